Context: an optimization exercise on an open-source flow, tuned for small area and a short achievable clock period. The choices shown serve that exercise and are no tape-out recipe. At most, simulation tests tie the RTL to the original design; equivalence was not proved. The runs stand in the order in which they began. Some may have run side by side, so a run need not build on the results above it, and the first need not be the original design. The series may have gaps, and a smaller design here may also do less where the tests do not look. For runs 2 to 8, 10, 11, 24, 25, 30 and 31, only the layout was checked, not whether the RTL still works. Power is estimated from default activity; no workload was simulated.

### config.mk
export PLATFORM = sky130hd
export DESIGN_NAME = coproc_top
export DESIGN_NICKNAME = coproc_top
export VERILOG_FILES = /design/flow/design.v
export SDC_FILE = /design/flow/constraint.sdc
export NUM_CORES = 4
export LEC_CHECK = 0
export CAP_MARGIN = 20
export CORE_MARGIN = 2
export CORE_UTILIZATION = 40
export SLEW_MARGIN = 20
### constraint.sdc
create_clock -name core_clock -period 6.8 [get_ports {CLOCK_50}]
set_input_delay 1.3600 -clock core_clock [delete_from_list [all_inputs] [get_ports {CLOCK_50}]]
set_output_delay 1.3600 -clock core_clock [all_outputs]
set_load 0.01 [all_outputs]
### design.v
package coproc_pkg;
  parameter int operand_w   = 16;    
  parameter int word_w      = 32;    
  parameter int mult_stages = 3;     
  parameter int cold_pulse_ext  = 6;
  parameter int warm_pulse_ext  = 2;
  parameter int debug_pulse_ext = 32;
  parameter int uptime_w = 32;    
  parameter int led_w    = 10;    
  typedef enum logic {
    pulse_idle   = 1'b0,
    pulse_active = 1'b1    
  } pulse_state_t;
endpackage
import coproc_pkg::*;
module pulse_timer #(
  parameter int pulse_ext = cold_pulse_ext    
) (
  input  logic CLOCK_50,
  input  logic hps_fpga_reset_n,
  input  logic load,       
  output logic expired     
);
  localparam int cnt_w = (pulse_ext > 1) ? $clog2(pulse_ext) : 1;
  localparam logic [cnt_w-1:0] load_val = cnt_w'(pulse_ext - 1);
  logic [cnt_w-1:0] cnt_q;
  always_ff @(posedge CLOCK_50 or negedge hps_fpga_reset_n) begin
    if (!hps_fpga_reset_n) begin
      cnt_q <= '0;
    end else if (load) begin
      cnt_q <= load_val;                
    end else if (cnt_q != '0) begin
      cnt_q <= cnt_q - 1'b1;            
    end
  end
  assign expired = (cnt_q == '0) && !load;
endmodule
import coproc_pkg::*;
module reset_req_fsm #(
  parameter int pulse_ext = cold_pulse_ext    
) (
  input  logic CLOCK_50,
  input  logic hps_fpga_reset_n,
  input  logic req,       
  output logic pulse      
);
  logic         req_q;       
  logic         req_prev;    
  logic         rise;
  logic         load;        
  logic         expired;     
  coproc_pkg::pulse_state_t state_q;
  coproc_pkg::pulse_state_t state_d;
  always_ff @(posedge CLOCK_50 or negedge hps_fpga_reset_n) begin
    if (!hps_fpga_reset_n) begin
      req_q    <= 1'b0;
      req_prev <= 1'b0;
    end else begin
      req_q    <= req;        
      req_prev <= req_q;
    end
  end
  assign rise = req_q && !req_prev;    
  always_comb begin
    state_d = state_q;
    case (state_q)
      pulse_idle: begin
        if (rise) state_d = pulse_active;
      end
      pulse_active: begin
        if (expired) state_d = pulse_idle;
      end
      default: state_d = pulse_idle;
    endcase
  end
  always_ff @(posedge CLOCK_50 or negedge hps_fpga_reset_n) begin
    if (!hps_fpga_reset_n) begin
      state_q <= pulse_idle;
    end else begin
      state_q <= state_d;
    end
  end
  assign load  = (state_q == pulse_idle) && rise;
  assign pulse = (state_q == pulse_active);
  pulse_timer #(
    .pulse_ext (pulse_ext)
  ) timer_inst (
    .CLOCK_50         (CLOCK_50),
    .hps_fpga_reset_n (hps_fpga_reset_n),
    .load             (load),
    .expired          (expired)
  );
endmodule
import coproc_pkg::*;
module mult_pipe #(
  parameter int stages = mult_stages    
) (
  input  logic              CLOCK_50,
  input  logic              hps_fpga_reset_n,
  input  logic [word_w-1:0] in_readdata,
  input  logic              in_waitrequest,
  output logic              in_read,
  output logic [word_w-1:0] out_writedata,
  output logic              out_write,
  input  logic              out_waitrequest
);
  logic [operand_w-1:0] op_a;
  logic [operand_w-1:0] op_b;
  logic [word_w-1:0]    prod_d;            
  logic                 stall;
  logic [word_w-1:0]    prod_q [stages];   
  logic [stages-1:0]    vld_q;             
  assign op_a = in_readdata[operand_w-1:0];         
  assign op_b = in_readdata[word_w-1:operand_w];    
  assign prod_d = op_a * op_b;
  assign stall = out_waitrequest;
  assign in_read = !in_waitrequest && !stall;
  always_ff @(posedge CLOCK_50 or negedge hps_fpga_reset_n) begin
    if (!hps_fpga_reset_n) begin
      vld_q <= '0;
    end else if (!stall) begin
      vld_q[0] <= in_read;    
      for (int i = 1; i < stages; i++) begin
        vld_q[i] <= vld_q[i-1];
      end
    end
  end
  always_ff @(posedge CLOCK_50) begin
    if (!stall) begin
      if (in_read) begin
        prod_q[0] <= prod_d;    
      end
      for (int i = 1; i < stages; i++) begin
        prod_q[i] <= prod_q[i-1];
      end
    end
  end
  assign out_write     = vld_q[stages-1];
  assign out_writedata = prod_q[stages-1];
endmodule
import coproc_pkg::*;
module coproc_top (
  input  logic                CLOCK_50,
  input  logic                hps_fpga_reset_n,
  input  logic [word_w-1:0]   in_readdata,
  input  logic                in_waitrequest,
  output logic                in_read,
  output logic [word_w-1:0]   out_writedata,
  output logic                out_write,
  input  logic                out_waitrequest,
  input  logic [2:0]          reset_req,
  output logic                cold_reset,
  output logic                warm_reset,
  output logic                debug_reset,
  output logic [uptime_w-1:0] status_count,
  output logic [led_w-1:0]    ledr
);
  logic [uptime_w-1:0] uptime_q;    
  mult_pipe #(
    .stages (mult_stages)
  ) mult_inst (
    .CLOCK_50         (CLOCK_50),
    .hps_fpga_reset_n (hps_fpga_reset_n),
    .in_readdata      (in_readdata),
    .in_waitrequest   (in_waitrequest),
    .in_read          (in_read),
    .out_writedata    (out_writedata),
    .out_write        (out_write),
    .out_waitrequest  (out_waitrequest)
  );
  reset_req_fsm #(
    .pulse_ext (cold_pulse_ext)
  ) cold_req_inst (
    .CLOCK_50         (CLOCK_50),
    .hps_fpga_reset_n (hps_fpga_reset_n),
    .req              (reset_req[0]),
    .pulse            (cold_reset)
  );
  reset_req_fsm #(
    .pulse_ext (warm_pulse_ext)
  ) warm_req_inst (
    .CLOCK_50         (CLOCK_50),
    .hps_fpga_reset_n (hps_fpga_reset_n),
    .req              (reset_req[1]),
    .pulse            (warm_reset)
  );
  reset_req_fsm #(
    .pulse_ext (debug_pulse_ext)
  ) debug_req_inst (
    .CLOCK_50         (CLOCK_50),
    .hps_fpga_reset_n (hps_fpga_reset_n),
    .req              (reset_req[2]),
    .pulse            (debug_reset)
  );
  always_ff @(posedge CLOCK_50 or negedge hps_fpga_reset_n) begin
    if (!hps_fpga_reset_n) begin
      uptime_q <= '0;
    end else begin
      uptime_q <= uptime_q + 1'b1;    
    end
  end
  assign status_count = uptime_q;                        
  assign ledr         = uptime_q[uptime_w-1 -: led_w];   
endmodule
### run.sh
#!/bin/bash
# synth_recipe.tcl (not shown) runs the flow's synth.tcl, then flattens the netlist and writes it again
# the make line also repeats each setting of config.mk as NAME=value (left out here)
make -C /OpenROAD-flow-scripts/flow DESIGN_CONFIG=/design/flow/config.mk WORK_HOME=/design/flow/orfs CLKGATE_MAP_FILE= SYNTH_SCRIPT=/design/flow/synth_recipe.tcl finish
==> results_tabular.tex, run 1 <==
\begin{tabular}{lr}
\hline
Metric & Value \\
\hline
\multicolumn{2}{l}{\textbf{Global route}} \\
\quad Global route hottest layer & met2 \\
\quad Global routing met2 resource utilization & between 20\% and 30\% \\
\quad Initial antenna violation count & 0 \\
\quad Vias in the first global route & 9841 \\
\quad Met1 layer usage reported by global route & between 20\% and 30\% \\
\quad Pin count of the biggest net entering global routing & between 60 and 70 \\
\quad Wire length of the first global-routing pass & 48300 um \\
\quad Final global-route overflow total & 0 \\
\quad Total GRT Usage & between 10\% and 20\% \\
\quad Met3 global-route usage & under 10\% \\
\multicolumn{2}{l}{\textbf{Timing}} \\
\quad Unrepaired setup endpoints after global routing & no \\
\quad Clock skew after layout & 0.00798 ns \\
\quad Max Freq & between 150 and 200 MHz \\
\quad Final setup violating endpoints & 0 \\
\quad Count of pins over their slew limit & 0 \\
\quad Hold violation total from the final report & 0 \\
\quad Worst slew pin tran & between 0.7 and 0.8 ns \\
\quad Post-layout min period & between 6 and 7 ns \\
\quad Final sum of negative setup slack & 0 ns \\
\quad Relative slew margins & between 40\% and 50\% \\
\quad Worst hold-check slack & $\sim$0.37 ns \\
\quad Tcrit/Tclk final & a little over nine tenths \\
\multicolumn{2}{l}{\textbf{Place}} \\
\quad Number of buffers added on ports & roughly 120 \\
\quad Final weighted congestion in routability-driven placement & $\sim$0.86 \\
\quad Detailed placement HPWL & about 24000 um \\
\quad Inst Count DP & $\sim$1900 \\
\multicolumn{2}{l}{\textbf{Floorplanning}} \\
\quad Die Y-Extent & approximately 190 um \\
\quad Floorplan die area & about 0.035 mm2 \\
\quad Number of top-level design ports & 118 \\
\quad Initial cell density of the core & around 41\% \\
\quad Die X-Extent & about 190 um \\
\quad Core region area & 0.0335 mm2 \\
\quad Placement row count & between 60 and 70 \\
\multicolumn{2}{l}{\textbf{Final layout}} \\
\quad Final net count & 1873 \\
\quad Area Growth Syn to Fin & 27.5\% \\
\quad Share of cells above drive strength 1 & around 16\% \\
\quad Count of non-filler cells in the finished layout & roughly 2000 \\
\quad Diodes inserted & 0 \\
\quad Post-route core utilization & 51.7\% \\
\quad Layout filler cell count & 2997 \\
\multicolumn{2}{l}{\textbf{Drt}} \\
\quad Vias post-DR & 9449 \\
\quad Overall routed net length & slightly below 30000 um \\
\quad Number of iterations in the first detailed-routing pass & 5 \\
\quad Mean number of vias per cell & $\sim$4.7 \\
\quad Remaining antenna violation count after routing & 0 \\
\quad Drt wl/cell & 14.7 um \\
\quad Iteration-0 DRC count of the detailed router & a little under 500 \\
\quad DRC violation count after routing & 0 \\
\multicolumn{2}{l}{\textbf{Setup path}} \\
\quad Type of element capturing the critical path & flop \\
\quad Req. time, crit path & between 6 and 7 ns \\
\quad Crit start category & primary input \\
\quad Signal arrival time at the worst endpoint & between 6 and 7 ns \\
\quad Crit path max fanout & 7 \\
\quad Critical setup path kind & in2reg \\
\multicolumn{2}{l}{\textbf{Clocking}} \\
\quad Cts hold-fix bufs & 0 \\
\quad Clk sink count & between 100 and 150 \\
\quad Insertion delay of the later-clocked pin in the worst-skew pair & roughly 0.41 ns \\
\quad Clock input transition at the sequential cells of the worst setup and hold paths & roughly 0.060 ns \\
\quad Clock buffers created by TritonCTS & 17 \\
\quad Clock tree from TritonCTS & done \\
\quad CTS max path bufs & 2 \\
\quad H-tree depth & 4 \\
\quad Root buffer cell & sky130\_fd\_sc\_hd\_\_clkbuf\_16 \\
\multicolumn{2}{l}{\textbf{Synth}} \\
\quad Number of storage elements in the synthesis netlist & 149 \\
\quad Async set or reset register ratio after synthesis & between 30\% and 40\% \\
\quad Cell types with the highest counts after synthesis & sky130\_fd\_sc\_hd\_\_inv\_1 (239), sky130\_fd\_sc\_hd\_\_fa\_1 (194), sky130\_fd\_sc\_hd\_\_nand2\_1 (172) \\
\quad Dominant cell type by area after synthesis & sky130\_fd\_sc\_hd\_\_fa\_1 \\
\quad Leading post-synthesis cells by cell area & sky130\_fd\_sc\_hd\_\_fa\_1 (29\%), sky130\_fd\_sc\_hd\_\_edfxtp\_1 (21\%), sky130\_fd\_sc\_hd\_\_ha\_1 (10\%), sky130\_fd\_sc\_hd\_\_dfrtp\_1 (9.8\%), sky130\_fd\_sc\_hd\_\_inv\_1 (6.6\%) \\
\quad Post-Synthesis Mean Instance Area & roughly 11 um2 \\
\quad Cell area after synthesis & between 0.01 and 0.015 mm2 \\
\quad Syn\_nets & 1614 \\
\quad Yosys warning count & 9 \\
\quad Share of the synthesized area in the top cell type & 28.6\% \\
\quad Count of cell types in the netlist & 50 \\
\quad Sequential fraction of the synthesis area & 31.0\% \\
\quad Leading cell type by number of instances after synthesis & sky130\_fd\_sc\_hd\_\_inv\_1 \\
\quad Post-Syn Instances & about 1300 \\
\quad Number of synthesized flops with an enable pin & 96 \\
\quad Top flip-flop cell by instance count after synthesis & sky130\_fd\_sc\_hd\_\_edfxtp\_1 \\
\multicolumn{2}{l}{\textbf{Run}} \\
\quad Total of max-cap violations & 0 \\
\multicolumn{2}{l}{\textbf{Hold path}} \\
\quad Hold crit path type & reg2reg \\
\multicolumn{2}{l}{\textbf{Outcome}} \\
\quad Result of the run & complete, no violations \\
\hline
\end{tabular}
per-stage QoR:
| stage | instance area [um2] | setup WS [ns] |
|---|---|---|
| 6_report | 17300 | 0.202 |
| 5_1_grt | 17300 | 0.00279 |
| 4_1_cts | 17000 | -0.0101 |
| 3_5_place_dp | 16300 | -0.626 |
| 3_3_place_gp | 16300 | -0.460 |
| 2_1_floorplan | 13600 | 0.0202 |
placed cells by master (no fill, tap or decap), types with 18 or more instances in the layout:
cell	count
sky130_fd_sc_hd__clkbuf_16	18
sky130_fd_sc_hd__fa_1	186
sky130_fd_sc_hd__ha_1	101
sky130_fd_sc_hd__dlymetal6s2s_1	22
sky130_fd_sc_hd__a21oi_1	21
sky130_fd_sc_hd__nand2_1	169
sky130_fd_sc_hd__dfrtp_1	53
sky130_fd_sc_hd__nor2_1	25
sky130_fd_sc_hd__nand3_1	23
sky130_fd_sc_hd__inv_1	232
sky130_fd_sc_hd__xnor2_1	44
sky130_fd_sc_hd__and2_1	111
sky130_fd_sc_hd__edfxtp_1	96
sky130_fd_sc_hd__buf_4	146
sky130_fd_sc_hd__clkdlybuf4s50_1	90
state kept, by name, summed over array words and instances (netlist names):
name / flops
mult_inst.vld_q: 3
cold_req_inst.state_q: 1
warm_req_inst.state_q: 1
cold_req_inst.timer_inst.cnt_q: 3
cold_req_inst.req_q: 1
debug_req_inst.state_q: 1
warm_req_inst.req_prev: 1
uptime_q: 32
debug_req_inst.timer_inst.cnt_q: 5
debug_req_inst.req_q: 1
warm_req_inst.req_q: 1
warm_req_inst.timer_inst.cnt_q: 1
mult_inst.prod_q: 96
debug_req_inst.req_prev: 1
cold_req_inst.req_prev: 1
critical path, cell delays in order:
cell and delay, ns:
sky130_fd_sc_hd__clkdlybuf4s50_1 0.42, sky130_fd_sc_hd__buf_6 0.14, sky130_fd_sc_hd__buf_4 0.15, sky130_fd_sc_hd__and2_4 0.14, sky130_fd_sc_hd__fa_1 0.50, sky130_fd_sc_hd__ha_1 0.14, sky130_fd_sc_hd__inv_1 0.06, sky130_fd_sc_hd__fa_1 0.49
sky130_fd_sc_hd__fa_1 0.54, sky130_fd_sc_hd__inv_2 0.04, sky130_fd_sc_hd__fa_1 0.52, sky130_fd_sc_hd__inv_2 0.04, sky130_fd_sc_hd__fa_1 0.51, sky130_fd_sc_hd__inv_2 0.05, sky130_fd_sc_hd__ha_4 0.25, sky130_fd_sc_hd__a2111oi_4 0.28
sky130_fd_sc_hd__o21ai_1 0.12, sky130_fd_sc_hd__a22o_1 0.29, sky130_fd_sc_hd__and2_4 0.16, sky130_fd_sc_hd__a311o_1 0.32, sky130_fd_sc_hd__a21oi_2 0.16, sky130_fd_sc_hd__xnor2_1 0.08
area by class of cell:
class / count / area (um2) / area share [%]
clock inverter: 14 / 150 / 0.866
inverter: 239 / 897 / 5.17
sequential: 149 / 4210 / 24.3
tap: 448 / 561 / 3.23
multi-input combinational: 837 / 8470 / 48.9
timing repair buffer: 287 / 2620 / 15.1
clock buffer: 18 / 429 / 2.48
what timing repair did:
| item | 4_1_cts | 5_1_grt |
|---|---|---|
| setup buffers | 7 | 14 |
| pin swaps | 8 | 39 |
| resized for setup | 19 | 66 |
| setup endpoints to repair | 11 | 15 |
| cloned | 0 | 5 |
per-layer routing:
metal  vias up  share of wire (%)
li1       4509                  -
met1      4689                 48
met2       227                 47
met3        24                4.3
met4         0               0.96
met5         -                  0
logic make-up (layout without fill, tap and decap cells):
family          Yosys count  after routing  share of synthesized area, %
mux                       2              2                         0.166
simple gates            378            378                          13.7
buf+inv                 286            558                          8.18
compound gates           97             97                          4.69
flops                   149            149                          31.0
xor+xnor                 57             57                          3.67
fa+ha+maj               303            303                          38.6
path summary, 6_finish.rpt:
path | cells after the start | start | slack (ns) | endpoint
max reg2reg | 7 | uptime_q[2]$_DFF_PN0_ | 4.72 | uptime_q[29]$_DFF_PN0_
min in group asynchronous | 1 | hps_fpga_reset_n | 0.81 | warm_req_inst.req_q$_DFF_PN0_
min reg2reg | 0 | cold_req_inst.req_q$_DFF_PN0_ | 0.37 | cold_req_inst.req_prev$_DFF_PN0_
max | 22 | in_readdata[2] | 0.20 | mult_inst.prod_q[0][18]$_DFFE_PP_
min | 0 | cold_req_inst.req_q$_DFF_PN0_ | 0.37 | cold_req_inst.req_prev$_DFF_PN0_
max in group asynchronous | 2 | hps_fpga_reset_n | 5.18 | uptime_q[16]$_DFF_PN0_
Power of run 1 is not shown: the default activity estimate is doubtful for this run.
==> inputs of run 2 (changes only) <==
--- a/design.v
+++ b/design.v
@@ -106,12 +106,8 @@
 );
-  logic [operand_w-1:0] op_a;
-  logic [operand_w-1:0] op_b;
-  logic [word_w-1:0]    prod_d;            
   logic                 stall;
-  logic [word_w-1:0]    prod_q [stages];   
   logic [stages-1:0]    vld_q;             
-  assign op_a = in_readdata[operand_w-1:0];         
-  assign op_b = in_readdata[word_w-1:operand_w];    
-  assign prod_d = op_a * op_b;
-  assign stall = out_waitrequest;
+  logic [word_w-1:0]    op_q;              
+  logic [word_w-1:0]    p1_q;              
+  logic [word_w-1:0]    p2_q;              
+  assign stall   = out_waitrequest;
   assign in_read = !in_waitrequest && !stall;
@@ -121,6 +117,3 @@
     end else if (!stall) begin
-      vld_q[0] <= in_read;    
-      for (int i = 1; i < stages; i++) begin
-        vld_q[i] <= vld_q[i-1];
-      end
+      vld_q <= {vld_q[stages-2:0], in_read};
     end
@@ -129,8 +122,5 @@
     if (!stall) begin
-      if (in_read) begin
-        prod_q[0] <= prod_d;    
-      end
-      for (int i = 1; i < stages; i++) begin
-        prod_q[i] <= prod_q[i-1];
-      end
+      op_q <= in_readdata;
+      p1_q <= op_q[operand_w-1:0] * op_q[word_w-1:operand_w];
+      p2_q <= p1_q;
     end
@@ -138,3 +128,3 @@
   assign out_write     = vld_q[stages-1];
-  assign out_writedata = prod_q[stages-1];
+  assign out_writedata = p2_q;
 endmodule
==> run 2 against run 1 <==
Against the previous run: global-route usage grew 1.2 points; utilization shrank 4.4 points; largest cell class unchanged; still clean; sequential share of layout area grew 2.1 points; synthesized area grew 1.2%; final area shrank 8.0%; fmax grew 2.5%; clock skew grew 0.0098 ns; hold slack is essentially flat; worst setup slack gained 0.16 ns; register-to-register slack lost 4.4 ns; highest routed layer unchanged; via count shrank 3.2%.
==> results_tabular.tex, run 2 <==
\begin{tabular}{lr}
\hline
Metric & Value \\
\hline
\multicolumn{2}{l}{\textbf{Drt}} \\
\quad Number of iterations in the first detailed-routing pass & 6 (+1) \\
\quad DRC violation count after routing & 0 (unchanged) \\
\quad Mean number of vias per cell & 4.94 (+4.1\%) \\
\quad Iteration-0 DRC count of the detailed router & 462 (-6.5\%) \\
\quad Vias post-DR & 9151 (-3.2\%) \\
\quad Drt wl/cell & 16.3 um (+11\%) \\
\quad Overall routed net length & 30300 um (+3.1\%) \\
\quad Remaining antenna violation count after routing & 0 (unchanged) \\
\multicolumn{2}{l}{\textbf{Global route}} \\
\quad Total GRT Usage & 18.0\% (+1.2 points) \\
\quad Pin count of the biggest net entering global routing & 54 (-17\%) \\
\quad Initial antenna violation count & 0 (unchanged) \\
\quad Wire length of the first global-routing pass & 49800 um (+3.1\%) \\
\quad Final global-route overflow total & 0 (unchanged) \\
\quad Vias in the first global route & 9760 (-0.82\%) \\
\multicolumn{2}{l}{\textbf{Final layout}} \\
\quad Count of non-filler cells in the finished layout & 1853 (-7.0\%) \\
\quad Commonest non-fill, non-tap cell in the layout & sky130\_fd\_sc\_hd\_\_inv\_1 \\
\quad Post-route core utilization & 47.3\% (-4.4 points) \\
\quad Diodes inserted & 0 (unchanged) \\
\quad Final net count & 1734 (-7.4\%) \\
\quad Share of cells above drive strength 1 & 3.99\% (-12 points) \\
\quad Area Growth Syn to Fin & 15.9\% \\
\quad Commonest cells after routing, fill and taps aside & sky130\_fd\_sc\_hd\_\_inv\_1 (242), sky130\_fd\_sc\_hd\_\_fa\_1 (194), sky130\_fd\_sc\_hd\_\_nand2\_1 (184) \\
\multicolumn{2}{l}{\textbf{Synth}} \\
\quad Post-Syn Instances & 1300 (+2.2\%) \\
\quad Area share of fa/ha/maj cells after synthesis & 38.1\% (-0.46 points) \\
\quad Async set or reset register ratio after synthesis & 35.6\% (unchanged) \\
\quad Cell area after synthesis & 0.0138 mm2 (+1.2\%) \\
\quad Top flip-flop cell by instance count after synthesis & sky130\_fd\_sc\_hd\_\_edfxtp\_1 \\
\quad Yosys warning count & 8 (-1) \\
\quad XOR/XNOR share of the synthesized area & 3.82\% (+0.15 points) \\
\quad Main combinational cell family by area after synthesis & adder cells \\
\quad Sequential fraction of the synthesis area & 30.6\% (-0.37 points) \\
\quad Number of storage elements in the synthesis netlist & 149 (unchanged) \\
\quad Multiplexer fraction of the synthesized cell area & 0.391\% (+0.23 points) \\
\quad Cell types with the highest counts after synthesis & sky130\_fd\_sc\_hd\_\_inv\_1 (243), sky130\_fd\_sc\_hd\_\_fa\_1 (194), sky130\_fd\_sc\_hd\_\_nand2\_1 (184) \\
\quad Leading post-synthesis cells by cell area & sky130\_fd\_sc\_hd\_\_fa\_1 (28\%), sky130\_fd\_sc\_hd\_\_edfxtp\_1 (21\%), sky130\_fd\_sc\_hd\_\_ha\_1 (9.9\%), sky130\_fd\_sc\_hd\_\_dfrtp\_1 (9.6\%), sky130\_fd\_sc\_hd\_\_inv\_1 (6.6\%) \\
\quad Number of synthesized flops with an enable pin & 96 (unchanged) \\
\quad Area share of and/or/nand/nor cells after synthesis & 14.6\% (+0.85 points) \\
\quad Count of cell types in the netlist & 54 (+8.0\%) \\
\quad Share of the synthesized area in the top cell type & 28.2\% (-0.34 points) \\
\quad Compound-Gate Fraction of Synth Area & 4.13\% (-0.56 points) \\
\quad Post-Synthesis Mean Instance Area & 10.6 um2 (-0.98\%) \\
\quad Syn\_nets & 1642 (+1.7\%) \\
\quad Leading cell type by number of instances after synthesis & sky130\_fd\_sc\_hd\_\_inv\_1 \\
\quad Dominant cell type by area after synthesis & sky130\_fd\_sc\_hd\_\_fa\_1 \\
\multicolumn{2}{l}{\textbf{Clocking}} \\
\quad Clock buffers created by TritonCTS & 17 (unchanged) \\
\quad Cts hold-fix bufs & 0 (unchanged) \\
\quad Root buffer cell & sky130\_fd\_sc\_hd\_\_clkbuf\_16 \\
\quad Cts repair resizes & 0 (-19) \\
\quad CTS max path bufs & 2 (unchanged) \\
\quad Clk sink count & 149 (unchanged) \\
\quad Insertion delay of the later-clocked pin in the worst-skew pair & 0.46 ns (+0.05 ns) \\
\quad Post-CTS setup-driven buffer insertion count & 0 (-7) \\
\quad Clock tree from TritonCTS & done \\
\quad H-tree depth & 4 (unchanged) \\
\quad Clock input transition at the sequential cells of the worst setup and hold paths & 0.07 ns (about the same) \\
\multicolumn{2}{l}{\textbf{Outcome}} \\
\quad Result of the run & complete, no violations \\
\multicolumn{2}{l}{\textbf{Floorplanning}} \\
\quad Placement row count & 67 (unchanged) \\
\quad Floorplan die area & 0.0359 mm2 (+1.2\%) \\
\quad Number of top-level design ports & 118 (unchanged) \\
\quad Die X-Extent & 189 um (+0.58\%) \\
\quad Die Y-Extent & 189 um (+0.58\%) \\
\quad Initial cell density of the core & 40.8\% (+0.28 points) \\
\quad Core region area & 0.0337 mm2 (+0.50\%) \\
\multicolumn{2}{l}{\textbf{Hold path}} \\
\quad Hold crit path type & reg2reg \\
\multicolumn{2}{l}{\textbf{Setup path}} \\
\quad Critical setup path kind & reg2reg \\
\quad Type of element capturing the critical path & flop \\
\quad Crit path launch & mult\_inst.op\_q[23]\$\_DFFE\_PN\_ \\
\quad R2R Setup Slk & 0.37 ns (-4.35 ns) \\
\quad Crit start category & flop \\
\quad Depth of the worst register-to-register path & 19 (+12) \\
\quad Signal arrival time at the worst endpoint & 6.63 ns (-0.12 ns) \\
\quad Startpoint of the lowest-slack register-to-register path & mult\_inst.op\_q[23]\$\_DFFE\_PN\_ \\
\quad Crit path max fanout & 16 (+9) \\
\quad Capture instance of the worst register-to-register path & mult\_inst.p1\_q[28]\$\_DFFE\_PN\_ \\
\quad Req. time, crit path & 7.00 ns (+0.04 ns) \\
\quad CP endpoint & mult\_inst.p1\_q[28]\$\_DFFE\_PN\_ \\
\multicolumn{2}{l}{\textbf{Timing}} \\
\quad Clock skew after layout & 0.0178 ns (+0.00980 ns) \\
\quad Relative slew margins & 48.0\% (-0.078 points) \\
\quad Worst slew pin tran & 0.781 ns (+0.00117 ns) \\
\quad Final sum of negative setup slack & 0 ns (unchanged) \\
\quad Tcrit/Tclk final & 94.6\% (-2.4 points) \\
\quad Count of pins over their slew limit & 0 (unchanged) \\
\quad Worst hold-check slack & 0.369 ns (+0.000113 ns) \\
\quad Post-layout min period & 6.43 ns (-0.163 ns) \\
\quad Max Freq & 155 MHz (+2.5\%) \\
\quad Final setup violating endpoints & 0 (unchanged) \\
\quad Hold violation total from the final report & 0 (unchanged) \\
\quad Unrepaired setup endpoints after global routing & no \\
\multicolumn{2}{l}{\textbf{Place}} \\
\quad Number of buffers added on ports & 117 (unchanged) \\
\quad Inst Count DP & 1821 (-5.8\%) \\
\quad Detailed placement HPWL & 23500 um (-1.2\%) \\
\quad Final weighted congestion in routability-driven placement & 0.946 (+10\%) \\
\multicolumn{2}{l}{\textbf{Run}} \\
\quad Total of max-cap violations & 0 (unchanged) \\
\hline
\end{tabular}
[run 2: final cells by class]
type / instances / area (um2)
flip-flops and latches: 149 / 4210
fillers: 3168 / 17800
clock inverters: 15 / 206
repair buffers: 125 / 1230
multi-input cells: 856 / 8410
inverters: 243 / 915
clock buffers: 17 / 425
well taps: 448 / 561
[run 2: how the worst min path moves through the flow]
| stage | start | to | slack, ns | depth (start not counted) |
|---|---|---|---|---|
| floorplan | cold_req_inst.req_q$_DFF_PN0_ | cold_req_inst.req_prev$_DFF_PN0_ | 0.35 | 0 |
| global placement | cold_req_inst.req_q$_DFF_PN0_ | cold_req_inst.req_prev$_DFF_PN0_ | 0.35 | 0 |
| detailed placement | cold_req_inst.req_q$_DFF_PN0_ | cold_req_inst.req_prev$_DFF_PN0_ | 0.36 | 0 |
| CTS | cold_req_inst.req_q$_DFF_PN0_ | cold_req_inst.req_prev$_DFF_PN0_ | 0.37 | 0 |
| global route | cold_req_inst.req_q$_DFF_PN0_ | cold_req_inst.req_prev$_DFF_PN0_ | 0.38 | 0 |
| finish | cold_req_inst.req_q$_DFF_PN0_ | cold_req_inst.req_prev$_DFF_PN0_ | 0.37 | 0 |
[run 2: worst max-delay path, cell delays in order, from the launching register on]
cell	delay (ns)
sky130_fd_sc_hd__edfxtp_1	0.85
sky130_fd_sc_hd__nand2_1	0.17
sky130_fd_sc_hd__fa_1	0.60
sky130_fd_sc_hd__inv_1	0.07
sky130_fd_sc_hd__fa_1	0.51
sky130_fd_sc_hd__inv_1	0.06
sky130_fd_sc_hd__fa_1	0.52
sky130_fd_sc_hd__inv_1	0.05
sky130_fd_sc_hd__fa_1	0.45
sky130_fd_sc_hd__fa_1	0.49
sky130_fd_sc_hd__inv_1	0.05
sky130_fd_sc_hd__fa_1	0.47
sky130_fd_sc_hd__inv_1	0.04
sky130_fd_sc_hd__ha_1	0.39
sky130_fd_sc_hd__and3_1	0.30
sky130_fd_sc_hd__and3_1	0.19
sky130_fd_sc_hd__nand3_1	0.13
sky130_fd_sc_hd__a311oi_2	0.53
sky130_fd_sc_hd__a2111oi_2	0.15
sky130_fd_sc_hd__xnor2_1	0.15
[run 2: cell families after synthesis]
family                   count (synthesis)
flip-flops                             149
adder cells (fa/ha/maj)                303
AO/OA/AOI/OAI                           86
multiplexers                             5
XOR/XNOR                                60
AND/OR/NAND/NOR                        402
buffers and inverters                  295
[run 2: per-layer routing]
metal | vias up | track usage, % | part of all wire, %
met2 | 220 | 31.3 | 51
met1 | 4653 | 21.8 | 41
met3 | 43 | 3.82 | 4.6
met5 | - | 0 | 0
met4 | 0 | 7.10 | 2.9
li1 | 4235 | - | -
[run 2: stage by stage]
stage	area (um2)	setup slack, ns
6_report	15900	0.365
5_1_grt	15900	0.106
4_1_cts	15900	0.409
3_5_place_dp	15300	0.447
3_3_place_gp	15300	0.481
2_1_floorplan	13800	1.09
Power of run 2 is left out: the tool's default activity adds up to more than one toggle a clock period on the data nets, which glitch-free logic cannot reach.
==> inputs of run 3 (changes only) <==
--- a/design.v
+++ b/design.v
@@ -106,7 +106,14 @@
 );
-  logic                 stall;
-  logic [stages-1:0]    vld_q;             
-  logic [word_w-1:0]    op_q;              
-  logic [word_w-1:0]    p1_q;              
-  logic [word_w-1:0]    p2_q;              
+  logic              stall;
+  logic [2:0]        vld_q;           
+  logic [15:0]       op_b;            
+  logic [16:0]       b_ext;           
+  logic [15:0]       a_q;
+  logic [7:0]        one_q, two_q, neg_q;
+  logic              one8_q;
+  logic [7:0]        one_d, two_d, neg_d;
+  logic [4:0]        lo_q;
+  logic [26:0]       x_d, y_d, x_q, y_q;
+  logic                  cin_q;           
+  logic [word_w-1:0] p_q;
   assign stall   = out_waitrequest;
@@ -117,14 +124,909 @@
     end else if (!stall) begin
-      vld_q <= {vld_q[stages-2:0], in_read};
+      vld_q <= {vld_q[1:0], in_read};
     end
   end
+  assign op_b  = in_readdata[word_w-1:operand_w];
+  assign b_ext = {op_b, 1'b0};
+  always_comb begin
+    for (int i = 0; i < 8; i++) begin
+      one_d[i] = b_ext[2*i+1] ^ b_ext[2*i];
+      two_d[i] = (b_ext[2*i+2] & !b_ext[2*i+1] & !b_ext[2*i]) |
+                 (!b_ext[2*i+2] & b_ext[2*i+1] & b_ext[2*i]);
+      neg_d[i] = b_ext[2*i+2];
+    end
+  end
+  logic pp1;
+  logic pp2;
+  logic pp3;
+  logic pp4;
+  logic pp5;
+  logic pp6;
+  logic pp7;
+  logic pp8;
+  logic pp9;
+  logic pp10;
+  logic pp11;
+  logic pp12;
+  logic pp13;
+  logic pp14;
+  logic pp15;
+  logic pp16;
+  logic pp17;
+  logic ns18;
+  logic pp19;
+  logic pp20;
+  logic pp21;
+  logic pp22;
+  logic pp23;
+  logic pp24;
+  logic pp25;
+  logic pp26;
+  logic pp27;
+  logic pp28;
+  logic pp29;
+  logic pp30;
+  logic pp31;
+  logic pp32;
+  logic pp33;
+  logic pp34;
+  logic pp35;
+  logic ns36;
+  logic pp37;
+  logic pp38;
+  logic pp39;
+  logic pp40;
+  logic pp41;
+  logic pp42;
+  logic pp43;
+  logic pp44;
+  logic pp45;
+  logic pp46;
+  logic pp47;
+  logic pp48;
+  logic pp49;
+  logic pp50;
+  logic pp51;
+  logic pp52;
+  logic pp53;
+  logic ns54;
+  logic pp55;
+  logic pp56;
+  logic pp57;
+  logic pp58;
+  logic pp59;
+  logic pp60;
+  logic pp61;
+  logic pp62;
+  logic pp63;
+  logic pp64;
+  logic pp65;
+  logic pp66;
+  logic pp67;
+  logic pp68;
+  logic pp69;
+  logic pp70;
+  logic pp71;
+  logic ns72;
+  logic pp73;
+  logic pp74;
+  logic pp75;
+  logic pp76;
+  logic pp77;
+  logic pp78;
+  logic pp79;
+  logic pp80;
+  logic pp81;
+  logic pp82;
+  logic pp83;
+  logic pp84;
+  logic pp85;
+  logic pp86;
+  logic pp87;
+  logic pp88;
+  logic pp89;
+  logic ns90;
+  logic pp91;
+  logic pp92;
+  logic pp93;
+  logic pp94;
+  logic pp95;
+  logic pp96;
+  logic pp97;
+  logic pp98;
+  logic pp99;
+  logic pp100;
+  logic pp101;
+  logic pp102;
+  logic pp103;
+  logic pp104;
+  logic pp105;
+  logic pp106;
+  logic pp107;
+  logic ns108;
+  logic pp109;
+  logic pp110;
+  logic pp111;
+  logic pp112;
+  logic pp113;
+  logic pp114;
+  logic pp115;
+  logic pp116;
+  logic pp117;
+  logic pp118;
+  logic pp119;
+  logic pp120;
+  logic pp121;
+  logic pp122;
+  logic pp123;
+  logic pp124;
+  logic pp125;
+  logic ns126;
+  logic pp127;
+  logic pp128;
+  logic pp129;
+  logic pp130;
+  logic pp131;
+  logic pp132;
+  logic pp133;
+  logic pp134;
+  logic pp135;
+  logic pp136;
+  logic pp137;
+  logic pp138;
+  logic pp139;
+  logic pp140;
+  logic pp141;
+  logic pp142;
+  logic pp143;
+  logic ns144;
+  logic pp145;
+  logic pp146;
+  logic pp147;
+  logic pp148;
+  logic pp149;
+  logic pp150;
+  logic pp151;
+  logic pp152;
+  logic pp153;
+  logic pp154;
+  logic pp155;
+  logic pp156;
+  logic pp157;
+  logic pp158;
+  logic pp159;
+  logic pp160;
+  logic s161;
+  logic c162;
+  logic s163;
+  logic c164;
+  logic s165;
+  logic c166;
+  logic s167;
+  logic c168;
+  logic s169;
+  logic c170;
+  logic s171;
+  logic c172;
+  logic s173;
+  logic c174;
+  logic s175;
+  logic c176;
+  logic s177;
+  logic c178;
+  logic s179;
+  logic c180;
+  logic s181;
+  logic c182;
+  logic s183;
+  logic c184;
+  logic s185;
+  logic c186;
+  logic s187;
+  logic c188;
+  logic s189;
+  logic c190;
+  logic s191;
+  logic c192;
+  logic s193;
+  logic c194;
+  logic s195;
+  logic c196;
+  logic s197;
+  logic c198;
+  logic s199;
+  logic c200;
+  logic s201;
+  logic c202;
+  logic s203;
+  logic c204;
+  logic s205;
+  logic c206;
+  logic s207;
+  logic c208;
+  logic s209;
+  logic c210;
+  logic s211;
+  logic c212;
+  logic s213;
+  logic c214;
+  logic s215;
+  logic c216;
+  logic s217;
+  logic c218;
+  logic s219;
+  logic c220;
+  logic s221;
+  logic c222;
+  logic s223;
+  logic c224;
+  logic s225;
+  logic c226;
+  logic s227;
+  logic c228;
+  logic s229;
+  logic c230;
+  logic s231;
+  logic c232;
+  logic s233;
+  logic c234;
+  logic s235;
+  logic c236;
+  logic s237;
+  logic c238;
+  logic s239;
+  logic c240;
+  logic s241;
+  logic c242;
+  logic s243;
+  logic c244;
+  logic s245;
+  logic c246;
+  logic s247;
+  logic c248;
+  logic s249;
+  logic c250;
+  logic s251;
+  logic c252;
+  logic s253;
+  logic c254;
+  logic s255;
+  logic c256;
+  logic s257;
+  logic c258;
+  logic s259;
+  logic c260;
+  logic s261;
+  logic c262;
+  logic s263;
+  logic c264;
+  logic s265;
+  logic c266;
+  logic s267;
+  logic c268;
+  logic s269;
+  logic c270;
+  logic s271;
+  logic c272;
+  logic s273;
+  logic c274;
+  logic s275;
+  logic c276;
+  logic s277;
+  logic c278;
+  logic s279;
+  logic c280;
+  logic s281;
+  logic c282;
+  logic s283;
+  logic c284;
+  logic s285;
+  logic c286;
+  logic s287;
+  logic c288;
+  logic s289;
+  logic c290;
+  logic s291;
+  logic c292;
+  logic s293;
+  logic c294;
+  logic s295;
+  logic c296;
+  logic s297;
+  logic c298;
+  logic s299;
+  logic c300;
+  logic s301;
+  logic c302;
+  logic s303;
+  logic c304;
+  logic s305;
+  logic c306;
+  logic s307;
+  logic c308;
+  logic s309;
+  logic c310;
+  logic s311;
+  logic c312;
+  logic s313;
+  logic c314;
+  logic s315;
+  logic c316;
+  logic s317;
+  logic c318;
+  logic s319;
+  logic c320;
+  logic s321;
+  logic c322;
+  logic s323;
+  logic c324;
+  logic s325;
+  logic c326;
+  logic s327;
+  logic c328;
+  logic s329;
+  logic c330;
+  logic s331;
+  logic c332;
+  logic s333;
+  logic c334;
+  logic s335;
+  logic c336;
+  logic s337;
+  logic c338;
+  logic s339;
+  logic c340;
+  logic s341;
+  logic c342;
+  logic s343;
+  logic c344;
+  logic s345;
+  logic c346;
+  logic s347;
+  logic c348;
+  logic s349;
+  logic c350;
+  logic s351;
+  logic c352;
+  logic s353;
+  logic c354;
+  logic s355;
+  logic c356;
+  logic s357;
+  logic c358;
+  logic s359;
+  logic c360;
+  logic s361;
+  logic c362;
+  logic s363;
+  logic c364;
+  logic s365;
+  logic c366;
+  logic s367;
+  logic c368;
+  logic s369;
+  logic c370;
+  logic s371;
+  logic c372;
+  logic s373;
+  logic c374;
+  logic s375;
+  logic c376;
+  logic s377;
+  logic c378;
+  logic s379;
+  logic c380;
+  logic s381;
+  logic c382;
+  logic s383;
+  logic c384;
+  logic s385;
+  logic c386;
+  logic s387;
+  logic c388;
+  logic s389;
+  logic c390;
+  logic s391;
+  logic c392;
+  logic s393;
+  logic c394;
+  logic s395;
+  logic c396;
+  logic s397;
+  logic c398;
+  logic s399;
+  logic c400;
+  logic s401;
+  logic c402;
+  logic s403;
+  logic c404;
+  logic s405;
+  logic c406;
+  logic s407;
+  logic c408;
+  logic s409;
+  logic c410;
+  logic s411;
+  logic c412;
+  logic s413;
+  logic c414;
+  logic s415;
+  logic c416;
+  logic s417;
+  logic c418;
+  logic s419;
+  logic c420;
+  logic s421;
+  logic c422;
+  logic s423;
+  logic c424;
+  logic s425;
+  logic c426;
+  logic s427;
+  logic c428;
+  logic s429;
+  logic c430;
+  logic s431;
+  logic c432;
+  logic s433;
+  logic c434;
+  logic s435;
+  logic c436;
+  logic s437;
+  logic c438;
+  assign pp1 = ((one_q[0] & a_q[0])) ^ neg_q[0];
+  assign pp2 = ((one_q[0] & a_q[1]) | (two_q[0] & a_q[0])) ^ neg_q[0];
+  assign pp3 = ((one_q[0] & a_q[2]) | (two_q[0] & a_q[1])) ^ neg_q[0];
+  assign pp4 = ((one_q[0] & a_q[3]) | (two_q[0] & a_q[2])) ^ neg_q[0];
+  assign pp5 = ((one_q[0] & a_q[4]) | (two_q[0] & a_q[3])) ^ neg_q[0];
+  assign pp6 = ((one_q[0] & a_q[5]) | (two_q[0] & a_q[4])) ^ neg_q[0];
+  assign pp7 = ((one_q[0] & a_q[6]) | (two_q[0] & a_q[5])) ^ neg_q[0];
+  assign pp8 = ((one_q[0] & a_q[7]) | (two_q[0] & a_q[6])) ^ neg_q[0];
+  assign pp9 = ((one_q[0] & a_q[8]) | (two_q[0] & a_q[7])) ^ neg_q[0];
+  assign pp10 = ((one_q[0] & a_q[9]) | (two_q[0] & a_q[8])) ^ neg_q[0];
+  assign pp11 = ((one_q[0] & a_q[10]) | (two_q[0] & a_q[9])) ^ neg_q[0];
+  assign pp12 = ((one_q[0] & a_q[11]) | (two_q[0] & a_q[10])) ^ neg_q[0];
+  assign pp13 = ((one_q[0] & a_q[12]) | (two_q[0] & a_q[11])) ^ neg_q[0];
+  assign pp14 = ((one_q[0] & a_q[13]) | (two_q[0] & a_q[12])) ^ neg_q[0];
+  assign pp15 = ((one_q[0] & a_q[14]) | (two_q[0] & a_q[13])) ^ neg_q[0];
+  assign pp16 = ((one_q[0] & a_q[15]) | (two_q[0] & a_q[14])) ^ neg_q[0];
+  assign pp17 = ((two_q[0] & a_q[15])) ^ neg_q[0];
+  assign ns18 = ~neg_q[0];
+  assign pp19 = ((one_q[1] & a_q[0])) ^ neg_q[1];
+  assign pp20 = ((one_q[1] & a_q[1]) | (two_q[1] & a_q[0])) ^ neg_q[1];
+  assign pp21 = ((one_q[1] & a_q[2]) | (two_q[1] & a_q[1])) ^ neg_q[1];
+  assign pp22 = ((one_q[1] & a_q[3]) | (two_q[1] & a_q[2])) ^ neg_q[1];
+  assign pp23 = ((one_q[1] & a_q[4]) | (two_q[1] & a_q[3])) ^ neg_q[1];
+  assign pp24 = ((one_q[1] & a_q[5]) | (two_q[1] & a_q[4])) ^ neg_q[1];
+  assign pp25 = ((one_q[1] & a_q[6]) | (two_q[1] & a_q[5])) ^ neg_q[1];
+  assign pp26 = ((one_q[1] & a_q[7]) | (two_q[1] & a_q[6])) ^ neg_q[1];
+  assign pp27 = ((one_q[1] & a_q[8]) | (two_q[1] & a_q[7])) ^ neg_q[1];
+  assign pp28 = ((one_q[1] & a_q[9]) | (two_q[1] & a_q[8])) ^ neg_q[1];
+  assign pp29 = ((one_q[1] & a_q[10]) | (two_q[1] & a_q[9])) ^ neg_q[1];
+  assign pp30 = ((one_q[1] & a_q[11]) | (two_q[1] & a_q[10])) ^ neg_q[1];
+  assign pp31 = ((one_q[1] & a_q[12]) | (two_q[1] & a_q[11])) ^ neg_q[1];
+  assign pp32 = ((one_q[1] & a_q[13]) | (two_q[1] & a_q[12])) ^ neg_q[1];
+  assign pp33 = ((one_q[1] & a_q[14]) | (two_q[1] & a_q[13])) ^ neg_q[1];
+  assign pp34 = ((one_q[1] & a_q[15]) | (two_q[1] & a_q[14])) ^ neg_q[1];
+  assign pp35 = ((two_q[1] & a_q[15])) ^ neg_q[1];
+  assign ns36 = ~neg_q[1];
+  assign pp37 = ((one_q[2] & a_q[0])) ^ neg_q[2];
+  assign pp38 = ((one_q[2] & a_q[1]) | (two_q[2] & a_q[0])) ^ neg_q[2];
+  assign pp39 = ((one_q[2] & a_q[2]) | (two_q[2] & a_q[1])) ^ neg_q[2];
+  assign pp40 = ((one_q[2] & a_q[3]) | (two_q[2] & a_q[2])) ^ neg_q[2];
+  assign pp41 = ((one_q[2] & a_q[4]) | (two_q[2] & a_q[3])) ^ neg_q[2];
+  assign pp42 = ((one_q[2] & a_q[5]) | (two_q[2] & a_q[4])) ^ neg_q[2];
+  assign pp43 = ((one_q[2] & a_q[6]) | (two_q[2] & a_q[5])) ^ neg_q[2];
+  assign pp44 = ((one_q[2] & a_q[7]) | (two_q[2] & a_q[6])) ^ neg_q[2];
+  assign pp45 = ((one_q[2] & a_q[8]) | (two_q[2] & a_q[7])) ^ neg_q[2];
+  assign pp46 = ((one_q[2] & a_q[9]) | (two_q[2] & a_q[8])) ^ neg_q[2];
+  assign pp47 = ((one_q[2] & a_q[10]) | (two_q[2] & a_q[9])) ^ neg_q[2];
+  assign pp48 = ((one_q[2] & a_q[11]) | (two_q[2] & a_q[10])) ^ neg_q[2];
+  assign pp49 = ((one_q[2] & a_q[12]) | (two_q[2] & a_q[11])) ^ neg_q[2];
+  assign pp50 = ((one_q[2] & a_q[13]) | (two_q[2] & a_q[12])) ^ neg_q[2];
+  assign pp51 = ((one_q[2] & a_q[14]) | (two_q[2] & a_q[13])) ^ neg_q[2];
+  assign pp52 = ((one_q[2] & a_q[15]) | (two_q[2] & a_q[14])) ^ neg_q[2];
+  assign pp53 = ((two_q[2] & a_q[15])) ^ neg_q[2];
+  assign ns54 = ~neg_q[2];
+  assign pp55 = ((one_q[3] & a_q[0])) ^ neg_q[3];
+  assign pp56 = ((one_q[3] & a_q[1]) | (two_q[3] & a_q[0])) ^ neg_q[3];
+  assign pp57 = ((one_q[3] & a_q[2]) | (two_q[3] & a_q[1])) ^ neg_q[3];
+  assign pp58 = ((one_q[3] & a_q[3]) | (two_q[3] & a_q[2])) ^ neg_q[3];
+  assign pp59 = ((one_q[3] & a_q[4]) | (two_q[3] & a_q[3])) ^ neg_q[3];
+  assign pp60 = ((one_q[3] & a_q[5]) | (two_q[3] & a_q[4])) ^ neg_q[3];
+  assign pp61 = ((one_q[3] & a_q[6]) | (two_q[3] & a_q[5])) ^ neg_q[3];
+  assign pp62 = ((one_q[3] & a_q[7]) | (two_q[3] & a_q[6])) ^ neg_q[3];
+  assign pp63 = ((one_q[3] & a_q[8]) | (two_q[3] & a_q[7])) ^ neg_q[3];
+  assign pp64 = ((one_q[3] & a_q[9]) | (two_q[3] & a_q[8])) ^ neg_q[3];
+  assign pp65 = ((one_q[3] & a_q[10]) | (two_q[3] & a_q[9])) ^ neg_q[3];
+  assign pp66 = ((one_q[3] & a_q[11]) | (two_q[3] & a_q[10])) ^ neg_q[3];
+  assign pp67 = ((one_q[3] & a_q[12]) | (two_q[3] & a_q[11])) ^ neg_q[3];
+  assign pp68 = ((one_q[3] & a_q[13]) | (two_q[3] & a_q[12])) ^ neg_q[3];
+  assign pp69 = ((one_q[3] & a_q[14]) | (two_q[3] & a_q[13])) ^ neg_q[3];
+  assign pp70 = ((one_q[3] & a_q[15]) | (two_q[3] & a_q[14])) ^ neg_q[3];
+  assign pp71 = ((two_q[3] & a_q[15])) ^ neg_q[3];
+  assign ns72 = ~neg_q[3];
+  assign pp73 = ((one_q[4] & a_q[0])) ^ neg_q[4];
+  assign pp74 = ((one_q[4] & a_q[1]) | (two_q[4] & a_q[0])) ^ neg_q[4];
+  assign pp75 = ((one_q[4] & a_q[2]) | (two_q[4] & a_q[1])) ^ neg_q[4];
+  assign pp76 = ((one_q[4] & a_q[3]) | (two_q[4] & a_q[2])) ^ neg_q[4];
+  assign pp77 = ((one_q[4] & a_q[4]) | (two_q[4] & a_q[3])) ^ neg_q[4];
+  assign pp78 = ((one_q[4] & a_q[5]) | (two_q[4] & a_q[4])) ^ neg_q[4];
+  assign pp79 = ((one_q[4] & a_q[6]) | (two_q[4] & a_q[5])) ^ neg_q[4];
+  assign pp80 = ((one_q[4] & a_q[7]) | (two_q[4] & a_q[6])) ^ neg_q[4];
+  assign pp81 = ((one_q[4] & a_q[8]) | (two_q[4] & a_q[7])) ^ neg_q[4];
+  assign pp82 = ((one_q[4] & a_q[9]) | (two_q[4] & a_q[8])) ^ neg_q[4];
+  assign pp83 = ((one_q[4] & a_q[10]) | (two_q[4] & a_q[9])) ^ neg_q[4];
+  assign pp84 = ((one_q[4] & a_q[11]) | (two_q[4] & a_q[10])) ^ neg_q[4];
+  assign pp85 = ((one_q[4] & a_q[12]) | (two_q[4] & a_q[11])) ^ neg_q[4];
+  assign pp86 = ((one_q[4] & a_q[13]) | (two_q[4] & a_q[12])) ^ neg_q[4];
+  assign pp87 = ((one_q[4] & a_q[14]) | (two_q[4] & a_q[13])) ^ neg_q[4];
+  assign pp88 = ((one_q[4] & a_q[15]) | (two_q[4] & a_q[14])) ^ neg_q[4];
+  assign pp89 = ((two_q[4] & a_q[15])) ^ neg_q[4];
+  assign ns90 = ~neg_q[4];
+  assign pp91 = ((one_q[5] & a_q[0])) ^ neg_q[5];
+  assign pp92 = ((one_q[5] & a_q[1]) | (two_q[5] & a_q[0])) ^ neg_q[5];
+  assign pp93 = ((one_q[5] & a_q[2]) | (two_q[5] & a_q[1])) ^ neg_q[5];
+  assign pp94 = ((one_q[5] & a_q[3]) | (two_q[5] & a_q[2])) ^ neg_q[5];
+  assign pp95 = ((one_q[5] & a_q[4]) | (two_q[5] & a_q[3])) ^ neg_q[5];
+  assign pp96 = ((one_q[5] & a_q[5]) | (two_q[5] & a_q[4])) ^ neg_q[5];
+  assign pp97 = ((one_q[5] & a_q[6]) | (two_q[5] & a_q[5])) ^ neg_q[5];
+  assign pp98 = ((one_q[5] & a_q[7]) | (two_q[5] & a_q[6])) ^ neg_q[5];
+  assign pp99 = ((one_q[5] & a_q[8]) | (two_q[5] & a_q[7])) ^ neg_q[5];
+  assign pp100 = ((one_q[5] & a_q[9]) | (two_q[5] & a_q[8])) ^ neg_q[5];
+  assign pp101 = ((one_q[5] & a_q[10]) | (two_q[5] & a_q[9])) ^ neg_q[5];
+  assign pp102 = ((one_q[5] & a_q[11]) | (two_q[5] & a_q[10])) ^ neg_q[5];
+  assign pp103 = ((one_q[5] & a_q[12]) | (two_q[5] & a_q[11])) ^ neg_q[5];
+  assign pp104 = ((one_q[5] & a_q[13]) | (two_q[5] & a_q[12])) ^ neg_q[5];
+  assign pp105 = ((one_q[5] & a_q[14]) | (two_q[5] & a_q[13])) ^ neg_q[5];
+  assign pp106 = ((one_q[5] & a_q[15]) | (two_q[5] & a_q[14])) ^ neg_q[5];
+  assign pp107 = ((two_q[5] & a_q[15])) ^ neg_q[5];
+  assign ns108 = ~neg_q[5];
+  assign pp109 = ((one_q[6] & a_q[0])) ^ neg_q[6];
+  assign pp110 = ((one_q[6] & a_q[1]) | (two_q[6] & a_q[0])) ^ neg_q[6];
+  assign pp111 = ((one_q[6] & a_q[2]) | (two_q[6] & a_q[1])) ^ neg_q[6];
+  assign pp112 = ((one_q[6] & a_q[3]) | (two_q[6] & a_q[2])) ^ neg_q[6];
+  assign pp113 = ((one_q[6] & a_q[4]) | (two_q[6] & a_q[3])) ^ neg_q[6];
+  assign pp114 = ((one_q[6] & a_q[5]) | (two_q[6] & a_q[4])) ^ neg_q[6];
+  assign pp115 = ((one_q[6] & a_q[6]) | (two_q[6] & a_q[5])) ^ neg_q[6];
+  assign pp116 = ((one_q[6] & a_q[7]) | (two_q[6] & a_q[6])) ^ neg_q[6];
+  assign pp117 = ((one_q[6] & a_q[8]) | (two_q[6] & a_q[7])) ^ neg_q[6];
+  assign pp118 = ((one_q[6] & a_q[9]) | (two_q[6] & a_q[8])) ^ neg_q[6];
+  assign pp119 = ((one_q[6] & a_q[10]) | (two_q[6] & a_q[9])) ^ neg_q[6];
+  assign pp120 = ((one_q[6] & a_q[11]) | (two_q[6] & a_q[10])) ^ neg_q[6];
+  assign pp121 = ((one_q[6] & a_q[12]) | (two_q[6] & a_q[11])) ^ neg_q[6];
+  assign pp122 = ((one_q[6] & a_q[13]) | (two_q[6] & a_q[12])) ^ neg_q[6];
+  assign pp123 = ((one_q[6] & a_q[14]) | (two_q[6] & a_q[13])) ^ neg_q[6];
+  assign pp124 = ((one_q[6] & a_q[15]) | (two_q[6] & a_q[14])) ^ neg_q[6];
+  assign pp125 = ((two_q[6] & a_q[15])) ^ neg_q[6];
+  assign ns126 = ~neg_q[6];
+  assign pp127 = ((one_q[7] & a_q[0])) ^ neg_q[7];
+  assign pp128 = ((one_q[7] & a_q[1]) | (two_q[7] & a_q[0])) ^ neg_q[7];
+  assign pp129 = ((one_q[7] & a_q[2]) | (two_q[7] & a_q[1])) ^ neg_q[7];
+  assign pp130 = ((one_q[7] & a_q[3]) | (two_q[7] & a_q[2])) ^ neg_q[7];
+  assign pp131 = ((one_q[7] & a_q[4]) | (two_q[7] & a_q[3])) ^ neg_q[7];
+  assign pp132 = ((one_q[7] & a_q[5]) | (two_q[7] & a_q[4])) ^ neg_q[7];
+  assign pp133 = ((one_q[7] & a_q[6]) | (two_q[7] & a_q[5])) ^ neg_q[7];
+  assign pp134 = ((one_q[7] & a_q[7]) | (two_q[7] & a_q[6])) ^ neg_q[7];
+  assign pp135 = ((one_q[7] & a_q[8]) | (two_q[7] & a_q[7])) ^ neg_q[7];
+  assign pp136 = ((one_q[7] & a_q[9]) | (two_q[7] & a_q[8])) ^ neg_q[7];
+  assign pp137 = ((one_q[7] & a_q[10]) | (two_q[7] & a_q[9])) ^ neg_q[7];
+  assign pp138 = ((one_q[7] & a_q[11]) | (two_q[7] & a_q[10])) ^ neg_q[7];
+  assign pp139 = ((one_q[7] & a_q[12]) | (two_q[7] & a_q[11])) ^ neg_q[7];
+  assign pp140 = ((one_q[7] & a_q[13]) | (two_q[7] & a_q[12])) ^ neg_q[7];
+  assign pp141 = ((one_q[7] & a_q[14]) | (two_q[7] & a_q[13])) ^ neg_q[7];
+  assign pp142 = ((one_q[7] & a_q[15]) | (two_q[7] & a_q[14])) ^ neg_q[7];
+  assign pp143 = ((two_q[7] & a_q[15])) ^ neg_q[7];
+  assign ns144 = ~neg_q[7];
+  assign pp145 = one8_q & a_q[0];
+  assign pp146 = one8_q & a_q[1];
+  assign pp147 = one8_q & a_q[2];
+  assign pp148 = one8_q & a_q[3];
+  assign pp149 = one8_q & a_q[4];
+  assign pp150 = one8_q & a_q[5];
+  assign pp151 = one8_q & a_q[6];
+  assign pp152 = one8_q & a_q[7];
+  assign pp153 = one8_q & a_q[8];
+  assign pp154 = one8_q & a_q[9];
+  assign pp155 = one8_q & a_q[10];
+  assign pp156 = one8_q & a_q[11];
+  assign pp157 = one8_q & a_q[12];
+  assign pp158 = one8_q & a_q[13];
+  assign pp159 = one8_q & a_q[14];
+  assign pp160 = one8_q & a_q[15];
+  assign s161 = 1'b1 ^ ns18;
+  assign c162 = 1'b1 & ns18;
+  assign s163 = 1'b1 ^ pp147;
+  assign c164 = 1'b1 & pp147;
+  assign s165 = neg_q[5] ^ pp11;
+  assign c166 = neg_q[5] & pp11;
+  assign s167 = pp12 ^ pp28;
+  assign c168 = pp12 & pp28;
+  assign s169 = neg_q[6] ^ pp13 ^ pp29;
+  assign c170 = (neg_q[6] & pp13) | (pp29 & (neg_q[6] ^ pp13));
+  assign s171 = pp45 ^ pp61;
+  assign c172 = pp45 & pp61;
+  assign s173 = pp14 ^ pp30 ^ pp46;
+  assign c174 = (pp14 & pp30) | (pp46 & (pp14 ^ pp30));
+  assign s175 = pp62 ^ pp78;
+  assign c176 = pp62 & pp78;
+  assign s177 = neg_q[7] ^ pp15 ^ pp31;
+  assign c178 = (neg_q[7] & pp15) | (pp31 & (neg_q[7] ^ pp15));
+  assign s179 = pp47 ^ pp63 ^ pp79;
+  assign c180 = (pp47 & pp63) | (pp79 & (pp47 ^ pp63));
+  assign s181 = pp95 ^ pp111;
+  assign c182 = pp95 & pp111;
+  assign s183 = pp16 ^ pp32 ^ pp48;
+  assign c184 = (pp16 & pp32) | (pp48 & (pp16 ^ pp32));
+  assign s185 = pp64 ^ pp80 ^ pp96;
+  assign c186 = (pp64 & pp80) | (pp96 & (pp64 ^ pp80));
+  assign s187 = pp112 ^ pp128;
+  assign c188 = pp112 & pp128;
+  assign s189 = pp145 ^ pp17 ^ pp33;
+  assign c190 = (pp145 & pp17) | (pp33 & (pp145 ^ pp17));
+  assign s191 = pp49 ^ pp65 ^ pp81;
+  assign c192 = (pp49 & pp65) | (pp81 & (pp49 ^ pp65));
+  assign s193 = pp97 ^ pp113 ^ pp129;
+  assign c194 = (pp97 & pp113) | (pp129 & (pp97 ^ pp113));
+  assign s195 = pp146 ^ pp34 ^ pp50;
+  assign c196 = (pp146 & pp34) | (pp50 & (pp146 ^ pp34));
+  assign s197 = pp66 ^ pp82 ^ pp98;
+  assign c198 = (pp66 & pp82) | (pp98 & (pp66 ^ pp82));
+  assign s199 = pp114 ^ pp130 ^ s161;
+  assign c200 = (pp114 & pp130) | (s161 & (pp114 ^ pp130));
+  assign s201 = c162 ^ pp35 ^ pp51;
+  assign c202 = (c162 & pp35) | (pp51 & (c162 ^ pp35));
+  assign s203 = pp67 ^ pp83 ^ pp99;
+  assign c204 = (pp67 & pp83) | (pp99 & (pp67 ^ pp83));
+  assign s205 = pp115 ^ pp131 ^ s163;
+  assign c206 = (pp115 & pp131) | (s163 & (pp115 ^ pp131));
+  assign s207 = ns36 ^ pp148 ^ c164;
+  assign c208 = (ns36 & pp148) | (c164 & (ns36 ^ pp148));
+  assign s209 = pp52 ^ pp68 ^ pp84;
+  assign c210 = (pp52 & pp68) | (pp84 & (pp52 ^ pp68));
+  assign s211 = pp100 ^ pp116 ^ pp132;
+  assign c212 = (pp100 & pp116) | (pp132 & (pp100 ^ pp116));
+  assign s213 = 1'b1 ^ pp149 ^ pp53;
+  assign c214 = (1'b1 & pp149) | (pp53 & (1'b1 ^ pp149));
+  assign s215 = pp69 ^ pp85 ^ pp101;
+  assign c216 = (pp69 & pp85) | (pp101 & (pp69 ^ pp85));
+  assign s217 = pp117 ^ pp133;
+  assign c218 = pp117 & pp133;
+  assign s219 = ns54 ^ pp150 ^ pp70;
+  assign c220 = (ns54 & pp150) | (pp70 & (ns54 ^ pp150));
+  assign s221 = pp86 ^ pp102 ^ pp118;
+  assign c222 = (pp86 & pp102) | (pp118 & (pp86 ^ pp102));
+  assign s223 = 1'b1 ^ pp151 ^ pp71;
+  assign c224 = (1'b1 & pp151) | (pp71 & (1'b1 ^ pp151));
+  assign s225 = pp87 ^ pp103;
+  assign c226 = pp87 & pp103;
+  assign s227 = ns72 ^ pp152 ^ pp88;
+  assign c228 = (ns72 & pp152) | (pp88 & (ns72 ^ pp152));
+  assign s229 = 1'b1 ^ pp153;
+  assign c230 = 1'b1 & pp153;
+  assign s231 = neg_q[3] ^ pp7;
+  assign c232 = neg_q[3] & pp7;
+  assign s233 = pp8 ^ pp24;
+  assign c234 = pp8 & pp24;
+  assign s235 = neg_q[4] ^ pp9 ^ pp25;
+  assign c236 = (neg_q[4] & pp9) | (pp25 & (neg_q[4] ^ pp9));
+  assign s237 = pp41 ^ pp57;
+  assign c238 = pp41 & pp57;
+  assign s239 = pp10 ^ pp26 ^ pp42;
+  assign c240 = (pp10 & pp26) | (pp42 & (pp10 ^ pp26));
+  assign s241 = pp58 ^ pp74;
+  assign c242 = pp58 & pp74;
+  assign s243 = pp27 ^ pp43 ^ pp59;
+  assign c244 = (pp27 & pp43) | (pp59 & (pp27 ^ pp43));
+  assign s245 = pp75 ^ pp91 ^ s165;
+  assign c246 = (pp75 & pp91) | (s165 & (pp75 ^ pp91));
+  assign s247 = pp44 ^ pp60 ^ pp76;
+  assign c248 = (pp44 & pp60) | (pp76 & (pp44 ^ pp60));
+  assign s249 = pp92 ^ c166 ^ s167;
+  assign c250 = (pp92 & c166) | (s167 & (pp92 ^ c166));
+  assign s251 = pp77 ^ pp93 ^ pp109;
+  assign c252 = (pp77 & pp93) | (pp109 & (pp77 ^ pp93));
+  assign s253 = c168 ^ s171 ^ s169;
+  assign c254 = (c168 & s171) | (s169 & (c168 ^ s171));
+  assign s255 = pp94 ^ pp110 ^ c172;
+  assign c256 = (pp94 & pp110) | (c172 & (pp94 ^ pp110));
+  assign s257 = s175 ^ c170 ^ s173;
+  assign c258 = (s175 & c170) | (s173 & (s175 ^ c170));
+  assign s259 = pp127 ^ c176 ^ s181;
+  assign c260 = (pp127 & c176) | (s181 & (pp127 ^ c176));
+  assign s261 = c174 ^ s177 ^ s179;
+  assign c262 = (c174 & s177) | (s179 & (c174 ^ s177));
+  assign s263 = c182 ^ s187 ^ c178;
+  assign c264 = (c182 & s187) | (c178 & (c182 ^ s187));
+  assign s265 = c180 ^ s183 ^ s185;
+  assign c266 = (c180 & s183) | (s185 & (c180 ^ s183));
+  assign s267 = c188 ^ c184 ^ c186;
+  assign c268 = (c188 & c184) | (c186 & (c188 ^ c184));
+  assign s269 = s189 ^ s191 ^ s193;
+  assign c270 = (s189 & s191) | (s193 & (s189 ^ s191));
+  assign s271 = c190 ^ c192 ^ c194;
+  assign c272 = (c190 & c192) | (c194 & (c190 ^ c192));
+  assign s273 = s195 ^ s197 ^ s199;
+  assign c274 = (s195 & s197) | (s199 & (s195 ^ s197));
+  assign s275 = c196 ^ c198 ^ c200;
+  assign c276 = (c196 & c198) | (c200 & (c196 ^ c198));
+  assign s277 = s201 ^ s203 ^ s205;
+  assign c278 = (s201 & s203) | (s205 & (s201 ^ s203));
+  assign s279 = c202 ^ c204 ^ s207;
+  assign c280 = (c202 & c204) | (s207 & (c202 ^ c204));
+  assign s281 = s209 ^ s211 ^ c206;
+  assign c282 = (s209 & s211) | (c206 & (s209 ^ s211));
+  assign s283 = s217 ^ c208 ^ c210;
+  assign c284 = (s217 & c208) | (c210 & (s217 ^ c208));
+  assign s285 = c212 ^ s213 ^ s215;
+  assign c286 = (c212 & s213) | (s215 & (c212 ^ s213));
+  assign s287 = pp134 ^ c218 ^ c214;
+  assign c288 = (pp134 & c218) | (c214 & (pp134 ^ c218));
+  assign s289 = c216 ^ s219 ^ s221;
+  assign c290 = (c216 & s219) | (s221 & (c216 ^ s219));
+  assign s291 = pp119 ^ pp135 ^ s225;
+  assign c292 = (pp119 & pp135) | (s225 & (pp119 ^ pp135));
+  assign s293 = c220 ^ c222 ^ s223;
+  assign c294 = (c220 & c222) | (s223 & (c220 ^ c222));
+  assign s295 = pp104 ^ pp120 ^ pp136;
+  assign c296 = (pp104 & pp120) | (pp136 & (pp104 ^ pp120));
+  assign s297 = c226 ^ c224 ^ s227;
+  assign c298 = (c226 & c224) | (s227 & (c226 ^ c224));
+  assign s299 = pp89 ^ pp105 ^ pp121;
+  assign c300 = (pp89 & pp105) | (pp121 & (pp89 ^ pp105));
+  assign s301 = pp137 ^ s229 ^ c228;
+  assign c302 = (pp137 & s229) | (c228 & (pp137 ^ s229));
+  assign s303 = ns90 ^ pp154 ^ c230;
+  assign c304 = (ns90 & pp154) | (c230 & (ns90 ^ pp154));
+  assign s305 = pp106 ^ pp122 ^ pp138;
+  assign c306 = (pp106 & pp122) | (pp138 & (pp106 ^ pp122));
+  assign s307 = 1'b1 ^ pp155 ^ pp107;
+  assign c308 = (1'b1 & pp155) | (pp107 & (1'b1 ^ pp155));
+  assign s309 = pp123 ^ pp139;
+  assign c310 = pp123 & pp139;
+  assign s311 = ns108 ^ pp156 ^ pp124;
+  assign c312 = (ns108 & pp156) | (pp124 & (ns108 ^ pp156));
+  assign s313 = 1'b1 ^ pp157;
+  assign c314 = 1'b1 & pp157;
+  assign s315 = neg_q[2] ^ pp5;
+  assign c316 = neg_q[2] & pp5;
+  assign s317 = pp6 ^ pp22;
+  assign c318 = pp6 & pp22;
+  assign s319 = pp23 ^ pp39 ^ pp55;
+  assign c320 = (pp23 & pp39) | (pp55 & (pp23 ^ pp39));
+  assign s321 = pp40 ^ pp56 ^ c232;
+  assign c322 = (pp40 & pp56) | (c232 & (pp40 ^ pp56));
+  assign s323 = pp73 ^ c234 ^ s237;
+  assign c324 = (pp73 & c234) | (s237 & (pp73 ^ c234));
+  assign s325 = c238 ^ s241 ^ c236;
+  assign c326 = (c238 & s241) | (c236 & (c238 ^ s241));
+  assign s327 = c242 ^ c240 ^ s243;
+  assign c328 = (c242 & c240) | (s243 & (c242 ^ c240));
+  assign s329 = c244 ^ s247 ^ c246;
+  assign c330 = (c244 & s247) | (c246 & (c244 ^ s247));
+  assign s331 = c248 ^ s251 ^ c250;
+  assign c332 = (c248 & s251) | (c250 & (c248 ^ s251));
+  assign s333 = c252 ^ s255 ^ c254;
+  assign c334 = (c252 & s255) | (c254 & (c252 ^ s255));
+  assign s335 = c256 ^ s259 ^ c258;
+  assign c336 = (c256 & s259) | (c258 & (c256 ^ s259));
+  assign s337 = c260 ^ c262 ^ s263;
+  assign c338 = (c260 & c262) | (s263 & (c260 ^ c262));
+  assign s339 = c264 ^ c266 ^ s267;
+  assign c340 = (c264 & c266) | (s267 & (c264 ^ c266));
+  assign s341 = c268 ^ c270 ^ s271;
+  assign c342 = (c268 & c270) | (s271 & (c268 ^ c270));
+  assign s343 = c272 ^ c274 ^ s275;
+  assign c344 = (c272 & c274) | (s275 & (c272 ^ c274));
+  assign s345 = c276 ^ s279 ^ c278;
+  assign c346 = (c276 & s279) | (c278 & (c276 ^ s279));
+  assign s347 = c280 ^ s283 ^ c282;
+  assign c348 = (c280 & s283) | (c282 & (c280 ^ s283));
+  assign s349 = c284 ^ c286 ^ s287;
+  assign c350 = (c284 & c286) | (s287 & (c284 ^ c286));
+  assign s351 = s291 ^ c288 ^ c290;
+  assign c352 = (s291 & c288) | (c290 & (s291 ^ c288));
+  assign s353 = s295 ^ c292 ^ c294;
+  assign c354 = (s295 & c292) | (c294 & (s295 ^ c292));
+  assign s355 = c296 ^ s299 ^ c298;
+  assign c356 = (c296 & s299) | (c298 & (c296 ^ s299));
+  assign s357 = c300 ^ s303 ^ s305;
+  assign c358 = (c300 & s303) | (s305 & (c300 ^ s303));
+  assign s359 = s309 ^ c304 ^ c306;
+  assign c360 = (s309 & c304) | (c306 & (s309 ^ c304));
+  assign s361 = pp140 ^ c310 ^ c308;
+  assign c362 = (pp140 & c310) | (c308 & (pp140 ^ c310));
+  assign s363 = pp125 ^ pp141 ^ s313;
+  assign c364 = (pp125 & pp141) | (s313 & (pp125 ^ pp141));
+  assign s365 = ns126 ^ pp158 ^ c314;
+  assign c366 = (ns126 & pp158) | (c314 & (ns126 ^ pp158));
+  assign s367 = 1'b1 ^ pp159;
+  assign c368 = 1'b1 & pp159;
+  assign s369 = neg_q[1] ^ pp3;
+  assign c370 = neg_q[1] & pp3;
+  assign s371 = pp4 ^ pp20;
+  assign c372 = pp4 & pp20;
+  assign s373 = pp21 ^ pp37 ^ s315;
+  assign c374 = (pp21 & pp37) | (s315 & (pp21 ^ pp37));
+  assign s375 = pp38 ^ c316 ^ s317;
+  assign c376 = (pp38 & c316) | (s317 & (pp38 ^ c316));
+  assign s377 = c318 ^ s231 ^ s319;
+  assign c378 = (c318 & s231) | (s319 & (c318 ^ s231));
+  assign s379 = s233 ^ c320 ^ s321;
+  assign c380 = (s233 & c320) | (s321 & (s233 ^ c320));
+  assign s381 = s235 ^ c322 ^ s323;
+  assign c382 = (s235 & c322) | (s323 & (s235 ^ c322));
+  assign s383 = s239 ^ c324 ^ s325;
+  assign c384 = (s239 & c324) | (s325 & (s239 ^ c324));
+  assign s385 = s245 ^ c326 ^ s327;
+  assign c386 = (s245 & c326) | (s327 & (s245 ^ c326));
+  assign s387 = s249 ^ c328 ^ s329;
+  assign c388 = (s249 & c328) | (s329 & (s249 ^ c328));
+  assign s389 = s253 ^ c330 ^ s331;
+  assign c390 = (s253 & c330) | (s331 & (s253 ^ c330));
+  assign s391 = s257 ^ c332 ^ s333;
+  assign c392 = (s257 & c332) | (s333 & (s257 ^ c332));
+  assign s393 = s261 ^ c334 ^ s335;
+  assign c394 = (s261 & c334) | (s335 & (s261 ^ c334));
+  assign s395 = s265 ^ c336 ^ s337;
+  assign c396 = (s265 & c336) | (s337 & (s265 ^ c336));
+  assign s397 = s269 ^ c338 ^ s339;
+  assign c398 = (s269 & c338) | (s339 & (s269 ^ c338));
+  assign s399 = s273 ^ c340 ^ s341;
+  assign c400 = (s273 & c340) | (s341 & (s273 ^ c340));
+  assign s401 = s277 ^ c342 ^ s343;
+  assign c402 = (s277 & c342) | (s343 & (s277 ^ c342));
+  assign s403 = s281 ^ c344 ^ s345;
+  assign c404 = (s281 & c344) | (s345 & (s281 ^ c344));
+  assign s405 = s285 ^ c346 ^ s347;
+  assign c406 = (s285 & c346) | (s347 & (s285 ^ c346));
+  assign s407 = s289 ^ c348 ^ s349;
+  assign c408 = (s289 & c348) | (s349 & (s289 ^ c348));
+  assign s409 = s293 ^ c350 ^ s351;
+  assign c410 = (s293 & c350) | (s351 & (s293 ^ c350));
+  assign s411 = s297 ^ c352 ^ s353;
+  assign c412 = (s297 & c352) | (s353 & (s297 ^ c352));
+  assign s413 = s301 ^ c354 ^ s355;
+  assign c414 = (s301 & c354) | (s355 & (s301 ^ c354));
+  assign s415 = c302 ^ s357 ^ c356;
+  assign c416 = (c302 & s357) | (c356 & (c302 ^ s357));
+  assign s417 = s307 ^ c358 ^ s359;
+  assign c418 = (s307 & c358) | (s359 & (s307 ^ c358));
+  assign s419 = s311 ^ c360 ^ s361;
+  assign c420 = (s311 & c360) | (s361 & (s311 ^ c360));
+  assign s421 = c312 ^ s363 ^ c362;
+  assign c422 = (c312 & s363) | (c362 & (c312 ^ s363));
+  assign s423 = pp142 ^ s365 ^ c364;
+  assign c424 = (pp142 & s365) | (c364 & (pp142 ^ s365));
+  assign s425 = pp143 ^ s367 ^ c366;
+  assign c426 = (pp143 & s367) | (c366 & (pp143 ^ s367));
+  assign s427 = ns144 ^ pp160 ^ c368;
+  assign c428 = (ns144 & pp160) | (c368 & (ns144 ^ pp160));
+  assign s429 = neg_q[0] ^ pp1;
+  assign c430 = neg_q[0] & pp1;
+  assign s431 = pp2 ^ c430;
+  assign c432 = pp2 & c430;
+  assign s433 = pp19 ^ s369 ^ c432;
+  assign c434 = (pp19 & s369) | (c432 & (pp19 ^ s369));
+  assign s435 = c370 ^ s371 ^ c434;
+  assign c436 = (c370 & s371) | (c434 & (c370 ^ s371));
+  assign s437 = c372 ^ s373 ^ c436;
+  assign c438 = (c372 & s373) | (c436 & (c372 ^ s373));
+  assign x_d = {s427, s425, s423, c420, c418, s417, s415, c412, c410, c408, c406, c404, c402, c400, c398, c396, c394, c392, c390, c388, c386, c384, c382, c380, c378, c376, c374};
+  assign y_d = {c426, c424, c422, s421, s419, c416, c414, s413, s411, s409, s407, s405, s403, s401, s399, s397, s395, s393, s391, s389, s387, s385, s383, s381, s379, s377, s375};
   always_ff @(posedge CLOCK_50) begin
     if (!stall) begin
-      op_q <= in_readdata;
-      p1_q <= op_q[operand_w-1:0] * op_q[word_w-1:operand_w];
-      p2_q <= p1_q;
+      a_q    <= in_readdata[operand_w-1:0];
+      one_q  <= one_d;
+      two_q  <= two_d;
+      neg_q  <= neg_d;
+      one8_q <= op_b[15];
+      lo_q   <= {s437, s435, s433, s431, s429};
+      x_q    <= x_d;
+      y_q    <= y_d;
+      cin_q  <= c438;
+      p_q    <= {x_q + y_q + 27'(cin_q), lo_q};
     end
   end
-  assign out_write     = vld_q[stages-1];
-  assign out_writedata = p2_q;
+  assign out_write     = vld_q[2];
+  assign out_writedata = p_q;
 endmodule
--- a/config.mk
+++ b/config.mk
@@ -7,5 +7,7 @@
 export LEC_CHECK = 0
+export ABC_CLOCK_PERIOD_IN_PS = 3500
 export CAP_MARGIN = 20
 export CORE_MARGIN = 2
-export CORE_UTILIZATION = 40
+export CORE_UTILIZATION = 55
+export SETUP_SLACK_MARGIN = 3.0
 export SLEW_MARGIN = 20
==> run 3 against run 2 <==
Against the previous run: hold slack improved by 0.011 ns; still clean; worst setup slack improved by 2.8 ns; non-clock buffer count increased by 1; via count decreased by 4.9%; clock skew increased by 0.0013 ns; critical endpoint is now mult_inst.y_q[15]$_DFFE_PN_; largest cell class unchanged.
==> results_tabular.tex, run 3 <==
\begin{tabular}{lr}
\hline
Metric & Value \\
\hline
\multicolumn{2}{l}{\textbf{Synth}} \\
\quad Post-Syn Instances & 1167 (-10\%) \\
\quad Syn\_nets & 1371 (-17\%) \\
\quad Cell area after synthesis & 0.0133 mm2 (-3.5\%) \\
\quad Top flip-flop cell by instance count after synthesis & sky130\_fd\_sc\_hd\_\_edfxtp\_1 \\
\quad Leading cell type by number of instances after synthesis & sky130\_fd\_sc\_hd\_\_xnor2\_1 \\
\quad Post-Synthesis Mean Instance Area & 11.4 um2 (+7.5\%) \\
\quad Dominant cell type by area after synthesis & sky130\_fd\_sc\_hd\_\_edfxtp\_1 \\
\quad Sequential fraction of the synthesis area & 39.9\% (+9.3 points) \\
\quad Async set or reset register ratio after synthesis & 28.6\% (-6.9 points) \\
\quad Count of cell types in the netlist & 55 (+1.9\%) \\
\quad Share of the synthesized area in the top cell type & 29.9\% (+1.6 points) \\
\quad Number of synthesized flops with an enable pin & 132 (+38\%) \\
\quad Leading post-synthesis cells by cell area & sky130\_fd\_sc\_hd\_\_edfxtp\_1 (30\%), sky130\_fd\_sc\_hd\_\_fa\_1 (17\%), sky130\_fd\_sc\_hd\_\_dfrtp\_1 (10\%), sky130\_fd\_sc\_hd\_\_xnor2\_1 (9.2\%), sky130\_fd\_sc\_hd\_\_a22oi\_1 (6.8\%) \\
\quad Cell types with the highest counts after synthesis & sky130\_fd\_sc\_hd\_\_xnor2\_1 (139), sky130\_fd\_sc\_hd\_\_edfxtp\_1 (132), sky130\_fd\_sc\_hd\_\_inv\_1 (127) \\
\quad Number of storage elements in the synthesis netlist & 185 (+24\%) \\
\quad Yosys warning count & 8 (unchanged) \\
\multicolumn{2}{l}{\textbf{Setup path}} \\
\quad Critical setup path kind & reg2reg \\
\quad Crit start category & flop \\
\quad Req. time, crit path & 6.97 ns (-0.03 ns) \\
\quad Cell chain of the critical path & a22oi\_1, xnor2\_1, fa\_1, inv\_1, fa\_1, inv\_1, fa\_1, inv\_1, fa\_1 \\
\quad Buffer and inverter count on the worst path & 3 (-2) \\
\quad Type of element capturing the critical path & flop \\
\quad Cell mode on critical path & sky130\_fd\_sc\_hd\_\_fa\_1 \\
\quad Crit path max fanout & 17 (+1) \\
\quad Capture instance of the worst register-to-register path & mult\_inst.y\_q[15]\$\_DFFE\_PN\_ \\
\quad Cell family contributing the most delay on the critical path & adder cells \\
\quad Worst path slowest cell & sky130\_fd\_sc\_hd\_\_edfxtp\_1 \\
\quad R2R Setup Slk & 3.16 ns (+2.79 ns) \\
\quad Biggest cell delay along the critical path & 0.92 ns (+0.07 ns) \\
\quad Signal arrival time at the worst endpoint & 3.82 ns (-2.81 ns) \\
\quad Depth of the worst register-to-register path & 9 (-10) \\
\quad Startpoint of the lowest-slack register-to-register path & mult\_inst.a\_q[9]\$\_DFFE\_PN\_ \\
\multicolumn{2}{l}{\textbf{Power}} \\
\quad Largest vdd supply drop & approximately 0.22 mV \\
\quad Leakage power figure & between 6 and 7 nW \\
\quad Power density of the placed cells & around 420 mW/mm2 \\
\multicolumn{2}{l}{\textbf{Clocking}} \\
\quad Clk sink count & 185 (+24\%) \\
\quad Cts hold-fix bufs & 0 (unchanged) \\
\quad Clock buffers created by TritonCTS & 17 (unchanged) \\
\quad Clock input transition at the sequential cells of the worst setup and hold paths & 0.08 ns (about the same) \\
\quad Root buffer cell & sky130\_fd\_sc\_hd\_\_clkbuf\_16 \\
\quad H-tree depth & 4 (unchanged) \\
\quad Insertion delay of the later-clocked pin in the worst-skew pair & 0.45 ns (about the same) \\
\quad CTS max path bufs & 2 (unchanged) \\
\quad Clock tree from TritonCTS & done \\
\multicolumn{2}{l}{\textbf{Place}} \\
\quad Placement Setup Slack & 2.78 ns (+2.34 ns) \\
\quad Inst Count DP & 1512 (-17\%) \\
\quad Detailed placement HPWL & 19500 um (-17\%) \\
\quad Area of placed instances & 0.0145 mm2 (-5.4\%) \\
\quad Final weighted congestion in routability-driven placement & 0.851 (-10\%) \\
\quad Number of buffers added on ports & 117 (unchanged) \\
\multicolumn{2}{l}{\textbf{Global route}} \\
\quad Initial antenna violation count & 0 (unchanged) \\
\quad Final global-route overflow total & 0 (unchanged) \\
\quad Total GRT Usage & 23.0\% (+5.1 points) \\
\quad Vias in the first global route & 8920 (-8.6\%) \\
\quad Wire length of the first global-routing pass & 46500 um (-6.5\%) \\
\quad Pin count of the biggest net entering global routing & 54 (unchanged) \\
\multicolumn{2}{l}{\textbf{Timing}} \\
\quad Unrepaired setup endpoints after global routing & no \\
\quad Clock skew after layout & 0.0190 ns (+0.00126 ns) \\
\quad Final sum of negative setup slack & 0 ns (unchanged) \\
\quad Relative slew margins & 29.8\% (-18 points) \\
\quad Tcrit/Tclk final & 53.6\% (-41 points) \\
\quad Max Freq & 274 MHz (+77\%) \\
\quad Post-layout min period & 3.64 ns (-2.79 ns) \\
\quad Final WS setup & 3.16 ns (+2.79 ns) \\
\quad Count of pins over their slew limit & 0 (unchanged) \\
\quad Hold violation total from the final report & 0 (unchanged) \\
\quad Worst slew pin tran & 1.05 ns (+0.273 ns) \\
\quad Final setup violating endpoints & 0 (unchanged) \\
\multicolumn{2}{l}{\textbf{Final layout}} \\
\quad Registers with the most flip-flops & mult\_inst.p\_q x32, uptime\_q x32 \\
\quad Share of cells above drive strength 1 & 4.97\% (+0.98 points) \\
\quad Count of non-filler cells in the finished layout & 1547 (-17\%) \\
\quad Cell area after layout & 0.0151 mm2 (-5.1\%) \\
\quad Area Growth Syn to Fin & 14.0\% \\
\quad Commonest non-fill, non-tap cell in the layout & sky130\_fd\_sc\_hd\_\_xnor2\_1 \\
\quad Post-route core utilization & 64.1\% (+17 points) \\
\quad Final net count & 1419 (-18\%) \\
\quad Commonest cells after routing, fill and taps aside & sky130\_fd\_sc\_hd\_\_xnor2\_1 (139), sky130\_fd\_sc\_hd\_\_edfxtp\_1 (132), sky130\_fd\_sc\_hd\_\_inv\_1 (125) \\
\quad Diodes inserted & 0 (unchanged) \\
\multicolumn{2}{l}{\textbf{Floorplanning}} \\
\quad Die Y-Extent & 159 um (-16\%) \\
\quad Core region area & 0.0236 mm2 (-30\%) \\
\quad Initial cell density of the core & 56.2\% (+15 points) \\
\quad Number of top-level design ports & 118 (unchanged) \\
\quad Floorplan die area & 0.0254 mm2 (-29\%) \\
\quad Die X-Extent & 159 um (-16\%) \\
\quad Placement row count & 56 (-16\%) \\
\multicolumn{2}{l}{\textbf{Drt}} \\
\quad Iteration-0 DRC count of the detailed router & 742 (+61\%) \\
\quad Remaining antenna violation count after routing & 0 (unchanged) \\
\quad Number of iterations in the first detailed-routing pass & 8 (+2) \\
\quad Mean number of vias per cell & 5.62 (+14\%) \\
\quad Overall routed net length & 28200 um (-6.9\%) \\
\quad Drt wl/cell & 18.2 um (+11\%) \\
\quad DRC violation count after routing & 0 (unchanged) \\
\quad Vias post-DR & 8701 (-4.9\%) \\
\multicolumn{2}{l}{\textbf{Hold path}} \\
\quad Cell count of the worst hold path & 0 (unchanged) \\
\quad Hold crit path type & reg2reg \\
\quad Hold Path Origin & cold\_req\_inst.req\_q\$\_DFF\_PN0\_ \\
\quad Worst Hold End & cold\_req\_inst.req\_prev\$\_DFF\_PN0\_ \\
\multicolumn{2}{l}{\textbf{Run}} \\
\quad Total of max-cap violations & 0 (unchanged) \\
\multicolumn{2}{l}{\textbf{Outcome}} \\
\quad Result of the run & complete, no violations \\
\hline
\end{tabular}
run 3: changes by cell type after synthesis, moves of 11 or more:
cell                       change
sky130_fd_sc_hd__xnor2_1     +100
sky130_fd_sc_hd__nand2_1     -113
sky130_fd_sc_hd__a22oi_1     +119
sky130_fd_sc_hd__nor2_1       -11
sky130_fd_sc_hd__xor2_1       +37
sky130_fd_sc_hd__inv_1       -116
sky130_fd_sc_hd__fa_1         -81
sky130_fd_sc_hd__clkbuf_1     +37
sky130_fd_sc_hd__and2_1      -112
sky130_fd_sc_hd__ha_1         -57
sky130_fd_sc_hd__edfxtp_1     +36
run 3: timing repair:
item	in CTS	in global routing
endpoints found under the setup margin	3	0
setup buffers	3	0
resized for setup	5	0
hold endpoints to repair	0	0
run 3: worst max path at each step:
| stage | start | end | slack [ns] | cells after the start |
|---|---|---|---|---|
| finish | mult_inst.a_q[9]$_DFFE_PN_ | mult_inst.y_q[15]$_DFFE_PN_ | 3.16 | 9 |
| global route | mult_inst.neg_q[6]$_DFFE_PN_ | mult_inst.y_q[15]$_DFFE_PN_ | 3.04 | 8 |
| CTS | mult_inst.neg_q[1]$_DFFE_PN_ | mult_inst.y_q[14]$_DFFE_PN_ | 3.22 | 7 |
| detailed placement | out_waitrequest | in_read | 2.78 | 3 |
| global placement | out_waitrequest | in_read | 2.84 | 3 |
| floorplan | out_waitrequest | mult_inst.a_q[0]$_DFFE_PN_ | 3.15 | 1 |
run 3: per-stage QoR:
step | power, W | hold slack [ns]
detailed placement | 0.00540 | 0.362
floorplan | 0.00439 | 0.346
finish | 0.00640 | 0.380
global route | 0.00700 | 0.393
CTS | 0.00645 | 0.387
global placement | 0.00528 | 0.355
run 3: report_power, final:
part	switching [W]	leakage (nW)	internal, W
combinational	0.00182	3.86	0.00151
sequential	0.000212	1.97	0.00183
clock	0.000520	0.302	0.000507
run 3: worst register-to-register path, stage by stage, from the launching register on:
cell and delay (ns):
sky130_fd_sc_hd__edfxtp_1 0.92, sky130_fd_sc_hd__a22oi_1 0.24, sky130_fd_sc_hd__xnor2_1 0.21, sky130_fd_sc_hd__fa_1 0.57
sky130_fd_sc_hd__inv_1 0.06, sky130_fd_sc_hd__fa_1 0.38, sky130_fd_sc_hd__inv_1 0.08, sky130_fd_sc_hd__fa_1 0.40
sky130_fd_sc_hd__inv_1 0.09, sky130_fd_sc_hd__fa_1 0.43
run 3: cell families (layout without fill, tap and decap cells):
logic type | count (synthesis) | count (layout) | share of synthesized area [%]
AOI/OAI and AO/OA | 211 | 211 | 11.3
xor gates and xnor gates | 197 | 197 | 13.0
adders and majority gates | 165 | 165 | 21.9
buffers and inverters | 227 | 288 | 6.74
DFF | 185 | 185 | 39.9
muxes | 5 | 5 | 0.415
and+or+nand+nor | 177 | 177 | 6.73
run 3: area by class of cell:
cell class / count / area, um2
Fill cell: 1912 / 8480
Clock inverter: 15 / 198
Inverter: 130 / 498
Tap cell: 319 / 399
Clock buffer: 17 / 425
Timing Repair Buffer: 126 / 1230
Multi-Input combinational cell: 755 / 7090
Sequential cell: 185 / 5290
run 3: metal layers:
metal / share of wire, % / wire [um] / global-route usage [%]
met2: 46 / 12900 / 35.9
met3: 8.6 / 2420 / 5.26
met4: 2.1 / 591 / 7.73
met1: 43 / 12200 / 32.2
met5: 0 / 0 / 0
==> inputs of run 4 (changes only) <==
--- a/config.mk
+++ b/config.mk
@@ -11,3 +11,3 @@
 export CORE_UTILIZATION = 55
-export SETUP_SLACK_MARGIN = 3.0
+export SETUP_SLACK_MARGIN = 3.4
 export SLEW_MARGIN = 20
==> run 4 against run 3 <==
Against the previous run: first-iteration DRC count is 0.67% lower; worst setup slack better by 0.35 ns; flip-flop and latch count unchanged; critical path depth shrank 6; non-clock buffer count increased by 102; wire length up 6.2%; synthesized cell count unchanged; critical path type is now in2out; largest power group unchanged.
==> results_tabular.tex, run 4 <==
\begin{tabular}{lr}
\hline
Metric & Value \\
\hline
\multicolumn{2}{l}{\textbf{Synth}} \\
\quad Post-Synthesis Mean Instance Area & 11.4 um2 (unchanged) \\
\quad Sequential fraction of the synthesis area & 39.9\% (unchanged) \\
\quad Count of cell types in the netlist & 55 (unchanged) \\
\quad Async set or reset register ratio after synthesis & 28.6\% (unchanged) \\
\quad Dominant cell type by area after synthesis & sky130\_fd\_sc\_hd\_\_edfxtp\_1 \\
\quad Top flip-flop cell by instance count after synthesis & sky130\_fd\_sc\_hd\_\_edfxtp\_1 \\
\quad Share of the synthesized area in the top cell type & 29.9\% (unchanged) \\
\quad Number of synthesized flops with an enable pin & 132 (unchanged) \\
\quad Number of storage elements in the synthesis netlist & 185 (unchanged) \\
\quad Cell area after synthesis & 0.0133 mm2 (unchanged) \\
\quad Leading post-synthesis cells by cell area & sky130\_fd\_sc\_hd\_\_edfxtp\_1 (30\%), sky130\_fd\_sc\_hd\_\_fa\_1 (17\%), sky130\_fd\_sc\_hd\_\_dfrtp\_1 (10\%), sky130\_fd\_sc\_hd\_\_xnor2\_1 (9.2\%), sky130\_fd\_sc\_hd\_\_a22oi\_1 (6.8\%) \\
\quad Post-Syn Instances & 1167 (unchanged) \\
\quad Leading cell type by number of instances after synthesis & sky130\_fd\_sc\_hd\_\_xnor2\_1 \\
\quad Yosys warning count & 8 (unchanged) \\
\quad Syn\_nets & 1371 (unchanged) \\
\quad Cell types with the highest counts after synthesis & sky130\_fd\_sc\_hd\_\_xnor2\_1 (139), sky130\_fd\_sc\_hd\_\_edfxtp\_1 (132), sky130\_fd\_sc\_hd\_\_inv\_1 (127) \\
\multicolumn{2}{l}{\textbf{Drt}} \\
\quad Remaining antenna violation count after routing & 0 (unchanged) \\
\quad Number of iterations in the first detailed-routing pass & 7 (-1) \\
\quad Drt wl/cell & 18.1 um (-0.40\%) \\
\quad Iteration-0 DRC count of the detailed router & 737 (-0.67\%) \\
\quad Mean number of vias per cell & 5.64 (+0.25\%) \\
\quad Overall routed net length & 29900 um (+6.2\%) \\
\quad DRC violation count after routing & 0 (unchanged) \\
\quad Vias post-DR & 9298 (+6.9\%) \\
\multicolumn{2}{l}{\textbf{Clocking}} \\
\quad Root buffer cell & sky130\_fd\_sc\_hd\_\_clkbuf\_16 \\
\quad Insertion delay of the later-clocked pin in the worst-skew pair & 0.44 ns (about the same) \\
\quad CTS max path bufs & 2 (unchanged) \\
\quad Clk sink count & 185 (unchanged) \\
\quad Clock buffers created by TritonCTS & 17 (unchanged) \\
\quad Clock input transition at the sequential cells of the worst setup and hold paths & 0.07 ns (about the same) \\
\quad H-tree depth & 4 (unchanged) \\
\quad Clock tree from TritonCTS & done \\
\multicolumn{2}{l}{\textbf{Final layout}} \\
\quad Final net count & 1521 (+7.2\%) \\
\quad Registers with the most flip-flops & mult\_inst.p\_q x32, uptime\_q x32 \\
\quad Diodes inserted & 0 (unchanged) \\
\quad Share of cells above drive strength 1 & 12.4\% (+7.4 points) \\
\quad Commonest cells after routing, fill and taps aside & sky130\_fd\_sc\_hd\_\_xnor2\_1 (139), sky130\_fd\_sc\_hd\_\_edfxtp\_1 (132), sky130\_fd\_sc\_hd\_\_inv\_1 (125) \\
\quad Layout filler cell count & 1810 (-5.3\%) \\
\quad Area Growth Syn to Fin & 22.2\% \\
\quad Commonest non-fill, non-tap cell in the layout & sky130\_fd\_sc\_hd\_\_xnor2\_1 \\
\multicolumn{2}{l}{\textbf{Floorplanning}} \\
\quad Die X-Extent & 159 um (unchanged) \\
\quad Core region area & 0.0236 mm2 (unchanged) \\
\quad Number of top-level design ports & 118 (unchanged) \\
\quad Floorplan die area & 0.0254 mm2 (unchanged) \\
\quad Placement row count & 56 (unchanged) \\
\quad Initial cell density of the core & 56.2\% (unchanged) \\
\quad Die Y-Extent & 159 um (unchanged) \\
\multicolumn{2}{l}{\textbf{Power}} \\
\quad Switch share & 39.7\% (-0.21 points) \\
\quad Sw Pwr & 0.00260 W (+1.7\%) \\
\quad Part of the total power dissipated in the clock network & 15.7\% (-0.3 points) \\
\quad Power density of the placed cells & 404 mW/mm2 (-4.6\%) \\
\quad Comb power frac & 54.5\% (+2.5 points) \\
\quad Design internal power & 0.00395 W (+2.6\%) \\
\quad Part of the power in registers & 29.8\% (-2.1 points) \\
\quad Leakage power figure & 6.74 nW (+10\%) \\
\quad Largest vdd supply drop & 0.176 mV (-19\%) \\
\multicolumn{2}{l}{\textbf{Setup path}} \\
\quad Cell chain of the critical path & dlygate4sd2\_1, nor2\_2, buf\_2 \\
\quad Critical setup path kind & in2out \\
\quad Worst path slowest cell & sky130\_fd\_sc\_hd\_\_dlygate4sd2\_1 \\
\quad Startpoint of the lowest-slack register-to-register path & mult\_inst.neg\_q[7]\$\_DFFE\_PN\_ \\
\quad Req. time, crit path & 5.44 ns (-1.53 ns) \\
\quad Capture instance of the worst register-to-register path & mult\_inst.y\_q[14]\$\_DFFE\_PN\_ \\
\quad Depth of the worst register-to-register path & 8 (-1) \\
\quad Crit start category & primary input \\
\quad R2R Setup Slk & 3.53 ns (+0.37 ns) \\
\quad Crit path max fanout & 5 (-12) \\
\quad Crit path launch & out\_waitrequest \\
\quad Signal arrival time at the worst endpoint & 1.93 ns (-1.89 ns) \\
\quad Biggest cell delay along the critical path & 0.31 ns (-0.61 ns) \\
\quad Type of element capturing the critical path & output pin \\
\multicolumn{2}{l}{\textbf{Timing}} \\
\quad Final WS setup & 3.51 ns (+0.350 ns) \\
\quad Max Freq & 304 MHz (+11\%) \\
\quad Clock skew after layout & 0.0123 ns (-0.00675 ns) \\
\quad Count of pins over their slew limit & 0 (unchanged) \\
\quad Relative slew margins & 44.4\% (+15 points) \\
\quad Unrepaired setup endpoints after global routing & no \\
\quad Tcrit/Tclk final & 48.5\% (-5.1 points) \\
\quad Final sum of negative setup slack & 0 ns (unchanged) \\
\quad Worst slew pin tran & 0.835 ns (-0.219 ns) \\
\quad Post-layout min period & 3.29 ns (-0.350 ns) \\
\quad Worst hold-check slack & 0.386 ns (+0.00599 ns) \\
\quad Hold violation total from the final report & 0 (unchanged) \\
\quad Final setup violating endpoints & 0 (unchanged) \\
\multicolumn{2}{l}{\textbf{Global route}} \\
\quad Initial antenna violation count & 0 (unchanged) \\
\quad Total GRT Usage & 24.1\% (+1.1 points) \\
\quad Final global-route overflow total & 0 (unchanged) \\
\quad Vias in the first global route & 9465 (+6.1\%) \\
\quad Pin count of the biggest net entering global routing & 68 (+26\%) \\
\quad Wire length of the first global-routing pass & 48700 um (+4.7\%) \\
\multicolumn{2}{l}{\textbf{Outcome}} \\
\quad Result of the run & complete, no violations \\
\multicolumn{2}{l}{\textbf{Hold path}} \\
\quad Hold Path Origin & warm\_req\_inst.req\_q\$\_DFF\_PN0\_ \\
\quad Worst Hold End & warm\_req\_inst.req\_prev\$\_DFF\_PN0\_ \\
\quad Cell count of the worst hold path & 0 (unchanged) \\
\quad Hold crit path type & reg2reg \\
\multicolumn{2}{l}{\textbf{Place}} \\
\quad Final weighted congestion in routability-driven placement & 0.865 (+1.6\%) \\
\quad Detailed placement HPWL & 19400 um (-0.44\%) \\
\quad Placement Setup Slack & 2.80 ns (+0.0165 ns) \\
\quad Number of buffers added on ports & 117 (unchanged) \\
\multicolumn{2}{l}{\textbf{Run}} \\
\quad Total of max-cap violations & 0 (unchanged) \\
\hline
\end{tabular}
==> run 4: cell counts after synthesis <==
No cell type changed its count.
==> run 4: critical path, delay by kind of cell <==
family	cells	cell delay (ns)
simple gates	1	0.12
buf+inv	2	0.45
==> run 4: per-stage QoR <==
stage	std cells	power (W)	util [%]	instance area, um2
6_report	1649	0.00654	68.7	16200
5_1_grt	1649	0.00713	68.7	16200
4_1_cts	1615	0.00652	67.4	15900
3_5_place_dp	1512	0.00539	61.3	14500
3_3_place_gp	1512	0.00528	61.3	14500
2_1_floorplan	1167	0.00439	-	13300
==> run 4: cell type report <==
type / instances / area, um2 / share of cell area, %
Clock buffer: 17 / 425 / 2.62
Clock inverter: 15 / 194 / 1.20
Inverter: 130 / 505 / 3.12
Multi-Input combinational cell: 755 / 7090 / 43.7
Timing Repair Buffer: 228 / 2310 / 14.2
Tap cell: 319 / 399 / 2.46
Sequential cell: 185 / 5290 / 32.6
==> run 4: how the worst max path moves through the flow <==
stage                                  end  cells after the start
6_report                           in_read                      3
5_1_grt        mult_inst.y_q[14]$_DFFE_PN_                      8
4_1_cts        mult_inst.y_q[14]$_DFFE_PN_                      7
3_5_place_dp                       in_read                      3
3_3_place_gp                       in_read                      3
2_1_floorplan   mult_inst.a_q[0]$_DFFE_PN_                      1
==> run 4: timing repair <==
item | 4_1_cts | 5_1_grt
endpoints found under the setup margin | 26 | 18
setup buffers | 71 | 34
hold buffers | 0 | 0
resized for setup | 11 | 1
pin swaps | 0 | 1
==> run 4: power groups by stage <==
| stage | Combinational, W | Clock [W] | Sequential, W |
|---|---|---|---|
| after floorplan | 0.00240 | 0 | 0.00199 |
| final | 0.00357 | 0.00103 | 0.00195 |
| after detailed placement | 0.00333 | 0 | 0.00207 |
| after CTS | 0.00350 | 0.00105 | 0.00198 |
| after global routing | 0.00405 | 0.00110 | 0.00198 |
| after global placement | 0.00322 | 0 | 0.00206 |
==> run 4: per-layer routing <==
| layer | global-route usage (%) | up-vias | part of all wire (%) |
|---|---|---|---|
| li1 | - | 4262 | - |
| met1 | 33.1 | 4569 | 44 |
| met2 | 38.1 | 413 | 46 |
| met3 | 5.76 | 54 | 8.2 |
| met4 | 7.89 | 0 | 1.9 |
| met5 | 0 | - | 0 |
==> run 4: kinds of logic after synthesis <==
| group | Yosys count | synth area share (%) |
|---|---|---|
| DFF | 185 | 39.9 |
| buffers and inverters | 227 | 6.74 |
| muxes | 5 | 0.415 |
| adders and majority gates | 165 | 21.9 |
| AOI/OAI and AO/OA | 211 | 11.3 |
| and+or+nand+nor | 177 | 6.73 |
| xor gates and xnor gates | 197 | 13.0 |
==> inputs of run 5 (changes only) <==
--- a/design.v
+++ b/design.v
@@ -739,276 +739,145 @@
   assign c164 = 1'b1 & pp147;
-  assign s165 = neg_q[5] ^ pp11;
-  assign c166 = neg_q[5] & pp11;
-  assign s167 = pp12 ^ pp28;
-  assign c168 = pp12 & pp28;
-  assign s169 = neg_q[6] ^ pp13 ^ pp29;
-  assign c170 = (neg_q[6] & pp13) | (pp29 & (neg_q[6] ^ pp13));
-  assign s171 = pp45 ^ pp61;
-  assign c172 = pp45 & pp61;
-  assign s173 = pp14 ^ pp30 ^ pp46;
-  assign c174 = (pp14 & pp30) | (pp46 & (pp14 ^ pp30));
-  assign s175 = pp62 ^ pp78;
-  assign c176 = pp62 & pp78;
-  assign s177 = neg_q[7] ^ pp15 ^ pp31;
-  assign c178 = (neg_q[7] & pp15) | (pp31 & (neg_q[7] ^ pp15));
-  assign s179 = pp47 ^ pp63 ^ pp79;
-  assign c180 = (pp47 & pp63) | (pp79 & (pp47 ^ pp63));
-  assign s181 = pp95 ^ pp111;
-  assign c182 = pp95 & pp111;
-  assign s183 = pp16 ^ pp32 ^ pp48;
-  assign c184 = (pp16 & pp32) | (pp48 & (pp16 ^ pp32));
-  assign s185 = pp64 ^ pp80 ^ pp96;
-  assign c186 = (pp64 & pp80) | (pp96 & (pp64 ^ pp80));
-  assign s187 = pp112 ^ pp128;
-  assign c188 = pp112 & pp128;
-  assign s189 = pp145 ^ pp17 ^ pp33;
-  assign c190 = (pp145 & pp17) | (pp33 & (pp145 ^ pp17));
-  assign s191 = pp49 ^ pp65 ^ pp81;
-  assign c192 = (pp49 & pp65) | (pp81 & (pp49 ^ pp65));
-  assign s193 = pp97 ^ pp113 ^ pp129;
-  assign c194 = (pp97 & pp113) | (pp129 & (pp97 ^ pp113));
-  assign s195 = pp146 ^ pp34 ^ pp50;
-  assign c196 = (pp146 & pp34) | (pp50 & (pp146 ^ pp34));
-  assign s197 = pp66 ^ pp82 ^ pp98;
-  assign c198 = (pp66 & pp82) | (pp98 & (pp66 ^ pp82));
-  assign s199 = pp114 ^ pp130 ^ s161;
-  assign c200 = (pp114 & pp130) | (s161 & (pp114 ^ pp130));
-  assign s201 = c162 ^ pp35 ^ pp51;
-  assign c202 = (c162 & pp35) | (pp51 & (c162 ^ pp35));
-  assign s203 = pp67 ^ pp83 ^ pp99;
-  assign c204 = (pp67 & pp83) | (pp99 & (pp67 ^ pp83));
-  assign s205 = pp115 ^ pp131 ^ s163;
-  assign c206 = (pp115 & pp131) | (s163 & (pp115 ^ pp131));
-  assign s207 = ns36 ^ pp148 ^ c164;
-  assign c208 = (ns36 & pp148) | (c164 & (ns36 ^ pp148));
-  assign s209 = pp52 ^ pp68 ^ pp84;
-  assign c210 = (pp52 & pp68) | (pp84 & (pp52 ^ pp68));
-  assign s211 = pp100 ^ pp116 ^ pp132;
-  assign c212 = (pp100 & pp116) | (pp132 & (pp100 ^ pp116));
+  mult_ha u_s165 (.a(neg_q[5]), .b(pp11), .s(s165), .co(c166));
+  mult_ha u_s167 (.a(pp12), .b(pp28), .s(s167), .co(c168));
+  mult_fa u_s169 (.a(neg_q[6]), .b(pp13), .c(pp29), .s(s169), .co(c170));
+  mult_ha u_s171 (.a(pp45), .b(pp61), .s(s171), .co(c172));
+  mult_fa u_s173 (.a(pp14), .b(pp30), .c(pp46), .s(s173), .co(c174));
+  mult_ha u_s175 (.a(pp62), .b(pp78), .s(s175), .co(c176));
+  mult_fa u_s177 (.a(neg_q[7]), .b(pp15), .c(pp31), .s(s177), .co(c178));
+  mult_fa u_s179 (.a(pp47), .b(pp63), .c(pp79), .s(s179), .co(c180));
+  mult_ha u_s181 (.a(pp95), .b(pp111), .s(s181), .co(c182));
+  mult_fa u_s183 (.a(pp16), .b(pp32), .c(pp48), .s(s183), .co(c184));
+  mult_fa u_s185 (.a(pp64), .b(pp80), .c(pp96), .s(s185), .co(c186));
+  mult_ha u_s187 (.a(pp112), .b(pp128), .s(s187), .co(c188));
+  mult_fa u_s189 (.a(pp145), .b(pp17), .c(pp33), .s(s189), .co(c190));
+  mult_fa u_s191 (.a(pp49), .b(pp65), .c(pp81), .s(s191), .co(c192));
+  mult_fa u_s193 (.a(pp97), .b(pp113), .c(pp129), .s(s193), .co(c194));
+  mult_fa u_s195 (.a(pp146), .b(pp34), .c(pp50), .s(s195), .co(c196));
+  mult_fa u_s197 (.a(pp66), .b(pp82), .c(pp98), .s(s197), .co(c198));
+  mult_fa u_s199 (.a(pp114), .b(pp130), .c(s161), .s(s199), .co(c200));
+  mult_fa u_s201 (.a(c162), .b(pp35), .c(pp51), .s(s201), .co(c202));
+  mult_fa u_s203 (.a(pp67), .b(pp83), .c(pp99), .s(s203), .co(c204));
+  mult_fa u_s205 (.a(pp115), .b(pp131), .c(s163), .s(s205), .co(c206));
+  mult_fa u_s207 (.a(ns36), .b(pp148), .c(c164), .s(s207), .co(c208));
+  mult_fa u_s209 (.a(pp52), .b(pp68), .c(pp84), .s(s209), .co(c210));
+  mult_fa u_s211 (.a(pp100), .b(pp116), .c(pp132), .s(s211), .co(c212));
   assign s213 = 1'b1 ^ pp149 ^ pp53;
   assign c214 = (1'b1 & pp149) | (pp53 & (1'b1 ^ pp149));
-  assign s215 = pp69 ^ pp85 ^ pp101;
-  assign c216 = (pp69 & pp85) | (pp101 & (pp69 ^ pp85));
-  assign s217 = pp117 ^ pp133;
-  assign c218 = pp117 & pp133;
-  assign s219 = ns54 ^ pp150 ^ pp70;
-  assign c220 = (ns54 & pp150) | (pp70 & (ns54 ^ pp150));
-  assign s221 = pp86 ^ pp102 ^ pp118;
-  assign c222 = (pp86 & pp102) | (pp118 & (pp86 ^ pp102));
+  mult_fa u_s215 (.a(pp69), .b(pp85), .c(pp101), .s(s215), .co(c216));
+  mult_ha u_s217 (.a(pp117), .b(pp133), .s(s217), .co(c218));
+  mult_fa u_s219 (.a(ns54), .b(pp150), .c(pp70), .s(s219), .co(c220));
+  mult_fa u_s221 (.a(pp86), .b(pp102), .c(pp118), .s(s221), .co(c222));
   assign s223 = 1'b1 ^ pp151 ^ pp71;
   assign c224 = (1'b1 & pp151) | (pp71 & (1'b1 ^ pp151));
-  assign s225 = pp87 ^ pp103;
-  assign c226 = pp87 & pp103;
-  assign s227 = ns72 ^ pp152 ^ pp88;
-  assign c228 = (ns72 & pp152) | (pp88 & (ns72 ^ pp152));
+  mult_ha u_s225 (.a(pp87), .b(pp103), .s(s225), .co(c226));
+  mult_fa u_s227 (.a(ns72), .b(pp152), .c(pp88), .s(s227), .co(c228));
   assign s229 = 1'b1 ^ pp153;
   assign c230 = 1'b1 & pp153;
-  assign s231 = neg_q[3] ^ pp7;
-  assign c232 = neg_q[3] & pp7;
-  assign s233 = pp8 ^ pp24;
-  assign c234 = pp8 & pp24;
-  assign s235 = neg_q[4] ^ pp9 ^ pp25;
-  assign c236 = (neg_q[4] & pp9) | (pp25 & (neg_q[4] ^ pp9));
-  assign s237 = pp41 ^ pp57;
-  assign c238 = pp41 & pp57;
-  assign s239 = pp10 ^ pp26 ^ pp42;
-  assign c240 = (pp10 & pp26) | (pp42 & (pp10 ^ pp26));
-  assign s241 = pp58 ^ pp74;
-  assign c242 = pp58 & pp74;
-  assign s243 = pp27 ^ pp43 ^ pp59;
-  assign c244 = (pp27 & pp43) | (pp59 & (pp27 ^ pp43));
-  assign s245 = pp75 ^ pp91 ^ s165;
-  assign c246 = (pp75 & pp91) | (s165 & (pp75 ^ pp91));
-  assign s247 = pp44 ^ pp60 ^ pp76;
-  assign c248 = (pp44 & pp60) | (pp76 & (pp44 ^ pp60));
-  assign s249 = pp92 ^ c166 ^ s167;
-  assign c250 = (pp92 & c166) | (s167 & (pp92 ^ c166));
-  assign s251 = pp77 ^ pp93 ^ pp109;
-  assign c252 = (pp77 & pp93) | (pp109 & (pp77 ^ pp93));
-  assign s253 = c168 ^ s171 ^ s169;
-  assign c254 = (c168 & s171) | (s169 & (c168 ^ s171));
-  assign s255 = pp94 ^ pp110 ^ c172;
-  assign c256 = (pp94 & pp110) | (c172 & (pp94 ^ pp110));
-  assign s257 = s175 ^ c170 ^ s173;
-  assign c258 = (s175 & c170) | (s173 & (s175 ^ c170));
-  assign s259 = pp127 ^ c176 ^ s181;
-  assign c260 = (pp127 & c176) | (s181 & (pp127 ^ c176));
-  assign s261 = c174 ^ s177 ^ s179;
-  assign c262 = (c174 & s177) | (s179 & (c174 ^ s177));
-  assign s263 = c182 ^ s187 ^ c178;
-  assign c264 = (c182 & s187) | (c178 & (c182 ^ s187));
-  assign s265 = c180 ^ s183 ^ s185;
-  assign c266 = (c180 & s183) | (s185 & (c180 ^ s183));
-  assign s267 = c188 ^ c184 ^ c186;
-  assign c268 = (c188 & c184) | (c186 & (c188 ^ c184));
-  assign s269 = s189 ^ s191 ^ s193;
-  assign c270 = (s189 & s191) | (s193 & (s189 ^ s191));
-  assign s271 = c190 ^ c192 ^ c194;
-  assign c272 = (c190 & c192) | (c194 & (c190 ^ c192));
-  assign s273 = s195 ^ s197 ^ s199;
-  assign c274 = (s195 & s197) | (s199 & (s195 ^ s197));
-  assign s275 = c196 ^ c198 ^ c200;
-  assign c276 = (c196 & c198) | (c200 & (c196 ^ c198));
-  assign s277 = s201 ^ s203 ^ s205;
-  assign c278 = (s201 & s203) | (s205 & (s201 ^ s203));
-  assign s279 = c202 ^ c204 ^ s207;
-  assign c280 = (c202 & c204) | (s207 & (c202 ^ c204));
-  assign s281 = s209 ^ s211 ^ c206;
-  assign c282 = (s209 & s211) | (c206 & (s209 ^ s211));
-  assign s283 = s217 ^ c208 ^ c210;
-  assign c284 = (s217 & c208) | (c210 & (s217 ^ c208));
-  assign s285 = c212 ^ s213 ^ s215;
-  assign c286 = (c212 & s213) | (s215 & (c212 ^ s213));
-  assign s287 = pp134 ^ c218 ^ c214;
-  assign c288 = (pp134 & c218) | (c214 & (pp134 ^ c218));
-  assign s289 = c216 ^ s219 ^ s221;
-  assign c290 = (c216 & s219) | (s221 & (c216 ^ s219));
-  assign s291 = pp119 ^ pp135 ^ s225;
-  assign c292 = (pp119 & pp135) | (s225 & (pp119 ^ pp135));
-  assign s293 = c220 ^ c222 ^ s223;
-  assign c294 = (c220 & c222) | (s223 & (c220 ^ c222));
-  assign s295 = pp104 ^ pp120 ^ pp136;
-  assign c296 = (pp104 & pp120) | (pp136 & (pp104 ^ pp120));
-  assign s297 = c226 ^ c224 ^ s227;
-  assign c298 = (c226 & c224) | (s227 & (c226 ^ c224));
-  assign s299 = pp89 ^ pp105 ^ pp121;
-  assign c300 = (pp89 & pp105) | (pp121 & (pp89 ^ pp105));
-  assign s301 = pp137 ^ s229 ^ c228;
-  assign c302 = (pp137 & s229) | (c228 & (pp137 ^ s229));
-  assign s303 = ns90 ^ pp154 ^ c230;
-  assign c304 = (ns90 & pp154) | (c230 & (ns90 ^ pp154));
-  assign s305 = pp106 ^ pp122 ^ pp138;
-  assign c306 = (pp106 & pp122) | (pp138 & (pp106 ^ pp122));
+  mult_ha u_s231 (.a(neg_q[3]), .b(pp7), .s(s231), .co(c232));
+  mult_ha u_s233 (.a(pp8), .b(pp24), .s(s233), .co(c234));
+  mult_fa u_s235 (.a(neg_q[4]), .b(pp9), .c(pp25), .s(s235), .co(c236));
+  mult_ha u_s237 (.a(pp41), .b(pp57), .s(s237), .co(c238));
+  mult_fa u_s239 (.a(pp10), .b(pp26), .c(pp42), .s(s239), .co(c240));
+  mult_ha u_s241 (.a(pp58), .b(pp74), .s(s241), .co(c242));
+  mult_fa u_s243 (.a(pp27), .b(pp43), .c(pp59), .s(s243), .co(c244));
+  mult_fa u_s245 (.a(pp75), .b(pp91), .c(s165), .s(s245), .co(c246));
+  mult_fa u_s247 (.a(pp44), .b(pp60), .c(pp76), .s(s247), .co(c248));
+  mult_fa u_s249 (.a(pp92), .b(c166), .c(s167), .s(s249), .co(c250));
+  mult_fa u_s251 (.a(pp77), .b(pp93), .c(pp109), .s(s251), .co(c252));
+  mult_fa u_s253 (.a(c168), .b(s171), .c(s169), .s(s253), .co(c254));
+  mult_fa u_s255 (.a(pp94), .b(pp110), .c(c172), .s(s255), .co(c256));
+  mult_fa u_s257 (.a(s175), .b(c170), .c(s173), .s(s257), .co(c258));
+  mult_fa u_s259 (.a(pp127), .b(c176), .c(s181), .s(s259), .co(c260));
+  mult_fa u_s261 (.a(c174), .b(s177), .c(s179), .s(s261), .co(c262));
+  mult_fa u_s263 (.a(c182), .b(s187), .c(c178), .s(s263), .co(c264));
+  mult_fa u_s265 (.a(c180), .b(s183), .c(s185), .s(s265), .co(c266));
+  mult_fa u_s267 (.a(c188), .b(c184), .c(c186), .s(s267), .co(c268));
+  mult_fa u_s269 (.a(s189), .b(s191), .c(s193), .s(s269), .co(c270));
+  mult_fa u_s271 (.a(c190), .b(c192), .c(c194), .s(s271), .co(c272));
+  mult_fa u_s273 (.a(s195), .b(s197), .c(s199), .s(s273), .co(c274));
+  mult_fa u_s275 (.a(c196), .b(c198), .c(c200), .s(s275), .co(c276));
+  mult_fa u_s277 (.a(s201), .b(s203), .c(s205), .s(s277), .co(c278));
+  mult_fa u_s279 (.a(c202), .b(c204), .c(s207), .s(s279), .co(c280));
+  mult_fa u_s281 (.a(s209), .b(s211), .c(c206), .s(s281), .co(c282));
+  mult_fa u_s283 (.a(s217), .b(c208), .c(c210), .s(s283), .co(c284));
+  mult_fa u_s285 (.a(c212), .b(s213), .c(s215), .s(s285), .co(c286));
+  mult_fa u_s287 (.a(pp134), .b(c218), .c(c214), .s(s287), .co(c288));
+  mult_fa u_s289 (.a(c216), .b(s219), .c(s221), .s(s289), .co(c290));
+  mult_fa u_s291 (.a(pp119), .b(pp135), .c(s225), .s(s291), .co(c292));
+  mult_fa u_s293 (.a(c220), .b(c222), .c(s223), .s(s293), .co(c294));
+  mult_fa u_s295 (.a(pp104), .b(pp120), .c(pp136), .s(s295), .co(c296));
+  mult_fa u_s297 (.a(c226), .b(c224), .c(s227), .s(s297), .co(c298));
+  mult_fa u_s299 (.a(pp89), .b(pp105), .c(pp121), .s(s299), .co(c300));
+  mult_fa u_s301 (.a(pp137), .b(s229), .c(c228), .s(s301), .co(c302));
+  mult_fa u_s303 (.a(ns90), .b(pp154), .c(c230), .s(s303), .co(c304));
+  mult_fa u_s305 (.a(pp106), .b(pp122), .c(pp138), .s(s305), .co(c306));
   assign s307 = 1'b1 ^ pp155 ^ pp107;
   assign c308 = (1'b1 & pp155) | (pp107 & (1'b1 ^ pp155));
-  assign s309 = pp123 ^ pp139;
-  assign c310 = pp123 & pp139;
-  assign s311 = ns108 ^ pp156 ^ pp124;
-  assign c312 = (ns108 & pp156) | (pp124 & (ns108 ^ pp156));
+  mult_ha u_s309 (.a(pp123), .b(pp139), .s(s309), .co(c310));
+  mult_fa u_s311 (.a(ns108), .b(pp156), .c(pp124), .s(s311), .co(c312));
   assign s313 = 1'b1 ^ pp157;
   assign c314 = 1'b1 & pp157;
-  assign s315 = neg_q[2] ^ pp5;
-  assign c316 = neg_q[2] & pp5;
-  assign s317 = pp6 ^ pp22;
-  assign c318 = pp6 & pp22;
-  assign s319 = pp23 ^ pp39 ^ pp55;
-  assign c320 = (pp23 & pp39) | (pp55 & (pp23 ^ pp39));
-  assign s321 = pp40 ^ pp56 ^ c232;
-  assign c322 = (pp40 & pp56) | (c232 & (pp40 ^ pp56));
-  assign s323 = pp73 ^ c234 ^ s237;
-  assign c324 = (pp73 & c234) | (s237 & (pp73 ^ c234));
-  assign s325 = c238 ^ s241 ^ c236;
-  assign c326 = (c238 & s241) | (c236 & (c238 ^ s241));
-  assign s327 = c242 ^ c240 ^ s243;
-  assign c328 = (c242 & c240) | (s243 & (c242 ^ c240));
-  assign s329 = c244 ^ s247 ^ c246;
-  assign c330 = (c244 & s247) | (c246 & (c244 ^ s247));
-  assign s331 = c248 ^ s251 ^ c250;
-  assign c332 = (c248 & s251) | (c250 & (c248 ^ s251));
-  assign s333 = c252 ^ s255 ^ c254;
-  assign c334 = (c252 & s255) | (c254 & (c252 ^ s255));
-  assign s335 = c256 ^ s259 ^ c258;
-  assign c336 = (c256 & s259) | (c258 & (c256 ^ s259));
-  assign s337 = c260 ^ c262 ^ s263;
-  assign c338 = (c260 & c262) | (s263 & (c260 ^ c262));
-  assign s339 = c264 ^ c266 ^ s267;
-  assign c340 = (c264 & c266) | (s267 & (c264 ^ c266));
-  assign s341 = c268 ^ c270 ^ s271;
-  assign c342 = (c268 & c270) | (s271 & (c268 ^ c270));
-  assign s343 = c272 ^ c274 ^ s275;
-  assign c344 = (c272 & c274) | (s275 & (c272 ^ c274));
-  assign s345 = c276 ^ s279 ^ c278;
-  assign c346 = (c276 & s279) | (c278 & (c276 ^ s279));
-  assign s347 = c280 ^ s283 ^ c282;
-  assign c348 = (c280 & s283) | (c282 & (c280 ^ s283));
-  assign s349 = c284 ^ c286 ^ s287;
-  assign c350 = (c284 & c286) | (s287 & (c284 ^ c286));
-  assign s351 = s291 ^ c288 ^ c290;
-  assign c352 = (s291 & c288) | (c290 & (s291 ^ c288));
-  assign s353 = s295 ^ c292 ^ c294;
-  assign c354 = (s295 & c292) | (c294 & (s295 ^ c292));
-  assign s355 = c296 ^ s299 ^ c298;
-  assign c356 = (c296 & s299) | (c298 & (c296 ^ s299));
-  assign s357 = c300 ^ s303 ^ s305;
-  assign c358 = (c300 & s303) | (s305 & (c300 ^ s303));
-  assign s359 = s309 ^ c304 ^ c306;
-  assign c360 = (s309 & c304) | (c306 & (s309 ^ c304));
-  assign s361 = pp140 ^ c310 ^ c308;
-  assign c362 = (pp140 & c310) | (c308 & (pp140 ^ c310));
-  assign s363 = pp125 ^ pp141 ^ s313;
-  assign c364 = (pp125 & pp141) | (s313 & (pp125 ^ pp141));
-  assign s365 = ns126 ^ pp158 ^ c314;
-  assign c366 = (ns126 & pp158) | (c314 & (ns126 ^ pp158));
+  mult_ha u_s315 (.a(neg_q[2]), .b(pp5), .s(s315), .co(c316));
+  mult_ha u_s317 (.a(pp6), .b(pp22), .s(s317), .co(c318));
+  mult_fa u_s319 (.a(pp23), .b(pp39), .c(pp55), .s(s319), .co(c320));
+  mult_fa u_s321 (.a(pp40), .b(pp56), .c(c232), .s(s321), .co(c322));
+  mult_fa u_s323 (.a(pp73), .b(c234), .c(s237), .s(s323), .co(c324));
+  mult_fa u_s325 (.a(c238), .b(s241), .c(c236), .s(s325), .co(c326));
+  mult_fa u_s327 (.a(c242), .b(c240), .c(s243), .s(s327), .co(c328));
+  mult_fa u_s329 (.a(c244), .b(s247), .c(c246), .s(s329), .co(c330));
+  mult_fa u_s331 (.a(c248), .b(s251), .c(c250), .s(s331), .co(c332));
+  mult_fa u_s333 (.a(c252), .b(s255), .c(c254), .s(s333), .co(c334));
+  mult_fa u_s335 (.a(c256), .b(s259), .c(c258), .s(s335), .co(c336));
+  mult_fa u_s337 (.a(c260), .b(c262), .c(s263), .s(s337), .co(c338));
+  mult_fa u_s339 (.a(c264), .b(c266), .c(s267), .s(s339), .co(c340));
+  mult_fa u_s341 (.a(c268), .b(c270), .c(s271), .s(s341), .co(c342));
+  mult_fa u_s343 (.a(c272), .b(c274), .c(s275), .s(s343), .co(c344));
+  mult_fa u_s345 (.a(c276), .b(s279), .c(c278), .s(s345), .co(c346));
+  mult_fa u_s347 (.a(c280), .b(s283), .c(c282), .s(s347), .co(c348));
+  mult_fa u_s349 (.a(c284), .b(c286), .c(s287), .s(s349), .co(c350));
+  mult_fa u_s351 (.a(s291), .b(c288), .c(c290), .s(s351), .co(c352));
+  mult_fa u_s353 (.a(s295), .b(c292), .c(c294), .s(s353), .co(c354));
+  mult_fa u_s355 (.a(c296), .b(s299), .c(c298), .s(s355), .co(c356));
+  mult_fa u_s357 (.a(c300), .b(s303), .c(s305), .s(s357), .co(c358));
+  mult_fa u_s359 (.a(s309), .b(c304), .c(c306), .s(s359), .co(c360));
+  mult_fa u_s361 (.a(pp140), .b(c310), .c(c308), .s(s361), .co(c362));
+  mult_fa u_s363 (.a(pp125), .b(pp141), .c(s313), .s(s363), .co(c364));
+  mult_fa u_s365 (.a(ns126), .b(pp158), .c(c314), .s(s365), .co(c366));
   assign s367 = 1'b1 ^ pp159;
   assign c368 = 1'b1 & pp159;
-  assign s369 = neg_q[1] ^ pp3;
-  assign c370 = neg_q[1] & pp3;
-  assign s371 = pp4 ^ pp20;
-  assign c372 = pp4 & pp20;
-  assign s373 = pp21 ^ pp37 ^ s315;
-  assign c374 = (pp21 & pp37) | (s315 & (pp21 ^ pp37));
-  assign s375 = pp38 ^ c316 ^ s317;
-  assign c376 = (pp38 & c316) | (s317 & (pp38 ^ c316));
-  assign s377 = c318 ^ s231 ^ s319;
-  assign c378 = (c318 & s231) | (s319 & (c318 ^ s231));
-  assign s379 = s233 ^ c320 ^ s321;
-  assign c380 = (s233 & c320) | (s321 & (s233 ^ c320));
-  assign s381 = s235 ^ c322 ^ s323;
-  assign c382 = (s235 & c322) | (s323 & (s235 ^ c322));
-  assign s383 = s239 ^ c324 ^ s325;
-  assign c384 = (s239 & c324) | (s325 & (s239 ^ c324));
-  assign s385 = s245 ^ c326 ^ s327;
-  assign c386 = (s245 & c326) | (s327 & (s245 ^ c326));
-  assign s387 = s249 ^ c328 ^ s329;
-  assign c388 = (s249 & c328) | (s329 & (s249 ^ c328));
-  assign s389 = s253 ^ c330 ^ s331;
-  assign c390 = (s253 & c330) | (s331 & (s253 ^ c330));
-  assign s391 = s257 ^ c332 ^ s333;
-  assign c392 = (s257 & c332) | (s333 & (s257 ^ c332));
-  assign s393 = s261 ^ c334 ^ s335;
-  assign c394 = (s261 & c334) | (s335 & (s261 ^ c334));
-  assign s395 = s265 ^ c336 ^ s337;
-  assign c396 = (s265 & c336) | (s337 & (s265 ^ c336));
-  assign s397 = s269 ^ c338 ^ s339;
-  assign c398 = (s269 & c338) | (s339 & (s269 ^ c338));
-  assign s399 = s273 ^ c340 ^ s341;
-  assign c400 = (s273 & c340) | (s341 & (s273 ^ c340));
-  assign s401 = s277 ^ c342 ^ s343;
-  assign c402 = (s277 & c342) | (s343 & (s277 ^ c342));
-  assign s403 = s281 ^ c344 ^ s345;
-  assign c404 = (s281 & c344) | (s345 & (s281 ^ c344));
-  assign s405 = s285 ^ c346 ^ s347;
-  assign c406 = (s285 & c346) | (s347 & (s285 ^ c346));
-  assign s407 = s289 ^ c348 ^ s349;
-  assign c408 = (s289 & c348) | (s349 & (s289 ^ c348));
-  assign s409 = s293 ^ c350 ^ s351;
-  assign c410 = (s293 & c350) | (s351 & (s293 ^ c350));
-  assign s411 = s297 ^ c352 ^ s353;
-  assign c412 = (s297 & c352) | (s353 & (s297 ^ c352));
-  assign s413 = s301 ^ c354 ^ s355;
-  assign c414 = (s301 & c354) | (s355 & (s301 ^ c354));
-  assign s415 = c302 ^ s357 ^ c356;
-  assign c416 = (c302 & s357) | (c356 & (c302 ^ s357));
-  assign s417 = s307 ^ c358 ^ s359;
-  assign c418 = (s307 & c358) | (s359 & (s307 ^ c358));
-  assign s419 = s311 ^ c360 ^ s361;
-  assign c420 = (s311 & c360) | (s361 & (s311 ^ c360));
-  assign s421 = c312 ^ s363 ^ c362;
-  assign c422 = (c312 & s363) | (c362 & (c312 ^ s363));
-  assign s423 = pp142 ^ s365 ^ c364;
-  assign c424 = (pp142 & s365) | (c364 & (pp142 ^ s365));
-  assign s425 = pp143 ^ s367 ^ c366;
-  assign c426 = (pp143 & s367) | (c366 & (pp143 ^ s367));
-  assign s427 = ns144 ^ pp160 ^ c368;
-  assign c428 = (ns144 & pp160) | (c368 & (ns144 ^ pp160));
-  assign s429 = neg_q[0] ^ pp1;
-  assign c430 = neg_q[0] & pp1;
-  assign s431 = pp2 ^ c430;
-  assign c432 = pp2 & c430;
-  assign s433 = pp19 ^ s369 ^ c432;
-  assign c434 = (pp19 & s369) | (c432 & (pp19 ^ s369));
-  assign s435 = c370 ^ s371 ^ c434;
-  assign c436 = (c370 & s371) | (c434 & (c370 ^ s371));
-  assign s437 = c372 ^ s373 ^ c436;
-  assign c438 = (c372 & s373) | (c436 & (c372 ^ s373));
+  mult_ha u_s369 (.a(neg_q[1]), .b(pp3), .s(s369), .co(c370));
+  mult_ha u_s371 (.a(pp4), .b(pp20), .s(s371), .co(c372));
+  mult_fa u_s373 (.a(pp21), .b(pp37), .c(s315), .s(s373), .co(c374));
+  mult_fa u_s375 (.a(pp38), .b(c316), .c(s317), .s(s375), .co(c376));
+  mult_fa u_s377 (.a(c318), .b(s231), .c(s319), .s(s377), .co(c378));
+  mult_fa u_s379 (.a(s233), .b(c320), .c(s321), .s(s379), .co(c380));
+  mult_fa u_s381 (.a(s235), .b(c322), .c(s323), .s(s381), .co(c382));
+  mult_fa u_s383 (.a(s239), .b(c324), .c(s325), .s(s383), .co(c384));
+  mult_fa u_s385 (.a(s245), .b(c326), .c(s327), .s(s385), .co(c386));
+  mult_fa u_s387 (.a(s249), .b(c328), .c(s329), .s(s387), .co(c388));
+  mult_fa u_s389 (.a(s253), .b(c330), .c(s331), .s(s389), .co(c390));
+  mult_fa u_s391 (.a(s257), .b(c332), .c(s333), .s(s391), .co(c392));
+  mult_fa u_s393 (.a(s261), .b(c334), .c(s335), .s(s393), .co(c394));
+  mult_fa u_s395 (.a(s265), .b(c336), .c(s337), .s(s395), .co(c396));
+  mult_fa u_s397 (.a(s269), .b(c338), .c(s339), .s(s397), .co(c398));
+  mult_fa u_s399 (.a(s273), .b(c340), .c(s341), .s(s399), .co(c400));
+  mult_fa u_s401 (.a(s277), .b(c342), .c(s343), .s(s401), .co(c402));
+  mult_fa u_s403 (.a(s281), .b(c344), .c(s345), .s(s403), .co(c404));
+  mult_fa u_s405 (.a(s285), .b(c346), .c(s347), .s(s405), .co(c406));
+  mult_fa u_s407 (.a(s289), .b(c348), .c(s349), .s(s407), .co(c408));
+  mult_fa u_s409 (.a(s293), .b(c350), .c(s351), .s(s409), .co(c410));
+  mult_fa u_s411 (.a(s297), .b(c352), .c(s353), .s(s411), .co(c412));
+  mult_fa u_s413 (.a(s301), .b(c354), .c(s355), .s(s413), .co(c414));
+  mult_fa u_s415 (.a(c302), .b(s357), .c(c356), .s(s415), .co(c416));
+  mult_fa u_s417 (.a(s307), .b(c358), .c(s359), .s(s417), .co(c418));
+  mult_fa u_s419 (.a(s311), .b(c360), .c(s361), .s(s419), .co(c420));
+  mult_fa u_s421 (.a(c312), .b(s363), .c(c362), .s(s421), .co(c422));
+  mult_fa u_s423 (.a(pp142), .b(s365), .c(c364), .s(s423), .co(c424));
+  mult_fa u_s425 (.a(pp143), .b(s367), .c(c366), .s(s425), .co(c426));
+  mult_fa u_s427 (.a(ns144), .b(pp160), .c(c368), .s(s427), .co(c428));
+  mult_ha u_s429 (.a(neg_q[0]), .b(pp1), .s(s429), .co(c430));
+  mult_ha u_s431 (.a(pp2), .b(c430), .s(s431), .co(c432));
+  mult_fa u_s433 (.a(pp19), .b(s369), .c(c432), .s(s433), .co(c434));
+  mult_fa u_s435 (.a(c370), .b(s371), .c(c434), .s(s435), .co(c436));
+  mult_fa u_s437 (.a(c372), .b(s373), .c(c436), .s(s437), .co(c438));
   assign x_d = {s427, s425, s423, c420, c418, s417, s415, c412, c410, c408, c406, c404, c402, c400, c398, c396, c394, c392, c390, c388, c386, c384, c382, c380, c378, c376, c374};
@@ -1032,2 +901,21 @@
 endmodule
+module mult_fa (
+  input  logic a,
+  input  logic b,
+  input  logic c,
+  output logic s,
+  output logic co
+);
+  assign s  = a ^ b ^ c;
+  assign co = (a & b) | (c & (a ^ b));
+endmodule
+module mult_ha (
+  input  logic a,
+  input  logic b,
+  output logic s,
+  output logic co
+);
+  assign s  = a ^ b;
+  assign co = a & b;
+endmodule
 import coproc_pkg::*;
--- a/config.mk
+++ b/config.mk
@@ -7,3 +7,3 @@
 export LEC_CHECK = 0
-export ABC_CLOCK_PERIOD_IN_PS = 3500
+export ABC_CLOCK_PERIOD_IN_PS = 3000
 export CAP_MARGIN = 20
@@ -11,3 +11,4 @@
 export CORE_UTILIZATION = 55
-export SETUP_SLACK_MARGIN = 3.4
+export SETUP_SLACK_MARGIN = 3.5
 export SLEW_MARGIN = 20
+export SYNTH_HIERARCHICAL = 1
==> run 5 against run 4 <==
Against the previous run: still clean on timing, DRC and antenna; clock power about the same; critical path depth unchanged; die area up 0.29%; wire length down 2.8%; combinational power up 2%; critical endpoint unchanged; largest power group unchanged; highest routed layer unchanged.
==> results_tabular.tex, run 5 <==
\begin{tabular}{lr}
\hline
Metric & Value \\
\hline
\multicolumn{2}{l}{\textbf{Synth}} \\
\quad Share of the synthesized area in the top cell type & 29.8\% (-0.090 points) \\
\quad Number of synthesized flops with an enable pin & 132 (unchanged) \\
\quad Number of storage elements in the synthesis netlist & 185 (unchanged) \\
\quad Count of cell types in the netlist & 66 (+20\%) \\
\quad Async set or reset register ratio after synthesis & 28.6\% (unchanged) \\
\quad Top flip-flop cell by instance count after synthesis & sky130\_fd\_sc\_hd\_\_edfxtp\_1 \\
\quad Yosys warning count & 14 (+6) \\
\quad Cell area after synthesis & 0.0133 mm2 (+0.30\%) \\
\quad Cell types with the highest counts after synthesis & sky130\_fd\_sc\_hd\_\_xnor2\_1 (178), sky130\_fd\_sc\_hd\_\_edfxtp\_1 (132), sky130\_fd\_sc\_hd\_\_a22oi\_1 (121) \\
\quad Dominant cell type by area after synthesis & sky130\_fd\_sc\_hd\_\_edfxtp\_1 \\
\quad Leading post-synthesis cells by cell area & sky130\_fd\_sc\_hd\_\_edfxtp\_1 (30\%), sky130\_fd\_sc\_hd\_\_fa\_1 (17\%), sky130\_fd\_sc\_hd\_\_xnor2\_1 (12\%), sky130\_fd\_sc\_hd\_\_dfrtp\_1 (10\%), sky130\_fd\_sc\_hd\_\_a22oi\_1 (6.8\%) \\
\quad Post-Synthesis Mean Instance Area & 12.0 um2 (+5.9\%) \\
\quad Leading cell type by number of instances after synthesis & sky130\_fd\_sc\_hd\_\_xnor2\_1 \\
\quad Sequential fraction of the synthesis area & 39.7\% (-0.12 points) \\
\quad Syn\_nets & 1309 (-4.5\%) \\
\quad Post-Syn Instances & 1105 (-5.3\%) \\
\multicolumn{2}{l}{\textbf{Hold path}} \\
\quad Hold crit path type & reg2reg \\
\multicolumn{2}{l}{\textbf{Timing}} \\
\quad Tcrit/Tclk final & 47.4\% (-1.0 points) \\
\quad Hold violation total from the final report & 0 (unchanged) \\
\quad Worst slew pin tran & 0.892 ns (+0.0576 ns) \\
\quad Count of pins over their slew limit & 0 (unchanged) \\
\quad Clock skew after layout & 0.0125 ns (+0.000168 ns) \\
\quad Max Freq & 310 MHz (+2.1\%) \\
\quad Final setup violating endpoints & 0 (unchanged) \\
\quad Worst hold-check slack & 0.383 ns (-0.00313 ns) \\
\quad Unrepaired setup endpoints after global routing & yes \\
\quad Final sum of negative setup slack & 0 ns (unchanged) \\
\quad Relative slew margins & 40.5\% (-3.8 points) \\
\quad Post-layout min period & 3.23 ns (-0.0684 ns) \\
\multicolumn{2}{l}{\textbf{Final layout}} \\
\quad Commonest cells after routing, fill and taps aside & sky130\_fd\_sc\_hd\_\_xnor2\_1 (178), sky130\_fd\_sc\_hd\_\_edfxtp\_1 (132), sky130\_fd\_sc\_hd\_\_a22oi\_1 (120) \\
\quad Share of cells above drive strength 1 & 14.3\% (+1.9 points) \\
\quad Registers with the most flip-flops & mult\_inst.p\_q x32, uptime\_q x32 \\
\quad Diodes inserted & 0 (unchanged) \\
\quad Area Growth Syn to Fin & 21.9\% \\
\quad Final net count & 1464 (-3.7\%) \\
\quad Commonest non-fill, non-tap cell in the layout & sky130\_fd\_sc\_hd\_\_xnor2\_1 \\
\quad Count of non-filler cells in the finished layout & 1592 (-3.5\%) \\
\quad Cell area after layout & 0.0162 mm2 (about the same) \\
\multicolumn{2}{l}{\textbf{Clocking}} \\
\quad Clock tree from TritonCTS & done \\
\quad Clock buffers created by TritonCTS & 17 (unchanged) \\
\quad Clock input transition at the sequential cells of the worst setup and hold paths & 0.08 ns (about the same) \\
\quad Insertion delay of the later-clocked pin in the worst-skew pair & 0.44 ns (about the same) \\
\quad CTS max path bufs & 2 (unchanged) \\
\quad Root buffer cell & sky130\_fd\_sc\_hd\_\_clkbuf\_16 \\
\quad H-tree depth & 4 (unchanged) \\
\quad Clk sink count & 185 (unchanged) \\
\multicolumn{2}{l}{\textbf{Setup path}} \\
\quad Worst path slowest cell & sky130\_fd\_sc\_hd\_\_dlygate4sd2\_1 \\
\quad Cell chain of the critical path & dlygate4sd2\_1, nor2\_2, buf\_2 \\
\quad Critical setup path kind & in2out \\
\quad Cell family contributing the most delay on the critical path & buffers and inverters \\
\quad Startpoint of the lowest-slack register-to-register path & mult\_inst.a\_q[11]\$\_DFFE\_PN\_ \\
\quad Req. time, crit path & 5.44 ns (about the same) \\
\quad Crit path launch & in\_waitrequest \\
\quad Signal arrival time at the worst endpoint & 1.87 ns (-0.06 ns) \\
\quad Capture instance of the worst register-to-register path & mult\_inst.y\_q[17]\$\_DFFE\_PN\_ \\
\quad R2R Setup Slk & 3.60 ns (+0.07 ns) \\
\quad Crit start category & primary input \\
\quad Biggest cell delay along the critical path & 0.24 ns (-0.07 ns) \\
\quad Depth of the worst register-to-register path & 8 (unchanged) \\
\quad CP endpoint & in\_read \\
\quad Cell depth of the worst setup path & 3 (unchanged) \\
\quad Crit path max fanout & 2 (-3) \\
\quad Buffer and inverter count on the worst path & 2 (unchanged) \\
\quad Type of element capturing the critical path & output pin \\
\multicolumn{2}{l}{\textbf{Drt}} \\
\quad Remaining antenna violation count after routing & 0 (unchanged) \\
\quad Overall routed net length & 29100 um (-2.8\%) \\
\quad Iteration-0 DRC count of the detailed router & 884 (+20\%) \\
\quad Drt wl/cell & 18.3 um (+0.67\%) \\
\quad Vias post-DR & 9068 (-2.5\%) \\
\quad Mean number of vias per cell & 5.70 (+1.0\%) \\
\quad Number of iterations in the first detailed-routing pass & 5 (-2) \\
\quad DRC violation count after routing & 0 (unchanged) \\
\multicolumn{2}{l}{\textbf{Floorplanning}} \\
\quad Die Y-Extent & 160 um (+0.14\%) \\
\quad Placement row count & 56 (unchanged) \\
\quad Floorplan die area & 0.0255 mm2 (+0.29\%) \\
\quad Number of top-level design ports & 118 (unchanged) \\
\quad Initial cell density of the core & 56.4\% (+0.17 points) \\
\quad Die X-Extent & 160 um (+0.14\%) \\
\quad Core region area & 0.0236 mm2 (unchanged) \\
\multicolumn{2}{l}{\textbf{Global route}} \\
\quad Final global-route overflow total & 0 (unchanged) \\
\quad Vias in the first global route & 9257 (-2.2\%) \\
\quad Wire length of the first global-routing pass & 48200 um (-1.0\%) \\
\quad Initial antenna violation count & 0 (unchanged) \\
\quad Total GRT Usage & 23.7\% (-0.41 points) \\
\quad Pin count of the biggest net entering global routing & 133 (+96\%) \\
\multicolumn{2}{l}{\textbf{Place}} \\
\quad Area of placed instances & 0.0145 mm2 (about the same) \\
\quad Inst Count DP & 1448 (-4.2\%) \\
\quad Number of buffers added on ports & 117 (unchanged) \\
\quad Detailed placement HPWL & 18800 um (-2.8\%) \\
\quad Final weighted congestion in routability-driven placement & 0.839 (-3.0\%) \\
\multicolumn{2}{l}{\textbf{Outcome}} \\
\quad Result of the run & complete, no violations \\
\multicolumn{2}{l}{\textbf{Power}} \\
\quad Power density of the placed cells & 409 mW/mm2 (+1.4\%) \\
\quad Leakage power figure & 6.33 nW (-6.1\%) \\
\quad Largest vdd supply drop & 0.208 mV (+18\%) \\
\multicolumn{2}{l}{\textbf{Run}} \\
\quad Total of max-cap violations & 0 (unchanged) \\
\hline
\end{tabular}
run 5: cell count changes in the layout (fill, tap and decap cells not counted), moves of 4 or more:
cell                       change
sky130_fd_sc_hd__a211oi_1      -4
sky130_fd_sc_hd__a21oi_1       +5
sky130_fd_sc_hd__and2_1        +9
sky130_fd_sc_hd__buf_4         +8
sky130_fd_sc_hd__inv_1        -84
sky130_fd_sc_hd__nand2_1      -21
sky130_fd_sc_hd__nand4_1      +10
sky130_fd_sc_hd__nor2b_1       +8
sky130_fd_sc_hd__xnor2_1      +39
sky130_fd_sc_hd__xor2_1       -40
run 5: what timing repair did:
| action | CTS | global route |
|---|---|---|
| pin swaps | 1 | 4 |
| resized for setup | 7 | 4 |
| hold endpoints to repair | 0 | 0 |
| endpoints found under the setup margin | 26 | 14 |
| hold buffers | 0 | 0 |
| setup buffers | 99 | 13 |
run 5: cell type report:
class,instances,area [um2]
multi-input combinational,780,7430
fill,1782,7390
sequential,185,5290
timing repair buffer,234,2310
clock buffer,17,425
tap,319,399
clock inverter,15,206
inverter,42,161
run 5: worst min path at each step:
stage                             startpoint                          endpoint  cells after the start
2_1_floorplan  cold_req_inst.req_q$_DFF_PN0_  cold_req_inst.req_prev$_DFF_PN0_                      0
3_3_place_gp   warm_req_inst.req_q$_DFF_PN0_  warm_req_inst.req_prev$_DFF_PN0_                      0
3_5_place_dp   warm_req_inst.req_q$_DFF_PN0_  warm_req_inst.req_prev$_DFF_PN0_                      0
4_1_cts        warm_req_inst.req_q$_DFF_PN0_  warm_req_inst.req_prev$_DFF_PN0_                      0
5_1_grt        warm_req_inst.req_q$_DFF_PN0_  warm_req_inst.req_prev$_DFF_PN0_                      0
6_report       warm_req_inst.req_q$_DFF_PN0_  warm_req_inst.req_prev$_DFF_PN0_                      0
run 5: metal layers:
layer / global-route usage (%) / routed length (um) / vias to the layer above
met4: 7.02 / 538 / 0
met3: 4.51 / 1900 / 47
met1: 33.0 / 12900 / 4475
met5: 0 / 0 / -
met2: 38.1 / 13800 / 346
li1: - / - / 4200
run 5: where the power goes:
| part | switching (W) | total [W] | internal, W |
|---|---|---|---|
| Combinational | 0.00196 | 0.00365 | 0.00170 |
| Clock | 0.000523 | 0.00103 | 0.000509 |
| Sequential | 0.000124 | 0.00196 | 0.00183 |
| Total | 0.00260 | 0.00664 | 0.00404 |
run 5: Yosys stat by module (local to each module, per instance), excerpt:
module | cell area, um2 | times used
coproc_top | 1530 | 1
mult_fa | 20.0 | 112
mult_ha | 12.5 | 19
run 5: metrics by stage:
| stage | total power, W | util (%) | setup slack [ns] |
|---|---|---|---|
| 3_3_place_gp | 0.00540 | 61.3 | 2.84 |
| 6_report | 0.00664 | 68.7 | 3.57 |
| 4_1_cts | 0.00666 | 68.2 | 3.46 |
| 2_1_floorplan | 0.00450 | - | 3.15 |
| 3_5_place_dp | 0.00552 | 61.3 | 2.74 |
| 5_1_grt | 0.00726 | 68.7 | 3.49 |
run 5: kinds of logic after synthesis:
family          synth area share [%]
compound gates                  12.0
simple gates                    8.60
mux                            0.244
flops                           39.7
fa+ha+maj                       21.9
buf+inv                         4.53
xor+xnor                        12.9
==> inputs of run 6 (changes only) <==
--- a/config.mk
+++ b/config.mk
@@ -11,3 +11,3 @@
 export CORE_UTILIZATION = 55
-export SETUP_SLACK_MARGIN = 3.5
+export SETUP_SLACK_MARGIN = 3.7
 export SLEW_MARGIN = 20
==> run 6 against run 5 <==
Against the previous run: wire length grew 7.8%; critical path type is now reg2reg; clock skew grew 0.0068 ns; critical path depth grew 4; still clean; synthesized cell count is the same; die area is the same; largest power group unchanged.
==> results_tabular.tex, run 6 <==
\begin{tabular}{lr}
\hline
Metric & Value \\
\hline
\multicolumn{2}{l}{\textbf{Outcome}} \\
\quad Result of the run & complete, no violations \\
\multicolumn{2}{l}{\textbf{Synth}} \\
\quad Number of storage elements in the synthesis netlist & 185 (unchanged) \\
\quad Sequential fraction of the synthesis area & 39.7\% (unchanged) \\
\quad Number of synthesized flops with an enable pin & 132 (unchanged) \\
\quad Cell types with the highest counts after synthesis & sky130\_fd\_sc\_hd\_\_xnor2\_1 (178), sky130\_fd\_sc\_hd\_\_edfxtp\_1 (132), sky130\_fd\_sc\_hd\_\_a22oi\_1 (121) \\
\quad Yosys warning count & 14 (unchanged) \\
\quad Async set or reset register ratio after synthesis & 28.6\% (unchanged) \\
\quad Share of the synthesized area in the top cell type & 29.8\% (unchanged) \\
\quad Top flip-flop cell by instance count after synthesis & sky130\_fd\_sc\_hd\_\_edfxtp\_1 \\
\quad Post-Synthesis Mean Instance Area & 12.0 um2 (unchanged) \\
\quad Leading cell type by number of instances after synthesis & sky130\_fd\_sc\_hd\_\_xnor2\_1 \\
\quad Post-Syn Instances & 1105 (unchanged) \\
\quad Dominant cell type by area after synthesis & sky130\_fd\_sc\_hd\_\_edfxtp\_1 \\
\quad Cell area after synthesis & 0.0133 mm2 (unchanged) \\
\quad Syn\_nets & 1309 (unchanged) \\
\quad Count of cell types in the netlist & 66 (unchanged) \\
\quad Leading post-synthesis cells by cell area & sky130\_fd\_sc\_hd\_\_edfxtp\_1 (30\%), sky130\_fd\_sc\_hd\_\_fa\_1 (17\%), sky130\_fd\_sc\_hd\_\_xnor2\_1 (12\%), sky130\_fd\_sc\_hd\_\_dfrtp\_1 (10\%), sky130\_fd\_sc\_hd\_\_a22oi\_1 (6.8\%) \\
\multicolumn{2}{l}{\textbf{Final layout}} \\
\quad Commonest non-fill, non-tap cell in the layout & sky130\_fd\_sc\_hd\_\_xnor2\_1 \\
\quad Final net count & 1478 (+0.96\%) \\
\quad Count of non-filler cells in the finished layout & 1606 (+0.88\%) \\
\quad Share of cells above drive strength 1 & 20.7\% (+6.4 points) \\
\quad Registers with the most flip-flops & mult\_inst.p\_q x32, uptime\_q x32 \\
\quad Layout filler cell count & 1678 (-5.8\%) \\
\quad Cell area after layout & 0.0166 mm2 (+2.4\%) \\
\quad Diodes inserted & 0 (unchanged) \\
\quad Area Growth Syn to Fin & 24.8\% \\
\quad Commonest cells after routing, fill and taps aside & sky130\_fd\_sc\_hd\_\_xnor2\_1 (168), sky130\_fd\_sc\_hd\_\_edfxtp\_1 (132), sky130\_fd\_sc\_hd\_\_clkdlybuf4s50\_1 (113) \\
\multicolumn{2}{l}{\textbf{Place}} \\
\quad Placement Setup Slack & 2.82 ns (+0.0754 ns) \\
\quad Inst Count DP & 1449 (+0.069\%) \\
\quad Final weighted congestion in routability-driven placement & 0.864 (+2.9\%) \\
\quad Number of buffers added on ports & 117 (unchanged) \\
\quad Detailed placement HPWL & 19000 um (+0.73\%) \\
\quad Area of placed instances & 0.0145 mm2 (about the same) \\
\multicolumn{2}{l}{\textbf{Timing}} \\
\quad Hold violation total from the final report & 0 (unchanged) \\
\quad Tcrit/Tclk final & 46.9\% (-0.51 points) \\
\quad Unrepaired setup endpoints after global routing & yes \\
\quad Final sum of negative setup slack & 0 ns (unchanged) \\
\quad Max Freq & 313 MHz (+1.1\%) \\
\quad Clock skew after layout & 0.0192 ns (+0.00678 ns) \\
\quad Final setup violating endpoints & 0 (unchanged) \\
\quad Final WS setup & 3.61 ns (+0.0344 ns) \\
\quad Worst hold-check slack & 0.378 ns (-0.00521 ns) \\
\quad Count of pins over their slew limit & 0 (unchanged) \\
\quad Post-layout min period & 3.19 ns (-0.0344 ns) \\
\quad Relative slew margins & 44.1\% (+3.6 points) \\
\quad Worst slew pin tran & 0.833 ns (-0.0595 ns) \\
\multicolumn{2}{l}{\textbf{Power}} \\
\quad Power density of the placed cells & 406 mW/mm2 (-0.74\%) \\
\quad Leakage power figure & 6.44 nW (+1.6\%) \\
\quad Largest vdd supply drop & 0.183 mV (-12\%) \\
\multicolumn{2}{l}{\textbf{Drt}} \\
\quad Vias post-DR & 9385 (+3.5\%) \\
\quad Remaining antenna violation count after routing & 0 (unchanged) \\
\quad Overall routed net length & 31400 um (+7.8\%) \\
\quad Number of iterations in the first detailed-routing pass & 5 (unchanged) \\
\quad DRC violation count after routing & 0 (unchanged) \\
\quad Drt wl/cell & 19.5 um (+6.9\%) \\
\quad Iteration-0 DRC count of the detailed router & 934 (+5.7\%) \\
\quad Mean number of vias per cell & 5.84 (+2.6\%) \\
\multicolumn{2}{l}{\textbf{Setup path}} \\
\quad Depth of the worst register-to-register path & 7 (-1) \\
\quad Startpoint of the lowest-slack register-to-register path & mult\_inst.two\_q[3]\$\_DFFE\_PN\_ \\
\quad Crit path max fanout & 6 (+4) \\
\quad Crit start category & flop \\
\quad Signal arrival time at the worst endpoint & 3.37 ns (+1.50 ns) \\
\quad Capture instance of the worst register-to-register path & mult\_inst.y\_q[13]\$\_DFFE\_PN\_ \\
\quad Req. time, crit path & 6.98 ns (+1.54 ns) \\
\quad R2R Setup Slk & 3.61 ns (about the same) \\
\quad Type of element capturing the critical path & flop \\
\quad Critical setup path kind & reg2reg \\
\multicolumn{2}{l}{\textbf{Global route}} \\
\quad Vias in the first global route & 9337 (+0.86\%) \\
\quad Pin count of the biggest net entering global routing & 133 (unchanged) \\
\quad Wire length of the first global-routing pass & 49500 um (+2.7\%) \\
\quad Final global-route overflow total & 0 (unchanged) \\
\quad Total GRT Usage & 24.6\% (+0.88 points) \\
\quad Initial antenna violation count & 0 (unchanged) \\
\multicolumn{2}{l}{\textbf{Floorplanning}} \\
\quad Die X-Extent & 160 um (unchanged) \\
\quad Die Y-Extent & 160 um (unchanged) \\
\quad Initial cell density of the core & 56.4\% (unchanged) \\
\quad Placement row count & 56 (unchanged) \\
\quad Core region area & 0.0236 mm2 (unchanged) \\
\quad Floorplan die area & 0.0255 mm2 (unchanged) \\
\quad Number of top-level design ports & 118 (unchanged) \\
\multicolumn{2}{l}{\textbf{Hold path}} \\
\quad Hold crit path type & reg2reg \\
\quad Hold Path Origin & cold\_req\_inst.req\_q\$\_DFF\_PN0\_ \\
\quad Worst Hold End & cold\_req\_inst.req\_prev\$\_DFF\_PN0\_ \\
\quad Cell count of the worst hold path & 0 (unchanged) \\
\multicolumn{2}{l}{\textbf{Clocking}} \\
\quad Root buffer cell & sky130\_fd\_sc\_hd\_\_clkbuf\_16 \\
\quad H-tree depth & 4 (unchanged) \\
\quad Clk sink count & 185 (unchanged) \\
\quad Clock tree from TritonCTS & done \\
\quad Insertion delay of the later-clocked pin in the worst-skew pair & 0.45 ns (about the same) \\
\quad Clock buffers created by TritonCTS & 17 (unchanged) \\
\quad CTS max path bufs & 2 (unchanged) \\
\quad Clock input transition at the sequential cells of the worst setup and hold paths & 0.08 ns (about the same) \\
\multicolumn{2}{l}{\textbf{Run}} \\
\quad Total of max-cap violations & 0 (unchanged) \\
\hline
\end{tabular}
-- run 6: cell counts after synthesis --
Identical to the previous run, type by type.
-- run 6: through the flow --
| step | utilization [%] | power (W) |
|---|---|---|
| finish | 70.4 | 0.00675 |
| global route | 70.4 | 0.00733 |
| global placement | 61.4 | 0.00543 |
| floorplan | - | 0.00451 |
| detailed placement | 61.4 | 0.00551 |
| CTS | 69.0 | 0.00668 |
-- run 6: power breakdown --
group	internal (W)	switching (W)
combinational	0.00177	0.00202
clock	0.000494	0.000507
sequential	0.00183	0.000125
total	0.00410	0.00265
-- run 6: layout make-up --
| type | instances | area (um2) | share of cell area [%] |
|---|---|---|---|
| well taps | 319 | 399 | 2.40 |
| clock buffers | 18 | 429 | 2.58 |
| multi-input cells | 780 | 7740 | 46.6 |
| repair buffers | 248 | 2440 | 14.7 |
| inverters | 42 | 161 | 0.971 |
| clock inverters | 14 | 151 | 0.911 |
| flip-flops and latches | 185 | 5290 | 31.8 |
-- run 6: cells by family (layout without fill, tap and decap cells) --
| group | count (synthesis) | count (layout) | synth area share [%] |
|---|---|---|---|
| AND/OR/NAND/NOR | 197 | 197 | 8.60 |
| XOR/XNOR | 196 | 196 | 12.9 |
| flip-flops | 185 | 185 | 39.7 |
| buffers and inverters | 140 | 322 | 4.53 |
| AO/OA/AOI/OAI | 219 | 219 | 12.0 |
| adder cells (fa/ha/maj) | 165 | 165 | 21.9 |
| multiplexers | 3 | 3 | 0.244 |
-- run 6: modules after synthesis (local to each module, per instance), a selection --
module	cell area, um2	cells inside
coproc_top	1530	129
mult_fa	20.0	1
mult_ha	12.5	1
-- run 6: worst max-delay path by stage --
stage	start	end	slack, ns	depth (start not counted)
after floorplan	out_waitrequest	mult_inst.a_q[0]$_DFFE_PN_	3.15	1
after global placement	out_waitrequest	in_read	2.83	3
after detailed placement	out_waitrequest	in_read	2.82	3
after CTS	mult_inst.a_q[11]$_DFFE_PN_	mult_inst.y_q[17]$_DFFE_PN_	3.67	8
after global routing	mult_inst.a_q[14]$_DFFE_PN_	mult_inst.y_q[17]$_DFFE_PN_	3.56	8
final	mult_inst.two_q[3]$_DFFE_PN_	mult_inst.y_q[13]$_DFFE_PN_	3.61	7
-- run 6: timing repair --
action                                  4_1_cts  5_1_grt
resized for setup                            29       65
hold buffers                                  0        0
endpoints found under the setup margin       32       29
pin swaps                                    15       32
setup buffers                               121        4
-- run 6: routing by layer --
metal / up-vias / routed length (um) / track usage [%]
met1: 4556 / 13600 / 35.8
met5: - / 0 / 0
met3: 87 / 2810 / 4.85
met2: 512 / 14100 / 37.5
met4: 0 / 839 / 7.69
li1: 4230 / - / -
-- run 6: critical path: stages (launching register included) --
cell and delay, ns:
sky130_fd_sc_hd__edfxtp_1 0.42, sky130_fd_sc_hd__buf_4 0.19, sky130_fd_sc_hd__a22oi_1 0.26, sky130_fd_sc_hd__xnor2_1 0.14, sky130_fd_sc_hd__fa_1 0.53, sky130_fd_sc_hd__fa_2 0.39
sky130_fd_sc_hd__fa_1 0.58, sky130_fd_sc_hd__fa_1 0.42
==> inputs of run 7 (changes only) <==
==> flow/run.sh (new file) <==
#!/bin/bash
# Layout flow: the standard ORFS flow, with the port buffers that the
# placement step inserts made from sky130_fd_sc_hd__buf_1, which the timing
# repair may then resize, instead of the delay-cell buffer the resizer picks.
set -euo pipefail
bash standard.sh "BUFFER_PORTS_ARGS=-buffer_cell sky130_fd_sc_hd__buf_1" finish > orfs_make.log 2>&1
==> standard.sh (new file) <==
#!/bin/bash
# synth_recipe.tcl (not shown) runs the flow's synth.tcl, then flattens the netlist and writes it again
# the make line also repeats each setting of config.mk as NAME=value (left out here)
make -C /OpenROAD-flow-scripts/flow DESIGN_CONFIG=/design/flow/config.mk WORK_HOME=/design/flow/orfs CLKGATE_MAP_FILE= SYNTH_SCRIPT=/design/flow/synth_recipe.tcl "${@:-finish}"
--- a/config.mk
+++ b/config.mk
@@ -11,3 +11,3 @@
 export CORE_UTILIZATION = 55
-export SETUP_SLACK_MARGIN = 3.7
+export SETUP_SLACK_MARGIN = 3.6
 export SLEW_MARGIN = 20
removed: run.sh
==> run 7 against run 6 <==
Against the previous run: hold slack lost 0.0048 ns; via count shrank 3.2%; sequential power barely moved; worst setup slack worse by 0.0014 ns; combinational power down 7.1%; die area is the same; critical endpoint unchanged; wire length is 4.5% lower; utilization shrank 4.6 points; final cell count is 1.6% lower.
==> results_tabular.tex, run 7 <==
\begin{tabular}{lr}
\hline
Metric & Value \\
\hline
\multicolumn{2}{l}{\textbf{Hold path}} \\
\quad Hold crit path type & reg2reg \\
\multicolumn{2}{l}{\textbf{Final layout}} \\
\quad Post-route core utilization & 65.8\% (-4.6 points) \\
\quad Registers with the most flip-flops & mult\_inst.p\_q x32, uptime\_q x32 \\
\quad Commonest cells after routing, fill and taps aside & sky130\_fd\_sc\_hd\_\_xnor2\_1 (177), sky130\_fd\_sc\_hd\_\_edfxtp\_1 (132), sky130\_fd\_sc\_hd\_\_buf\_1 (114) \\
\quad Diodes inserted & 0 (unchanged) \\
\quad Area Growth Syn to Fin & 16.7\% \\
\quad Share of cells above drive strength 1 & 14.7\% (-6.0 points) \\
\quad Commonest non-fill, non-tap cell in the layout & sky130\_fd\_sc\_hd\_\_xnor2\_1 \\
\quad Final net count & 1452 (-1.8\%) \\
\multicolumn{2}{l}{\textbf{Timing}} \\
\quad Unrepaired setup endpoints after global routing & yes \\
\quad Hold violation total from the final report & 0 (unchanged) \\
\quad Clock skew after layout & 0.0209 ns (+0.00162 ns) \\
\quad Final sum of negative setup slack & 0 ns (unchanged) \\
\quad Worst slew pin tran & 1.02 ns (+0.183 ns) \\
\quad Final setup violating endpoints & 0 (unchanged) \\
\quad Max Freq & 313 MHz (about the same) \\
\quad Post-layout min period & 3.19 ns (+0.00138 ns) \\
\quad Relative slew margins & 32.3\% (-12 points) \\
\quad Count of pins over their slew limit & 0 (unchanged) \\
\quad Tcrit/Tclk final & 47.0\% (about the same) \\
\multicolumn{2}{l}{\textbf{Drt}} \\
\quad Drt wl/cell & 19.0 um (-2.9\%) \\
\quad Remaining antenna violation count after routing & 0 (unchanged) \\
\quad Met2 routed WL & 13600 um (-3.2\%) \\
\quad DRC violation count after routing & 0 (unchanged) \\
\quad Overall routed net length & 30000 um (-4.5\%) \\
\quad Number of iterations in the first detailed-routing pass & 5 (unchanged) \\
\quad Vias post-DR & 9081 (-3.2\%) \\
\quad Highest metal used & met4 \\
\quad Iteration-0 DRC count of the detailed router & 912 (-2.4\%) \\
\quad WL met1 & 13100 um (-3.5\%) \\
\quad Met3 WL & 2300 um (-18\%) \\
\quad Mean number of vias per cell & 5.75 (-1.6\%) \\
\multicolumn{2}{l}{\textbf{Setup path}} \\
\quad Cell family contributing the most delay on the critical path & adder cells \\
\quad Worst path slowest cell & sky130\_fd\_sc\_hd\_\_fa\_1 \\
\quad Buffer and inverter count on the worst path & 1 (unchanged) \\
\quad Cell chain of the critical path & buf\_12, a22oi\_1, xnor2\_1, fa\_2, fa\_2, fa\_1, fa\_1 \\
\quad Crit start category & flop \\
\quad Type of element capturing the critical path & flop \\
\quad Crit path max fanout & 8 (+2) \\
\quad Biggest cell delay along the critical path & 0.52 ns (-0.06 ns) \\
\quad Signal arrival time at the worst endpoint & 3.39 ns (+0.02 ns) \\
\quad Critical setup path kind & reg2reg \\
\quad Req. time, crit path & 6.99 ns (about the same) \\
\multicolumn{2}{l}{\textbf{Global route}} \\
\quad Vias in the first global route & 9012 (-3.5\%) \\
\quad Total GRT Usage & 24.2\% (-0.42 points) \\
\quad Pin count of the biggest net entering global routing & 82 (-38\%) \\
\quad Final global-route overflow total & 0 (unchanged) \\
\quad Wire length of the first global-routing pass & 48500 um (-2.2\%) \\
\quad Initial antenna violation count & 0 (unchanged) \\
\multicolumn{2}{l}{\textbf{Place}} \\
\quad Number of buffers added on ports & 117 (unchanged) \\
\quad Detailed placement HPWL & 19500 um (+2.9\%) \\
\quad Final weighted congestion in routability-driven placement & 0.857 (-0.83\%) \\
\multicolumn{2}{l}{\textbf{Clocking}} \\
\quad Cts hold-fix bufs & 0 (unchanged) \\
\quad Clock input transition at the sequential cells of the worst setup and hold paths & 0.08 ns (about the same) \\
\quad Clock tree from TritonCTS & done \\
\quad Clock buffers created by TritonCTS & 17 (unchanged) \\
\quad H-tree depth & 4 (unchanged) \\
\quad CTS max path bufs & 2 (unchanged) \\
\quad Insertion delay of the later-clocked pin in the worst-skew pair & 0.46 ns (about the same) \\
\quad Root buffer cell & sky130\_fd\_sc\_hd\_\_clkbuf\_16 \\
\quad Clk sink count & 185 (unchanged) \\
\multicolumn{2}{l}{\textbf{Floorplanning}} \\
\quad Core region area & 0.0236 mm2 (unchanged) \\
\quad Initial cell density of the core & 56.4\% (unchanged) \\
\quad Placement row count & 56 (unchanged) \\
\quad Floorplan die area & 0.0255 mm2 (unchanged) \\
\quad Die Y-Extent & 160 um (unchanged) \\
\quad Number of top-level design ports & 118 (unchanged) \\
\quad Die X-Extent & 160 um (unchanged) \\
\multicolumn{2}{l}{\textbf{Synth}} \\
\quad Dominant cell type by area after synthesis & sky130\_fd\_sc\_hd\_\_edfxtp\_1 \\
\quad Post-Synthesis Mean Instance Area & 12.0 um2 (unchanged) \\
\quad Number of storage elements in the synthesis netlist & 185 (unchanged) \\
\quad Leading cell type by number of instances after synthesis & sky130\_fd\_sc\_hd\_\_xnor2\_1 \\
\quad Sequential fraction of the synthesis area & 39.7\% (unchanged) \\
\quad Syn\_nets & 1309 (unchanged) \\
\quad Share of the synthesized area in the top cell type & 29.8\% (unchanged) \\
\quad Cell types with the highest counts after synthesis & sky130\_fd\_sc\_hd\_\_xnor2\_1 (178), sky130\_fd\_sc\_hd\_\_edfxtp\_1 (132), sky130\_fd\_sc\_hd\_\_a22oi\_1 (121) \\
\quad Leading post-synthesis cells by cell area & sky130\_fd\_sc\_hd\_\_edfxtp\_1 (30\%), sky130\_fd\_sc\_hd\_\_fa\_1 (17\%), sky130\_fd\_sc\_hd\_\_xnor2\_1 (12\%), sky130\_fd\_sc\_hd\_\_dfrtp\_1 (10\%), sky130\_fd\_sc\_hd\_\_a22oi\_1 (6.8\%) \\
\quad Cell area after synthesis & 0.0133 mm2 (unchanged) \\
\quad Number of synthesized flops with an enable pin & 132 (unchanged) \\
\quad Top flip-flop cell by instance count after synthesis & sky130\_fd\_sc\_hd\_\_edfxtp\_1 \\
\quad Post-Syn Instances & 1105 (unchanged) \\
\quad Yosys warning count & 14 (unchanged) \\
\quad Count of cell types in the netlist & 66 (unchanged) \\
\quad Async set or reset register ratio after synthesis & 28.6\% (unchanged) \\
\multicolumn{2}{l}{\textbf{Power}} \\
\quad Part of the total power dissipated in the clock network & 16.6\% (+1.8 points) \\
\quad Part of the power in registers & 29.9\% (+0.9 points) \\
\quad Power density of the placed cells & 423 mW/mm2 (+4.1\%) \\
\quad Switch share & 39.8\% (+0.51 points) \\
\quad Largest vdd supply drop & 0.192 mV (+5.0\%) \\
\quad Comb power frac & 53.6\% (-2.6 points) \\
\quad Leakage power figure & 6.01 nW (-6.7\%) \\
\quad Design internal power & 0.00395 W (-3.6\%) \\
\quad Sw Pwr & 0.00262 W (-1.5\%) \\
\multicolumn{2}{l}{\textbf{Outcome}} \\
\quad Result of the run & complete, no violations \\
\multicolumn{2}{l}{\textbf{Run}} \\
\quad Total of max-cap violations & 0 (unchanged) \\
\hline
\end{tabular}
[run 7: cell counts after synthesis]
No cell type changed its count.
[run 7: worst register-to-register path, delay by kind of cell, from the launching register on]
family / cells / cell delay [ns]
buffers and inverters: 1 / 0.18
adder cells (fa/ha/maj): 4 / 1.85
XOR/XNOR: 1 / 0.20
flip-flops: 1 / 0.46
AO/OA/AOI/OAI: 1 / 0.24
[run 7: power groups by stage]
stage	Clock (W)	Sequential, W	Combinational (W)
5_1_grt	0.00115	0.00199	0.00400
2_1_floorplan	0	0.00200	0.00250
3_3_place_gp	0	0.00207	0.00320
4_1_cts	0.00112	0.00196	0.00350
6_report	0.00109	0.00196	0.00352
3_5_place_dp	0	0.00208	0.00327
[run 7: area by class of cell]
| class | instances | area (um2) |
|---|---|---|
| flip-flops and latches | 185 | 5290 |
| clock inverters | 15 | 230 |
| fillers | 1870 | 8080 |
| repair buffers | 222 | 1540 |
| well taps | 319 | 399 |
| clock buffers | 17 | 425 |
| inverters | 42 | 161 |
| multi-input cells | 780 | 7490 |
[run 7: modules after synthesis (local to each module, per instance), a selection]
module / flops+latches / times used / area (um2)
mult_fa: 0 / 112 / 20.0
mult_ha: 0 / 19 / 12.5
coproc_top: 32 / 1 / 1530
[run 7: metal layers]
metal	track usage, %	up-vias
met5	0	-
li1	-	4164
met2	37.7	411
met3	4.79	72
met4	8.47	0
met1	34.0	4434
[run 7: cells by family after synthesis]
logic type	count (synthesis)	share of synthesized area [%]
multiplexers	3	0.244
buffers and inverters	140	4.53
AO/OA/AOI/OAI	219	12.0
adder cells (fa/ha/maj)	165	21.9
AND/OR/NAND/NOR	197	8.60
flip-flops	185	39.7
XOR/XNOR	196	12.9
[run 7: repair_timing]
action,in CTS,in global routing
pin swaps,0,17
setup buffers,92,5
gates resized for setup,1,20
setup endpoints to repair,27,19
endpoints found under the hold margin,0,0
[run 7: worst paths after layout]
path | startpoint | endpoint | slack [ns] | cells past startpoint
setup reg to reg | mult_inst.two_q[2]$_DFFE_PN_ | mult_inst.y_q[13]$_DFFE_PN_ | 3.61 | 7
hold / removal | debug_req_inst.req_q$_DFF_PN0_ | debug_req_inst.req_prev$_DFF_PN0_ | 0.37 | 0
min in group asynchronous | hps_fpga_reset_n | debug_req_inst.timer_inst.cnt_q[0]$_DFFE_PN0P_ | 1.01 | 2
max in group asynchronous | hps_fpga_reset_n | uptime_q[4]$_DFF_PN0_ | 5.33 | 2
hold reg to reg | debug_req_inst.req_q$_DFF_PN0_ | debug_req_inst.req_prev$_DFF_PN0_ | 0.37 | 0
setup / recovery | mult_inst.two_q[2]$_DFFE_PN_ | mult_inst.y_q[13]$_DFFE_PN_ | 3.61 | 7
[run 7: per-stage QoR]
stage	cells	setup WS (ns)	total power [W]	hold WS (ns)	area [um2]
finish	1580	3.61	0.00657	0.373	15500
CTS	1575	3.61	0.00658	0.377	15400
detailed placement	1451	3.26	0.00536	0.359	13800
global route	1580	3.52	0.00715	0.388	15500
global placement	1451	3.30	0.00527	0.348	13800
floorplan	1105	3.15	0.00450	0.344	13300
==> inputs of run 8 (changes only) <==
--- a/design.v
+++ b/design.v
@@ -114,6 +114,5 @@
   logic [7:0]        one_d, two_d, neg_d;
-  logic [4:0]        lo_q;
-  logic [26:0]       x_d, y_d, x_q, y_q;
-  logic                  cin_q;           
-  logic [word_w-1:0] p_q;
+  logic [73:0]       s1_d, s1_q;
+  logic [27:0]       x2, y2;
+  logic [word_w-1:0] p_d, p_q;
   assign stall   = out_waitrequest;
@@ -549,4 +548,2 @@
   logic c412;
-  logic s413;
-  logic c414;
   logic s415;
@@ -575,2 +572,58 @@
   logic c438;
+  logic s439;
+  logic c440;
+  logic s441;
+  logic c442;
+  logic s443;
+  logic c444;
+  logic s445;
+  logic c446;
+  logic s447;
+  logic c448;
+  logic s449;
+  logic c450;
+  logic s451;
+  logic c452;
+  logic s453;
+  logic c454;
+  logic s455;
+  logic c456;
+  logic s457;
+  logic c458;
+  logic s459;
+  logic c460;
+  logic s461;
+  logic c462;
+  logic s463;
+  logic c464;
+  logic s465;
+  logic c466;
+  logic s467;
+  logic c468;
+  logic s469;
+  logic c470;
+  logic s471;
+  logic c472;
+  logic s473;
+  logic c474;
+  logic s475;
+  logic c476;
+  logic s477;
+  logic c478;
+  logic s479;
+  logic c480;
+  logic s481;
+  logic c482;
+  logic s483;
+  logic c484;
+  logic s485;
+  logic c486;
+  logic s487;
+  logic c488;
+  logic s489;
+  logic c490;
+  logic s491;
+  logic c492;
+  logic s493;
+  logic c494;
   assign pp1 = ((one_q[0] & a_q[0])) ^ neg_q[0];
@@ -735,6 +788,6 @@
   assign pp160 = one8_q & a_q[15];
-  assign s161 = 1'b1 ^ ns18;
-  assign c162 = 1'b1 & ns18;
-  assign s163 = 1'b1 ^ pp147;
-  assign c164 = 1'b1 & pp147;
+  assign s161 = ~ns18;
+  assign c162 = ns18;
+  assign s163 = ~pp147;
+  assign c164 = pp147;
   mult_ha u_s165 (.a(neg_q[5]), .b(pp11), .s(s165), .co(c166));
@@ -754,5 +807,5 @@
   mult_fa u_s193 (.a(pp97), .b(pp113), .c(pp129), .s(s193), .co(c194));
-  mult_fa u_s195 (.a(pp146), .b(pp34), .c(pp50), .s(s195), .co(c196));
-  mult_fa u_s197 (.a(pp66), .b(pp82), .c(pp98), .s(s197), .co(c198));
-  mult_fa u_s199 (.a(pp114), .b(pp130), .c(s161), .s(s199), .co(c200));
+  mult_fa u_s195 (.a(pp146), .b(s161), .c(pp34), .s(s195), .co(c196));
+  mult_fa u_s197 (.a(pp50), .b(pp66), .c(pp82), .s(s197), .co(c198));
+  mult_fa u_s199 (.a(pp98), .b(pp114), .c(pp130), .s(s199), .co(c200));
   mult_fa u_s201 (.a(c162), .b(pp35), .c(pp51), .s(s201), .co(c202));
@@ -763,4 +816,4 @@
   mult_fa u_s211 (.a(pp100), .b(pp116), .c(pp132), .s(s211), .co(c212));
-  assign s213 = 1'b1 ^ pp149 ^ pp53;
-  assign c214 = (1'b1 & pp149) | (pp53 & (1'b1 ^ pp149));
+  assign s213 = ~(pp149 ^ pp53);
+  assign c214 = pp149 | pp53;
   mult_fa u_s215 (.a(pp69), .b(pp85), .c(pp101), .s(s215), .co(c216));
@@ -769,8 +822,8 @@
   mult_fa u_s221 (.a(pp86), .b(pp102), .c(pp118), .s(s221), .co(c222));
-  assign s223 = 1'b1 ^ pp151 ^ pp71;
-  assign c224 = (1'b1 & pp151) | (pp71 & (1'b1 ^ pp151));
+  assign s223 = ~(pp151 ^ pp71);
+  assign c224 = pp151 | pp71;
   mult_ha u_s225 (.a(pp87), .b(pp103), .s(s225), .co(c226));
   mult_fa u_s227 (.a(ns72), .b(pp152), .c(pp88), .s(s227), .co(c228));
-  assign s229 = 1'b1 ^ pp153;
-  assign c230 = 1'b1 & pp153;
+  assign s229 = ~pp153;
+  assign c230 = pp153;
   mult_ha u_s231 (.a(neg_q[3]), .b(pp7), .s(s231), .co(c232));
@@ -800,3 +853,3 @@
   mult_fa u_s279 (.a(c202), .b(c204), .c(s207), .s(s279), .co(c280));
-  mult_fa u_s281 (.a(s209), .b(s211), .c(c206), .s(s281), .co(c282));
+  mult_fa u_s281 (.a(c206), .b(s209), .c(s211), .s(s281), .co(c282));
   mult_fa u_s283 (.a(s217), .b(c208), .c(c210), .s(s283), .co(c284));
@@ -813,8 +866,8 @@
   mult_fa u_s305 (.a(pp106), .b(pp122), .c(pp138), .s(s305), .co(c306));
-  assign s307 = 1'b1 ^ pp155 ^ pp107;
-  assign c308 = (1'b1 & pp155) | (pp107 & (1'b1 ^ pp155));
+  assign s307 = ~(pp155 ^ pp107);
+  assign c308 = pp155 | pp107;
   mult_ha u_s309 (.a(pp123), .b(pp139), .s(s309), .co(c310));
   mult_fa u_s311 (.a(ns108), .b(pp156), .c(pp124), .s(s311), .co(c312));
-  assign s313 = 1'b1 ^ pp157;
-  assign c314 = 1'b1 & pp157;
+  assign s313 = ~pp157;
+  assign c314 = pp157;
   mult_ha u_s315 (.a(neg_q[2]), .b(pp5), .s(s315), .co(c316));
@@ -835,3 +888,3 @@
   mult_fa u_s345 (.a(c276), .b(s279), .c(c278), .s(s345), .co(c346));
-  mult_fa u_s347 (.a(c280), .b(s283), .c(c282), .s(s347), .co(c348));
+  mult_fa u_s347 (.a(c280), .b(c282), .c(s283), .s(s347), .co(c348));
   mult_fa u_s349 (.a(c284), .b(c286), .c(s287), .s(s349), .co(c350));
@@ -845,4 +898,4 @@
   mult_fa u_s365 (.a(ns126), .b(pp158), .c(c314), .s(s365), .co(c366));
-  assign s367 = 1'b1 ^ pp159;
-  assign c368 = 1'b1 & pp159;
+  assign s367 = ~pp159;
+  assign c368 = pp159;
   mult_ha u_s369 (.a(neg_q[1]), .b(pp3), .s(s369), .co(c370));
@@ -858,28 +911,57 @@
   mult_fa u_s389 (.a(s253), .b(c330), .c(s331), .s(s389), .co(c390));
-  mult_fa u_s391 (.a(s257), .b(c332), .c(s333), .s(s391), .co(c392));
-  mult_fa u_s393 (.a(s261), .b(c334), .c(s335), .s(s393), .co(c394));
-  mult_fa u_s395 (.a(s265), .b(c336), .c(s337), .s(s395), .co(c396));
-  mult_fa u_s397 (.a(s269), .b(c338), .c(s339), .s(s397), .co(c398));
-  mult_fa u_s399 (.a(s273), .b(c340), .c(s341), .s(s399), .co(c400));
-  mult_fa u_s401 (.a(s277), .b(c342), .c(s343), .s(s401), .co(c402));
-  mult_fa u_s403 (.a(s281), .b(c344), .c(s345), .s(s403), .co(c404));
-  mult_fa u_s405 (.a(s285), .b(c346), .c(s347), .s(s405), .co(c406));
-  mult_fa u_s407 (.a(s289), .b(c348), .c(s349), .s(s407), .co(c408));
-  mult_fa u_s409 (.a(s293), .b(c350), .c(s351), .s(s409), .co(c410));
-  mult_fa u_s411 (.a(s297), .b(c352), .c(s353), .s(s411), .co(c412));
-  mult_fa u_s413 (.a(s301), .b(c354), .c(s355), .s(s413), .co(c414));
-  mult_fa u_s415 (.a(c302), .b(s357), .c(c356), .s(s415), .co(c416));
-  mult_fa u_s417 (.a(s307), .b(c358), .c(s359), .s(s417), .co(c418));
-  mult_fa u_s419 (.a(s311), .b(c360), .c(s361), .s(s419), .co(c420));
-  mult_fa u_s421 (.a(c312), .b(s363), .c(c362), .s(s421), .co(c422));
-  mult_fa u_s423 (.a(pp142), .b(s365), .c(c364), .s(s423), .co(c424));
-  mult_fa u_s425 (.a(pp143), .b(s367), .c(c366), .s(s425), .co(c426));
-  mult_fa u_s427 (.a(ns144), .b(pp160), .c(c368), .s(s427), .co(c428));
-  mult_ha u_s429 (.a(neg_q[0]), .b(pp1), .s(s429), .co(c430));
-  mult_ha u_s431 (.a(pp2), .b(c430), .s(s431), .co(c432));
-  mult_fa u_s433 (.a(pp19), .b(s369), .c(c432), .s(s433), .co(c434));
-  mult_fa u_s435 (.a(c370), .b(s371), .c(c434), .s(s435), .co(c436));
-  mult_fa u_s437 (.a(c372), .b(s373), .c(c436), .s(s437), .co(c438));
-  assign x_d = {s427, s425, s423, c420, c418, s417, s415, c412, c410, c408, c406, c404, c402, c400, c398, c396, c394, c392, c390, c388, c386, c384, c382, c380, c378, c376, c374};
-  assign y_d = {c426, c424, c422, s421, s419, c416, c414, s413, s411, s409, s407, s405, s403, s401, s399, s397, s395, s393, s391, s389, s387, s385, s383, s381, s379, s377, s375};
+  mult_ha u_s391 (.a(c302), .b(s357), .s(s391), .co(c392));
+  mult_fa u_s393 (.a(s307), .b(c358), .c(s359), .s(s393), .co(c394));
+  mult_fa u_s395 (.a(s311), .b(c360), .c(s361), .s(s395), .co(c396));
+  mult_fa u_s397 (.a(c312), .b(s363), .c(c362), .s(s397), .co(c398));
+  mult_fa u_s399 (.a(pp142), .b(s365), .c(c364), .s(s399), .co(c400));
+  mult_fa u_s401 (.a(pp143), .b(s367), .c(c366), .s(s401), .co(c402));
+  mult_fa u_s403 (.a(ns144), .b(pp160), .c(c368), .s(s403), .co(c404));
+  mult_ha u_s405 (.a(neg_q[0]), .b(pp1), .s(s405), .co(c406));
+  mult_ha u_s407 (.a(pp2), .b(c406), .s(s407), .co(c408));
+  mult_fa u_s409 (.a(pp19), .b(s369), .c(c408), .s(s409), .co(c410));
+  mult_fa u_s411 (.a(c370), .b(s371), .c(c410), .s(s411), .co(c412));
+  assign s1_d = {s403, c402, s401, c400, s399, c398, s397, c396, s395, c394, s393, c392, c356, s391, s355, c354, s301, s353, c352, s297, s351, c350, s293, s349, c348, s289, s347, c346, s285, s345, c344, s281, s343, c342, s277, s341, c340, s273, s339, c338, s269, s337, c336, s265, s335, c334, s261, s333, c332, s257, c390, s389, c388, s387, c386, s385, c384, s383, c382, s381, c380, s379, c378, s377, c376, s375, c374, c412, s373, c372, s411, s409, s407, s405};
+  mult_ha u_s415 (.a(s1_q[23]), .b(s1_q[24]), .s(s415), .co(c416));
+  mult_ha u_s417 (.a(s1_q[27]), .b(s1_q[28]), .s(s417), .co(c418));
+  mult_ha u_s419 (.a(s1_q[30]), .b(s1_q[31]), .s(s419), .co(c420));
+  mult_ha u_s421 (.a(s1_q[33]), .b(s1_q[34]), .s(s421), .co(c422));
+  mult_ha u_s423 (.a(s1_q[36]), .b(s1_q[37]), .s(s423), .co(c424));
+  mult_ha u_s425 (.a(s1_q[39]), .b(s1_q[40]), .s(s425), .co(c426));
+  mult_ha u_s427 (.a(s1_q[42]), .b(s1_q[43]), .s(s427), .co(c428));
+  mult_ha u_s429 (.a(s1_q[45]), .b(s1_q[46]), .s(s429), .co(c430));
+  mult_ha u_s431 (.a(s1_q[48]), .b(s1_q[49]), .s(s431), .co(c432));
+  mult_ha u_s433 (.a(s1_q[51]), .b(s1_q[52]), .s(s433), .co(c434));
+  mult_ha u_s435 (.a(s1_q[54]), .b(s1_q[55]), .s(s435), .co(c436));
+  mult_ha u_s437 (.a(s1_q[57]), .b(s1_q[58]), .s(s437), .co(c438));
+  mult_ha u_s439 (.a(s1_q[4]), .b(s1_q[5]), .s(s439), .co(c440));
+  mult_ha u_s441 (.a(s1_q[7]), .b(s1_q[8]), .s(s441), .co(c442));
+  mult_ha u_s443 (.a(s1_q[9]), .b(s1_q[10]), .s(s443), .co(c444));
+  mult_ha u_s445 (.a(s1_q[11]), .b(s1_q[12]), .s(s445), .co(c446));
+  mult_ha u_s447 (.a(s1_q[13]), .b(s1_q[14]), .s(s447), .co(c448));
+  mult_ha u_s449 (.a(s1_q[15]), .b(s1_q[16]), .s(s449), .co(c450));
+  mult_ha u_s451 (.a(s1_q[17]), .b(s1_q[18]), .s(s451), .co(c452));
+  mult_ha u_s453 (.a(s1_q[19]), .b(s1_q[20]), .s(s453), .co(c454));
+  mult_ha u_s455 (.a(s1_q[21]), .b(s1_q[22]), .s(s455), .co(c456));
+  mult_fa u_s457 (.a(s1_q[25]), .b(s1_q[26]), .c(s415), .s(s457), .co(c458));
+  mult_fa u_s459 (.a(s1_q[29]), .b(c416), .c(s417), .s(s459), .co(c460));
+  mult_fa u_s461 (.a(s1_q[32]), .b(c418), .c(s419), .s(s461), .co(c462));
+  mult_fa u_s463 (.a(s1_q[35]), .b(c420), .c(s421), .s(s463), .co(c464));
+  mult_fa u_s465 (.a(s1_q[38]), .b(c422), .c(s423), .s(s465), .co(c466));
+  mult_fa u_s467 (.a(s1_q[41]), .b(c424), .c(s425), .s(s467), .co(c468));
+  mult_fa u_s469 (.a(s1_q[44]), .b(c426), .c(s427), .s(s469), .co(c470));
+  mult_fa u_s471 (.a(s1_q[47]), .b(c428), .c(s429), .s(s471), .co(c472));
+  mult_fa u_s473 (.a(s1_q[50]), .b(c430), .c(s431), .s(s473), .co(c474));
+  mult_fa u_s475 (.a(s1_q[53]), .b(c432), .c(s433), .s(s475), .co(c476));
+  mult_fa u_s477 (.a(s1_q[56]), .b(c434), .c(s435), .s(s477), .co(c478));
+  mult_fa u_s479 (.a(s1_q[59]), .b(c436), .c(s437), .s(s479), .co(c480));
+  mult_fa u_s481 (.a(s1_q[60]), .b(s1_q[61]), .c(c438), .s(s481), .co(c482));
+  mult_ha u_s483 (.a(s1_q[62]), .b(s1_q[63]), .s(s483), .co(c484));
+  mult_ha u_s485 (.a(s1_q[64]), .b(s1_q[65]), .s(s485), .co(c486));
+  mult_ha u_s487 (.a(s1_q[66]), .b(s1_q[67]), .s(s487), .co(c488));
+  mult_ha u_s489 (.a(s1_q[68]), .b(s1_q[69]), .s(s489), .co(c490));
+  mult_ha u_s491 (.a(s1_q[70]), .b(s1_q[71]), .s(s491), .co(c492));
+  mult_ha u_s493 (.a(s1_q[72]), .b(s1_q[73]), .s(s493), .co(c494));
+  assign x2  = {c492, c490, c488, c486, c484, c482, c480, c478, c476, c474, c472, c470, c468, c466, c464, c462, c460, c458, c456, c454, c452, c450, c448, c446, c444, c442, c440, s439};
+  assign y2  = {s493, s491, s489, s487, s485, s483, s481, s479, s477, s475, s473, s471, s469, s467, s465, s463, s461, s459, s457, s455, s453, s451, s449, s447, s445, s443, s441, s1_q[6]};
+  assign p_d = {x2 + y2, {s1_q[3], s1_q[2], s1_q[1], s1_q[0]}};
   always_ff @(posedge CLOCK_50) begin
@@ -891,7 +973,4 @@
       one8_q <= op_b[15];
-      lo_q   <= {s437, s435, s433, s431, s429};
-      x_q    <= x_d;
-      y_q    <= y_d;
-      cin_q  <= c438;
-      p_q    <= {x_q + y_q + 27'(cin_q), lo_q};
+      s1_q   <= s1_d;
+      p_q    <= p_d;
     end
--- a/config.mk
+++ b/config.mk
@@ -7,3 +7,2 @@
 export LEC_CHECK = 0
-export ABC_CLOCK_PERIOD_IN_PS = 3000
 export CAP_MARGIN = 20
==> run 8 against run 7 <==
Against the previous run: wire length fell by 3.7%; die area rose by 4.7%; final area fell by 2.1%; still clean on timing, DRC and antenna; non-clock buffer count fell by 82; critical path depth fell by 1; clock skew fell by 0.0028 ns; sequential share of layout area rose by 3.5 points.
==> results_tabular.tex, run 8 <==
\begin{tabular}{lr}
\hline
Metric & Value \\
\hline
\multicolumn{2}{l}{\textbf{Synth}} \\
\quad Count of cell types in the netlist & 62 (-6.1\%) \\
\quad Dominant cell type by area after synthesis & sky130\_fd\_sc\_hd\_\_edfxtp\_1 \\
\quad Number of storage elements in the synthesis netlist & 199 (+7.6\%) \\
\quad Post-Syn Instances & 1131 (+2.4\%) \\
\quad Cell types with the highest counts after synthesis & sky130\_fd\_sc\_hd\_\_xnor2\_1 (180), sky130\_fd\_sc\_hd\_\_edfxtp\_1 (146), sky130\_fd\_sc\_hd\_\_a22oi\_1 (120) \\
\quad Yosys warning count & 14 (unchanged) \\
\quad Top flip-flop cell by instance count after synthesis & sky130\_fd\_sc\_hd\_\_edfxtp\_1 \\
\quad Sequential fraction of the synthesis area & 40.9\% (+1.2 points) \\
\quad Async set or reset register ratio after synthesis & 26.6\% (-2.0 points) \\
\quad Number of synthesized flops with an enable pin & 146 (+11\%) \\
\quad Post-Synthesis Mean Instance Area & 12.3 um2 (+2.4\%) \\
\quad Leading cell type by number of instances after synthesis & sky130\_fd\_sc\_hd\_\_xnor2\_1 \\
\quad Share of the synthesized area in the top cell type & 31.4\% (+1.6 points) \\
\quad Syn\_nets & 1363 (+4.1\%) \\
\quad Cell area after synthesis & 0.0140 mm2 (+4.8\%) \\
\quad Leading post-synthesis cells by cell area & sky130\_fd\_sc\_hd\_\_edfxtp\_1 (31\%), sky130\_fd\_sc\_hd\_\_fa\_1 (16\%), sky130\_fd\_sc\_hd\_\_xnor2\_1 (11\%), sky130\_fd\_sc\_hd\_\_dfrtp\_1 (9.5\%), sky130\_fd\_sc\_hd\_\_ha\_1 (7.3\%) \\
\multicolumn{2}{l}{\textbf{Timing}} \\
\quad Unrepaired setup endpoints after global routing & yes \\
\quad Tcrit/Tclk final & 46.4\% (-0.52 points) \\
\quad Max Freq & 317 MHz (+1.1\%) \\
\quad Clock skew after layout & 0.0180 ns (-0.00283 ns) \\
\quad Relative slew margins & 23.5\% (-8.8 points) \\
\quad Post-layout min period & 3.16 ns (-0.0355 ns) \\
\quad Worst slew pin tran & 1.15 ns (+0.132 ns) \\
\quad Hold violation total from the final report & 0 (unchanged) \\
\quad Final sum of negative setup slack & 0 ns (unchanged) \\
\quad Count of pins over their slew limit & 0 (unchanged) \\
\quad Final setup violating endpoints & 0 (unchanged) \\
\multicolumn{2}{l}{\textbf{Final layout}} \\
\quad Commonest non-fill, non-tap cell in the layout & sky130\_fd\_sc\_hd\_\_xnor2\_1 \\
\quad Commonest cells after routing, fill and taps aside & sky130\_fd\_sc\_hd\_\_xnor2\_1 (180), sky130\_fd\_sc\_hd\_\_edfxtp\_1 (146), sky130\_fd\_sc\_hd\_\_a22oi\_1 (120) \\
\quad Share of cells above drive strength 1 & 7.07\% (-7.6 points) \\
\quad Area Growth Syn to Fin & 9.02\% \\
\quad Footprint of the flip-flops and latches & 0.00571 mm2 (+7.9\%) \\
\quad Top reg by flops & mult\_inst.s1\_q \\
\quad Flip-flop count of the largest register after layout & 74 \\
\quad Diodes inserted & 0 (unchanged) \\
\quad Registers with the most flip-flops & mult\_inst.s1\_q x74, mult\_inst.p\_q x32, uptime\_q x32 \\
\quad Layout filler cell count & 2058 (+10\%) \\
\quad Area taken by multi-input logic gates & 0.00769 mm2 (+2.6\%) \\
\quad Final net count & 1421 (-2.1\%) \\
\multicolumn{2}{l}{\textbf{Setup path}} \\
\quad R2R Setup Slk & 3.64 ns (+0.04 ns) \\
\quad Depth of the worst register-to-register path & 6 (-1) \\
\quad Signal arrival time at the worst endpoint & 3.35 ns (-0.04 ns) \\
\quad CP endpoint & mult\_inst.s1\_q[22]\$\_DFFE\_PN\_ \\
\quad Crit start category & flop \\
\quad Capture instance of the worst register-to-register path & mult\_inst.s1\_q[22]\$\_DFFE\_PN\_ \\
\quad Req. time, crit path & 6.99 ns (about the same) \\
\quad Crit path max fanout & 17 (+9) \\
\quad Critical setup path kind & reg2reg \\
\quad Crit path launch & mult\_inst.a\_q[8]\$\_DFFE\_PN\_ \\
\quad Startpoint of the lowest-slack register-to-register path & mult\_inst.a\_q[8]\$\_DFFE\_PN\_ \\
\quad Type of element capturing the critical path & flop \\
\multicolumn{2}{l}{\textbf{Floorplanning}} \\
\quad Initial cell density of the core & 55.7\% (-0.65 points) \\
\quad Die X-Extent & 163 um (+2.3\%) \\
\quad Placement row count & 58 (+3.6\%) \\
\quad Core region area & 0.0250 mm2 (+6.0\%) \\
\quad Floorplan die area & 0.0267 mm2 (+4.7\%) \\
\quad Number of top-level design ports & 118 (unchanged) \\
\quad Die Y-Extent & 163 um (+2.3\%) \\
\multicolumn{2}{l}{\textbf{Global route}} \\
\quad Pin count of the biggest net entering global routing & 91 (+11\%) \\
\quad Vias in the first global route & 8709 (-3.4\%) \\
\quad Initial antenna violation count & 0 (unchanged) \\
\quad Wire length of the first global-routing pass & 47100 um (-2.8\%) \\
\quad Final global-route overflow total & 0 (unchanged) \\
\quad Total GRT Usage & 22.7\% (-1.4 points) \\
\multicolumn{2}{l}{\textbf{Clocking}} \\
\quad CTS max path bufs & 2 (unchanged) \\
\quad H-tree depth & 4 (unchanged) \\
\quad Clk sink count & 199 (+7.6\%) \\
\quad Root buffer cell & sky130\_fd\_sc\_hd\_\_clkbuf\_16 \\
\quad Clock input transition at the sequential cells of the worst setup and hold paths & 0.08 ns (about the same) \\
\quad Insertion delay of the later-clocked pin in the worst-skew pair & 0.45 ns (about the same) \\
\quad Clock buffers created by TritonCTS & 17 (unchanged) \\
\quad Clock tree from TritonCTS & done \\
\multicolumn{2}{l}{\textbf{Place}} \\
\quad Detailed placement HPWL & 19900 um (+1.6\%) \\
\quad Final weighted congestion in routability-driven placement & 0.824 (-3.8\%) \\
\quad Number of buffers added on ports & 117 (unchanged) \\
\multicolumn{2}{l}{\textbf{Drt}} \\
\quad Remaining antenna violation count after routing & 0 (unchanged) \\
\quad Met2 routed WL & 13200 um (-3.5\%) \\
\quad Met3 WL & 1900 um (-17\%) \\
\quad WL met1 & 13400 um (+2.1\%) \\
\quad Vias post-DR & 8719 (-4.0\%) \\
\quad DRC violation count after routing & 0 (unchanged) \\
\quad Number of iterations in the first detailed-routing pass & 6 (+1) \\
\quad Highest metal used & met4 \\
\quad Overall routed net length & 28800 um (-3.7\%) \\
\quad Drt wl/cell & 18.8 um (-0.72\%) \\
\quad Iteration-0 DRC count of the detailed router & 700 (-23\%) \\
\quad Mean number of vias per cell & 5.69 (-0.98\%) \\
\multicolumn{2}{l}{\textbf{Run}} \\
\quad Total of max-cap violations & 0 (unchanged) \\
\multicolumn{2}{l}{\textbf{Hold path}} \\
\quad Hold Path Origin & debug\_req\_inst.req\_q\$\_DFF\_PN0\_ \\
\quad Hold crit path type & reg2reg \\
\multicolumn{2}{l}{\textbf{Outcome}} \\
\quad Result of the run & complete, no violations \\
\hline
\end{tabular}
-- run 8: cells by family (layout without fill, tap and decap cells) --
logic type,count (synthesis),count (layout),synth area share [%]
compound gates,215,215,10.9
xor+xnor,200,200,12.6
fa+ha+maj,193,193,23.3
buf+inv,130,201,4.04
flops,199,199,40.9
mux,3,3,0.233
simple gates,191,191,7.96
-- run 8: metrics by stage --
step / cells / instance area (um2) / hold WS (ns) / util [%] / setup slack (ns)
floorplan: 1131 / 14000 / 0.344 / - / 2.94
global placement: 1483 / 14400 / 0.359 / 57.5 / 3.17
detailed placement: 1483 / 14400 / 0.355 / 57.5 / 3.13
CTS: 1515 / 15000 / 0.382 / 60.0 / 3.63
global route: 1532 / 15200 / 0.387 / 60.8 / 3.54
finish: 1532 / 15200 / 0.379 / 60.8 / 3.64
-- run 8: repair_timing --
action / in CTS / in global routing
endpoints found under the setup margin: 10 / 9
endpoints found under the hold margin: 0 / 0
resized for setup: 2 / 2
setup buffers: 0 / 17
hold buffers: 0 / 0
-- run 8: worst min-delay path by stage --
stage | cells after the start | end | slack (ns)
floorplan | 0 | cold_req_inst.req_prev$_DFF_PN0_ | 0.34
global placement | 0 | cold_req_inst.req_prev$_DFF_PN0_ | 0.36
detailed placement | 0 | debug_req_inst.req_prev$_DFF_PN0_ | 0.36
CTS | 0 | debug_req_inst.req_prev$_DFF_PN0_ | 0.38
global route | 0 | debug_req_inst.req_prev$_DFF_PN0_ | 0.39
finish | 0 | debug_req_inst.req_prev$_DFF_PN0_ | 0.38
-- run 8: cell type report --
cell class                      instances  share of cell area, %
Multi-Input combinational cell        802                   50.5
Timing Repair Buffer                  140                   4.48
Inverter                               29                  0.740
Tap cell                              330                   2.71
Clock inverter                         15                   1.19
Clock buffer                           17                   2.80
Sequential cell                       199                   37.5
-- run 8: layer usage --
metal,vias to the layer above,GRT usage (%)
li1,4122,-
met1,4285,33.2
met2,284,35.3
met3,28,4.37
met4,0,5.55
met5,-,0
-- run 8: worst max-delay path, stage by stage (launching register included) --
cell	delay (ns)
sky130_fd_sc_hd__edfxtp_1	0.89
sky130_fd_sc_hd__a22oi_1	0.18
sky130_fd_sc_hd__xnor2_1	0.18
sky130_fd_sc_hd__ha_1	0.32
sky130_fd_sc_hd__fa_1	0.41
sky130_fd_sc_hd__fa_1	0.52
sky130_fd_sc_hd__fa_1	0.40
-- run 8: per-module statistics from Yosys (local to each module, per instance), excerpt --
module | flip-flops and latches | copies in the design | area [um2] | cells
coproc_top | 32 | 1 | 1530 | 129
mult_fa | 0 | 111 | 20.0 | 1
mult_ha | 0 | 47 | 12.5 | 1
Power of run 8 is not shown: the default activity estimate is doubtful for this run.
==> inputs of run 9 (changes only) <==
--- a/design.v
+++ b/design.v
@@ -114,3 +114,3 @@
   logic [7:0]        one_d, two_d, neg_d;
-  logic [73:0]       s1_d, s1_q;
+  logic [76:0]       s1_d, s1_q;
   logic [27:0]       x2, y2;
@@ -542,4 +542,2 @@
   logic c406;
-  logic s407;
-  logic c408;
   logic s409;
@@ -548,2 +546,4 @@
   logic c412;
+  logic s413;
+  logic c414;
   logic s415;
@@ -810,5 +810,5 @@
   mult_fa u_s199 (.a(pp98), .b(pp114), .c(pp130), .s(s199), .co(c200));
-  mult_fa u_s201 (.a(c162), .b(pp35), .c(pp51), .s(s201), .co(c202));
-  mult_fa u_s203 (.a(pp67), .b(pp83), .c(pp99), .s(s203), .co(c204));
-  mult_fa u_s205 (.a(pp115), .b(pp131), .c(s163), .s(s205), .co(c206));
+  mult_fa u_s201 (.a(c162), .b(s163), .c(pp35), .s(s201), .co(c202));
+  mult_fa u_s203 (.a(pp51), .b(pp67), .c(pp83), .s(s203), .co(c204));
+  mult_fa u_s205 (.a(pp99), .b(pp115), .c(pp131), .s(s205), .co(c206));
   mult_fa u_s207 (.a(ns36), .b(pp148), .c(c164), .s(s207), .co(c208));
@@ -852,5 +852,5 @@
   mult_fa u_s277 (.a(s201), .b(s203), .c(s205), .s(s277), .co(c278));
-  mult_fa u_s279 (.a(c202), .b(c204), .c(s207), .s(s279), .co(c280));
+  mult_fa u_s279 (.a(s207), .b(c202), .c(c204), .s(s279), .co(c280));
   mult_fa u_s281 (.a(c206), .b(s209), .c(s211), .s(s281), .co(c282));
-  mult_fa u_s283 (.a(s217), .b(c208), .c(c210), .s(s283), .co(c284));
+  mult_fa u_s283 (.a(c208), .b(s217), .c(c210), .s(s283), .co(c284));
   mult_fa u_s285 (.a(c212), .b(s213), .c(s215), .s(s285), .co(c286));
@@ -862,4 +862,4 @@
   mult_fa u_s297 (.a(c226), .b(c224), .c(s227), .s(s297), .co(c298));
-  mult_fa u_s299 (.a(pp89), .b(pp105), .c(pp121), .s(s299), .co(c300));
-  mult_fa u_s301 (.a(pp137), .b(s229), .c(c228), .s(s301), .co(c302));
+  mult_fa u_s299 (.a(s229), .b(pp89), .c(pp105), .s(s299), .co(c300));
+  mult_fa u_s301 (.a(pp121), .b(pp137), .c(c228), .s(s301), .co(c302));
   mult_fa u_s303 (.a(ns90), .b(pp154), .c(c230), .s(s303), .co(c304));
@@ -887,3 +887,3 @@
   mult_fa u_s343 (.a(c272), .b(c274), .c(s275), .s(s343), .co(c344));
-  mult_fa u_s345 (.a(c276), .b(s279), .c(c278), .s(s345), .co(c346));
+  mult_fa u_s345 (.a(c276), .b(c278), .c(s279), .s(s345), .co(c346));
   mult_fa u_s347 (.a(c280), .b(c282), .c(s283), .s(s347), .co(c348));
@@ -893,6 +893,6 @@
   mult_fa u_s355 (.a(c296), .b(s299), .c(c298), .s(s355), .co(c356));
-  mult_fa u_s357 (.a(c300), .b(s303), .c(s305), .s(s357), .co(c358));
-  mult_fa u_s359 (.a(s309), .b(c304), .c(c306), .s(s359), .co(c360));
+  mult_fa u_s357 (.a(s303), .b(c300), .c(s305), .s(s357), .co(c358));
+  mult_fa u_s359 (.a(c304), .b(s309), .c(c306), .s(s359), .co(c360));
   mult_fa u_s361 (.a(pp140), .b(c310), .c(c308), .s(s361), .co(c362));
-  mult_fa u_s363 (.a(pp125), .b(pp141), .c(s313), .s(s363), .co(c364));
+  mult_fa u_s363 (.a(s313), .b(pp125), .c(pp141), .s(s363), .co(c364));
   mult_fa u_s365 (.a(ns126), .b(pp158), .c(c314), .s(s365), .co(c366));
@@ -909,28 +909,28 @@
   mult_fa u_s385 (.a(s245), .b(c326), .c(s327), .s(s385), .co(c386));
-  mult_fa u_s387 (.a(s249), .b(c328), .c(s329), .s(s387), .co(c388));
-  mult_fa u_s389 (.a(s253), .b(c330), .c(s331), .s(s389), .co(c390));
-  mult_ha u_s391 (.a(c302), .b(s357), .s(s391), .co(c392));
-  mult_fa u_s393 (.a(s307), .b(c358), .c(s359), .s(s393), .co(c394));
-  mult_fa u_s395 (.a(s311), .b(c360), .c(s361), .s(s395), .co(c396));
-  mult_fa u_s397 (.a(c312), .b(s363), .c(c362), .s(s397), .co(c398));
-  mult_fa u_s399 (.a(pp142), .b(s365), .c(c364), .s(s399), .co(c400));
-  mult_fa u_s401 (.a(pp143), .b(s367), .c(c366), .s(s401), .co(c402));
-  mult_fa u_s403 (.a(ns144), .b(pp160), .c(c368), .s(s403), .co(c404));
-  mult_ha u_s405 (.a(neg_q[0]), .b(pp1), .s(s405), .co(c406));
-  mult_ha u_s407 (.a(pp2), .b(c406), .s(s407), .co(c408));
-  mult_fa u_s409 (.a(pp19), .b(s369), .c(c408), .s(s409), .co(c410));
-  mult_fa u_s411 (.a(c370), .b(s371), .c(c410), .s(s411), .co(c412));
-  assign s1_d = {s403, c402, s401, c400, s399, c398, s397, c396, s395, c394, s393, c392, c356, s391, s355, c354, s301, s353, c352, s297, s351, c350, s293, s349, c348, s289, s347, c346, s285, s345, c344, s281, s343, c342, s277, s341, c340, s273, s339, c338, s269, s337, c336, s265, s335, c334, s261, s333, c332, s257, c390, s389, c388, s387, c386, s385, c384, s383, c382, s381, c380, s379, c378, s377, c376, s375, c374, c412, s373, c372, s411, s409, s407, s405};
-  mult_ha u_s415 (.a(s1_q[23]), .b(s1_q[24]), .s(s415), .co(c416));
-  mult_ha u_s417 (.a(s1_q[27]), .b(s1_q[28]), .s(s417), .co(c418));
-  mult_ha u_s419 (.a(s1_q[30]), .b(s1_q[31]), .s(s419), .co(c420));
-  mult_ha u_s421 (.a(s1_q[33]), .b(s1_q[34]), .s(s421), .co(c422));
-  mult_ha u_s423 (.a(s1_q[36]), .b(s1_q[37]), .s(s423), .co(c424));
-  mult_ha u_s425 (.a(s1_q[39]), .b(s1_q[40]), .s(s425), .co(c426));
-  mult_ha u_s427 (.a(s1_q[42]), .b(s1_q[43]), .s(s427), .co(c428));
-  mult_ha u_s429 (.a(s1_q[45]), .b(s1_q[46]), .s(s429), .co(c430));
-  mult_ha u_s431 (.a(s1_q[48]), .b(s1_q[49]), .s(s431), .co(c432));
-  mult_ha u_s433 (.a(s1_q[51]), .b(s1_q[52]), .s(s433), .co(c434));
-  mult_ha u_s435 (.a(s1_q[54]), .b(s1_q[55]), .s(s435), .co(c436));
-  mult_ha u_s437 (.a(s1_q[57]), .b(s1_q[58]), .s(s437), .co(c438));
+  mult_ha u_s387 (.a(s307), .b(c358), .s(s387), .co(c388));
+  mult_fa u_s389 (.a(s311), .b(c360), .c(s361), .s(s389), .co(c390));
+  mult_fa u_s391 (.a(c312), .b(s363), .c(c362), .s(s391), .co(c392));
+  mult_fa u_s393 (.a(pp142), .b(s365), .c(c364), .s(s393), .co(c394));
+  mult_fa u_s395 (.a(s367), .b(c366), .c(pp143), .s(s395), .co(c396));
+  mult_fa u_s397 (.a(ns144), .b(pp160), .c(c368), .s(s397), .co(c398));
+  mult_ha u_s399 (.a(neg_q[0]), .b(pp1), .s(s399), .co(c400));
+  mult_ha u_s401 (.a(pp2), .b(c400), .s(s401), .co(c402));
+  mult_fa u_s403 (.a(pp19), .b(s369), .c(c402), .s(s403), .co(c404));
+  mult_fa u_s405 (.a(c370), .b(s371), .c(c404), .s(s405), .co(c406));
+  assign s1_d = {s397, c396, s395, c394, s393, c392, s391, c390, s389, c388, s359, s387, c356, s357, c302, s355, c354, s301, s353, c352, s297, s351, c350, s293, s349, c348, s289, s347, c346, s285, s345, c344, s281, s343, c342, s277, s341, c340, s273, s339, c338, s269, s337, c336, s265, s335, c334, s261, s333, c332, s257, s331, c330, s253, s329, c328, s249, c386, s385, c384, s383, c382, s381, c380, s379, c378, s377, c376, s375, c374, c406, s373, c372, s405, s403, s401, s399};
+  mult_ha u_s409 (.a(s1_q[19]), .b(s1_q[20]), .s(s409), .co(c410));
+  mult_ha u_s411 (.a(s1_q[23]), .b(s1_q[24]), .s(s411), .co(c412));
+  mult_ha u_s413 (.a(s1_q[26]), .b(s1_q[27]), .s(s413), .co(c414));
+  mult_ha u_s415 (.a(s1_q[29]), .b(s1_q[30]), .s(s415), .co(c416));
+  mult_ha u_s417 (.a(s1_q[32]), .b(s1_q[33]), .s(s417), .co(c418));
+  mult_ha u_s419 (.a(s1_q[35]), .b(s1_q[36]), .s(s419), .co(c420));
+  mult_ha u_s421 (.a(s1_q[38]), .b(s1_q[39]), .s(s421), .co(c422));
+  mult_ha u_s423 (.a(s1_q[41]), .b(s1_q[42]), .s(s423), .co(c424));
+  mult_ha u_s425 (.a(s1_q[44]), .b(s1_q[45]), .s(s425), .co(c426));
+  mult_ha u_s427 (.a(s1_q[47]), .b(s1_q[48]), .s(s427), .co(c428));
+  mult_ha u_s429 (.a(s1_q[50]), .b(s1_q[51]), .s(s429), .co(c430));
+  mult_ha u_s431 (.a(s1_q[53]), .b(s1_q[54]), .s(s431), .co(c432));
+  mult_ha u_s433 (.a(s1_q[56]), .b(s1_q[57]), .s(s433), .co(c434));
+  mult_ha u_s435 (.a(s1_q[59]), .b(s1_q[60]), .s(s435), .co(c436));
+  mult_ha u_s437 (.a(s1_q[62]), .b(s1_q[63]), .s(s437), .co(c438));
   mult_ha u_s439 (.a(s1_q[4]), .b(s1_q[5]), .s(s439), .co(c440));
@@ -942,23 +942,23 @@
   mult_ha u_s451 (.a(s1_q[17]), .b(s1_q[18]), .s(s451), .co(c452));
-  mult_ha u_s453 (.a(s1_q[19]), .b(s1_q[20]), .s(s453), .co(c454));
-  mult_ha u_s455 (.a(s1_q[21]), .b(s1_q[22]), .s(s455), .co(c456));
-  mult_fa u_s457 (.a(s1_q[25]), .b(s1_q[26]), .c(s415), .s(s457), .co(c458));
-  mult_fa u_s459 (.a(s1_q[29]), .b(c416), .c(s417), .s(s459), .co(c460));
-  mult_fa u_s461 (.a(s1_q[32]), .b(c418), .c(s419), .s(s461), .co(c462));
-  mult_fa u_s463 (.a(s1_q[35]), .b(c420), .c(s421), .s(s463), .co(c464));
-  mult_fa u_s465 (.a(s1_q[38]), .b(c422), .c(s423), .s(s465), .co(c466));
-  mult_fa u_s467 (.a(s1_q[41]), .b(c424), .c(s425), .s(s467), .co(c468));
-  mult_fa u_s469 (.a(s1_q[44]), .b(c426), .c(s427), .s(s469), .co(c470));
-  mult_fa u_s471 (.a(s1_q[47]), .b(c428), .c(s429), .s(s471), .co(c472));
-  mult_fa u_s473 (.a(s1_q[50]), .b(c430), .c(s431), .s(s473), .co(c474));
-  mult_fa u_s475 (.a(s1_q[53]), .b(c432), .c(s433), .s(s475), .co(c476));
-  mult_fa u_s477 (.a(s1_q[56]), .b(c434), .c(s435), .s(s477), .co(c478));
-  mult_fa u_s479 (.a(s1_q[59]), .b(c436), .c(s437), .s(s479), .co(c480));
-  mult_fa u_s481 (.a(s1_q[60]), .b(s1_q[61]), .c(c438), .s(s481), .co(c482));
-  mult_ha u_s483 (.a(s1_q[62]), .b(s1_q[63]), .s(s483), .co(c484));
-  mult_ha u_s485 (.a(s1_q[64]), .b(s1_q[65]), .s(s485), .co(c486));
-  mult_ha u_s487 (.a(s1_q[66]), .b(s1_q[67]), .s(s487), .co(c488));
-  mult_ha u_s489 (.a(s1_q[68]), .b(s1_q[69]), .s(s489), .co(c490));
-  mult_ha u_s491 (.a(s1_q[70]), .b(s1_q[71]), .s(s491), .co(c492));
-  mult_ha u_s493 (.a(s1_q[72]), .b(s1_q[73]), .s(s493), .co(c494));
+  mult_fa u_s453 (.a(s1_q[21]), .b(s1_q[22]), .c(s409), .s(s453), .co(c454));
+  mult_fa u_s455 (.a(s1_q[25]), .b(c410), .c(s411), .s(s455), .co(c456));
+  mult_fa u_s457 (.a(s1_q[28]), .b(c412), .c(s413), .s(s457), .co(c458));
+  mult_fa u_s459 (.a(s1_q[31]), .b(c414), .c(s415), .s(s459), .co(c460));
+  mult_fa u_s461 (.a(s1_q[34]), .b(c416), .c(s417), .s(s461), .co(c462));
+  mult_fa u_s463 (.a(s1_q[37]), .b(c418), .c(s419), .s(s463), .co(c464));
+  mult_fa u_s465 (.a(s1_q[40]), .b(c420), .c(s421), .s(s465), .co(c466));
+  mult_fa u_s467 (.a(s1_q[43]), .b(c422), .c(s423), .s(s467), .co(c468));
+  mult_fa u_s469 (.a(s1_q[46]), .b(c424), .c(s425), .s(s469), .co(c470));
+  mult_fa u_s471 (.a(s1_q[49]), .b(c426), .c(s427), .s(s471), .co(c472));
+  mult_fa u_s473 (.a(s1_q[52]), .b(c428), .c(s429), .s(s473), .co(c474));
+  mult_fa u_s475 (.a(s1_q[55]), .b(c430), .c(s431), .s(s475), .co(c476));
+  mult_fa u_s477 (.a(s1_q[58]), .b(c432), .c(s433), .s(s477), .co(c478));
+  mult_fa u_s479 (.a(s1_q[61]), .b(c434), .c(s435), .s(s479), .co(c480));
+  mult_fa u_s481 (.a(s1_q[64]), .b(c436), .c(s437), .s(s481), .co(c482));
+  mult_fa u_s483 (.a(s1_q[65]), .b(s1_q[66]), .c(c438), .s(s483), .co(c484));
+  mult_ha u_s485 (.a(s1_q[67]), .b(s1_q[68]), .s(s485), .co(c486));
+  mult_ha u_s487 (.a(s1_q[69]), .b(s1_q[70]), .s(s487), .co(c488));
+  mult_ha u_s489 (.a(s1_q[71]), .b(s1_q[72]), .s(s489), .co(c490));
+  mult_ha u_s491 (.a(s1_q[73]), .b(s1_q[74]), .s(s491), .co(c492));
+  mult_ha u_s493 (.a(s1_q[75]), .b(s1_q[76]), .s(s493), .co(c494));
   assign x2  = {c492, c490, c488, c486, c484, c482, c480, c478, c476, c474, c472, c470, c468, c466, c464, c462, c460, c458, c456, c454, c452, c450, c448, c446, c444, c442, c440, s439};
@@ -1053,2 +1053,26 @@
   );
+  localparam int grp_w = 8;
+  localparam int n_grp = uptime_w / grp_w;
+  logic [uptime_w-1:0] uptime_d;
+  logic [n_grp-1:0]    grp_cin;
+  logic [grp_w:0]      carry [n_grp];    
+  assign grp_cin[0] = 1'b1;
+  for (genvar g = 1; g < n_grp; g++) begin : g_cin
+    assign grp_cin[g] = grp_cin[g-1] & (&uptime_q[g*grp_w-1 -: grp_w]);
+  end
+  for (genvar g = 0; g < n_grp; g++) begin : g_grp
+    for (genvar i = 0; i < grp_w; i++) begin : g_bit
+      if (g == 0 && i == 0) begin : g_lsb
+        assign uptime_d[0]  = !uptime_q[0];
+        assign carry[0][1]  = uptime_q[0];
+      end else begin : g_ha
+        uptime_ha ha_inst (
+          .a  (uptime_q[g*grp_w+i]),
+          .b  ((i == 0) ? grp_cin[g] : carry[g][i]),
+          .s  (uptime_d[g*grp_w+i]),
+          .co (carry[g][i+1])
+        );
+      end
+    end
+  end
   always_ff @(posedge CLOCK_50 or negedge hps_fpga_reset_n) begin
@@ -1057,3 +1081,3 @@
     end else begin
-      uptime_q <= uptime_q + 1'b1;    
+      uptime_q <= uptime_d;    
     end
@@ -1063 +1087,10 @@
 endmodule
+module uptime_ha (
+  input  logic a,
+  input  logic b,
+  output logic s,
+  output logic co
+);
+  assign s  = a ^ b;
+  assign co = a & b;
+endmodule
--- a/config.mk
+++ b/config.mk
@@ -10,3 +10,4 @@
 export CORE_UTILIZATION = 55
-export SETUP_SLACK_MARGIN = 3.6
+export CTS_BUF_LIST = sky130_fd_sc_hd__clkbuf_4 sky130_fd_sc_hd__clkbuf_8
+export SETUP_SLACK_MARGIN = 3.7
 export SLEW_MARGIN = 20
==> run 9 against run 8 <==
Against the previous run: via count about the same; first-iteration DRC count decreased by 14%; synthesized cell count decreased by 3.3%; clock skew increased by 0.0083 ns; global-route usage about the same; clock-buffer cell count increased by 30.
==> results_tabular.tex, run 9 <==
\begin{tabular}{lr}
\hline
Metric & Value \\
\hline
\multicolumn{2}{l}{\textbf{Setup path}} \\
\quad Cell mode on critical path & sky130\_fd\_sc\_hd\_\_fa\_1 \\
\quad Type of element capturing the critical path & flop \\
\quad R2R Setup Slk & 3.75 ns (+0.11 ns) \\
\quad Crit path max fanout & 17 (unchanged) \\
\quad Cell chain of the critical path & a22oi\_1, xnor2\_1, fa\_1, fa\_1, fa\_1 \\
\quad Worst path slowest cell & sky130\_fd\_sc\_hd\_\_edfxtp\_1 \\
\quad Req. time, crit path & 7.06 ns (+0.07 ns) \\
\quad Signal arrival time at the worst endpoint & 3.30 ns (-0.05 ns) \\
\quad Buffer and inverter count on the worst path & 0 (unchanged) \\
\quad Biggest cell delay along the critical path & 0.83 ns (-0.06 ns) \\
\quad Cell family contributing the most delay on the critical path & adder cells \\
\quad Capture instance of the worst register-to-register path & mult\_inst.s1\_q[34]\$\_DFFE\_PN\_ \\
\quad Crit start category & flop \\
\quad Critical setup path kind & reg2reg \\
\quad Depth of the worst register-to-register path & 5 (-1) \\
\quad Startpoint of the lowest-slack register-to-register path & mult\_inst.a\_q[13]\$\_DFFE\_PN\_ \\
\multicolumn{2}{l}{\textbf{Clocking}} \\
\quad Clock buffers created by TritonCTS & 36 (+19) \\
\quad Cts hold-fix bufs & 0 (unchanged) \\
\quad Insertion delay of the later-clocked pin in the worst-skew pair & 0.54 ns (+0.09 ns) \\
\quad H-tree depth & 2 (-2) \\
\quad CTS max path bufs & 3 (+1) \\
\quad Clock input transition at the sequential cells of the worst setup and hold paths & 0.06 ns (-0.02 ns) \\
\quad Clock tree from TritonCTS & done \\
\quad Root buffer cell & sky130\_fd\_sc\_hd\_\_clkbuf\_8 \\
\quad Clk sink count & 202 (+1.5\%) \\
\multicolumn{2}{l}{\textbf{Synth}} \\
\quad Number of storage elements in the synthesis netlist & 202 (+1.5\%) \\
\quad Count of cell types in the netlist & 59 (-4.8\%) \\
\quad Yosys warning count & 16 (+2) \\
\quad Dominant cell type by area after synthesis & sky130\_fd\_sc\_hd\_\_edfxtp\_1 \\
\quad Post-Synthesis Mean Instance Area & 12.7 um2 (+3.0\%) \\
\quad Leading cell type by number of instances after synthesis & sky130\_fd\_sc\_hd\_\_xnor2\_1 \\
\quad Share of the synthesized area in the top cell type & 32.2\% (+0.77 points) \\
\quad Cell area after synthesis & 0.0139 mm2 (-0.38\%) \\
\quad Post-Syn Instances & 1094 (-3.3\%) \\
\quad Leading post-synthesis cells by cell area & sky130\_fd\_sc\_hd\_\_edfxtp\_1 (32\%), sky130\_fd\_sc\_hd\_\_fa\_1 (16\%), sky130\_fd\_sc\_hd\_\_ha\_1 (10\%), sky130\_fd\_sc\_hd\_\_xnor2\_1 (9.6\%), sky130\_fd\_sc\_hd\_\_dfrtp\_1 (9.5\%) \\
\quad Cell types with the highest counts after synthesis & sky130\_fd\_sc\_hd\_\_xnor2\_1 (152), sky130\_fd\_sc\_hd\_\_edfxtp\_1 (149), sky130\_fd\_sc\_hd\_\_a22oi\_1 (120) \\
\quad Top flip-flop cell by instance count after synthesis & sky130\_fd\_sc\_hd\_\_edfxtp\_1 \\
\quad Sequential fraction of the synthesis area & 41.7\% (+0.80 points) \\
\quad Syn\_nets & 1356 (-0.51\%) \\
\quad Number of synthesized flops with an enable pin & 149 (+2.1\%) \\
\quad Async set or reset register ratio after synthesis & 26.2\% (-0.40 points) \\
\multicolumn{2}{l}{\textbf{Timing}} \\
\quad Final setup violating endpoints & 0 (unchanged) \\
\quad Tcrit/Tclk final & 44.8\% (-1.6 points) \\
\quad Worst slew pin tran & 0.760 ns (-0.388 ns) \\
\quad Max Freq & 328 MHz (+3.7\%) \\
\quad Clock skew after layout & 0.0263 ns (+0.00825 ns) \\
\quad Unrepaired setup endpoints after global routing & yes \\
\quad Final sum of negative setup slack & 0 ns (unchanged) \\
\quad Relative slew margins & 49.3\% (+26 points) \\
\quad Count of pins over their slew limit & 0 (unchanged) \\
\quad Hold violation total from the final report & 0 (unchanged) \\
\quad Post-layout min period & 3.05 ns (-0.111 ns) \\
\multicolumn{2}{l}{\textbf{Drt}} \\
\quad Mean number of vias per cell & 5.63 (-1.0\%) \\
\quad DRC violation count after routing & 0 (unchanged) \\
\quad Overall routed net length & 29400 um (+2.0\%) \\
\quad Drt wl/cell & 19.0 um (+0.93\%) \\
\quad Remaining antenna violation count after routing & 0 (unchanged) \\
\quad Vias post-DR & 8727 (+0.092\%) \\
\quad Number of iterations in the first detailed-routing pass & 5 (-1) \\
\quad Iteration-0 DRC count of the detailed router & 602 (-14\%) \\
\multicolumn{2}{l}{\textbf{Outcome}} \\
\quad Result of the run & complete, no violations \\
\multicolumn{2}{l}{\textbf{Hold path}} \\
\quad Worst Hold End & debug\_req\_inst.req\_prev\$\_DFF\_PN0\_ \\
\quad Hold crit path type & reg2reg \\
\quad Hold Path Origin & debug\_req\_inst.req\_q\$\_DFF\_PN0\_ \\
\quad Cell count of the worst hold path & 0 (unchanged) \\
\multicolumn{2}{l}{\textbf{Final layout}} \\
\quad Registers with the most flip-flops & mult\_inst.s1\_q x77, mult\_inst.p\_q x32, uptime\_q x32 \\
\quad Layout filler cell count & 2022 (-1.7\%) \\
\quad Top reg by flops & mult\_inst.s1\_q \\
\quad Count of non-filler cells in the finished layout & 1549 (+1.1\%) \\
\quad Diodes inserted & 0 (unchanged) \\
\quad Commonest cells after routing, fill and taps aside & sky130\_fd\_sc\_hd\_\_xnor2\_1 (152), sky130\_fd\_sc\_hd\_\_edfxtp\_1 (149), sky130\_fd\_sc\_hd\_\_a22oi\_1 (120) \\
\quad Commonest non-fill, non-tap cell in the layout & sky130\_fd\_sc\_hd\_\_xnor2\_1 \\
\quad Area taken by multi-input logic gates & 0.00768 mm2 (about the same) \\
\quad Flip-flop count of the largest register after layout & 77 (+4.1\%) \\
\quad Footprint of the flip-flops and latches & 0.00580 mm2 (+1.6\%) \\
\quad Post-route core utilization & 62.7\% (+1.9 points) \\
\quad Final net count & 1454 (+2.3\%) \\
\quad Area Growth Syn to Fin & 12.5\% \\
\quad Share of cells above drive strength 1 & 12.4\% (+5.3 points) \\
\multicolumn{2}{l}{\textbf{Run}} \\
\quad Total of max-cap violations & 0 (unchanged) \\
\multicolumn{2}{l}{\textbf{Floorplanning}} \\
\quad Placement row count & 58 (unchanged) \\
\quad Initial cell density of the core & 55.7\% (about the same) \\
\quad Number of top-level design ports & 118 (unchanged) \\
\quad Core region area & 0.0250 mm2 (-0.29\%) \\
\quad Die X-Extent & 163 um (-0.18\%) \\
\quad Floorplan die area & 0.0266 mm2 (-0.37\%) \\
\quad Die Y-Extent & 163 um (-0.18\%) \\
\multicolumn{2}{l}{\textbf{Global route}} \\
\quad Vias in the first global route & 8827 (+1.4\%) \\
\quad Final global-route overflow total & 0 (unchanged) \\
\quad Total GRT Usage & 22.7\% (-0.044 points) \\
\quad Initial antenna violation count & 0 (unchanged) \\
\quad Wire length of the first global-routing pass & 47000 um (-0.23\%) \\
\quad Pin count of the biggest net entering global routing & 55 (-40\%) \\
\multicolumn{2}{l}{\textbf{Place}} \\
\quad Inst Count DP & 1450 (-2.2\%) \\
\quad Final weighted congestion in routability-driven placement & 0.884 (+7.3\%) \\
\quad Detailed placement HPWL & 19900 um (+0.46\%) \\
\quad Number of buffers added on ports & 117 (unchanged) \\
\hline
\end{tabular}
-- run 9: changes by cell type after synthesis, sizes merged, moves of 6 or more --
cell	before	now
o211ai	2	8
ha	81	111
nand3	15	5
and3	15	3
nand4	19	9
nand2	54	47
xnor2	180	152
-- run 9: metal layers --
layer	up-vias	wire [um]	global-route usage, %
met1	4250	13300	32.0
met2	322	13200	35.2
met3	63	2120	5.02
met5	-	0	0
li1	4092	-	-
met4	0	824	7.32
-- run 9: area by class of cell --
| cell class | instances | share of cell area [%] |
|---|---|---|
| Sequential cell | 202 | 37.1 |
| Multi-Input combinational cell | 760 | 49.1 |
| Tap cell | 330 | 2.64 |
| Clock buffer | 47 | 3.74 |
| Inverter | 34 | 0.840 |
| Clock inverter | 18 | 1.10 |
| Timing Repair Buffer | 158 | 5.48 |
-- run 9: per-stage QoR --
step | hold WS (ns) | setup WS [ns] | area, um2
2_1_floorplan | 0.344 | 2.90 | 13900
3_3_place_gp | 0.348 | 3.16 | 14400
3_5_place_dp | 0.356 | 3.16 | 14400
4_1_cts | 0.365 | 3.68 | 15200
5_1_grt | 0.376 | 3.69 | 15600
6_report | 0.363 | 3.75 | 15600
-- run 9: timing repair --
action                     in CTS  in global routing
hold endpoints to repair        0                  0
pin swaps                       1                  6
setup buffers                   1                 31
resized for setup               8                 33
setup endpoints to repair       3                 26
-- run 9: worst max-delay path by stage --
stage	from	end	slack, ns	cells after the start
floorplan	out_waitrequest	mult_inst.a_q[0]$_DFFE_PN_	2.90	1
global placement	out_waitrequest	mult_inst.one_q[6]$_DFFE_PN_	3.16	3
detailed placement	out_waitrequest	mult_inst.one_q[6]$_DFFE_PN_	3.16	3
CTS	out_waitrequest	in_read	3.68	3
global route	mult_inst.s1_q[53]$_DFFE_PN_	mult_inst.p_q[29]$_DFFE_PN_	3.69	9
finish	mult_inst.a_q[13]$_DFFE_PN_	mult_inst.s1_q[34]$_DFFE_PN_	3.75	5
-- run 9: Yosys stat by module (local to each module, per instance), excerpt --
module / cell area [um2] / flip-flops and latches / cells / times used
mult_ha: 12.5 / 0 / 1 / 47
coproc_top: 963 / 32 / 54 / 1
uptime_ha: 12.5 / 0 / 1 / 31
mult_fa: 20.0 / 0 / 1 / 111
-- run 9: cells by family (layout without fill, tap and decap cells) --
logic type,count (synthesis),in the layout,share of synthesized area [%]
adders and majority gates,223,223,26.1
DFF,202,202,41.7
muxes,3,3,0.234
buffers and inverters,132,257,4.01
AOI/OAI and AO/OA,222,222,11.5
and+or+nand+nor,141,141,5.63
xor gates and xnor gates,171,171,10.8
Power of run 9 is not shown: the default activity estimate is doubtful for this run.
==> inputs of run 10 (changes only) <==
--- a/design.v
+++ b/design.v
@@ -115,3 +115,3 @@
   logic [76:0]       s1_d, s1_q;
-  logic [27:0]       x2, y2;
+  logic [27:0]       x2, y2, sum2;
   logic [word_w-1:0] p_d, p_q;
@@ -965,3 +965,146 @@
   assign y2  = {s493, s491, s489, s487, s485, s483, s481, s479, s477, s475, s473, s471, s469, s467, s465, s463, s461, s459, s457, s455, s453, s451, s449, s447, s445, s443, s441, s1_q[6]};
-  assign p_d = {x2 + y2, {s1_q[3], s1_q[2], s1_q[1], s1_q[0]}};
+  logic [27:0] g0, p0, cy;
+  assign g0 = x2 & y2;
+  assign p0 = x2 ^ y2;
+  logic bg1;
+  assign bg1 = g0[1] | (p0[1] & g0[0]);
+  logic bg2;
+  assign bg2 = g0[3] | (p0[3] & g0[2]);
+  logic bp2;
+  assign bp2 = p0[3] & p0[2];
+  logic bg3;
+  assign bg3 = g0[5] | (p0[5] & g0[4]);
+  logic bp3;
+  assign bp3 = p0[5] & p0[4];
+  logic bg4;
+  assign bg4 = g0[7] | (p0[7] & g0[6]);
+  logic bp4;
+  assign bp4 = p0[7] & p0[6];
+  logic bg5;
+  assign bg5 = g0[9] | (p0[9] & g0[8]);
+  logic bp5;
+  assign bp5 = p0[9] & p0[8];
+  logic bg6;
+  assign bg6 = g0[11] | (p0[11] & g0[10]);
+  logic bp6;
+  assign bp6 = p0[11] & p0[10];
+  logic bg7;
+  assign bg7 = g0[13] | (p0[13] & g0[12]);
+  logic bp7;
+  assign bp7 = p0[13] & p0[12];
+  logic bg8;
+  assign bg8 = g0[15] | (p0[15] & g0[14]);
+  logic bp8;
+  assign bp8 = p0[15] & p0[14];
+  logic bg9;
+  assign bg9 = g0[17] | (p0[17] & g0[16]);
+  logic bp9;
+  assign bp9 = p0[17] & p0[16];
+  logic bg10;
+  assign bg10 = g0[19] | (p0[19] & g0[18]);
+  logic bp10;
+  assign bp10 = p0[19] & p0[18];
+  logic bg11;
+  assign bg11 = g0[21] | (p0[21] & g0[20]);
+  logic bp11;
+  assign bp11 = p0[21] & p0[20];
+  logic bg12;
+  assign bg12 = g0[23] | (p0[23] & g0[22]);
+  logic bp12;
+  assign bp12 = p0[23] & p0[22];
+  logic bg13;
+  assign bg13 = g0[25] | (p0[25] & g0[24]);
+  logic bp13;
+  assign bp13 = p0[25] & p0[24];
+  logic bg14;
+  assign bg14 = g0[27] | (p0[27] & g0[26]);
+  logic bp14;
+  assign bp14 = p0[27] & p0[26];
+  logic bg15;
+  assign bg15 = bg2 | (bp2 & bg1);
+  logic bg16;
+  assign bg16 = bg4 | (bp4 & bg3);
+  logic bp16;
+  assign bp16 = bp4 & bp3;
+  logic bg17;
+  assign bg17 = bg6 | (bp6 & bg5);
+  logic bp17;
+  assign bp17 = bp6 & bp5;
+  logic bg18;
+  assign bg18 = bg8 | (bp8 & bg7);
+  logic bp18;
+  assign bp18 = bp8 & bp7;
+  logic bg19;
+  assign bg19 = bg10 | (bp10 & bg9);
+  logic bp19;
+  assign bp19 = bp10 & bp9;
+  logic bg20;
+  assign bg20 = bg12 | (bp12 & bg11);
+  logic bp20;
+  assign bp20 = bp12 & bp11;
+  logic bg21;
+  assign bg21 = bg14 | (bp14 & bg13);
+  logic bp21;
+  assign bp21 = bp14 & bp13;
+  logic bg22;
+  assign bg22 = bg16 | (bp16 & bg15);
+  logic bg23;
+  assign bg23 = bg18 | (bp18 & bg17);
+  logic bp23;
+  assign bp23 = bp18 & bp17;
+  logic bg24;
+  assign bg24 = bg20 | (bp20 & bg19);
+  logic bp24;
+  assign bp24 = bp20 & bp19;
+  logic bg25;
+  assign bg25 = bg23 | (bp23 & bg22);
+  logic bg26;
+  assign bg26 = bg24 | (bp24 & bg25);
+  logic bg27;
+  assign bg27 = bg17 | (bp17 & bg22);
+  logic bg28;
+  assign bg28 = bg19 | (bp19 & bg25);
+  logic bg29;
+  assign bg29 = bg21 | (bp21 & bg26);
+  logic bg30;
+  assign bg30 = bg3 | (bp3 & bg15);
+  logic bg31;
+  assign bg31 = bg5 | (bp5 & bg22);
+  logic bg32;
+  assign bg32 = bg7 | (bp7 & bg27);
+  logic bg33;
+  assign bg33 = bg9 | (bp9 & bg25);
+  logic bg34;
+  assign bg34 = bg11 | (bp11 & bg28);
+  logic bg35;
+  assign bg35 = bg13 | (bp13 & bg26);
+  logic bg36;
+  assign bg36 = g0[2] | (p0[2] & bg1);
+  logic bg37;
+  assign bg37 = g0[4] | (p0[4] & bg15);
+  logic bg38;
+  assign bg38 = g0[6] | (p0[6] & bg30);
+  logic bg39;
+  assign bg39 = g0[8] | (p0[8] & bg22);
+  logic bg40;
+  assign bg40 = g0[10] | (p0[10] & bg31);
+  logic bg41;
+  assign bg41 = g0[12] | (p0[12] & bg27);
+  logic bg42;
+  assign bg42 = g0[14] | (p0[14] & bg32);
+  logic bg43;
+  assign bg43 = g0[16] | (p0[16] & bg25);
+  logic bg44;
+  assign bg44 = g0[18] | (p0[18] & bg33);
+  logic bg45;
+  assign bg45 = g0[20] | (p0[20] & bg28);
+  logic bg46;
+  assign bg46 = g0[22] | (p0[22] & bg34);
+  logic bg47;
+  assign bg47 = g0[24] | (p0[24] & bg26);
+  logic bg48;
+  assign bg48 = g0[26] | (p0[26] & bg35);
+  assign cy = {bg48, bg35, bg47, bg26, bg46, bg34, bg45, bg28, bg44, bg33, bg43, bg25, bg42, bg32, bg41, bg27, bg40, bg31, bg39, bg22, bg38, bg30, bg37, bg15, bg36, bg1, g0[0], 1'b0};
+  assign sum2 = p0 ^ cy;
+  assign p_d = {sum2, {s1_q[3], s1_q[2], s1_q[1], s1_q[0]}};
   always_ff @(posedge CLOCK_50) begin
--- a/config.mk
+++ b/config.mk
@@ -10,3 +10,4 @@
 export CORE_UTILIZATION = 55
-export CTS_BUF_LIST = sky130_fd_sc_hd__clkbuf_4 sky130_fd_sc_hd__clkbuf_8
+export CTS_BUF_LIST = sky130_fd_sc_hd__clkbuf_4
+export CTS_CLUSTER_SIZE = 24
 export SETUP_SLACK_MARGIN = 3.7
==> run 10 against run 9 <==
Against the previous run: still clean; final cell count decreased by 2.3%; non-clock buffer count rose by 8; global-route usage decreased by 1.3 points; wire length fell by 8.7%; critical path type unchanged.
==> results_tabular.tex, run 10 <==
\begin{tabular}{lr}
\hline
Metric & Value \\
\hline
\multicolumn{2}{l}{\textbf{Timing}} \\
\quad Worst slew pin tran & 0.808 ns (+0.0478 ns) \\
\quad Max Freq & 283 MHz (-14\%) \\
\quad Count of pins over their slew limit & 0 (unchanged) \\
\quad Unrepaired setup endpoints after global routing & yes \\
\quad Relative slew margins & 46.2\% (-3.2 points) \\
\quad Final sum of negative setup slack & 0 ns (unchanged) \\
\quad Post-layout min period & 3.53 ns (+0.481 ns) \\
\quad Hold violation total from the final report & 0 (unchanged) \\
\quad Final setup violating endpoints & 0 (unchanged) \\
\quad Clock skew after layout & 0.0266 ns (+0.000347 ns) \\
\quad Tcrit/Tclk final & 51.9\% (+7.1 points) \\
\multicolumn{2}{l}{\textbf{Outcome}} \\
\quad Result of the run & complete, no violations \\
\multicolumn{2}{l}{\textbf{Synth}} \\
\quad Leading cell type by number of instances after synthesis & sky130\_fd\_sc\_hd\_\_edfxtp\_1 \\
\quad Sequential fraction of the synthesis area & 42.9\% (+1.2 points) \\
\quad Number of storage elements in the synthesis netlist & 202 (unchanged) \\
\quad Post-Synthesis Mean Instance Area & 13.3 um2 (+4.6\%) \\
\quad Async set or reset register ratio after synthesis & 26.2\% (unchanged) \\
\quad Cell types with the highest counts after synthesis & sky130\_fd\_sc\_hd\_\_edfxtp\_1 (149), sky130\_fd\_sc\_hd\_\_xnor2\_1 (148), sky130\_fd\_sc\_hd\_\_fa\_1 (125) \\
\quad Post-Syn Instances & 1017 (-7.0\%) \\
\quad Number of synthesized flops with an enable pin & 149 (unchanged) \\
\quad Top flip-flop cell by instance count after synthesis & sky130\_fd\_sc\_hd\_\_edfxtp\_1 \\
\quad Count of cell types in the netlist & 47 (-20\%) \\
\quad Cell area after synthesis & 0.0135 mm2 (-2.8\%) \\
\quad Dominant cell type by area after synthesis & sky130\_fd\_sc\_hd\_\_edfxtp\_1 \\
\quad Syn\_nets & 1290 (-4.9\%) \\
\quad Yosys warning count & 16 (unchanged) \\
\quad Share of the synthesized area in the top cell type & 33.1\% (+0.92 points) \\
\quad Leading post-synthesis cells by cell area & sky130\_fd\_sc\_hd\_\_edfxtp\_1 (33\%), sky130\_fd\_sc\_hd\_\_fa\_1 (19\%), sky130\_fd\_sc\_hd\_\_ha\_1 (10\%), sky130\_fd\_sc\_hd\_\_dfrtp\_1 (9.8\%), sky130\_fd\_sc\_hd\_\_xnor2\_1 (9.6\%) \\
\multicolumn{2}{l}{\textbf{Clocking}} \\
\quad Clk sink count & 202 (unchanged) \\
\quad Clock tree from TritonCTS & done \\
\quad H-tree depth & 2 (unchanged) \\
\quad CTS max path bufs & 3 (unchanged) \\
\quad Clock input transition at the sequential cells of the worst setup and hold paths & 0.06 ns (about the same) \\
\quad Cts hold-fix bufs & 0 (unchanged) \\
\quad Root buffer cell & sky130\_fd\_sc\_hd\_\_clkbuf\_4 \\
\quad Insertion delay of the later-clocked pin in the worst-skew pair & 0.68 ns (+0.14 ns) \\
\quad Clock buffers created by TritonCTS & 55 (+53\%) \\
\multicolumn{2}{l}{\textbf{Drt}} \\
\quad Drt wl/cell & 17.8 um (-6.5\%) \\
\quad Iteration-0 DRC count of the detailed router & 640 (+6.3\%) \\
\quad Overall routed net length & 26900 um (-8.7\%) \\
\quad DRC violation count after routing & 0 (unchanged) \\
\quad Vias post-DR & 8214 (-5.9\%) \\
\quad Mean number of vias per cell & 5.43 (-3.6\%) \\
\quad Remaining antenna violation count after routing & 0 (unchanged) \\
\quad Number of iterations in the first detailed-routing pass & 6 (+1) \\
\multicolumn{2}{l}{\textbf{Final layout}} \\
\quad Area Growth Syn to Fin & 13.4\% \\
\quad Layout filler cell count & 1983 (-1.9\%) \\
\quad Share of cells above drive strength 1 & 15.7\% (+3.3 points) \\
\quad Post-route core utilization & 63.2\% (+0.51 points) \\
\quad Commonest non-fill, non-tap cell in the layout & sky130\_fd\_sc\_hd\_\_edfxtp\_1 \\
\quad Top reg by flops & mult\_inst.s1\_q \\
\quad Final net count & 1420 (-2.3\%) \\
\quad Flip-flop count of the largest register after layout & 77 (unchanged) \\
\quad Registers with the most flip-flops & mult\_inst.s1\_q x77, mult\_inst.p\_q x32, uptime\_q x32 \\
\quad Commonest cells after routing, fill and taps aside & sky130\_fd\_sc\_hd\_\_edfxtp\_1 (149), sky130\_fd\_sc\_hd\_\_xnor2\_1 (148), sky130\_fd\_sc\_hd\_\_a22oi\_1 (120) \\
\multicolumn{2}{l}{\textbf{Place}} \\
\quad Number of buffers added on ports & 117 (unchanged) \\
\quad Detailed placement HPWL & 18000 um (-9.7\%) \\
\quad Final weighted congestion in routability-driven placement & 0.817 (-7.6\%) \\
\multicolumn{2}{l}{\textbf{Power}} \\
\quad Leakage power figure & 6.24 nW \\
\quad Power density of the placed cells & 491 mW/mm2 \\
\quad Largest vdd supply drop & 0.277 mV \\
\multicolumn{2}{l}{\textbf{Global route}} \\
\quad Final global-route overflow total & 0 (unchanged) \\
\quad Total GRT Usage & 21.5\% (-1.3 points) \\
\quad Pin count of the biggest net entering global routing & 66 (+20\%) \\
\quad Initial antenna violation count & 1 (+1) \\
\quad Vias in the first global route & 8473 (-4.0\%) \\
\quad Global route hottest layer & met2 \\
\quad Wire length of the first global-routing pass & 44000 um (-6.3\%) \\
\quad Global routing met2 resource utilization & 32.2\% (-3.0 points) \\
\quad Met1 layer usage reported by global route & 31.0\% (-1.1 points) \\
\quad Met3 global-route usage & 5.24\% (+0.23 points) \\
\multicolumn{2}{l}{\textbf{Hold path}} \\
\quad Hold crit path type & reg2reg \\
\multicolumn{2}{l}{\textbf{Setup path}} \\
\quad Crit path max fanout & 3 (-14) \\
\quad Cell family contributing the most delay on the critical path & adder cells \\
\quad Req. time, crit path & 7.21 ns (+0.15 ns) \\
\quad Signal arrival time at the worst endpoint & 3.94 ns (+0.64 ns) \\
\quad Type of element capturing the critical path & flop \\
\quad Crit start category & flop \\
\quad Buffer and inverter count on the worst path & 0 (unchanged) \\
\quad Critical setup path kind & reg2reg \\
\quad Biggest cell delay along the critical path & 0.48 ns (-0.35 ns) \\
\quad Cell chain of the critical path & ha\_1, fa\_1, ha\_1, and2\_4, nand3\_2, a2111o\_1, a211oi\_4, nor4\_2, o31ai\_2, fa\_1 \\
\quad Worst path slowest cell & sky130\_fd\_sc\_hd\_\_fa\_1 \\
\multicolumn{2}{l}{\textbf{Floorplanning}} \\
\quad Initial cell density of the core & 55.7\% (about the same) \\
\quad Floorplan die area & 0.0258 mm2 (-2.7\%) \\
\quad Core region area & 0.0242 mm2 (-2.9\%) \\
\quad Number of top-level design ports & 118 (unchanged) \\
\quad Placement row count & 57 (-1.7\%) \\
\quad Die X-Extent & 161 um (-1.4\%) \\
\quad Die Y-Extent & 161 um (-1.4\%) \\
\multicolumn{2}{l}{\textbf{Run}} \\
\quad Total of max-cap violations & 0 (unchanged) \\
\hline
\end{tabular}
## run 10: cell count changes after synthesis, sizes merged, moves of 6 or more
| cell | before | now |
|---|---|---|
| buf | 27 | 18 |
| o211ai | 8 | 2 |
| a21oi | 26 | 13 |
| nor3 | 8 | 2 |
| nand2 | 47 | 30 |
| xor2 | 19 | 10 |
| a21o | 14 | 7 |
| fa | 112 | 125 |
| o21ai | 24 | 13 |
| nor2 | 20 | 11 |
| inv | 34 | 57 |
## run 10: cells by family (layout without fill, tap and decap cells)
group | after synthesis | count (layout) | synth area share (%)
AND/OR/NAND/NOR | 98 | 98 | 4.28
XOR/XNOR | 158 | 158 | 10.2
buffers and inverters | 150 | 321 | 4.47
adder cells (fa/ha/maj) | 234 | 234 | 28.6
multiplexers | 3 | 3 | 0.241
flip-flops | 202 | 202 | 42.9
AO/OA/AOI/OAI | 172 | 172 | 9.23
other | 0 | 1 | 0
## run 10: power breakdown
group	leakage, nW	internal, W	total (W)	switching (W)
registers	2.14	0.00205	0.00227	0.000220
clock network	0.427	0.000578	0.00107	0.000495
logic	3.67	0.00199	0.00418	0.00219
## run 10: through the flow
stage	instance area [um2]	setup WS (ns)	hold WS (ns)	total power, W	std cells
finish	15300	3.27	0.364	0.00752	1513
global route	15300	3.12	0.364	0.00826	1513
CTS	14900	3.23	0.362	0.00742	1473
detailed placement	14100	3.19	0.356	0.00619	1373
global placement	14100	3.26	0.349	0.00609	1373
floorplan	13600	2.90	0.344	0.00520	1017
## run 10: metal layers
layer	wire length (um)	share of wire, %
met3	2060	7.7
met5	0	0
met1	12400	46
met2	11800	44
met4	515	1.9
## run 10: final timing paths
| check | start | endpoint | slack, ns | cells past startpoint |
|---|---|---|---|---|
| setup reg to reg | mult_inst.s1_q[35]$_DFFE_PN_ | mult_inst.p_q[30]$_DFFE_PN_ | 3.27 | 10 |
| hold / removal | debug_req_inst.req_q$_DFF_PN0_ | debug_req_inst.req_prev$_DFF_PN0_ | 0.36 | 0 |
| setup / recovery | mult_inst.s1_q[35]$_DFFE_PN_ | mult_inst.p_q[30]$_DFFE_PN_ | 3.27 | 10 |
| min in group asynchronous | hps_fpga_reset_n | cold_req_inst.timer_inst.cnt_q[2]$_DFFE_PN0P_ | 0.80 | 2 |
| max in group asynchronous | hps_fpga_reset_n | uptime_q[8]$_DFF_PN0_ | 5.53 | 2 |
| hold reg to reg | debug_req_inst.req_q$_DFF_PN0_ | debug_req_inst.req_prev$_DFF_PN0_ | 0.36 | 0 |
## run 10: final cells by class
cell class	count	area [um2]	share of cell area, %
antenna	1	2.50	0.0163
inverter	57	218	1.42
sequential	202	5800	37.9
timing repair buffer	166	907	5.92
multi-input combinational	665	7280	47.5
tap	324	405	2.65
clock buffer	87	653	4.26
clock inverter	11	53.8	0.351
## run 10: what timing repair did
item,CTS,global route
resized for setup,15,12
setup buffers,2,39
endpoints found under the hold margin,0,0
setup endpoints to repair,16,27
pin swaps,10,7
## run 10: modules after synthesis (local to each module, per instance), a selection
module | cell area, um2 | cells inside | flip-flops and latches
coproc_top | 963 | 54 | 32
mult_fa | 20.0 | 1 | 0
mult_ha | 12.5 | 1 | 0
uptime_ha | 12.5 | 1 | 0
## run 10: worst reg2reg max path, cell delays in order, from the launching register on
cell	delay, ns
sky130_fd_sc_hd__edfxtp_1	0.37
sky130_fd_sc_hd__ha_1	0.32
sky130_fd_sc_hd__fa_1	0.48
sky130_fd_sc_hd__ha_1	0.30
sky130_fd_sc_hd__and2_4	0.16
sky130_fd_sc_hd__nand3_2	0.06
sky130_fd_sc_hd__a2111o_1	0.43
sky130_fd_sc_hd__a211oi_4	0.34
sky130_fd_sc_hd__nor4_2	0.07
sky130_fd_sc_hd__o31ai_2	0.28
sky130_fd_sc_hd__fa_1	0.47
==> inputs of run 11 (changes only) <==
--- a/design.v
+++ b/design.v
@@ -20,3 +20,3 @@
   input  logic hps_fpga_reset_n,
-  input  logic load,       
+  input  logic run,        
   output logic expired     
@@ -24,3 +24,3 @@
   localparam int cnt_w = (pulse_ext > 1) ? $clog2(pulse_ext) : 1;
-  localparam logic [cnt_w-1:0] load_val = cnt_w'(pulse_ext - 1);
+  localparam logic [cnt_w-1:0] last_val = cnt_w'(pulse_ext - 1);
   logic [cnt_w-1:0] cnt_q;
@@ -29,9 +29,11 @@
       cnt_q <= '0;
-    end else if (load) begin
-      cnt_q <= load_val;                
-    end else if (cnt_q != '0) begin
-      cnt_q <= cnt_q - 1'b1;            
+    end else if (run) begin
+      if (expired) begin
+        cnt_q <= '0;                    
+      end else begin
+        cnt_q <= cnt_q + 1'b1;
+      end
     end
   end
-  assign expired = (cnt_q == '0) && !load;
+  assign expired = (cnt_q == last_val);
 endmodule
@@ -49,3 +51,2 @@
   logic         rise;
-  logic         load;        
   logic         expired;     
@@ -82,3 +83,2 @@
   end
-  assign load  = (state_q == pulse_idle) && rise;
   assign pulse = (state_q == pulse_active);
@@ -89,3 +89,3 @@
     .hps_fpga_reset_n (hps_fpga_reset_n),
-    .load             (load),
+    .run              (pulse),
     .expired          (expired)
@@ -584,46 +584,2 @@
   logic c450;
-  logic s451;
-  logic c452;
-  logic s453;
-  logic c454;
-  logic s455;
-  logic c456;
-  logic s457;
-  logic c458;
-  logic s459;
-  logic c460;
-  logic s461;
-  logic c462;
-  logic s463;
-  logic c464;
-  logic s465;
-  logic c466;
-  logic s467;
-  logic c468;
-  logic s469;
-  logic c470;
-  logic s471;
-  logic c472;
-  logic s473;
-  logic c474;
-  logic s475;
-  logic c476;
-  logic s477;
-  logic c478;
-  logic s479;
-  logic c480;
-  logic s481;
-  logic c482;
-  logic s483;
-  logic c484;
-  logic s485;
-  logic c486;
-  logic s487;
-  logic c488;
-  logic s489;
-  logic c490;
-  logic s491;
-  logic c492;
-  logic s493;
-  logic c494;
   assign pp1 = ((one_q[0] & a_q[0])) ^ neg_q[0];
@@ -919,191 +875,27 @@
   mult_fa u_s405 (.a(c370), .b(s371), .c(c404), .s(s405), .co(c406));
-  assign s1_d = {s397, c396, s395, c394, s393, c392, s391, c390, s389, c388, s359, s387, c356, s357, c302, s355, c354, s301, s353, c352, s297, s351, c350, s293, s349, c348, s289, s347, c346, s285, s345, c344, s281, s343, c342, s277, s341, c340, s273, s339, c338, s269, s337, c336, s265, s335, c334, s261, s333, c332, s257, s331, c330, s253, s329, c328, s249, c386, s385, c384, s383, c382, s381, c380, s379, c378, s377, c376, s375, c374, c406, s373, c372, s405, s403, s401, s399};
-  mult_ha u_s409 (.a(s1_q[19]), .b(s1_q[20]), .s(s409), .co(c410));
-  mult_ha u_s411 (.a(s1_q[23]), .b(s1_q[24]), .s(s411), .co(c412));
-  mult_ha u_s413 (.a(s1_q[26]), .b(s1_q[27]), .s(s413), .co(c414));
-  mult_ha u_s415 (.a(s1_q[29]), .b(s1_q[30]), .s(s415), .co(c416));
-  mult_ha u_s417 (.a(s1_q[32]), .b(s1_q[33]), .s(s417), .co(c418));
-  mult_ha u_s419 (.a(s1_q[35]), .b(s1_q[36]), .s(s419), .co(c420));
-  mult_ha u_s421 (.a(s1_q[38]), .b(s1_q[39]), .s(s421), .co(c422));
-  mult_ha u_s423 (.a(s1_q[41]), .b(s1_q[42]), .s(s423), .co(c424));
-  mult_ha u_s425 (.a(s1_q[44]), .b(s1_q[45]), .s(s425), .co(c426));
-  mult_ha u_s427 (.a(s1_q[47]), .b(s1_q[48]), .s(s427), .co(c428));
-  mult_ha u_s429 (.a(s1_q[50]), .b(s1_q[51]), .s(s429), .co(c430));
-  mult_ha u_s431 (.a(s1_q[53]), .b(s1_q[54]), .s(s431), .co(c432));
-  mult_ha u_s433 (.a(s1_q[56]), .b(s1_q[57]), .s(s433), .co(c434));
-  mult_ha u_s435 (.a(s1_q[59]), .b(s1_q[60]), .s(s435), .co(c436));
-  mult_ha u_s437 (.a(s1_q[62]), .b(s1_q[63]), .s(s437), .co(c438));
-  mult_ha u_s439 (.a(s1_q[4]), .b(s1_q[5]), .s(s439), .co(c440));
-  mult_ha u_s441 (.a(s1_q[7]), .b(s1_q[8]), .s(s441), .co(c442));
-  mult_ha u_s443 (.a(s1_q[9]), .b(s1_q[10]), .s(s443), .co(c444));
-  mult_ha u_s445 (.a(s1_q[11]), .b(s1_q[12]), .s(s445), .co(c446));
-  mult_ha u_s447 (.a(s1_q[13]), .b(s1_q[14]), .s(s447), .co(c448));
-  mult_ha u_s449 (.a(s1_q[15]), .b(s1_q[16]), .s(s449), .co(c450));
-  mult_ha u_s451 (.a(s1_q[17]), .b(s1_q[18]), .s(s451), .co(c452));
-  mult_fa u_s453 (.a(s1_q[21]), .b(s1_q[22]), .c(s409), .s(s453), .co(c454));
-  mult_fa u_s455 (.a(s1_q[25]), .b(c410), .c(s411), .s(s455), .co(c456));
-  mult_fa u_s457 (.a(s1_q[28]), .b(c412), .c(s413), .s(s457), .co(c458));
-  mult_fa u_s459 (.a(s1_q[31]), .b(c414), .c(s415), .s(s459), .co(c460));
-  mult_fa u_s461 (.a(s1_q[34]), .b(c416), .c(s417), .s(s461), .co(c462));
-  mult_fa u_s463 (.a(s1_q[37]), .b(c418), .c(s419), .s(s463), .co(c464));
-  mult_fa u_s465 (.a(s1_q[40]), .b(c420), .c(s421), .s(s465), .co(c466));
-  mult_fa u_s467 (.a(s1_q[43]), .b(c422), .c(s423), .s(s467), .co(c468));
-  mult_fa u_s469 (.a(s1_q[46]), .b(c424), .c(s425), .s(s469), .co(c470));
-  mult_fa u_s471 (.a(s1_q[49]), .b(c426), .c(s427), .s(s471), .co(c472));
-  mult_fa u_s473 (.a(s1_q[52]), .b(c428), .c(s429), .s(s473), .co(c474));
-  mult_fa u_s475 (.a(s1_q[55]), .b(c430), .c(s431), .s(s475), .co(c476));
-  mult_fa u_s477 (.a(s1_q[58]), .b(c432), .c(s433), .s(s477), .co(c478));
-  mult_fa u_s479 (.a(s1_q[61]), .b(c434), .c(s435), .s(s479), .co(c480));
-  mult_fa u_s481 (.a(s1_q[64]), .b(c436), .c(s437), .s(s481), .co(c482));
-  mult_fa u_s483 (.a(s1_q[65]), .b(s1_q[66]), .c(c438), .s(s483), .co(c484));
-  mult_ha u_s485 (.a(s1_q[67]), .b(s1_q[68]), .s(s485), .co(c486));
-  mult_ha u_s487 (.a(s1_q[69]), .b(s1_q[70]), .s(s487), .co(c488));
-  mult_ha u_s489 (.a(s1_q[71]), .b(s1_q[72]), .s(s489), .co(c490));
-  mult_ha u_s491 (.a(s1_q[73]), .b(s1_q[74]), .s(s491), .co(c492));
-  mult_ha u_s493 (.a(s1_q[75]), .b(s1_q[76]), .s(s493), .co(c494));
-  assign x2  = {c492, c490, c488, c486, c484, c482, c480, c478, c476, c474, c472, c470, c468, c466, c464, c462, c460, c458, c456, c454, c452, c450, c448, c446, c444, c442, c440, s439};
-  assign y2  = {s493, s491, s489, s487, s485, s483, s481, s479, s477, s475, s473, s471, s469, s467, s465, s463, s461, s459, s457, s455, s453, s451, s449, s447, s445, s443, s441, s1_q[6]};
-  logic [27:0] g0, p0, cy;
-  assign g0 = x2 & y2;
-  assign p0 = x2 ^ y2;
-  logic bg1;
-  assign bg1 = g0[1] | (p0[1] & g0[0]);
-  logic bg2;
-  assign bg2 = g0[3] | (p0[3] & g0[2]);
-  logic bp2;
-  assign bp2 = p0[3] & p0[2];
-  logic bg3;
-  assign bg3 = g0[5] | (p0[5] & g0[4]);
-  logic bp3;
-  assign bp3 = p0[5] & p0[4];
-  logic bg4;
-  assign bg4 = g0[7] | (p0[7] & g0[6]);
-  logic bp4;
-  assign bp4 = p0[7] & p0[6];
-  logic bg5;
-  assign bg5 = g0[9] | (p0[9] & g0[8]);
-  logic bp5;
-  assign bp5 = p0[9] & p0[8];
-  logic bg6;
-  assign bg6 = g0[11] | (p0[11] & g0[10]);
-  logic bp6;
-  assign bp6 = p0[11] & p0[10];
-  logic bg7;
-  assign bg7 = g0[13] | (p0[13] & g0[12]);
-  logic bp7;
-  assign bp7 = p0[13] & p0[12];
-  logic bg8;
-  assign bg8 = g0[15] | (p0[15] & g0[14]);
-  logic bp8;
-  assign bp8 = p0[15] & p0[14];
-  logic bg9;
-  assign bg9 = g0[17] | (p0[17] & g0[16]);
-  logic bp9;
-  assign bp9 = p0[17] & p0[16];
-  logic bg10;
-  assign bg10 = g0[19] | (p0[19] & g0[18]);
-  logic bp10;
-  assign bp10 = p0[19] & p0[18];
-  logic bg11;
-  assign bg11 = g0[21] | (p0[21] & g0[20]);
-  logic bp11;
-  assign bp11 = p0[21] & p0[20];
-  logic bg12;
-  assign bg12 = g0[23] | (p0[23] & g0[22]);
-  logic bp12;
-  assign bp12 = p0[23] & p0[22];
-  logic bg13;
-  assign bg13 = g0[25] | (p0[25] & g0[24]);
-  logic bp13;
-  assign bp13 = p0[25] & p0[24];
-  logic bg14;
-  assign bg14 = g0[27] | (p0[27] & g0[26]);
-  logic bp14;
-  assign bp14 = p0[27] & p0[26];
-  logic bg15;
-  assign bg15 = bg2 | (bp2 & bg1);
-  logic bg16;
-  assign bg16 = bg4 | (bp4 & bg3);
-  logic bp16;
-  assign bp16 = bp4 & bp3;
-  logic bg17;
-  assign bg17 = bg6 | (bp6 & bg5);
-  logic bp17;
-  assign bp17 = bp6 & bp5;
-  logic bg18;
-  assign bg18 = bg8 | (bp8 & bg7);
-  logic bp18;
-  assign bp18 = bp8 & bp7;
-  logic bg19;
-  assign bg19 = bg10 | (bp10 & bg9);
-  logic bp19;
-  assign bp19 = bp10 & bp9;
-  logic bg20;
-  assign bg20 = bg12 | (bp12 & bg11);
-  logic bp20;
-  assign bp20 = bp12 & bp11;
-  logic bg21;
-  assign bg21 = bg14 | (bp14 & bg13);
-  logic bp21;
-  assign bp21 = bp14 & bp13;
-  logic bg22;
-  assign bg22 = bg16 | (bp16 & bg15);
-  logic bg23;
-  assign bg23 = bg18 | (bp18 & bg17);
-  logic bp23;
-  assign bp23 = bp18 & bp17;
-  logic bg24;
-  assign bg24 = bg20 | (bp20 & bg19);
-  logic bp24;
-  assign bp24 = bp20 & bp19;
-  logic bg25;
-  assign bg25 = bg23 | (bp23 & bg22);
-  logic bg26;
-  assign bg26 = bg24 | (bp24 & bg25);
-  logic bg27;
-  assign bg27 = bg17 | (bp17 & bg22);
-  logic bg28;
-  assign bg28 = bg19 | (bp19 & bg25);
-  logic bg29;
-  assign bg29 = bg21 | (bp21 & bg26);
-  logic bg30;
-  assign bg30 = bg3 | (bp3 & bg15);
-  logic bg31;
-  assign bg31 = bg5 | (bp5 & bg22);
-  logic bg32;
-  assign bg32 = bg7 | (bp7 & bg27);
-  logic bg33;
-  assign bg33 = bg9 | (bp9 & bg25);
-  logic bg34;
-  assign bg34 = bg11 | (bp11 & bg28);
-  logic bg35;
-  assign bg35 = bg13 | (bp13 & bg26);
-  logic bg36;
-  assign bg36 = g0[2] | (p0[2] & bg1);
-  logic bg37;
-  assign bg37 = g0[4] | (p0[4] & bg15);
-  logic bg38;
-  assign bg38 = g0[6] | (p0[6] & bg30);
-  logic bg39;
-  assign bg39 = g0[8] | (p0[8] & bg22);
-  logic bg40;
-  assign bg40 = g0[10] | (p0[10] & bg31);
-  logic bg41;
-  assign bg41 = g0[12] | (p0[12] & bg27);
-  logic bg42;
-  assign bg42 = g0[14] | (p0[14] & bg32);
-  logic bg43;
-  assign bg43 = g0[16] | (p0[16] & bg25);
-  logic bg44;
-  assign bg44 = g0[18] | (p0[18] & bg33);
-  logic bg45;
-  assign bg45 = g0[20] | (p0[20] & bg28);
-  logic bg46;
-  assign bg46 = g0[22] | (p0[22] & bg34);
-  logic bg47;
-  assign bg47 = g0[24] | (p0[24] & bg26);
-  logic bg48;
-  assign bg48 = g0[26] | (p0[26] & bg35);
-  assign cy = {bg48, bg35, bg47, bg26, bg46, bg34, bg45, bg28, bg44, bg33, bg43, bg25, bg42, bg32, bg41, bg27, bg40, bg31, bg39, bg22, bg38, bg30, bg37, bg15, bg36, bg1, g0[0], 1'b0};
-  assign sum2 = p0 ^ cy;
+  assign s1_d = {c406, s397, c396, s395, c394, s393, c392, s391, c390, s389, c388, s359, s387, c356, s357, c302, s355, c354, s301, s353, c352, s297, s351, c350, s293, s349, c348, s289, s347, c346, s285, s345, c344, s281, s343, c342, s277, s341, c340, s273, s339, c338, s269, s337, c336, s265, s335, c334, s261, s333, c332, s257, s331, c330, s253, s329, c328, s249, c386, s385, c384, s383, c382, s381, c380, s379, c378, s377, c376, s375, c374, s373, c372, s405, s403, s401, s399};
+  mult_fa u_s409 (.a(s1_q[18]), .b(s1_q[19]), .c(s1_q[20]), .s(s409), .co(c410));
+  mult_fa u_s411 (.a(s1_q[22]), .b(s1_q[23]), .c(s1_q[24]), .s(s411), .co(c412));
+  mult_fa u_s413 (.a(s1_q[25]), .b(s1_q[26]), .c(s1_q[27]), .s(s413), .co(c414));
+  mult_fa u_s415 (.a(s1_q[28]), .b(s1_q[29]), .c(s1_q[30]), .s(s415), .co(c416));
+  mult_fa u_s417 (.a(s1_q[31]), .b(s1_q[32]), .c(s1_q[33]), .s(s417), .co(c418));
+  mult_fa u_s419 (.a(s1_q[34]), .b(s1_q[35]), .c(s1_q[36]), .s(s419), .co(c420));
+  mult_fa u_s421 (.a(s1_q[37]), .b(s1_q[38]), .c(s1_q[39]), .s(s421), .co(c422));
+  mult_fa u_s423 (.a(s1_q[40]), .b(s1_q[41]), .c(s1_q[42]), .s(s423), .co(c424));
+  mult_fa u_s425 (.a(s1_q[43]), .b(s1_q[44]), .c(s1_q[45]), .s(s425), .co(c426));
+  mult_fa u_s427 (.a(s1_q[46]), .b(s1_q[47]), .c(s1_q[48]), .s(s427), .co(c428));
+  mult_fa u_s429 (.a(s1_q[49]), .b(s1_q[50]), .c(s1_q[51]), .s(s429), .co(c430));
+  mult_fa u_s431 (.a(s1_q[52]), .b(s1_q[53]), .c(s1_q[54]), .s(s431), .co(c432));
+  mult_fa u_s433 (.a(s1_q[55]), .b(s1_q[56]), .c(s1_q[57]), .s(s433), .co(c434));
+  mult_fa u_s435 (.a(s1_q[58]), .b(s1_q[59]), .c(s1_q[60]), .s(s435), .co(c436));
+  mult_fa u_s437 (.a(s1_q[61]), .b(s1_q[62]), .c(s1_q[63]), .s(s437), .co(c438));
+  mult_ha u_s439 (.a(s1_q[64]), .b(s1_q[65]), .s(s439), .co(c440));
+  mult_ha u_s441 (.a(s1_q[66]), .b(s1_q[67]), .s(s441), .co(c442));
+  mult_ha u_s443 (.a(s1_q[68]), .b(s1_q[69]), .s(s443), .co(c444));
+  mult_ha u_s445 (.a(s1_q[70]), .b(s1_q[71]), .s(s445), .co(c446));
+  mult_ha u_s447 (.a(s1_q[72]), .b(s1_q[73]), .s(s447), .co(c448));
+  mult_ha u_s449 (.a(s1_q[74]), .b(s1_q[75]), .s(s449), .co(c450));
+  assign x2  = {s449, s447, s445, s443, s441, s439, s437, s435, s433, s431, s429, s427, s425, s423, s421, s419, s417, s415, s413, s411, s409, s1_q[16], s1_q[14], s1_q[12], s1_q[10], s1_q[8], s1_q[6], s1_q[4]};
+  assign y2  = {c448, c446, c444, c442, c440, c438, c436, c434, c432, c430, c428, c426, c424, c422, c420, c418, c416, c414, c412, c410, s1_q[21], s1_q[17], s1_q[15], s1_q[13], s1_q[11], s1_q[9], s1_q[7], s1_q[5]};
+  assign sum2 = x2 + y2 + 28'(s1_q[76]);
   assign p_d = {sum2, {s1_q[3], s1_q[2], s1_q[1], s1_q[0]}};
--- a/config.mk
+++ b/config.mk
@@ -10,4 +10,2 @@
 export CORE_UTILIZATION = 55
-export CTS_BUF_LIST = sky130_fd_sc_hd__clkbuf_4
-export CTS_CLUSTER_SIZE = 24
 export SETUP_SLACK_MARGIN = 3.7
==> run 11 against run 10 <==
Against the previous run: still clean on timing, DRC and antenna; worst setup slack better by 0.46 ns; hold slack gained 0.015 ns; sequential share of layout area fell by 0.071 points; register-to-register slack better by 0.50 ns; clock power grew 17%; non-clock buffer count grew 2; first-iteration DRC count is 4.1% higher; synthesized area barely moved; fmax grew 15%; total power about the same; largest cell class unchanged.
==> results_tabular.tex, run 11 <==
\begin{tabular}{lr}
\hline
Metric & Value \\
\hline
\multicolumn{2}{l}{\textbf{Timing}} \\
\quad Max Freq & 326 MHz (+15\%) \\
\quad Final setup violating endpoints & 0 (unchanged) \\
\quad Hold violation total from the final report & 0 (unchanged) \\
\quad Count of pins over their slew limit & 0 (unchanged) \\
\quad Worst slew pin tran & 0.778 ns (-0.0293 ns) \\
\quad Final sum of negative setup slack & 0 ns (unchanged) \\
\quad Tcrit/Tclk final & 45.1\% (-6.8 points) \\
\quad Clock skew after layout & 0.0241 ns (-0.00249 ns) \\
\quad Relative slew margins & 48.1\% (+2.0 points) \\
\quad Unrepaired setup endpoints after global routing & no \\
\quad Final WS setup & 3.74 ns (+0.463 ns) \\
\quad Post-layout min period & 3.06 ns (-0.463 ns) \\
\multicolumn{2}{l}{\textbf{Drt}} \\
\quad Drt wl/cell & 18.7 um (+5.5\%) \\
\quad Vias post-DR & 8399 (+2.3\%) \\
\quad Remaining antenna violation count after routing & 0 (unchanged) \\
\quad Number of iterations in the first detailed-routing pass & 6 (unchanged) \\
\quad DRC violation count after routing & 0 (unchanged) \\
\quad Overall routed net length & 28100 um (+4.4\%) \\
\quad Iteration-0 DRC count of the detailed router & 666 (+4.1\%) \\
\quad Mean number of vias per cell & 5.61 (+3.3\%) \\
\multicolumn{2}{l}{\textbf{Floorplanning}} \\
\quad Initial cell density of the core & 55.8\% (about the same) \\
\quad Placement row count & 57 (unchanged) \\
\quad Die Y-Extent & 161 um (about the same) \\
\quad Core region area & 0.0242 mm2 (unchanged) \\
\quad Floorplan die area & 0.0259 mm2 (about the same) \\
\quad Number of top-level design ports & 118 (unchanged) \\
\quad Die X-Extent & 161 um (about the same) \\
\multicolumn{2}{l}{\textbf{Setup path}} \\
\quad Type of element capturing the critical path & output pin \\
\quad Cell chain of the critical path & buf\_4, nor2\_4, buf\_6 \\
\quad Worst path slowest cell & sky130\_fd\_sc\_hd\_\_buf\_4 \\
\quad Req. time, crit path & 5.44 ns (-1.77 ns) \\
\quad Signal arrival time at the worst endpoint & 1.70 ns (-2.24 ns) \\
\quad Critical setup path kind & in2out \\
\quad Biggest cell delay along the critical path & 0.14 ns (-0.34 ns) \\
\quad Crit start category & primary input \\
\quad Crit path max fanout & 5 (+2) \\
\multicolumn{2}{l}{\textbf{Place}} \\
\quad Final weighted congestion in routability-driven placement & 0.845 (+3.4\%) \\
\quad Inst Count DP & 1409 (+2.6\%) \\
\quad Number of buffers added on ports & 117 (unchanged) \\
\quad Detailed placement HPWL & 19200 um (+6.8\%) \\
\quad Placement Setup Slack & 3.59 ns (+0.395 ns) \\
\quad Area of placed instances & 0.0140 mm2 (-0.83\%) \\
\multicolumn{2}{l}{\textbf{Synth}} \\
\quad Yosys warning count & 16 (unchanged) \\
\quad Share of the synthesized area in the top cell type & 33.1\% (about the same) \\
\quad Leading cell type by number of instances after synthesis & sky130\_fd\_sc\_hd\_\_xnor2\_1 \\
\quad Cell area after synthesis & 0.0135 mm2 (about the same) \\
\quad Number of synthesized flops with an enable pin & 149 (unchanged) \\
\quad Post-Synthesis Mean Instance Area & 12.8 um2 (-3.8\%) \\
\quad Leading post-synthesis cells by cell area & sky130\_fd\_sc\_hd\_\_edfxtp\_1 (33\%), sky130\_fd\_sc\_hd\_\_fa\_1 (17\%), sky130\_fd\_sc\_hd\_\_xnor2\_1 (9.8\%), sky130\_fd\_sc\_hd\_\_dfrtp\_1 (9.8\%), sky130\_fd\_sc\_hd\_\_ha\_1 (8.1\%) \\
\quad Async set or reset register ratio after synthesis & 26.2\% (unchanged) \\
\quad Sequential fraction of the synthesis area & 42.9\% (about the same) \\
\quad Post-Syn Instances & 1058 (+4.0\%) \\
\quad Dominant cell type by area after synthesis & sky130\_fd\_sc\_hd\_\_edfxtp\_1 \\
\quad Cell types with the highest counts after synthesis & sky130\_fd\_sc\_hd\_\_xnor2\_1 (152), sky130\_fd\_sc\_hd\_\_edfxtp\_1 (149), sky130\_fd\_sc\_hd\_\_a22oi\_1 (121) \\
\quad Syn\_nets & 1297 (+0.54\%) \\
\quad Number of storage elements in the synthesis netlist & 202 (unchanged) \\
\quad Top flip-flop cell by instance count after synthesis & sky130\_fd\_sc\_hd\_\_edfxtp\_1 \\
\quad Count of cell types in the netlist & 61 (+30\%) \\
\multicolumn{2}{l}{\textbf{Hold path}} \\
\quad Hold crit path type & reg2reg \\
\multicolumn{2}{l}{\textbf{Final layout}} \\
\quad Share of cells above drive strength 1 & 10.1\% (-5.6 points) \\
\quad Top reg by flops & mult\_inst.s1\_q \\
\quad Cell area after layout & 0.0153 mm2 (+0.19\%) \\
\quad Diodes inserted & 0 (-1) \\
\quad Layout filler cell count & 1914 (-3.5\%) \\
\quad Registers with the most flip-flops & mult\_inst.s1\_q x77, mult\_inst.p\_q x32, uptime\_q x32 \\
\quad Count of non-filler cells in the finished layout & 1498 (-0.99\%) \\
\quad Post-route core utilization & 63.3\% (+0.12 points) \\
\quad Flip-flop count of the largest register after layout & 77 (unchanged) \\
\quad Final net count & 1395 (-1.8\%) \\
\quad Area Growth Syn to Fin & 13.5\% \\
\quad Commonest non-fill, non-tap cell in the layout & sky130\_fd\_sc\_hd\_\_xnor2\_1 \\
\quad Commonest cells after routing, fill and taps aside & sky130\_fd\_sc\_hd\_\_xnor2\_1 (152), sky130\_fd\_sc\_hd\_\_edfxtp\_1 (149), sky130\_fd\_sc\_hd\_\_a22oi\_1 (121) \\
\multicolumn{2}{l}{\textbf{Clocking}} \\
\quad Clock tree from TritonCTS & done \\
\quad Insertion delay of the later-clocked pin in the worst-skew pair & 0.52 ns (-0.16 ns) \\
\quad Clk sink count & 202 (unchanged) \\
\quad Cts hold-fix bufs & 0 (unchanged) \\
\quad Clock buffers created by TritonCTS & 24 (-56\%) \\
\quad Clock input transition at the sequential cells of the worst setup and hold paths & 0.06 ns (about the same) \\
\quad Root buffer cell & sky130\_fd\_sc\_hd\_\_clkbuf\_16 \\
\quad H-tree depth & 1 (-1) \\
\quad CTS max path bufs & 3 (unchanged) \\
\multicolumn{2}{l}{\textbf{Global route}} \\
\quad Total GRT Usage & 22.0\% (+0.54 points) \\
\quad Wire length of the first global-routing pass & 45100 um (+2.4\%) \\
\quad Pin count of the biggest net entering global routing & 66 (unchanged) \\
\quad Vias in the first global route & 8321 (-1.8\%) \\
\quad Final global-route overflow total & 0 (unchanged) \\
\quad Initial antenna violation count & 0 (-1) \\
\multicolumn{2}{l}{\textbf{Outcome}} \\
\quad Result of the run & complete, no violations \\
\multicolumn{2}{l}{\textbf{Power}} \\
\quad Largest vdd supply drop & 0.241 mV (-13\%) \\
\quad Power density of the placed cells & 490 mW/mm2 (-0.18\%) \\
\quad Leakage power figure & 6.07 nW (-2.8\%) \\
\multicolumn{2}{l}{\textbf{Run}} \\
\quad Total of max-cap violations & 0 (unchanged) \\
\hline
\end{tabular}
## run 11: worst max-delay path: cells and delay by family
family	cells	cell delay (ns)
and+or+nand+nor	1	0.09
buffers and inverters	2	0.25
## run 11: worst paths after layout
kind                                                startpoint                                end  slack (ns)  depth (start not counted)
worst max-delay path                           out_waitrequest                            in_read        3.74                          3
worst min-delay path            debug_req_inst.req_q$_DFF_PN0_  debug_req_inst.req_prev$_DFF_PN0_        0.38                          0
worst max register to register    mult_inst.two_q[3]$_DFFE_PN_       mult_inst.s1_q[42]$_DFFE_PN_        3.77                          5
worst min register to register  debug_req_inst.req_q$_DFF_PN0_  debug_req_inst.req_prev$_DFF_PN0_        0.38                          0
max in group asynchronous                     hps_fpga_reset_n              uptime_q[1]$_DFF_PN0_        5.40                          2
min in group asynchronous                     hps_fpga_reset_n   debug_req_inst.state_q$_DFF_PN0_        0.96                          2
## run 11: what timing repair did
| item | 4_1_cts | 5_1_grt |
|---|---|---|
| pin swaps | 1 | 0 |
| setup buffers | 0 | 44 |
| endpoints found under the setup margin | 1 | 21 |
| gates resized for setup | 4 | 2 |
## run 11: where the power goes
group	internal (W)	switching (W)
Combinational	0.00175	0.00228
Sequential	0.00202	0.000226
Clock	0.000759	0.000488
## run 11: area by class of cell
class / instances / area [um2] / share of cell area (%)
clock buffer: 32 / 662 / 4.31
clock inverter: 12 / 115 / 0.750
inverter: 28 / 109 / 0.709
multi-input combinational: 732 / 7210 / 47.0
sequential: 202 / 5800 / 37.8
tap: 324 / 405 / 2.64
timing repair buffer: 168 / 1040 / 6.79
## run 11: per-stage QoR
step	total power, W	hold WS, ns
2_1_floorplan	0.00518	0.355
3_3_place_gp	0.00615	0.367
3_5_place_dp	0.00624	0.371
4_1_cts	0.00752	0.384
5_1_grt	0.00815	0.398
6_report	0.00752	0.379
## run 11: per-module statistics from Yosys, one instance, submodules excluded, a selection
| module | copies in the design | flip-flops and latches | cell area (um2) | cells inside |
|---|---|---|---|---|
| uptime_ha | 31 | 0 | 12.5 | 1 |
| coproc_top | 1 | 32 | 963 | 54 |
| mult_ha | 26 | 0 | 12.5 | 1 |
| mult_fa | 110 | 0 | 20.0 | 1 |
## run 11: kinds of logic after synthesis
kind of cell	Yosys count	share of synthesized area, %
AND/OR/NAND/NOR	136	5.48
XOR/XNOR	168	10.9
AO/OA/AOI/OAI	217	11.3
flip-flops	202	42.9
buffers and inverters	124	3.83
adder cells (fa/ha/maj)	200	24.7
multiplexers	11	0.934
## run 11: per-layer routing
| layer | global-route usage [%] | vias to the layer above | routed length, um |
|---|---|---|---|
| met5 | 0 | - | 0 |
| met4 | 6.62 | 0 | 645 |
| met3 | 3.90 | 42 | 1940 |
| met2 | 33.0 | 296 | 12200 |
| met1 | 33.1 | 4120 | 13300 |
| li1 | - | 3941 | - |
==> inputs of run 12 (changes only) <==
--- a/design.v
+++ b/design.v
@@ -899,3 +899,219 @@
   assign y2  = {c448, c446, c444, c442, c440, c438, c436, c434, c432, c430, c428, c426, c424, c422, c420, c418, c416, c414, c412, c410, s1_q[21], s1_q[17], s1_q[15], s1_q[13], s1_q[11], s1_q[9], s1_q[7], s1_q[5]};
-  assign sum2 = x2 + y2 + 28'(s1_q[76]);
+  logic [27:0] g0, p0, cy;
+  assign g0 = x2 & y2;
+  assign p0 = x2 ^ y2;
+  logic bg1;
+  assign bg1 = g0[0] | (p0[0] & s1_q[76]);
+  logic bg2;
+  assign bg2 = g0[2] | (p0[2] & g0[1]);
+  logic bp2;
+  assign bp2 = p0[2] & p0[1];
+  logic bg3;
+  assign bg3 = g0[4] | (p0[4] & g0[3]);
+  logic bp3;
+  assign bp3 = p0[4] & p0[3];
+  logic bg4;
+  assign bg4 = g0[6] | (p0[6] & g0[5]);
+  logic bp4;
+  assign bp4 = p0[6] & p0[5];
+  logic bg5;
+  assign bg5 = g0[8] | (p0[8] & g0[7]);
+  logic bp5;
+  assign bp5 = p0[8] & p0[7];
+  logic bg6;
+  assign bg6 = g0[10] | (p0[10] & g0[9]);
+  logic bp6;
+  assign bp6 = p0[10] & p0[9];
+  logic bg7;
+  assign bg7 = g0[12] | (p0[12] & g0[11]);
+  logic bp7;
+  assign bp7 = p0[12] & p0[11];
+  logic bg8;
+  assign bg8 = g0[14] | (p0[14] & g0[13]);
+  logic bp8;
+  assign bp8 = p0[14] & p0[13];
+  logic bg9;
+  assign bg9 = g0[16] | (p0[16] & g0[15]);
+  logic bp9;
+  assign bp9 = p0[16] & p0[15];
+  logic bg10;
+  assign bg10 = g0[18] | (p0[18] & g0[17]);
+  logic bp10;
+  assign bp10 = p0[18] & p0[17];
+  logic bg11;
+  assign bg11 = g0[20] | (p0[20] & g0[19]);
+  logic bp11;
+  assign bp11 = p0[20] & p0[19];
+  logic bg12;
+  assign bg12 = g0[22] | (p0[22] & g0[21]);
+  logic bp12;
+  assign bp12 = p0[22] & p0[21];
+  logic bg13;
+  assign bg13 = g0[24] | (p0[24] & g0[23]);
+  logic bp13;
+  assign bp13 = p0[24] & p0[23];
+  logic bg14;
+  assign bg14 = g0[26] | (p0[26] & g0[25]);
+  logic bp14;
+  assign bp14 = p0[26] & p0[25];
+  logic bg15;
+  assign bg15 = g0[1] | (p0[1] & bg1);
+  logic bg16;
+  assign bg16 = bg2 | (bp2 & bg1);
+  logic bg17;
+  assign bg17 = g0[5] | (p0[5] & bg3);
+  logic bp17;
+  assign bp17 = p0[5] & bp3;
+  logic bg18;
+  assign bg18 = bg4 | (bp4 & bg3);
+  logic bp18;
+  assign bp18 = bp4 & bp3;
+  logic bg19;
+  assign bg19 = g0[9] | (p0[9] & bg5);
+  logic bp19;
+  assign bp19 = p0[9] & bp5;
+  logic bg20;
+  assign bg20 = bg6 | (bp6 & bg5);
+  logic bp20;
+  assign bp20 = bp6 & bp5;
+  logic bg21;
+  assign bg21 = g0[13] | (p0[13] & bg7);
+  logic bp21;
+  assign bp21 = p0[13] & bp7;
+  logic bg22;
+  assign bg22 = bg8 | (bp8 & bg7);
+  logic bp22;
+  assign bp22 = bp8 & bp7;
+  logic bg23;
+  assign bg23 = g0[17] | (p0[17] & bg9);
+  logic bp23;
+  assign bp23 = p0[17] & bp9;
+  logic bg24;
+  assign bg24 = bg10 | (bp10 & bg9);
+  logic bp24;
+  assign bp24 = bp10 & bp9;
+  logic bg25;
+  assign bg25 = g0[21] | (p0[21] & bg11);
+  logic bp25;
+  assign bp25 = p0[21] & bp11;
+  logic bg26;
+  assign bg26 = bg12 | (bp12 & bg11);
+  logic bp26;
+  assign bp26 = bp12 & bp11;
+  logic bg27;
+  assign bg27 = g0[25] | (p0[25] & bg13);
+  logic bp27;
+  assign bp27 = p0[25] & bp13;
+  logic bg28;
+  assign bg28 = bg14 | (bp14 & bg13);
+  logic bp28;
+  assign bp28 = bp14 & bp13;
+  logic bg29;
+  assign bg29 = g0[3] | (p0[3] & bg16);
+  logic bg30;
+  assign bg30 = bg3 | (bp3 & bg16);
+  logic bg31;
+  assign bg31 = bg17 | (bp17 & bg16);
+  logic bg32;
+  assign bg32 = bg18 | (bp18 & bg16);
+  logic bg33;
+  assign bg33 = g0[11] | (p0[11] & bg20);
+  logic bp33;
+  assign bp33 = p0[11] & bp20;
+  logic bg34;
+  assign bg34 = bg7 | (bp7 & bg20);
+  logic bp34;
+  assign bp34 = bp7 & bp20;
+  logic bg35;
+  assign bg35 = bg21 | (bp21 & bg20);
+  logic bp35;
+  assign bp35 = bp21 & bp20;
+  logic bg36;
+  assign bg36 = bg22 | (bp22 & bg20);
+  logic bp36;
+  assign bp36 = bp22 & bp20;
+  logic bg37;
+  assign bg37 = g0[19] | (p0[19] & bg24);
+  logic bp37;
+  assign bp37 = p0[19] & bp24;
+  logic bg38;
+  assign bg38 = bg11 | (bp11 & bg24);
+  logic bp38;
+  assign bp38 = bp11 & bp24;
+  logic bg39;
+  assign bg39 = bg25 | (bp25 & bg24);
+  logic bp39;
+  assign bp39 = bp25 & bp24;
+  logic bg40;
+  assign bg40 = bg26 | (bp26 & bg24);
+  logic bp40;
+  assign bp40 = bp26 & bp24;
+  logic bg41;
+  assign bg41 = g0[27] | (p0[27] & bg28);
+  logic bp41;
+  assign bp41 = p0[27] & bp28;
+  logic bg42;
+  assign bg42 = g0[7] | (p0[7] & bg32);
+  logic bg43;
+  assign bg43 = bg5 | (bp5 & bg32);
+  logic bg44;
+  assign bg44 = bg19 | (bp19 & bg32);
+  logic bg45;
+  assign bg45 = bg20 | (bp20 & bg32);
+  logic bg46;
+  assign bg46 = bg33 | (bp33 & bg32);
+  logic bg47;
+  assign bg47 = bg34 | (bp34 & bg32);
+  logic bg48;
+  assign bg48 = bg35 | (bp35 & bg32);
+  logic bg49;
+  assign bg49 = bg36 | (bp36 & bg32);
+  logic bg50;
+  assign bg50 = g0[23] | (p0[23] & bg40);
+  logic bp50;
+  assign bp50 = p0[23] & bp40;
+  logic bg51;
+  assign bg51 = bg13 | (bp13 & bg40);
+  logic bp51;
+  assign bp51 = bp13 & bp40;
+  logic bg52;
+  assign bg52 = bg27 | (bp27 & bg40);
+  logic bp52;
+  assign bp52 = bp27 & bp40;
+  logic bg53;
+  assign bg53 = bg28 | (bp28 & bg40);
+  logic bp53;
+  assign bp53 = bp28 & bp40;
+  logic bg54;
+  assign bg54 = bg41 | (bp41 & bg40);
+  logic bp54;
+  assign bp54 = bp41 & bp40;
+  logic bg55;
+  assign bg55 = g0[15] | (p0[15] & bg49);
+  logic bg56;
+  assign bg56 = bg9 | (bp9 & bg49);
+  logic bg57;
+  assign bg57 = bg23 | (bp23 & bg49);
+  logic bg58;
+  assign bg58 = bg24 | (bp24 & bg49);
+  logic bg59;
+  assign bg59 = bg37 | (bp37 & bg49);
+  logic bg60;
+  assign bg60 = bg38 | (bp38 & bg49);
+  logic bg61;
+  assign bg61 = bg39 | (bp39 & bg49);
+  logic bg62;
+  assign bg62 = bg40 | (bp40 & bg49);
+  logic bg63;
+  assign bg63 = bg50 | (bp50 & bg49);
+  logic bg64;
+  assign bg64 = bg51 | (bp51 & bg49);
+  logic bg65;
+  assign bg65 = bg52 | (bp52 & bg49);
+  logic bg66;
+  assign bg66 = bg53 | (bp53 & bg49);
+  logic bg67;
+  assign bg67 = bg54 | (bp54 & bg49);
+  assign cy = {bg66, bg65, bg64, bg63, bg62, bg61, bg60, bg59, bg58, bg57, bg56, bg55, bg49, bg48, bg47, bg46, bg45, bg44, bg43, bg42, bg32, bg31, bg30, bg29, bg16, bg15, bg1, s1_q[76]};
+  assign sum2 = p0 ^ cy;
   assign p_d = {sum2, {s1_q[3], s1_q[2], s1_q[1], s1_q[0]}};
--- a/config.mk
+++ b/config.mk
@@ -10,2 +10,4 @@
 export CORE_UTILIZATION = 55
+export CTS_CLUSTER_DIAMETER = 150
+export CTS_CLUSTER_SIZE = 30
 export SETUP_SLACK_MARGIN = 3.7
==> run 12 against run 11 <==
Against the previous run: non-clock buffer count is 2 lower; critical path type is now reg2reg; fmax is 0.40% lower; highest routed layer unchanged; still clean; clock skew is 0.0071 ns lower; clock-buffer cell count is 17 lower; critical endpoint is now mult_inst.p_q[31]$_DFFE_PN_; largest cell class unchanged; sequential share of layout area is 1.7 points higher; die area is 1.7% lower.
==> results_tabular.tex, run 12 <==
\begin{tabular}{lr}
\hline
Metric & Value \\
\hline
\multicolumn{2}{l}{\textbf{Timing}} \\
\quad Final setup violating endpoints & 0 (unchanged) \\
\quad Worst slew pin tran & 0.797 ns (+0.0189 ns) \\
\quad Final sum of negative setup slack & 0 ns (unchanged) \\
\quad Final WS setup & 3.72 ns (-0.0122 ns) \\
\quad Relative slew margins & 46.9\% (-1.3 points) \\
\quad Unrepaired setup endpoints after global routing & yes \\
\quad Hold violation total from the final report & 0 (unchanged) \\
\quad Tcrit/Tclk final & 45.2\% (+0.18 points) \\
\quad Worst hold-check slack & 0.388 ns (+0.00904 ns) \\
\quad Post-layout min period & 3.08 ns (+0.0122 ns) \\
\quad Count of pins over their slew limit & 0 (unchanged) \\
\quad Max Freq & 325 MHz (-0.40\%) \\
\quad Clock skew after layout & 0.0171 ns (-0.00706 ns) \\
\multicolumn{2}{l}{\textbf{Final layout}} \\
\quad Final net count & 1341 (-3.9\%) \\
\quad Registers with the most flip-flops & mult\_inst.s1\_q x77, mult\_inst.p\_q x32, uptime\_q x32 \\
\quad Commonest cells after routing, fill and taps aside & sky130\_fd\_sc\_hd\_\_edfxtp\_1 (149), sky130\_fd\_sc\_hd\_\_xnor2\_1 (146), sky130\_fd\_sc\_hd\_\_a22oi\_1 (120) \\
\quad Flip-flop count of the largest register after layout & 77 (unchanged) \\
\quad Diodes inserted & 0 (unchanged) \\
\quad Top reg by flops & mult\_inst.s1\_q \\
\quad Area Growth Syn to Fin & 10.5\% \\
\quad Footprint of the flip-flops and latches & 0.00580 mm2 (unchanged) \\
\quad Share of cells above drive strength 1 & 9.25\% (-0.80 points) \\
\quad Commonest non-fill, non-tap cell in the layout & sky130\_fd\_sc\_hd\_\_edfxtp\_1 \\
\quad Area taken by multi-input logic gates & 0.00708 mm2 (-1.8\%) \\
\quad Cell area after layout & 0.0147 mm2 (-4.3\%) \\
\quad Layout filler cell count & 1891 (-1.2\%) \\
\multicolumn{2}{l}{\textbf{Synth}} \\
\quad Leading post-synthesis cells by cell area & sky130\_fd\_sc\_hd\_\_edfxtp\_1 (34\%), sky130\_fd\_sc\_hd\_\_fa\_1 (17\%), sky130\_fd\_sc\_hd\_\_dfrtp\_1 (10\%), sky130\_fd\_sc\_hd\_\_xnor2\_1 (9.6\%), sky130\_fd\_sc\_hd\_\_ha\_1 (8.3\%) \\
\quad Cell area after synthesis & 0.0133 mm2 (-1.7\%) \\
\quad Cell types with the highest counts after synthesis & sky130\_fd\_sc\_hd\_\_edfxtp\_1 (149), sky130\_fd\_sc\_hd\_\_xnor2\_1 (146), sky130\_fd\_sc\_hd\_\_a22oi\_1 (120) \\
\quad Leading cell type by number of instances after synthesis & sky130\_fd\_sc\_hd\_\_edfxtp\_1 \\
\quad Share of the synthesized area in the top cell type & 33.7\% (+0.57 points) \\
\quad Number of synthesized flops with an enable pin & 149 (unchanged) \\
\quad Syn\_nets & 1256 (-3.2\%) \\
\quad Number of storage elements in the synthesis netlist & 202 (unchanged) \\
\quad Top flip-flop cell by instance count after synthesis & sky130\_fd\_sc\_hd\_\_edfxtp\_1 \\
\quad Yosys warning count & 16 (unchanged) \\
\quad Dominant cell type by area after synthesis & sky130\_fd\_sc\_hd\_\_edfxtp\_1 \\
\quad Post-Synthesis Mean Instance Area & 13.1 um2 (+2.6\%) \\
\quad Sequential fraction of the synthesis area & 43.6\% (+0.74 points) \\
\quad Post-Syn Instances & 1014 (-4.2\%) \\
\quad Count of cell types in the netlist & 57 (-6.6\%) \\
\quad Async set or reset register ratio after synthesis & 26.2\% (unchanged) \\
\multicolumn{2}{l}{\textbf{Global route}} \\
\quad Initial antenna violation count & 0 (unchanged) \\
\quad Vias in the first global route & 8023 (-3.6\%) \\
\quad Pin count of the biggest net entering global routing & 66 (unchanged) \\
\quad Total GRT Usage & 21.3\% (-0.71 points) \\
\quad Final global-route overflow total & 0 (unchanged) \\
\quad Wire length of the first global-routing pass & 43500 um (-3.4\%) \\
\multicolumn{2}{l}{\textbf{Drt}} \\
\quad Overall routed net length & 26600 um (-5.3\%) \\
\quad Number of iterations in the first detailed-routing pass & 6 (unchanged) \\
\quad DRC violation count after routing & 0 (unchanged) \\
\quad Iteration-0 DRC count of the detailed router & 664 (-0.30\%) \\
\quad Drt wl/cell & 18.7 um (-0.28\%) \\
\quad Remaining antenna violation count after routing & 0 (unchanged) \\
\quad Vias post-DR & 8039 (-4.3\%) \\
\quad Mean number of vias per cell & 5.65 (+0.83\%) \\
\multicolumn{2}{l}{\textbf{Setup path}} \\
\quad Signal arrival time at the worst endpoint & 3.32 ns (+1.62 ns) \\
\quad Crit path max fanout & 5 (unchanged) \\
\quad R2R Setup Slk & 3.72 ns (-0.05 ns) \\
\quad Crit start category & flop \\
\quad Critical setup path kind & reg2reg \\
\quad Req. time, crit path & 7.05 ns (+1.61 ns) \\
\quad Type of element capturing the critical path & flop \\
\multicolumn{2}{l}{\textbf{Place}} \\
\quad Detailed placement HPWL & 18400 um (-4.2\%) \\
\quad Number of buffers added on ports & 117 (unchanged) \\
\quad Placement Setup Slack & 3.45 ns (-0.138 ns) \\
\quad Final weighted congestion in routability-driven placement & 0.796 (-5.8\%) \\
\quad Area of placed instances & 0.0138 mm2 (-1.5\%) \\
\multicolumn{2}{l}{\textbf{Power}} \\
\quad Final Total Pwr & 0.00669 W (-11\%) \\
\quad Power density of the placed cells & 455 mW/mm2 (-7.2\%) \\
\quad Leakage power figure & 5.80 nW (-4.4\%) \\
\quad Largest vdd supply drop & 0.310 mV (+29\%) \\
\multicolumn{2}{l}{\textbf{Clocking}} \\
\quad Root buffer cell & sky130\_fd\_sc\_hd\_\_clkbuf\_16 \\
\quad Insertion delay of the later-clocked pin in the worst-skew pair & 0.49 ns (-0.03 ns) \\
\quad CTS max path bufs & 3 (unchanged) \\
\quad Clock input transition at the sequential cells of the worst setup and hold paths & 0.11 ns (+0.05 ns) \\
\quad Clock buffers created by TritonCTS & 10 (-58\%) \\
\quad Clk sink count & 202 (unchanged) \\
\quad Clock tree from TritonCTS & done \\
\quad H-tree depth & 1 (unchanged) \\
\multicolumn{2}{l}{\textbf{Floorplanning}} \\
\quad Die Y-Extent & 159 um (-0.83\%) \\
\quad Placement row count & 56 (-1.8\%) \\
\quad Core region area & 0.0236 mm2 (-2.6\%) \\
\quad Number of top-level design ports & 118 (unchanged) \\
\quad Floorplan die area & 0.0254 mm2 (-1.7\%) \\
\quad Initial cell density of the core & 56.3\% (+0.53 points) \\
\quad Die X-Extent & 159 um (-0.83\%) \\
\multicolumn{2}{l}{\textbf{Hold path}} \\
\quad Hold crit path type & reg2reg \\
\multicolumn{2}{l}{\textbf{Run}} \\
\quad Total of max-cap violations & 0 (unchanged) \\
\multicolumn{2}{l}{\textbf{Outcome}} \\
\quad Result of the run & complete, no violations \\
\hline
\end{tabular}
## run 12: changes by cell type after synthesis, moves of 5 or more
cell,previous run,this run
sky130_fd_sc_hd__o21ai_0,23,12
sky130_fd_sc_hd__nor2_1,17,12
sky130_fd_sc_hd__clkbuf_1,71,79
sky130_fd_sc_hd__inv_1,28,40
sky130_fd_sc_hd__buf_2,9,0
sky130_fd_sc_hd__nor3_1,4,11
sky130_fd_sc_hd__nand2_1,51,32
sky130_fd_sc_hd__a21oi_1,28,15
sky130_fd_sc_hd__xnor2_1,152,146
## run 12: worst max-delay path, stage by stage, from the launching register on
cell and delay, ns:
sky130_fd_sc_hd__edfxtp_1 0.41, sky130_fd_sc_hd__fa_1 0.60, sky130_fd_sc_hd__ha_4 0.22, sky130_fd_sc_hd__a21o_1 0.20, sky130_fd_sc_hd__a221o_1 0.37, sky130_fd_sc_hd__a221o_1 0.46
sky130_fd_sc_hd__a221o_1 0.33, sky130_fd_sc_hd__a31oi_1 0.17, sky130_fd_sc_hd__xnor2_1 0.08
## run 12: logic make-up (layout without fill, tap and decap cells)
group	after synthesis	count (layout)	synth area share [%]
muxes	11	11	0.941
xor gates and xnor gates	161	161	10.6
AOI/OAI and AO/OA	182	182	10.0
DFF	202	202	43.6
adders and majority gates	203	203	25.6
and+or+nand+nor	122	122	5.11
buffers and inverters	133	222	4.07
## run 12: per-layer routing
layer  global-route usage, %  wire, um  vias up
li1                        -         -     3737
met1                    31.5     12400     3988
met2                    33.3     11900      282
met3                    3.91      1740       32
met4                    4.09       460        0
met5                       0         0        -
## run 12: area by class of cell
cell class | count | area share [%]
Inverter | 40 | 1.05
Multi-Input combinational cell | 679 | 48.2
Sequential cell | 202 | 39.5
Tap cell | 319 | 2.72
Clock buffer | 15 | 1.98
Clock inverter | 1 | 0.0596
Timing Repair Buffer | 166 | 6.51
## run 12: final timing paths
| kind | depth (start not counted) | from | to |
|---|---|---|---|
| worst min-delay path | 0 | debug_req_inst.req_q$_DFF_PN0_ | debug_req_inst.req_prev$_DFF_PN0_ |
| worst min register to register | 0 | debug_req_inst.req_q$_DFF_PN0_ | debug_req_inst.req_prev$_DFF_PN0_ |
| worst max register to register | 8 | mult_inst.s1_q[48]$_DFFE_PN_ | mult_inst.p_q[31]$_DFFE_PN_ |
| worst max-delay path | 8 | mult_inst.s1_q[48]$_DFFE_PN_ | mult_inst.p_q[31]$_DFFE_PN_ |
| min in group asynchronous | 2 | hps_fpga_reset_n | debug_req_inst.req_prev$_DFF_PN0_ |
| max in group asynchronous | 2 | hps_fpga_reset_n | uptime_q[0]$_DFF_PN0_ |
## run 12: timing repair
action / in CTS / in global routing
endpoints found under the setup margin: 12 / 25
pin swaps: 6 / 15
resized for setup: 7 / 20
hold buffers: 0 / 0
setup buffers: 4 / 38
## run 12: modules after synthesis, one instance, submodules excluded, a selection
module / copies in the design / cells inside
mult_fa: 110 / 1
mult_ha: 26 / 1
coproc_top: 1 / 54
uptime_ha: 31 / 1
## run 12: power breakdown
part           switching (W)  leakage [nW]  internal (W)
Sequential          0.000245          2.14       0.00201
Combinational        0.00198          3.51       0.00178
Clock               0.000378         0.145      0.000304
## run 12: per-stage QoR
| step | std cells | util, % |
|---|---|---|
| after floorplan | 1014 | - |
| after global placement | 1363 | 58.4 |
| after detailed placement | 1363 | 58.4 |
| after CTS | 1383 | 60.0 |
| after global routing | 1422 | 62.2 |
| final | 1422 | 62.2 |
==> inputs of run 13 (changes only) <==
==> design.v: back to that of run 9 <==
--- a/config.mk
+++ b/config.mk
@@ -10,4 +10,2 @@
 export CORE_UTILIZATION = 55
-export CTS_CLUSTER_DIAMETER = 150
-export CTS_CLUSTER_SIZE = 30
 export SETUP_SLACK_MARGIN = 3.7
==> run 13 against run 12 <==
Against the previous run: still clean on timing, DRC and antenna; synthesized area up 4.6%; non-clock buffer count fell by 2; first-iteration DRC count shrank 14%; global-route usage up 1.0 points; clock-buffer cell count increased by 12; critical path type is now in2out; largest cell class unchanged.
==> results_tabular.tex, run 13 <==
\begin{tabular}{lr}
\hline
Metric & Value \\
\hline
\multicolumn{2}{l}{\textbf{Timing}} \\
\quad Unrepaired setup endpoints after global routing & yes \\
\quad Hold violation total from the final report & 0 (unchanged) \\
\quad Clock skew after layout & 0.0181 ns (+0.00104 ns) \\
\quad Relative slew margins & 50.2\% (+3.4 points) \\
\quad Tcrit/Tclk final & 44.8\% (-0.45 points) \\
\quad Post-layout min period & 3.05 ns (-0.0305 ns) \\
\quad Final sum of negative setup slack & 0 ns (unchanged) \\
\quad Count of pins over their slew limit & 0 (unchanged) \\
\quad Max Freq & 328 MHz (+1.0\%) \\
\quad Final setup violating endpoints & 0 (unchanged) \\
\quad Worst slew pin tran & 0.746 ns (-0.0510 ns) \\
\multicolumn{2}{l}{\textbf{Place}} \\
\quad Number of buffers added on ports & 117 (unchanged) \\
\quad Area of placed instances & 0.0144 mm2 (+4.3\%) \\
\quad Detailed placement HPWL & 19900 um (+8.3\%) \\
\quad Inst Count DP & 1450 (+6.4\%) \\
\quad Final weighted congestion in routability-driven placement & 0.884 (+11\%) \\
\multicolumn{2}{l}{\textbf{Synth}} \\
\quad Async set or reset register ratio after synthesis & 26.2\% (unchanged) \\
\quad Dominant cell type by area after synthesis & sky130\_fd\_sc\_hd\_\_edfxtp\_1 \\
\quad Yosys warning count & 16 (unchanged) \\
\quad Post-Syn Instances & 1094 (+7.9\%) \\
\quad Share of the synthesized area in the top cell type & 32.2\% (-1.5 points) \\
\quad Cell types with the highest counts after synthesis & sky130\_fd\_sc\_hd\_\_xnor2\_1 (152), sky130\_fd\_sc\_hd\_\_edfxtp\_1 (149), sky130\_fd\_sc\_hd\_\_a22oi\_1 (120) \\
\quad Leading post-synthesis cells by cell area & sky130\_fd\_sc\_hd\_\_edfxtp\_1 (32\%), sky130\_fd\_sc\_hd\_\_fa\_1 (16\%), sky130\_fd\_sc\_hd\_\_ha\_1 (10\%), sky130\_fd\_sc\_hd\_\_xnor2\_1 (9.6\%), sky130\_fd\_sc\_hd\_\_dfrtp\_1 (9.5\%) \\
\quad Number of synthesized flops with an enable pin & 149 (unchanged) \\
\quad Leading cell type by number of instances after synthesis & sky130\_fd\_sc\_hd\_\_xnor2\_1 \\
\quad Count of cell types in the netlist & 59 (+3.5\%) \\
\quad Post-Synthesis Mean Instance Area & 12.7 um2 (-3.1\%) \\
\quad Number of storage elements in the synthesis netlist & 202 (unchanged) \\
\quad Syn\_nets & 1356 (+8.0\%) \\
\quad Top flip-flop cell by instance count after synthesis & sky130\_fd\_sc\_hd\_\_edfxtp\_1 \\
\quad Sequential fraction of the synthesis area & 41.7\% (-1.9 points) \\
\quad Cell area after synthesis & 0.0139 mm2 (+4.6\%) \\
\multicolumn{2}{l}{\textbf{Final layout}} \\
\quad Top reg by flops & mult\_inst.s1\_q \\
\quad Flip-flop count of the largest register after layout & 77 (unchanged) \\
\quad Registers with the most flip-flops & mult\_inst.s1\_q x77, mult\_inst.p\_q x32, uptime\_q x32 \\
\quad Share of cells above drive strength 1 & 11.3\% (+2.0 points) \\
\quad Count of non-filler cells in the finished layout & 1534 (+7.9\%) \\
\quad Cell area after layout & 0.0157 mm2 (+7.1\%) \\
\quad Area Growth Syn to Fin & 13.2\% \\
\quad Diodes inserted & 0 (unchanged) \\
\quad Commonest cells after routing, fill and taps aside & sky130\_fd\_sc\_hd\_\_xnor2\_1 (152), sky130\_fd\_sc\_hd\_\_edfxtp\_1 (149), sky130\_fd\_sc\_hd\_\_a22oi\_1 (120) \\
\quad Final net count & 1448 (+8.0\%) \\
\quad Commonest non-fill, non-tap cell in the layout & sky130\_fd\_sc\_hd\_\_xnor2\_1 \\
\multicolumn{2}{l}{\textbf{Run}} \\
\quad Total of max-cap violations & 0 (unchanged) \\
\multicolumn{2}{l}{\textbf{Drt}} \\
\quad Iteration-0 DRC count of the detailed router & 571 (-14\%) \\
\quad Overall routed net length & 29200 um (+9.9\%) \\
\quad Drt wl/cell & 19.0 um (+1.9\%) \\
\quad Remaining antenna violation count after routing & 0 (unchanged) \\
\quad WL met1 & 13400 um (+7.9\%) \\
\quad Number of iterations in the first detailed-routing pass & 5 (-1) \\
\quad Vias post-DR & 8674 (+7.9\%) \\
\quad Mean number of vias per cell & 5.65 (about the same) \\
\quad Met3 WL & 1550 um (-11\%) \\
\quad DRC violation count after routing & 0 (unchanged) \\
\quad Met2 routed WL & 13400 um (+13\%) \\
\quad Highest metal used & met4 \\
\multicolumn{2}{l}{\textbf{Global route}} \\
\quad Wire length of the first global-routing pass & 46500 um (+6.8\%) \\
\quad Total GRT Usage & 22.3\% (+1.0 points) \\
\quad Vias in the first global route & 8683 (+8.2\%) \\
\quad Final global-route overflow total & 0 (unchanged) \\
\quad Initial antenna violation count & 0 (unchanged) \\
\quad Pin count of the biggest net entering global routing & 55 (-17\%) \\
\multicolumn{2}{l}{\textbf{Floorplanning}} \\
\quad Floorplan die area & 0.0266 mm2 (+4.4\%) \\
\quad Die Y-Extent & 163 um (+2.2\%) \\
\quad Initial cell density of the core & 55.7\% (-0.62 points) \\
\quad Placement row count & 58 (+3.6\%) \\
\quad Number of top-level design ports & 118 (unchanged) \\
\quad Die X-Extent & 163 um (+2.2\%) \\
\quad Core region area & 0.0250 mm2 (+5.7\%) \\
\multicolumn{2}{l}{\textbf{Setup path}} \\
\quad Cell family contributing the most delay on the critical path & buffers and inverters \\
\quad Req. time, crit path & 5.44 ns (-1.61 ns) \\
\quad Cell depth of the worst setup path & 3 (-5) \\
\quad Startpoint of the lowest-slack register-to-register path & mult\_inst.s1\_q[53]\$\_DFFE\_PN\_ \\
\quad Critical setup path kind & in2out \\
\quad CP endpoint & in\_read \\
\quad Worst path slowest cell & sky130\_fd\_sc\_hd\_\_buf\_6 \\
\quad Crit path launch & out\_waitrequest \\
\quad Cell mode on critical path & sky130\_fd\_sc\_hd\_\_buf\_6 \\
\quad Crit start category & primary input \\
\quad Cell chain of the critical path & buf\_6, nor2\_4, buf\_6 \\
\quad Type of element capturing the critical path & output pin \\
\quad Buffer and inverter count on the worst path & 2 (+2) \\
\quad Depth of the worst register-to-register path & 9 (+1) \\
\quad R2R Setup Slk & 3.77 ns (+0.05 ns) \\
\quad Signal arrival time at the worst endpoint & 1.69 ns (-1.63 ns) \\
\quad Crit path max fanout & 5 (unchanged) \\
\quad Capture instance of the worst register-to-register path & mult\_inst.p\_q[29]\$\_DFFE\_PN\_ \\
\quad Biggest cell delay along the critical path & 0.11 ns (-0.49 ns) \\
\multicolumn{2}{l}{\textbf{Clocking}} \\
\quad Insertion delay of the later-clocked pin in the worst-skew pair & 0.52 ns (+0.03 ns) \\
\quad Clock input transition at the sequential cells of the worst setup and hold paths & 0.06 ns (-0.05 ns) \\
\quad Clk sink count & 202 (unchanged) \\
\quad H-tree depth & 1 (unchanged) \\
\quad CTS max path bufs & 3 (unchanged) \\
\quad Cts hold-fix bufs & 0 (unchanged) \\
\quad Clock buffers created by TritonCTS & 24 (+14) \\
\quad Root buffer cell & sky130\_fd\_sc\_hd\_\_clkbuf\_16 \\
\quad Clock tree from TritonCTS & done \\
\multicolumn{2}{l}{\textbf{Hold path}} \\
\quad Hold crit path type & reg2reg \\
\quad Cell count of the worst hold path & 0 (unchanged) \\
\multicolumn{2}{l}{\textbf{Outcome}} \\
\quad Result of the run & complete, no violations \\
\hline
\end{tabular}
run 13: worst min-delay path by stage:
stage                              startpoint                           endpoint  slack, ns
3_5_place_dp    cold_req_inst.req_q$_DFF_PN0_   cold_req_inst.req_prev$_DFF_PN0_       0.36
5_1_grt         cold_req_inst.req_q$_DFF_PN0_   cold_req_inst.req_prev$_DFF_PN0_       0.38
6_report        cold_req_inst.req_q$_DFF_PN0_   cold_req_inst.req_prev$_DFF_PN0_       0.37
3_3_place_gp   debug_req_inst.req_q$_DFF_PN0_  debug_req_inst.req_prev$_DFF_PN0_       0.35
2_1_floorplan   cold_req_inst.req_q$_DFF_PN0_   cold_req_inst.req_prev$_DFF_PN0_       0.34
4_1_cts        debug_req_inst.req_q$_DFF_PN0_  debug_req_inst.req_prev$_DFF_PN0_       0.37
run 13: through the flow:
step | hold slack, ns | util (%) | setup slack [ns]
6_report | 0.369 | 63.0 | 3.75
5_1_grt | 0.379 | 63.0 | 3.69
4_1_cts | 0.370 | 61.0 | 3.68
3_5_place_dp | 0.356 | 57.6 | 3.16
3_3_place_gp | 0.348 | 57.5 | 3.16
2_1_floorplan | 0.344 | - | 2.90
run 13: routing by layer:
layer,vias to the layer above,track usage (%)
met4,0,6.92
met5,-,0
met1,4265,32.2
met2,277,35.1
met3,51,3.44
li1,4081,-
run 13: modules after synthesis (local to each module, per instance), excerpt:
module | copies in the design | flip-flops and latches
coproc_top | 1 | 32
mult_fa | 111 | 0
mult_ha | 47 | 0
uptime_ha | 31 | 0
run 13: worst register-to-register path, stage by stage, from the launching register on:
cell	delay [ns]
sky130_fd_sc_hd__edfxtp_1	0.37
sky130_fd_sc_hd__ha_1	0.33
sky130_fd_sc_hd__fa_1	0.49
sky130_fd_sc_hd__ha_2	0.32
sky130_fd_sc_hd__a21o_1	0.22
sky130_fd_sc_hd__a21o_1	0.20
sky130_fd_sc_hd__a211oi_1	0.26
sky130_fd_sc_hd__o211ai_1	0.21
sky130_fd_sc_hd__a311oi_2	0.30
sky130_fd_sc_hd__xnor2_1	0.09
run 13: kinds of logic after synthesis:
family | synth area share [%]
AO/OA/AOI/OAI | 11.5
XOR/XNOR | 10.8
adder cells (fa/ha/maj) | 26.1
buffers and inverters | 4.01
flip-flops | 41.7
multiplexers | 0.234
AND/OR/NAND/NOR | 5.63
run 13: layout make-up:
class	count	area [um2]
Fill cell	2003	9230
Multi-Input combinational cell	760	7670
Timing Repair Buffer	164	915
Tap cell	330	413
Clock buffer	27	612
Clock inverter	17	194
Sequential cell	202	5800
Inverter	34	131
run 13: timing repair:
| item | CTS | global route |
|---|---|---|
| pin swaps | 1 | 5 |
| gates resized for setup | 7 | 31 |
| setup buffers | 1 | 37 |
| setup endpoints to repair | 3 | 26 |
Power of run 13 is not shown: the default activity estimate is doubtful for this run.
==> inputs of run 14 (changes only) <==
==> design.v: back to that of run 12 <==
--- a/config.mk
+++ b/config.mk
@@ -10,2 +10,4 @@
 export CORE_UTILIZATION = 55
+export CTS_CLUSTER_DIAMETER = 100
+export CTS_CLUSTER_SIZE = 24
 export SETUP_SLACK_MARGIN = 3.7
==> run 14 against run 13 <==
Against the previous run: die area fell by 4.2%; critical path depth up 5; utilization decreased by 0.78 points; sequential share of layout area increased by 2.6 points; register-to-register slack worse by 0.04 ns; hold slack better by 0.016 ns; final cell count decreased by 7.4%; wire length decreased by 8.9%.
==> results_tabular.tex, run 14 <==
\begin{tabular}{lr}
\hline
Metric & Value \\
\hline
\multicolumn{2}{l}{\textbf{Outcome}} \\
\quad Result of the run & complete, no violations \\
\multicolumn{2}{l}{\textbf{Timing}} \\
\quad Tcrit/Tclk final & 45.2\% (+0.42 points) \\
\quad Final sum of negative setup slack & 0 ns (unchanged) \\
\quad Unrepaired setup endpoints after global routing & yes \\
\quad Max Freq & 325 MHz (-0.92\%) \\
\quad Clock skew after layout & 0.0171 ns (-0.00100 ns) \\
\quad Relative slew margins & 46.3\% (-3.9 points) \\
\quad Worst slew pin tran & 0.805 ns (+0.0586 ns) \\
\quad Hold violation total from the final report & 0 (unchanged) \\
\quad Count of pins over their slew limit & 0 (unchanged) \\
\quad Final setup violating endpoints & 0 (unchanged) \\
\quad Post-layout min period & 3.07 ns (+0.0284 ns) \\
\multicolumn{2}{l}{\textbf{Setup path}} \\
\quad Crit path max fanout & 5 (unchanged) \\
\quad Req. time, crit path & 7.02 ns (+1.58 ns) \\
\quad CP endpoint & mult\_inst.p\_q[31]\$\_DFFE\_PN\_ \\
\quad R2R Setup Slk & 3.73 ns (-0.04 ns) \\
\quad Capture instance of the worst register-to-register path & mult\_inst.p\_q[31]\$\_DFFE\_PN\_ \\
\quad Crit path launch & mult\_inst.s1\_q[48]\$\_DFFE\_PN\_ \\
\quad Depth of the worst register-to-register path & 8 (-1) \\
\quad Startpoint of the lowest-slack register-to-register path & mult\_inst.s1\_q[48]\$\_DFFE\_PN\_ \\
\quad Critical setup path kind & reg2reg \\
\quad Crit start category & flop \\
\quad Signal arrival time at the worst endpoint & 3.30 ns (+1.61 ns) \\
\quad Type of element capturing the critical path & flop \\
\multicolumn{2}{l}{\textbf{Synth}} \\
\quad Syn\_nets & 1256 (-7.4\%) \\
\quad Cell types with the highest counts after synthesis & sky130\_fd\_sc\_hd\_\_edfxtp\_1 (149), sky130\_fd\_sc\_hd\_\_xnor2\_1 (146), sky130\_fd\_sc\_hd\_\_a22oi\_1 (120) \\
\quad Cell area after synthesis & 0.0133 mm2 (-4.4\%) \\
\quad Share of the synthesized area in the top cell type & 33.7\% (+1.5 points) \\
\quad Leading post-synthesis cells by cell area & sky130\_fd\_sc\_hd\_\_edfxtp\_1 (34\%), sky130\_fd\_sc\_hd\_\_fa\_1 (17\%), sky130\_fd\_sc\_hd\_\_dfrtp\_1 (10\%), sky130\_fd\_sc\_hd\_\_xnor2\_1 (9.6\%), sky130\_fd\_sc\_hd\_\_ha\_1 (8.3\%) \\
\quad Number of synthesized flops with an enable pin & 149 (unchanged) \\
\quad Sequential fraction of the synthesis area & 43.6\% (+1.9 points) \\
\quad Leading cell type by number of instances after synthesis & sky130\_fd\_sc\_hd\_\_edfxtp\_1 \\
\quad Post-Synthesis Mean Instance Area & 13.1 um2 (+3.2\%) \\
\quad Dominant cell type by area after synthesis & sky130\_fd\_sc\_hd\_\_edfxtp\_1 \\
\quad Yosys warning count & 16 (unchanged) \\
\quad Top flip-flop cell by instance count after synthesis & sky130\_fd\_sc\_hd\_\_edfxtp\_1 \\
\quad Number of storage elements in the synthesis netlist & 202 (unchanged) \\
\quad Post-Syn Instances & 1014 (-7.3\%) \\
\quad Count of cell types in the netlist & 57 (-3.4\%) \\
\quad Async set or reset register ratio after synthesis & 26.2\% (unchanged) \\
\multicolumn{2}{l}{\textbf{Floorplanning}} \\
\quad Core region area & 0.0236 mm2 (-5.4\%) \\
\quad Placement row count & 56 (-3.4\%) \\
\quad Die X-Extent & 159 um (-2.1\%) \\
\quad Floorplan die area & 0.0254 mm2 (-4.2\%) \\
\quad Initial cell density of the core & 56.3\% (+0.62 points) \\
\quad Number of top-level design ports & 118 (unchanged) \\
\quad Die Y-Extent & 159 um (-2.1\%) \\
\multicolumn{2}{l}{\textbf{Final layout}} \\
\quad Commonest non-fill, non-tap cell in the layout & sky130\_fd\_sc\_hd\_\_edfxtp\_1 \\
\quad Area Growth Syn to Fin & 10.6\% \\
\quad Cell area after layout & 0.0147 mm2 (-6.6\%) \\
\quad Share of cells above drive strength 1 & 8.81\% (-2.5 points) \\
\quad Flip-flop count of the largest register after layout & 77 (unchanged) \\
\quad Layout filler cell count & 1910 (-4.6\%) \\
\quad Top reg by flops & mult\_inst.s1\_q \\
\quad Footprint of the flip-flops and latches & 0.00580 mm2 (unchanged) \\
\quad Post-route core utilization & 62.3\% (-0.78 points) \\
\quad Final net count & 1337 (-7.7\%) \\
\quad Registers with the most flip-flops & mult\_inst.s1\_q x77, mult\_inst.p\_q x32, uptime\_q x32 \\
\quad Diodes inserted & 0 (unchanged) \\
\quad Commonest cells after routing, fill and taps aside & sky130\_fd\_sc\_hd\_\_edfxtp\_1 (149), sky130\_fd\_sc\_hd\_\_xnor2\_1 (146), sky130\_fd\_sc\_hd\_\_a22oi\_1 (120) \\
\quad Area taken by multi-input logic gates & 0.00708 mm2 (-7.7\%) \\
\multicolumn{2}{l}{\textbf{Drt}} \\
\quad Iteration-0 DRC count of the detailed router & 634 (+11\%) \\
\quad Number of iterations in the first detailed-routing pass & 5 (unchanged) \\
\quad Vias post-DR & 8036 (-7.4\%) \\
\quad Drt wl/cell & 18.7 um (-1.6\%) \\
\quad Overall routed net length & 26600 um (-8.9\%) \\
\quad DRC violation count after routing & 0 (unchanged) \\
\quad Mean number of vias per cell & 5.66 (about the same) \\
\quad Remaining antenna violation count after routing & 0 (unchanged) \\
\multicolumn{2}{l}{\textbf{Global route}} \\
\quad Initial antenna violation count & 0 (unchanged) \\
\quad Final global-route overflow total & 0 (unchanged) \\
\quad Wire length of the first global-routing pass & 43500 um (-6.4\%) \\
\quad Pin count of the biggest net entering global routing & 66 (+20\%) \\
\quad Total GRT Usage & 21.3\% (-1.0 points) \\
\quad Vias in the first global route & 8003 (-7.8\%) \\
\multicolumn{2}{l}{\textbf{Clocking}} \\
\quad CTS max path bufs & 3 (unchanged) \\
\quad Clock buffers created by TritonCTS & 12 (-50\%) \\
\quad Clk sink count & 202 (unchanged) \\
\quad Clock input transition at the sequential cells of the worst setup and hold paths & 0.09 ns (+0.03 ns) \\
\quad Root buffer cell & sky130\_fd\_sc\_hd\_\_clkbuf\_16 \\
\quad Insertion delay of the later-clocked pin in the worst-skew pair & 0.48 ns (-0.04 ns) \\
\quad Clock tree from TritonCTS & done \\
\quad H-tree depth & 1 (unchanged) \\
\multicolumn{2}{l}{\textbf{Power}} \\
\quad Final Total Pwr & 0.00676 W \\
\quad Largest vdd supply drop & around 0.25 mV \\
\quad Power density of the placed cells & between 400 and 500 mW/mm2 \\
\quad Leakage power figure & just under 6 nW \\
\multicolumn{2}{l}{\textbf{Hold path}} \\
\quad Hold crit path type & reg2reg \\
\quad Hold Path Origin & debug\_req\_inst.req\_q\$\_DFF\_PN0\_ \\
\multicolumn{2}{l}{\textbf{Place}} \\
\quad Detailed placement HPWL & 18400 um (-7.7\%) \\
\quad Final weighted congestion in routability-driven placement & 0.796 (-10\%) \\
\quad Number of buffers added on ports & 117 (unchanged) \\
\quad Area of placed instances & 0.0138 mm2 (-4.2\%) \\
\multicolumn{2}{l}{\textbf{Run}} \\
\quad Total of max-cap violations & 0 (unchanged) \\
\hline
\end{tabular}
==> run 14: layer usage <==
metal	up-vias	global-route usage, %	part of all wire (%)
li1	3731	-	-
met1	4018	32.0	48
met2	261	33.2	45
met3	26	3.59	5.9
met4	0	4.13	1.4
met5	-	0	0
==> run 14: kinds of logic (layout without fill, tap and decap cells) <==
logic type / Yosys count / after routing / share of synthesized area (%)
flip-flops: 202 / 202 / 43.6
multiplexers: 11 / 11 / 0.941
adder cells (fa/ha/maj): 203 / 203 / 25.6
AO/OA/AOI/OAI: 182 / 182 / 10.0
buffers and inverters: 133 / 220 / 4.07
AND/OR/NAND/NOR: 122 / 122 / 5.11
XOR/XNOR: 161 / 161 / 10.6
==> run 14: what timing repair did <==
item	4_1_cts	5_1_grt
pin swaps	5	15
setup buffers	5	31
gates resized for setup	9	18
setup endpoints to repair	12	26
hold buffers	0	0
==> run 14: Yosys stat by module (local to each module, per instance), a selection <==
module      flops+latches  cells  times used  area [um2]
mult_fa                 0      1         110        20.0
mult_ha                 0      1          26        12.5
coproc_top             32     54           1         963
uptime_ha               0      1          31        12.5
==> run 14: cell type report <==
| cell class | count | area share (%) |
|---|---|---|
| multi-input combinational | 679 | 48.2 |
| sequential | 202 | 39.5 |
| timing repair buffer | 160 | 6.05 |
| tap | 319 | 2.71 |
| clock buffer | 18 | 2.34 |
| inverter | 40 | 1.05 |
| clock inverter | 2 | 0.230 |
==> run 14: how the worst min path moves through the flow <==
stage,to,depth (start not counted)
final,debug_req_inst.req_prev$_DFF_PN0_,0
after CTS,debug_req_inst.req_prev$_DFF_PN0_,0
after detailed placement,debug_req_inst.req_prev$_DFF_PN0_,0
after global placement,debug_req_inst.req_prev$_DFF_PN0_,0
after floorplan,cold_req_inst.req_prev$_DFF_PN0_,0
after global routing,debug_req_inst.req_prev$_DFF_PN0_,0
==> run 14: power by group <==
part / internal, W / switching [W]
logic: 0.00177 / 0.00197
registers: 0.00201 / 0.000250
clock network: 0.000378 / 0.000390
==> run 14: critical path: stages, from the launching register on <==
cell,delay [ns]
sky130_fd_sc_hd__edfxtp_1,0.40
sky130_fd_sc_hd__fa_1,0.60
sky130_fd_sc_hd__ha_4,0.22
sky130_fd_sc_hd__a21o_1,0.21
sky130_fd_sc_hd__a221o_1,0.37
sky130_fd_sc_hd__a221o_1,0.45
sky130_fd_sc_hd__a221o_1,0.33
sky130_fd_sc_hd__a31oi_1,0.17
sky130_fd_sc_hd__xnor2_1,0.08
==> run 14: through the flow <==
step                hold slack (ns)  cells  worst slack [ns]
global route                  0.400   1420              3.61
floorplan                     0.355   1014              2.90
global placement              0.364   1363              3.48
CTS                           0.388   1388              3.70
detailed placement            0.368   1363              3.45
finish                        0.384   1420              3.73
==> inputs of run 15 (changes only) <==
--- a/config.mk
+++ b/config.mk
@@ -9,5 +9,5 @@
 export CORE_MARGIN = 2
-export CORE_UTILIZATION = 55
-export CTS_CLUSTER_DIAMETER = 100
-export CTS_CLUSTER_SIZE = 24
+export CORE_UTILIZATION = 65
+export CTS_CLUSTER_DIAMETER = 150
+export CTS_CLUSTER_SIZE = 30
 export SETUP_SLACK_MARGIN = 3.7
==> run 15 against run 14 <==
Against the previous run: wire length is 2.4% lower; clock-buffer cell count is 4 lower; flip-flop and latch count stayed put; highest routed layer unchanged; non-clock buffer count is 9 lower; clock power is 12% lower; final area is 1.8% lower; first-iteration DRC count is 13% higher; critical path type is now in2out; global-route usage is 3.3 points higher; final cell count is 4.4% lower; synthesized cell count stayed put; sequential share of layout area is 0.74 points higher; largest power group unchanged.
==> results_tabular.tex, run 15 <==
\begin{tabular}{lr}
\hline
Metric & Value \\
\hline
\multicolumn{2}{l}{\textbf{Drt}} \\
\quad Iteration-0 DRC count of the detailed router & 715 (+13\%) \\
\quad Overall routed net length & 26000 um (-2.4\%) \\
\quad DRC violation count after routing & 0 (unchanged) \\
\quad Drt wl/cell & 19.1 um (+2.1\%) \\
\quad Number of iterations in the first detailed-routing pass & 5 (unchanged) \\
\quad Vias post-DR & 8189 (+1.9\%) \\
\quad Remaining antenna violation count after routing & 0 (unchanged) \\
\quad Mean number of vias per cell & 6.03 (+6.6\%) \\
\multicolumn{2}{l}{\textbf{Final layout}} \\
\quad Diodes inserted & 0 (unchanged) \\
\quad Footprint of the flip-flops and latches & 0.00580 mm2 (unchanged) \\
\quad Count of non-filler cells in the finished layout & 1357 (-4.4\%) \\
\quad Layout filler cell count & 1427 (-25\%) \\
\quad Area Growth Syn to Fin & 8.55\% \\
\quad Flip-flop count of the largest register after layout & 77 (unchanged) \\
\quad Share of cells above drive strength 1 & 7.54\% (-1.3 points) \\
\quad Area taken by multi-input logic gates & 0.00707 mm2 (about the same) \\
\quad Commonest non-fill, non-tap cell in the layout & sky130\_fd\_sc\_hd\_\_edfxtp\_1 \\
\quad Final net count & 1326 (-0.82\%) \\
\quad Post-route core utilization & 71.6\% (+9.3 points) \\
\quad Top reg by flops & mult\_inst.s1\_q \\
\quad Registers with the most flip-flops & mult\_inst.s1\_q x77, mult\_inst.p\_q x32, uptime\_q x32 \\
\quad Commonest cells after routing, fill and taps aside & sky130\_fd\_sc\_hd\_\_edfxtp\_1 (149), sky130\_fd\_sc\_hd\_\_xnor2\_1 (146), sky130\_fd\_sc\_hd\_\_a22oi\_1 (120) \\
\multicolumn{2}{l}{\textbf{Global route}} \\
\quad Vias in the first global route & 8138 (+1.7\%) \\
\quad Final global-route overflow total & 0 (unchanged) \\
\quad Initial antenna violation count & 0 (unchanged) \\
\quad Pin count of the biggest net entering global routing & 70 (+6.1\%) \\
\quad Met1 layer usage reported by global route & 37.7\% (+5.7 points) \\
\quad Met3 global-route usage & 2.80\% (-0.80 points) \\
\quad Total GRT Usage & 24.6\% (+3.3 points) \\
\quad Wire length of the first global-routing pass & 42300 um (-2.7\%) \\
\quad Global route hottest layer & met2 \\
\quad Global routing met2 resource utilization & 38.4\% (+5.3 points) \\
\multicolumn{2}{l}{\textbf{Timing}} \\
\quad Max Freq & 325 MHz (-0.23\%) \\
\quad Post-layout min period & 3.08 ns (+0.00707 ns) \\
\quad Hold violation total from the final report & 0 (unchanged) \\
\quad Count of pins over their slew limit & 0 (unchanged) \\
\quad Worst slew pin tran & 1.04 ns (+0.236 ns) \\
\quad Final sum of negative setup slack & 0 ns (unchanged) \\
\quad Unrepaired setup endpoints after global routing & yes \\
\quad Final WS setup & 3.72 ns (-0.00707 ns) \\
\quad Tcrit/Tclk final & 45.3\% (+0.10 points) \\
\quad Final setup violating endpoints & 0 (unchanged) \\
\quad Relative slew margins & 30.6\% (-16 points) \\
\quad Clock skew after layout & 0.0158 ns (-0.00130 ns) \\
\multicolumn{2}{l}{\textbf{Setup path}} \\
\quad Crit path max fanout & 5 (unchanged) \\
\quad Cell chain of the critical path & buf\_4, nor2\_4, buf\_6 \\
\quad Crit start category & primary input \\
\quad Cell family contributing the most delay on the critical path & buffers and inverters \\
\quad Signal arrival time at the worst endpoint & 1.72 ns (-1.58 ns) \\
\quad Type of element capturing the critical path & output pin \\
\quad Biggest cell delay along the critical path & 0.14 ns (-0.46 ns) \\
\quad Critical setup path kind & in2out \\
\quad Worst path slowest cell & sky130\_fd\_sc\_hd\_\_buf\_4 \\
\quad Req. time, crit path & 5.44 ns (-1.58 ns) \\
\quad Buffer and inverter count on the worst path & 2 (+2) \\
\multicolumn{2}{l}{\textbf{Clocking}} \\
\quad Clk sink count & 202 (unchanged) \\
\quad Clock input transition at the sequential cells of the worst setup and hold paths & 0.10 ns (about the same) \\
\quad Clock tree from TritonCTS & done \\
\quad Insertion delay of the later-clocked pin in the worst-skew pair & 0.48 ns (about the same) \\
\quad Clock buffers created by TritonCTS & 10 (-2) \\
\quad H-tree depth & 1 (unchanged) \\
\quad Root buffer cell & sky130\_fd\_sc\_hd\_\_clkbuf\_16 \\
\quad CTS max path bufs & 3 (unchanged) \\
\multicolumn{2}{l}{\textbf{Run}} \\
\quad Total of max-cap violations & 0 (unchanged) \\
\multicolumn{2}{l}{\textbf{Synth}} \\
\quad Async set or reset register ratio after synthesis & 26.2\% (unchanged) \\
\quad Dominant cell type by area after synthesis & sky130\_fd\_sc\_hd\_\_edfxtp\_1 \\
\quad Yosys warning count & 16 (unchanged) \\
\quad Sequential fraction of the synthesis area & 43.6\% (unchanged) \\
\quad Post-Synthesis Mean Instance Area & 13.1 um2 (unchanged) \\
\quad Share of the synthesized area in the top cell type & 33.7\% (unchanged) \\
\quad Top flip-flop cell by instance count after synthesis & sky130\_fd\_sc\_hd\_\_edfxtp\_1 \\
\quad Leading post-synthesis cells by cell area & sky130\_fd\_sc\_hd\_\_edfxtp\_1 (34\%), sky130\_fd\_sc\_hd\_\_fa\_1 (17\%), sky130\_fd\_sc\_hd\_\_dfrtp\_1 (10\%), sky130\_fd\_sc\_hd\_\_xnor2\_1 (9.6\%), sky130\_fd\_sc\_hd\_\_ha\_1 (8.3\%) \\
\quad Syn\_nets & 1256 (unchanged) \\
\quad Leading cell type by number of instances after synthesis & sky130\_fd\_sc\_hd\_\_edfxtp\_1 \\
\quad Number of synthesized flops with an enable pin & 149 (unchanged) \\
\quad Cell types with the highest counts after synthesis & sky130\_fd\_sc\_hd\_\_edfxtp\_1 (149), sky130\_fd\_sc\_hd\_\_xnor2\_1 (146), sky130\_fd\_sc\_hd\_\_a22oi\_1 (120) \\
\quad Cell area after synthesis & 0.0133 mm2 (unchanged) \\
\quad Post-Syn Instances & 1014 (unchanged) \\
\quad Number of storage elements in the synthesis netlist & 202 (unchanged) \\
\quad Count of cell types in the netlist & 57 (unchanged) \\
\multicolumn{2}{l}{\textbf{Place}} \\
\quad Final weighted congestion in routability-driven placement & 0.867 (+8.8\%) \\
\quad Inst Count DP & 1314 (-3.6\%) \\
\quad Number of buffers added on ports & 117 (unchanged) \\
\quad Placement Setup Slack & 3.46 ns (+0.00633 ns) \\
\quad Detailed placement HPWL & 18000 um (-2.4\%) \\
\multicolumn{2}{l}{\textbf{Hold path}} \\
\quad Hold crit path type & reg2reg \\
\multicolumn{2}{l}{\textbf{Floorplanning}} \\
\quad Placement row count & 52 (-7.1\%) \\
\quad Die X-Extent & 147 um (-7.8\%) \\
\quad Floorplan die area & 0.0216 mm2 (-15\%) \\
\quad Core region area & 0.0202 mm2 (-15\%) \\
\quad Initial cell density of the core & 65.9\% (+9.6 points) \\
\quad Die Y-Extent & 147 um (-7.8\%) \\
\quad Number of top-level design ports & 118 (unchanged) \\
\multicolumn{2}{l}{\textbf{Power}} \\
\quad Leakage power figure & 5.70 nW (-1.7\%) \\
\quad Power density of the placed cells & 464 mW/mm2 (+0.85\%) \\
\quad Largest vdd supply drop & 0.245 mV (-2.8\%) \\
\multicolumn{2}{l}{\textbf{Outcome}} \\
\quad Result of the run & complete, no violations \\
\hline
\end{tabular}
==> run 15: cell count changes in the layout (fill, tap and decap cells not counted), sizes merged <==
cell    delta
inv        +1
clkinv     -1
bufinv     -1
buf        -9
clkbuf     -4
==> run 15: worst paths after layout <==
check | from | slack [ns] | depth (start not counted) | to
worst min-delay path | warm_req_inst.req_q$_DFF_PN0_ | 0.40 | 0 | warm_req_inst.req_prev$_DFF_PN0_
worst max-delay path | out_waitrequest | 3.72 | 3 | in_read
worst max register to register | mult_inst.s1_q[51]$_DFFE_PN_ | 3.76 | 8 | mult_inst.p_q[29]$_DFFE_PN_
worst min register to register | warm_req_inst.req_q$_DFF_PN0_ | 0.40 | 0 | warm_req_inst.req_prev$_DFF_PN0_
min in group asynchronous | hps_fpga_reset_n | 0.97 | 2 | debug_req_inst.state_q$_DFF_PN0_
max in group asynchronous | hps_fpga_reset_n | 5.39 | 2 | uptime_q[12]$_DFF_PN0_
==> run 15: repair_timing <==
item,in CTS,in global routing
setup buffers,5,23
pin swaps,5,15
hold buffers,0,0
gates resized for setup,5,18
setup endpoints to repair,12,23
==> run 15: kinds of logic after synthesis <==
family,synth area share (%)
compound gates,10.0
xor+xnor,10.6
fa+ha+maj,25.6
buf+inv,4.07
flops,43.6
mux,0.941
simple gates,5.11
==> run 15: through the flow <==
stage	hold slack [ns]	total power (W)	instance area, um2
3_5_place_dp	0.372	0.00565	13700
2_1_floorplan	0.355	0.00475	13300
4_1_cts	0.396	0.00640	14100
6_report	0.396	0.00670	14400
5_1_grt	0.401	0.00728	14400
3_3_place_gp	0.359	0.00549	13700
==> run 15: routing by layer <==
layer  vias to the layer above  share of wire [%]
met1                      4105                 45
met4                         0                1.6
met3                        38                6.9
met5                         -                  0
met2                       331                 47
li1                       3715                  -
==> run 15: area by class of cell <==
cell class                      count  area share [%]
Inverter                           40            1.07
Tap cell                          270            2.34
Timing Repair Buffer              151            5.33
Clock buffer                       14            1.99
Multi-Input combinational cell    679            49.0
Clock inverter                      1          0.0607
Sequential cell                   202            40.2
==> run 15: per-module statistics from Yosys (local to each module, per instance), excerpt <==
module	cells inside	area [um2]
coproc_top	54	963
uptime_ha	1	12.5
mult_ha	1	12.5
mult_fa	1	20.0
==> run 15: power by group <==
group          leakage (nW)  internal [W]  switching [W]  total, W
Sequential             2.14       0.00201       0.000258   0.00226
Clock                 0.144      0.000302       0.000374  0.000675
Combinational          3.42       0.00177        0.00199   0.00376
Total                  5.70       0.00408        0.00262   0.00670
==> inputs of run 16 (changes only) <==
--- a/config.mk
+++ b/config.mk
@@ -9,5 +9,5 @@
 export CORE_MARGIN = 2
-export CORE_UTILIZATION = 65
-export CTS_CLUSTER_DIAMETER = 150
-export CTS_CLUSTER_SIZE = 30
+export CORE_UTILIZATION = 75
+export CTS_CLUSTER_DIAMETER = 100
+export CTS_CLUSTER_SIZE = 24
 export SETUP_SLACK_MARGIN = 3.7
==> run 16 against run 15 <==
Against the previous run: still clean; synthesized cell count unchanged; sequential share of layout area down 0.28 points; clock power up about 10%; total power up 4.0%; final area up 0.71%; clock-buffer cell count up 3.
==> results_tabular.tex, run 16 <==
\begin{tabular}{lr}
\hline
Metric & Value \\
\hline
\multicolumn{2}{l}{\textbf{Outcome}} \\
\quad Result of the run & complete, no violations \\
\multicolumn{2}{l}{\textbf{Clocking}} \\
\quad CTS max path bufs & 3 (unchanged) \\
\quad H-tree depth & 1 (unchanged) \\
\quad Clock input transition at the sequential cells of the worst setup and hold paths & 0.10 ns (about the same) \\
\quad Clock tree from TritonCTS & done \\
\quad Clock buffers created by TritonCTS & 12 (+2) \\
\quad Insertion delay of the later-clocked pin in the worst-skew pair & 0.48 ns (about the same) \\
\quad Root buffer cell & sky130\_fd\_sc\_hd\_\_clkbuf\_16 \\
\quad Clk sink count & 202 (unchanged) \\
\multicolumn{2}{l}{\textbf{Setup path}} \\
\quad Biggest cell delay along the critical path & 0.57 ns (+0.43 ns) \\
\quad Depth of the worst register-to-register path & 9 (+1) \\
\quad Req. time, crit path & 7.03 ns (+1.59 ns) \\
\quad Crit path max fanout & 5 (unchanged) \\
\quad Type of element capturing the critical path & flop \\
\quad Worst path slowest cell & sky130\_fd\_sc\_hd\_\_fa\_1 \\
\quad Crit path launch & mult\_inst.s1\_q[28]\$\_DFFE\_PN\_ \\
\quad Signal arrival time at the worst endpoint & 3.34 ns (+1.62 ns) \\
\quad Critical setup path kind & reg2reg \\
\quad Startpoint of the lowest-slack register-to-register path & mult\_inst.s1\_q[28]\$\_DFFE\_PN\_ \\
\quad Crit start category & flop \\
\quad Cell chain of the critical path & fa\_1, ha\_2, a21oi\_4, o21ai\_0, a211oi\_2, buf\_4, a21oi\_2, or2\_2, o311a\_1 \\
\quad R2R Setup Slk & 3.69 ns (-0.07 ns) \\
\quad Capture instance of the worst register-to-register path & mult\_inst.p\_q[26]\$\_DFFE\_PN\_ \\
\quad Cell family contributing the most delay on the critical path & compound AO/OA/AOI/OAI gates \\
\quad Buffer and inverter count on the worst path & 1 (-1) \\
\multicolumn{2}{l}{\textbf{Drt}} \\
\quad Drt wl/cell & 20.9 um (+9.2\%) \\
\quad DRC violation count after routing & 0 (unchanged) \\
\quad Remaining antenna violation count after routing & 0 (unchanged) \\
\quad Iteration-0 DRC count of the detailed router & 775 (+8.4\%) \\
\quad Vias post-DR & 8383 (+2.4\%) \\
\quad Overall routed net length & 27700 um (+6.9\%) \\
\quad Mean number of vias per cell & 6.31 (+4.6\%) \\
\quad Number of iterations in the first detailed-routing pass & 6 (+1) \\
\multicolumn{2}{l}{\textbf{Power}} \\
\quad Largest vdd supply drop & 0.320 mV (+31\%) \\
\quad Leakage power figure & 5.79 nW (+1.5\%) \\
\quad Power density of the placed cells & 479 mW/mm2 (+3.3\%) \\
\multicolumn{2}{l}{\textbf{Synth}} \\
\quad Top flip-flop cell by instance count after synthesis & sky130\_fd\_sc\_hd\_\_edfxtp\_1 \\
\quad Number of synthesized flops with an enable pin & 149 (unchanged) \\
\quad Cell types with the highest counts after synthesis & sky130\_fd\_sc\_hd\_\_edfxtp\_1 (149), sky130\_fd\_sc\_hd\_\_xnor2\_1 (146), sky130\_fd\_sc\_hd\_\_a22oi\_1 (120) \\
\quad Sequential fraction of the synthesis area & 43.6\% (unchanged) \\
\quad Leading post-synthesis cells by cell area & sky130\_fd\_sc\_hd\_\_edfxtp\_1 (34\%), sky130\_fd\_sc\_hd\_\_fa\_1 (17\%), sky130\_fd\_sc\_hd\_\_dfrtp\_1 (10\%), sky130\_fd\_sc\_hd\_\_xnor2\_1 (9.6\%), sky130\_fd\_sc\_hd\_\_ha\_1 (8.3\%) \\
\quad Share of the synthesized area in the top cell type & 33.7\% (unchanged) \\
\quad Post-Synthesis Mean Instance Area & 13.1 um2 (unchanged) \\
\quad Async set or reset register ratio after synthesis & 26.2\% (unchanged) \\
\quad Count of cell types in the netlist & 57 (unchanged) \\
\quad Yosys warning count & 16 (unchanged) \\
\quad Number of storage elements in the synthesis netlist & 202 (unchanged) \\
\quad Syn\_nets & 1256 (unchanged) \\
\quad Post-Syn Instances & 1014 (unchanged) \\
\quad Dominant cell type by area after synthesis & sky130\_fd\_sc\_hd\_\_edfxtp\_1 \\
\quad Leading cell type by number of instances after synthesis & sky130\_fd\_sc\_hd\_\_edfxtp\_1 \\
\quad Cell area after synthesis & 0.0133 mm2 (unchanged) \\
\multicolumn{2}{l}{\textbf{Floorplanning}} \\
\quad Core region area & 0.0173 mm2 (-14\%) \\
\quad Floorplan die area & 0.0188 mm2 (-13\%) \\
\quad Initial cell density of the core & 76.9\% (+11 points) \\
\quad Die X-Extent & 137 um (-6.7\%) \\
\quad Placement row count & 48 (-7.7\%) \\
\quad Number of top-level design ports & 118 (unchanged) \\
\quad Die Y-Extent & 137 um (-6.7\%) \\
\multicolumn{2}{l}{\textbf{Timing}} \\
\quad Relative slew margins & 29.3\% (-1.3 points) \\
\quad Count of pins over their slew limit & 0 (unchanged) \\
\quad Unrepaired setup endpoints after global routing & yes \\
\quad Hold violation total from the final report & 0 (unchanged) \\
\quad Tcrit/Tclk final & 45.7\% (+0.42 points) \\
\quad Post-layout min period & 3.11 ns (+0.0287 ns) \\
\quad Clock skew after layout & 0.0217 ns (+0.00586 ns) \\
\quad Final sum of negative setup slack & 0 ns (unchanged) \\
\quad Worst hold-check slack & 0.387 ns (-0.00963 ns) \\
\quad Final setup violating endpoints & 0 (unchanged) \\
\quad Max Freq & 322 MHz (-0.92\%) \\
\quad Worst slew pin tran & 1.06 ns (+0.0189 ns) \\
\multicolumn{2}{l}{\textbf{Final layout}} \\
\quad Commonest non-fill, non-tap cell in the layout & sky130\_fd\_sc\_hd\_\_edfxtp\_1 \\
\quad Registers with the most flip-flops & mult\_inst.s1\_q x77, mult\_inst.p\_q x32, uptime\_q x32 \\
\quad Final net count & 1340 (+1.1\%) \\
\quad Top reg by flops & mult\_inst.s1\_q \\
\quad Commonest cells after routing, fill and taps aside & sky130\_fd\_sc\_hd\_\_edfxtp\_1 (149), sky130\_fd\_sc\_hd\_\_xnor2\_1 (146), sky130\_fd\_sc\_hd\_\_a22oi\_1 (120) \\
\quad Flip-flop count of the largest register after layout & 77 (unchanged) \\
\quad Layout filler cell count & 901 (-37\%) \\
\quad Share of cells above drive strength 1 & 9.16\% (+1.6 points) \\
\quad Area Growth Syn to Fin & 9.33\% \\
\quad Diodes inserted & 0 (unchanged) \\
\multicolumn{2}{l}{\textbf{Global route}} \\
\quad Initial antenna violation count & 0 (unchanged) \\
\quad Total GRT Usage & 30.0\% (+5.4 points) \\
\quad Final global-route overflow total & 0 (unchanged) \\
\quad Vias in the first global route & 8468 (+4.1\%) \\
\quad Wire length of the first global-routing pass & 43100 um (+1.7\%) \\
\quad Pin count of the biggest net entering global routing & 65 (-7.1\%) \\
\multicolumn{2}{l}{\textbf{Place}} \\
\quad Final weighted congestion in routability-driven placement & 0.870 (+0.40\%) \\
\quad Detailed placement HPWL & 18500 um (+3.1\%) \\
\quad Number of buffers added on ports & 117 (unchanged) \\
\multicolumn{2}{l}{\textbf{Hold path}} \\
\quad Hold crit path type & reg2reg \\
\quad Cell count of the worst hold path & 0 (unchanged) \\
\quad Hold Path Origin & warm\_req\_inst.req\_q\$\_DFF\_PN0\_ \\
\quad Worst Hold End & warm\_req\_inst.req\_prev\$\_DFF\_PN0\_ \\
\multicolumn{2}{l}{\textbf{Run}} \\
\quad Total of max-cap violations & 0 (unchanged) \\
\hline
\end{tabular}
-- run 16: through the flow --
| step | cell area, um2 | power, W | util, % | setup slack [ns] | instances |
|---|---|---|---|---|---|
| after global placement | 13700 | 0.00544 | 79.1 | 3.59 | 1269 |
| after detailed placement | 13700 | 0.00567 | 79.1 | 3.51 | 1269 |
| after floorplan | 13300 | 0.00475 | - | 2.90 | 1014 |
| after CTS | 14200 | 0.00659 | 82.3 | 3.69 | 1306 |
| after global routing | 14500 | 0.00752 | 84.0 | 3.60 | 1328 |
| final | 14500 | 0.00697 | 84.0 | 3.69 | 1328 |
-- run 16: modules after synthesis (local to each module, per instance), excerpt --
module / cell area, um2 / cells / times used
mult_fa: 20.0 / 1 / 110
uptime_ha: 12.5 / 1 / 31
mult_ha: 12.5 / 1 / 26
coproc_top: 963 / 54 / 1
-- run 16: worst max path at each step --
stage                                             end  slack, ns  cells past startpoint
final                     mult_inst.p_q[26]$_DFFE_PN_       3.69                      9
after floorplan            mult_inst.a_q[0]$_DFFE_PN_       2.90                      1
after global placement    mult_inst.p_q[26]$_DFFE_PN_       3.59                      8
after global routing      mult_inst.p_q[28]$_DFFE_PN_       3.60                      8
after detailed placement  mult_inst.p_q[26]$_DFFE_PN_       3.51                      8
after CTS                 mult_inst.p_q[26]$_DFFE_PN_       3.69                      8
-- run 16: power by group --
group          switching [W]  total [W]  internal [W]
Sequential          0.000275    0.00228       0.00201
Clock               0.000387   0.000744      0.000356
Combinational        0.00210    0.00394       0.00184
Total                0.00276    0.00697       0.00420
-- run 16: layer usage --
metal	GRT usage [%]	vias up	share of wire, %
met5	0	-	0
met2	49.9	403	50
met1	41.0	4183	40
met3	6.00	58	8.3
li1	-	3739	-
met4	7.73	0	2.1
-- run 16: worst reg2reg max path: cells and delay by family (launching register included) --
kind	cells	cell delay [ns]
compound gates	5	1.03
buf+inv	1	0.18
fa+ha+maj	2	0.91
flops	1	0.41
simple gates	1	0.34
-- run 16: logic make-up (layout without fill, tap and decap cells) --
family | Yosys count | after routing | synth area share, %
XOR/XNOR | 161 | 161 | 10.6
AND/OR/NAND/NOR | 122 | 122 | 5.11
buffers and inverters | 133 | 222 | 4.07
multiplexers | 11 | 11 | 0.941
adder cells (fa/ha/maj) | 203 | 203 | 25.6
flip-flops | 202 | 202 | 43.6
AO/OA/AOI/OAI | 182 | 182 | 10.0
-- run 16: final cells by class --
cell class,instances,area [um2],area share (%)
timing repair buffer,163,848,5.84
clock inverter,2,20.0,0.138
clock buffer,17,340,2.34
tap,225,282,1.94
multi-input combinational,679,7090,48.8
sequential,202,5800,39.9
inverter,40,154,1.06
-- run 16: repair_timing --
item	CTS	global route
cloned	0	0
setup endpoints to repair	11	26
pin swaps	4	11
gates resized for setup	10	19
setup buffers	18	22
hold buffers	0	0
==> inputs of run 17 (changes only) <==
==> flow/run.sh (replaced) <==
#!/bin/bash
# Layout flow: the standard ORFS flow, with the port buffers that the
# placement step inserts made from sky130_fd_sc_hd__buf_1, which the timing
# repair may then resize, instead of the delay-cell buffer the resizer picks;
# and with ORFS's power recovery after global routing, which downsizes gates
# on paths that keep positive slack.
set -euo pipefail
bash standard.sh "BUFFER_PORTS_ARGS=-buffer_cell sky130_fd_sc_hd__buf_1" RECOVER_POWER=100 finish > orfs_make.log 2>&1
--- a/config.mk
+++ b/config.mk
@@ -9,5 +9,5 @@
 export CORE_MARGIN = 2
-export CORE_UTILIZATION = 75
-export CTS_CLUSTER_DIAMETER = 100
-export CTS_CLUSTER_SIZE = 24
+export CORE_UTILIZATION = 65
+export CTS_CLUSTER_DIAMETER = 150
+export CTS_CLUSTER_SIZE = 30
 export SETUP_SLACK_MARGIN = 3.7
==> run 17 against run 16 <==
Against the previous run: the layout now fails its checks (capacitance limit, slew limit); total power down 5.0%; utilization fell by 13 points; register-to-register slack worse by 0.40 ns; worst setup slack got worse by 1.3 ns; wire length down 6.0%; fmax shrank 30%; flip-flop and latch count stayed put; synthesized area unchanged; die area is 15% higher; critical endpoint is now mult_inst.s1_q[72]$_DFFE_PN_; largest cell class unchanged; largest power group unchanged.
==> results_tabular.tex, run 17 <==
\begin{tabular}{lr}
\hline
Metric & Value \\
\hline
\multicolumn{2}{l}{\textbf{Synth}} \\
\quad Post-Synthesis Mean Instance Area & 13.1 um2 (unchanged) \\
\quad Post-Syn Instances & 1014 (unchanged) \\
\quad Sequential fraction of the synthesis area & 43.6\% (unchanged) \\
\quad Share of the synthesized area in the top cell type & 33.7\% (unchanged) \\
\quad Cell area after synthesis & 0.0133 mm2 (unchanged) \\
\quad Count of cell types in the netlist & 57 (unchanged) \\
\quad Number of synthesized flops with an enable pin & 149 (unchanged) \\
\quad Cell types with the highest counts after synthesis & sky130\_fd\_sc\_hd\_\_edfxtp\_1 (149), sky130\_fd\_sc\_hd\_\_xnor2\_1 (146), sky130\_fd\_sc\_hd\_\_a22oi\_1 (120) \\
\quad Yosys warning count & 16 (unchanged) \\
\quad Dominant cell type by area after synthesis & sky130\_fd\_sc\_hd\_\_edfxtp\_1 \\
\quad Async set or reset register ratio after synthesis & 26.2\% (unchanged) \\
\quad Number of storage elements in the synthesis netlist & 202 (unchanged) \\
\quad Leading cell type by number of instances after synthesis & sky130\_fd\_sc\_hd\_\_edfxtp\_1 \\
\quad Top flip-flop cell by instance count after synthesis & sky130\_fd\_sc\_hd\_\_edfxtp\_1 \\
\quad Leading post-synthesis cells by cell area & sky130\_fd\_sc\_hd\_\_edfxtp\_1 (34\%), sky130\_fd\_sc\_hd\_\_fa\_1 (17\%), sky130\_fd\_sc\_hd\_\_dfrtp\_1 (10\%), sky130\_fd\_sc\_hd\_\_xnor2\_1 (9.6\%), sky130\_fd\_sc\_hd\_\_ha\_1 (8.3\%) \\
\quad Syn\_nets & 1256 (unchanged) \\
\multicolumn{2}{l}{\textbf{Power}} \\
\quad Part of the power in registers & 34.2\% (+1.4 points) \\
\quad Largest vdd supply drop & 0.247 mV (-23\%) \\
\quad Part of the total power dissipated in the clock network & 10.2\% (-0.5 points) \\
\quad Design internal power & 0.00404 W (-3.9\%) \\
\quad Comb power frac & 55.6\% (-0.9 points) \\
\quad Sw Pwr & 0.00257 W (-6.8\%) \\
\quad Leakage power figure & 5.65 nW (-2.4\%) \\
\quad Power density of the placed cells & 461 mW/mm2 (-3.8\%) \\
\quad Switch share & 38.9\% (-0.75 points) \\
\multicolumn{2}{l}{\textbf{Timing}} \\
\quad Worst slew pin tran & 3.02 ns (+1.96 ns) \\
\quad Final sum of negative setup slack & 0 ns (unchanged) \\
\quad Relative slew margins & -102\% (-130 points) \\
\quad Tcrit/Tclk final & 65.3\% (+20 points) \\
\quad Unrepaired setup endpoints after global routing & yes \\
\quad Count of pins over their slew limit & 111 (+111) \\
\quad Clock skew after layout & 0.0151 ns (-0.00660 ns) \\
\quad Final setup violating endpoints & 0 (unchanged) \\
\quad Post-layout min period & 4.44 ns (+1.33 ns) \\
\quad Hold violation total from the final report & 0 (unchanged) \\
\quad Max Freq & 225 MHz (-30\%) \\
\quad Worst hold-check slack & 0.397 ns (+0.0102 ns) \\
\multicolumn{2}{l}{\textbf{Final layout}} \\
\quad Post-route core utilization & 71.1\% (-13 points) \\
\quad Registers with the most flip-flops & mult\_inst.s1\_q x77, mult\_inst.p\_q x32, uptime\_q x32 \\
\quad Share of cells above drive strength 1 & 6.26\% (-2.9 points) \\
\quad Commonest non-fill, non-tap cell in the layout & sky130\_fd\_sc\_hd\_\_edfxtp\_1 \\
\quad Area Growth Syn to Fin & 7.87\% \\
\quad Commonest cells after routing, fill and taps aside & sky130\_fd\_sc\_hd\_\_edfxtp\_1 (149), sky130\_fd\_sc\_hd\_\_xnor2\_1 (146), sky130\_fd\_sc\_hd\_\_a22oi\_1 (120) \\
\quad Diodes inserted & 0 (unchanged) \\
\quad Flip-flop count of the largest register after layout & 77 (unchanged) \\
\quad Final net count & 1326 (-1.0\%) \\
\quad Top reg by flops & mult\_inst.s1\_q \\
\multicolumn{2}{l}{\textbf{Global route}} \\
\quad Pin count of the biggest net entering global routing & 70 (+7.7\%) \\
\quad Vias in the first global route & 8138 (-3.9\%) \\
\quad Initial antenna violation count & 0 (unchanged) \\
\quad Total GRT Usage & 24.6\% (-5.4 points) \\
\quad Final global-route overflow total & 0 (unchanged) \\
\quad Wire length of the first global-routing pass & 42300 um (-1.7\%) \\
\multicolumn{2}{l}{\textbf{Drt}} \\
\quad DRC violation count after routing & 0 (unchanged) \\
\quad Iteration-0 DRC count of the detailed router & 737 (-4.9\%) \\
\quad Remaining antenna violation count after routing & 0 (unchanged) \\
\quad Overall routed net length & 26100 um (-6.0\%) \\
\quad Vias post-DR & 8193 (-2.3\%) \\
\quad Drt wl/cell & 19.2 um (-8.0\%) \\
\quad Number of iterations in the first detailed-routing pass & 5 (-1) \\
\quad Mean number of vias per cell & 6.04 (-4.4\%) \\
\multicolumn{2}{l}{\textbf{Setup path}} \\
\quad Critical setup path kind & in2reg \\
\quad Req. time, crit path & 6.84 ns (-0.19 ns) \\
\quad Crit path max fanout & 56 (+51) \\
\quad Type of element capturing the critical path & flop \\
\quad Crit start category & primary input \\
\quad Signal arrival time at the worst endpoint & 4.49 ns (+1.15 ns) \\
\multicolumn{2}{l}{\textbf{Place}} \\
\quad Detailed placement HPWL & 18000 um (-3.0\%) \\
\quad Final weighted congestion in routability-driven placement & 0.867 (-0.40\%) \\
\quad Number of buffers added on ports & 117 (unchanged) \\
\multicolumn{2}{l}{\textbf{Clocking}} \\
\quad Clock buffers created by TritonCTS & 10 (-2) \\
\quad Clock tree from TritonCTS & done \\
\quad CTS max path bufs & 3 (unchanged) \\
\quad Clk sink count & 202 (unchanged) \\
\quad Root buffer cell & sky130\_fd\_sc\_hd\_\_clkbuf\_16 \\
\quad Insertion delay of the later-clocked pin in the worst-skew pair & 0.48 ns (about the same) \\
\quad Clock input transition at the sequential cells of the worst setup and hold paths & 0.11 ns (about the same) \\
\quad H-tree depth & 1 (unchanged) \\
\multicolumn{2}{l}{\textbf{Floorplanning}} \\
\quad Core region area & 0.0202 mm2 (+17\%) \\
\quad Floorplan die area & 0.0216 mm2 (+15\%) \\
\quad Die X-Extent & 147 um (+7.2\%) \\
\quad Number of top-level design ports & 118 (unchanged) \\
\quad Die Y-Extent & 147 um (+7.2\%) \\
\quad Initial cell density of the core & 65.9\% (-11 points) \\
\quad Placement row count & 52 (+8.3\%) \\
\multicolumn{2}{l}{\textbf{Hold path}} \\
\quad Hold crit path type & reg2reg \\
\multicolumn{2}{l}{\textbf{Run}} \\
\quad Total of max-cap violations & 2 (+2) \\
\multicolumn{2}{l}{\textbf{Outcome}} \\
\quad Result of the run & complete, but fails checks \\
\quad Layout violations & capacitance limit, slew limit \\
\hline
\end{tabular}
[run 17: repair_timing]
item | 4_1_cts | 5_1_grt
endpoints found under the setup margin | 12 | 23
setup buffers | 5 | 23
hold buffers | 0 | 0
resized for setup | 5 | 18
pin swaps | 5 | 15
[run 17: cell type report]
cell class | instances | area, um2
Multi-Input combinational cell | 679 | 7010
Fill cell | 1444 | 5830
Sequential cell | 202 | 5800
Timing Repair Buffer | 151 | 747
Tap cell | 270 | 338
Clock buffer | 14 | 287
Inverter | 40 | 151
Clock inverter | 1 | 8.76
[run 17: per-module statistics from Yosys, one instance, submodules excluded, excerpt]
| module | flops+latches | area, um2 | copies in the design |
|---|---|---|---|
| mult_ha | 0 | 12.5 | 26 |
| coproc_top | 32 | 963 | 1 |
| mult_fa | 0 | 20.0 | 110 |
| uptime_ha | 0 | 12.5 | 31 |
[run 17: kinds of logic after synthesis]
kind of cell / synth area share (%)
compound gates: 10.0
xor+xnor: 10.6
buf+inv: 4.07
simple gates: 5.11
mux: 0.941
fa+ha+maj: 25.6
flops: 43.6
[run 17: worst paths after layout]
check | cells past startpoint | start | to | slack (ns)
setup / recovery | 3 | out_waitrequest | mult_inst.s1_q[72]$_DFFE_PN_ | 2.36
hold / removal | 0 | warm_req_inst.req_q$_DFF_PN0_ | warm_req_inst.req_prev$_DFF_PN0_ | 0.40
setup reg to reg | 8 | mult_inst.s1_q[22]$_DFFE_PN_ | mult_inst.p_q[30]$_DFFE_PN_ | 3.29
hold reg to reg | 0 | warm_req_inst.req_q$_DFF_PN0_ | warm_req_inst.req_prev$_DFF_PN0_ | 0.40
max in group asynchronous | 2 | hps_fpga_reset_n | uptime_q[20]$_DFF_PN0_ | 3.45
min in group asynchronous | 2 | hps_fpga_reset_n | debug_req_inst.state_q$_DFF_PN0_ | 1.81
[run 17: critical path, cell delays in order]
cell	delay, ns
sky130_fd_sc_hd__clkbuf_1	0.16
sky130_fd_sc_hd__clkinvlp_2	0.72
sky130_fd_sc_hd__clkbuf_1	2.20
[run 17: power by group through the flow]
stage / clock, W / sequential [W] / combinational, W
2_1_floorplan: 0 / 0.00222 / 0.00253
3_3_place_gp: 0 / 0.00230 / 0.00319
3_5_place_dp: 0 / 0.00231 / 0.00334
4_1_cts: 0.000694 / 0.00228 / 0.00343
5_1_grt: 0.000727 / 0.00231 / 0.00415
6_report: 0.000675 / 0.00226 / 0.00368
[run 17: layer usage]
layer | GRT usage (%) | wire, um | part of all wire [%] | up-vias
met5 | 0 | 0 | 0 | -
met4 | 6.06 | 401 | 1.5 | 0
met3 | 2.80 | 1670 | 6.4 | 34
met2 | 38.4 | 12200 | 47 | 334
met1 | 37.7 | 11800 | 45 | 4109
li1 | - | - | - | 3716
[run 17: metrics by stage]
| step | power [W] | setup WS [ns] | instances | cell area [um2] |
|---|---|---|---|---|
| detailed placement | 0.00565 | 3.46 | 1314 | 13700 |
| global route | 0.00719 | 1.94 | 1357 | 14300 |
| finish | 0.00661 | 2.36 | 1357 | 14300 |
| CTS | 0.00640 | 3.69 | 1334 | 14100 |
| global placement | 0.00549 | 3.55 | 1314 | 13700 |
| floorplan | 0.00475 | 2.90 | 1014 | 13300 |
==> inputs of run 18 (changes only) <==
==> flow/run.sh (replaced) <==
#!/bin/bash
# Layout flow: the standard ORFS flow, with the port buffers that the
# placement step inserts made from sky130_fd_sc_hd__buf_1, which the timing
# repair may then resize, instead of the delay-cell buffer the resizer picks.
set -euo pipefail
bash standard.sh "BUFFER_PORTS_ARGS=-buffer_cell sky130_fd_sc_hd__buf_1" finish > orfs_make.log 2>&1
--- a/config.mk
+++ b/config.mk
@@ -12,2 +12,3 @@
 export CTS_CLUSTER_SIZE = 30
+export PLACE_DENSITY = 0.75
 export SETUP_SLACK_MARGIN = 3.7
==> run 18 against run 17 <==
Against the previous run: the run now finishes clean; non-clock buffer count shrank 3; final area up 0.38%; via count down 0.88%; first-iteration DRC count decreased by 18%; global-route usage shrank 0.47 points; synthesized cell count is the same; critical path type is now in2out; critical endpoint is now in_read; largest power group unchanged.
==> results_tabular.tex, run 18 <==
\begin{tabular}{lr}
\hline
Metric & Value \\
\hline
\multicolumn{2}{l}{\textbf{Final layout}} \\
\quad Final net count & 1323 (-0.23\%) \\
\quad Commonest cells after routing, fill and taps aside & sky130\_fd\_sc\_hd\_\_edfxtp\_1 (149), sky130\_fd\_sc\_hd\_\_xnor2\_1 (146), sky130\_fd\_sc\_hd\_\_a22oi\_1 (120) \\
\quad Area Growth Syn to Fin & 8.28\% \\
\quad Flip-flop count of the largest register after layout & 77 (unchanged) \\
\quad Registers with the most flip-flops & mult\_inst.s1\_q x77, mult\_inst.p\_q x32, uptime\_q x32 \\
\quad Post-route core utilization & 71.4\% (+0.27 points) \\
\quad Share of cells above drive strength 1 & 7.20\% (+0.94 points) \\
\quad Top reg by flops & mult\_inst.s1\_q \\
\quad Diodes inserted & 0 (unchanged) \\
\quad Area taken by multi-input logic gates & 0.00705 mm2 (+0.61\%) \\
\quad Layout filler cell count & 1414 (-2.1\%) \\
\quad Footprint of the flip-flops and latches & 0.00580 mm2 (unchanged) \\
\quad Commonest non-fill, non-tap cell in the layout & sky130\_fd\_sc\_hd\_\_edfxtp\_1 \\
\multicolumn{2}{l}{\textbf{Synth}} \\
\quad Cell types with the highest counts after synthesis & sky130\_fd\_sc\_hd\_\_edfxtp\_1 (149), sky130\_fd\_sc\_hd\_\_xnor2\_1 (146), sky130\_fd\_sc\_hd\_\_a22oi\_1 (120) \\
\quad Number of synthesized flops with an enable pin & 149 (unchanged) \\
\quad Sequential fraction of the synthesis area & 43.6\% (unchanged) \\
\quad Cell area after synthesis & 0.0133 mm2 (unchanged) \\
\quad Post-Synthesis Mean Instance Area & 13.1 um2 (unchanged) \\
\quad Number of storage elements in the synthesis netlist & 202 (unchanged) \\
\quad Leading post-synthesis cells by cell area & sky130\_fd\_sc\_hd\_\_edfxtp\_1 (34\%), sky130\_fd\_sc\_hd\_\_fa\_1 (17\%), sky130\_fd\_sc\_hd\_\_dfrtp\_1 (10\%), sky130\_fd\_sc\_hd\_\_xnor2\_1 (9.6\%), sky130\_fd\_sc\_hd\_\_ha\_1 (8.3\%) \\
\quad Share of the synthesized area in the top cell type & 33.7\% (unchanged) \\
\quad Count of cell types in the netlist & 57 (unchanged) \\
\quad Yosys warning count & 16 (unchanged) \\
\quad Post-Syn Instances & 1014 (unchanged) \\
\quad Async set or reset register ratio after synthesis & 26.2\% (unchanged) \\
\quad Syn\_nets & 1256 (unchanged) \\
\quad Leading cell type by number of instances after synthesis & sky130\_fd\_sc\_hd\_\_edfxtp\_1 \\
\quad Dominant cell type by area after synthesis & sky130\_fd\_sc\_hd\_\_edfxtp\_1 \\
\quad Top flip-flop cell by instance count after synthesis & sky130\_fd\_sc\_hd\_\_edfxtp\_1 \\
\multicolumn{2}{l}{\textbf{Timing}} \\
\quad Final setup violating endpoints & 0 (unchanged) \\
\quad Relative slew margins & 43.7\% (+150 points) \\
\quad Max Freq & 323 MHz (+44\%) \\
\quad Final sum of negative setup slack & 0 ns (unchanged) \\
\quad Hold violation total from the final report & 0 (unchanged) \\
\quad Post-layout min period & 3.10 ns (-1.35 ns) \\
\quad Unrepaired setup endpoints after global routing & yes \\
\quad Tcrit/Tclk final & 45.5\% (-20 points) \\
\quad Worst slew pin tran & 0.845 ns (-2.18 ns) \\
\quad Count of pins over their slew limit & 0 (-100\%) \\
\quad Clock skew after layout & 0.0105 ns (-0.00452 ns) \\
\multicolumn{2}{l}{\textbf{Power}} \\
\quad Largest vdd supply drop & 0.251 mV (+1.7\%) \\
\quad Power density of the placed cells & 454 mW/mm2 (-1.6\%) \\
\quad Leakage power figure & 5.69 nW (+0.63\%) \\
\quad Final Total Pwr & 0.00653 W (-1.2\%) \\
\multicolumn{2}{l}{\textbf{Place}} \\
\quad Final weighted congestion in routability-driven placement & 0.860 (-0.76\%) \\
\quad Number of buffers added on ports & 117 (unchanged) \\
\quad Detailed placement HPWL & 17600 um (-2.3\%) \\
\multicolumn{2}{l}{\textbf{Global route}} \\
\quad Wire length of the first global-routing pass & 41500 um (-2.0\%) \\
\quad Total GRT Usage & 24.1\% (-0.47 points) \\
\quad Pin count of the biggest net entering global routing & 69 (-1.4\%) \\
\quad Vias in the first global route & 8170 (+0.39\%) \\
\quad Initial antenna violation count & 0 (unchanged) \\
\quad Final global-route overflow total & 0 (unchanged) \\
\multicolumn{2}{l}{\textbf{Outcome}} \\
\quad Result of the run & complete, no violations \\
\multicolumn{2}{l}{\textbf{Clocking}} \\
\quad Clock tree from TritonCTS & done \\
\quad CTS max path bufs & 3 (unchanged) \\
\quad Root buffer cell & sky130\_fd\_sc\_hd\_\_clkbuf\_16 \\
\quad H-tree depth & 1 (unchanged) \\
\quad Clock buffers created by TritonCTS & 10 (unchanged) \\
\quad Clock input transition at the sequential cells of the worst setup and hold paths & 0.10 ns (about the same) \\
\quad Insertion delay of the later-clocked pin in the worst-skew pair & 0.47 ns (about the same) \\
\quad Clk sink count & 202 (unchanged) \\
\multicolumn{2}{l}{\textbf{Setup path}} \\
\quad Buffer and inverter count on the worst path & 2 (-1) \\
\quad Biggest cell delay along the critical path & 0.15 ns (-2.05 ns) \\
\quad Req. time, crit path & 5.44 ns (-1.40 ns) \\
\quad Cell family contributing the most delay on the critical path & buffers and inverters \\
\quad Type of element capturing the critical path & output pin \\
\quad Cell chain of the critical path & buf\_4, nor2\_4, buf\_6 \\
\quad Signal arrival time at the worst endpoint & 1.74 ns (-2.75 ns) \\
\quad Crit start category & primary input \\
\quad Critical setup path kind & in2out \\
\quad Worst path slowest cell & sky130\_fd\_sc\_hd\_\_buf\_4 \\
\quad Crit path max fanout & 5 (-91\%) \\
\multicolumn{2}{l}{\textbf{Floorplanning}} \\
\quad Initial cell density of the core & 65.9\% (unchanged) \\
\quad Placement row count & 52 (unchanged) \\
\quad Die X-Extent & 147 um (unchanged) \\
\quad Number of top-level design ports & 118 (unchanged) \\
\quad Die Y-Extent & 147 um (unchanged) \\
\quad Core region area & 0.0202 mm2 (unchanged) \\
\quad Floorplan die area & 0.0216 mm2 (unchanged) \\
\multicolumn{2}{l}{\textbf{Drt}} \\
\quad Mean number of vias per cell & 6.00 (-0.66\%) \\
\quad Drt wl/cell & 18.9 um (-1.6\%) \\
\quad Remaining antenna violation count after routing & 0 (unchanged) \\
\quad Iteration-0 DRC count of the detailed router & 608 (-18\%) \\
\quad Overall routed net length & 25600 um (-1.8\%) \\
\quad Vias post-DR & 8121 (-0.88\%) \\
\quad DRC violation count after routing & 0 (unchanged) \\
\quad Number of iterations in the first detailed-routing pass & 5 (unchanged) \\
\multicolumn{2}{l}{\textbf{Run}} \\
\quad Total of max-cap violations & 0 (-2) \\
\multicolumn{2}{l}{\textbf{Hold path}} \\
\quad Hold crit path type & reg2reg \\
\hline
\end{tabular}
-- run 18: cell families (layout without fill, tap and decap cells) --
group,count (synthesis),after routing,share of synthesized area [%]
AOI/OAI and AO/OA,182,182,10.0
DFF,202,202,43.6
and+or+nand+nor,122,122,5.11
xor gates and xnor gates,161,161,10.6
muxes,11,11,0.941
adders and majority gates,203,203,25.6
buffers and inverters,133,203,4.07
-- run 18: cell type report --
cell class / instances / share of cell area (%)
tap: 270 / 2.35
multi-input combinational: 679 / 49.0
inverter: 40 / 1.07
timing repair buffer: 148 / 5.26
clock buffer: 14 / 1.99
sequential: 202 / 40.3
clock inverter: 1 / 0.0608
-- run 18: stage by stage --
stage	instances	hold WS (ns)	worst slack [ns]	cell area, um2
2_1_floorplan	1014	0.355	2.90	13300
3_3_place_gp	1312	0.365	3.61	13700
3_5_place_dp	1312	0.363	3.57	13700
4_1_cts	1330	0.391	3.67	14100
5_1_grt	1354	0.412	3.59	14400
6_report	1354	0.389	3.70	14400
-- run 18: path summary, 6_finish.rpt --
kind	start	endpoint	slack, ns	cells past startpoint
max	out_waitrequest	in_read	3.70	3
max reg2reg	mult_inst.s1_q[48]$_DFFE_PN_	mult_inst.p_q[31]$_DFFE_PN_	3.74	8
min	debug_req_inst.req_q$_DFF_PN0_	debug_req_inst.req_prev$_DFF_PN0_	0.39	0
min in group asynchronous	hps_fpga_reset_n	debug_req_inst.state_q$_DFF_PN0_	1.00	2
max in group asynchronous	hps_fpga_reset_n	uptime_q[3]$_DFF_PN0_	5.38	2
min reg2reg	debug_req_inst.req_q$_DFF_PN0_	debug_req_inst.req_prev$_DFF_PN0_	0.39	0
-- run 18: repair_timing --
| item | CTS | global route |
|---|---|---|
| endpoints found under the setup margin | 7 | 24 |
| resized for setup | 5 | 15 |
| setup buffers | 3 | 21 |
| pin swaps | 6 | 7 |
| hold buffers | 0 | 0 |
-- run 18: metal layers --
metal	wire length, um	vias to the layer above	global-route usage [%]
met1	11200	4026	35.2
met4	590	0	5.63
met3	1900	44	3.76
met2	11900	351	39.0
met5	0	-	0
li1	-	3700	-
-- run 18: per-module statistics from Yosys (local to each module, per instance), a selection --
module / flip-flops and latches / area (um2) / cells inside / copies in the design
uptime_ha: 0 / 12.5 / 1 / 31
mult_fa: 0 / 20.0 / 1 / 110
mult_ha: 0 / 12.5 / 1 / 26
coproc_top: 32 / 963 / 54 / 1
-- run 18: report_power, final --
group | switching, W | internal, W
registers | 0.000265 | 0.00201
logic | 0.00192 | 0.00168
clock network | 0.000365 | 0.000301
==> inputs of run 19 (changes only) <==
--- a/config.mk
+++ b/config.mk
@@ -12,3 +12,2 @@
 export CTS_CLUSTER_SIZE = 30
-export PLACE_DENSITY = 0.75
 export SETUP_SLACK_MARGIN = 3.7
@@ -16 +15,2 @@
 export SYNTH_HIERARCHICAL = 1
+export TNS_END_PERCENT = 5
==> run 19 against run 18 <==
Against the previous run: still clean; flip-flop and latch count did not move; utilization fell by 1.2 points; fmax fell by 0.80%; synthesized cell count did not move; clock-buffer cell count did not move; final cell count fell by 1.4%; sequential power barely moved; first-iteration DRC count rose by 17%; total power barely moved.
==> results_tabular.tex, run 19 <==
\begin{tabular}{lr}
\hline
Metric & Value \\
\hline
\multicolumn{2}{l}{\textbf{Outcome}} \\
\quad Result of the run & complete, no violations \\
\multicolumn{2}{l}{\textbf{Global route}} \\
\quad Vias in the first global route & 8134 (-0.44\%) \\
\quad Initial antenna violation count & 0 (unchanged) \\
\quad Final global-route overflow total & 0 (unchanged) \\
\quad Pin count of the biggest net entering global routing & 70 (+1.4\%) \\
\quad Total GRT Usage & 24.6\% (+0.44 points) \\
\quad Wire length of the first global-routing pass & 42300 um (+1.9\%) \\
\multicolumn{2}{l}{\textbf{Synth}} \\
\quad Share of the synthesized area in the top cell type & 33.7\% (unchanged) \\
\quad Leading cell type by number of instances after synthesis & sky130\_fd\_sc\_hd\_\_edfxtp\_1 \\
\quad Syn\_nets & 1256 (unchanged) \\
\quad Sequential fraction of the synthesis area & 43.6\% (unchanged) \\
\quad Count of cell types in the netlist & 57 (unchanged) \\
\quad Post-Syn Instances & 1014 (unchanged) \\
\quad Yosys warning count & 16 (unchanged) \\
\quad Dominant cell type by area after synthesis & sky130\_fd\_sc\_hd\_\_edfxtp\_1 \\
\quad Async set or reset register ratio after synthesis & 26.2\% (unchanged) \\
\quad Leading post-synthesis cells by cell area & sky130\_fd\_sc\_hd\_\_edfxtp\_1 (34\%), sky130\_fd\_sc\_hd\_\_fa\_1 (17\%), sky130\_fd\_sc\_hd\_\_dfrtp\_1 (10\%), sky130\_fd\_sc\_hd\_\_xnor2\_1 (9.6\%), sky130\_fd\_sc\_hd\_\_ha\_1 (8.3\%) \\
\quad Cell types with the highest counts after synthesis & sky130\_fd\_sc\_hd\_\_edfxtp\_1 (149), sky130\_fd\_sc\_hd\_\_xnor2\_1 (146), sky130\_fd\_sc\_hd\_\_a22oi\_1 (120) \\
\quad Number of storage elements in the synthesis netlist & 202 (unchanged) \\
\quad Top flip-flop cell by instance count after synthesis & sky130\_fd\_sc\_hd\_\_edfxtp\_1 \\
\quad Cell area after synthesis & 0.0133 mm2 (unchanged) \\
\quad Post-Synthesis Mean Instance Area & 13.1 um2 (unchanged) \\
\quad Number of synthesized flops with an enable pin & 149 (unchanged) \\
\multicolumn{2}{l}{\textbf{Drt}} \\
\quad Vias post-DR & 8058 (-0.78\%) \\
\quad Mean number of vias per cell & 6.04 (+0.64\%) \\
\quad Drt wl/cell & 19.3 um (+2.2\%) \\
\quad DRC violation count after routing & 0 (unchanged) \\
\quad Remaining antenna violation count after routing & 0 (unchanged) \\
\quad Number of iterations in the first detailed-routing pass & 8 (+3) \\
\quad Overall routed net length & 25800 um (+0.80\%) \\
\quad Iteration-0 DRC count of the detailed router & 711 (+17\%) \\
\multicolumn{2}{l}{\textbf{Timing}} \\
\quad Final setup violating endpoints & 0 (unchanged) \\
\quad Max Freq & 320 MHz (-0.80\%) \\
\quad Count of pins over their slew limit & 0 (unchanged) \\
\quad Final sum of negative setup slack & 0 ns (unchanged) \\
\quad Hold violation total from the final report & 0 (unchanged) \\
\quad Clock skew after layout & 0.0146 ns (+0.00402 ns) \\
\quad Unrepaired setup endpoints after global routing & yes \\
\quad Worst slew pin tran & 1.13 ns (+0.286 ns) \\
\quad Tcrit/Tclk final & 45.9\% (+0.37 points) \\
\quad Post-layout min period & 3.12 ns (+0.0250 ns) \\
\quad Relative slew margins & 24.6\% (-19 points) \\
\multicolumn{2}{l}{\textbf{Floorplanning}} \\
\quad Die Y-Extent & 147 um (unchanged) \\
\quad Floorplan die area & 0.0216 mm2 (unchanged) \\
\quad Number of top-level design ports & 118 (unchanged) \\
\quad Placement row count & 52 (unchanged) \\
\quad Core region area & 0.0202 mm2 (unchanged) \\
\quad Initial cell density of the core & 65.9\% (unchanged) \\
\quad Die X-Extent & 147 um (unchanged) \\
\multicolumn{2}{l}{\textbf{Final layout}} \\
\quad Top reg by flops & mult\_inst.s1\_q \\
\quad Area Growth Syn to Fin & 6.50\% \\
\quad Diodes inserted & 0 (unchanged) \\
\quad Final net count & 1304 (-1.4\%) \\
\quad Registers with the most flip-flops & mult\_inst.s1\_q x77, mult\_inst.p\_q x32, uptime\_q x32 \\
\quad Share of cells above drive strength 1 & 5.26\% (-1.9 points) \\
\quad Flip-flop count of the largest register after layout & 77 (unchanged) \\
\quad Post-route core utilization & 70.2\% (-1.2 points) \\
\quad Commonest cells after routing, fill and taps aside & sky130\_fd\_sc\_hd\_\_edfxtp\_1 (149), sky130\_fd\_sc\_hd\_\_xnor2\_1 (146), sky130\_fd\_sc\_hd\_\_a22oi\_1 (120) \\
\quad Commonest non-fill, non-tap cell in the layout & sky130\_fd\_sc\_hd\_\_edfxtp\_1 \\
\multicolumn{2}{l}{\textbf{Setup path}} \\
\quad Crit start category & flop \\
\quad Critical setup path kind & reg2reg \\
\quad Req. time, crit path & 7.15 ns (+1.71 ns) \\
\quad Type of element capturing the critical path & flop \\
\quad Crit path max fanout & 5 (unchanged) \\
\quad Signal arrival time at the worst endpoint & 3.47 ns (+1.73 ns) \\
\multicolumn{2}{l}{\textbf{Power}} \\
\quad Final Total Pwr & 0.00653 W (about the same) \\
\quad Leakage power figure & 5.57 nW (-2.1\%) \\
\quad Largest vdd supply drop & 0.253 mV (+0.80\%) \\
\quad Power density of the placed cells & 461 mW/mm2 (+1.6\%) \\
\multicolumn{2}{l}{\textbf{Clocking}} \\
\quad Cts hold-fix bufs & 0 (unchanged) \\
\quad Insertion delay of the later-clocked pin in the worst-skew pair & 0.47 ns (about the same) \\
\quad Clock tree from TritonCTS & done \\
\quad Clock buffers created by TritonCTS & 10 (unchanged) \\
\quad CTS max path bufs & 3 (unchanged) \\
\quad Root buffer cell & sky130\_fd\_sc\_hd\_\_clkbuf\_16 \\
\quad H-tree depth & 1 (unchanged) \\
\quad Clock input transition at the sequential cells of the worst setup and hold paths & 0.11 ns (about the same) \\
\quad Clk sink count & 202 (unchanged) \\
\multicolumn{2}{l}{\textbf{Hold path}} \\
\quad Hold crit path type & reg2reg \\
\multicolumn{2}{l}{\textbf{Place}} \\
\quad Detailed placement HPWL & 18000 um (+2.3\%) \\
\quad Number of buffers added on ports & 117 (unchanged) \\
\quad Final weighted congestion in routability-driven placement & 0.867 (+0.77\%) \\
\multicolumn{2}{l}{\textbf{Run}} \\
\quad Total of max-cap violations & 0 (unchanged) \\
\hline
\end{tabular}
-- run 19: cell counts after synthesis --
No cell type changed its count.
-- run 19: power breakdown --
part | switching (W) | leakage (nW) | internal, W | total (W)
registers | 0.000278 | 2.14 | 0.00201 | 0.00228
logic | 0.00193 | 3.28 | 0.00164 | 0.00357
clock network | 0.000372 | 0.144 | 0.000301 | 0.000674
total | 0.00258 | 5.57 | 0.00395 | 0.00653
-- run 19: metrics by stage --
stage | setup WS, ns | cells | area, um2 | hold WS, ns
after CTS | 3.68 | 1333 | 14100 | 0.396
after global placement | 3.55 | 1314 | 13700 | 0.359
final | 3.68 | 1335 | 14200 | 0.397
after global routing | 3.56 | 1335 | 14200 | 0.401
after floorplan | 2.90 | 1014 | 13300 | 0.355
after detailed placement | 3.46 | 1314 | 13700 | 0.372
-- run 19: cell families (layout without fill, tap and decap cells) --
| kind of cell | after synthesis | count (layout) | synth area share, % |
|---|---|---|---|
| and+or+nand+nor | 122 | 122 | 5.11 |
| xor gates and xnor gates | 161 | 161 | 10.6 |
| adders and majority gates | 203 | 203 | 25.6 |
| AOI/OAI and AO/OA | 182 | 182 | 10.0 |
| DFF | 202 | 202 | 43.6 |
| muxes | 11 | 11 | 0.941 |
| buffers and inverters | 133 | 184 | 4.07 |
-- run 19: final timing paths --
| kind | startpoint | end | slack [ns] | depth (start not counted) |
|---|---|---|---|---|
| worst max-delay path | mult_inst.s1_q[48]$_DFFE_PN_ | mult_inst.p_q[29]$_DFFE_PN_ | 3.68 | 8 |
| worst min-delay path | warm_req_inst.req_q$_DFF_PN0_ | warm_req_inst.req_prev$_DFF_PN0_ | 0.40 | 0 |
| worst max register to register | mult_inst.s1_q[48]$_DFFE_PN_ | mult_inst.p_q[29]$_DFFE_PN_ | 3.68 | 8 |
| worst min register to register | warm_req_inst.req_q$_DFF_PN0_ | warm_req_inst.req_prev$_DFF_PN0_ | 0.40 | 0 |
| max in group asynchronous | hps_fpga_reset_n | uptime_q[12]$_DFF_PN0_ | 5.39 | 2 |
| min in group asynchronous | hps_fpga_reset_n | debug_req_inst.state_q$_DFF_PN0_ | 0.97 | 2 |
-- run 19: modules after synthesis (local to each module, per instance), excerpt --
module | cells inside | flip-flops and latches | area (um2) | copies in the design
mult_fa | 1 | 0 | 20.0 | 110
uptime_ha | 1 | 0 | 12.5 | 31
mult_ha | 1 | 0 | 12.5 | 26
coproc_top | 54 | 32 | 963 | 1
-- run 19: metal layers --
| layer | global-route usage, % | share of wire [%] |
|---|---|---|
| met5 | 0 | 0 |
| met4 | 6.01 | 1.7 |
| met3 | 2.76 | 6.6 |
| met2 | 38.4 | 46 |
| met1 | 37.7 | 46 |
-- run 19: timing repair --
action                                  4_1_cts  5_1_grt
resized for setup                             4        9
pin swaps                                     4        9
endpoints found under the setup margin       12       23
setup buffers                                 4        2
-- run 19: area by class of cell --
class / instances / area, um2
multi-input combinational: 679 / 7040
clock buffer: 14 / 287
tap: 270 / 338
fill: 1467 / 6010
sequential: 202 / 5800
timing repair buffer: 129 / 533
inverter: 40 / 154
clock inverter: 1 / 8.76
-- run 19: worst max-delay path, stage by stage (launching register included) --
cell and delay, ns:
sky130_fd_sc_hd__edfxtp_1 0.41, sky130_fd_sc_hd__fa_1 0.59, sky130_fd_sc_hd__ha_4 0.22, sky130_fd_sc_hd__a21o_1 0.21, sky130_fd_sc_hd__a221o_1 0.40, sky130_fd_sc_hd__a221o_1 0.43, sky130_fd_sc_hd__buf_4 0.17, sky130_fd_sc_hd__or3_2 0.47
sky130_fd_sc_hd__nand3_1 0.09
==> inputs of run 20 (changes only) <==
--- a/config.mk
+++ b/config.mk
@@ -12,5 +12,4 @@
 export CTS_CLUSTER_SIZE = 30
-export SETUP_SLACK_MARGIN = 3.7
+export SETUP_SLACK_MARGIN = 3.76
 export SLEW_MARGIN = 20
 export SYNTH_HIERARCHICAL = 1
-export TNS_END_PERCENT = 5
==> run 20 against run 19 <==
Against the previous run: synthesized area is the same; combinational power grew 7.3%; non-clock buffer count grew 47; wire length grew 1.3%; global-route usage grew 0.055 points; hold slack is essentially flat; sequential power shrank 2%; fmax grew 2.5%.
==> results_tabular.tex, run 20 <==
\begin{tabular}{lr}
\hline
Metric & Value \\
\hline
\multicolumn{2}{l}{\textbf{Outcome}} \\
\quad Result of the run & complete, no violations \\
\multicolumn{2}{l}{\textbf{Synth}} \\
\quad Leading post-synthesis cells by cell area & sky130\_fd\_sc\_hd\_\_edfxtp\_1 (34\%), sky130\_fd\_sc\_hd\_\_fa\_1 (17\%), sky130\_fd\_sc\_hd\_\_dfrtp\_1 (10\%), sky130\_fd\_sc\_hd\_\_xnor2\_1 (9.6\%), sky130\_fd\_sc\_hd\_\_ha\_1 (8.3\%) \\
\quad Number of storage elements in the synthesis netlist & 202 (unchanged) \\
\quad Cell area after synthesis & 0.0133 mm2 (unchanged) \\
\quad Number of synthesized flops with an enable pin & 149 (unchanged) \\
\quad XOR/XNOR share of the synthesized area & 10.6\% (unchanged) \\
\quad Leading cell type by number of instances after synthesis & sky130\_fd\_sc\_hd\_\_edfxtp\_1 \\
\quad Compound-Gate Fraction of Synth Area & 10.0\% (unchanged) \\
\quad Async set or reset register ratio after synthesis & 26.2\% (unchanged) \\
\quad Yosys warning count & 16 (unchanged) \\
\quad Share of the synthesized area in the top cell type & 33.7\% (unchanged) \\
\quad Dominant cell type by area after synthesis & sky130\_fd\_sc\_hd\_\_edfxtp\_1 \\
\quad Cell types with the highest counts after synthesis & sky130\_fd\_sc\_hd\_\_edfxtp\_1 (149), sky130\_fd\_sc\_hd\_\_xnor2\_1 (146), sky130\_fd\_sc\_hd\_\_a22oi\_1 (120) \\
\quad Main combinational cell family by area after synthesis & adder cells \\
\quad Syn\_nets & 1256 (unchanged) \\
\quad Count of cell types in the netlist & 57 (unchanged) \\
\quad Post-Syn Instances & 1014 (unchanged) \\
\quad Sequential fraction of the synthesis area & 43.6\% (unchanged) \\
\quad Multiplexer fraction of the synthesized cell area & 0.941\% (unchanged) \\
\quad Post-Synthesis Mean Instance Area & 13.1 um2 (unchanged) \\
\quad Area share of and/or/nand/nor cells after synthesis & 5.11\% (unchanged) \\
\quad Area share of fa/ha/maj cells after synthesis & 25.6\% (unchanged) \\
\quad Top flip-flop cell by instance count after synthesis & sky130\_fd\_sc\_hd\_\_edfxtp\_1 \\
\multicolumn{2}{l}{\textbf{Drt}} \\
\quad DRC violation count after routing & 0 (unchanged) \\
\quad Number of iterations in the first detailed-routing pass & 6 (-2) \\
\quad Iteration-0 DRC count of the detailed router & 611 (-14\%) \\
\quad Overall routed net length & 26100 um (+1.3\%) \\
\quad Remaining antenna violation count after routing & 0 (unchanged) \\
\quad Mean number of vias per cell & 5.98 (-0.99\%) \\
\quad Drt wl/cell & 18.9 um (-2.1\%) \\
\quad Vias post-DR & 8259 (+2.5\%) \\
\multicolumn{2}{l}{\textbf{Timing}} \\
\quad Worst hold-check slack & 0.397 ns (+0.0000110 ns) \\
\quad Relative slew margins & 42.0\% (+17 points) \\
\quad Final sum of negative setup slack & 0 ns (unchanged) \\
\quad Clock skew after layout & 0.0155 ns (+0.000903 ns) \\
\quad Hold violation total from the final report & 0 (unchanged) \\
\quad Unrepaired setup endpoints after global routing & yes \\
\quad Final setup violating endpoints & 0 (unchanged) \\
\quad Worst slew pin tran & 0.871 ns (-0.260 ns) \\
\quad Max Freq & 329 MHz (+2.5\%) \\
\quad Tcrit/Tclk final & 44.8\% (-1.1 points) \\
\quad Count of pins over their slew limit & 0 (unchanged) \\
\quad Post-layout min period & 3.04 ns (-0.0762 ns) \\
\multicolumn{2}{l}{\textbf{Final layout}} \\
\quad Area Growth Syn to Fin & 11.2\% \\
\quad Commonest cells after routing, fill and taps aside & sky130\_fd\_sc\_hd\_\_edfxtp\_1 (149), sky130\_fd\_sc\_hd\_\_xnor2\_1 (146), sky130\_fd\_sc\_hd\_\_a22oi\_1 (120) \\
\quad Diodes inserted & 0 (unchanged) \\
\quad Footprint of the flip-flops and latches & 0.00580 mm2 (unchanged) \\
\quad Cell area after layout & 0.0148 mm2 (+4.4\%) \\
\quad Count of non-filler cells in the finished layout & 1382 (+3.5\%) \\
\quad Top reg by flops & mult\_inst.s1\_q \\
\quad Layout filler cell count & 1391 (-5.2\%) \\
\quad Area taken by multi-input logic gates & 0.00709 mm2 (+0.80\%) \\
\quad Commonest non-fill, non-tap cell in the layout & sky130\_fd\_sc\_hd\_\_edfxtp\_1 \\
\quad Post-route core utilization & 73.3\% (+3.1 points) \\
\quad Share of cells above drive strength 1 & 9.89\% (+4.6 points) \\
\quad Registers with the most flip-flops & mult\_inst.s1\_q x77, mult\_inst.p\_q x32, uptime\_q x32 \\
\quad Final net count & 1351 (+3.6\%) \\
\quad Flip-flop count of the largest register after layout & 77 (unchanged) \\
\multicolumn{2}{l}{\textbf{Setup path}} \\
\quad Critical setup path kind & reg2reg \\
\quad Capture instance of the worst register-to-register path & mult\_inst.p\_q[29]\$\_DFFE\_PN\_ \\
\quad Crit path launch & mult\_inst.s1\_q[51]\$\_DFFE\_PN\_ \\
\quad Type of element capturing the critical path & flop \\
\quad Depth of the worst register-to-register path & 8 (unchanged) \\
\quad Crit path max fanout & 4 (-1) \\
\quad Signal arrival time at the worst endpoint & 3.40 ns (-0.07 ns) \\
\quad Crit start category & flop \\
\quad R2R Setup Slk & 3.76 ns (+0.08 ns) \\
\quad CP endpoint & mult\_inst.p\_q[29]\$\_DFFE\_PN\_ \\
\quad Req. time, crit path & 7.15 ns (about the same) \\
\quad Startpoint of the lowest-slack register-to-register path & mult\_inst.s1\_q[51]\$\_DFFE\_PN\_ \\
\multicolumn{2}{l}{\textbf{Floorplanning}} \\
\quad Floorplan die area & 0.0216 mm2 (unchanged) \\
\quad Number of top-level design ports & 118 (unchanged) \\
\quad Die X-Extent & 147 um (unchanged) \\
\quad Core region area & 0.0202 mm2 (unchanged) \\
\quad Die Y-Extent & 147 um (unchanged) \\
\quad Placement row count & 52 (unchanged) \\
\quad Initial cell density of the core & 65.9\% (unchanged) \\
\multicolumn{2}{l}{\textbf{Global route}} \\
\quad Initial antenna violation count & 0 (unchanged) \\
\quad Pin count of the biggest net entering global routing & 70 (unchanged) \\
\quad Vias in the first global route & 8184 (+0.61\%) \\
\quad Wire length of the first global-routing pass & 42400 um (+0.20\%) \\
\quad Final global-route overflow total & 0 (unchanged) \\
\quad Total GRT Usage & 24.6\% (+0.055 points) \\
\multicolumn{2}{l}{\textbf{Place}} \\
\quad Detailed placement HPWL & 18000 um (unchanged) \\
\quad Inst Count DP & 1314 (unchanged) \\
\quad Number of buffers added on ports & 117 (unchanged) \\
\quad Final weighted congestion in routability-driven placement & 0.867 (unchanged) \\
\quad Area of placed instances & 0.0137 mm2 (unchanged) \\
\multicolumn{2}{l}{\textbf{Clocking}} \\
\quad H-tree depth & 1 (unchanged) \\
\quad Clock buffers created by TritonCTS & 10 (unchanged) \\
\quad Clk sink count & 202 (unchanged) \\
\quad Insertion delay of the later-clocked pin in the worst-skew pair & 0.47 ns (about the same) \\
\quad Cts hold-fix bufs & 0 (unchanged) \\
\quad Clock tree from TritonCTS & done \\
\quad Root buffer cell & sky130\_fd\_sc\_hd\_\_clkbuf\_16 \\
\quad Clock input transition at the sequential cells of the worst setup and hold paths & 0.12 ns (about the same) \\
\quad CTS max path bufs & 3 (unchanged) \\
\multicolumn{2}{l}{\textbf{Run}} \\
\quad Total of max-cap violations & 0 (unchanged) \\
\multicolumn{2}{l}{\textbf{Power}} \\
\quad Leakage power figure & 5.87 nW (+5.5\%) \\
\quad Power density of the placed cells & 456 mW/mm2 (-1.1\%) \\
\quad Largest vdd supply drop & 0.240 mV (-5.1\%) \\
\multicolumn{2}{l}{\textbf{Hold path}} \\
\quad Hold crit path type & reg2reg \\
\hline
\end{tabular}
[run 20: cell counts after synthesis]
Identical to the previous run, type by type.
[run 20: cell families (layout without fill, tap and decap cells)]
logic type / after synthesis / in the layout
adder cells (fa/ha/maj): 203 / 203
XOR/XNOR: 161 / 161
buffers and inverters: 133 / 231
AND/OR/NAND/NOR: 122 / 122
AO/OA/AOI/OAI: 182 / 182
flip-flops: 202 / 202
multiplexers: 11 / 11
[run 20: worst min-delay path by stage]
stage                     cells after the start  slack (ns)                           start                                end
after CTS                                     0        0.40   warm_req_inst.req_q$_DFF_PN0_   warm_req_inst.req_prev$_DFF_PN0_
after global placement                        0        0.36   cold_req_inst.req_q$_DFF_PN0_   cold_req_inst.req_prev$_DFF_PN0_
after detailed placement                      0        0.37  debug_req_inst.req_q$_DFF_PN0_  debug_req_inst.req_prev$_DFF_PN0_
final                                         0        0.40   warm_req_inst.req_q$_DFF_PN0_   warm_req_inst.req_prev$_DFF_PN0_
after floorplan                               0        0.35   cold_req_inst.req_q$_DFF_PN0_   cold_req_inst.req_prev$_DFF_PN0_
after global routing                          0        0.40  debug_req_inst.req_q$_DFF_PN0_  debug_req_inst.req_prev$_DFF_PN0_
[run 20: layout make-up]
| class | instances | share of cell area (%) |
|---|---|---|
| inverters | 40 | 1.04 |
| repair buffers | 176 | 7.41 |
| well taps | 270 | 2.29 |
| clock buffers | 14 | 1.94 |
| clock inverters | 1 | 0.0593 |
| multi-input cells | 679 | 48.0 |
| flip-flops and latches | 202 | 39.3 |
[run 20: repair_timing]
action,in CTS,in global routing
setup endpoints to repair,15,29
pin swaps,8,16
setup buffers,9,44
gates resized for setup,11,18
[run 20: worst max-delay path, stage by stage (launching register included)]
cell                       delay (ns)
sky130_fd_sc_hd__edfxtp_1        0.42
sky130_fd_sc_hd__fa_1            0.61
sky130_fd_sc_hd__ha_4            0.23
sky130_fd_sc_hd__and2_4          0.16
sky130_fd_sc_hd__a221o_1         0.36
sky130_fd_sc_hd__a221o_1         0.42
sky130_fd_sc_hd__buf_4           0.17
sky130_fd_sc_hd__or3_2           0.47
sky130_fd_sc_hd__nand3_1         0.09
[run 20: through the flow]
stage	power [W]	worst slack (ns)
2_1_floorplan	0.00475	2.90
3_3_place_gp	0.00549	3.55
3_5_place_dp	0.00565	3.46
4_1_cts	0.00648	3.72
5_1_grt	0.00733	3.64
6_report	0.00674	3.76
[run 20: layer usage]
layer	GRT usage, %	up-vias	share of wire (%)
met3	2.76	35	6.2
met2	38.6	312	47
li1	-	3766	-
met1	37.6	4146	45
met4	6.01	0	1.6
met5	0	-	0
[run 20: power breakdown]
| group | internal [W] | switching (W) |
|---|---|---|
| combinational | 0.00180 | 0.00202 |
| sequential | 0.00201 | 0.000232 |
| clock | 0.000301 | 0.000371 |
| total | 0.00411 | 0.00263 |
[run 20: modules after synthesis (local to each module, per instance), excerpt]
module	cells	flip-flops and latches	times used	area, um2
coproc_top	54	32	1	963
mult_fa	1	0	110	20.0
mult_ha	1	0	26	12.5
uptime_ha	1	0	31	12.5
==> inputs of run 21 (changes only) <==
--- a/config.mk
+++ b/config.mk
@@ -9,7 +9,8 @@
 export CORE_MARGIN = 2
-export CORE_UTILIZATION = 65
+export CORE_UTILIZATION = 60
 export CTS_CLUSTER_DIAMETER = 150
 export CTS_CLUSTER_SIZE = 30
-export SETUP_SLACK_MARGIN = 3.76
+export SETUP_SLACK_MARGIN = 3.72
 export SLEW_MARGIN = 20
 export SYNTH_HIERARCHICAL = 1
+export TNS_END_PERCENT = 5
==> run 21 against run 20 <==
Against the previous run: die area increased by 8.1%; fmax decreased by 1.5%; worst setup slack got worse by 0.048 ns; still clean on timing, DRC and antenna; utilization decreased by 7.8 points; synthesized cell count unchanged; highest routed layer unchanged; via count decreased by 3.1%; largest power group unchanged; final cell count decreased by 2.2%; sequential share of layout area increased by 1.5 points.
==> results_tabular.tex, run 21 <==
\begin{tabular}{lr}
\hline
Metric & Value \\
\hline
\multicolumn{2}{l}{\textbf{Outcome}} \\
\quad Result of the run & complete, no violations \\
\multicolumn{2}{l}{\textbf{Power}} \\
\quad Design internal power & 0.00393 W (-4.2\%) \\
\quad Part of the power in registers & 35.3\% (+2.1 points) \\
\quad Final Total Pwr & 0.00644 W (-4.4\%) \\
\quad Switch share & 38.9\% (-0.098 points) \\
\quad Comb power frac & 54.3\% (-2.5 points) \\
\quad Part of the total power dissipated in the clock network & 10.4\% (+0.4 points) \\
\quad Sw Pwr & 0.00251 W (-4.6\%) \\
\quad Power density of the placed cells & 452 mW/mm2 (-0.83\%) \\
\quad Largest vdd supply drop & 0.315 mV (+32\%) \\
\quad Leakage power figure & 5.61 nW (-4.5\%) \\
\multicolumn{2}{l}{\textbf{Hold path}} \\
\quad Hold crit path type & reg2reg \\
\quad Cell count of the worst hold path & 0 (unchanged) \\
\quad Hold Path Origin & cold\_req\_inst.req\_q\$\_DFF\_PN0\_ \\
\quad Worst Hold End & cold\_req\_inst.req\_prev\$\_DFF\_PN0\_ \\
\multicolumn{2}{l}{\textbf{Setup path}} \\
\quad Cell chain of the critical path & buf\_2, nor2\_2, buf\_2 \\
\quad Crit path max fanout & 5 (+1) \\
\quad Depth of the worst register-to-register path & 4 (-4) \\
\quad Capture instance of the worst register-to-register path & mult\_inst.s1\_q[42]\$\_DFFE\_PN\_ \\
\quad Crit start category & primary input \\
\quad Critical setup path kind & in2out \\
\quad Worst path slowest cell & sky130\_fd\_sc\_hd\_\_buf\_2 \\
\quad Cell mode on critical path & sky130\_fd\_sc\_hd\_\_buf\_2 \\
\quad Biggest cell delay along the critical path & 0.14 ns (-0.47 ns) \\
\quad Signal arrival time at the worst endpoint & 1.73 ns (-1.67 ns) \\
\quad Type of element capturing the critical path & output pin \\
\quad R2R Setup Slk & 3.76 ns (about the same) \\
\quad Startpoint of the lowest-slack register-to-register path & mult\_inst.neg\_q[3]\$\_DFFE\_PN\_ \\
\quad Req. time, crit path & 5.44 ns (-1.71 ns) \\
\multicolumn{2}{l}{\textbf{Synth}} \\
\quad Cell types with the highest counts after synthesis & sky130\_fd\_sc\_hd\_\_edfxtp\_1 (149), sky130\_fd\_sc\_hd\_\_xnor2\_1 (146), sky130\_fd\_sc\_hd\_\_a22oi\_1 (120) \\
\quad Count of cell types in the netlist & 57 (unchanged) \\
\quad Leading post-synthesis cells by cell area & sky130\_fd\_sc\_hd\_\_edfxtp\_1 (34\%), sky130\_fd\_sc\_hd\_\_fa\_1 (17\%), sky130\_fd\_sc\_hd\_\_dfrtp\_1 (10\%), sky130\_fd\_sc\_hd\_\_xnor2\_1 (9.6\%), sky130\_fd\_sc\_hd\_\_ha\_1 (8.3\%) \\
\quad Post-Synthesis Mean Instance Area & 13.1 um2 (unchanged) \\
\quad Number of synthesized flops with an enable pin & 149 (unchanged) \\
\quad Sequential fraction of the synthesis area & 43.6\% (unchanged) \\
\quad Async set or reset register ratio after synthesis & 26.2\% (unchanged) \\
\quad Number of storage elements in the synthesis netlist & 202 (unchanged) \\
\quad Top flip-flop cell by instance count after synthesis & sky130\_fd\_sc\_hd\_\_edfxtp\_1 \\
\quad Post-Syn Instances & 1014 (unchanged) \\
\quad Cell area after synthesis & 0.0133 mm2 (unchanged) \\
\quad Dominant cell type by area after synthesis & sky130\_fd\_sc\_hd\_\_edfxtp\_1 \\
\quad Leading cell type by number of instances after synthesis & sky130\_fd\_sc\_hd\_\_edfxtp\_1 \\
\quad Share of the synthesized area in the top cell type & 33.7\% (unchanged) \\
\quad Yosys warning count & 16 (unchanged) \\
\quad Syn\_nets & 1256 (unchanged) \\
\multicolumn{2}{l}{\textbf{Global route}} \\
\quad Final global-route overflow total & 0 (unchanged) \\
\quad Pin count of the biggest net entering global routing & 59 (-16\%) \\
\quad Initial antenna violation count & 0 (unchanged) \\
\quad Total GRT Usage & 22.8\% (-1.8 points) \\
\quad Wire length of the first global-routing pass & 42800 um (+0.86\%) \\
\quad Vias in the first global route & 7957 (-2.8\%) \\
\multicolumn{2}{l}{\textbf{Drt}} \\
\quad Vias post-DR & 8007 (-3.1\%) \\
\quad Mean number of vias per cell & 5.92 (-0.90\%) \\
\quad Remaining antenna violation count after routing & 0 (unchanged) \\
\quad Iteration-0 DRC count of the detailed router & 521 (-15\%) \\
\quad DRC violation count after routing & 0 (unchanged) \\
\quad Drt wl/cell & 19.2 um (+1.5\%) \\
\quad Number of iterations in the first detailed-routing pass & 5 (-1) \\
\quad Overall routed net length & 26000 um (-0.74\%) \\
\multicolumn{2}{l}{\textbf{Clocking}} \\
\quad Clock buffers created by TritonCTS & 10 (unchanged) \\
\quad Clock input transition at the sequential cells of the worst setup and hold paths & 0.11 ns (about the same) \\
\quad H-tree depth & 1 (unchanged) \\
\quad Root buffer cell & sky130\_fd\_sc\_hd\_\_clkbuf\_16 \\
\quad Clock tree from TritonCTS & done \\
\quad CTS max path bufs & 3 (unchanged) \\
\quad Clk sink count & 202 (unchanged) \\
\quad Insertion delay of the later-clocked pin in the worst-skew pair & 0.48 ns (about the same) \\
\multicolumn{2}{l}{\textbf{Timing}} \\
\quad Final setup violating endpoints & 0 (unchanged) \\
\quad Tcrit/Tclk final & 45.5\% (+0.70 points) \\
\quad Unrepaired setup endpoints after global routing & yes \\
\quad Hold violation total from the final report & 0 (unchanged) \\
\quad Max Freq & 323 MHz (-1.5\%) \\
\quad Worst hold-check slack & 0.395 ns (-0.00191 ns) \\
\quad Post-layout min period & 3.09 ns (+0.0475 ns) \\
\quad Worst slew pin tran & 1.06 ns (+0.190 ns) \\
\quad Relative slew margins & 29.3\% (-13 points) \\
\quad Final sum of negative setup slack & 0 ns (unchanged) \\
\quad Count of pins over their slew limit & 0 (unchanged) \\
\quad Clock skew after layout & 0.0139 ns (-0.00157 ns) \\
\multicolumn{2}{l}{\textbf{Floorplanning}} \\
\quad Die X-Extent & 153 um (+4.0\%) \\
\quad Number of top-level design ports & 118 (unchanged) \\
\quad Floorplan die area & 0.0234 mm2 (+8.1\%) \\
\quad Initial cell density of the core & 61.1\% (-4.8 points) \\
\quad Placement row count & 54 (+3.8\%) \\
\quad Core region area & 0.0218 mm2 (+7.9\%) \\
\quad Die Y-Extent & 153 um (+4.0\%) \\
\multicolumn{2}{l}{\textbf{Final layout}} \\
\quad Diodes inserted & 0 (unchanged) \\
\quad Area Growth Syn to Fin & 7.16\% \\
\quad Share of cells above drive strength 1 & 6.06\% (-3.8 points) \\
\quad Layout filler cell count & 1715 (+23\%) \\
\quad Commonest cells after routing, fill and taps aside & sky130\_fd\_sc\_hd\_\_edfxtp\_1 (149), sky130\_fd\_sc\_hd\_\_xnor2\_1 (146), sky130\_fd\_sc\_hd\_\_a22oi\_1 (120) \\
\quad Top reg by flops & mult\_inst.s1\_q \\
\quad Registers with the most flip-flops & mult\_inst.s1\_q x77, mult\_inst.p\_q x32, uptime\_q x32 \\
\quad Commonest non-fill, non-tap cell in the layout & sky130\_fd\_sc\_hd\_\_edfxtp\_1 \\
\quad Flip-flop count of the largest register after layout & 77 (unchanged) \\
\quad Final net count & 1311 (-3.0\%) \\
\multicolumn{2}{l}{\textbf{Place}} \\
\quad Detailed placement HPWL & 17900 um (-0.29\%) \\
\quad Number of buffers added on ports & 117 (unchanged) \\
\quad Final weighted congestion in routability-driven placement & 0.826 (-4.7\%) \\
\multicolumn{2}{l}{\textbf{Run}} \\
\quad Total of max-cap violations & 0 (unchanged) \\
\hline
\end{tabular}
## run 21: cell types whose count changed in the layout (fill, tap and decap cells not counted), sizes merged
| cell | previous run | this run |
|---|---|---|
| buf | 175 | 135 |
## run 21: how the worst max path moves through the flow
stage                                       startpoint                           end  depth (start not counted)
after floorplan                        out_waitrequest    mult_inst.a_q[0]$_DFFE_PN_                          1
after global placement                 out_waitrequest   mult_inst.a_q[14]$_DFFE_PN_                          3
after detailed placement               out_waitrequest  mult_inst.one_q[6]$_DFFE_PN_                          3
after CTS                 mult_inst.s1_q[48]$_DFFE_PN_   mult_inst.p_q[31]$_DFFE_PN_                          8
after global routing      mult_inst.s1_q[46]$_DFFE_PN_   mult_inst.p_q[31]$_DFFE_PN_                          8
final                                  out_waitrequest                       in_read                          3
## run 21: logic make-up (layout without fill, tap and decap cells)
family,count (synthesis),after routing,share of synthesized area (%)
xor+xnor,161,161,10.6
buf+inv,133,191,4.07
fa+ha+maj,203,203,25.6
mux,11,11,0.941
compound gates,182,182,10.0
flops,202,202,43.6
simple gates,122,122,5.11
## run 21: area by class of cell
| class | instances | area, um2 | area share (%) |
|---|---|---|---|
| Inverter | 40 | 154 | 1.08 |
| Clock inverter | 1 | 8.76 | 0.0615 |
| Tap cell | 280 | 350 | 2.46 |
| Sequential cell | 202 | 5800 | 40.7 |
| Clock buffer | 14 | 287 | 2.01 |
| Timing Repair Buffer | 136 | 618 | 4.34 |
| Multi-Input combinational cell | 679 | 7030 | 49.3 |
## run 21: modules after synthesis (local to each module, per instance), excerpt
module	times used	cells
uptime_ha	31	1
coproc_top	1	54
mult_ha	26	1
mult_fa	110	1
## run 21: repair_timing
item                                    4_1_cts  5_1_grt
gates resized for setup                       6        7
pin swaps                                     9        6
hold endpoints to repair                      0        0
endpoints found under the setup margin       15       30
hold buffers                                  0        0
setup buffers                                 2       10
## run 21: power by group through the flow
stage                     registers (W)  logic, W  clock network (W)
after floorplan                 0.00222   0.00253                  0
after global placement          0.00230   0.00324                  0
after detailed placement        0.00231   0.00332                  0
after CTS                       0.00229   0.00338           0.000702
after global routing            0.00232   0.00401           0.000732
final                           0.00227   0.00350           0.000672
## run 21: metal layers
layer  wire (um)  track usage [%]  up-vias
li1            -                -     3679
met1       12200             35.1     4018
met2       11700             34.9      280
met3        1620             3.71       30
met4         459             4.94        0
met5           0                0        -
## run 21: critical path: cells and delay by family
kind	cells	cell delay [ns]
buffers and inverters	2	0.27
and+or+nand+nor	1	0.10
## run 21: per-stage QoR
step                      cells  util [%]  setup slack [ns]  cell area [um2]
after global routing       1352      65.5              3.65            14200
after global placement     1324      63.2              3.35            13700
final                      1352      65.5              3.71            14200
after detailed placement   1324      63.2              3.34            13700
after CTS                  1341      64.7              3.70            14100
after floorplan            1014         -              2.90            13300
==> inputs of run 22 (changes only) <==
--- a/config.mk
+++ b/config.mk
@@ -12,5 +12,5 @@
 export CTS_CLUSTER_SIZE = 30
-export SETUP_SLACK_MARGIN = 3.72
+export SETUP_SLACK_MARGIN = 3.7
 export SLEW_MARGIN = 20
 export SYNTH_HIERARCHICAL = 1
-export TNS_END_PERCENT = 5
+export TNS_END_PERCENT = 0
==> run 22 against run 21 <==
Against the previous run: critical endpoint unchanged; synthesized area stayed put; fmax stayed put; clock power hardly changed; global-route usage stayed put; still clean; highest routed layer unchanged; sequential power hardly changed.
==> results_tabular.tex, run 22 <==
\begin{tabular}{lr}
\hline
Metric & Value \\
\hline
\multicolumn{2}{l}{\textbf{Outcome}} \\
\quad Result of the run & complete, no violations \\
\multicolumn{2}{l}{\textbf{Clocking}} \\
\quad Clock input transition at the sequential cells of the worst setup and hold paths & 0.11 ns (about the same) \\
\quad Clk sink count & 202 (unchanged) \\
\quad Clock tree from TritonCTS & done \\
\quad Insertion delay of the later-clocked pin in the worst-skew pair & 0.48 ns (about the same) \\
\quad H-tree depth & 1 (unchanged) \\
\quad Clock buffers created by TritonCTS & 10 (unchanged) \\
\quad Root buffer cell & sky130\_fd\_sc\_hd\_\_clkbuf\_16 \\
\quad CTS max path bufs & 3 (unchanged) \\
\multicolumn{2}{l}{\textbf{Final layout}} \\
\quad Post-route core utilization & 65.5\% (about the same) \\
\quad Top reg by flops & mult\_inst.s1\_q \\
\quad Layout filler cell count & 1716 (+0.058\%) \\
\quad Area taken by multi-input logic gates & 0.00703 mm2 (about the same) \\
\quad Area Growth Syn to Fin & 7.14\% (about the same) \\
\quad Final net count & 1311 (unchanged) \\
\quad Registers with the most flip-flops & mult\_inst.s1\_q x77, mult\_inst.p\_q x32, uptime\_q x32 \\
\quad Commonest non-fill, non-tap cell in the layout & sky130\_fd\_sc\_hd\_\_edfxtp\_1 \\
\quad Commonest cells after routing, fill and taps aside & sky130\_fd\_sc\_hd\_\_edfxtp\_1 (149), sky130\_fd\_sc\_hd\_\_xnor2\_1 (146), sky130\_fd\_sc\_hd\_\_a22oi\_1 (120) \\
\quad Count of non-filler cells in the finished layout & 1352 (unchanged) \\
\quad Diodes inserted & 0 (unchanged) \\
\quad Footprint of the flip-flops and latches & 0.00580 mm2 (unchanged) \\
\quad Flip-flop count of the largest register after layout & 77 (unchanged) \\
\quad Share of cells above drive strength 1 & 5.97\% (-0.093 points) \\
\multicolumn{2}{l}{\textbf{Place}} \\
\quad Detailed placement HPWL & 17900 um (unchanged) \\
\quad Number of buffers added on ports & 117 (unchanged) \\
\quad Final weighted congestion in routability-driven placement & 0.826 (unchanged) \\
\quad Inst Count DP & 1324 (unchanged) \\
\multicolumn{2}{l}{\textbf{Synth}} \\
\quad Number of storage elements in the synthesis netlist & 202 (unchanged) \\
\quad Share of the synthesized area in the top cell type & 33.7\% (unchanged) \\
\quad Cell types with the highest counts after synthesis & sky130\_fd\_sc\_hd\_\_edfxtp\_1 (149), sky130\_fd\_sc\_hd\_\_xnor2\_1 (146), sky130\_fd\_sc\_hd\_\_a22oi\_1 (120) \\
\quad Count of cell types in the netlist & 57 (unchanged) \\
\quad Yosys warning count & 16 (unchanged) \\
\quad Cell area after synthesis & 0.0133 mm2 (unchanged) \\
\quad Top flip-flop cell by instance count after synthesis & sky130\_fd\_sc\_hd\_\_edfxtp\_1 \\
\quad Post-Synthesis Mean Instance Area & 13.1 um2 (unchanged) \\
\quad Number of synthesized flops with an enable pin & 149 (unchanged) \\
\quad Async set or reset register ratio after synthesis & 26.2\% (unchanged) \\
\quad Dominant cell type by area after synthesis & sky130\_fd\_sc\_hd\_\_edfxtp\_1 \\
\quad Post-Syn Instances & 1014 (unchanged) \\
\quad Syn\_nets & 1256 (unchanged) \\
\quad Leading cell type by number of instances after synthesis & sky130\_fd\_sc\_hd\_\_edfxtp\_1 \\
\quad Sequential fraction of the synthesis area & 43.6\% (unchanged) \\
\quad Leading post-synthesis cells by cell area & sky130\_fd\_sc\_hd\_\_edfxtp\_1 (34\%), sky130\_fd\_sc\_hd\_\_fa\_1 (17\%), sky130\_fd\_sc\_hd\_\_dfrtp\_1 (10\%), sky130\_fd\_sc\_hd\_\_xnor2\_1 (9.6\%), sky130\_fd\_sc\_hd\_\_ha\_1 (8.3\%) \\
\multicolumn{2}{l}{\textbf{Timing}} \\
\quad Worst slew pin tran & 1.07 ns (+0.00452 ns) \\
\quad Final sum of negative setup slack & 0 ns (unchanged) \\
\quad Count of pins over their slew limit & 0 (unchanged) \\
\quad Unrepaired setup endpoints after global routing & yes \\
\quad Hold violation total from the final report & 0 (unchanged) \\
\quad Worst hold-check slack & 0.395 ns (unchanged) \\
\quad Clock skew after layout & 0.0139 ns (-0.0000144 ns) \\
\quad Relative slew margins & 29.0\% (-0.30 points) \\
\quad Max Freq & 323 MHz (unchanged) \\
\quad Post-layout min period & 3.09 ns (unchanged) \\
\quad Final setup violating endpoints & 0 (unchanged) \\
\quad Tcrit/Tclk final & 45.5\% (unchanged) \\
\multicolumn{2}{l}{\textbf{Drt}} \\
\quad DRC violation count after routing & 0 (unchanged) \\
\quad Overall routed net length & 25900 um (about the same) \\
\quad Iteration-0 DRC count of the detailed router & 521 (unchanged) \\
\quad Mean number of vias per cell & 5.92 (about the same) \\
\quad Number of iterations in the first detailed-routing pass & 5 (unchanged) \\
\quad Remaining antenna violation count after routing & 0 (unchanged) \\
\quad Vias post-DR & 8000 (-0.087\%) \\
\quad Drt wl/cell & 19.2 um (about the same) \\
\multicolumn{2}{l}{\textbf{Power}} \\
\quad Final Total Pwr & 0.00644 W (about the same) \\
\quad Leakage power figure & 5.61 nW (about the same) \\
\quad Power density of the placed cells & 452 mW/mm2 (about the same) \\
\quad Largest vdd supply drop & 0.315 mV (about the same) \\
\multicolumn{2}{l}{\textbf{Setup path}} \\
\quad Req. time, crit path & 5.44 ns (about the same) \\
\quad Type of element capturing the critical path & output pin \\
\quad Crit start category & primary input \\
\quad Signal arrival time at the worst endpoint & 1.73 ns (about the same) \\
\quad Crit path max fanout & 5 (unchanged) \\
\quad Critical setup path kind & in2out \\
\multicolumn{2}{l}{\textbf{Floorplanning}} \\
\quad Die Y-Extent & 153 um (unchanged) \\
\quad Number of top-level design ports & 118 (unchanged) \\
\quad Floorplan die area & 0.0234 mm2 (unchanged) \\
\quad Placement row count & 54 (unchanged) \\
\quad Core region area & 0.0218 mm2 (unchanged) \\
\quad Die X-Extent & 153 um (unchanged) \\
\quad Initial cell density of the core & 61.1\% (unchanged) \\
\multicolumn{2}{l}{\textbf{Global route}} \\
\quad Pin count of the biggest net entering global routing & 59 (unchanged) \\
\quad Initial antenna violation count & 0 (unchanged) \\
\quad Wire length of the first global-routing pass & 42800 um (unchanged) \\
\quad Vias in the first global route & 7959 (+0.025\%) \\
\quad Final global-route overflow total & 0 (unchanged) \\
\quad Total GRT Usage & 22.8\% (unchanged) \\
\multicolumn{2}{l}{\textbf{Hold path}} \\
\quad Hold crit path type & reg2reg \\
\multicolumn{2}{l}{\textbf{Run}} \\
\quad Total of max-cap violations & 0 (unchanged) \\
\hline
\end{tabular}
==> run 22: cell counts after synthesis <==
Identical to the previous run, type by type.
==> run 22: metrics by stage <==
step	area (um2)	setup slack, ns
after global placement	13700	3.35
after detailed placement	13700	3.34
after global routing	14200	3.64
final	14200	3.71
after floorplan	13300	2.90
after CTS	14100	3.69
==> run 22: final timing paths <==
check / cells after the start / from / slack (ns) / end
min reg2reg: 0 / cold_req_inst.req_q$_DFF_PN0_ / 0.39 / cold_req_inst.req_prev$_DFF_PN0_
min: 0 / cold_req_inst.req_q$_DFF_PN0_ / 0.39 / cold_req_inst.req_prev$_DFF_PN0_
max reg2reg: 4 / mult_inst.neg_q[3]$_DFFE_PN_ / 3.76 / mult_inst.s1_q[42]$_DFFE_PN_
max in group asynchronous: 2 / hps_fpga_reset_n / 5.36 / uptime_q[2]$_DFF_PN0_
max: 3 / out_waitrequest / 3.71 / in_read
min in group asynchronous: 2 / hps_fpga_reset_n / 0.97 / debug_req_inst.req_prev$_DFF_PN0_
==> run 22: area by class of cell <==
class,count,area share [%]
Clock buffer,14,2.01
Clock inverter,1,0.0615
Inverter,40,1.08
Multi-Input combinational cell,679,49.3
Sequential cell,202,40.7
Tap cell,280,2.46
Timing Repair Buffer,136,4.34
==> run 22: worst max-delay path: stages <==
cell and delay (ns):
sky130_fd_sc_hd__buf_2 0.14, sky130_fd_sc_hd__nor2_2 0.10, sky130_fd_sc_hd__buf_2 0.13
==> run 22: report_power, final <==
group          switching, W  internal, W  total, W
registers          0.000267      0.00201   0.00227
logic               0.00187      0.00162   0.00349
clock network      0.000371     0.000301  0.000672
==> run 22: kinds of logic (layout without fill, tap and decap cells) <==
group,Yosys count,in the layout,share of synthesized area [%]
fa+ha+maj,203,203,25.6
flops,202,202,43.6
compound gates,182,182,10.0
xor+xnor,161,161,10.6
buf+inv,133,191,4.07
simple gates,122,122,5.11
mux,11,11,0.941
==> run 22: timing repair <==
item                       in CTS  in global routing
setup buffers                   2                 10
resized for setup               5                  7
pin swaps                       8                  6
setup endpoints to repair      12                 29
hold buffers                    0                  0
==> run 22: per-module statistics from Yosys, one instance, submodules excluded, excerpt <==
module	cells inside	area (um2)	flip-flops and latches
mult_ha	1	12.5	0
coproc_top	54	963	32
mult_fa	1	20.0	0
uptime_ha	1	12.5	0
==> run 22: per-layer routing <==
metal  global-route usage [%]  vias up  wire length, um
li1                         -     3679                -
met1                     35.1     4007            12200
met2                     34.9      284            11700
met3                     3.71       30             1640
met4                     4.94        0              462
met5                        0        -                0
==> inputs of run 23 (changes only) <==
--- a/config.mk
+++ b/config.mk
@@ -15,2 +15,2 @@
 export SYNTH_HIERARCHICAL = 1
-export TNS_END_PERCENT = 0
+export TNS_END_PERCENT = 5
==> run 23 against run 22 <==
Against the previous run: still clean; non-clock buffer count unchanged; sequential share of layout area unchanged; worst setup slack unchanged; flip-flop and latch count unchanged; wire length unchanged; die area unchanged; clock skew unchanged; combinational power about the same; first-iteration DRC count unchanged; largest cell class unchanged.
==> results_tabular.tex, run 23 <==
\begin{tabular}{lr}
\hline
Metric & Value \\
\hline
\multicolumn{2}{l}{\textbf{Outcome}} \\
\quad Result of the run & complete, no violations \\
\multicolumn{2}{l}{\textbf{Setup path}} \\
\quad Cell depth of the worst setup path & 3 (unchanged) \\
\quad Crit path launch & out\_waitrequest \\
\quad Critical setup path kind & in2out \\
\quad Req. time, crit path & 5.44 ns (about the same) \\
\quad R2R Setup Slk & 3.76 ns (about the same) \\
\quad CP endpoint & in\_read \\
\quad Biggest cell delay along the critical path & 0.14 ns (about the same) \\
\quad Buffer and inverter count on the worst path & 2 (unchanged) \\
\quad Crit start category & primary input \\
\quad Signal arrival time at the worst endpoint & 1.73 ns (about the same) \\
\quad Cell family contributing the most delay on the critical path & buffers and inverters \\
\quad Type of element capturing the critical path & output pin \\
\quad Worst path slowest cell & sky130\_fd\_sc\_hd\_\_buf\_2 \\
\quad Cell mode on critical path & sky130\_fd\_sc\_hd\_\_buf\_2 \\
\quad Crit path max fanout & 5 (unchanged) \\
\quad Depth of the worst register-to-register path & 4 (unchanged) \\
\quad Cell chain of the critical path & buf\_2, nor2\_2, buf\_2 \\
\quad Startpoint of the lowest-slack register-to-register path & mult\_inst.neg\_q[3]\$\_DFFE\_PN\_ \\
\quad Capture instance of the worst register-to-register path & mult\_inst.s1\_q[42]\$\_DFFE\_PN\_ \\
\multicolumn{2}{l}{\textbf{Drt}} \\
\quad Iteration-0 DRC count of the detailed router & 521 (unchanged) \\
\quad Overall routed net length & 25900 um (unchanged) \\
\quad DRC violation count after routing & 0 (unchanged) \\
\quad Number of iterations in the first detailed-routing pass & 5 (unchanged) \\
\quad Mean number of vias per cell & 5.92 (unchanged) \\
\quad Vias post-DR & 8000 (unchanged) \\
\quad Drt wl/cell & 19.2 um (unchanged) \\
\quad Remaining antenna violation count after routing & 0 (unchanged) \\
\multicolumn{2}{l}{\textbf{Timing}} \\
\quad Final sum of negative setup slack & 0 ns (unchanged) \\
\quad Final setup violating endpoints & 0 (unchanged) \\
\quad Relative slew margins & 29.0\% (unchanged) \\
\quad Post-layout min period & 3.09 ns (unchanged) \\
\quad Unrepaired setup endpoints after global routing & yes \\
\quad Hold violation total from the final report & 0 (unchanged) \\
\quad Count of pins over their slew limit & 0 (unchanged) \\
\quad Max Freq & 323 MHz (unchanged) \\
\quad Tcrit/Tclk final & 45.5\% (unchanged) \\
\quad Worst slew pin tran & 1.07 ns (unchanged) \\
\quad Final WS setup & 3.71 ns (unchanged) \\
\quad Clock skew after layout & 0.0139 ns (unchanged) \\
\multicolumn{2}{l}{\textbf{Synth}} \\
\quad Async set or reset register ratio after synthesis & 26.2\% (unchanged) \\
\quad Leading post-synthesis cells by cell area & sky130\_fd\_sc\_hd\_\_edfxtp\_1 (34\%), sky130\_fd\_sc\_hd\_\_fa\_1 (17\%), sky130\_fd\_sc\_hd\_\_dfrtp\_1 (10\%), sky130\_fd\_sc\_hd\_\_xnor2\_1 (9.6\%), sky130\_fd\_sc\_hd\_\_ha\_1 (8.3\%) \\
\quad Count of cell types in the netlist & 57 (unchanged) \\
\quad Number of synthesized flops with an enable pin & 149 (unchanged) \\
\quad Post-Synthesis Mean Instance Area & 13.1 um2 (unchanged) \\
\quad Sequential fraction of the synthesis area & 43.6\% (unchanged) \\
\quad Share of the synthesized area in the top cell type & 33.7\% (unchanged) \\
\quad Cell area after synthesis & 0.0133 mm2 (unchanged) \\
\quad Post-Syn Instances & 1014 (unchanged) \\
\quad Yosys warning count & 16 (unchanged) \\
\quad Cell types with the highest counts after synthesis & sky130\_fd\_sc\_hd\_\_edfxtp\_1 (149), sky130\_fd\_sc\_hd\_\_xnor2\_1 (146), sky130\_fd\_sc\_hd\_\_a22oi\_1 (120) \\
\quad Syn\_nets & 1256 (unchanged) \\
\quad Dominant cell type by area after synthesis & sky130\_fd\_sc\_hd\_\_edfxtp\_1 \\
\quad Top flip-flop cell by instance count after synthesis & sky130\_fd\_sc\_hd\_\_edfxtp\_1 \\
\quad Leading cell type by number of instances after synthesis & sky130\_fd\_sc\_hd\_\_edfxtp\_1 \\
\quad Number of storage elements in the synthesis netlist & 202 (unchanged) \\
\multicolumn{2}{l}{\textbf{Clocking}} \\
\quad Insertion delay of the later-clocked pin in the worst-skew pair & 0.48 ns (about the same) \\
\quad Clock buffers created by TritonCTS & 10 (unchanged) \\
\quad H-tree depth & 1 (unchanged) \\
\quad Root buffer cell & sky130\_fd\_sc\_hd\_\_clkbuf\_16 \\
\quad Clock input transition at the sequential cells of the worst setup and hold paths & 0.11 ns (about the same) \\
\quad Cts hold-fix bufs & 0 (unchanged) \\
\quad CTS max path bufs & 3 (unchanged) \\
\quad Clk sink count & 202 (unchanged) \\
\quad Clock tree from TritonCTS & done \\
\multicolumn{2}{l}{\textbf{Floorplanning}} \\
\quad Number of top-level design ports & 118 (unchanged) \\
\quad Floorplan die area & 0.0234 mm2 (unchanged) \\
\quad Initial cell density of the core & 61.1\% (unchanged) \\
\quad Core region area & 0.0218 mm2 (unchanged) \\
\quad Placement row count & 54 (unchanged) \\
\quad Die X-Extent & 153 um (unchanged) \\
\quad Die Y-Extent & 153 um (unchanged) \\
\multicolumn{2}{l}{\textbf{Global route}} \\
\quad Total GRT Usage & 22.8\% (unchanged) \\
\quad Vias in the first global route & 7959 (unchanged) \\
\quad Wire length of the first global-routing pass & 42800 um (unchanged) \\
\quad Pin count of the biggest net entering global routing & 59 (unchanged) \\
\quad Initial antenna violation count & 0 (unchanged) \\
\quad Final global-route overflow total & 0 (unchanged) \\
\multicolumn{2}{l}{\textbf{Final layout}} \\
\quad Top reg by flops & mult\_inst.s1\_q \\
\quad Registers with the most flip-flops & mult\_inst.s1\_q x77, mult\_inst.p\_q x32, uptime\_q x32 \\
\quad Final net count & 1311 (unchanged) \\
\quad Commonest non-fill, non-tap cell in the layout & sky130\_fd\_sc\_hd\_\_edfxtp\_1 \\
\quad Share of cells above drive strength 1 & 5.97\% (unchanged) \\
\quad Flip-flop count of the largest register after layout & 77 (unchanged) \\
\quad Commonest cells after routing, fill and taps aside & sky130\_fd\_sc\_hd\_\_edfxtp\_1 (149), sky130\_fd\_sc\_hd\_\_xnor2\_1 (146), sky130\_fd\_sc\_hd\_\_a22oi\_1 (120) \\
\quad Area Growth Syn to Fin & 7.14\% (unchanged) \\
\quad Layout filler cell count & 1716 (unchanged) \\
\quad Count of non-filler cells in the finished layout & 1352 (unchanged) \\
\quad Diodes inserted & 0 (unchanged) \\
\multicolumn{2}{l}{\textbf{Place}} \\
\quad Inst Count DP & 1324 (unchanged) \\
\quad Final weighted congestion in routability-driven placement & 0.826 (unchanged) \\
\quad Detailed placement HPWL & 17900 um (unchanged) \\
\quad Number of buffers added on ports & 117 (unchanged) \\
\quad Placement Setup Slack & 3.34 ns (unchanged) \\
\multicolumn{2}{l}{\textbf{Run}} \\
\quad Total of max-cap violations & 0 (unchanged) \\
\multicolumn{2}{l}{\textbf{Power}} \\
\quad Leakage power figure & 5.61 nW (unchanged) \\
\quad Largest vdd supply drop & 0.315 mV (unchanged) \\
\quad Power density of the placed cells & 452 mW/mm2 (unchanged) \\
\quad Final Total Pwr & 0.00644 W (unchanged) \\
\multicolumn{2}{l}{\textbf{Hold path}} \\
\quad Hold crit path type & reg2reg \\
\hline
\end{tabular}
run 23: cell counts after synthesis:
Identical to the previous run, type by type.
run 23: report_power, final:
group          internal (W)  total, W  switching [W]
Combinational       0.00162   0.00349        0.00187
Sequential          0.00201   0.00227       0.000267
Clock              0.000301  0.000672       0.000371
Total               0.00393   0.00644        0.00251
run 23: cell type report:
| class | instances | area (um2) | share of cell area (%) |
|---|---|---|---|
| timing repair buffer | 136 | 618 | 4.34 |
| clock inverter | 1 | 8.76 | 0.0615 |
| sequential | 202 | 5800 | 40.7 |
| tap | 280 | 350 | 2.46 |
| multi-input combinational | 679 | 7030 | 49.3 |
| inverter | 40 | 154 | 1.08 |
| clock buffer | 14 | 287 | 2.01 |
run 23: kinds of logic (layout without fill, tap and decap cells):
logic type               Yosys count  in the layout  share of synthesized area (%)
multiplexers                      11             11                          0.941
XOR/XNOR                         161            161                           10.6
flip-flops                       202            202                           43.6
AND/OR/NAND/NOR                  122            122                           5.11
buffers and inverters            133            191                           4.07
AO/OA/AOI/OAI                    182            182                           10.0
adder cells (fa/ha/maj)          203            203                           25.6
run 23: repair_timing:
item                       4_1_cts  5_1_grt
setup buffers                    2       10
gates resized for setup          5        7
hold endpoints to repair         0        0
setup endpoints to repair       12       29
pin swaps                        8        6
run 23: how the worst min path moves through the flow:
stage                                       end  cells past startpoint                          start  slack [ns]
6_report       cold_req_inst.req_prev$_DFF_PN0_                      0  cold_req_inst.req_q$_DFF_PN0_        0.39
2_1_floorplan  cold_req_inst.req_prev$_DFF_PN0_                      0  cold_req_inst.req_q$_DFF_PN0_        0.35
4_1_cts        cold_req_inst.req_prev$_DFF_PN0_                      0  cold_req_inst.req_q$_DFF_PN0_        0.40
5_1_grt        cold_req_inst.req_prev$_DFF_PN0_                      0  cold_req_inst.req_q$_DFF_PN0_        0.41
3_3_place_gp   cold_req_inst.req_prev$_DFF_PN0_                      0  cold_req_inst.req_q$_DFF_PN0_        0.36
3_5_place_dp   cold_req_inst.req_prev$_DFF_PN0_                      0  cold_req_inst.req_q$_DFF_PN0_        0.38
run 23: metal layers:
metal  up-vias  track usage [%]  wire length, um
met5         -                0                0
met4         0             4.94              462
met3        30             3.71             1640
met2       284             34.9            11700
met1      4007             35.1            12200
li1       3679                -                -
run 23: per-stage QoR:
step	utilization (%)	instance area [um2]	hold slack [ns]
after floorplan	-	13300	0.355
after global placement	63.2	13700	0.360
after detailed placement	63.2	13700	0.381
after CTS	64.7	14100	0.398
after global routing	65.5	14200	0.410
final	65.5	14200	0.395
run 23: worst register-to-register path, cell delays in order (launching register included):
cell	delay (ns)
sky130_fd_sc_hd__edfxtp_1	1.07
sky130_fd_sc_hd__xnor2_1	0.23
sky130_fd_sc_hd__fa_1	0.59
sky130_fd_sc_hd__fa_1	0.45
sky130_fd_sc_hd__fa_1	0.47
run 23: Yosys stat by module (local to each module, per instance), excerpt:
module      area, um2  flip-flops and latches  cells inside
coproc_top        963                      32            54
mult_ha          12.5                       0             1
uptime_ha        12.5                       0             1
mult_fa          20.0                       0             1
==> inputs of run 24 (changes only) <==
--- a/design.v
+++ b/design.v
@@ -114,3 +114,3 @@
   logic [7:0]        one_d, two_d, neg_d;
-  logic [76:0]       s1_d, s1_q;
+  logic [74:0]       s1_d, s1_q;
   logic [27:0]       x2, y2, sum2;
@@ -542,6 +542,6 @@
   logic c406;
+  logic s407;
+  logic c408;
   logic s409;
   logic c410;
-  logic s411;
-  logic c412;
   logic s413;
@@ -865,36 +865,36 @@
   mult_fa u_s385 (.a(s245), .b(c326), .c(s327), .s(s385), .co(c386));
-  mult_ha u_s387 (.a(s307), .b(c358), .s(s387), .co(c388));
-  mult_fa u_s389 (.a(s311), .b(c360), .c(s361), .s(s389), .co(c390));
-  mult_fa u_s391 (.a(c312), .b(s363), .c(c362), .s(s391), .co(c392));
-  mult_fa u_s393 (.a(pp142), .b(s365), .c(c364), .s(s393), .co(c394));
-  mult_fa u_s395 (.a(s367), .b(c366), .c(pp143), .s(s395), .co(c396));
-  mult_fa u_s397 (.a(ns144), .b(pp160), .c(c368), .s(s397), .co(c398));
-  mult_ha u_s399 (.a(neg_q[0]), .b(pp1), .s(s399), .co(c400));
-  mult_ha u_s401 (.a(pp2), .b(c400), .s(s401), .co(c402));
-  mult_fa u_s403 (.a(pp19), .b(s369), .c(c402), .s(s403), .co(c404));
-  mult_fa u_s405 (.a(c370), .b(s371), .c(c404), .s(s405), .co(c406));
-  assign s1_d = {c406, s397, c396, s395, c394, s393, c392, s391, c390, s389, c388, s359, s387, c356, s357, c302, s355, c354, s301, s353, c352, s297, s351, c350, s293, s349, c348, s289, s347, c346, s285, s345, c344, s281, s343, c342, s277, s341, c340, s273, s339, c338, s269, s337, c336, s265, s335, c334, s261, s333, c332, s257, s331, c330, s253, s329, c328, s249, c386, s385, c384, s383, c382, s381, c380, s379, c378, s377, c376, s375, c374, s373, c372, s405, s403, s401, s399};
-  mult_fa u_s409 (.a(s1_q[18]), .b(s1_q[19]), .c(s1_q[20]), .s(s409), .co(c410));
-  mult_fa u_s411 (.a(s1_q[22]), .b(s1_q[23]), .c(s1_q[24]), .s(s411), .co(c412));
-  mult_fa u_s413 (.a(s1_q[25]), .b(s1_q[26]), .c(s1_q[27]), .s(s413), .co(c414));
-  mult_fa u_s415 (.a(s1_q[28]), .b(s1_q[29]), .c(s1_q[30]), .s(s415), .co(c416));
-  mult_fa u_s417 (.a(s1_q[31]), .b(s1_q[32]), .c(s1_q[33]), .s(s417), .co(c418));
-  mult_fa u_s419 (.a(s1_q[34]), .b(s1_q[35]), .c(s1_q[36]), .s(s419), .co(c420));
-  mult_fa u_s421 (.a(s1_q[37]), .b(s1_q[38]), .c(s1_q[39]), .s(s421), .co(c422));
-  mult_fa u_s423 (.a(s1_q[40]), .b(s1_q[41]), .c(s1_q[42]), .s(s423), .co(c424));
-  mult_fa u_s425 (.a(s1_q[43]), .b(s1_q[44]), .c(s1_q[45]), .s(s425), .co(c426));
-  mult_fa u_s427 (.a(s1_q[46]), .b(s1_q[47]), .c(s1_q[48]), .s(s427), .co(c428));
-  mult_fa u_s429 (.a(s1_q[49]), .b(s1_q[50]), .c(s1_q[51]), .s(s429), .co(c430));
-  mult_fa u_s431 (.a(s1_q[52]), .b(s1_q[53]), .c(s1_q[54]), .s(s431), .co(c432));
-  mult_fa u_s433 (.a(s1_q[55]), .b(s1_q[56]), .c(s1_q[57]), .s(s433), .co(c434));
-  mult_fa u_s435 (.a(s1_q[58]), .b(s1_q[59]), .c(s1_q[60]), .s(s435), .co(c436));
-  mult_fa u_s437 (.a(s1_q[61]), .b(s1_q[62]), .c(s1_q[63]), .s(s437), .co(c438));
-  mult_ha u_s439 (.a(s1_q[64]), .b(s1_q[65]), .s(s439), .co(c440));
-  mult_ha u_s441 (.a(s1_q[66]), .b(s1_q[67]), .s(s441), .co(c442));
-  mult_ha u_s443 (.a(s1_q[68]), .b(s1_q[69]), .s(s443), .co(c444));
-  mult_ha u_s445 (.a(s1_q[70]), .b(s1_q[71]), .s(s445), .co(c446));
-  mult_ha u_s447 (.a(s1_q[72]), .b(s1_q[73]), .s(s447), .co(c448));
-  mult_ha u_s449 (.a(s1_q[74]), .b(s1_q[75]), .s(s449), .co(c450));
-  assign x2  = {s449, s447, s445, s443, s441, s439, s437, s435, s433, s431, s429, s427, s425, s423, s421, s419, s417, s415, s413, s411, s409, s1_q[16], s1_q[14], s1_q[12], s1_q[10], s1_q[8], s1_q[6], s1_q[4]};
-  assign y2  = {c448, c446, c444, c442, c440, c438, c436, c434, c432, c430, c428, c426, c424, c422, c420, c418, c416, c414, c412, c410, s1_q[21], s1_q[17], s1_q[15], s1_q[13], s1_q[11], s1_q[9], s1_q[7], s1_q[5]};
+  mult_fa u_s387 (.a(s249), .b(c328), .c(s329), .s(s387), .co(c388));
+  mult_fa u_s389 (.a(s253), .b(c330), .c(s331), .s(s389), .co(c390));
+  mult_ha u_s391 (.a(s307), .b(c358), .s(s391), .co(c392));
+  mult_fa u_s393 (.a(s311), .b(c360), .c(s361), .s(s393), .co(c394));
+  mult_fa u_s395 (.a(c312), .b(s363), .c(c362), .s(s395), .co(c396));
+  mult_fa u_s397 (.a(pp142), .b(s365), .c(c364), .s(s397), .co(c398));
+  mult_fa u_s399 (.a(s367), .b(c366), .c(pp143), .s(s399), .co(c400));
+  mult_fa u_s401 (.a(ns144), .b(pp160), .c(c368), .s(s401), .co(c402));
+  mult_ha u_s403 (.a(neg_q[0]), .b(pp1), .s(s403), .co(c404));
+  mult_ha u_s405 (.a(pp2), .b(c404), .s(s405), .co(c406));
+  mult_fa u_s407 (.a(pp19), .b(s369), .c(c406), .s(s407), .co(c408));
+  mult_fa u_s409 (.a(c370), .b(s371), .c(c408), .s(s409), .co(c410));
+  assign s1_d = {c410, s401, c400, s399, c398, s397, c396, s395, c394, s393, c392, s359, s391, c356, s357, c302, s355, c354, s301, s353, c352, s297, s351, c350, s293, s349, c348, s289, s347, c346, s285, s345, c344, s281, s343, c342, s277, s341, c340, s273, s339, c338, s269, s337, c336, s265, s335, c334, s261, s333, c332, s257, c390, s389, c388, s387, c386, s385, c384, s383, c382, s381, c380, s379, c378, s377, c376, s375, c374, s373, c372, s409, s407, s405, s403};
+  mult_fa u_s413 (.a(s1_q[22]), .b(s1_q[23]), .c(s1_q[24]), .s(s413), .co(c414));
+  mult_fa u_s415 (.a(s1_q[26]), .b(s1_q[27]), .c(s1_q[28]), .s(s415), .co(c416));
+  mult_fa u_s417 (.a(s1_q[29]), .b(s1_q[30]), .c(s1_q[31]), .s(s417), .co(c418));
+  mult_fa u_s419 (.a(s1_q[32]), .b(s1_q[33]), .c(s1_q[34]), .s(s419), .co(c420));
+  mult_fa u_s421 (.a(s1_q[35]), .b(s1_q[36]), .c(s1_q[37]), .s(s421), .co(c422));
+  mult_fa u_s423 (.a(s1_q[38]), .b(s1_q[39]), .c(s1_q[40]), .s(s423), .co(c424));
+  mult_fa u_s425 (.a(s1_q[41]), .b(s1_q[42]), .c(s1_q[43]), .s(s425), .co(c426));
+  mult_fa u_s427 (.a(s1_q[44]), .b(s1_q[45]), .c(s1_q[46]), .s(s427), .co(c428));
+  mult_fa u_s429 (.a(s1_q[47]), .b(s1_q[48]), .c(s1_q[49]), .s(s429), .co(c430));
+  mult_fa u_s431 (.a(s1_q[50]), .b(s1_q[51]), .c(s1_q[52]), .s(s431), .co(c432));
+  mult_fa u_s433 (.a(s1_q[53]), .b(s1_q[54]), .c(s1_q[55]), .s(s433), .co(c434));
+  mult_fa u_s435 (.a(s1_q[56]), .b(s1_q[57]), .c(s1_q[58]), .s(s435), .co(c436));
+  mult_fa u_s437 (.a(s1_q[59]), .b(s1_q[60]), .c(s1_q[61]), .s(s437), .co(c438));
+  mult_ha u_s439 (.a(s1_q[62]), .b(s1_q[63]), .s(s439), .co(c440));
+  mult_ha u_s441 (.a(s1_q[64]), .b(s1_q[65]), .s(s441), .co(c442));
+  mult_ha u_s443 (.a(s1_q[66]), .b(s1_q[67]), .s(s443), .co(c444));
+  mult_ha u_s445 (.a(s1_q[68]), .b(s1_q[69]), .s(s445), .co(c446));
+  mult_ha u_s447 (.a(s1_q[70]), .b(s1_q[71]), .s(s447), .co(c448));
+  mult_ha u_s449 (.a(s1_q[72]), .b(s1_q[73]), .s(s449), .co(c450));
+  assign x2  = {s449, s447, s445, s443, s441, s439, s437, s435, s433, s431, s429, s427, s425, s423, s421, s419, s417, s415, s413, s1_q[20], s1_q[18], s1_q[16], s1_q[14], s1_q[12], s1_q[10], s1_q[8], s1_q[6], s1_q[4]};
+  assign y2  = {c448, c446, c444, c442, c440, c438, c436, c434, c432, c430, c428, c426, c424, c422, c420, c418, c416, c414, s1_q[25], s1_q[21], s1_q[19], s1_q[17], s1_q[15], s1_q[13], s1_q[11], s1_q[9], s1_q[7], s1_q[5]};
   logic [27:0] g0, p0, cy;
@@ -903,3 +903,3 @@
   logic bg1;
-  assign bg1 = g0[0] | (p0[0] & s1_q[76]);
+  assign bg1 = g0[0] | (p0[0] & s1_q[74]);
   logic bg2;
@@ -1114,3 +1114,3 @@
   assign bg67 = bg54 | (bp54 & bg49);
-  assign cy = {bg66, bg65, bg64, bg63, bg62, bg61, bg60, bg59, bg58, bg57, bg56, bg55, bg49, bg48, bg47, bg46, bg45, bg44, bg43, bg42, bg32, bg31, bg30, bg29, bg16, bg15, bg1, s1_q[76]};
+  assign cy = {bg66, bg65, bg64, bg63, bg62, bg61, bg60, bg59, bg58, bg57, bg56, bg55, bg49, bg48, bg47, bg46, bg45, bg44, bg43, bg42, bg32, bg31, bg30, bg29, bg16, bg15, bg1, s1_q[74]};
   assign sum2 = p0 ^ cy;
==> run 24 against run 23 <==
Against the previous run: via count grew 0.34%; die area shrank 0.44%; register-to-register slack lost 0.04 ns; synthesized area shrank 0.45%; utilization grew 2.2 points; clock skew shrank 0.0011 ns; critical path depth is the same; combinational power is essentially flat; critical endpoint unchanged.
==> results_tabular.tex, run 24 <==
\begin{tabular}{lr}
\hline
Metric & Value \\
\hline
\multicolumn{2}{l}{\textbf{Setup path}} \\
\quad Startpoint of the lowest-slack register-to-register path & mult\_inst.a\_q[8]\$\_DFFE\_PN\_ \\
\quad Signal arrival time at the worst endpoint & 1.74 ns (about the same) \\
\quad R2R Setup Slk & 3.72 ns (-0.04 ns) \\
\quad Crit path max fanout & 5 (unchanged) \\
\quad Cell chain of the critical path & buf\_2, nor2\_2, buf\_2 \\
\quad Cell mode on critical path & sky130\_fd\_sc\_hd\_\_buf\_2 \\
\quad Req. time, crit path & 5.44 ns (about the same) \\
\quad Crit start category & primary input \\
\quad Worst path slowest cell & sky130\_fd\_sc\_hd\_\_buf\_2 \\
\quad Biggest cell delay along the critical path & 0.14 ns (about the same) \\
\quad Type of element capturing the critical path & output pin \\
\quad Crit path launch & out\_waitrequest \\
\quad Capture instance of the worst register-to-register path & mult\_inst.s1\_q[21]\$\_DFFE\_PN\_ \\
\quad Depth of the worst register-to-register path & 6 (+2) \\
\quad Buffer and inverter count on the worst path & 2 (unchanged) \\
\quad CP endpoint & in\_read \\
\quad Cell family contributing the most delay on the critical path & buffers and inverters \\
\quad Cell depth of the worst setup path & 3 (unchanged) \\
\quad Critical setup path kind & in2out \\
\multicolumn{2}{l}{\textbf{Timing}} \\
\quad Hold violation total from the final report & 0 (unchanged) \\
\quad Max Freq & 323 MHz (-0.14\%) \\
\quad Relative slew margins & 34.2\% (+5.2 points) \\
\quad Clock skew after layout & 0.0128 ns (-0.00113 ns) \\
\quad Final sum of negative setup slack & 0 ns (unchanged) \\
\quad Tcrit/Tclk final & 45.5\% (+0.063 points) \\
\quad Worst slew pin tran & 0.987 ns (-0.0780 ns) \\
\quad Final WS setup & 3.70 ns (-0.00427 ns) \\
\quad Final setup violating endpoints & 0 (unchanged) \\
\quad Unrepaired setup endpoints after global routing & yes \\
\quad Count of pins over their slew limit & 0 (unchanged) \\
\quad Post-layout min period & 3.10 ns (+0.00427 ns) \\
\multicolumn{2}{l}{\textbf{Place}} \\
\quad Detailed placement HPWL & 17700 um (-1.1\%) \\
\quad Placement Setup Slack & 3.51 ns (+0.169 ns) \\
\quad Number of buffers added on ports & 117 (unchanged) \\
\quad Final weighted congestion in routability-driven placement & 0.849 (+2.7\%) \\
\quad Inst Count DP & 1322 (-0.15\%) \\
\multicolumn{2}{l}{\textbf{Power}} \\
\quad Comb power frac & 51.9\% (-2.4 points) \\
\quad Design internal power & 0.00415 W (+5.6\%) \\
\quad Sw Pwr & 0.00263 W (+5.1\%) \\
\quad Leakage power figure & 5.89 nW (+4.9\%) \\
\quad Largest vdd supply drop & 0.222 mV (-30\%) \\
\quad Part of the total power dissipated in the clock network & 15.3\% (+4.9 points) \\
\quad Part of the power in registers & 32.8\% (-2.5 points) \\
\quad Power density of the placed cells & 461 mW/mm2 (+2.0\%) \\
\quad Switch share & 38.8\% (-0.11 points) \\
\multicolumn{2}{l}{\textbf{Clocking}} \\
\quad Clock input transition at the sequential cells of the worst setup and hold paths & 0.08 ns (-0.03 ns) \\
\quad Clk sink count & 200 (-0.99\%) \\
\quad Clock tree from TritonCTS & done \\
\quad H-tree depth & 4 (+3) \\
\quad CTS max path bufs & 2 (-1) \\
\quad Insertion delay of the later-clocked pin in the worst-skew pair & 0.43 ns (-0.05 ns) \\
\quad Cts hold-fix bufs & 0 (unchanged) \\
\quad Root buffer cell & sky130\_fd\_sc\_hd\_\_clkbuf\_16 \\
\quad Clock buffers created by TritonCTS & 17 (+7) \\
\multicolumn{2}{l}{\textbf{Drt}} \\
\quad DRC violation count after routing & 0 (unchanged) \\
\quad Drt wl/cell & 18.8 um (-2.0\%) \\
\quad Remaining antenna violation count after routing & 0 (unchanged) \\
\quad Overall routed net length & 26100 um (+0.67\%) \\
\quad Number of iterations in the first detailed-routing pass & 5 (unchanged) \\
\quad Mean number of vias per cell & 5.78 (-2.3\%) \\
\quad Iteration-0 DRC count of the detailed router & 752 (+44\%) \\
\quad Vias post-DR & 8027 (+0.34\%) \\
\multicolumn{2}{l}{\textbf{Synth}} \\
\quad Leading post-synthesis cells by cell area & sky130\_fd\_sc\_hd\_\_edfxtp\_1 (33\%), sky130\_fd\_sc\_hd\_\_fa\_1 (17\%), sky130\_fd\_sc\_hd\_\_dfrtp\_1 (10\%), sky130\_fd\_sc\_hd\_\_xnor2\_1 (9.7\%), sky130\_fd\_sc\_hd\_\_ha\_1 (8.3\%) \\
\quad Number of synthesized flops with an enable pin & 147 (-1.3\%) \\
\quad Share of the synthesized area in the top cell type & 33.4\% (-0.30 points) \\
\quad Cell types with the highest counts after synthesis & sky130\_fd\_sc\_hd\_\_edfxtp\_1 (147), sky130\_fd\_sc\_hd\_\_xnor2\_1 (146), sky130\_fd\_sc\_hd\_\_a22oi\_1 (120) \\
\quad Dominant cell type by area after synthesis & sky130\_fd\_sc\_hd\_\_edfxtp\_1 \\
\quad Number of storage elements in the synthesis netlist & 200 (-0.99\%) \\
\quad Cell area after synthesis & 0.0132 mm2 (-0.45\%) \\
\quad Sequential fraction of the synthesis area & 43.4\% (-0.26 points) \\
\quad Top flip-flop cell by instance count after synthesis & sky130\_fd\_sc\_hd\_\_edfxtp\_1 \\
\quad Leading cell type by number of instances after synthesis & sky130\_fd\_sc\_hd\_\_edfxtp\_1 \\
\quad Post-Syn Instances & 1012 (-0.20\%) \\
\quad Count of cell types in the netlist & 57 (unchanged) \\
\quad Post-Synthesis Mean Instance Area & 13.1 um2 (-0.26\%) \\
\quad Yosys warning count & 16 (unchanged) \\
\quad Async set or reset register ratio after synthesis & 26.5\% (+0.26 points) \\
\quad Syn\_nets & 1254 (-0.16\%) \\
\multicolumn{2}{l}{\textbf{Floorplanning}} \\
\quad Die Y-Extent & 153 um (-0.22\%) \\
\quad Core region area & 0.0218 mm2 (unchanged) \\
\quad Die X-Extent & 153 um (-0.22\%) \\
\quad Placement row count & 54 (unchanged) \\
\quad Floorplan die area & 0.0233 mm2 (-0.44\%) \\
\quad Initial cell density of the core & 60.8\% (-0.28 points) \\
\quad Number of top-level design ports & 118 (unchanged) \\
\multicolumn{2}{l}{\textbf{Hold path}} \\
\quad Hold crit path type & reg2reg \\
\quad Cell count of the worst hold path & 0 (unchanged) \\
\multicolumn{2}{l}{\textbf{Final layout}} \\
\quad Count of non-filler cells in the finished layout & 1389 (+2.7\%) \\
\quad Flip-flop count of the largest register after layout & 75 (-2.6\%) \\
\quad Commonest non-fill, non-tap cell in the layout & sky130\_fd\_sc\_hd\_\_edfxtp\_1 \\
\quad Final net count & 1338 (+2.1\%) \\
\quad Diodes inserted & 0 (unchanged) \\
\quad Share of cells above drive strength 1 & 9.20\% (+3.2 points) \\
\quad Top reg by flops & mult\_inst.s1\_q \\
\quad Commonest cells after routing, fill and taps aside & sky130\_fd\_sc\_hd\_\_edfxtp\_1 (147), sky130\_fd\_sc\_hd\_\_xnor2\_1 (146), sky130\_fd\_sc\_hd\_\_a22oi\_1 (120) \\
\quad Area Growth Syn to Fin & 11.2\% \\
\quad Registers with the most flip-flops & mult\_inst.s1\_q x75, mult\_inst.p\_q x32, uptime\_q x32 \\
\multicolumn{2}{l}{\textbf{Global route}} \\
\quad Pin count of the biggest net entering global routing & 68 (+15\%) \\
\quad Global routing met2 resource utilization & 34.5\% (-0.42 points) \\
\quad Met3 global-route usage & 4.44\% (+0.72 points) \\
\quad Wire length of the first global-routing pass & 42600 um (-0.34\%) \\
\quad Met1 layer usage reported by global route & 35.5\% (+0.40 points) \\
\quad Initial antenna violation count & 0 (unchanged) \\
\quad Vias in the first global route & 8011 (+0.65\%) \\
\quad Final global-route overflow total & 0 (unchanged) \\
\quad Total GRT Usage & 23.2\% (+0.34 points) \\
\quad Global route hottest layer & met1 \\
\multicolumn{2}{l}{\textbf{Run}} \\
\quad Total of max-cap violations & 0 (unchanged) \\
\multicolumn{2}{l}{\textbf{Outcome}} \\
\quad Result of the run & complete, no violations \\
\hline
\end{tabular}
[run 24: cell count changes in the layout (fill, tap and decap cells not counted), moves of 3 or more]
cell / before / now
sky130_fd_sc_hd__buf_4: 16 / 31
sky130_fd_sc_hd__inv_6: 1 / 5
sky130_fd_sc_hd__inv_8: 0 / 5
sky130_fd_sc_hd__clkbuf_16: 11 / 18
sky130_fd_sc_hd__clkbuf_1: 3 / 0
sky130_fd_sc_hd__buf_12: 2 / 10
[run 24: layout make-up]
type | count | area [um2]
multi-input cells | 679 | 6990
clock inverters | 14 | 158
clock buffers | 18 | 450
well taps | 280 | 350
inverters | 40 | 154
flip-flops and latches | 200 | 5740
repair buffers | 158 | 876
fillers | 1622 | 7040
[run 24: worst min path at each step]
stage | endpoint | slack (ns) | startpoint
after floorplan | cold_req_inst.req_prev$_DFF_PN0_ | 0.35 | cold_req_inst.req_q$_DFF_PN0_
after global placement | debug_req_inst.req_prev$_DFF_PN0_ | 0.36 | debug_req_inst.req_q$_DFF_PN0_
after detailed placement | warm_req_inst.req_prev$_DFF_PN0_ | 0.37 | warm_req_inst.req_q$_DFF_PN0_
after CTS | warm_req_inst.req_prev$_DFF_PN0_ | 0.38 | warm_req_inst.req_q$_DFF_PN0_
after global routing | warm_req_inst.req_prev$_DFF_PN0_ | 0.39 | warm_req_inst.req_q$_DFF_PN0_
final | warm_req_inst.req_prev$_DFF_PN0_ | 0.38 | warm_req_inst.req_q$_DFF_PN0_
[run 24: repair_timing]
| action | 4_1_cts | 5_1_grt |
|---|---|---|
| endpoints found under the setup margin | 8 | 27 |
| setup buffers | 7 | 28 |
| gates resized for setup | 4 | 3 |
| pin swaps | 2 | 3 |
| gates cloned | 0 | 0 |
[run 24: logic make-up (layout without fill, tap and decap cells)]
group           after synthesis  count (layout)  synth area share (%)
mux                          11              11                 0.945
fa+ha+maj                   203             203                  25.7
compound gates              182             182                  10.1
flops                       200             200                  43.4
xor+xnor                    161             161                  10.7
buf+inv                     133             230                  4.08
simple gates                122             122                  5.13
[run 24: power by group through the flow]
| stage | Clock, W | Combinational, W | Sequential, W |
|---|---|---|---|
| floorplan | 0 | 0.00250 | 0.00220 |
| global placement | 0 | 0.00321 | 0.00228 |
| detailed placement | 0 | 0.00331 | 0.00229 |
| CTS | 0.00106 | 0.00340 | 0.00226 |
| global route | 0.00111 | 0.00399 | 0.00228 |
| finish | 0.00104 | 0.00352 | 0.00223 |
[run 24: metal layers]
layer	part of all wire [%]	wire, um	vias to the layer above
li1	-	-	3738
met4	1.0	274	0
met1	48	12500	3956
met5	0	0	-
met3	7.3	1900	23
met2	44	11500	310
[run 24: through the flow]
stage,hold slack [ns],power [W],util (%),area [um2]
finish,0.378,0.00679,67.7,14700
CTS,0.380,0.00672,66.1,14400
floorplan,0.355,0.00470,-,13200
global route,0.391,0.00738,67.7,14700
global placement,0.364,0.00548,62.9,13700
detailed placement,0.368,0.00560,62.9,13700
[run 24: Yosys stat by module, one instance, submodules excluded, excerpt]
module / copies in the design / flops+latches / cells / area [um2]
coproc_top: 1 / 32 / 54 / 963
mult_fa: 110 / 0 / 1 / 20.0
mult_ha: 26 / 0 / 1 / 12.5
uptime_ha: 31 / 0 / 1 / 12.5
==> inputs of run 25 (changes only) <==
--- a/design.v
+++ b/design.v
@@ -29,8 +29,6 @@
       cnt_q <= '0;
-    end else if (run) begin
-      if (expired) begin
-        cnt_q <= '0;                    
-      end else begin
-        cnt_q <= cnt_q + 1'b1;
-      end
+    end else if (expired && (pulse_ext != (1 << cnt_w))) begin
+      cnt_q <= '0;                      
+    end else begin
+      cnt_q <= cnt_q + cnt_w'(run);
     end
@@ -114,3 +112,3 @@
   logic [7:0]        one_d, two_d, neg_d;
-  logic [74:0]       s1_d, s1_q;
+  logic [76:0]       s1_d, s1_q;
   logic [27:0]       x2, y2, sum2;
@@ -542,6 +540,6 @@
   logic c406;
-  logic s407;
-  logic c408;
   logic s409;
   logic c410;
+  logic s411;
+  logic c412;
   logic s413;
@@ -865,36 +863,36 @@
   mult_fa u_s385 (.a(s245), .b(c326), .c(s327), .s(s385), .co(c386));
-  mult_fa u_s387 (.a(s249), .b(c328), .c(s329), .s(s387), .co(c388));
-  mult_fa u_s389 (.a(s253), .b(c330), .c(s331), .s(s389), .co(c390));
-  mult_ha u_s391 (.a(s307), .b(c358), .s(s391), .co(c392));
-  mult_fa u_s393 (.a(s311), .b(c360), .c(s361), .s(s393), .co(c394));
-  mult_fa u_s395 (.a(c312), .b(s363), .c(c362), .s(s395), .co(c396));
-  mult_fa u_s397 (.a(pp142), .b(s365), .c(c364), .s(s397), .co(c398));
-  mult_fa u_s399 (.a(s367), .b(c366), .c(pp143), .s(s399), .co(c400));
-  mult_fa u_s401 (.a(ns144), .b(pp160), .c(c368), .s(s401), .co(c402));
-  mult_ha u_s403 (.a(neg_q[0]), .b(pp1), .s(s403), .co(c404));
-  mult_ha u_s405 (.a(pp2), .b(c404), .s(s405), .co(c406));
-  mult_fa u_s407 (.a(pp19), .b(s369), .c(c406), .s(s407), .co(c408));
-  mult_fa u_s409 (.a(c370), .b(s371), .c(c408), .s(s409), .co(c410));
-  assign s1_d = {c410, s401, c400, s399, c398, s397, c396, s395, c394, s393, c392, s359, s391, c356, s357, c302, s355, c354, s301, s353, c352, s297, s351, c350, s293, s349, c348, s289, s347, c346, s285, s345, c344, s281, s343, c342, s277, s341, c340, s273, s339, c338, s269, s337, c336, s265, s335, c334, s261, s333, c332, s257, c390, s389, c388, s387, c386, s385, c384, s383, c382, s381, c380, s379, c378, s377, c376, s375, c374, s373, c372, s409, s407, s405, s403};
-  mult_fa u_s413 (.a(s1_q[22]), .b(s1_q[23]), .c(s1_q[24]), .s(s413), .co(c414));
-  mult_fa u_s415 (.a(s1_q[26]), .b(s1_q[27]), .c(s1_q[28]), .s(s415), .co(c416));
-  mult_fa u_s417 (.a(s1_q[29]), .b(s1_q[30]), .c(s1_q[31]), .s(s417), .co(c418));
-  mult_fa u_s419 (.a(s1_q[32]), .b(s1_q[33]), .c(s1_q[34]), .s(s419), .co(c420));
-  mult_fa u_s421 (.a(s1_q[35]), .b(s1_q[36]), .c(s1_q[37]), .s(s421), .co(c422));
-  mult_fa u_s423 (.a(s1_q[38]), .b(s1_q[39]), .c(s1_q[40]), .s(s423), .co(c424));
-  mult_fa u_s425 (.a(s1_q[41]), .b(s1_q[42]), .c(s1_q[43]), .s(s425), .co(c426));
-  mult_fa u_s427 (.a(s1_q[44]), .b(s1_q[45]), .c(s1_q[46]), .s(s427), .co(c428));
-  mult_fa u_s429 (.a(s1_q[47]), .b(s1_q[48]), .c(s1_q[49]), .s(s429), .co(c430));
-  mult_fa u_s431 (.a(s1_q[50]), .b(s1_q[51]), .c(s1_q[52]), .s(s431), .co(c432));
-  mult_fa u_s433 (.a(s1_q[53]), .b(s1_q[54]), .c(s1_q[55]), .s(s433), .co(c434));
-  mult_fa u_s435 (.a(s1_q[56]), .b(s1_q[57]), .c(s1_q[58]), .s(s435), .co(c436));
-  mult_fa u_s437 (.a(s1_q[59]), .b(s1_q[60]), .c(s1_q[61]), .s(s437), .co(c438));
-  mult_ha u_s439 (.a(s1_q[62]), .b(s1_q[63]), .s(s439), .co(c440));
-  mult_ha u_s441 (.a(s1_q[64]), .b(s1_q[65]), .s(s441), .co(c442));
-  mult_ha u_s443 (.a(s1_q[66]), .b(s1_q[67]), .s(s443), .co(c444));
-  mult_ha u_s445 (.a(s1_q[68]), .b(s1_q[69]), .s(s445), .co(c446));
-  mult_ha u_s447 (.a(s1_q[70]), .b(s1_q[71]), .s(s447), .co(c448));
-  mult_ha u_s449 (.a(s1_q[72]), .b(s1_q[73]), .s(s449), .co(c450));
-  assign x2  = {s449, s447, s445, s443, s441, s439, s437, s435, s433, s431, s429, s427, s425, s423, s421, s419, s417, s415, s413, s1_q[20], s1_q[18], s1_q[16], s1_q[14], s1_q[12], s1_q[10], s1_q[8], s1_q[6], s1_q[4]};
-  assign y2  = {c448, c446, c444, c442, c440, c438, c436, c434, c432, c430, c428, c426, c424, c422, c420, c418, c416, c414, s1_q[25], s1_q[21], s1_q[19], s1_q[17], s1_q[15], s1_q[13], s1_q[11], s1_q[9], s1_q[7], s1_q[5]};
+  mult_ha u_s387 (.a(s307), .b(c358), .s(s387), .co(c388));
+  mult_fa u_s389 (.a(s311), .b(c360), .c(s361), .s(s389), .co(c390));
+  mult_fa u_s391 (.a(c312), .b(s363), .c(c362), .s(s391), .co(c392));
+  mult_fa u_s393 (.a(pp142), .b(s365), .c(c364), .s(s393), .co(c394));
+  mult_fa u_s395 (.a(s367), .b(c366), .c(pp143), .s(s395), .co(c396));
+  mult_fa u_s397 (.a(ns144), .b(pp160), .c(c368), .s(s397), .co(c398));
+  mult_ha u_s399 (.a(neg_q[0]), .b(pp1), .s(s399), .co(c400));
+  mult_ha u_s401 (.a(pp2), .b(c400), .s(s401), .co(c402));
+  mult_fa u_s403 (.a(pp19), .b(s369), .c(c402), .s(s403), .co(c404));
+  mult_fa u_s405 (.a(c370), .b(s371), .c(c404), .s(s405), .co(c406));
+  assign s1_d = {c406, s397, c396, s395, c394, s393, c392, s391, c390, s389, c388, s359, s387, c356, s357, c302, s355, c354, s301, s353, c352, s297, s351, c350, s293, s349, c348, s289, s347, c346, s285, s345, c344, s281, s343, c342, s277, s341, c340, s273, s339, c338, s269, s337, c336, s265, s335, c334, s261, s333, c332, s257, s331, c330, s253, s329, c328, s249, c386, s385, c384, s383, c382, s381, c380, s379, c378, s377, c376, s375, c374, s373, c372, s405, s403, s401, s399};
+  mult_fa u_s409 (.a(s1_q[18]), .b(s1_q[19]), .c(s1_q[20]), .s(s409), .co(c410));
+  mult_fa u_s411 (.a(s1_q[22]), .b(s1_q[23]), .c(s1_q[24]), .s(s411), .co(c412));
+  mult_fa u_s413 (.a(s1_q[25]), .b(s1_q[26]), .c(s1_q[27]), .s(s413), .co(c414));
+  mult_fa u_s415 (.a(s1_q[28]), .b(s1_q[29]), .c(s1_q[30]), .s(s415), .co(c416));
+  mult_fa u_s417 (.a(s1_q[31]), .b(s1_q[32]), .c(s1_q[33]), .s(s417), .co(c418));
+  mult_fa u_s419 (.a(s1_q[34]), .b(s1_q[35]), .c(s1_q[36]), .s(s419), .co(c420));
+  mult_fa u_s421 (.a(s1_q[37]), .b(s1_q[38]), .c(s1_q[39]), .s(s421), .co(c422));
+  mult_fa u_s423 (.a(s1_q[40]), .b(s1_q[41]), .c(s1_q[42]), .s(s423), .co(c424));
+  mult_fa u_s425 (.a(s1_q[43]), .b(s1_q[44]), .c(s1_q[45]), .s(s425), .co(c426));
+  mult_fa u_s427 (.a(s1_q[46]), .b(s1_q[47]), .c(s1_q[48]), .s(s427), .co(c428));
+  mult_fa u_s429 (.a(s1_q[49]), .b(s1_q[50]), .c(s1_q[51]), .s(s429), .co(c430));
+  mult_fa u_s431 (.a(s1_q[52]), .b(s1_q[53]), .c(s1_q[54]), .s(s431), .co(c432));
+  mult_fa u_s433 (.a(s1_q[55]), .b(s1_q[56]), .c(s1_q[57]), .s(s433), .co(c434));
+  mult_fa u_s435 (.a(s1_q[58]), .b(s1_q[59]), .c(s1_q[60]), .s(s435), .co(c436));
+  mult_fa u_s437 (.a(s1_q[61]), .b(s1_q[62]), .c(s1_q[63]), .s(s437), .co(c438));
+  mult_ha u_s439 (.a(s1_q[64]), .b(s1_q[65]), .s(s439), .co(c440));
+  mult_ha u_s441 (.a(s1_q[66]), .b(s1_q[67]), .s(s441), .co(c442));
+  mult_ha u_s443 (.a(s1_q[68]), .b(s1_q[69]), .s(s443), .co(c444));
+  mult_ha u_s445 (.a(s1_q[70]), .b(s1_q[71]), .s(s445), .co(c446));
+  mult_ha u_s447 (.a(s1_q[72]), .b(s1_q[73]), .s(s447), .co(c448));
+  mult_ha u_s449 (.a(s1_q[74]), .b(s1_q[75]), .s(s449), .co(c450));
+  assign x2  = {s449, s447, s445, s443, s441, s439, s437, s435, s433, s431, s429, s427, s425, s423, s421, s419, s417, s415, s413, s411, s409, s1_q[16], s1_q[14], s1_q[12], s1_q[10], s1_q[8], s1_q[6], s1_q[4]};
+  assign y2  = {c448, c446, c444, c442, c440, c438, c436, c434, c432, c430, c428, c426, c424, c422, c420, c418, c416, c414, c412, c410, s1_q[21], s1_q[17], s1_q[15], s1_q[13], s1_q[11], s1_q[9], s1_q[7], s1_q[5]};
   logic [27:0] g0, p0, cy;
@@ -903,3 +901,3 @@
   logic bg1;
-  assign bg1 = g0[0] | (p0[0] & s1_q[74]);
+  assign bg1 = g0[0] | (p0[0] & s1_q[76]);
   logic bg2;
@@ -1114,3 +1112,3 @@
   assign bg67 = bg54 | (bp54 & bg49);
-  assign cy = {bg66, bg65, bg64, bg63, bg62, bg61, bg60, bg59, bg58, bg57, bg56, bg55, bg49, bg48, bg47, bg46, bg45, bg44, bg43, bg42, bg32, bg31, bg30, bg29, bg16, bg15, bg1, s1_q[74]};
+  assign cy = {bg66, bg65, bg64, bg63, bg62, bg61, bg60, bg59, bg58, bg57, bg56, bg55, bg49, bg48, bg47, bg46, bg45, bg44, bg43, bg42, bg32, bg31, bg30, bg29, bg16, bg15, bg1, s1_q[76]};
   assign sum2 = p0 ^ cy;
==> run 25 against run 24 <==
Against the previous run: still clean on timing, DRC and antenna; global-route usage is 0.55 points lower; sequential power grew 2%; final area fell by 3.5%; final cell count down 2.8%; clock power fell by 35%; combinational power up 2%; largest power group unchanged.
==> results_tabular.tex, run 25 <==
\begin{tabular}{lr}
\hline
Metric & Value \\
\hline
\multicolumn{2}{l}{\textbf{Clocking}} \\
\quad Clock buffers created by TritonCTS & 10 (-7) \\
\quad Clock tree from TritonCTS & done \\
\quad Clk sink count & 202 (+1.0\%) \\
\quad Insertion delay of the later-clocked pin in the worst-skew pair & 0.48 ns (+0.05 ns) \\
\quad CTS max path bufs & 3 (+1) \\
\quad Root buffer cell & sky130\_fd\_sc\_hd\_\_clkbuf\_16 \\
\quad H-tree depth & 1 (-3) \\
\quad Clock input transition at the sequential cells of the worst setup and hold paths & 0.11 ns (+0.03 ns) \\
\multicolumn{2}{l}{\textbf{Timing}} \\
\quad Hold violation total from the final report & 0 (unchanged) \\
\quad Unrepaired setup endpoints after global routing & yes \\
\quad Max Freq & 319 MHz (-1.1\%) \\
\quad Relative slew margins & 25.4\% (-8.8 points) \\
\quad Worst slew pin tran & 1.12 ns (+0.132 ns) \\
\quad Count of pins over their slew limit & 0 (unchanged) \\
\quad Post-layout min period & 3.13 ns (+0.0359 ns) \\
\quad Tcrit/Tclk final & 46.1\% (+0.53 points) \\
\quad Clock skew after layout & 0.0179 ns (+0.00518 ns) \\
\quad Final sum of negative setup slack & 0 ns (unchanged) \\
\quad Final setup violating endpoints & 0 (unchanged) \\
\multicolumn{2}{l}{\textbf{Synth}} \\
\quad Async set or reset register ratio after synthesis & 26.2\% (-0.26 points) \\
\quad Top flip-flop cell by instance count after synthesis & sky130\_fd\_sc\_hd\_\_edfxtp\_1 \\
\quad Leading cell type by number of instances after synthesis & sky130\_fd\_sc\_hd\_\_edfxtp\_1 \\
\quad Number of synthesized flops with an enable pin & 149 (+1.4\%) \\
\quad Yosys warning count & 16 (unchanged) \\
\quad Dominant cell type by area after synthesis & sky130\_fd\_sc\_hd\_\_edfxtp\_1 \\
\quad Leading post-synthesis cells by cell area & sky130\_fd\_sc\_hd\_\_edfxtp\_1 (34\%), sky130\_fd\_sc\_hd\_\_fa\_1 (17\%), sky130\_fd\_sc\_hd\_\_dfrtp\_1 (10\%), sky130\_fd\_sc\_hd\_\_xnor2\_1 (9.8\%), sky130\_fd\_sc\_hd\_\_ha\_1 (8.5\%) \\
\quad Syn\_nets & 1256 (+0.16\%) \\
\quad Share of the synthesized area in the top cell type & 33.8\% (+0.41 points) \\
\quad Post-Synthesis Mean Instance Area & 13.1 um2 (+0.14\%) \\
\quad Sequential fraction of the synthesis area & 43.8\% (+0.39 points) \\
\quad Cell area after synthesis & 0.0133 mm2 (+0.14\%) \\
\quad Post-Syn Instances & 1012 (unchanged) \\
\quad Number of storage elements in the synthesis netlist & 202 (+1.0\%) \\
\quad Count of cell types in the netlist & 50 (-12\%) \\
\quad Cell types with the highest counts after synthesis & sky130\_fd\_sc\_hd\_\_edfxtp\_1 (149), sky130\_fd\_sc\_hd\_\_xnor2\_1 (148), sky130\_fd\_sc\_hd\_\_a22oi\_1 (120) \\
\multicolumn{2}{l}{\textbf{Final layout}} \\
\quad Area Growth Syn to Fin & 7.16\% \\
\quad Cell area after layout & 0.0142 mm2 (-3.5\%) \\
\quad Diodes inserted & 0 (unchanged) \\
\quad Flip-flop count of the largest register after layout & 77 (+2.7\%) \\
\quad Registers with the most flip-flops & mult\_inst.s1\_q x77, mult\_inst.p\_q x32, uptime\_q x32 \\
\quad Top reg by flops & mult\_inst.s1\_q \\
\quad Commonest non-fill, non-tap cell in the layout & sky130\_fd\_sc\_hd\_\_edfxtp\_1 \\
\quad Share of cells above drive strength 1 & 5.14\% (-4.1 points) \\
\quad Commonest cells after routing, fill and taps aside & sky130\_fd\_sc\_hd\_\_edfxtp\_1 (149), sky130\_fd\_sc\_hd\_\_xnor2\_1 (148), sky130\_fd\_sc\_hd\_\_a22oi\_1 (120) \\
\quad Final net count & 1311 (-2.0\%) \\
\multicolumn{2}{l}{\textbf{Place}} \\
\quad Area of placed instances & 0.0137 mm2 (+0.14\%) \\
\quad Final weighted congestion in routability-driven placement & 0.810 (-4.6\%) \\
\quad Number of buffers added on ports & 117 (unchanged) \\
\quad Detailed placement HPWL & 18100 um (+1.8\%) \\
\multicolumn{2}{l}{\textbf{Global route}} \\
\quad Wire length of the first global-routing pass & 42800 um (+0.50\%) \\
\quad Pin count of the biggest net entering global routing & 66 (-2.9\%) \\
\quad Final global-route overflow total & 0 (unchanged) \\
\quad Total GRT Usage & 22.6\% (-0.55 points) \\
\quad Vias in the first global route & 8018 (+0.087\%) \\
\quad Initial antenna violation count & 0 (unchanged) \\
\multicolumn{2}{l}{\textbf{Setup path}} \\
\quad Crit path max fanout & 5 (unchanged) \\
\quad Signal arrival time at the worst endpoint & 1.77 ns (+0.03 ns) \\
\quad Type of element capturing the critical path & output pin \\
\quad Critical setup path kind & in2out \\
\quad Crit start category & primary input \\
\quad Depth of the worst register-to-register path & 8 (+2) \\
\quad Req. time, crit path & 5.44 ns (about the same) \\
\multicolumn{2}{l}{\textbf{Hold path}} \\
\quad Cell count of the worst hold path & 0 (unchanged) \\
\quad Hold crit path type & reg2reg \\
\multicolumn{2}{l}{\textbf{Drt}} \\
\quad Mean number of vias per cell & 5.83 (+0.84\%) \\
\quad Iteration-0 DRC count of the detailed router & 497 (-34\%) \\
\quad Drt wl/cell & 19.1 um (+1.4\%) \\
\quad Number of iterations in the first detailed-routing pass & 5 (unchanged) \\
\quad Vias post-DR & 7867 (-2.0\%) \\
\quad Remaining antenna violation count after routing & 0 (unchanged) \\
\quad DRC violation count after routing & 0 (unchanged) \\
\quad Overall routed net length & 25700 um (-1.5\%) \\
\multicolumn{2}{l}{\textbf{Floorplanning}} \\
\quad Floorplan die area & 0.0233 mm2 (+0.14\%) \\
\quad Core region area & 0.0218 mm2 (unchanged) \\
\quad Initial cell density of the core & 60.9\% (+0.086 points) \\
\quad Placement row count & 54 (unchanged) \\
\quad Die Y-Extent & 153 um (about the same) \\
\quad Die X-Extent & 153 um (about the same) \\
\quad Number of top-level design ports & 118 (unchanged) \\
\multicolumn{2}{l}{\textbf{Outcome}} \\
\quad Result of the run & complete, no violations \\
\multicolumn{2}{l}{\textbf{Power}} \\
\quad Power density of the placed cells & 460 mW/mm2 (-0.29\%) \\
\quad Leakage power figure & 5.58 nW (-5.2\%) \\
\quad Largest vdd supply drop & 0.230 mV (+3.6\%) \\
\multicolumn{2}{l}{\textbf{Run}} \\
\quad Total of max-cap violations & 0 (unchanged) \\
\hline
\end{tabular}
[run 25: cell count changes after synthesis, moves of 2 or more]
cell                       delta
sky130_fd_sc_hd__mux2_4       -2
sky130_fd_sc_hd__xnor2_1      +2
sky130_fd_sc_hd__nand3_1      +3
sky130_fd_sc_hd__ha_1         +2
sky130_fd_sc_hd__and2_1       +2
sky130_fd_sc_hd__nand2b_1     +2
sky130_fd_sc_hd__edfxtp_1     +2
sky130_fd_sc_hd__mux2_2       -2
sky130_fd_sc_hd__nand2b_2     -2
[run 25: metrics by stage]
step	hold slack [ns]	setup slack [ns]	util, %	power (W)	instances
after floorplan	0.355	2.90	-	0.00473	1012
after global placement	0.358	3.59	63.0	0.00552	1322
after detailed placement	0.367	3.53	63.0	0.00562	1322
after CTS	0.397	3.66	64.4	0.00635	1338
after global routing	0.403	3.60	65.3	0.00712	1350
final	0.391	3.67	65.3	0.00653	1350
[run 25: cells by family after synthesis]
| family | count (synthesis) | share of synthesized area (%) |
|---|---|---|
| adders and majority gates | 205 | 25.9 |
| muxes | 6 | 0.472 |
| xor gates and xnor gates | 163 | 10.8 |
| and+or+nand+nor | 123 | 5.08 |
| AOI/OAI and AO/OA | 179 | 9.93 |
| DFF | 202 | 43.8 |
| buffers and inverters | 134 | 4.11 |
[run 25: worst max-delay path: stages]
cell,delay (ns)
sky130_fd_sc_hd__buf_2,0.14
sky130_fd_sc_hd__nor2_1,0.12
sky130_fd_sc_hd__buf_2,0.15
[run 25: cell type report]
| class | instances | area, um2 |
|---|---|---|
| clock inverter | 1 | 8.76 |
| clock buffer | 14 | 287 |
| multi-input combinational | 676 | 6990 |
| fill | 1663 | 7550 |
| tap | 280 | 350 |
| timing repair buffer | 136 | 606 |
| inverter | 41 | 158 |
| sequential | 202 | 5800 |
[run 25: layer usage]
layer	global-route usage (%)	vias to the layer above	wire length, um
met5	0	-	0
met4	4.50	0	386
met3	3.10	30	1430
met2	36.2	249	11800
met1	33.8	3921	12100
li1	-	3667	-
[run 25: path summary, 6_finish.rpt]
| check | startpoint | slack (ns) | endpoint |
|---|---|---|---|
| setup / recovery | out_waitrequest | 3.67 | in_read |
| hold / removal | debug_req_inst.req_q$_DFF_PN0_ | 0.39 | debug_req_inst.req_prev$_DFF_PN0_ |
| setup reg to reg | mult_inst.s1_q[48]$_DFFE_PN_ | 3.69 | mult_inst.p_q[29]$_DFFE_PN_ |
| hold reg to reg | debug_req_inst.req_q$_DFF_PN0_ | 0.39 | debug_req_inst.req_prev$_DFF_PN0_ |
| max in group asynchronous | hps_fpga_reset_n | 5.38 | uptime_q[4]$_DFF_PN0_ |
| min in group asynchronous | hps_fpga_reset_n | 0.97 | debug_req_inst.state_q$_DFF_PN0_ |
[run 25: repair_timing]
item / in CTS / in global routing
resized for setup: 4 / 11
hold buffers: 0 / 0
hold endpoints to repair: 0 / 0
setup buffers: 1 / 11
endpoints found under the setup margin: 9 / 23
pin swaps: 4 / 12
[run 25: modules after synthesis (local to each module, per instance), excerpt]
module	cells	flops+latches
coproc_top	54	32
mult_fa	1	0
mult_ha	1	0
uptime_ha	1	0
[run 25: report_power, final]
part	leakage, nW	total, W	switching [W]	internal [W]
Clock	0.144	0.000672	0.000371	0.000301
Sequential	2.14	0.00228	0.000268	0.00201
Combinational	3.30	0.00358	0.00192	0.00166
Total	5.58	0.00653	0.00256	0.00397
==> inputs of run 26 (changes only) <==
--- a/design.v
+++ b/design.v
@@ -29,6 +29,8 @@
       cnt_q <= '0;
-    end else if (expired && (pulse_ext != (1 << cnt_w))) begin
-      cnt_q <= '0;                      
-    end else begin
-      cnt_q <= cnt_q + cnt_w'(run);
+    end else if (run) begin
+      if (expired) begin
+        cnt_q <= '0;                    
+      end else begin
+        cnt_q <= cnt_q + 1'b1;
+      end
     end
==> flow/run.sh (replaced) <==
#!/bin/bash
# Layout flow: the standard ORFS flow, with two changes:
# - the port buffers that the placement step inserts are made from
#   sky130_fd_sc_hd__buf_1, which the timing repair may then resize, instead of
#   the delay-cell buffer the resizer picks;
# - the pins of the one combinational port-to-port path (in_waitrequest,
#   out_waitrequest -> in_read) are placed next to each other.
set -euo pipefail
bash standard.sh "BUFFER_PORTS_ARGS=-buffer_cell sky130_fd_sc_hd__buf_1" \
  "PLACE_PINS_ARGS=-group_pins {in_waitrequest out_waitrequest in_read}" \
  finish > orfs_make.log 2>&1
==> run 26 against run 25 <==
Against the previous run: critical path depth stayed put; global-route usage rose by 0.42 points; clock-buffer cell count grew 1; first-iteration DRC count rose by 31%; final area increased by 0.34%; utilization rose by 0.22 points; worst setup slack improved by 0.033 ns; synthesized area is 0.31% higher; hold slack gained 0.0064 ns; register-to-register slack improved by 0.02 ns; synthesized cell count is 0.20% higher; total power is 1.3% higher; critical path type unchanged.
==> results_tabular.tex, run 26 <==
\begin{tabular}{lr}
\hline
Metric & Value \\
\hline
\multicolumn{2}{l}{\textbf{Clocking}} \\
\quad Root buffer cell & sky130\_fd\_sc\_hd\_\_clkbuf\_16 \\
\quad Clock tree from TritonCTS & done \\
\quad Cts hold-fix bufs & 0 (unchanged) \\
\quad Clock input transition at the sequential cells of the worst setup and hold paths & 0.11 ns (about the same) \\
\quad Clk sink count & 202 (unchanged) \\
\quad H-tree depth & 1 (unchanged) \\
\quad Insertion delay of the later-clocked pin in the worst-skew pair & 0.48 ns (about the same) \\
\quad Clock buffers created by TritonCTS & 10 (unchanged) \\
\quad CTS max path bufs & 3 (unchanged) \\
\multicolumn{2}{l}{\textbf{Drt}} \\
\quad Vias post-DR & 7911 (+0.56\%) \\
\quad Overall routed net length & 26300 um (+2.3\%) \\
\quad DRC violation count after routing & 0 (unchanged) \\
\quad Iteration-0 DRC count of the detailed router & 650 (+31\%) \\
\quad Drt wl/cell & 19.5 um (+2.5\%) \\
\quad Remaining antenna violation count after routing & 0 (unchanged) \\
\quad Number of iterations in the first detailed-routing pass & 6 (+1) \\
\quad Mean number of vias per cell & 5.87 (+0.71\%) \\
\multicolumn{2}{l}{\textbf{Floorplanning}} \\
\quad Initial cell density of the core & 61.1\% (+0.19 points) \\
\quad Floorplan die area & 0.0234 mm2 (+0.30\%) \\
\quad Die X-Extent & 153 um (+0.15\%) \\
\quad Placement row count & 54 (unchanged) \\
\quad Number of top-level design ports & 118 (unchanged) \\
\quad Die Y-Extent & 153 um (+0.15\%) \\
\quad Core region area & 0.0218 mm2 (unchanged) \\
\multicolumn{2}{l}{\textbf{Setup path}} \\
\quad Crit path max fanout & 5 (unchanged) \\
\quad Critical setup path kind & in2out \\
\quad Worst path slowest cell & sky130\_fd\_sc\_hd\_\_buf\_2 \\
\quad Req. time, crit path & 5.44 ns (about the same) \\
\quad Crit start category & primary input \\
\quad Cell chain of the critical path & buf\_2, nor2\_2, buf\_2 \\
\quad Cell mode on critical path & sky130\_fd\_sc\_hd\_\_buf\_2 \\
\quad Signal arrival time at the worst endpoint & 1.74 ns (-0.03 ns) \\
\quad Biggest cell delay along the critical path & 0.14 ns (about the same) \\
\quad Type of element capturing the critical path & output pin \\
\multicolumn{2}{l}{\textbf{Final layout}} \\
\quad Diodes inserted & 0 (unchanged) \\
\quad Area Growth Syn to Fin & 7.18\% (about the same) \\
\quad Share of cells above drive strength 1 & 5.90\% (+0.76 points) \\
\quad Layout filler cell count & 1702 (+2.3\%) \\
\quad Flip-flop count of the largest register after layout & 77 (unchanged) \\
\quad Top reg by flops & mult\_inst.s1\_q \\
\quad Area taken by multi-input logic gates & 0.00708 mm2 (+1.2\%) \\
\quad Footprint of the flip-flops and latches & 0.00580 mm2 (unchanged) \\
\quad Final net count & 1306 (-0.38\%) \\
\quad Commonest cells after routing, fill and taps aside & sky130\_fd\_sc\_hd\_\_edfxtp\_1 (149), sky130\_fd\_sc\_hd\_\_xnor2\_1 (146), sky130\_fd\_sc\_hd\_\_a22oi\_1 (120) \\
\quad Post-route core utilization & 65.5\% (+0.22 points) \\
\quad Registers with the most flip-flops & mult\_inst.s1\_q x77, mult\_inst.p\_q x32, uptime\_q x32 \\
\quad Commonest non-fill, non-tap cell in the layout & sky130\_fd\_sc\_hd\_\_edfxtp\_1 \\
\multicolumn{2}{l}{\textbf{Power}} \\
\quad Power density of the placed cells & 464 mW/mm2 (+0.97\%) \\
\quad Leakage power figure & 5.59 nW (+0.11\%) \\
\quad Largest vdd supply drop & 0.292 mV (+27\%) \\
\multicolumn{2}{l}{\textbf{Timing}} \\
\quad Final sum of negative setup slack & 0 ns (unchanged) \\
\quad Hold violation total from the final report & 0 (unchanged) \\
\quad Count of pins over their slew limit & 0 (unchanged) \\
\quad Tcrit/Tclk final & 45.6\% (-0.49 points) \\
\quad Max Freq & 323 MHz (+1.1\%) \\
\quad Post-layout min period & 3.10 ns (-0.0334 ns) \\
\quad Relative slew margins & 29.3\% (+3.9 points) \\
\quad Clock skew after layout & 0.0197 ns (+0.00177 ns) \\
\quad Unrepaired setup endpoints after global routing & yes \\
\quad Final setup violating endpoints & 0 (unchanged) \\
\quad Worst slew pin tran & 1.06 ns (-0.0582 ns) \\
\multicolumn{2}{l}{\textbf{Place}} \\
\quad Final weighted congestion in routability-driven placement & 0.866 (+6.9\%) \\
\quad Detailed placement HPWL & 17600 um (-2.8\%) \\
\quad Number of buffers added on ports & 117 (unchanged) \\
\multicolumn{2}{l}{\textbf{Global route}} \\
\quad Initial antenna violation count & 0 (unchanged) \\
\quad Wire length of the first global-routing pass & 43400 um (+1.3\%) \\
\quad Pin count of the biggest net entering global routing & 150 (+130\%) \\
\quad Total GRT Usage & 23.1\% (+0.42 points) \\
\quad Vias in the first global route & 8251 (+2.9\%) \\
\quad Final global-route overflow total & 0 (unchanged) \\
\multicolumn{2}{l}{\textbf{Synth}} \\
\quad Async set or reset register ratio after synthesis & 26.2\% (unchanged) \\
\quad Multiplexer fraction of the synthesized cell area & 0.941\% (+0.47 points) \\
\quad Number of synthesized flops with an enable pin & 149 (unchanged) \\
\quad Post-Synthesis Mean Instance Area & 13.1 um2 (+0.11\%) \\
\quad Post-Syn Instances & 1014 (+0.20\%) \\
\quad Area share of and/or/nand/nor cells after synthesis & 5.11\% (+0.031 points) \\
\quad Dominant cell type by area after synthesis & sky130\_fd\_sc\_hd\_\_edfxtp\_1 \\
\quad Area share of fa/ha/maj cells after synthesis & 25.6\% (-0.27 points) \\
\quad Count of cell types in the netlist & 57 (+14\%) \\
\quad Share of the synthesized area in the top cell type & 33.7\% (-0.10 points) \\
\quad XOR/XNOR share of the synthesized area & 10.6\% (-0.17 points) \\
\quad Main combinational cell family by area after synthesis & adder cells \\
\quad Leading post-synthesis cells by cell area & sky130\_fd\_sc\_hd\_\_edfxtp\_1 (34\%), sky130\_fd\_sc\_hd\_\_fa\_1 (17\%), sky130\_fd\_sc\_hd\_\_dfrtp\_1 (10\%), sky130\_fd\_sc\_hd\_\_xnor2\_1 (9.6\%), sky130\_fd\_sc\_hd\_\_ha\_1 (8.3\%) \\
\quad Number of storage elements in the synthesis netlist & 202 (unchanged) \\
\quad Top flip-flop cell by instance count after synthesis & sky130\_fd\_sc\_hd\_\_edfxtp\_1 \\
\quad Cell area after synthesis & 0.0133 mm2 (+0.31\%) \\
\quad Yosys warning count & 16 (unchanged) \\
\quad Syn\_nets & 1256 (unchanged) \\
\quad Sequential fraction of the synthesis area & 43.6\% (-0.14 points) \\
\quad Leading cell type by number of instances after synthesis & sky130\_fd\_sc\_hd\_\_edfxtp\_1 \\
\quad Compound-Gate Fraction of Synth Area & 10.0\% (+0.11 points) \\
\quad Cell types with the highest counts after synthesis & sky130\_fd\_sc\_hd\_\_edfxtp\_1 (149), sky130\_fd\_sc\_hd\_\_xnor2\_1 (146), sky130\_fd\_sc\_hd\_\_a22oi\_1 (120) \\
\multicolumn{2}{l}{\textbf{Run}} \\
\quad Total of max-cap violations & 0 (unchanged) \\
\multicolumn{2}{l}{\textbf{Outcome}} \\
\quad Result of the run & complete, no violations \\
\multicolumn{2}{l}{\textbf{Hold path}} \\
\quad Hold crit path type & reg2reg \\
\hline
\end{tabular}
run 26: area by class of cell:
type,instances,area share [%]
Multi-Input combinational cell,679,49.7
Inverter,40,1.08
Tap cell,280,2.46
Clock inverter,1,0.0615
Sequential cell,202,40.7
Timing Repair Buffer,131,3.99
Clock buffer,15,2.04
run 26: what timing repair did:
action	4_1_cts	5_1_grt
setup buffers	5	2
pin swaps	5	10
resized for setup	7	11
endpoints found under the setup margin	12	20
run 26: cells by family after synthesis:
family                   count (synthesis)
flip-flops                             202
AO/OA/AOI/OAI                          182
XOR/XNOR                               161
AND/OR/NAND/NOR                        122
multiplexers                            11
adder cells (fa/ha/maj)                203
buffers and inverters                  133
run 26: final timing paths:
kind / startpoint / to / slack [ns] / cells past startpoint
worst min register to register: debug_req_inst.req_q$_DFF_PN0_ / debug_req_inst.req_prev$_DFF_PN0_ / 0.40 / 0
worst max register to register: mult_inst.s1_q[25]$_DFFE_PN_ / mult_inst.p_q[30]$_DFFE_PN_ / 3.71 / 11
worst max-delay path: out_waitrequest / in_read / 3.70 / 3
max in group asynchronous: hps_fpga_reset_n / uptime_q[7]$_DFF_PN0_ / 5.36 / 2
min in group asynchronous: hps_fpga_reset_n / debug_req_inst.req_prev$_DFF_PN0_ / 0.98 / 2
worst min-delay path: debug_req_inst.req_q$_DFF_PN0_ / debug_req_inst.req_prev$_DFF_PN0_ / 0.40 / 0
run 26: layer usage:
metal | share of wire (%) | global-route usage [%]
met2 | 46 | 37.0
met5 | 0 | 0
met3 | 6.1 | 2.44
met1 | 46 | 34.7
met4 | 1.7 | 4.85
run 26: per-stage QoR:
stage / setup WS, ns / area (um2) / power (W) / instances / hold slack [ns]
after floorplan: 2.90 / 13300 / 0.00475 / 1014 / 0.355
after CTS: 3.69 / 14100 / 0.00645 / 1345 / 0.403
after detailed placement: 3.43 / 13800 / 0.00563 / 1324 / 0.370
final: 3.70 / 14200 / 0.00661 / 1348 / 0.397
after global placement: 3.50 / 13800 / 0.00554 / 1324 / 0.360
after global routing: 3.60 / 14200 / 0.00724 / 1348 / 0.419
run 26: Yosys stat by module, one instance, submodules excluded, excerpt:
module | copies in the design | flops+latches | cell area, um2 | cells
mult_ha | 26 | 0 | 12.5 | 1
mult_fa | 110 | 0 | 20.0 | 1
uptime_ha | 31 | 0 | 12.5 | 1
coproc_top | 1 | 32 | 963 | 54
run 26: critical path: cells and delay by family:
kind	cells	cell delay, ns
buffers and inverters	2	0.27
AND/OR/NAND/NOR	1	0.10
run 26: report_power, final:
group | total (W) | switching, W | internal (W)
registers | 0.00227 | 0.000270 | 0.00201
logic | 0.00366 | 0.00195 | 0.00171
clock network | 0.000676 | 0.000373 | 0.000304
==> inputs of run 27 (changes only) <==
--- a/config.mk
+++ b/config.mk
@@ -12,3 +12,3 @@
 export CTS_CLUSTER_SIZE = 30
-export SETUP_SLACK_MARGIN = 3.7
+export SETUP_SLACK_MARGIN = 3.74
 export SLEW_MARGIN = 20
==> run 27 against run 26 <==
Against the previous run: still clean; final cell count rose by 0.15%; die area stayed put; wire length is 0.14% lower; fmax is 0.68% higher; synthesized area stayed put; first-iteration DRC count shrank 3.8%; final area up 0.27%; hold slack worse by 0.00077 ns.
==> results_tabular.tex, run 27 <==
\begin{tabular}{lr}
\hline
Metric & Value \\
\hline
\multicolumn{2}{l}{\textbf{Power}} \\
\quad Comb power frac & 55.7\% (+0.3 points) \\
\quad Largest vdd supply drop & 0.292 mV (about the same) \\
\quad Part of the power in registers & 34.2\% (-0.2 points) \\
\quad Switch share & 39.2\% (+0.049 points) \\
\quad Design internal power & 0.00405 W (+0.56\%) \\
\quad Final Total Pwr & 0.00666 W (+0.64\%) \\
\quad Power density of the placed cells & 466 mW/mm2 (+0.36\%) \\
\quad Sw Pwr & 0.00261 W (+0.76\%) \\
\quad Leakage power figure & 5.60 nW (+0.24\%) \\
\quad Part of the total power dissipated in the clock network & 10.2\% (about the same) \\
\multicolumn{2}{l}{\textbf{Synth}} \\
\quad Cell types with the highest counts after synthesis & sky130\_fd\_sc\_hd\_\_edfxtp\_1 (149), sky130\_fd\_sc\_hd\_\_xnor2\_1 (146), sky130\_fd\_sc\_hd\_\_a22oi\_1 (120) \\
\quad Number of storage elements in the synthesis netlist & 202 (unchanged) \\
\quad Post-Syn Instances & 1014 (unchanged) \\
\quad Number of synthesized flops with an enable pin & 149 (unchanged) \\
\quad Cell area after synthesis & 0.0133 mm2 (unchanged) \\
\quad Top flip-flop cell by instance count after synthesis & sky130\_fd\_sc\_hd\_\_edfxtp\_1 \\
\quad Yosys warning count & 16 (unchanged) \\
\quad Syn\_nets & 1256 (unchanged) \\
\quad Leading post-synthesis cells by cell area & sky130\_fd\_sc\_hd\_\_edfxtp\_1 (34\%), sky130\_fd\_sc\_hd\_\_fa\_1 (17\%), sky130\_fd\_sc\_hd\_\_dfrtp\_1 (10\%), sky130\_fd\_sc\_hd\_\_xnor2\_1 (9.6\%), sky130\_fd\_sc\_hd\_\_ha\_1 (8.3\%) \\
\quad Post-Synthesis Mean Instance Area & 13.1 um2 (unchanged) \\
\quad Sequential fraction of the synthesis area & 43.6\% (unchanged) \\
\quad Async set or reset register ratio after synthesis & 26.2\% (unchanged) \\
\quad Leading cell type by number of instances after synthesis & sky130\_fd\_sc\_hd\_\_edfxtp\_1 \\
\quad Share of the synthesized area in the top cell type & 33.7\% (unchanged) \\
\quad Count of cell types in the netlist & 57 (unchanged) \\
\quad Dominant cell type by area after synthesis & sky130\_fd\_sc\_hd\_\_edfxtp\_1 \\
\multicolumn{2}{l}{\textbf{Setup path}} \\
\quad Signal arrival time at the worst endpoint & 3.43 ns (+1.69 ns) \\
\quad Cell mode on critical path & sky130\_fd\_sc\_hd\_\_a221o\_1 \\
\quad Crit path launch & mult\_inst.s1\_q[51]\$\_DFFE\_PN\_ \\
\quad Crit path max fanout & 5 (unchanged) \\
\quad Biggest cell delay along the critical path & 0.60 ns (+0.46 ns) \\
\quad Startpoint of the lowest-slack register-to-register path & mult\_inst.s1\_q[51]\$\_DFFE\_PN\_ \\
\quad Type of element capturing the critical path & flop \\
\quad Cell chain of the critical path & fa\_1, ha\_4, and2\_1, a221o\_1, a221o\_1, buf\_4, or3\_2, nand3\_1 \\
\quad Cell family contributing the most delay on the critical path & adder cells \\
\quad Req. time, crit path & 7.15 ns (+1.71 ns) \\
\quad Buffer and inverter count on the worst path & 1 (-1) \\
\quad Worst path slowest cell & sky130\_fd\_sc\_hd\_\_fa\_1 \\
\quad Crit start category & flop \\
\quad Critical setup path kind & reg2reg \\
\multicolumn{2}{l}{\textbf{Drt}} \\
\quad DRC violation count after routing & 0 (unchanged) \\
\quad Drt wl/cell & 19.5 um (-0.29\%) \\
\quad Highest metal used & met4 \\
\quad Met3 WL & 1580 um (-1.3\%) \\
\quad WL met1 & 12200 um (-0.18\%) \\
\quad Mean number of vias per cell & 5.90 (+0.52\%) \\
\quad Vias post-DR & 7964 (+0.67\%) \\
\quad Iteration-0 DRC count of the detailed router & 625 (-3.8\%) \\
\quad Met2 routed WL & 12200 um (+0.42\%) \\
\quad Remaining antenna violation count after routing & 0 (unchanged) \\
\quad Number of iterations in the first detailed-routing pass & 5 (-1) \\
\quad Overall routed net length & 26300 um (-0.14\%) \\
\multicolumn{2}{l}{\textbf{Hold path}} \\
\quad Hold Path Origin & debug\_req\_inst.req\_q\$\_DFF\_PN0\_ \\
\quad Hold crit path type & reg2reg \\
\multicolumn{2}{l}{\textbf{Final layout}} \\
\quad Registers with the most flip-flops & mult\_inst.s1\_q x77, mult\_inst.p\_q x32, uptime\_q x32 \\
\quad Area Growth Syn to Fin & 7.47\% \\
\quad Diodes inserted & 0 (unchanged) \\
\quad Flip-flop count of the largest register after layout & 77 (unchanged) \\
\quad Commonest cells after routing, fill and taps aside & sky130\_fd\_sc\_hd\_\_edfxtp\_1 (149), sky130\_fd\_sc\_hd\_\_xnor2\_1 (146), sky130\_fd\_sc\_hd\_\_a22oi\_1 (120) \\
\quad Layout filler cell count & 1687 (-0.88\%) \\
\quad Top reg by flops & mult\_inst.s1\_q \\
\quad Share of cells above drive strength 1 & 6.17\% (+0.27 points) \\
\quad Count of non-filler cells in the finished layout & 1350 (+0.15\%) \\
\quad Final net count & 1308 (+0.15\%) \\
\quad Cell area after layout & 0.0143 mm2 (+0.27\%) \\
\quad Commonest non-fill, non-tap cell in the layout & sky130\_fd\_sc\_hd\_\_edfxtp\_1 \\
\multicolumn{2}{l}{\textbf{Floorplanning}} \\
\quad Die X-Extent & 153 um (unchanged) \\
\quad Floorplan die area & 0.0234 mm2 (unchanged) \\
\quad Initial cell density of the core & 61.1\% (unchanged) \\
\quad Die Y-Extent & 153 um (unchanged) \\
\quad Number of top-level design ports & 118 (unchanged) \\
\quad Placement row count & 54 (unchanged) \\
\quad Core region area & 0.0218 mm2 (unchanged) \\
\multicolumn{2}{l}{\textbf{Global route}} \\
\quad Final global-route overflow total & 0 (unchanged) \\
\quad Vias in the first global route & 8270 (+0.23\%) \\
\quad Initial antenna violation count & 0 (unchanged) \\
\quad Pin count of the biggest net entering global routing & 150 (unchanged) \\
\quad Wire length of the first global-routing pass & 43400 um (about the same) \\
\quad Total GRT Usage & 23.1\% (about the same) \\
\multicolumn{2}{l}{\textbf{Timing}} \\
\quad Final setup violating endpoints & 0 (unchanged) \\
\quad Final sum of negative setup slack & 0 ns (unchanged) \\
\quad Relative slew margins & 29.9\% (+0.61 points) \\
\quad Final WS setup & 3.72 ns (+0.0208 ns) \\
\quad Count of pins over their slew limit & 0 (unchanged) \\
\quad Tcrit/Tclk final & 45.3\% (-0.31 points) \\
\quad Worst slew pin tran & 1.05 ns (-0.00912 ns) \\
\quad Post-layout min period & 3.08 ns (-0.0208 ns) \\
\quad Clock skew after layout & 0.0210 ns (+0.00127 ns) \\
\quad Hold violation total from the final report & 0 (unchanged) \\
\quad Unrepaired setup endpoints after global routing & yes \\
\quad Max Freq & 325 MHz (+0.68\%) \\
\multicolumn{2}{l}{\textbf{Clocking}} \\
\quad Cts hold-fix bufs & 0 (unchanged) \\
\quad H-tree depth & 1 (unchanged) \\
\quad CTS max path bufs & 3 (unchanged) \\
\quad Root buffer cell & sky130\_fd\_sc\_hd\_\_clkbuf\_16 \\
\quad Insertion delay of the later-clocked pin in the worst-skew pair & 0.48 ns (about the same) \\
\quad Clk sink count & 202 (unchanged) \\
\quad Clock buffers created by TritonCTS & 10 (unchanged) \\
\quad Clock tree from TritonCTS & done \\
\quad Clock input transition at the sequential cells of the worst setup and hold paths & 0.11 ns (about the same) \\
\multicolumn{2}{l}{\textbf{Outcome}} \\
\quad Result of the run & complete, no violations \\
\multicolumn{2}{l}{\textbf{Place}} \\
\quad Placement Setup Slack & 3.43 ns (unchanged) \\
\quad Area of placed instances & 0.0138 mm2 (unchanged) \\
\quad Inst Count DP & 1324 (unchanged) \\
\quad Number of buffers added on ports & 117 (unchanged) \\
\quad Final weighted congestion in routability-driven placement & 0.866 (unchanged) \\
\quad Detailed placement HPWL & 17600 um (unchanged) \\
\multicolumn{2}{l}{\textbf{Run}} \\
\quad Total of max-cap violations & 0 (unchanged) \\
\hline
\end{tabular}
-- run 27: cell counts after synthesis --
No cell type changed its count.
-- run 27: kinds of logic (layout without fill, tap and decap cells) --
kind of cell / after synthesis / after routing / share of synthesized area [%]
AOI/OAI and AO/OA: 182 / 182 / 10.0
DFF: 202 / 202 / 43.6
and+or+nand+nor: 122 / 122 / 5.11
muxes: 11 / 11 / 0.941
adders and majority gates: 203 / 203 / 25.6
buffers and inverters: 133 / 189 / 4.07
xor gates and xnor gates: 161 / 161 / 10.6
-- run 27: power groups by stage --
stage          Sequential (W)  Clock, W  Combinational (W)
2_1_floorplan         0.00222         0            0.00253
3_3_place_gp          0.00229         0            0.00325
3_5_place_dp          0.00231         0            0.00332
4_1_cts               0.00228  0.000708            0.00351
5_1_grt               0.00233  0.000745            0.00421
6_report              0.00227  0.000677            0.00371
-- run 27: per-layer routing --
layer	vias up	global-route usage (%)
met2	273	37.1
li1	3674	-
met3	28	2.44
met1	3989	34.7
met5	-	0
met4	0	4.85
-- run 27: area by class of cell --
cell class                 count  area (um2)  area share [%]
clock buffer                  15         290            2.03
multi-input combinational    679        7090            49.7
tap                          280         350            2.45
timing repair buffer         133         589            4.12
clock inverter                 1        8.76          0.0613
inverter                      40         154            1.08
sequential                   202        5800            40.6
-- run 27: worst paths after layout --
| path | to | slack [ns] | cells after the start |
|---|---|---|---|
| max | mult_inst.p_q[29]$_DFFE_PN_ | 3.72 | 8 |
| min | debug_req_inst.req_prev$_DFF_PN0_ | 0.40 | 0 |
| max reg2reg | mult_inst.p_q[29]$_DFFE_PN_ | 3.72 | 8 |
| min reg2reg | debug_req_inst.req_prev$_DFF_PN0_ | 0.40 | 0 |
| max in group asynchronous | uptime_q[7]$_DFF_PN0_ | 5.36 | 2 |
| min in group asynchronous | debug_req_inst.req_prev$_DFF_PN0_ | 0.97 | 2 |
-- run 27: what timing repair did --
action | 4_1_cts | 5_1_grt
gates resized for setup | 12 | 12
setup buffers | 6 | 3
setup endpoints to repair | 12 | 29
pin swaps | 5 | 13
-- run 27: Yosys stat by module, one instance, submodules excluded, excerpt --
module      copies in the design  flops+latches
coproc_top                     1             32
mult_fa                      110              0
mult_ha                       26              0
uptime_ha                     31              0
-- run 27: through the flow --
step	util (%)	hold WS, ns
4_1_cts	65.0	0.403
5_1_grt	65.7	0.419
2_1_floorplan	-	0.355
3_5_place_dp	63.2	0.370
3_3_place_gp	63.2	0.360
6_report	65.7	0.397
==> inputs of run 28 (changes only) <==
==> flow/run.sh (replaced) <==
#!/bin/bash
# Layout flow: the standard ORFS flow, with the port buffers that the
# placement step inserts made from sky130_fd_sc_hd__buf_1, which the timing
# repair may then resize, instead of the delay-cell buffer the resizer picks.
set -euo pipefail
bash standard.sh "BUFFER_PORTS_ARGS=-buffer_cell sky130_fd_sc_hd__buf_1" finish > orfs_make.log 2>&1
--- a/config.mk
+++ b/config.mk
@@ -12,3 +12,3 @@
 export CTS_CLUSTER_SIZE = 30
-export SETUP_SLACK_MARGIN = 3.74
+export SETUP_SLACK_MARGIN = 3.55
 export SLEW_MARGIN = 20
==> run 28 against run 27 <==
Against the previous run: critical path depth decreased by 5; non-clock buffer count shrank 6; global-route usage down 0.25 points; final area decreased by 1.4%; fmax shrank 3.3%; register-to-register slack worse by 0.02 ns; synthesized cell count unchanged; clock-buffer cell count down 1; clock power down 0.7%; hold slack got worse by 0.0019 ns; worst setup slack got worse by 0.11 ns; critical path type is now in2out; highest routed layer unchanged.
==> results_tabular.tex, run 28 <==
\begin{tabular}{lr}
\hline
Metric & Value \\
\hline
\multicolumn{2}{l}{\textbf{Setup path}} \\
\quad Biggest cell delay along the critical path & 0.16 ns (-0.44 ns) \\
\quad R2R Setup Slk & 3.70 ns (-0.02 ns) \\
\quad Capture instance of the worst register-to-register path & mult\_inst.p\_q[31]\$\_DFFE\_PN\_ \\
\quad Buffer and inverter count on the worst path & 2 (+1) \\
\quad Cell chain of the critical path & buf\_1, nor2\_2, buf\_1 \\
\quad Crit path max fanout & 5 (unchanged) \\
\quad Worst path slowest cell & sky130\_fd\_sc\_hd\_\_buf\_1 \\
\quad Depth of the worst register-to-register path & 8 (unchanged) \\
\quad Cell family contributing the most delay on the critical path & buffers and inverters \\
\quad Type of element capturing the critical path & output pin \\
\quad Req. time, crit path & 5.44 ns (-1.71 ns) \\
\quad Signal arrival time at the worst endpoint & 1.82 ns (-1.61 ns) \\
\quad Startpoint of the lowest-slack register-to-register path & mult\_inst.s1\_q[49]\$\_DFFE\_PN\_ \\
\quad Cell mode on critical path & sky130\_fd\_sc\_hd\_\_buf\_1 \\
\quad Critical setup path kind & in2out \\
\quad Crit start category & primary input \\
\multicolumn{2}{l}{\textbf{Synth}} \\
\quad Async set or reset register ratio after synthesis & 26.2\% (unchanged) \\
\quad Post-Synthesis Mean Instance Area & 13.1 um2 (unchanged) \\
\quad Yosys warning count & 16 (unchanged) \\
\quad Cell types with the highest counts after synthesis & sky130\_fd\_sc\_hd\_\_edfxtp\_1 (149), sky130\_fd\_sc\_hd\_\_xnor2\_1 (146), sky130\_fd\_sc\_hd\_\_a22oi\_1 (120) \\
\quad Leading post-synthesis cells by cell area & sky130\_fd\_sc\_hd\_\_edfxtp\_1 (34\%), sky130\_fd\_sc\_hd\_\_fa\_1 (17\%), sky130\_fd\_sc\_hd\_\_dfrtp\_1 (10\%), sky130\_fd\_sc\_hd\_\_xnor2\_1 (9.6\%), sky130\_fd\_sc\_hd\_\_ha\_1 (8.3\%) \\
\quad Number of storage elements in the synthesis netlist & 202 (unchanged) \\
\quad Count of cell types in the netlist & 57 (unchanged) \\
\quad Cell area after synthesis & 0.0133 mm2 (unchanged) \\
\quad Share of the synthesized area in the top cell type & 33.7\% (unchanged) \\
\quad Sequential fraction of the synthesis area & 43.6\% (unchanged) \\
\quad Number of synthesized flops with an enable pin & 149 (unchanged) \\
\quad Dominant cell type by area after synthesis & sky130\_fd\_sc\_hd\_\_edfxtp\_1 \\
\quad Syn\_nets & 1256 (unchanged) \\
\quad Leading cell type by number of instances after synthesis & sky130\_fd\_sc\_hd\_\_edfxtp\_1 \\
\quad Top flip-flop cell by instance count after synthesis & sky130\_fd\_sc\_hd\_\_edfxtp\_1 \\
\quad Post-Syn Instances & 1014 (unchanged) \\
\multicolumn{2}{l}{\textbf{Final layout}} \\
\quad Share of cells above drive strength 1 & 4.52\% (-1.7 points) \\
\quad Diodes inserted & 0 (unchanged) \\
\quad Top reg by flops & mult\_inst.s1\_q \\
\quad Final net count & 1302 (-0.46\%) \\
\quad Commonest non-fill, non-tap cell in the layout & sky130\_fd\_sc\_hd\_\_edfxtp\_1 \\
\quad Commonest cells after routing, fill and taps aside & sky130\_fd\_sc\_hd\_\_edfxtp\_1 (149), sky130\_fd\_sc\_hd\_\_xnor2\_1 (146), sky130\_fd\_sc\_hd\_\_a22oi\_1 (120) \\
\quad Area Growth Syn to Fin & 5.98\% \\
\quad Registers with the most flip-flops & mult\_inst.s1\_q x77, mult\_inst.p\_q x32, uptime\_q x32 \\
\quad Flip-flop count of the largest register after layout & 77 (unchanged) \\
\multicolumn{2}{l}{\textbf{Power}} \\
\quad Leakage power figure & 5.55 nW (-0.90\%) \\
\quad Largest vdd supply drop & 0.312 mV (+7.0\%) \\
\quad Power density of the placed cells & 449 mW/mm2 (-3.7\%) \\
\quad Final Total Pwr & 0.00632 W (-5.1\%) \\
\multicolumn{2}{l}{\textbf{Timing}} \\
\quad Final WS setup & 3.62 ns (-0.105 ns) \\
\quad Hold violation total from the final report & 0 (unchanged) \\
\quad Count of pins over their slew limit & 0 (unchanged) \\
\quad Final sum of negative setup slack & 0 ns (unchanged) \\
\quad Worst slew pin tran & 1.13 ns (+0.0803 ns) \\
\quad Tcrit/Tclk final & 46.8\% (+1.5 points) \\
\quad Max Freq & 314 MHz (-3.3\%) \\
\quad Final setup violating endpoints & 0 (unchanged) \\
\quad Unrepaired setup endpoints after global routing & yes \\
\quad Post-layout min period & 3.18 ns (+0.105 ns) \\
\quad Clock skew after layout & 0.0150 ns (-0.00596 ns) \\
\quad Relative slew margins & 24.5\% (-5.4 points) \\
\multicolumn{2}{l}{\textbf{Place}} \\
\quad Final weighted congestion in routability-driven placement & 0.826 (-4.6\%) \\
\quad Placement Setup Slack & 3.34 ns (-0.0928 ns) \\
\quad Detailed placement HPWL & 17900 um (+2.1\%) \\
\quad Number of buffers added on ports & 117 (unchanged) \\
\multicolumn{2}{l}{\textbf{Clocking}} \\
\quad Clock buffers created by TritonCTS & 10 (unchanged) \\
\quad Clock input transition at the sequential cells of the worst setup and hold paths & 0.11 ns (about the same) \\
\quad Root buffer cell & sky130\_fd\_sc\_hd\_\_clkbuf\_16 \\
\quad CTS max path bufs & 3 (unchanged) \\
\quad Cts hold-fix bufs & 0 (unchanged) \\
\quad Clk sink count & 202 (unchanged) \\
\quad Insertion delay of the later-clocked pin in the worst-skew pair & 0.48 ns (about the same) \\
\quad H-tree depth & 1 (unchanged) \\
\quad Clock tree from TritonCTS & done \\
\multicolumn{2}{l}{\textbf{Floorplanning}} \\
\quad Die X-Extent & 153 um (unchanged) \\
\quad Number of top-level design ports & 118 (unchanged) \\
\quad Initial cell density of the core & 61.1\% (unchanged) \\
\quad Placement row count & 54 (unchanged) \\
\quad Die Y-Extent & 153 um (unchanged) \\
\quad Floorplan die area & 0.0234 mm2 (unchanged) \\
\quad Core region area & 0.0218 mm2 (unchanged) \\
\multicolumn{2}{l}{\textbf{Global route}} \\
\quad Pin count of the biggest net entering global routing & 59 (-61\%) \\
\quad Vias in the first global route & 7958 (-3.8\%) \\
\quad Wire length of the first global-routing pass & 42700 um (-1.7\%) \\
\quad Met3 global-route usage & 3.71\% (+1.3 points) \\
\quad Final global-route overflow total & 0 (unchanged) \\
\quad Met1 layer usage reported by global route & 35.0\% (+0.30 points) \\
\quad Total GRT Usage & 22.8\% (-0.25 points) \\
\quad Global route hottest layer & met1 \\
\quad Initial antenna violation count & 0 (unchanged) \\
\quad Global routing met2 resource utilization & 34.9\% (-2.2 points) \\
\multicolumn{2}{l}{\textbf{Hold path}} \\
\quad Worst Hold End & cold\_req\_inst.req\_prev\$\_DFF\_PN0\_ \\
\quad Hold Path Origin & cold\_req\_inst.req\_q\$\_DFF\_PN0\_ \\
\quad Hold crit path type & reg2reg \\
\quad Cell count of the worst hold path & 0 (unchanged) \\
\multicolumn{2}{l}{\textbf{Run}} \\
\quad Total of max-cap violations & 0 (unchanged) \\
\multicolumn{2}{l}{\textbf{Drt}} \\
\quad Drt wl/cell & 19.3 um (-1.1\%) \\
\quad Number of iterations in the first detailed-routing pass & 5 (unchanged) \\
\quad Iteration-0 DRC count of the detailed router & 466 (-25\%) \\
\quad Remaining antenna violation count after routing & 0 (unchanged) \\
\quad Overall routed net length & 25900 um (-1.6\%) \\
\quad DRC violation count after routing & 0 (unchanged) \\
\quad Mean number of vias per cell & 5.90 (about the same) \\
\quad Vias post-DR & 7919 (-0.57\%) \\
\multicolumn{2}{l}{\textbf{Outcome}} \\
\quad Result of the run & complete, no violations \\
\hline
\end{tabular}
-- run 28: what timing repair did --
item / CTS / global route
pin swaps: 2 / 1
resized for setup: 0 / 3
endpoints found under the setup margin: 4 / 11
setup buffers: 2 / 1
-- run 28: per-layer routing --
metal	share of wire [%]	vias to the layer above
met1	47	3964
met4	1.7	0
met2	45	263
met5	0	-
met3	6.3	29
li1	-	3663
-- run 28: kinds of logic (layout without fill, tap and decap cells) --
logic type | count (synthesis) | after routing | synth area share [%]
xor gates and xnor gates | 161 | 161 | 10.6
buffers and inverters | 133 | 182 | 4.07
AOI/OAI and AO/OA | 182 | 182 | 10.0
muxes | 11 | 11 | 0.941
DFF | 202 | 202 | 43.6
and+or+nand+nor | 122 | 122 | 5.11
adders and majority gates | 203 | 203 | 25.6
-- run 28: how the worst max path moves through the flow --
stage / from / to / slack [ns] / cells after the start
after floorplan: out_waitrequest / mult_inst.a_q[0]$_DFFE_PN_ / 2.90 / 1
after global placement: out_waitrequest / mult_inst.a_q[14]$_DFFE_PN_ / 3.35 / 3
after detailed placement: out_waitrequest / mult_inst.one_q[6]$_DFFE_PN_ / 3.34 / 3
after CTS: mult_inst.s1_q[18]$_DFFE_PN_ / mult_inst.p_q[26]$_DFFE_PN_ / 3.53 / 8
after global routing: mult_inst.s1_q[22]$_DFFE_PN_ / mult_inst.p_q[25]$_DFFE_PN_ / 3.53 / 8
final: out_waitrequest / in_read / 3.62 / 3
-- run 28: worst register-to-register path: cells and delay by family, from the launching register on --
family / cells / cell delay, ns
AOI/OAI and AO/OA: 4 / 1.35
adders and majority gates: 2 / 0.82
xor gates and xnor gates: 1 / 0.10
DFF: 1 / 0.42
and+or+nand+nor: 1 / 0.19
-- run 28: layout make-up --
class	count	area, um2
Timing Repair Buffer	127	523
Tap cell	280	350
Sequential cell	202	5800
Clock buffer	14	287
Inverter	40	154
Clock inverter	1	8.76
Multi-Input combinational cell	679	6970
Fill cell	1742	7670
-- run 28: modules after synthesis, one instance, submodules excluded, a selection --
module,times used,cells inside,flops+latches,area [um2]
uptime_ha,31,1,0,12.5
mult_fa,110,1,0,20.0
coproc_top,1,54,32,963
mult_ha,26,1,0,12.5
-- run 28: power breakdown --
group	internal [W]	switching, W
combinational	0.00155	0.00181
clock	0.000301	0.000371
sequential	0.00201	0.000274
-- run 28: through the flow --
stage	instance area (um2)	hold slack (ns)	util [%]	instances
2_1_floorplan	13300	0.355	-	1014
3_3_place_gp	13700	0.360	63.2	1324
3_5_place_dp	13700	0.381	63.2	1324
4_1_cts	14100	0.398	64.6	1341
5_1_grt	14100	0.410	64.8	1343
6_report	14100	0.395	64.8	1343
==> inputs of run 29 (changes only) <==
--- a/config.mk
+++ b/config.mk
@@ -12,3 +12,4 @@
 export CTS_CLUSTER_SIZE = 30
-export SETUP_SLACK_MARGIN = 3.55
+export GPL_ROUTABILITY_DRIVEN = 0
+export SETUP_SLACK_MARGIN = 3.7
 export SLEW_MARGIN = 20
==> run 29 against run 28 <==
Against the previous run: fmax grew 2.9%; hold slack is essentially flat; clock-buffer cell count is the same; final area grew 1.1%; synthesized area is the same; global-route usage is essentially flat; wire length grew 0.22%; flip-flop and latch count is the same; via count grew 1.0%; worst setup slack gained 0.091 ns; largest power group unchanged; non-clock buffer count grew 9; critical endpoint unchanged.
==> results_tabular.tex, run 29 <==
\begin{tabular}{lr}
\hline
Metric & Value \\
\hline
\multicolumn{2}{l}{\textbf{Hold path}} \\
\quad Worst Hold End & cold\_req\_inst.req\_prev\$\_DFF\_PN0\_ \\
\quad Hold crit path type & reg2reg \\
\quad Cell count of the worst hold path & 0 (unchanged) \\
\quad Hold Path Origin & cold\_req\_inst.req\_q\$\_DFF\_PN0\_ \\
\multicolumn{2}{l}{\textbf{Timing}} \\
\quad Worst slew pin tran & 1.07 ns (-0.0672 ns) \\
\quad Post-layout min period & 3.09 ns (-0.0911 ns) \\
\quad Relative slew margins & 29.0\% (+4.5 points) \\
\quad Clock skew after layout & 0.0139 ns (-0.00114 ns) \\
\quad Worst hold-check slack & 0.395 ns (+0.0000930 ns) \\
\quad Tcrit/Tclk final & 45.5\% (-1.3 points) \\
\quad Unrepaired setup endpoints after global routing & yes \\
\quad Final setup violating endpoints & 0 (unchanged) \\
\quad Count of pins over their slew limit & 0 (unchanged) \\
\quad Max Freq & 323 MHz (+2.9\%) \\
\quad Hold violation total from the final report & 0 (unchanged) \\
\quad Final WS setup & 3.71 ns (+0.0911 ns) \\
\quad Final sum of negative setup slack & 0 ns (unchanged) \\
\multicolumn{2}{l}{\textbf{Setup path}} \\
\quad Capture instance of the worst register-to-register path & mult\_inst.s1\_q[42]\$\_DFFE\_PN\_ \\
\quad Type of element capturing the critical path & output pin \\
\quad Req. time, crit path & 5.44 ns (about the same) \\
\quad Startpoint of the lowest-slack register-to-register path & mult\_inst.neg\_q[3]\$\_DFFE\_PN\_ \\
\quad Depth of the worst register-to-register path & 4 (-4) \\
\quad R2R Setup Slk & 3.76 ns (+0.06 ns) \\
\quad Critical setup path kind & in2out \\
\quad Crit path max fanout & 5 (unchanged) \\
\quad Signal arrival time at the worst endpoint & 1.73 ns (-0.09 ns) \\
\quad Crit start category & primary input \\
\multicolumn{2}{l}{\textbf{Floorplanning}} \\
\quad Initial cell density of the core & 61.1\% (unchanged) \\
\quad Floorplan die area & 0.0234 mm2 (unchanged) \\
\quad Number of top-level design ports & 118 (unchanged) \\
\quad Core region area & 0.0218 mm2 (unchanged) \\
\quad Die X-Extent & 153 um (unchanged) \\
\quad Die Y-Extent & 153 um (unchanged) \\
\quad Placement row count & 54 (unchanged) \\
\multicolumn{2}{l}{\textbf{Final layout}} \\
\quad Area Growth Syn to Fin & 7.14\% \\
\quad Commonest cells after routing, fill and taps aside & sky130\_fd\_sc\_hd\_\_edfxtp\_1 (149), sky130\_fd\_sc\_hd\_\_xnor2\_1 (146), sky130\_fd\_sc\_hd\_\_a22oi\_1 (120) \\
\quad Commonest non-fill, non-tap cell in the layout & sky130\_fd\_sc\_hd\_\_edfxtp\_1 \\
\quad Share of cells above drive strength 1 & 5.97\% (+1.5 points) \\
\quad Top reg by flops & mult\_inst.s1\_q \\
\quad Final net count & 1311 (+0.69\%) \\
\quad Registers with the most flip-flops & mult\_inst.s1\_q x77, mult\_inst.p\_q x32, uptime\_q x32 \\
\quad Diodes inserted & 0 (unchanged) \\
\quad Flip-flop count of the largest register after layout & 77 (unchanged) \\
\multicolumn{2}{l}{\textbf{Power}} \\
\quad Power density of the placed cells & 452 mW/mm2 (+0.74\%) \\
\quad Final Total Pwr & 0.00644 W (+1.8\%) \\
\quad Design internal power & 0.00393 W (+1.8\%) \\
\quad Switch share & 38.9\% (about the same) \\
\quad Comb power frac & 54.3\% (+1.0 points) \\
\quad Largest vdd supply drop & 0.315 mV (+1.0\%) \\
\quad Leakage power figure & 5.61 nW (+1.1\%) \\
\quad Part of the total power dissipated in the clock network & 10.4\% (-0.2 points) \\
\quad Sw Pwr & 0.00251 W (+1.9\%) \\
\quad Part of the power in registers & 35.3\% (-0.8 points) \\
\multicolumn{2}{l}{\textbf{Synth}} \\
\quad Share of the synthesized area in the top cell type & 33.7\% (unchanged) \\
\quad Multiplexer fraction of the synthesized cell area & 0.941\% (unchanged) \\
\quad Top flip-flop cell by instance count after synthesis & sky130\_fd\_sc\_hd\_\_edfxtp\_1 \\
\quad Dominant cell type by area after synthesis & sky130\_fd\_sc\_hd\_\_edfxtp\_1 \\
\quad Post-Synthesis Mean Instance Area & 13.1 um2 (unchanged) \\
\quad Cell types with the highest counts after synthesis & sky130\_fd\_sc\_hd\_\_edfxtp\_1 (149), sky130\_fd\_sc\_hd\_\_xnor2\_1 (146), sky130\_fd\_sc\_hd\_\_a22oi\_1 (120) \\
\quad Area share of and/or/nand/nor cells after synthesis & 5.11\% (unchanged) \\
\quad Number of storage elements in the synthesis netlist & 202 (unchanged) \\
\quad Main combinational cell family by area after synthesis & adder cells \\
\quad Compound-Gate Fraction of Synth Area & 10.0\% (unchanged) \\
\quad Sequential fraction of the synthesis area & 43.6\% (unchanged) \\
\quad Async set or reset register ratio after synthesis & 26.2\% (unchanged) \\
\quad Count of cell types in the netlist & 57 (unchanged) \\
\quad Number of synthesized flops with an enable pin & 149 (unchanged) \\
\quad Post-Syn Instances & 1014 (unchanged) \\
\quad Leading post-synthesis cells by cell area & sky130\_fd\_sc\_hd\_\_edfxtp\_1 (34\%), sky130\_fd\_sc\_hd\_\_fa\_1 (17\%), sky130\_fd\_sc\_hd\_\_dfrtp\_1 (10\%), sky130\_fd\_sc\_hd\_\_xnor2\_1 (9.6\%), sky130\_fd\_sc\_hd\_\_ha\_1 (8.3\%) \\
\quad Syn\_nets & 1256 (unchanged) \\
\quad Yosys warning count & 16 (unchanged) \\
\quad Area share of fa/ha/maj cells after synthesis & 25.6\% (unchanged) \\
\quad XOR/XNOR share of the synthesized area & 10.6\% (unchanged) \\
\quad Leading cell type by number of instances after synthesis & sky130\_fd\_sc\_hd\_\_edfxtp\_1 \\
\quad Cell area after synthesis & 0.0133 mm2 (unchanged) \\
\multicolumn{2}{l}{\textbf{Clocking}} \\
\quad Clk sink count & 202 (unchanged) \\
\quad Clock input transition at the sequential cells of the worst setup and hold paths & 0.11 ns (about the same) \\
\quad Clock tree from TritonCTS & done \\
\quad Insertion delay of the later-clocked pin in the worst-skew pair & 0.48 ns (about the same) \\
\quad Clock buffers created by TritonCTS & 10 (unchanged) \\
\quad CTS max path bufs & 3 (unchanged) \\
\quad Root buffer cell & sky130\_fd\_sc\_hd\_\_clkbuf\_16 \\
\quad H-tree depth & 1 (unchanged) \\
\multicolumn{2}{l}{\textbf{Drt}} \\
\quad Met3 WL & 1640 um (+1.5\%) \\
\quad Met2 routed WL & 11700 um (+0.28\%) \\
\quad DRC violation count after routing & 0 (unchanged) \\
\quad Iteration-0 DRC count of the detailed router & 521 (+12\%) \\
\quad Vias post-DR & 8000 (+1.0\%) \\
\quad Drt wl/cell & 19.2 um (-0.44\%) \\
\quad Overall routed net length & 25900 um (+0.22\%) \\
\quad Mean number of vias per cell & 5.92 (+0.35\%) \\
\quad Remaining antenna violation count after routing & 0 (unchanged) \\
\quad Number of iterations in the first detailed-routing pass & 5 (unchanged) \\
\quad WL met1 & 12200 um (-0.16\%) \\
\quad Highest metal used & met4 \\
\multicolumn{2}{l}{\textbf{Global route}} \\
\quad Final global-route overflow total & 0 (unchanged) \\
\quad Initial antenna violation count & 0 (unchanged) \\
\quad Vias in the first global route & 7959 (+0.013\%) \\
\quad Total GRT Usage & 22.8\% (+0.025 points) \\
\quad Wire length of the first global-routing pass & 42800 um (+0.15\%) \\
\quad Pin count of the biggest net entering global routing & 59 (unchanged) \\
\multicolumn{2}{l}{\textbf{Run}} \\
\quad Total of max-cap violations & 0 (unchanged) \\
\multicolumn{2}{l}{\textbf{Outcome}} \\
\quad Result of the run & complete, no violations \\
\multicolumn{2}{l}{\textbf{Place}} \\
\quad Detailed placement HPWL & 17900 um (unchanged) \\
\quad Placement Setup Slack & 3.34 ns (unchanged) \\
\quad Number of buffers added on ports & 117 (unchanged) \\
\hline
\end{tabular}
run 29: cell types whose count changed in the layout (fill, tap and decap cells not counted), sizes merged:
cell / delta
buf: +9
run 29: timing repair:
item	4_1_cts	5_1_grt
pin swaps	8	6
hold buffers	0	0
gates resized for setup	5	7
setup buffers	2	10
endpoints found under the setup margin	12	29
hold endpoints to repair	0	0
cloned	0	0
run 29: per-module statistics from Yosys (local to each module, per instance), a selection:
module      flops+latches  area, um2  cells  copies in the design
mult_ha                 0       12.5      1                    26
mult_fa                 0       20.0      1                   110
coproc_top             32        963     54                     1
uptime_ha               0       12.5      1                    31
run 29: final cells by class:
class,instances,area [um2]
Sequential cell,202,5800
Clock inverter,1,8.76
Timing Repair Buffer,136,618
Clock buffer,14,287
Inverter,40,154
Multi-Input combinational cell,679,7030
Fill cell,1716,7510
Tap cell,280,350
run 29: cells by family after synthesis:
logic type,after synthesis
AO/OA/AOI/OAI,182
XOR/XNOR,161
adder cells (fa/ha/maj),203
buffers and inverters,133
flip-flops,202
multiplexers,11
AND/OR/NAND/NOR,122
run 29: power groups by stage:
stage	clock network [W]	registers, W	logic [W]
6_report	0.000672	0.00227	0.00349
3_3_place_gp	0	0.00230	0.00324
3_5_place_dp	0	0.00231	0.00332
5_1_grt	0.000732	0.00232	0.00400
2_1_floorplan	0	0.00222	0.00253
4_1_cts	0.000702	0.00229	0.00338
run 29: worst max-delay path, stage by stage:
cell                     delay [ns]
sky130_fd_sc_hd__buf_2         0.14
sky130_fd_sc_hd__nor2_2        0.10
sky130_fd_sc_hd__buf_2         0.13
run 29: routing by layer:
layer	GRT usage (%)	up-vias
li1	-	3679
met1	35.1	4007
met2	34.9	284
met3	3.71	30
met4	4.94	0
met5	0	-
run 29: through the flow:
stage,cell area (um2),std cells,util (%)
global route,14200,1352,65.5
global placement,13700,1324,63.2
floorplan,13300,1014,-
CTS,14100,1341,64.7
detailed placement,13700,1324,63.2
finish,14200,1352,65.5
run 29: worst max path at each step:
stage	startpoint	to	slack, ns	cells after the start
floorplan	out_waitrequest	mult_inst.a_q[0]$_DFFE_PN_	2.90	1
global placement	out_waitrequest	mult_inst.a_q[14]$_DFFE_PN_	3.35	3
detailed placement	out_waitrequest	mult_inst.one_q[6]$_DFFE_PN_	3.34	3
CTS	mult_inst.s1_q[48]$_DFFE_PN_	mult_inst.p_q[31]$_DFFE_PN_	3.69	8
global route	mult_inst.s1_q[46]$_DFFE_PN_	mult_inst.p_q[31]$_DFFE_PN_	3.64	8
finish	out_waitrequest	in_read	3.71	3
==> inputs of run 30 (changes only) <==
--- a/design.v
+++ b/design.v
@@ -29,8 +29,6 @@
       cnt_q <= '0;
-    end else if (run) begin
-      if (expired) begin
-        cnt_q <= '0;                    
-      end else begin
-        cnt_q <= cnt_q + 1'b1;
-      end
+    end else if (expired && (pulse_ext != (1 << cnt_w))) begin
+      cnt_q <= '0;                      
+    end else begin
+      cnt_q <= cnt_q + cnt_w'(run);
     end
==> run 30 against run 29 <==
Against the previous run: clock-buffer cell count unchanged; sequential share of layout area increased by 0.12 points; sequential power about the same; total power increased by 1.4%; clock power about the same; clock skew increased by 0.0041 ns; critical path type unchanged; critical endpoint unchanged.
==> results_tabular.tex, run 30 <==
\begin{tabular}{lr}
\hline
Metric & Value \\
\hline
\multicolumn{2}{l}{\textbf{Global route}} \\
\quad Pin count of the biggest net entering global routing & 66 (+12\%) \\
\quad Vias in the first global route & 8018 (+0.74\%) \\
\quad Global routing met2 resource utilization & 36.2\% (+1.3 points) \\
\quad Initial antenna violation count & 0 (unchanged) \\
\quad Global route hottest layer & met2 \\
\quad Met1 layer usage reported by global route & 33.8\% (-1.3 points) \\
\quad Total GRT Usage & 22.6\% (-0.21 points) \\
\quad Final global-route overflow total & 0 (unchanged) \\
\quad Met3 global-route usage & 3.10\% (-0.61 points) \\
\quad Wire length of the first global-routing pass & 42800 um (+0.16\%) \\
\multicolumn{2}{l}{\textbf{Run}} \\
\quad Total of max-cap violations & 0 (unchanged) \\
\multicolumn{2}{l}{\textbf{Drt}} \\
\quad Vias post-DR & 7867 (-1.7\%) \\
\quad Number of iterations in the first detailed-routing pass & 5 (unchanged) \\
\quad Overall routed net length & 25700 um (-0.81\%) \\
\quad DRC violation count after routing & 0 (unchanged) \\
\quad Mean number of vias per cell & 5.83 (-1.5\%) \\
\quad Remaining antenna violation count after routing & 0 (unchanged) \\
\quad Iteration-0 DRC count of the detailed router & 497 (-4.6\%) \\
\quad Drt wl/cell & 19.1 um (-0.66\%) \\
\multicolumn{2}{l}{\textbf{Power}} \\
\quad Part of the power in registers & 34.9\% (-0.4 points) \\
\quad Leakage power figure & 5.58 nW (-0.54\%) \\
\quad Part of the total power dissipated in the clock network & 10.3\% (about the same) \\
\quad Comb power frac & 54.8\% (+0.5 points) \\
\quad Design internal power & 0.00397 W (+1.1\%) \\
\quad Power density of the placed cells & 460 mW/mm2 (+1.7\%) \\
\quad Sw Pwr & 0.00256 W (+2.0\%) \\
\quad Largest vdd supply drop & 0.230 mV (-27\%) \\
\quad Switch share & 39.2\% (+0.22 points) \\
\quad Final Total Pwr & 0.00653 W (+1.4\%) \\
\multicolumn{2}{l}{\textbf{Hold path}} \\
\quad Cell count of the worst hold path & 0 (unchanged) \\
\quad Hold crit path type & reg2reg \\
\multicolumn{2}{l}{\textbf{Place}} \\
\quad Area of placed instances & 0.0137 mm2 (-0.30\%) \\
\quad Detailed placement HPWL & 18100 um (+0.69\%) \\
\quad Inst Count DP & 1322 (-0.15\%) \\
\quad Number of buffers added on ports & 117 (unchanged) \\
\multicolumn{2}{l}{\textbf{Final layout}} \\
\quad Flip-flop count of the largest register after layout & 77 (unchanged) \\
\quad Final net count & 1311 (unchanged) \\
\quad Registers with the most flip-flops & mult\_inst.s1\_q x77, mult\_inst.p\_q x32, uptime\_q x32 \\
\quad Area Growth Syn to Fin & 7.16\% (about the same) \\
\quad Top reg by flops & mult\_inst.s1\_q \\
\quad Share of cells above drive strength 1 & 5.14\% (-0.83 points) \\
\quad Commonest cells after routing, fill and taps aside & sky130\_fd\_sc\_hd\_\_edfxtp\_1 (149), sky130\_fd\_sc\_hd\_\_xnor2\_1 (148), sky130\_fd\_sc\_hd\_\_a22oi\_1 (120) \\
\quad Cell area after layout & 0.0142 mm2 (-0.30\%) \\
\quad Commonest non-fill, non-tap cell in the layout & sky130\_fd\_sc\_hd\_\_edfxtp\_1 \\
\quad Count of non-filler cells in the finished layout & 1350 (-0.15\%) \\
\quad Layout filler cell count & 1663 (-3.1\%) \\
\quad Diodes inserted & 0 (unchanged) \\
\multicolumn{2}{l}{\textbf{Timing}} \\
\quad Final sum of negative setup slack & 0 ns (unchanged) \\
\quad Worst slew pin tran & 1.12 ns (+0.0542 ns) \\
\quad Clock skew after layout & 0.0179 ns (+0.00405 ns) \\
\quad Post-layout min period & 3.13 ns (+0.0401 ns) \\
\quad Relative slew margins & 25.4\% (-3.6 points) \\
\quad Worst hold-check slack & 0.391 ns (-0.00376 ns) \\
\quad Unrepaired setup endpoints after global routing & yes \\
\quad Hold violation total from the final report & 0 (unchanged) \\
\quad Final setup violating endpoints & 0 (unchanged) \\
\quad Tcrit/Tclk final & 46.1\% (+0.59 points) \\
\quad Max Freq & 319 MHz (-1.3\%) \\
\quad Count of pins over their slew limit & 0 (unchanged) \\
\multicolumn{2}{l}{\textbf{Clocking}} \\
\quad Clk sink count & 202 (unchanged) \\
\quad Clock input transition at the sequential cells of the worst setup and hold paths & 0.11 ns (about the same) \\
\quad Clock buffers created by TritonCTS & 10 (unchanged) \\
\quad Clock tree from TritonCTS & done \\
\quad CTS max path bufs & 3 (unchanged) \\
\quad H-tree depth & 1 (unchanged) \\
\quad Root buffer cell & sky130\_fd\_sc\_hd\_\_clkbuf\_16 \\
\quad Insertion delay of the later-clocked pin in the worst-skew pair & 0.48 ns (about the same) \\
\multicolumn{2}{l}{\textbf{Synth}} \\
\quad Share of the synthesized area in the top cell type & 33.8\% (+0.10 points) \\
\quad Count of cell types in the netlist & 50 (-12\%) \\
\quad Post-Syn Instances & 1012 (-0.20\%) \\
\quad Cell types with the highest counts after synthesis & sky130\_fd\_sc\_hd\_\_edfxtp\_1 (149), sky130\_fd\_sc\_hd\_\_xnor2\_1 (148), sky130\_fd\_sc\_hd\_\_a22oi\_1 (120) \\
\quad Top flip-flop cell by instance count after synthesis & sky130\_fd\_sc\_hd\_\_edfxtp\_1 \\
\quad Post-Synthesis Mean Instance Area & 13.1 um2 (-0.11\%) \\
\quad Async set or reset register ratio after synthesis & 26.2\% (unchanged) \\
\quad Dominant cell type by area after synthesis & sky130\_fd\_sc\_hd\_\_edfxtp\_1 \\
\quad Yosys warning count & 16 (unchanged) \\
\quad Syn\_nets & 1256 (unchanged) \\
\quad Cell area after synthesis & 0.0133 mm2 (-0.31\%) \\
\quad Sequential fraction of the synthesis area & 43.8\% (+0.14 points) \\
\quad Leading cell type by number of instances after synthesis & sky130\_fd\_sc\_hd\_\_edfxtp\_1 \\
\quad Number of storage elements in the synthesis netlist & 202 (unchanged) \\
\quad Number of synthesized flops with an enable pin & 149 (unchanged) \\
\quad Leading post-synthesis cells by cell area & sky130\_fd\_sc\_hd\_\_edfxtp\_1 (34\%), sky130\_fd\_sc\_hd\_\_fa\_1 (17\%), sky130\_fd\_sc\_hd\_\_dfrtp\_1 (10\%), sky130\_fd\_sc\_hd\_\_xnor2\_1 (9.8\%), sky130\_fd\_sc\_hd\_\_ha\_1 (8.5\%) \\
\multicolumn{2}{l}{\textbf{Setup path}} \\
\quad Type of element capturing the critical path & output pin \\
\quad Crit path max fanout & 5 (unchanged) \\
\quad Cell chain of the critical path & buf\_2, nor2\_1, buf\_2 \\
\quad Biggest cell delay along the critical path & 0.15 ns (about the same) \\
\quad Worst path slowest cell & sky130\_fd\_sc\_hd\_\_buf\_2 \\
\quad Crit start category & primary input \\
\quad Depth of the worst register-to-register path & 8 (+4) \\
\quad Cell mode on critical path & sky130\_fd\_sc\_hd\_\_buf\_2 \\
\quad Req. time, crit path & 5.44 ns (about the same) \\
\quad Signal arrival time at the worst endpoint & 1.77 ns (+0.04 ns) \\
\quad Critical setup path kind & in2out \\
\multicolumn{2}{l}{\textbf{Outcome}} \\
\quad Result of the run & complete, no violations \\
\multicolumn{2}{l}{\textbf{Floorplanning}} \\
\quad Floorplan die area & 0.0233 mm2 (-0.30\%) \\
\quad Die X-Extent & 153 um (-0.15\%) \\
\quad Initial cell density of the core & 60.9\% (-0.19 points) \\
\quad Number of top-level design ports & 118 (unchanged) \\
\quad Die Y-Extent & 153 um (-0.15\%) \\
\quad Core region area & 0.0218 mm2 (unchanged) \\
\quad Placement row count & 54 (unchanged) \\
\hline
\end{tabular}
run 30: cell count changes after synthesis, moves of 2 or more:
cell / before / now
sky130_fd_sc_hd__and2_1: 14 / 16
sky130_fd_sc_hd__nand3_1: 3 / 6
sky130_fd_sc_hd__nand2b_2: 2 / 0
sky130_fd_sc_hd__ha_1: 88 / 90
sky130_fd_sc_hd__mux2_4: 2 / 0
sky130_fd_sc_hd__xnor2_1: 146 / 148
sky130_fd_sc_hd__mux2_2: 4 / 2
sky130_fd_sc_hd__nand2b_1: 14 / 16
run 30: stage by stage:
| stage | setup WS, ns | util [%] |
|---|---|---|
| finish | 3.67 | 65.3 |
| detailed placement | 3.53 | 63.0 |
| global route | 3.60 | 65.3 |
| global placement | 3.59 | 63.0 |
| CTS | 3.66 | 64.4 |
| floorplan | 2.90 | - |
run 30: repair_timing:
action                                  4_1_cts  5_1_grt
endpoints found under the hold margin         0        0
endpoints found under the setup margin        9       23
hold buffers                                  0        0
gates resized for setup                       4       11
pin swaps                                     4       12
setup buffers                                 1       11
run 30: power groups by stage:
| stage | sequential, W | clock [W] | combinational [W] |
|---|---|---|---|
| 5_1_grt | 0.00232 | 0.000734 | 0.00407 |
| 4_1_cts | 0.00228 | 0.000698 | 0.00337 |
| 2_1_floorplan | 0.00222 | 0 | 0.00251 |
| 3_5_place_dp | 0.00231 | 0 | 0.00331 |
| 6_report | 0.00228 | 0.000672 | 0.00358 |
| 3_3_place_gp | 0.00230 | 0 | 0.00322 |
run 30: final cells by class:
cell class	count	area, um2	share of cell area (%)
inverter	41	158	1.11
clock inverter	1	8.76	0.0617
clock buffer	14	287	2.02
sequential	202	5800	40.8
tap	280	350	2.47
multi-input combinational	676	6990	49.2
timing repair buffer	136	606	4.26
run 30: modules after synthesis (local to each module, per instance), excerpt:
module | cells inside | times used
coproc_top | 54 | 1
mult_fa | 1 | 110
mult_ha | 1 | 26
uptime_ha | 1 | 31
run 30: per-layer routing:
metal  share of wire (%)  vias up  wire length [um]
met5                   0        -                 0
met4                 1.5        0               386
met3                 5.6       30              1430
met2                  46      249             11800
met1                  47     3921             12100
li1                    -     3667                 -
run 30: cells by family (layout without fill, tap and decap cells):
| kind of cell | after synthesis | count (layout) | synth area share (%) |
|---|---|---|---|
| compound gates | 179 | 179 | 9.93 |
| simple gates | 123 | 123 | 5.08 |
| mux | 6 | 6 | 0.472 |
| flops | 202 | 202 | 43.8 |
| xor+xnor | 163 | 163 | 10.8 |
| buf+inv | 134 | 192 | 4.11 |
| fa+ha+maj | 205 | 205 | 25.9 |
run 30: worst max-delay path: cells and delay by family:
kind | cells | cell delay, ns
buffers and inverters | 2 | 0.29
AND/OR/NAND/NOR | 1 | 0.12
run 30: worst paths after layout:
| check | start | end | slack, ns |
|---|---|---|---|
| setup / recovery | out_waitrequest | in_read | 3.67 |
| hold / removal | debug_req_inst.req_q$_DFF_PN0_ | debug_req_inst.req_prev$_DFF_PN0_ | 0.39 |
| setup reg to reg | mult_inst.s1_q[48]$_DFFE_PN_ | mult_inst.p_q[29]$_DFFE_PN_ | 3.69 |
| hold reg to reg | debug_req_inst.req_q$_DFF_PN0_ | debug_req_inst.req_prev$_DFF_PN0_ | 0.39 |
| max in group asynchronous | hps_fpga_reset_n | uptime_q[4]$_DFF_PN0_ | 5.38 |
| min in group asynchronous | hps_fpga_reset_n | debug_req_inst.state_q$_DFF_PN0_ | 0.97 |
--- run 31: outline of the changes from run 30 ---
design.v: 1245 -> 1242 lines; modules unchanged: 6
  mult_pipe: edited, 1037 -> 1034 lines, shown in part
==> module mult_pipe, changes in run 31, first 40 of 327 lines <==
@@ -422,4 +422,2 @@
   logic c380;
-  logic s381;
-  logic c382;
   logic s383;
@@ -448,2 +446,4 @@
   logic c406;
+  logic s407;
+  logic c408;
   logic s409;
@@ -488,4 +488,2 @@
   logic c448;
-  logic s449;
-  logic c450;
   assign pp1 = ((one_q[0] & a_q[0])) ^ neg_q[0];
@@ -650,157 +648,156 @@
   assign pp160 = one8_q & a_q[15];
-  assign s161 = ~ns18;
-  assign c162 = ns18;
-  assign s163 = ~pp147;
-  assign c164 = pp147;
-  mult_ha u_s165 (.a(neg_q[5]), .b(pp11), .s(s165), .co(c166));
-  mult_ha u_s167 (.a(pp12), .b(pp28), .s(s167), .co(c168));
-  mult_fa u_s169 (.a(neg_q[6]), .b(pp13), .c(pp29), .s(s169), .co(c170));
-  mult_ha u_s171 (.a(pp45), .b(pp61), .s(s171), .co(c172));
-  mult_fa u_s173 (.a(pp14), .b(pp30), .c(pp46), .s(s173), .co(c174));
-  mult_ha u_s175 (.a(pp62), .b(pp78), .s(s175), .co(c176));
-  mult_fa u_s177 (.a(neg_q[7]), .b(pp15), .c(pp31), .s(s177), .co(c178));
-  mult_fa u_s179 (.a(pp47), .b(pp63), .c(pp79), .s(s179), .co(c180));
-  mult_ha u_s181 (.a(pp95), .b(pp111), .s(s181), .co(c182));
-  mult_fa u_s183 (.a(pp16), .b(pp32), .c(pp48), .s(s183), .co(c184));
-  mult_fa u_s185 (.a(pp64), .b(pp80), .c(pp96), .s(s185), .co(c186));
-  mult_ha u_s187 (.a(pp112), .b(pp128), .s(s187), .co(c188));
-  mult_fa u_s189 (.a(pp145), .b(pp17), .c(pp33), .s(s189), .co(c190));
-  mult_fa u_s191 (.a(pp49), .b(pp65), .c(pp81), .s(s191), .co(c192));
-  mult_fa u_s193 (.a(pp97), .b(pp113), .c(pp129), .s(s193), .co(c194));
-  mult_fa u_s195 (.a(pp146), .b(s161), .c(pp34), .s(s195), .co(c196));
-  mult_fa u_s197 (.a(pp50), .b(pp66), .c(pp82), .s(s197), .co(c198));
-  mult_fa u_s199 (.a(pp98), .b(pp114), .c(pp130), .s(s199), .co(c200));
-  mult_fa u_s201 (.a(c162), .b(s163), .c(pp35), .s(s201), .co(c202));
--- a/config.mk
+++ b/config.mk
@@ -12,3 +12,2 @@
 export CTS_CLUSTER_SIZE = 30
-export GPL_ROUTABILITY_DRIVEN = 0
 export SETUP_SLACK_MARGIN = 3.7
==> run 31 against run 30 <==
Against the previous run: still clean; fmax shrank 6.1%; sequential share of layout area shrank 0.086 points; utilization grew 0.34 points; sequential power barely moved; clock power fell by 2%; wire length is 3.7% lower; largest power group unchanged.
==> results_tabular.tex, run 31 <==
\begin{tabular}{lr}
\hline
Metric & Value \\
\hline
\multicolumn{2}{l}{\textbf{Outcome}} \\
\quad Result of the run & complete, no violations \\
\multicolumn{2}{l}{\textbf{Synth}} \\
\quad Cell area after synthesis & 0.0132 mm2 (-0.54\%) \\
\quad Leading cell type by number of instances after synthesis & sky130\_fd\_sc\_hd\_\_xnor2\_1 \\
\quad Syn\_nets & 1242 (-1.1\%) \\
\quad Async set or reset register ratio after synthesis & 26.2\% (unchanged) \\
\quad Post-Syn Instances & 994 (-1.8\%) \\
\quad Cell types with the highest counts after synthesis & sky130\_fd\_sc\_hd\_\_xnor2\_1 (150), sky130\_fd\_sc\_hd\_\_edfxtp\_1 (149), sky130\_fd\_sc\_hd\_\_a22oi\_1 (120) \\
\quad Top flip-flop cell by instance count after synthesis & sky130\_fd\_sc\_hd\_\_edfxtp\_1 \\
\quad Number of storage elements in the synthesis netlist & 202 (unchanged) \\
\quad Share of the synthesized area in the top cell type & 33.9\% (+0.18 points) \\
\quad Number of synthesized flops with an enable pin & 149 (unchanged) \\
\quad Leading post-synthesis cells by cell area & sky130\_fd\_sc\_hd\_\_edfxtp\_1 (34\%), sky130\_fd\_sc\_hd\_\_fa\_1 (17\%), sky130\_fd\_sc\_hd\_\_dfrtp\_1 (10\%), sky130\_fd\_sc\_hd\_\_xnor2\_1 (10\%), sky130\_fd\_sc\_hd\_\_ha\_1 (9.4\%) \\
\quad Count of cell types in the netlist & 51 (+2.0\%) \\
\quad Dominant cell type by area after synthesis & sky130\_fd\_sc\_hd\_\_edfxtp\_1 \\
\quad Sequential fraction of the synthesis area & 44.0\% (+0.24 points) \\
\quad Post-Synthesis Mean Instance Area & 13.3 um2 (+1.3\%) \\
\quad Yosys warning count & 16 (unchanged) \\
\multicolumn{2}{l}{\textbf{Clocking}} \\
\quad H-tree depth & 1 (unchanged) \\
\quad Cts hold-fix bufs & 0 (unchanged) \\
\quad Root buffer cell & sky130\_fd\_sc\_hd\_\_clkbuf\_16 \\
\quad Clk sink count & 202 (unchanged) \\
\quad Clock tree from TritonCTS & done \\
\quad Clock buffers created by TritonCTS & 10 (unchanged) \\
\quad Clock input transition at the sequential cells of the worst setup and hold paths & 0.11 ns (about the same) \\
\quad Insertion delay of the later-clocked pin in the worst-skew pair & 0.46 ns (-0.02 ns) \\
\quad CTS max path bufs & 3 (unchanged) \\
\multicolumn{2}{l}{\textbf{Setup path}} \\
\quad Critical setup path kind & reg2reg \\
\quad Signal arrival time at the worst endpoint & 3.64 ns (+1.87 ns) \\
\quad Req. time, crit path & 7.10 ns (+1.66 ns) \\
\quad Crit start category & flop \\
\quad Depth of the worst register-to-register path & 10 (+2) \\
\quad Type of element capturing the critical path & flop \\
\quad Crit path max fanout & 5 (unchanged) \\
\multicolumn{2}{l}{\textbf{Power}} \\
\quad Part of the total power dissipated in the clock network & 9.0\% (-1.3 points) \\
\quad Comb power frac & 59.7\% (+4.9 points) \\
\quad Final Total Pwr & 0.00735 W (+13\%) \\
\quad Part of the power in registers & 31.3\% (-3.6 points) \\
\quad Switch share & 39.1\% (-0.055 points) \\
\quad Sw Pwr & 0.00287 W (+12\%) \\
\quad Leakage power figure & 5.54 nW (-0.69\%) \\
\quad Design internal power & 0.00447 W (+13\%) \\
\quad Largest vdd supply drop & 0.303 mV (+32\%) \\
\quad Power density of the placed cells & 516 mW/mm2 (+12\%) \\
\multicolumn{2}{l}{\textbf{Final layout}} \\
\quad Top reg by flops & mult\_inst.s1\_q \\
\quad Flip-flop count of the largest register after layout & 77 (unchanged) \\
\quad Registers with the most flip-flops & mult\_inst.s1\_q x77, mult\_inst.p\_q x32, uptime\_q x32 \\
\quad Area Growth Syn to Fin & 7.96\% \\
\quad Final net count & 1289 (-1.7\%) \\
\quad Diodes inserted & 0 (unchanged) \\
\quad Area taken by multi-input logic gates & 0.00709 mm2 (+1.4\%) \\
\quad Footprint of the flip-flops and latches & 0.00580 mm2 (unchanged) \\
\quad Share of cells above drive strength 1 & 6.90\% (+1.8 points) \\
\quad Commonest non-fill, non-tap cell in the layout & sky130\_fd\_sc\_hd\_\_xnor2\_1 \\
\quad Layout filler cell count & 1669 (+0.36\%) \\
\quad Post-route core utilization & 65.6\% (+0.34 points) \\
\quad Commonest cells after routing, fill and taps aside & sky130\_fd\_sc\_hd\_\_xnor2\_1 (150), sky130\_fd\_sc\_hd\_\_edfxtp\_1 (149), sky130\_fd\_sc\_hd\_\_a22oi\_1 (120) \\
\multicolumn{2}{l}{\textbf{Place}} \\
\quad Number of buffers added on ports & 117 (unchanged) \\
\quad Final weighted congestion in routability-driven placement & just over 0.8 \\
\quad Placement Setup Slack & 3.17 ns (-0.354 ns) \\
\quad Detailed placement HPWL & 17700 um (-1.8\%) \\
\multicolumn{2}{l}{\textbf{Drt}} \\
\quad Iteration-0 DRC count of the detailed router & 537 (+8.0\%) \\
\quad Vias post-DR & 7728 (-1.8\%) \\
\quad Overall routed net length & 24800 um (-3.7\%) \\
\quad DRC violation count after routing & 0 (unchanged) \\
\quad Remaining antenna violation count after routing & 0 (unchanged) \\
\quad Drt wl/cell & 18.7 um (-1.8\%) \\
\quad Number of iterations in the first detailed-routing pass & 5 (unchanged) \\
\quad Mean number of vias per cell & 5.84 (+0.16\%) \\
\multicolumn{2}{l}{\textbf{Global route}} \\
\quad Total GRT Usage & 22.1\% (-0.56 points) \\
\quad Pin count of the biggest net entering global routing & 61 (-7.6\%) \\
\quad Initial antenna violation count & 0 (unchanged) \\
\quad Wire length of the first global-routing pass & 41800 um (-2.5\%) \\
\quad Vias in the first global route & 7772 (-3.1\%) \\
\quad Final global-route overflow total & 0 (unchanged) \\
\multicolumn{2}{l}{\textbf{Hold path}} \\
\quad Hold crit path type & reg2reg \\
\quad Cell count of the worst hold path & 0 (unchanged) \\
\multicolumn{2}{l}{\textbf{Floorplanning}} \\
\quad Number of top-level design ports & 118 (unchanged) \\
\quad Placement row count & 54 (unchanged) \\
\quad Initial cell density of the core & 60.8\% (-0.14 points) \\
\quad Die Y-Extent & 152 um (-0.26\%) \\
\quad Core region area & 0.0217 mm2 (-0.31\%) \\
\quad Die X-Extent & 152 um (-0.26\%) \\
\quad Floorplan die area & 0.0232 mm2 (-0.52\%) \\
\multicolumn{2}{l}{\textbf{Timing}} \\
\quad Post-layout min period & 3.34 ns (+0.204 ns) \\
\quad Tcrit/Tclk final & 49.1\% (+3.0 points) \\
\quad Unrepaired setup endpoints after global routing & yes \\
\quad Final WS setup & 3.46 ns (-0.204 ns) \\
\quad Clock skew after layout & 0.00838 ns (-0.00956 ns) \\
\quad Final sum of negative setup slack & 0 ns (unchanged) \\
\quad Max Freq & 300 MHz (-6.1\%) \\
\quad Relative slew margins & 26.6\% (+1.2 points) \\
\quad Count of pins over their slew limit & 0 (unchanged) \\
\quad Hold violation total from the final report & 0 (unchanged) \\
\quad Worst slew pin tran & 1.10 ns (-0.0177 ns) \\
\quad Final setup violating endpoints & 0 (unchanged) \\
\multicolumn{2}{l}{\textbf{Run}} \\
\quad Total of max-cap violations & 0 (unchanged) \\
\hline
\end{tabular}
==> run 31: cell types whose count changed in the layout (fill, tap and decap cells not counted), sizes merged, moves of 4 or more <==
cell and delta:
buf -8, o21ai +5, nor3 -9, ha +9, and2 -4, fa -5
==> run 31: kinds of logic after synthesis <==
family / after synthesis / synth area share (%)
compound gates: 176 / 9.96
xor+xnor: 167 / 11.1
fa+ha+maj: 209 / 26.1
buf+inv: 133 / 4.10
flops: 202 / 44.0
mux: 6 / 0.475
simple gates: 101 / 4.26
==> run 31: stage by stage <==
stage	instance area [um2]	cells	hold slack, ns
finish	14200	1324	0.384
global route	14200	1324	0.394
CTS	14100	1319	0.387
global placement	13600	1302	0.358
floorplan	13200	994	0.355
detailed placement	13600	1302	0.366
==> run 31: per-module statistics from Yosys, one instance, submodules excluded, a selection <==
| module | flip-flops and latches | cells |
|---|---|---|
| uptime_ha | 0 | 1 |
| coproc_top | 32 | 54 |
| mult_ha | 0 | 1 |
| mult_fa | 0 | 1 |
==> run 31: routing by layer <==
metal | up-vias | GRT usage (%) | routed length (um)
met3 | 19 | 3.16 | 1580
met4 | 0 | 3.83 | 306
met5 | - | 0 | 0
met2 | 269 | 33.5 | 11100
li1 | 3573 | - | -
met1 | 3867 | 34.8 | 11800
==> run 31: final timing paths <==
check / start / to / slack, ns
max: mult_inst.s1_q[56]$_DFFE_PN_ / mult_inst.p_q[30]$_DFFE_PN_ / 3.46
min: cold_req_inst.req_q$_DFF_PN0_ / cold_req_inst.req_prev$_DFF_PN0_ / 0.38
max reg2reg: mult_inst.s1_q[56]$_DFFE_PN_ / mult_inst.p_q[30]$_DFFE_PN_ / 3.46
min reg2reg: cold_req_inst.req_q$_DFF_PN0_ / cold_req_inst.req_prev$_DFF_PN0_ / 0.38
max in group asynchronous: hps_fpga_reset_n / uptime_q[20]$_DFF_PN0_ / 5.36
min in group asynchronous: hps_fpga_reset_n / debug_req_inst.state_q$_DFF_PN0_ / 0.99
==> run 31: power by group through the flow <==
stage	clock network (W)	logic, W	registers, W
floorplan	0	0.00275	0.00223
global placement	0	0.00348	0.00232
detailed placement	0	0.00359	0.00233
CTS	0.000688	0.00407	0.00231
global route	0.000730	0.00490	0.00235
finish	0.000658	0.00439	0.00230
==> run 31: timing repair <==
| item | 4_1_cts | 5_1_grt |
|---|---|---|
| gates resized for setup | 25 | 12 |
| endpoints found under the hold margin | 0 | 0 |
| pin swaps | 15 | 9 |
| setup buffers | 2 | 4 |
| setup endpoints to repair | 13 | 88 |
==> run 31: cell type report <==
| class | instances | share of cell area [%] |
|---|---|---|
| well taps | 280 | 2.46 |
| inverters | 40 | 1.08 |
| flip-flops and latches | 202 | 40.8 |
| multi-input cells | 659 | 49.8 |
| clock inverters | 1 | 0.0615 |
| repair buffers | 128 | 3.82 |
| clock buffers | 14 | 2.01 |
==> run 31: worst max-delay path, stage by stage, from the launching register on <==
cell and delay (ns):
sky130_fd_sc_hd__edfxtp_1 0.42, sky130_fd_sc_hd__fa_2 0.41, sky130_fd_sc_hd__fa_1 0.60, sky130_fd_sc_hd__ha_4 0.24, sky130_fd_sc_hd__and3_4 0.15, sky130_fd_sc_hd__and2_4 0.16
sky130_fd_sc_hd__a221oi_4 0.26, sky130_fd_sc_hd__a2bb2oi_2 0.20, sky130_fd_sc_hd__o31ai_4 0.11, sky130_fd_sc_hd__or4b_4 0.53, sky130_fd_sc_hd__o311ai_4 0.09
==> inputs of run 32 (changes only) <==
==> design.v: back to that of run 12 <==
--- a/config.mk
+++ b/config.mk
@@ -10,4 +10,5 @@
 export CORE_UTILIZATION = 60
-export CTS_CLUSTER_DIAMETER = 150
-export CTS_CLUSTER_SIZE = 30
+export CTS_BUF_LIST = sky130_fd_sc_hd__clkbuf_8 sky130_fd_sc_hd__clkbuf_16
+export CTS_CLUSTER_DIAMETER = 100
+export CTS_CLUSTER_SIZE = 20
 export SETUP_SLACK_MARGIN = 3.7
==> run 32 against run 31 <==
Against the previous run: still clean on timing, DRC and antenna; synthesized area is 0.85% higher; hold slack better by 0.0022 ns; final cell count is 2.6% higher; register-to-register slack better by 0.29 ns; total power is 10% lower; critical endpoint is now in_read; largest cell class unchanged.
==> results_tabular.tex, run 32 <==
\begin{tabular}{lr}
\hline
Metric & Value \\
\hline
\multicolumn{2}{l}{\textbf{Clocking}} \\
\quad Clk sink count & 202 (unchanged) \\
\quad Clock tree from TritonCTS & done \\
\quad Clock buffers created by TritonCTS & 14 (+4) \\
\multicolumn{2}{l}{\textbf{Synth}} \\
\quad Post-Synthesis Mean Instance Area & 13.1 um2 (-1.1\%) \\
\quad Post-Syn Instances & 1014 (+2.0\%) \\
\quad Top flip-flop cell by instance count after synthesis & sky130\_fd\_sc\_hd\_\_edfxtp\_1 \\
\quad Count of cell types in the netlist & 57 (+12\%) \\
\quad Leading cell type by number of instances after synthesis & sky130\_fd\_sc\_hd\_\_edfxtp\_1 \\
\quad Share of the synthesized area in the top cell type & 33.7\% (-0.29 points) \\
\quad Cell area after synthesis & 0.0133 mm2 (+0.85\%) \\
\quad Sequential fraction of the synthesis area & 43.6\% (-0.37 points) \\
\multicolumn{2}{l}{\textbf{Final layout}} \\
\quad Post-route core utilization & 66.1\% (+0.46 points) \\
\quad Registers with the most flip-flops & mult\_inst.s1\_q x77, mult\_inst.p\_q x32, uptime\_q x32 \\
\quad Flip-flop count of the largest register after layout & 77 (unchanged) \\
\quad Diodes inserted & 0 (unchanged) \\
\quad Top reg by flops & mult\_inst.s1\_q \\
\quad Commonest non-fill, non-tap cell in the layout & sky130\_fd\_sc\_hd\_\_edfxtp\_1 \\
\multicolumn{2}{l}{\textbf{Drt}} \\
\quad Vias post-DR & 8017 (+3.7\%) \\
\quad Remaining antenna violation count after routing & 0 (unchanged) \\
\quad DRC violation count after routing & 0 (unchanged) \\
\multicolumn{2}{l}{\textbf{Global route}} \\
\quad Vias in the first global route & 7967 (+2.5\%) \\
\quad Initial antenna violation count & 0 (unchanged) \\
\multicolumn{2}{l}{\textbf{Timing}} \\
\quad Final setup violating endpoints & 0 (unchanged) \\
\quad Max Freq & 323 MHz (+7.9\%) \\
\quad Final sum of negative setup slack & 0 ns (unchanged) \\
\quad Clock skew after layout & 0.0131 ns (+0.00467 ns) \\
\multicolumn{2}{l}{\textbf{Floorplanning}} \\
\quad Floorplan die area & 0.0234 mm2 (+0.83\%) \\
\quad Die Y-Extent & 153 um (+0.41\%) \\
\quad Placement row count & 54 (unchanged) \\
\quad Die X-Extent & 153 um (+0.41\%) \\
\multicolumn{2}{l}{\textbf{Hold path}} \\
\quad Hold crit path type & reg2reg \\
\multicolumn{2}{l}{\textbf{Power}} \\
\quad Leakage power figure & 5.69 nW (+2.7\%) \\
\multicolumn{2}{l}{\textbf{Outcome}} \\
\quad Result of the run & complete, no violations \\
\multicolumn{2}{l}{\textbf{Place}} \\
\quad Final weighted congestion in routability-driven placement & 0.826 (+2.3\%) \\
\hline
\end{tabular}
==> run 32: Yosys stat by module, one instance, submodules excluded, a selection <==
module	flops+latches	cells
uptime_ha	0	1
coproc_top	32	54
mult_ha	0	1
mult_fa	0	1
==> run 32: per-stage QoR <==
step	setup WS, ns	area, um2	total power [W]	cells	hold slack [ns]
2_1_floorplan	2.90	13300	0.00475	1014	0.355
3_3_place_gp	3.35	13700	0.00554	1324	0.360
3_5_place_dp	3.34	13700	0.00563	1324	0.381
4_1_cts	3.69	14200	0.00651	1348	0.391
5_1_grt	3.64	14400	0.00722	1359	0.402
6_report	3.71	14400	0.00659	1359	0.387
==> run 32: where the power goes <==
part / total [W] / switching [W] / internal [W]
clock network: 0.000811 / 0.000407 / 0.000404
registers: 0.00227 / 0.000267 / 0.00201
logic: 0.00351 / 0.00188 / 0.00162
==> run 32: layout make-up <==
cell class,count,area (um2)
clock buffers,15,375
clock inverters,7,43.8
fillers,1701,7380
inverters,40,154
multi-input cells,679,7030
flip-flops and latches,202,5800
well taps,280,350
repair buffers,136,618
==> run 32: worst paths after layout <==
check	start	cells past startpoint	slack (ns)	endpoint
min in group asynchronous	hps_fpga_reset_n	2	0.98	debug_req_inst.req_prev$_DFF_PN0_
worst min register to register	cold_req_inst.req_q$_DFF_PN0_	0	0.39	cold_req_inst.req_prev$_DFF_PN0_
max in group asynchronous	hps_fpga_reset_n	2	5.35	uptime_q[5]$_DFF_PN0_
worst max register to register	mult_inst.neg_q[3]$_DFFE_PN_	4	3.75	mult_inst.s1_q[42]$_DFFE_PN_
worst max-delay path	out_waitrequest	3	3.71	in_read
worst min-delay path	cold_req_inst.req_q$_DFF_PN0_	0	0.39	cold_req_inst.req_prev$_DFF_PN0_
==> run 32: repair_timing <==
item,4_1_cts,5_1_grt
hold buffers,0,0
setup buffers,2,10
endpoints found under the hold margin,0,0
endpoints found under the setup margin,12,27
resized for setup,5,8
pin swaps,6,6
==> run 32: cell families after synthesis <==
logic type	count (synthesis)	share of synthesized area, %
compound gates	182	10.0
xor+xnor	161	10.6
fa+ha+maj	203	25.6
buf+inv	133	4.07
flops	202	43.6
mux	11	0.941
simple gates	122	5.11
==> run 32: worst max-delay path, stage by stage <==
cell	delay, ns
sky130_fd_sc_hd__buf_2	0.14
sky130_fd_sc_hd__nor2_2	0.10
sky130_fd_sc_hd__buf_2	0.13
==> run 32: per-layer routing <==
metal | part of all wire, % | vias up | global-route usage (%)
li1 | - | 3694 | -
met1 | 46 | 3983 | 35.2
met2 | 45 | 306 | 34.7
met3 | 6.9 | 34 | 3.74
met4 | 1.9 | 0 | 5.25
met5 | 0 | - | 0

==> re-timing with driven ports <==
No port has a modelled driver above. Below, the same layouts with a new extraction and two added sets of constraints. Step 1 (the two cells are an assumption about what drives the block):
set clk [get_ports {CLOCK_50}]
set_driving_cell -lib_cell sky130_fd_sc_hd__clkbuf_16 $clk
set_driving_cell -lib_cell sky130_fd_sc_hd__buf_2 [delete_from_list [all_inputs] $clk]
Step 2 also shifts input and output timing later by t, the mid clock arrival at the registers, as if the neighbouring blocks saw the same clock. Slacks: no drivers / after step 1 / after step 2; pairs: no drivers / after step 1.
run	shift t [ns]	setup slack, ns	worst setup path after step 2	slew at the worst register clock pin (ns)	pins driven straight from the clock port
run 1	0.450	0.202 / 0.199 / -0.251	input to register	0.06 / 0.06	1
run 2	0.496	0.365 / 0.365 / 0.365	register to register	0.08 / 0.08	1
run 3	0.484	3.155 / 3.155 / 3.155	register to register	0.09 / 0.09	1
run 4	0.485	3.505 / 3.482 / 3.482	input to output	0.08 / 0.08	1
run 5	0.481	3.574 / 3.551 / 3.551	input to output	0.08 / 0.08	1
run 6	0.490	3.608 / 3.608 / 3.608	register to register	0.09 / 0.09	1
run 7	0.493	3.607 / 3.607 / 3.356	input to register	0.09 / 0.09	1
run 8	0.486	3.642 / 3.624 / 3.447	input to register	0.09 / 0.09	1
run 9	0.578	3.754 / 3.721 / 3.721	input to output	0.07 / 0.07	1
run 10	0.707	3.273 / 3.273 / 3.273	register to register	0.08 / 0.08	1
run 11	0.559	3.736 / 3.715 / 3.697	input to register	0.06 / 0.06	1
run 12	0.526	3.724 / 3.715 / 3.715	input to output	0.12 / 0.12	1
run 13	0.564	3.754 / 3.721 / 3.721	input to output	0.06 / 0.06	1
run 14	0.520	3.726 / 3.715 / 3.715	input to output	0.09 / 0.09	1
run 15	0.516	3.719 / 3.696 / 3.692	input to register	0.12 / 0.12	1
run 16	0.513	3.690 / 3.677 / 3.164	input to register	0.10 / 0.10	1
run 17	0.516	2.357 / 2.384 / 1.868	input to register	0.11 / 0.11	1
run 18	0.512	3.705 / 3.679 / 3.679	input to output	0.11 / 0.11	1
run 19	0.514	3.680 / 3.680 / 3.674	input to register	0.11 / 0.11	1
run 20	0.512	3.756 / 3.718 / 3.567	input to register	0.12 / 0.12	1
run 21	0.520	3.708 / 3.689 / 3.491	input to register	0.11 / 0.11	1
run 22	0.520	3.708 / 3.689 / 3.491	input to register	0.11 / 0.11	1
run 23	0.520	3.708 / 3.689 / 3.491	input to register	0.11 / 0.11	1
run 24	0.475	3.704 / 3.685 / 3.660	input to register	0.08 / 0.08	1
run 25	0.521	3.668 / 3.648 / 3.648	input to output	0.11 / 0.11	1
run 26	0.515	3.702 / 3.681 / 3.681	input to output	0.12 / 0.12	1
run 27	0.515	3.722 / 3.720 / 3.720	input to output	0.12 / 0.12	1
run 28	0.520	3.617 / 3.596 / 3.327	input to register	0.11 / 0.11	1
run 29	0.520	3.708 / 3.689 / 3.491	input to register	0.11 / 0.11	1
run 30	0.521	3.668 / 3.648 / 3.648	input to output	0.11 / 0.11	1
run 31	0.504	3.464 / 3.464 / 3.364	input to register	0.11 / 0.11	1
run 32	0.524	3.708 / 3.688 / 3.494	input to register	0.08 / 0.08	1
Met with ideal ports but missed after step 2: setup timing in run 1. For run 16, which loses most, drivers alone change the setup slack by -0.013 ns; drivers and shift together by -0.526 ns.
